Background: an optimization exercise with open tools, aiming at small area and a short achievable clock period. Do not read the settings as production practice. At most, simulation tests tie the RTL to the original design; equivalence was not proved. Order is by start time. A run may have started before the one above it ended, and the first run may already hold edits. Not every run is shown, and edits may drop behaviour that the tests do not exercise. For runs 3, 5 to 10, 18, 25 and 26, only the layout was checked, not whether the RTL still works.

`run.sh`:
```
#!/bin/bash
# synth_recipe.tcl (not shown) runs the flow's synth.tcl, then flattens the netlist and writes it again
# the make line also repeats each setting of config.mk as NAME=value (left out here)
make -C /OpenROAD-flow-scripts/flow DESIGN_CONFIG=/design/flow/config.mk WORK_HOME=/design/flow/orfs CLKGATE_MAP_FILE= SYNTH_SCRIPT=/design/flow/synth_recipe.tcl finish
```
`config.mk`:
```
export PLATFORM = sky130hd
export DESIGN_NAME = mac_sequencer
export DESIGN_NICKNAME = mac_sequencer
export VERILOG_FILES = /design/flow/design.v
export SDC_FILE = /design/flow/constraint.sdc
export NUM_CORES = 4
export LEC_CHECK = 0
export CAP_MARGIN = 20
export CORE_MARGIN = 2
export CORE_UTILIZATION = 40
export SLEW_MARGIN = 20
```
`constraint.sdc`:
```
create_clock -name core_clock -period 10.0 [get_ports {clk}]
set_input_delay 2.0000 -clock core_clock [delete_from_list [all_inputs] [get_ports {clk}]]
set_output_delay 2.0000 -clock core_clock [all_outputs]
set_load 0.01 [all_outputs]
```
`design.v`:
```
module mac_sequencer #(
    parameter int ADDR_W = 21,
    parameter int CNT_W  = 4,
    parameter int STRIDE = 8,
    parameter int DATA_W = 64
) (
    input  logic                      clk,
    input  logic                      rst_n,
    input  logic                      start,
    input  logic [ADDR_W-1:0]         start_addr,
    input  logic [CNT_W-1:0]          start_count,
    output logic                      busy,
    output logic [ADDR_W+CNT_W:0]     mir,
    output logic                      mem_req,
    output logic [ADDR_W-1:0]         mem_addr,
    input  logic                      mem_ack,
    input  logic [DATA_W-1:0]         mem_rdata,
    output logic [DATA_W-1:0]         acc_out,
    output logic                      done
);
    localparam int HALF = DATA_W / 2;
    typedef enum logic [1:0] {
        S_IDLE = 2'd0,
        S_REQ  = 2'd1,
        S_MAC  = 2'd2,
        S_DONE = 2'd3
    } state_t;
    state_t state, state_nxt;
    logic                     valid_q;
    logic [ADDR_W-1:0]        addr_q;
    logic [CNT_W-1:0]         count_q;
    logic [DATA_W-1:0]        operand_q;
    logic [DATA_W-1:0]        acc_q;
    logic [CNT_W-1:0]         count_dec;
    logic [ADDR_W-1:0]        addr_inc;
    logic signed [DATA_W-1:0] op_a;
    logic signed [DATA_W-1:0] op_b;
    logic signed [DATA_W-1:0] product;
    assign count_dec = count_q - CNT_W'(1);
    assign addr_inc  = addr_q + ADDR_W'(STRIDE);
    assign op_a      = {{HALF{operand_q[DATA_W-1]}}, operand_q[DATA_W-1:HALF]};
    assign op_b      = {{HALF{operand_q[HALF-1]}}, operand_q[HALF-1:0]};
    assign product   = op_a * op_b;
    always_ff @(posedge clk or negedge rst_n) begin
        if (!rst_n) state <= S_IDLE;
        else        state <= state_nxt;
    end
    always_comb begin
        state_nxt = state;
        case (state)
            S_IDLE: if (start) state_nxt = (start_count != '0) ? S_REQ : S_DONE;
            S_REQ:  if (mem_ack) state_nxt = S_MAC;
            S_MAC:  state_nxt = (count_dec == '0) ? S_DONE : S_REQ;
            S_DONE: state_nxt = S_IDLE;
            default: state_nxt = S_IDLE;
        endcase
    end
    always_ff @(posedge clk or negedge rst_n) begin
        if (!rst_n) begin
            valid_q   <= 1'b0;
            addr_q    <= '0;
            count_q   <= '0;
            operand_q <= '0;
            acc_q     <= '0;
        end else begin
            case (state)
                S_IDLE: begin
                    if (start) begin
                        acc_q <= '0;
                        if (start_count != '0) begin
                            valid_q <= 1'b1;
                            addr_q  <= start_addr;
                            count_q <= start_count;
                        end
                    end
                end
                S_REQ: if (mem_ack) operand_q <= mem_rdata;
                S_MAC: begin
                    acc_q <= acc_q + product;
                    if (count_dec == '0) begin
                        valid_q <= 1'b0;
                        addr_q  <= '0;
                        count_q <= '0;
                    end else begin
                        addr_q  <= addr_inc;
                        count_q <= count_dec;
                    end
                end
                default: ;
            endcase
        end
    end
    assign mir      = {valid_q, addr_q, count_q};
    assign mem_addr = addr_q;
    assign mem_req  = (state == S_REQ);
    assign busy     = (state != S_IDLE);
    assign done     = (state == S_DONE);
    assign acc_out  = acc_q;
endmodule
```
==> impl_metrics.yaml, run 1 <==
logic_synthesis:
  async_reset_ff_share_pct: 100
  netlist_area_sq_mm: 0.0466
  synth_cell_types: 75
  avgSynthCellArea_sq_um: 9.49
  yosysWarnings: 1
  yosys.area_share.simple_pct: 13.8
  yosys_most_used_dff: "dfrtp_1"
  synthXorXnorAreaFrac_pct: 1.43
  netlist_instances: 4914
  synth_compound_area_share_pct: 4.40
  synthMuxAreaShare_pct: 1.59
  synth-seq-cells: 156
  synth-adder-area-share_pct: 57.9
  synth_edf_count: 0
  ys_seq_area_share_pct: 8.37
  synth_comb_area_leader: "adder cells"
job:
  cap_violations: 0
sta:
  slew_viol_final: 0
  grt_setup_unrepaired: "false"
  setup_tns_ns: 0
  worst_pin_slew_ns: 1.02
  maxSlewHeadroom_pct: 31.7
  fin_worst_skew_ns: 0.0288
  finalCriticalPeriod_ns: 9.48
  hold_viol_final: 0
  fmax_ghz: 0.105
  setup-violations-final: 0
  finalCritPeriodShare_pct: 94.8
global_route:
  antenna_found_initial: 6
  grt_max_degree: 81
  grt_pass1_wl_mm: 223
  grt_pass1_vias: 36784
  overflow: 0
  grt_use_total_pct: 24.8
clock_network:
  cts_inserted_buffers: 17
  cts_tree: "done"
  cts_hold_buf: 0
  root_buffer: "clkbuf_16"
  post_cts_buffers: 0
  cts-resized-gates: 0
  path_clk_slew_ns: 0.08
  clockBufferDepth: 2
  clk_latency_ns: 0.54
  cts.htree.levels: 4
  cts.sinks: 156
worst_setup_path:
  crit_type: "reg2reg"
  startpoint_type: "flip-flop"
  crit_path_end_kind: "flip-flop"
  cpMaxStageDelayCell: "dfrtp_1"
  r2r_cells: 29
  cpMostUsedCell: "fa_1"
  worstPathRequired_ns: 10.41
  slowest_delay_ns: 0.92
  crit_fanout: 17
  arrival_ns: 9.89
floorplanning:
  die_y_um: 345
  core_sq_mm: 0.116
  die_area_sq_mm: 0.119
  fp.dieW_um: 345
  rows: 125
  start_util_pct: 40.2
  io_pins: 207
route:
  drc: 0
  num_vias: 33044
  dr.pass1.iters: 5
  routed_wirelength_mm: 141
  vias_per_cell: 5.08
  drt.antenna.violating_nets: 0
  drt_iter0_drc: 2255
  routedWlPerCell_um: 21.7
placement:
  io_buffer_count: 206
  post-dp-hpwl_mm: 114
  gp_congestion: 0.943
finish:
  syn_to_final_growth_pct: 8.95
  fin_nets: 6489
  drive_gt1_share_pct: 4.88
worst_hold_path:
  worstHoldPathCells: 2
  hp-class: "reg2reg"
outcome:
  status: "timing/DRC/antenna clean"
==> final cells by class <==
class	instances	area (sq um)
fill	11189	65100
clock inverter	14	110
tap	1524	1910
sequential	156	3940
multi-input combinational	3235	36900
inverter	1257	4720
clock buffer	18	429
timing repair buffer	298	2800
antenna	1	2.50
==> worst max-delay path, delay by kind of cell (launching register included) <==
| family | cells | cell delay (ns) |
|---|---|---|
| and+or+nand+nor | 3 | 0.89 |
| buffers and inverters | 8 | 1.49 |
| DFF | 1 | 0.92 |
| AOI/OAI and AO/OA | 8 | 1.77 |
| xor gates and xnor gates | 1 | 0.17 |
| adders and majority gates | 9 | 4.11 |
==> kinds of logic (layout without fill, tap and decap cells) <==
group / after synthesis / in the layout
AOI/OAI and AO/OA: 333 / 333
xor gates and xnor gates: 76 / 76
adders and majority gates: 1431 / 1431
buffers and inverters: 1523 / 1587
DFF: 156 / 156
muxes: 66 / 66
other: 0 / 1
and+or+nand+nor: 1329 / 1329
==> state kept, by name (all words and copies together), names as in the netlist <==
register	cells
acc_q	64
operand_q	64
addr_q	21
count_q	4
state	2
valid_q	1
==> per-layer routing <==
layer,up-vias,track usage (%),routed length [um]
met5,-,0,0
met4,0,7.11,3900
met3,203,4.36,10000
met2,1189,40.9,67800
met1,17448,33.5,59300
li1,14204,-,-
==> per-stage QoR <==
stage / hold WS (ns) / worst slack [ns] / cells / util, % / area, sq um
after floorplan: 0.451 / 1.33 / 4914 / - / 46600
after global placement: 0.461 / 0.612 / 6469 / 43.3 / 50200
after detailed placement: 0.471 / 0.583 / 6469 / 43.3 / 50200
after CTS: 0.486 / 0.525 / 6501 / 43.8 / 50800
after global routing: 0.537 / 0.257 / 6502 / 43.8 / 50800
final: 0.484 / 0.520 / 6503 / 43.8 / 50800
==> cells in the mapped netlist (all sizes together) (47+ instances only) <==
cell type / count / area, sq um
xnor2: 47 / 412
clkbuf: 231 / 867
nand2: 671 / 2520
o21ai: 136 / 692
and2: 454 / 2840
mux2: 64 / 721
a21oi: 83 / 419
fa: 1210 / 24200
dfrtp: 156 / 3900
inv: 1257 / 4720
ha: 221 / 2770
nor2: 82 / 310
==> layout by cell type, fill, tap and decap left out, types with 4 or more instances in the layout <==
cell type and n:
inv_1 1253, fa_1 1210, nand2_1 668, and2_1 454
nor2b_1 9, nand3_1 22, nor3b_1 8, nor2_1 80
nor4_1 5, o21bai_1 9, clkbuf_16 17, a21o_1 24
clkdlybuf4s50_1 205, a22oi_1 10, xor2_1 29, a211oi_1 9
ha_1 221, buf_4 89, a22o_1 8, nand4_1 7
o21a_1 5, a31oi_1 10, xnor2_1 47, mux2_2 64
dfrtp_1 127, clkinv_2 4, nand2b_1 18, o21ai_0 102
dfrtp_2 29, nor3_1 17, inv_6 4, and3_1 21
o21ai_1 33, a21oi_1 82
==> path summary, 6_finish.rpt <==
path	start	endpoint	slack, ns
worst min-delay path	valid_q$_DFFE_PN0P_	valid_q$_DFFE_PN0P_	0.48
worst max register to register	operand_q[2]$_DFFE_PN0P_	acc_q[61]$_DFFE_PN0P_	0.52
worst min register to register	valid_q$_DFFE_PN0P_	valid_q$_DFFE_PN0P_	0.48
min in group asynchronous	rst_n	acc_q[54]$_DFFE_PN0P_	1.45
worst max-delay path	operand_q[2]$_DFFE_PN0P_	acc_q[61]$_DFFE_PN0P_	0.52
max in group asynchronous	rst_n	operand_q[48]$_DFFE_PN0P_	7.13
Power of run 1 is left out: the tool's default activity adds up to more than one toggle a clock period on the data nets, which glitch-free logic cannot reach.
==> run 2: too many edits to list; what changed since run 1 <==
design.v: 99 -> 3425 lines; modules unchanged: 0
  mac_sequencer: edited, 99 -> 3425 lines, shown in part
==> module mac_sequencer, changes in run 2, first 47 of 3473 lines <==
@@ -20,79 +20,3405 @@
 );
-    localparam int HALF = DATA_W / 2;
-    typedef enum logic [1:0] {
-        S_IDLE = 2'd0,
-        S_REQ  = 2'd1,
-        S_MAC  = 2'd2,
-        S_DONE = 2'd3
-    } state_t;
-    state_t state, state_nxt;
-    logic                     valid_q;
-    logic [ADDR_W-1:0]        addr_q;
-    logic [CNT_W-1:0]         count_q;
-    logic [DATA_W-1:0]        operand_q;
-    logic [DATA_W-1:0]        acc_q;
-    logic [CNT_W-1:0]         count_dec;
-    logic [ADDR_W-1:0]        addr_inc;
-    logic signed [DATA_W-1:0] op_a;
-    logic signed [DATA_W-1:0] op_b;
-    logic signed [DATA_W-1:0] product;
-    assign count_dec = count_q - CNT_W'(1);
-    assign addr_inc  = addr_q + ADDR_W'(STRIDE);
-    assign op_a      = {{HALF{operand_q[DATA_W-1]}}, operand_q[DATA_W-1:HALF]};
-    assign op_b      = {{HALF{operand_q[HALF-1]}}, operand_q[HALF-1:0]};
-    assign product   = op_a * op_b;
-    always_ff @(posedge clk or negedge rst_n) begin
-        if (!rst_n) state <= S_IDLE;
-        else        state <= state_nxt;
-    end
-    always_comb begin
-        state_nxt = state;
-        case (state)
-            S_IDLE: if (start) state_nxt = (start_count != '0) ? S_REQ : S_DONE;
-            S_REQ:  if (mem_ack) state_nxt = S_MAC;
-            S_MAC:  state_nxt = (count_dec == '0) ? S_DONE : S_REQ;
-            S_DONE: state_nxt = S_IDLE;
-            default: state_nxt = S_IDLE;
-        endcase
-    end
+    logic                 busy_q, req_q, mac_q, done_q;
+    logic                 valid_q;
+    logic [ADDR_W-1:0]    addr_q;
+    logic [CNT_W-1:0]     count_q;
+    logic [63:0]          acc_q;
+    logic                 last;
+    assign last = (count_q == CNT_W'(1));
     always_ff @(posedge clk or negedge rst_n) begin
==> impl_metrics.yaml, run 2 <==
floorplanning:
  fp.dieW_um: 281
  start_util_pct: 40.4
  die_area_sq_mm: 0.0788
  die_y_um: 281
  rows: 101
  core_sq_mm: 0.0758
  io_pins: 207
logic_synthesis:
  netlist_area_sq_mm: 0.0306
  async_reset_ff_share_pct: 54.0
  ys_seq_area_share_pct: 12.9
  synth_comb_area_leader: "adder cells"
  synthXorXnorAreaFrac_pct: 16.6
  synthMuxAreaShare_pct: 0.0327
  yosys.area.top_type_share_pct: 31.9
  yosys.area_share.simple_pct: 4.04
  netlist_instances: 3278
  yosys_most_used_dff: "dfrtp_1"
  synth_most_common_cell: "inv_1"
  synth_edf_count: 0
  synth-seq-cells: 174
  synth_top_area_cell: "fa_1"
  avgSynthCellArea_sq_um: 9.34
  synth_cell_types: 66
  synth-adder-area-share_pct: 36.9
  synthTopCellsByArea: "fa_1 (32%), a22oi_1 (12%), xnor2_1 (11%)"
  yosysWarnings: 2
  netlist_top_cells_count: "inv_1 (582), a22oi_1 (499), fa_1 (488)"
  synth_compound_area_share_pct: 18.1
worst_setup_path:
  startpoint_type: "flip-flop"
  worstPathRequired_ns: 10.43
  crit_type: "reg2reg"
  crit_fanout: 24
  crit_path_end_kind: "flip-flop"
  r2r_setup_slack_ns: 2.11
  arrival_ns: 8.33
finish:
  drive_gt1_share_pct: 5.27
  final_common_cell: "inv_1"
  largest_reg_flops: 64
  fin_nets: 3994
  regMostFlops: "acc_q"
  largest_registers: "acc_q: 64 flops, a_q: 32 flops, addr_q: 21 flops"
  num_antenna_cells: 0
  syn_to_final_growth_pct: 11.1
  mostFrequentLayoutCells: "inv_1 (581), a22oi_1 (499), fa_1 (488), xnor2_1 (381), clkdlybuf4s50_1 (205)"
clock_network:
  root_buffer: "clkbuf_16"
  cts.htree.levels: 4
  cts_tree: "done"
  cts_inserted_buffers: 17
  path_clk_slew_ns: 0.09
  cts-resized-gates: 0
  clk_latency_ns: 0.53
  cts_hold_buf: 0
  post_cts_buffers: 0
  clockBufferDepth: 2
  cts.sinks: 174
route:
  routed_wirelength_mm: 110
  routedWlPerCell_um: 25.6
  num_vias: 25048
  drt.antenna.violating_nets: 0
  dr.pass1.iters: 6
  drc: 0
  drt_iter0_drc: 2580
  vias_per_cell: 5.85
global_route:
  overflow: 0
  antenna_found_initial: 1
  grt_use_total_pct: 28.4
  grt_max_degree: 65
  grt_pass1_wl_mm: 166
  grt_pass1_vias: 26432
sta:
  slew_viol_final: 0
  worst_pin_slew_ns: 1.17
  fin_worst_skew_ns: 0.0222
  finalCriticalPeriod_ns: 7.89
  fmax_ghz: 0.127
  grt_setup_unrepaired: "false"
  setup_tns_ns: 0
  hold_viol_final: 0
  maxSlewHeadroom_pct: 22.0
  timing.hold.ws_ns: 0.490
  finalCritPeriodShare_pct: 78.9
  setup-violations-final: 0
placement:
  gp_congestion: 0.949
  io_buffer_count: 206
  post-dp-hpwl_mm: 77.4
job:
  cap_violations: 0
outcome:
  status: "timing/DRC/antenna clean"
worst_hold_path:
  hp-class: "reg2reg"
==> run 2: metrics by stage <==
stage               std cells  instance area (sq um)  setup slack [ns]  utilization (%)
finish                   4281                  34000              2.11             44.9
global route             4281                  34000              1.80             44.9
CTS                      4281                  34000              2.24             44.9
detailed placement       4249                  33400              2.28             44.1
global placement         4249                  33400              2.36             44.1
floorplan                3278                  30600              3.23                -
==> run 2: layout make-up <==
cell class,count,area [sq um]
flip-flops and latches,174,3980
well taps,978,1220
repair buffers,305,2800
multi-input cells,2202,23200
clock buffers,17,425
inverters,590,2210
clock inverters,15,170
fillers,7329,41800
==> run 2: routing by layer <==
layer | wire length, um | global-route usage [%]
met1 | 41900 | 35.6
met2 | 51900 | 46.5
met3 | 9990 | 5.61
met4 | 5980 | 14.4
met5 | 13 | 0
==> run 2: worst max-delay path: stages, from the launching register on <==
cell,delay (ns)
dfxtp_1,0.81
inv_2,0.58
xnor2_1,0.32
fa_1,0.56
inv_1,0.05
fa_1,0.48
inv_1,0.05
fa_1,0.43
fa_1,0.52
inv_1,0.05
fa_1,0.43
ha_1,0.21
fa_1,0.41
ha_1,0.33
nand2_1,0.13
nor3_1,0.37
nand2_1,0.20
a21oi_2,0.46
o211ai_1,0.26
a31oi_1,0.59
a221oi_1,0.19
xor2_1,0.19
o21ai_0,0.16
==> run 2: cell families (layout without fill, tap and decap cells) <==
family | after synthesis | in the layout
flip-flops | 174 | 174
AO/OA/AOI/OAI | 763 | 763
buffers and inverters | 902 | 927
adder cells (fa/ha/maj) | 611 | 611
multiplexers | 1 | 1
XOR/XNOR | 581 | 581
AND/OR/NAND/NOR | 246 | 246
==> run 2: path summary, 6_finish.rpt <==
check                      cells past startpoint                 from                     to
min in group asynchronous                      1                rst_n   acc_q[8]$_DFFE_PN0P_
setup / recovery                              22     neg_q[3]$_DFF_P_  acc_q[47]$_DFFE_PN0P_
hold reg to reg                                1  valid_q$_DFFE_PN0P_    valid_q$_DFFE_PN0P_
setup reg to reg                              22     neg_q[3]$_DFF_P_  acc_q[47]$_DFFE_PN0P_
max in group asynchronous                      2                rst_n  acc_q[45]$_DFFE_PN0P_
hold / removal                                 1  valid_q$_DFFE_PN0P_    valid_q$_DFFE_PN0P_
Power of run 2 is left out for the same reason.
## Run 3: large edit since run 2, in outline
design.v: 3425 -> 2605 lines; modules unchanged: 0
  mac_sequencer: edited, 3425 -> 2586 lines, shown in part
  mac_fa: new, 10 lines
  mac_ha: new, 9 lines
==> module mac_sequencer, changes in run 3, first 59 of 3659 lines <==
@@ -72,3 +72,4 @@
     end
-    logic [31:0] a_q;
+    logic [31:0] a_m;
+    logic [32:0] bx;
     logic [15:0] neg, one, two;
@@ -76,21 +77,13 @@
     logic [63:0] acc_sum;
-    logic [15:0] neg_q, one_q, two_q;
-    logic [32:0] bx;
-    assign bx = {mem_rdata[31:0], 1'b0};
-    always_ff @(posedge clk) begin
-        a_q <= mem_rdata[63:32];
-        for (int j = 0; j < 16; j++) begin
-            neg_q[j] <= bx[2*j+2];
-            one_q[j] <= bx[2*j+1] ^ bx[2*j];
-            two_q[j] <= (bx[2*j+2] & ~bx[2*j+1] & ~bx[2*j]) | (~bx[2*j+2] & bx[2*j+1] & bx[2*j]);
-        end
-    end
-    assign neg = neg_q;
-    assign one = one_q;
-    assign two = two_q;
+    logic [344:0] ps_q;
+    assign a_m = mem_rdata[63:32];
+    assign bx  = {mem_rdata[31:0], 1'b0};
     always_comb begin
         for (int j = 0; j < 16; j++) begin
-            pp[j][0] = (one[j] & a_q[0]) ^ neg[j];
+            neg[j] = bx[2*j+2];
+            one[j] = bx[2*j+1] ^ bx[2*j];
+            two[j] = (bx[2*j+2] & ~bx[2*j+1] & ~bx[2*j]) | (~bx[2*j+2] & bx[2*j+1] & bx[2*j]);
+            pp[j][0] = (one[j] & a_m[0]) ^ neg[j];
             for (int i = 1; i < 33; i++)
-                pp[j][i] = ((one[j] & a_q[i < 32 ? i : 31]) | (two[j] & a_q[i-1])) ^ neg[j];
+                pp[j][i] = ((one[j] & a_m[i < 32 ? i : 31]) | (two[j] & a_m[i-1])) ^ neg[j];
         end
@@ -1184,2228 +1177,1396 @@
     logic s1087;
-    logic g1088;
-    logic p1089;
-    logic g1090;
-    logic p1091;
-    logic g1092;
-    logic p1093;
-    logic g1094;
-    logic p1095;
-    logic g1096;
-    logic p1097;
-    logic g1098;
-    logic p1099;
-    logic g1100;
-    logic p1101;
-    logic g1102;
-    logic p1103;
-    logic g1104;
-    logic p1105;
-    logic g1106;
-    logic p1107;
-    logic g1108;
==> module mac_fa as of run 3 <==
module mac_fa (
    input  logic a,
    input  logic b,
    input  logic c,
    output logic s,
    output logic co
);
    assign s  = a ^ b ^ c;
    assign co = (a & b) | (a & c) | (b & c);
endmodule
==> module mac_ha as of run 3 <==
module mac_ha (
    input  logic a,
    input  logic b,
    output logic s,
    output logic co
);
    assign s  = a ^ b;
    assign co = a & b;
endmodule
--- a/config.mk
+++ b/config.mk
@@ -7,2 +7,3 @@
 export LEC_CHECK = 0
+export ABC_AREA = 1
 export CAP_MARGIN = 20
@@ -11 +12,3 @@
 export SLEW_MARGIN = 20
+export SYNTH_HIERARCHICAL = 1
+export SYNTH_MINIMUM_KEEP_SIZE = 0
==> impl_metrics.yaml, run 3 <==
logic_synthesis:
  synthMuxAreaShare_pct: 0
  synth-seq-cells: 439
  yosysWarnings: 9
  synth-adder-area-share_pct: 35.3
  synth_edf_count: 0
  yosys.area.top_type_share_pct: 31.4
  yosys_most_used_dff: "dfxtp_1"
  synth_cell_types: 47
  async_reset_ff_share_pct: 21.4
  netlist_area_sq_mm: 0.0338
  synthTopCellsByArea: "fa_1 (31%), dfxtp_1 (20%), xor2_1 (14%)"
  netlist_top_cells_count: "xor2_1 (542), fa_1 (530), o22ai_1 (495)"
  ys_seq_area_share_pct: 27.4
  synth_most_common_cell: "xor2_1"
  synth_compound_area_share_pct: 12.8
  synthXorXnorAreaFrac_pct: 14.2
  synth_comb_area_leader: "adder cells"
  yosys.area_share.simple_pct: 4.57
  netlist_instances: 3162
  synth_top_area_cell: "fa_1"
  avgSynthCellArea_sq_um: 10.7
sta:
  hold_viol_final: 0
  finalCriticalPeriod_ns: 5.25
  fin_worst_skew_ns: 0.0232
  slew_viol_final: 0
  setup_tns_ns: 0
  finalCritPeriodShare_pct: 52.5
  worst_pin_slew_ns: 1.14
  timing.hold.ws_ns: 0.400
  fmax_ghz: 0.191
  setup-violations-final: 0
  maxSlewHeadroom_pct: 24.1
  grt_setup_unrepaired: "false"
route:
  drc: 0
  num_vias: 25206
  wl_met1_mm: 46.7
  drt.antenna.violating_nets: 0
  routedWlPerCell_um: 25.8
  highest_layer: "met4"
  dr_wl_met2_mm: 50.0
  routed_wirelength_mm: 113
  dr.pass1.iters: 6
  met3_length_mm: 12.2
  vias_per_cell: 5.75
  drt_iter0_drc: 2629
worst_setup_path:
  crit_fanout: 24
  worstReg2RegEnd: "acc_q[62]$_DFFE_PN0P_"
  startpoint_type: "primary input"
  crit_buf_inv: 2
  cp_num_cells: 9
  crit_path_end_kind: "flip-flop"
  path_cells: "buf_2 > nand2_1 > nand2_1 > buf_4 > o22ai_1 > xor2_1 > fa_1 > fa_1 > fa_1"
  crit_type: "in2reg"
  r2r_cells: 22
  slowest_delay_ns: 0.76
  arrival_ns: 5.74
  r2r-start: "ps_q[21]$_DFF_P_"
  cpMostUsedCell: "fa_1"
  path_delay_family: "adder cells"
  r2r_setup_slack_ns: 5.11
  cpMaxStageDelayCell: "nand2_1"
  worstPathRequired_ns: 10.49
clock_network:
  clockBufferDepth: 3
  post_cts_buffers: 0
  cts.htree.levels: 2
  cts_tree: "done"
  root_buffer: "clkbuf_16"
  path_clk_slew_ns: 0.06
  clk_latency_ns: 0.63
  cts_inserted_buffers: 51
  cts_hold_buf: 0
  cts-resized-gates: 0
  cts.sinks: 439
finish:
  fillers: 7747
  final_common_cell: "xor2_1"
  num_antenna_cells: 0
  largest_reg_flops: 345
  mostFrequentLayoutCells: "xor2_1 (542), fa_1 (530), o22ai_1 (495), dfxtp_1 (345), clkdlybuf4s50_1 (189)"
  drive_gt1_share_pct: 6.89
  regMostFlops: "ps_q"
  largest_registers: "ps_q: 345 flops, acc_q: 64 flops, addr_q: 21 flops"
  fin_nets: 3940
  syn_to_final_growth_pct: 13.5
floorplanning:
  fp.dieW_um: 295
  io_pins: 207
  core_sq_mm: 0.0837
  die_area_sq_mm: 0.0868
  start_util_pct: 40.4
  rows: 106
  die_y_um: 295
worst_hold_path:
  hold_start: "acc_q[62]$_DFFE_PN0P_"
  hp-class: "reg2reg"
  hold_path_end: "ps_q[342]$_DFF_P_"
  worstHoldPathCells: 0
global_route:
  grt_pass1_wl_mm: 171
  grt_pass1_vias: 26338
  overflow: 0
  grt_max_degree: 82
  antenna_found_initial: 1
  grt_use_total_pct: 26.5
job:
  cap_violations: 0
placement:
  gp_congestion: 0.891
  post-dp-hpwl_mm: 74.4
  io_buffer_count: 206
outcome:
  status: "timing/DRC/antenna clean"
==> run 3: cell count changes after synthesis, sizes merged, moves of 68 or more <==
cell    delta
xor2     +342
clkbuf    -78
xnor2    -377
dfxtp    +265
nand3     +68
a22oi    -488
o22ai    +495
nand2     +70
buf       +74
inv      -421
==> run 3: how the worst max path moves through the flow <==
stage | start | end | slack, ns
final | mem_rdata[15] | ps_q[178]$_DFF_P_ | 4.75
after detailed placement | mem_rdata[15] | ps_q[178]$_DFF_P_ | 4.18
after CTS | mem_rdata[15] | ps_q[178]$_DFF_P_ | 4.85
after global placement | mem_rdata[0] | ps_q[160]$_DFF_P_ | 4.20
after global routing | mem_rdata[15] | ps_q[178]$_DFF_P_ | 4.59
after floorplan | mem_rdata[19] | ps_q[196]$_DFF_P_ | 5.39
==> run 3: worst reg2reg max path, stage by stage, from the launching register on <==
cell and delay (ns):
dfxtp_1 0.33, fa_1 0.51, fa_1 0.42, fa_1 0.40
fa_1 0.39, ha_1 0.36, nand2_1 0.08, nand2_1 0.06
nand2_1 0.06, nand2_1 0.07, a21oi_1 0.15, nand2_2 0.18
nand2_2 0.11, nand2_2 0.19, nand2_1 0.16, nand2_2 0.17
nand2_1 0.15, nand2_2 0.08, nand2_1 0.07, nand2_1 0.07
a21oi_1 0.20, fa_1 0.44, o21ai_0 0.15
==> run 3: cell type report <==
cell class | instances | area [sq um] | share of cell area, %
Clock buffer | 75 | 1540 | 4.01
Clock inverter | 19 | 196 | 0.512
Inverter | 167 | 628 | 1.64
Multi-Input combinational cell | 2264 | 22700 | 59.2
Sequential cell | 439 | 9260 | 24.1
Tap cell | 1134 | 1420 | 3.70
Timing Repair Buffer | 288 | 2590 | 6.77
==> run 3: layer usage <==
| metal | vias to the layer above | track usage (%) |
|---|---|---|
| met2 | 1528 | 40.8 |
| met4 | 0 | 9.84 |
| met5 | - | 0 |
| met1 | 12686 | 35.8 |
| met3 | 309 | 7.08 |
| li1 | 10683 | - |
==> run 3: metrics by stage <==
step	instance area [sq um]	instances	utilization (%)	setup WS (ns)
floorplan	33800	3178	-	5.39
global placement	36600	4292	43.7	4.20
detailed placement	36600	4292	43.7	4.18
CTS	38300	4386	45.8	4.85
global route	38300	4386	45.8	4.59
finish	38300	4386	45.8	4.75
==> run 3: cell families (layout without fill, tap and decap cells) <==
| kind of cell | count (synthesis) | count (layout) |
|---|---|---|
| adders and majority gates | 636 | 636 |
| xor gates and xnor gates | 546 | 546 |
| buffers and inverters | 475 | 549 |
| DFF | 439 | 439 |
| AOI/OAI and AO/OA | 709 | 709 |
| and+or+nand+nor | 356 | 356 |
| other | 1 | 17 |
==> run 3: Yosys stat by module (local to each module, per instance) <==
module	flip-flops and latches	times used	area, sq um
mac_ha	0	44	12.5
mac_sequencer	439	1	23200
mac_fa	0	500	20.0
Power of run 3 is left out for the same reason.
==> run 4, diff against run 3 <==
--- a/design.v
+++ b/design.v
@@ -77,3 +77,3 @@
     logic [63:0] acc_sum;
-    logic [344:0] ps_q;
+    logic [244:0] ps_q;
     assign a_m = mem_rdata[63:32];
@@ -1298,6 +1298,6 @@
     logic p1208;
-    logic G1209;
-    logic P1210;
-    logic G1211;
-    logic P1212;
+    logic g1209;
+    logic p1210;
+    logic g1211;
+    logic p1212;
     logic G1213;
@@ -1538,6 +1538,6 @@
     logic P1448;
-    logic y1449;
-    logic y1450;
-    logic y1451;
-    logic y1452;
+    logic G1449;
+    logic P1450;
+    logic G1451;
+    logic P1452;
     logic y1453;
@@ -1601,2 +1601,6 @@
     logic y1511;
+    logic y1512;
+    logic y1513;
+    logic y1514;
+    logic y1515;
     mac_ha u_s1 (.a(acc_q[22]), .b(neg[11]), .s(s1), .co(k2));
@@ -1913,660 +1917,664 @@
     mac_ha u_s623 (.a(acc_q[55]), .b(1'b1), .s(s623), .co(k624));
-    mac_fa u_s625 (.a(ps_q[0]), .b(ps_q[1]), .c(ps_q[2]), .s(s625), .co(k626));
-    mac_ha u_s627 (.a(ps_q[3]), .b(ps_q[4]), .s(s627), .co(k628));
-    mac_fa u_s629 (.a(ps_q[5]), .b(ps_q[6]), .c(ps_q[7]), .s(s629), .co(k630));
-    mac_ha u_s631 (.a(ps_q[8]), .b(k628), .s(s631), .co(k632));
-    mac_fa u_s633 (.a(ps_q[9]), .b(ps_q[10]), .c(ps_q[11]), .s(s633), .co(k634));
-    mac_fa u_s635 (.a(k630), .b(s633), .c(k632), .s(s635), .co(k636));
-    mac_fa u_s637 (.a(ps_q[12]), .b(ps_q[13]), .c(ps_q[14]), .s(s637), .co(k638));
-    mac_fa u_s639 (.a(ps_q[15]), .b(ps_q[16]), .c(k634), .s(s639), .co(k640));
-    mac_fa u_s641 (.a(s637), .b(s639), .c(k636), .s(s641), .co(k642));
-    mac_fa u_s643 (.a(ps_q[17]), .b(ps_q[18]), .c(ps_q[19]), .s(s643), .co(k644));
-    mac_fa u_s645 (.a(ps_q[20]), .b(k638), .c(s643), .s(s645), .co(k646));
-    mac_ha u_s647 (.a(k640), .b(s645), .s(s647), .co(k648));
-    mac_fa u_s649 (.a(ps_q[21]), .b(ps_q[22]), .c(ps_q[23]), .s(s649), .co(k650));
-    mac_fa u_s651 (.a(ps_q[24]), .b(ps_q[25]), .c(ps_q[26]), .s(s651), .co(k652));
-    mac_fa u_s653 (.a(k644), .b(s649), .c(s651), .s(s653), .co(k654));
-    mac_ha u_s655 (.a(k646), .b(s653), .s(s655), .co(k656));
-    mac_fa u_s657 (.a(ps_q[27]), .b(ps_q[28]), .c(ps_q[29]), .s(s657), .co(k658));
-    mac_fa u_s659 (.a(ps_q[30]), .b(ps_q[31]), .c(k650), .s(s659), .co(k660));
-    mac_fa u_s661 (.a(k652), .b(s657), .c(k654), .s(s661), .co(k662));
-    mac_ha u_s663 (.a(s659), .b(k656), .s(s663), .co(k664));
-    mac_fa u_s665 (.a(ps_q[32]), .b(ps_q[33]), .c(ps_q[34]), .s(s665), .co(k666));
-    mac_fa u_s667 (.a(ps_q[35]), .b(ps_q[36]), .c(ps_q[37]), .s(s667), .co(k668));
-    mac_fa u_s669 (.a(k658), .b(s665), .c(s667), .s(s669), .co(k670));
-    mac_fa u_s671 (.a(k660), .b(s669), .c(k662), .s(s671), .co(k672));
-    mac_fa u_s673 (.a(ps_q[38]), .b(ps_q[39]), .c(ps_q[40]), .s(s673), .co(k674));
-    mac_fa u_s675 (.a(ps_q[41]), .b(ps_q[42]), .c(ps_q[43]), .s(s675), .co(k676));
-    mac_fa u_s677 (.a(k666), .b(k668), .c(s673), .s(s677), .co(k678));
-    mac_fa u_s679 (.a(s675), .b(k670), .c(s677), .s(s679), .co(k680));
-    mac_fa u_s681 (.a(ps_q[44]), .b(ps_q[45]), .c(ps_q[46]), .s(s681), .co(k682));
-    mac_fa u_s683 (.a(ps_q[47]), .b(ps_q[48]), .c(ps_q[49]), .s(s683), .co(k684));
-    mac_fa u_s685 (.a(k674), .b(k676), .c(s681), .s(s685), .co(k686));
-    mac_fa u_s687 (.a(s683), .b(k678), .c(s685), .s(s687), .co(k688));
-    mac_fa u_s689 (.a(ps_q[50]), .b(ps_q[51]), .c(ps_q[52]), .s(s689), .co(k690));
-    mac_fa u_s691 (.a(ps_q[53]), .b(ps_q[54]), .c(ps_q[55]), .s(s691), .co(k692));
-    mac_fa u_s693 (.a(k682), .b(k684), .c(s689), .s(s693), .co(k694));
-    mac_fa u_s695 (.a(s691), .b(k686), .c(s693), .s(s695), .co(k696));
-    mac_fa u_s697 (.a(ps_q[56]), .b(ps_q[57]), .c(ps_q[58]), .s(s697), .co(k698));
-    mac_fa u_s699 (.a(ps_q[59]), .b(ps_q[60]), .c(ps_q[61]), .s(s699), .co(k700));
-    mac_fa u_s701 (.a(k690), .b(k692), .c(s697), .s(s701), .co(k702));
-    mac_fa u_s703 (.a(s699), .b(k694), .c(s701), .s(s703), .co(k704));
-    mac_fa u_s705 (.a(ps_q[62]), .b(ps_q[63]), .c(ps_q[64]), .s(s705), .co(k706));
-    mac_fa u_s707 (.a(ps_q[65]), .b(ps_q[66]), .c(ps_q[67]), .s(s707), .co(k708));
-    mac_fa u_s709 (.a(k698), .b(k700), .c(s705), .s(s709), .co(k710));
-    mac_fa u_s711 (.a(s707), .b(k702), .c(s709), .s(s711), .co(k712));
-    mac_fa u_s713 (.a(ps_q[68]), .b(ps_q[69]), .c(ps_q[70]), .s(s713), .co(k714));
-    mac_fa u_s715 (.a(ps_q[71]), .b(ps_q[72]), .c(ps_q[73]), .s(s715), .co(k716));
-    mac_fa u_s717 (.a(k706), .b(k708), .c(s713), .s(s717), .co(k718));
-    mac_fa u_s719 (.a(s715), .b(k710), .c(s717), .s(s719), .co(k720));
-    mac_fa u_s721 (.a(ps_q[74]), .b(ps_q[75]), .c(ps_q[76]), .s(s721), .co(k722));
-    mac_fa u_s723 (.a(ps_q[77]), .b(ps_q[78]), .c(ps_q[79]), .s(s723), .co(k724));
-    mac_fa u_s725 (.a(k714), .b(k716), .c(s721), .s(s725), .co(k726));
-    mac_fa u_s727 (.a(s723), .b(k718), .c(s725), .s(s727), .co(k728));
-    mac_fa u_s729 (.a(ps_q[80]), .b(ps_q[81]), .c(ps_q[82]), .s(s729), .co(k730));
-    mac_fa u_s731 (.a(ps_q[83]), .b(ps_q[84]), .c(ps_q[85]), .s(s731), .co(k732));
-    mac_fa u_s733 (.a(k722), .b(k724), .c(s729), .s(s733), .co(k734));
-    mac_fa u_s735 (.a(s731), .b(k726), .c(s733), .s(s735), .co(k736));
-    mac_fa u_s737 (.a(ps_q[86]), .b(ps_q[87]), .c(ps_q[88]), .s(s737), .co(k738));
-    mac_fa u_s739 (.a(ps_q[89]), .b(ps_q[90]), .c(ps_q[91]), .s(s739), .co(k740));
-    mac_fa u_s741 (.a(k730), .b(k732), .c(s737), .s(s741), .co(k742));
-    mac_fa u_s743 (.a(s739), .b(k734), .c(s741), .s(s743), .co(k744));
-    mac_fa u_s745 (.a(ps_q[92]), .b(ps_q[93]), .c(ps_q[94]), .s(s745), .co(k746));
-    mac_fa u_s747 (.a(ps_q[95]), .b(ps_q[96]), .c(ps_q[97]), .s(s747), .co(k748));
-    mac_fa u_s749 (.a(k738), .b(k740), .c(s745), .s(s749), .co(k750));
-    mac_fa u_s751 (.a(s747), .b(k742), .c(s749), .s(s751), .co(k752));
-    mac_fa u_s753 (.a(ps_q[98]), .b(ps_q[99]), .c(ps_q[100]), .s(s753), .co(k754));
-    mac_fa u_s755 (.a(ps_q[101]), .b(ps_q[102]), .c(ps_q[103]), .s(s755), .co(k756));
-    mac_fa u_s757 (.a(k746), .b(k748), .c(s753), .s(s757), .co(k758));
-    mac_fa u_s759 (.a(s755), .b(k750), .c(s757), .s(s759), .co(k760));
-    mac_fa u_s761 (.a(ps_q[104]), .b(ps_q[105]), .c(ps_q[106]), .s(s761), .co(k762));
-    mac_fa u_s763 (.a(ps_q[107]), .b(ps_q[108]), .c(ps_q[109]), .s(s763), .co(k764));
-    mac_fa u_s765 (.a(k754), .b(k756), .c(s761), .s(s765), .co(k766));
-    mac_fa u_s767 (.a(s763), .b(k758), .c(s765), .s(s767), .co(k768));
-    mac_fa u_s769 (.a(ps_q[110]), .b(ps_q[111]), .c(ps_q[112]), .s(s769), .co(k770));
-    mac_fa u_s771 (.a(ps_q[113]), .b(ps_q[114]), .c(ps_q[115]), .s(s771), .co(k772));
-    mac_fa u_s773 (.a(k762), .b(k764), .c(s769), .s(s773), .co(k774));
-    mac_fa u_s775 (.a(s771), .b(k766), .c(s773), .s(s775), .co(k776));
-    mac_fa u_s777 (.a(ps_q[116]), .b(ps_q[117]), .c(ps_q[118]), .s(s777), .co(k778));
-    mac_fa u_s779 (.a(ps_q[119]), .b(ps_q[120]), .c(ps_q[121]), .s(s779), .co(k780));
-    mac_fa u_s781 (.a(k770), .b(k772), .c(s777), .s(s781), .co(k782));
-    mac_fa u_s783 (.a(s779), .b(k774), .c(s781), .s(s783), .co(k784));
-    mac_fa u_s785 (.a(ps_q[122]), .b(ps_q[123]), .c(ps_q[124]), .s(s785), .co(k786));
-    mac_fa u_s787 (.a(ps_q[125]), .b(ps_q[126]), .c(ps_q[127]), .s(s787), .co(k788));
-    mac_fa u_s789 (.a(k778), .b(k780), .c(s785), .s(s789), .co(k790));
-    mac_fa u_s791 (.a(s787), .b(k782), .c(s789), .s(s791), .co(k792));
-    mac_fa u_s793 (.a(ps_q[128]), .b(ps_q[129]), .c(ps_q[130]), .s(s793), .co(k794));
-    mac_fa u_s795 (.a(ps_q[131]), .b(ps_q[132]), .c(ps_q[133]), .s(s795), .co(k796));
-    mac_fa u_s797 (.a(k786), .b(k788), .c(s793), .s(s797), .co(k798));
-    mac_fa u_s799 (.a(s795), .b(k790), .c(s797), .s(s799), .co(k800));
-    mac_fa u_s801 (.a(ps_q[134]), .b(ps_q[135]), .c(ps_q[136]), .s(s801), .co(k802));
-    mac_fa u_s803 (.a(ps_q[137]), .b(ps_q[138]), .c(ps_q[139]), .s(s803), .co(k804));
-    mac_fa u_s805 (.a(k794), .b(k796), .c(s801), .s(s805), .co(k806));
-    mac_fa u_s807 (.a(s803), .b(k798), .c(s805), .s(s807), .co(k808));
-    mac_fa u_s809 (.a(ps_q[140]), .b(ps_q[141]), .c(ps_q[142]), .s(s809), .co(k810));
-    mac_fa u_s811 (.a(ps_q[143]), .b(ps_q[144]), .c(ps_q[145]), .s(s811), .co(k812));
-    mac_fa u_s813 (.a(k802), .b(k804), .c(s809), .s(s813), .co(k814));
-    mac_fa u_s815 (.a(s811), .b(k806), .c(s813), .s(s815), .co(k816));
-    mac_fa u_s817 (.a(ps_q[146]), .b(ps_q[147]), .c(ps_q[148]), .s(s817), .co(k818));
-    mac_fa u_s819 (.a(ps_q[149]), .b(ps_q[150]), .c(ps_q[151]), .s(s819), .co(k820));
-    mac_fa u_s821 (.a(k810), .b(k812), .c(s817), .s(s821), .co(k822));
-    mac_fa u_s823 (.a(s819), .b(k814), .c(s821), .s(s823), .co(k824));
-    mac_fa u_s825 (.a(ps_q[152]), .b(ps_q[153]), .c(ps_q[154]), .s(s825), .co(k826));
-    mac_fa u_s827 (.a(ps_q[155]), .b(ps_q[156]), .c(ps_q[157]), .s(s827), .co(k828));
-    mac_fa u_s829 (.a(k818), .b(k820), .c(s825), .s(s829), .co(k830));
-    mac_fa u_s831 (.a(s827), .b(k822), .c(s829), .s(s831), .co(k832));
-    mac_fa u_s833 (.a(ps_q[158]), .b(ps_q[159]), .c(ps_q[160]), .s(s833), .co(k834));
-    mac_fa u_s835 (.a(ps_q[161]), .b(ps_q[162]), .c(ps_q[163]), .s(s835), .co(k836));
-    mac_fa u_s837 (.a(k826), .b(k828), .c(s833), .s(s837), .co(k838));
-    mac_fa u_s839 (.a(s835), .b(k830), .c(s837), .s(s839), .co(k840));
-    mac_fa u_s841 (.a(ps_q[164]), .b(ps_q[165]), .c(ps_q[166]), .s(s841), .co(k842));
-    mac_fa u_s843 (.a(ps_q[167]), .b(ps_q[168]), .c(ps_q[169]), .s(s843), .co(k844));
-    mac_fa u_s845 (.a(k834), .b(k836), .c(s841), .s(s845), .co(k846));
-    mac_fa u_s847 (.a(s843), .b(k838), .c(s845), .s(s847), .co(k848));
-    mac_fa u_s849 (.a(ps_q[170]), .b(ps_q[171]), .c(ps_q[172]), .s(s849), .co(k850));
-    mac_fa u_s851 (.a(ps_q[173]), .b(ps_q[174]), .c(ps_q[175]), .s(s851), .co(k852));
-    mac_fa u_s853 (.a(k842), .b(k844), .c(s849), .s(s853), .co(k854));
-    mac_fa u_s855 (.a(s851), .b(k846), .c(s853), .s(s855), .co(k856));
-    mac_fa u_s857 (.a(ps_q[176]), .b(ps_q[177]), .c(ps_q[178]), .s(s857), .co(k858));
-    mac_fa u_s859 (.a(ps_q[179]), .b(ps_q[180]), .c(ps_q[181]), .s(s859), .co(k860));
-    mac_fa u_s861 (.a(k850), .b(k852), .c(s857), .s(s861), .co(k862));
-    mac_fa u_s863 (.a(s859), .b(k854), .c(s861), .s(s863), .co(k864));
-    mac_fa u_s865 (.a(ps_q[182]), .b(ps_q[183]), .c(ps_q[184]), .s(s865), .co(k866));
-    mac_fa u_s867 (.a(ps_q[185]), .b(ps_q[186]), .c(ps_q[187]), .s(s867), .co(k868));
-    mac_fa u_s869 (.a(k858), .b(k860), .c(s865), .s(s869), .co(k870));
-    mac_fa u_s871 (.a(s867), .b(k862), .c(s869), .s(s871), .co(k872));
-    mac_fa u_s873 (.a(ps_q[188]), .b(ps_q[189]), .c(ps_q[190]), .s(s873), .co(k874));
-    mac_fa u_s875 (.a(ps_q[191]), .b(ps_q[192]), .c(ps_q[193]), .s(s875), .co(k876));
-    mac_fa u_s877 (.a(k866), .b(k868), .c(s873), .s(s877), .co(k878));
-    mac_fa u_s879 (.a(s875), .b(k870), .c(s877), .s(s879), .co(k880));
-    mac_fa u_s881 (.a(ps_q[194]), .b(ps_q[195]), .c(ps_q[196]), .s(s881), .co(k882));
-    mac_fa u_s883 (.a(ps_q[197]), .b(ps_q[198]), .c(ps_q[199]), .s(s883), .co(k884));
-    mac_fa u_s885 (.a(k874), .b(k876), .c(s881), .s(s885), .co(k886));
-    mac_fa u_s887 (.a(s883), .b(k878), .c(s885), .s(s887), .co(k888));
-    mac_fa u_s889 (.a(ps_q[200]), .b(ps_q[201]), .c(ps_q[202]), .s(s889), .co(k890));
-    mac_fa u_s891 (.a(ps_q[203]), .b(ps_q[204]), .c(ps_q[205]), .s(s891), .co(k892));
-    mac_fa u_s893 (.a(k882), .b(k884), .c(s889), .s(s893), .co(k894));
-    mac_fa u_s895 (.a(s891), .b(k886), .c(s893), .s(s895), .co(k896));
-    mac_fa u_s897 (.a(ps_q[206]), .b(ps_q[207]), .c(ps_q[208]), .s(s897), .co(k898));
-    mac_fa u_s899 (.a(ps_q[209]), .b(ps_q[210]), .c(ps_q[211]), .s(s899), .co(k900));
-    mac_fa u_s901 (.a(k890), .b(k892), .c(s897), .s(s901), .co(k902));
-    mac_fa u_s903 (.a(s899), .b(k894), .c(s901), .s(s903), .co(k904));
-    mac_fa u_s905 (.a(ps_q[212]), .b(ps_q[213]), .c(ps_q[214]), .s(s905), .co(k906));
-    mac_fa u_s907 (.a(ps_q[215]), .b(ps_q[216]), .c(ps_q[217]), .s(s907), .co(k908));
-    mac_fa u_s909 (.a(k898), .b(k900), .c(s905), .s(s909), .co(k910));
-    mac_fa u_s911 (.a(s907), .b(k902), .c(s909), .s(s911), .co(k912));
-    mac_fa u_s913 (.a(ps_q[218]), .b(ps_q[219]), .c(ps_q[220]), .s(s913), .co(k914));
-    mac_fa u_s915 (.a(ps_q[221]), .b(ps_q[222]), .c(ps_q[223]), .s(s915), .co(k916));
-    mac_fa u_s917 (.a(k906), .b(k908), .c(s913), .s(s917), .co(k918));
-    mac_fa u_s919 (.a(s915), .b(k910), .c(s917), .s(s919), .co(k920));
-    mac_fa u_s921 (.a(ps_q[224]), .b(ps_q[225]), .c(ps_q[226]), .s(s921), .co(k922));
-    mac_fa u_s923 (.a(ps_q[227]), .b(ps_q[228]), .c(ps_q[229]), .s(s923), .co(k924));
-    mac_fa u_s925 (.a(k914), .b(k916), .c(s921), .s(s925), .co(k926));
-    mac_fa u_s927 (.a(s923), .b(k918), .c(s925), .s(s927), .co(k928));
-    mac_fa u_s929 (.a(ps_q[230]), .b(ps_q[231]), .c(ps_q[232]), .s(s929), .co(k930));
-    mac_fa u_s931 (.a(ps_q[233]), .b(ps_q[234]), .c(ps_q[235]), .s(s931), .co(k932));
-    mac_fa u_s933 (.a(k922), .b(k924), .c(s929), .s(s933), .co(k934));
-    mac_fa u_s935 (.a(s931), .b(k926), .c(s933), .s(s935), .co(k936));
-    mac_fa u_s937 (.a(ps_q[236]), .b(ps_q[237]), .c(ps_q[238]), .s(s937), .co(k938));
-    mac_fa u_s939 (.a(ps_q[239]), .b(ps_q[240]), .c(ps_q[241]), .s(s939), .co(k940));
-    mac_fa u_s941 (.a(k930), .b(k932), .c(s937), .s(s941), .co(k942));
-    mac_fa u_s943 (.a(s939), .b(k934), .c(s941), .s(s943), .co(k944));
-    mac_fa u_s945 (.a(ps_q[242]), .b(ps_q[243]), .c(ps_q[244]), .s(s945), .co(k946));
-    mac_fa u_s947 (.a(ps_q[245]), .b(ps_q[246]), .c(ps_q[247]), .s(s947), .co(k948));
-    mac_fa u_s949 (.a(k938), .b(k940), .c(s945), .s(s949), .co(k950));
-    mac_fa u_s951 (.a(s947), .b(k942), .c(s949), .s(s951), .co(k952));
-    mac_fa u_s953 (.a(ps_q[248]), .b(ps_q[249]), .c(ps_q[250]), .s(s953), .co(k954));
-    mac_fa u_s955 (.a(ps_q[251]), .b(ps_q[252]), .c(ps_q[253]), .s(s955), .co(k956));
-    mac_fa u_s957 (.a(k946), .b(k948), .c(s953), .s(s957), .co(k958));
-    mac_fa u_s959 (.a(s955), .b(k950), .c(s957), .s(s959), .co(k960));
-    mac_fa u_s961 (.a(ps_q[254]), .b(ps_q[255]), .c(ps_q[256]), .s(s961), .co(k962));
-    mac_fa u_s963 (.a(ps_q[257]), .b(ps_q[258]), .c(ps_q[259]), .s(s963), .co(k964));
-    mac_fa u_s965 (.a(k954), .b(k956), .c(s961), .s(s965), .co(k966));
-    mac_fa u_s967 (.a(s963), .b(k958), .c(s965), .s(s967), .co(k968));
-    mac_fa u_s969 (.a(ps_q[260]), .b(ps_q[261]), .c(ps_q[262]), .s(s969), .co(k970));
-    mac_fa u_s971 (.a(ps_q[263]), .b(ps_q[264]), .c(ps_q[265]), .s(s971), .co(k972));
-    mac_fa u_s973 (.a(k962), .b(k964), .c(s969), .s(s973), .co(k974));
-    mac_fa u_s975 (.a(s971), .b(k966), .c(s973), .s(s975), .co(k976));
-    mac_fa u_s977 (.a(ps_q[266]), .b(ps_q[267]), .c(ps_q[268]), .s(s977), .co(k978));
-    mac_fa u_s979 (.a(ps_q[269]), .b(ps_q[270]), .c(ps_q[271]), .s(s979), .co(k980));
-    mac_fa u_s981 (.a(k970), .b(k972), .c(s977), .s(s981), .co(k982));
-    mac_fa u_s983 (.a(s979), .b(k974), .c(s981), .s(s983), .co(k984));
-    mac_fa u_s985 (.a(ps_q[272]), .b(ps_q[273]), .c(ps_q[274]), .s(s985), .co(k986));
-    mac_fa u_s987 (.a(ps_q[275]), .b(ps_q[276]), .c(ps_q[277]), .s(s987), .co(k988));
-    mac_fa u_s989 (.a(k978), .b(k980), .c(s985), .s(s989), .co(k990));
-    mac_fa u_s991 (.a(s987), .b(k982), .c(s989), .s(s991), .co(k992));
-    mac_fa u_s993 (.a(ps_q[278]), .b(ps_q[279]), .c(ps_q[280]), .s(s993), .co(k994));
-    mac_fa u_s995 (.a(ps_q[281]), .b(ps_q[282]), .c(ps_q[283]), .s(s995), .co(k996));
-    mac_fa u_s997 (.a(k986), .b(k988), .c(s993), .s(s997), .co(k998));
-    mac_fa u_s999 (.a(s995), .b(k990), .c(s997), .s(s999), .co(k1000));
-    mac_fa u_s1001 (.a(ps_q[284]), .b(ps_q[285]), .c(ps_q[286]), .s(s1001), .co(k1002));
-    mac_fa u_s1003 (.a(ps_q[287]), .b(ps_q[288]), .c(ps_q[289]), .s(s1003), .co(k1004));
-    mac_fa u_s1005 (.a(k994), .b(k996), .c(s1001), .s(s1005), .co(k1006));
-    mac_fa u_s1007 (.a(s1003), .b(k998), .c(s1005), .s(s1007), .co(k1008));
-    mac_fa u_s1009 (.a(ps_q[290]), .b(ps_q[291]), .c(ps_q[292]), .s(s1009), .co(k1010));
-    mac_fa u_s1011 (.a(ps_q[293]), .b(ps_q[294]), .c(ps_q[295]), .s(s1011), .co(k1012));
-    mac_fa u_s1013 (.a(k1002), .b(k1004), .c(s1009), .s(s1013), .co(k1014));
-    mac_fa u_s1015 (.a(s1011), .b(k1006), .c(s1013), .s(s1015), .co(k1016));
-    mac_fa u_s1017 (.a(ps_q[296]), .b(ps_q[297]), .c(ps_q[298]), .s(s1017), .co(k1018));
-    mac_fa u_s1019 (.a(ps_q[299]), .b(ps_q[300]), .c(ps_q[301]), .s(s1019), .co(k1020));
-    mac_fa u_s1021 (.a(k1010), .b(k1012), .c(s1017), .s(s1021), .co(k1022));
-    mac_fa u_s1023 (.a(s1019), .b(k1014), .c(s1021), .s(s1023), .co(k1024));
-    mac_fa u_s1025 (.a(ps_q[302]), .b(ps_q[303]), .c(ps_q[304]), .s(s1025), .co(k1026));
-    mac_fa u_s1027 (.a(ps_q[305]), .b(ps_q[306]), .c(ps_q[307]), .s(s1027), .co(k1028));
-    mac_fa u_s1029 (.a(k1018), .b(k1020), .c(s1025), .s(s1029), .co(k1030));
-    mac_fa u_s1031 (.a(s1027), .b(k1022), .c(s1029), .s(s1031), .co(k1032));
-    mac_fa u_s1033 (.a(ps_q[308]), .b(ps_q[309]), .c(ps_q[310]), .s(s1033), .co(k1034));
-    mac_fa u_s1035 (.a(ps_q[311]), .b(ps_q[312]), .c(ps_q[313]), .s(s1035), .co(k1036));
-    mac_fa u_s1037 (.a(k1026), .b(k1028), .c(s1033), .s(s1037), .co(k1038));
-    mac_fa u_s1039 (.a(s1035), .b(k1030), .c(s1037), .s(s1039), .co(k1040));
-    mac_fa u_s1041 (.a(ps_q[314]), .b(ps_q[315]), .c(ps_q[316]), .s(s1041), .co(k1042));
-    mac_fa u_s1043 (.a(ps_q[317]), .b(ps_q[318]), .c(ps_q[319]), .s(s1043), .co(k1044));
-    mac_fa u_s1045 (.a(k1034), .b(k1036), .c(s1041), .s(s1045), .co(k1046));
-    mac_fa u_s1047 (.a(s1043), .b(k1038), .c(s1045), .s(s1047), .co(k1048));
-    mac_fa u_s1049 (.a(ps_q[320]), .b(ps_q[321]), .c(ps_q[322]), .s(s1049), .co(k1050));
-    mac_fa u_s1051 (.a(ps_q[323]), .b(ps_q[324]), .c(ps_q[325]), .s(s1051), .co(k1052));
-    mac_fa u_s1053 (.a(k1042), .b(k1044), .c(s1049), .s(s1053), .co(k1054));
-    mac_fa u_s1055 (.a(s1051), .b(k1046), .c(s1053), .s(s1055), .co(k1056));
-    mac_fa u_s1057 (.a(1'b1), .b(ps_q[326]), .c(ps_q[327]), .s(s1057), .co(k1058));
-    mac_fa u_s1059 (.a(ps_q[328]), .b(ps_q[329]), .c(k1050), .s(s1059), .co(k1060));
-    mac_fa u_s1061 (.a(k1052), .b(s1057), .c(k1054), .s(s1061), .co(k1062));
-    mac_fa u_s1063 (.a(s1059), .b(s1061), .c(k1056), .s(s1063), .co(k1064));
-    mac_fa u_s1065 (.a(ps_q[330]), .b(ps_q[331]), .c(ps_q[332]), .s(s1065), .co(k1066));
-    mac_fa u_s1067 (.a(ps_q[333]), .b(k1058), .c(s1065), .s(s1067), .co(k1068));
-    mac_fa u_s1069 (.a(k1060), .b(s1067), .c(k1062), .s(s1069), .co(k1070));
-    mac_fa u_s1071 (.a(1'b1), .b(ps_q[334]), .c(ps_q[335]), .s(s1071), .co(k1072));
-    mac_fa u_s1073 (.a(ps_q[336]), .b(k1066), .c(s1071), .s(s1073), .co(k1074));
-    mac_ha u_s1075 (.a(k1068), .b(s1073), .s(s1075), .co(k1076));
-    mac_fa u_s1077 (.a(ps_q[337]), .b(ps_q[338]), .c(ps_q[339]), .s(s1077), .co(k1078));
-    mac_fa u_s1079 (.a(k1072), .b(s1077), .c(k1074), .s(s1079), .co(k1080));
-    mac_fa u_s1081 (.a(1'b1), .b(ps_q[340]), .c(ps_q[341]), .s(s1081), .co(k1082));
+    mac_ha u_s625 (.a(acc_q[4]), .b(neg[2]), .s(s625), .co(k626));
+    mac_ha u_s627 (.a(acc_q[5]), .b(pp[0][5]), .s(s627), .co(k628));
+    mac_fa u_s629 (.a(acc_q[6]), .b(neg[3]), .c(pp[0][6]), .s(s629), .co(k630));
+    mac_ha u_s631 (.a(pp[1][4]), .b(pp[2][2]), .s(s631), .co(k632));
+    mac_fa u_s633 (.a(acc_q[7]), .b(pp[0][7]), .c(pp[1][5]), .s(s633), .co(k634));
+    mac_ha u_s635 (.a(pp[2][3]), .b(pp[3][1]), .s(s635), .co(k636));
+    mac_fa u_s637 (.a(s361), .b(pp[0][8]), .c(pp[1][6]), .s(s637), .co(k638));
+    mac_fa u_s639 (.a(pp[2][4]), .b(pp[3][2]), .c(pp[4][0]), .s(s639), .co(k640));
+    mac_fa u_s641 (.a(k362), .b(pp[1][7]), .c(pp[2][5]), .s(s641), .co(k642));
+    mac_fa u_s643 (.a(pp[3][3]), .b(pp[4][1]), .c(s363), .s(s643), .co(k644));
+    mac_fa u_s645 (.a(pp[3][4]), .b(pp[4][2]), .c(pp[5][0]), .s(s645), .co(k646));
+    mac_fa u_s647 (.a(k364), .b(s367), .c(s365), .s(s647), .co(k648));
+    mac_fa u_s649 (.a(pp[4][3]), .b(pp[5][1]), .c(k368), .s(s649), .co(k650));
+    mac_fa u_s651 (.a(s371), .b(k366), .c(s369), .s(s651), .co(k652));
+    mac_fa u_s653 (.a(pp[6][0]), .b(k372), .c(s377), .s(s653), .co(k654));
+    mac_fa u_s655 (.a(k370), .b(s373), .c(s375), .s(s655), .co(k656));
+    mac_fa u_s657 (.a(k378), .b(s383), .c(k374), .s(s657), .co(k658));
+    mac_fa u_s659 (.a(k376), .b(s379), .c(s381), .s(s659), .co(k660));
+    mac_fa u_s661 (.a(k384), .b(k380), .c(k382), .s(s661), .co(k662));
+    mac_fa u_s663 (.a(s385), .b(s387), .c(s389), .s(s663), .co(k664));
+    mac_fa u_s665 (.a(k386), .b(k388), .c(k390), .s(s665), .co(k666));
+    mac_fa u_s667 (.a(s391), .b(s393), .c(s395), .s(s667), .co(k668));
+    mac_fa u_s669 (.a(k392), .b(k394), .c(s397), .s(s669), .co(k670));
+    mac_fa u_s671 (.a(s399), .b(k396), .c(s401), .s(s671), .co(k672));
+    mac_fa u_s673 (.a(k398), .b(k400), .c(s403), .s(s673), .co(k674));
+    mac_fa u_s675 (.a(s405), .b(k402), .c(s407), .s(s675), .co(k676));
+    mac_fa u_s677 (.a(k404), .b(s409), .c(k406), .s(s677), .co(k678));
+    mac_fa u_s679 (.a(s411), .b(k408), .c(s413), .s(s679), .co(k680));
+    mac_fa u_s681 (.a(k410), .b(s415), .c(k412), .s(s681), .co(k682));
+    mac_fa u_s683 (.a(s417), .b(k414), .c(s419), .s(s683), .co(k684));
+    mac_fa u_s685 (.a(k416), .b(s421), .c(k418), .s(s685), .co(k686));
+    mac_fa u_s687 (.a(s423), .b(k420), .c(s425), .s(s687), .co(k688));
+    mac_fa u_s689 (.a(k422), .b(s427), .c(k424), .s(s689), .co(k690));
+    mac_fa u_s691 (.a(s429), .b(k426), .c(s431), .s(s691), .co(k692));
+    mac_fa u_s693 (.a(k428), .b(k430), .c(s433), .s(s693), .co(k694));
+    mac_fa u_s695 (.a(k432), .b(s435), .c(s437), .s(s695), .co(k696));
+    mac_fa u_s697 (.a(k434), .b(s439), .c(k436), .s(s697), .co(k698));
+    mac_fa u_s699 (.a(k438), .b(s441), .c(s443), .s(s699), .co(k700));
+    mac_fa u_s701 (.a(k440), .b(s445), .c(k442), .s(s701), .co(k702));
+    mac_fa u_s703 (.a(k444), .b(s447), .c(s449), .s(s703), .co(k704));
+    mac_fa u_s705 (.a(k446), .b(s451), .c(k448), .s(s705), .co(k706));
+    mac_fa u_s707 (.a(s453), .b(k450), .c(s455), .s(s707), .co(k708));
+    mac_fa u_s709 (.a(k452), .b(s457), .c(k454), .s(s709), .co(k710));
+    mac_fa u_s711 (.a(s459), .b(k456), .c(s461), .s(s711), .co(k712));
+    mac_fa u_s713 (.a(k458), .b(k460), .c(s463), .s(s713), .co(k714));
+    mac_fa u_s715 (.a(s465), .b(k462), .c(s467), .s(s715), .co(k716));
+    mac_fa u_s717 (.a(k464), .b(s469), .c(k466), .s(s717), .co(k718));
+    mac_fa u_s719 (.a(s471), .b(k468), .c(s473), .s(s719), .co(k720));
+    mac_fa u_s721 (.a(k470), .b(s475), .c(k472), .s(s721), .co(k722));
+    mac_fa u_s723 (.a(s477), .b(k474), .c(s479), .s(s723), .co(k724));
+    mac_fa u_s725 (.a(k476), .b(s481), .c(k478), .s(s725), .co(k726));
+    mac_fa u_s727 (.a(s483), .b(k480), .c(s485), .s(s727), .co(k728));
+    mac_fa u_s729 (.a(k482), .b(s487), .c(k484), .s(s729), .co(k730));
+    mac_fa u_s731 (.a(s489), .b(k486), .c(s491), .s(s731), .co(k732));
+    mac_fa u_s733 (.a(k488), .b(s493), .c(k490), .s(s733), .co(k734));
+    mac_fa u_s735 (.a(s495), .b(k492), .c(s497), .s(s735), .co(k736));
+    mac_fa u_s737 (.a(k494), .b(s499), .c(k496), .s(s737), .co(k738));
+    mac_fa u_s739 (.a(s501), .b(k498), .c(s503), .s(s739), .co(k740));
+    mac_fa u_s741 (.a(k500), .b(s505), .c(k502), .s(s741), .co(k742));
+    mac_fa u_s743 (.a(s507), .b(k504), .c(s509), .s(s743), .co(k744));
+    mac_fa u_s745 (.a(k506), .b(s511), .c(s513), .s(s745), .co(k746));
+    mac_fa u_s747 (.a(k508), .b(k510), .c(s515), .s(s747), .co(k748));
+    mac_fa u_s749 (.a(k512), .b(s517), .c(k514), .s(s749), .co(k750));
+    mac_fa u_s751 (.a(s519), .b(k516), .c(s521), .s(s751), .co(k752));
+    mac_fa u_s753 (.a(k518), .b(s523), .c(k520), .s(s753), .co(k754));
+    mac_fa u_s755 (.a(s525), .b(k522), .c(s527), .s(s755), .co(k756));
+    mac_fa u_s757 (.a(k524), .b(s529), .c(s531), .s(s757), .co(k758));
+    mac_fa u_s759 (.a(k526), .b(k528), .c(s533), .s(s759), .co(k760));
+    mac_fa u_s761 (.a(k530), .b(s535), .c(s537), .s(s761), .co(k762));
+    mac_fa u_s763 (.a(k532), .b(k534), .c(s539), .s(s763), .co(k764));
+    mac_fa u_s765 (.a(s541), .b(k536), .c(k538), .s(s765), .co(k766));
+    mac_fa u_s767 (.a(s543), .b(k540), .c(s545), .s(s767), .co(k768));
+    mac_fa u_s769 (.a(k542), .b(s547), .c(k544), .s(s769), .co(k770));
+    mac_fa u_s771 (.a(s549), .b(s551), .c(k546), .s(s771), .co(k772));
+    mac_fa u_s773 (.a(k548), .b(s553), .c(k550), .s(s773), .co(k774));
+    mac_fa u_s775 (.a(s555), .b(s557), .c(k552), .s(s775), .co(k776));
+    mac_fa u_s777 (.a(k554), .b(s559), .c(s561), .s(s777), .co(k778));
+    mac_fa u_s779 (.a(k556), .b(k558), .c(s563), .s(s779), .co(k780));
+    mac_fa u_s781 (.a(s565), .b(k560), .c(k562), .s(s781), .co(k782));
+    mac_fa u_s783 (.a(s567), .b(k564), .c(s569), .s(s783), .co(k784));
+    mac_fa u_s785 (.a(s571), .b(k566), .c(k568), .s(s785), .co(k786));
+    mac_fa u_s787 (.a(s573), .b(k570), .c(s575), .s(s787), .co(k788));
+    mac_fa u_s789 (.a(k572), .b(s577), .c(k574), .s(s789), .co(k790));
+    mac_fa u_s791 (.a(s579), .b(k576), .c(s581), .s(s791), .co(k792));
+    mac_fa u_s793 (.a(k578), .b(s583), .c(s585), .s(s793), .co(k794));
+    mac_fa u_s795 (.a(k580), .b(k582), .c(s587), .s(s795), .co(k796));
+    mac_fa u_s797 (.a(k584), .b(s589), .c(s591), .s(s797), .co(k798));
+    mac_fa u_s799 (.a(k586), .b(k588), .c(s593), .s(s799), .co(k800));
+    mac_fa u_s801 (.a(k590), .b(s595), .c(s597), .s(s801), .co(k802));
+    mac_fa u_s803 (.a(k592), .b(s599), .c(k594), .s(s803), .co(k804));
+    mac_fa u_s805 (.a(k596), .b(k598), .c(s601), .s(s805), .co(k806));
+    mac_fa u_s807 (.a(s603), .b(s605), .c(k600), .s(s807), .co(k808));
+    mac_fa u_s809 (.a(s611), .b(k602), .c(k604), .s(s809), .co(k810));
+    mac_fa u_s811 (.a(s607), .b(s609), .c(k606), .s(s811), .co(k812));
+    mac_fa u_s813 (.a(~pp[10][32]), .b(k612), .c(k608), .s(s813), .co(k814));
+    mac_fa u_s815 (.a(k610), .b(s613), .c(s615), .s(s815), .co(k816));
+    mac_fa u_s817 (.a(pp[14][25]), .b(pp[15][23]), .c(s619), .s(s817), .co(k818));
+    mac_fa u_s819 (.a(k614), .b(k616), .c(s617), .s(s819), .co(k820));
+    mac_fa u_s821 (.a(pp[14][26]), .b(pp[15][24]), .c(~pp[11][32]), .s(s821), .co(k822));
+    mac_fa u_s823 (.a(k620), .b(k618), .c(s621), .s(s823), .co(k824));
+    mac_fa u_s825 (.a(s623), .b(pp[12][31]), .c(pp[13][29]), .s(s825), .co(k826));
+    mac_fa u_s827 (.a(pp[14][27]), .b(pp[15][25]), .c(k622), .s(s827), .co(k828));
+    mac_fa u_s829 (.a(acc_q[56]), .b(k624), .c(pp[13][30]), .s(s829), .co(k830));
+    mac_fa u_s831 (.a(pp[14][28]), .b(pp[15][26]), .c(~pp[12][32]), .s(s831), .co(k832));
+    mac_fa u_s833 (.a(acc_q[57]), .b(1'b1), .c(pp[13][31]), .s(s833), .co(k834));
+    mac_ha u_s835 (.a(pp[14][29]), .b(pp[15][27]), .s(s835), .co(k836));
+    mac_fa u_s837 (.a(acc_q[58]), .b(pp[14][30]), .c(pp[15][28]), .s(s837), .co(k838));
+    mac_ha u_s839 (.a(acc_q[59]), .b(1'b1), .s(s839), .co(k840));
+    mac_fa u_s841 (.a(ps_q[0]), .b(ps_q[1]), .c(ps_q[2]), .s(s841), .co(k842));
+    mac_ha u_s843 (.a(ps_q[3]), .b(ps_q[4]), .s(s843), .co(k844));
+    mac_fa u_s845 (.a(ps_q[5]), .b(ps_q[6]), .c(ps_q[7]), .s(s845), .co(k846));
+    mac_ha u_s847 (.a(ps_q[8]), .b(k844), .s(s847), .co(k848));
+    mac_fa u_s849 (.a(ps_q[9]), .b(ps_q[10]), .c(ps_q[11]), .s(s849), .co(k850));
+    mac_fa u_s851 (.a(k846), .b(s849), .c(k848), .s(s851), .co(k852));
+    mac_fa u_s853 (.a(ps_q[12]), .b(ps_q[13]), .c(ps_q[14]), .s(s853), .co(k854));
+    mac_fa u_s855 (.a(ps_q[15]), .b(k850), .c(s853), .s(s855), .co(k856));
+    mac_fa u_s857 (.a(ps_q[16]), .b(ps_q[17]), .c(ps_q[18]), .s(s857), .co(k858));
+    mac_fa u_s859 (.a(ps_q[19]), .b(k854), .c(s857), .s(s859), .co(k860));
+    mac_fa u_s861 (.a(ps_q[20]), .b(ps_q[21]), .c(ps_q[22]), .s(s861), .co(k862));
+    mac_fa u_s863 (.a(ps_q[23]), .b(k858), .c(s861), .s(s863), .co(k864));
+    mac_fa u_s865 (.a(ps_q[24]), .b(ps_q[25]), .c(ps_q[26]), .s(s865), .co(k866));
+    mac_fa u_s867 (.a(ps_q[27]), .b(k862), .c(s865), .s(s867), .co(k868));
+    mac_fa u_s869 (.a(ps_q[28]), .b(ps_q[29]), .c(ps_q[30]), .s(s869), .co(k870));
+    mac_fa u_s871 (.a(ps_q[31]), .b(k866), .c(s869), .s(s871), .co(k872));
+    mac_fa u_s873 (.a(ps_q[32]), .b(ps_q[33]), .c(ps_q[34]), .s(s873), .co(k874));
+    mac_fa u_s875 (.a(ps_q[35]), .b(k870), .c(s873), .s(s875), .co(k876));
+    mac_fa u_s877 (.a(ps_q[36]), .b(ps_q[37]), .c(ps_q[38]), .s(s877), .co(k878));
+    mac_fa u_s879 (.a(ps_q[39]), .b(k874), .c(s877), .s(s879), .co(k880));
+    mac_fa u_s881 (.a(ps_q[40]), .b(ps_q[41]), .c(ps_q[42]), .s(s881), .co(k882));
+    mac_fa u_s883 (.a(ps_q[43]), .b(k878), .c(s881), .s(s883), .co(k884));
+    mac_fa u_s885 (.a(ps_q[44]), .b(ps_q[45]), .c(ps_q[46]), .s(s885), .co(k886));
+    mac_fa u_s887 (.a(ps_q[47]), .b(k882), .c(s885), .s(s887), .co(k888));
+    mac_fa u_s889 (.a(ps_q[48]), .b(ps_q[49]), .c(ps_q[50]), .s(s889), .co(k890));
+    mac_fa u_s891 (.a(ps_q[51]), .b(k886), .c(s889), .s(s891), .co(k892));
+    mac_fa u_s893 (.a(ps_q[52]), .b(ps_q[53]), .c(ps_q[54]), .s(s893), .co(k894));
+    mac_fa u_s895 (.a(ps_q[55]), .b(k890), .c(s893), .s(s895), .co(k896));
+    mac_fa u_s897 (.a(ps_q[56]), .b(ps_q[57]), .c(ps_q[58]), .s(s897), .co(k898));
+    mac_fa u_s899 (.a(ps_q[59]), .b(k894), .c(s897), .s(s899), .co(k900));
+    mac_fa u_s901 (.a(ps_q[60]), .b(ps_q[61]), .c(ps_q[62]), .s(s901), .co(k902));
+    mac_fa u_s903 (.a(ps_q[63]), .b(k898), .c(s901), .s(s903), .co(k904));
+    mac_fa u_s905 (.a(ps_q[64]), .b(ps_q[65]), .c(ps_q[66]), .s(s905), .co(k906));
+    mac_fa u_s907 (.a(ps_q[67]), .b(k902), .c(s905), .s(s907), .co(k908));
+    mac_fa u_s909 (.a(ps_q[68]), .b(ps_q[69]), .c(ps_q[70]), .s(s909), .co(k910));
+    mac_fa u_s911 (.a(ps_q[71]), .b(k906), .c(s909), .s(s911), .co(k912));
+    mac_fa u_s913 (.a(ps_q[72]), .b(ps_q[73]), .c(ps_q[74]), .s(s913), .co(k914));
+    mac_fa u_s915 (.a(ps_q[75]), .b(k910), .c(s913), .s(s915), .co(k916));
+    mac_fa u_s917 (.a(ps_q[76]), .b(ps_q[77]), .c(ps_q[78]), .s(s917), .co(k918));
+    mac_fa u_s919 (.a(ps_q[79]), .b(k914), .c(s917), .s(s919), .co(k920));
+    mac_fa u_s921 (.a(ps_q[80]), .b(ps_q[81]), .c(ps_q[82]), .s(s921), .co(k922));
+    mac_fa u_s923 (.a(ps_q[83]), .b(k918), .c(s921), .s(s923), .co(k924));
+    mac_fa u_s925 (.a(ps_q[84]), .b(ps_q[85]), .c(ps_q[86]), .s(s925), .co(k926));
+    mac_fa u_s927 (.a(ps_q[87]), .b(k922), .c(s925), .s(s927), .co(k928));
+    mac_fa u_s929 (.a(ps_q[88]), .b(ps_q[89]), .c(ps_q[90]), .s(s929), .co(k930));
+    mac_fa u_s931 (.a(ps_q[91]), .b(k926), .c(s929), .s(s931), .co(k932));
+    mac_fa u_s933 (.a(ps_q[92]), .b(ps_q[93]), .c(ps_q[94]), .s(s933), .co(k934));
+    mac_fa u_s935 (.a(ps_q[95]), .b(k930), .c(s933), .s(s935), .co(k936));
+    mac_fa u_s937 (.a(ps_q[96]), .b(ps_q[97]), .c(ps_q[98]), .s(s937), .co(k938));
+    mac_fa u_s939 (.a(ps_q[99]), .b(k934), .c(s937), .s(s939), .co(k940));
+    mac_fa u_s941 (.a(ps_q[100]), .b(ps_q[101]), .c(ps_q[102]), .s(s941), .co(k942));
+    mac_fa u_s943 (.a(ps_q[103]), .b(k938), .c(s941), .s(s943), .co(k944));
+    mac_fa u_s945 (.a(ps_q[104]), .b(ps_q[105]), .c(ps_q[106]), .s(s945), .co(k946));
+    mac_fa u_s947 (.a(ps_q[107]), .b(k942), .c(s945), .s(s947), .co(k948));
+    mac_fa u_s949 (.a(ps_q[108]), .b(ps_q[109]), .c(ps_q[110]), .s(s949), .co(k950));
+    mac_fa u_s951 (.a(ps_q[111]), .b(k946), .c(s949), .s(s951), .co(k952));
+    mac_fa u_s953 (.a(ps_q[112]), .b(ps_q[113]), .c(ps_q[114]), .s(s953), .co(k954));
+    mac_fa u_s955 (.a(ps_q[115]), .b(k950), .c(s953), .s(s955), .co(k956));
+    mac_fa u_s957 (.a(ps_q[116]), .b(ps_q[117]), .c(ps_q[118]), .s(s957), .co(k958));
+    mac_fa u_s959 (.a(ps_q[119]), .b(k954), .c(s957), .s(s959), .co(k960));
+    mac_fa u_s961 (.a(ps_q[120]), .b(ps_q[121]), .c(ps_q[122]), .s(s961), .co(k962));
+    mac_fa u_s963 (.a(ps_q[123]), .b(k958), .c(s961), .s(s963), .co(k964));
+    mac_fa u_s965 (.a(ps_q[124]), .b(ps_q[125]), .c(ps_q[126]), .s(s965), .co(k966));
+    mac_fa u_s967 (.a(ps_q[127]), .b(k962), .c(s965), .s(s967), .co(k968));
+    mac_fa u_s969 (.a(ps_q[128]), .b(ps_q[129]), .c(ps_q[130]), .s(s969), .co(k970));
+    mac_fa u_s971 (.a(ps_q[131]), .b(k966), .c(s969), .s(s971), .co(k972));
+    mac_fa u_s973 (.a(ps_q[132]), .b(ps_q[133]), .c(ps_q[134]), .s(s973), .co(k974));
+    mac_fa u_s975 (.a(ps_q[135]), .b(k970), .c(s973), .s(s975), .co(k976));
+    mac_fa u_s977 (.a(ps_q[136]), .b(ps_q[137]), .c(ps_q[138]), .s(s977), .co(k978));
+    mac_fa u_s979 (.a(ps_q[139]), .b(k974), .c(s977), .s(s979), .co(k980));
+    mac_fa u_s981 (.a(ps_q[140]), .b(ps_q[141]), .c(ps_q[142]), .s(s981), .co(k982));
+    mac_fa u_s983 (.a(ps_q[143]), .b(k978), .c(s981), .s(s983), .co(k984));
+    mac_fa u_s985 (.a(ps_q[144]), .b(ps_q[145]), .c(ps_q[146]), .s(s985), .co(k986));
+    mac_fa u_s987 (.a(ps_q[147]), .b(k982), .c(s985), .s(s987), .co(k988));
+    mac_fa u_s989 (.a(ps_q[148]), .b(ps_q[149]), .c(ps_q[150]), .s(s989), .co(k990));
+    mac_fa u_s991 (.a(ps_q[151]), .b(k986), .c(s989), .s(s991), .co(k992));
+    mac_fa u_s993 (.a(ps_q[152]), .b(ps_q[153]), .c(ps_q[154]), .s(s993), .co(k994));
+    mac_fa u_s995 (.a(ps_q[155]), .b(k990), .c(s993), .s(s995), .co(k996));
+    mac_fa u_s997 (.a(ps_q[156]), .b(ps_q[157]), .c(ps_q[158]), .s(s997), .co(k998));
+    mac_fa u_s999 (.a(ps_q[159]), .b(k994), .c(s997), .s(s999), .co(k1000));
+    mac_fa u_s1001 (.a(ps_q[160]), .b(ps_q[161]), .c(ps_q[162]), .s(s1001), .co(k1002));
+    mac_fa u_s1003 (.a(ps_q[163]), .b(k998), .c(s1001), .s(s1003), .co(k1004));
+    mac_fa u_s1005 (.a(ps_q[164]), .b(ps_q[165]), .c(ps_q[166]), .s(s1005), .co(k1006));
+    mac_fa u_s1007 (.a(ps_q[167]), .b(k1002), .c(s1005), .s(s1007), .co(k1008));
+    mac_fa u_s1009 (.a(ps_q[168]), .b(ps_q[169]), .c(ps_q[170]), .s(s1009), .co(k1010));
+    mac_fa u_s1011 (.a(ps_q[171]), .b(k1006), .c(s1009), .s(s1011), .co(k1012));
+    mac_fa u_s1013 (.a(ps_q[172]), .b(ps_q[173]), .c(ps_q[174]), .s(s1013), .co(k1014));
+    mac_fa u_s1015 (.a(ps_q[175]), .b(k1010), .c(s1013), .s(s1015), .co(k1016));
+    mac_fa u_s1017 (.a(ps_q[176]), .b(ps_q[177]), .c(ps_q[178]), .s(s1017), .co(k1018));
+    mac_fa u_s1019 (.a(ps_q[179]), .b(k1014), .c(s1017), .s(s1019), .co(k1020));
+    mac_fa u_s1021 (.a(ps_q[180]), .b(ps_q[181]), .c(ps_q[182]), .s(s1021), .co(k1022));
+    mac_fa u_s1023 (.a(ps_q[183]), .b(k1018), .c(s1021), .s(s1023), .co(k1024));
+    mac_fa u_s1025 (.a(ps_q[184]), .b(ps_q[185]), .c(ps_q[186]), .s(s1025), .co(k1026));
+    mac_fa u_s1027 (.a(ps_q[187]), .b(k1022), .c(s1025), .s(s1027), .co(k1028));
+    mac_fa u_s1029 (.a(ps_q[188]), .b(ps_q[189]), .c(ps_q[190]), .s(s1029), .co(k1030));
+    mac_fa u_s1031 (.a(ps_q[191]), .b(k1026), .c(s1029), .s(s1031), .co(k1032));
+    mac_fa u_s1033 (.a(ps_q[192]), .b(ps_q[193]), .c(ps_q[194]), .s(s1033), .co(k1034));
+    mac_fa u_s1035 (.a(ps_q[195]), .b(k1030), .c(s1033), .s(s1035), .co(k1036));
+    mac_fa u_s1037 (.a(ps_q[196]), .b(ps_q[197]), .c(ps_q[198]), .s(s1037), .co(k1038));
+    mac_fa u_s1039 (.a(ps_q[199]), .b(k1034), .c(s1037), .s(s1039), .co(k1040));
+    mac_fa u_s1041 (.a(ps_q[200]), .b(ps_q[201]), .c(ps_q[202]), .s(s1041), .co(k1042));
+    mac_fa u_s1043 (.a(ps_q[203]), .b(k1038), .c(s1041), .s(s1043), .co(k1044));
+    mac_fa u_s1045 (.a(ps_q[204]), .b(ps_q[205]), .c(ps_q[206]), .s(s1045), .co(k1046));
+    mac_fa u_s1047 (.a(ps_q[207]), .b(k1042), .c(s1045), .s(s1047), .co(k1048));
+    mac_fa u_s1049 (.a(ps_q[208]), .b(ps_q[209]), .c(ps_q[210]), .s(s1049), .co(k1050));
+    mac_fa u_s1051 (.a(ps_q[211]), .b(k1046), .c(s1049), .s(s1051), .co(k1052));
+    mac_fa u_s1053 (.a(ps_q[212]), .b(ps_q[213]), .c(ps_q[214]), .s(s1053), .co(k1054));
+    mac_fa u_s1055 (.a(ps_q[215]), .b(k1050), .c(s1053), .s(s1055), .co(k1056));
+    mac_fa u_s1057 (.a(ps_q[216]), .b(ps_q[217]), .c(ps_q[218]), .s(s1057), .co(k1058));
+    mac_fa u_s1059 (.a(ps_q[219]), .b(k1054), .c(s1057), .s(s1059), .co(k1060));
+    mac_fa u_s1061 (.a(ps_q[220]), .b(ps_q[221]), .c(ps_q[222]), .s(s1061), .co(k1062));
+    mac_fa u_s1063 (.a(ps_q[223]), .b(k1058), .c(s1061), .s(s1063), .co(k1064));
+    mac_fa u_s1065 (.a(ps_q[224]), .b(ps_q[225]), .c(ps_q[226]), .s(s1065), .co(k1066));
+    mac_fa u_s1067 (.a(ps_q[227]), .b(k1062), .c(s1065), .s(s1067), .co(k1068));
+    mac_fa u_s1069 (.a(ps_q[228]), .b(ps_q[229]), .c(ps_q[230]), .s(s1069), .co(k1070));
+    mac_fa u_s1071 (.a(ps_q[231]), .b(k1066), .c(s1069), .s(s1071), .co(k1072));
+    mac_fa u_s1073 (.a(ps_q[232]), .b(ps_q[233]), .c(ps_q[234]), .s(s1073), .co(k1074));
+    mac_fa u_s1075 (.a(ps_q[235]), .b(k1070), .c(s1073), .s(s1075), .co(k1076));
+    mac_fa u_s1077 (.a(ps_q[236]), .b(ps_q[237]), .c(ps_q[238]), .s(s1077), .co(k1078));
+    mac_fa u_s1079 (.a(ps_q[239]), .b(k1074), .c(s1077), .s(s1079), .co(k1080));
+    mac_fa u_s1081 (.a(1'b1), .b(ps_q[240]), .c(ps_q[241]), .s(s1081), .co(k1082));
     mac_ha u_s1083 (.a(k1078), .b(s1081), .s(s1083), .co(k1084));
-    mac_fa u_s1085 (.a(ps_q[342]), .b(ps_q[343]), .c(k1082), .s(s1085), .co(k1086));
-    mac_ha u_s1087 (.a(1'b1), .b(ps_q[344]), .s(s1087), .co(k1088));
-    assign g1089 = k626 & s627;
-    assign p1090 = k626 ^ s627;
-    assign g1091 = s629 & s631;
-    assign p1092 = s629 ^ s631;
-    assign g1093 = k642 & s647;
-    assign p1094 = k642 ^ s647;
-    assign g1095 = k648 & s655;
-    assign p1096 = k648 ^ s655;
-    assign g1097 = s661 & s663;
-    assign p1098 = s661 ^ s663;
-    assign g1099 = k664 & s671;
-    assign p1100 = k664 ^ s671;
-    assign g1101 = k672 & s679;
-    assign p1102 = k672 ^ s679;
-    assign g1103 = k680 & s687;
-    assign p1104 = k680 ^ s687;
-    assign g1105 = k688 & s695;
-    assign p1106 = k688 ^ s695;
-    assign g1107 = k696 & s703;
-    assign p1108 = k696 ^ s703;
-    assign g1109 = k704 & s711;
-    assign p1110 = k704 ^ s711;
-    assign g1111 = k712 & s719;
-    assign p1112 = k712 ^ s719;
-    assign g1113 = k720 & s727;
-    assign p1114 = k720 ^ s727;
-    assign g1115 = k728 & s735;
-    assign p1116 = k728 ^ s735;
-    assign g1117 = k736 & s743;
-    assign p1118 = k736 ^ s743;
-    assign g1119 = k744 & s751;
-    assign p1120 = k744 ^ s751;
-    assign g1121 = k752 & s759;
-    assign p1122 = k752 ^ s759;
-    assign g1123 = k760 & s767;
-    assign p1124 = k760 ^ s767;
-    assign g1125 = k768 & s775;
-    assign p1126 = k768 ^ s775;
-    assign g1127 = k776 & s783;
-    assign p1128 = k776 ^ s783;
-    assign g1129 = k784 & s791;
-    assign p1130 = k784 ^ s791;
-    assign g1131 = k792 & s799;
-    assign p1132 = k792 ^ s799;
-    assign g1133 = k800 & s807;
-    assign p1134 = k800 ^ s807;
-    assign g1135 = k808 & s815;
-    assign p1136 = k808 ^ s815;
-    assign g1137 = k816 & s823;
-    assign p1138 = k816 ^ s823;
-    assign g1139 = k824 & s831;
-    assign p1140 = k824 ^ s831;
-    assign g1141 = k832 & s839;
-    assign p1142 = k832 ^ s839;
-    assign g1143 = k840 & s847;
-    assign p1144 = k840 ^ s847;
-    assign g1145 = k848 & s855;
-    assign p1146 = k848 ^ s855;
-    assign g1147 = k856 & s863;
-    assign p1148 = k856 ^ s863;
-    assign g1149 = k864 & s871;
-    assign p1150 = k864 ^ s871;
-    assign g1151 = k872 & s879;
-    assign p1152 = k872 ^ s879;
-    assign g1153 = k880 & s887;
-    assign p1154 = k880 ^ s887;
-    assign g1155 = k888 & s895;
-    assign p1156 = k888 ^ s895;
-    assign g1157 = k896 & s903;
-    assign p1158 = k896 ^ s903;
-    assign g1159 = k904 & s911;
-    assign p1160 = k904 ^ s911;
-    assign g1161 = k912 & s919;
-    assign p1162 = k912 ^ s919;
-    assign g1163 = k920 & s927;
-    assign p1164 = k920 ^ s927;
-    assign g1165 = k928 & s935;
-    assign p1166 = k928 ^ s935;
-    assign g1167 = k936 & s943;
-    assign p1168 = k936 ^ s943;
-    assign g1169 = k944 & s951;
-    assign p1170 = k944 ^ s951;
-    assign g1171 = k952 & s959;
-    assign p1172 = k952 ^ s959;
-    assign g1173 = k960 & s967;
-    assign p1174 = k960 ^ s967;
-    assign g1175 = k968 & s975;
-    assign p1176 = k968 ^ s975;
-    assign g1177 = k976 & s983;
-    assign p1178 = k976 ^ s983;
-    assign g1179 = k984 & s991;
-    assign p1180 = k984 ^ s991;
-    assign g1181 = k992 & s999;
-    assign p1182 = k992 ^ s999;
-    assign g1183 = k1000 & s1007;
-    assign p1184 = k1000 ^ s1007;
-    assign g1185 = k1008 & s1015;
-    assign p1186 = k1008 ^ s1015;
-    assign g1187 = k1016 & s1023;
-    assign p1188 = k1016 ^ s1023;
-    assign g1189 = k1024 & s1031;
-    assign p1190 = k1024 ^ s1031;
-    assign g1191 = k1032 & s1039;
-    assign p1192 = k1032 ^ s1039;
-    assign g1193 = k1040 & s1047;
-    assign p1194 = k1040 ^ s1047;
-    assign g1195 = k1048 & s1055;
-    assign p1196 = k1048 ^ s1055;
-    assign g1197 = k1064 & s1069;
-    assign p1198 = k1064 ^ s1069;
-    assign g1199 = k1070 & s1075;
-    assign p1200 = k1070 ^ s1075;
-    assign g1201 = k1076 & s1079;
-    assign p1202 = k1076 ^ s1079;
-    assign g1203 = k1080 & s1083;
-    assign p1204 = k1080 ^ s1083;
-    assign g1205 = k1084 & s1085;
-    assign p1206 = k1084 ^ s1085;
-    assign g1207 = k1086 & s1087;
-    assign p1208 = k1086 ^ s1087;
-    assign G1209 = g1089 | (p1090 & 1'b0);
-    assign P1210 = p1090 & s625;
-    assign G1211 = 1'b0 | (s635 & g1091);
-    assign P1212 = s635 & p1092;
-    assign G1213 = g1093 | (p1094 & 1'b0);
-    assign P1214 = p1094 & s641;
-    assign G1215 = g1097 | (p1098 & g1095);
-    assign P1216 = p1098 & p1096;
-    assign G1217 = g1101 | (p1102 & g1099);
-    assign P1218 = p1102 & p1100;
-    assign G1219 = g1105 | (p1106 & g1103);
-    assign P1220 = p1106 & p1104;
-    assign G1221 = g1109 | (p1110 & g1107);
-    assign P1222 = p1110 & p1108;
-    assign G1223 = g1113 | (p1114 & g1111);
-    assign P1224 = p1114 & p1112;
-    assign G1225 = g1117 | (p1118 & g1115);
-    assign P1226 = p1118 & p1116;
-    assign G1227 = g1121 | (p1122 & g1119);
-    assign P1228 = p1122 & p1120;
-    assign G1229 = g1125 | (p1126 & g1123);
-    assign P1230 = p1126 & p1124;
-    assign G1231 = g1129 | (p1130 & g1127);
-    assign P1232 = p1130 & p1128;
-    assign G1233 = g1133 | (p1134 & g1131);
-    assign P1234 = p1134 & p1132;
-    assign G1235 = g1137 | (p1138 & g1135);
-    assign P1236 = p1138 & p1136;
-    assign G1237 = g1141 | (p1142 & g1139);
-    assign P1238 = p1142 & p1140;
-    assign G1239 = g1145 | (p1146 & g1143);
-    assign P1240 = p1146 & p1144;
-    assign G1241 = g1149 | (p1150 & g1147);
-    assign P1242 = p1150 & p1148;
-    assign G1243 = g1153 | (p1154 & g1151);
-    assign P1244 = p1154 & p1152;
-    assign G1245 = g1157 | (p1158 & g1155);
-    assign P1246 = p1158 & p1156;
-    assign G1247 = g1161 | (p1162 & g1159);
-    assign P1248 = p1162 & p1160;
-    assign G1249 = g1165 | (p1166 & g1163);
-    assign P1250 = p1166 & p1164;
-    assign G1251 = g1169 | (p1170 & g1167);
-    assign P1252 = p1170 & p1168;
-    assign G1253 = g1173 | (p1174 & g1171);
-    assign P1254 = p1174 & p1172;
-    assign G1255 = g1177 | (p1178 & g1175);
-    assign P1256 = p1178 & p1176;
-    assign G1257 = g1181 | (p1182 & g1179);
-    assign P1258 = p1182 & p1180;
-    assign G1259 = g1185 | (p1186 & g1183);
-    assign P1260 = p1186 & p1184;
-    assign G1261 = g1189 | (p1190 & g1187);
-    assign P1262 = p1190 & p1188;
-    assign G1263 = g1193 | (p1194 & g1191);
-    assign P1264 = p1194 & p1192;
-    assign G1265 = 1'b0 | (s1063 & g1195);
-    assign P1266 = s1063 & p1196;
-    assign G1267 = g1199 | (p1200 & g1197);
-    assign P1268 = p1200 & p1198;
-    assign G1269 = g1203 | (p1204 & g1201);
-    assign P1270 = p1204 & p1202;
-    assign G1271 = g1207 | (p1208 & g1205);
-    assign P1272 = p1208 & p1206;
-    assign G1273 = G1211 | (P1212 & G1209);
-    assign P1274 = P1212 & P1210;
-    assign G1275 = G1215 | (P1216 & G1213);
-    assign P1276 = P1216 & P1214;
-    assign G1277 = G1219 | (P1220 & G1217);
-    assign P1278 = P1220 & P1218;
-    assign G1279 = G1223 | (P1224 & G1221);
-    assign P1280 = P1224 & P1222;
-    assign G1281 = G1227 | (P1228 & G1225);
-    assign P1282 = P1228 & P1226;
-    assign G1283 = G1231 | (P1232 & G1229);
-    assign P1284 = P1232 & P1230;
-    assign G1285 = G1235 | (P1236 & G1233);
-    assign P1286 = P1236 & P1234;
-    assign G1287 = G1239 | (P1240 & G1237);
-    assign P1288 = P1240 & P1238;
-    assign G1289 = G1243 | (P1244 & G1241);
-    assign P1290 = P1244 & P1242;
-    assign G1291 = G1247 | (P1248 & G1245);
-    assign P1292 = P1248 & P1246;
-    assign G1293 = G1251 | (P1252 & G1249);
-    assign P1294 = P1252 & P1250;
-    assign G1295 = G1255 | (P1256 & G1253);
-    assign P1296 = P1256 & P1254;
-    assign G1297 = G1259 | (P1260 & G1257);
-    assign P1298 = P1260 & P1258;
-    assign G1299 = G1263 | (P1264 & G1261);
-    assign P1300 = P1264 & P1262;
-    assign G1301 = G1267 | (P1268 & G1265);
-    assign P1302 = P1268 & P1266;
-    assign G1303 = G1271 | (P1272 & G1269);
-    assign P1304 = P1272 & P1270;
-    assign G1305 = G1275 | (P1276 & G1273);
-    assign P1306 = P1276 & P1274;
-    assign G1307 = G1279 | (P1280 & G1277);
-    assign P1308 = P1280 & P1278;
-    assign G1309 = G1283 | (P1284 & G1281);
-    assign P1310 = P1284 & P1282;
-    assign G1311 = G1287 | (P1288 & G1285);
-    assign P1312 = P1288 & P1286;
-    assign G1313 = G1291 | (P1292 & G1289);
-    assign P1314 = P1292 & P1290;
-    assign G1315 = G1295 | (P1296 & G1293);
-    assign P1316 = P1296 & P1294;
-    assign G1317 = G1299 | (P1300 & G1297);
-    assign P1318 = P1300 & P1298;
-    assign G1319 = G1303 | (P1304 & G1301);
-    assign P1320 = P1304 & P1302;
-    assign G1321 = G1307 | (P1308 & G1305);
-    assign P1322 = P1308 & P1306;
-    assign G1323 = G1311 | (P1312 & G1309);
-    assign P1324 = P1312 & P1310;
-    assign G1325 = G1315 | (P1316 & G1313);
-    assign P1326 = P1316 & P1314;
-    assign G1327 = G1319 | (P1320 & G1317);
-    assign P1328 = P1320 & P1318;
-    assign G1329 = G1323 | (P1324 & G1321);
-    assign P1330 = P1324 & P1322;
-    assign G1331 = G1327 | (P1328 & G1325);
-    assign P1332 = P1328 & P1326;
-    assign G1333 = G1331 | (P1332 & G1329);
-    assign P1334 = P1332 & P1330;
-    assign G1335 = G1325 | (P1326 & G1329);
-    assign P1336 = P1326 & P1330;
-    assign G1337 = G1309 | (P1310 & G1321);
-    assign P1338 = P1310 & P1322;
-    assign G1339 = G1313 | (P1314 & G1329);
-    assign P1340 = P1314 & P1330;
-    assign G1341 = G1317 | (P1318 & G1335);
-    assign P1342 = P1318 & P1336;
-    assign G1343 = G1277 | (P1278 & G1305);
-    assign P1344 = P1278 & P1306;
-    assign G1345 = G1281 | (P1282 & G1321);
-    assign P1346 = P1282 & P1322;
-    assign G1347 = G1285 | (P1286 & G1337);
-    assign P1348 = P1286 & P1338;
-    assign G1349 = G1289 | (P1290 & G1329);
-    assign P1350 = P1290 & P1330;
-    assign G1351 = G1293 | (P1294 & G1339);
-    assign P1352 = P1294 & P1340;
-    assign G1353 = G1297 | (P1298 & G1335);
-    assign P1354 = P1298 & P1336;
-    assign G1355 = G1301 | (P1302 & G1341);
-    assign P1356 = P1302 & P1342;
-    assign G1357 = G1213 | (P1214 & G1273);
-    assign P1358 = P1214 & P1274;
-    assign G1359 = G1217 | (P1218 & G1305);
-    assign P1360 = P1218 & P1306;
-    assign G1361 = G1221 | (P1222 & G1343);
-    assign P1362 = P1222 & P1344;
-    assign G1363 = G1225 | (P1226 & G1321);
-    assign P1364 = P1226 & P1322;
-    assign G1365 = G1229 | (P1230 & G1345);
-    assign P1366 = P1230 & P1346;
-    assign G1367 = G1233 | (P1234 & G1337);
-    assign P1368 = P1234 & P1338;
-    assign G1369 = G1237 | (P1238 & G1347);
-    assign P1370 = P1238 & P1348;
-    assign G1371 = G1241 | (P1242 & G1329);
-    assign P1372 = P1242 & P1330;
-    assign G1373 = G1245 | (P1246 & G1349);
-    assign P1374 = P1246 & P1350;
-    assign G1375 = G1249 | (P1250 & G1339);
-    assign P1376 = P1250 & P1340;
-    assign G1377 = G1253 | (P1254 & G1351);
-    assign P1378 = P1254 & P1352;
-    assign G1379 = G1257 | (P1258 & G1335);
-    assign P1380 = P1258 & P1336;
-    assign G1381 = G1261 | (P1262 & G1353);
-    assign P1382 = P1262 & P1354;
-    assign G1383 = G1265 | (P1266 & G1341);
-    assign P1384 = P1266 & P1342;
-    assign G1385 = G1269 | (P1270 & G1355);
-    assign P1386 = P1270 & P1356;
-    assign G1387 = g1091 | (p1092 & G1209);
-    assign P1388 = p1092 & P1210;
-    assign G1389 = 1'b0 | (s641 & G1273);
-    assign P1390 = s641 & P1274;
-    assign G1391 = g1095 | (p1096 & G1357);
-    assign P1392 = p1096 & P1358;
-    assign G1393 = g1099 | (p1100 & G1305);
-    assign P1394 = p1100 & P1306;
-    assign G1395 = g1103 | (p1104 & G1359);
-    assign P1396 = p1104 & P1360;
-    assign G1397 = g1107 | (p1108 & G1343);
-    assign P1398 = p1108 & P1344;
-    assign G1399 = g1111 | (p1112 & G1361);
-    assign P1400 = p1112 & P1362;
-    assign G1401 = g1115 | (p1116 & G1321);
-    assign P1402 = p1116 & P1322;
-    assign G1403 = g1119 | (p1120 & G1363);
-    assign P1404 = p1120 & P1364;
-    assign G1405 = g1123 | (p1124 & G1345);
-    assign P1406 = p1124 & P1346;
-    assign G1407 = g1127 | (p1128 & G1365);
-    assign P1408 = p1128 & P1366;
-    assign G1409 = g1131 | (p1132 & G1337);
-    assign P1410 = p1132 & P1338;
-    assign G1411 = g1135 | (p1136 & G1367);
-    assign P1412 = p1136 & P1368;
-    assign G1413 = g1139 | (p1140 & G1347);
-    assign P1414 = p1140 & P1348;
-    assign G1415 = g1143 | (p1144 & G1369);
-    assign P1416 = p1144 & P1370;
-    assign G1417 = g1147 | (p1148 & G1329);
-    assign P1418 = p1148 & P1330;
-    assign G1419 = g1151 | (p1152 & G1371);
-    assign P1420 = p1152 & P1372;
-    assign G1421 = g1155 | (p1156 & G1349);
-    assign P1422 = p1156 & P1350;
-    assign G1423 = g1159 | (p1160 & G1373);
-    assign P1424 = p1160 & P1374;
-    assign G1425 = g1163 | (p1164 & G1339);
-    assign P1426 = p1164 & P1340;
-    assign G1427 = g1167 | (p1168 & G1375);
-    assign P1428 = p1168 & P1376;
-    assign G1429 = g1171 | (p1172 & G1351);
-    assign P1430 = p1172 & P1352;
-    assign G1431 = g1175 | (p1176 & G1377);
-    assign P1432 = p1176 & P1378;
-    assign G1433 = g1179 | (p1180 & G1335);
-    assign P1434 = p1180 & P1336;
-    assign G1435 = g1183 | (p1184 & G1379);
-    assign P1436 = p1184 & P1380;
-    assign G1437 = g1187 | (p1188 & G1353);
-    assign P1438 = p1188 & P1354;
-    assign G1439 = g1191 | (p1192 & G1381);
-    assign P1440 = p1192 & P1382;
-    assign G1441 = g1195 | (p1196 & G1341);
-    assign P1442 = p1196 & P1342;
-    assign G1443 = g1197 | (p1198 & G1383);
-    assign P1444 = p1198 & P1384;
-    assign G1445 = g1201 | (p1202 & G1355);
-    assign P1446 = p1202 & P1356;
-    assign G1447 = g1205 | (p1206 & G1385);
-    assign P1448 = p1206 & P1386;
-    assign y1449 = p1090 ^ 1'b0;
-    assign y1450 = p1092 ^ G1209;
-    assign y1451 = s635 ^ G1387;
-    assign y1452 = s641 ^ G1273;
-    assign y1453 = p1094 ^ G1389;
-    assign y1454 = p1096 ^ G1357;
-    assign y1455 = p1098 ^ G1391;
-    assign y1456 = p1100 ^ G1305;
-    assign y1457 = p1102 ^ G1393;
-    assign y1458 = p1104 ^ G1359;
-    assign y1459 = p1106 ^ G1395;
-    assign y1460 = p1108 ^ G1343;
-    assign y1461 = p1110 ^ G1397;
-    assign y1462 = p1112 ^ G1361;
-    assign y1463 = p1114 ^ G1399;
-    assign y1464 = p1116 ^ G1321;
-    assign y1465 = p1118 ^ G1401;
-    assign y1466 = p1120 ^ G1363;
-    assign y1467 = p1122 ^ G1403;
-    assign y1468 = p1124 ^ G1345;
-    assign y1469 = p1126 ^ G1405;
-    assign y1470 = p1128 ^ G1365;
-    assign y1471 = p1130 ^ G1407;
-    assign y1472 = p1132 ^ G1337;
-    assign y1473 = p1134 ^ G1409;
-    assign y1474 = p1136 ^ G1367;
-    assign y1475 = p1138 ^ G1411;
-    assign y1476 = p1140 ^ G1347;
-    assign y1477 = p1142 ^ G1413;
-    assign y1478 = p1144 ^ G1369;
-    assign y1479 = p1146 ^ G1415;
-    assign y1480 = p1148 ^ G1329;
-    assign y1481 = p1150 ^ G1417;
-    assign y1482 = p1152 ^ G1371;
-    assign y1483 = p1154 ^ G1419;
-    assign y1484 = p1156 ^ G1349;
-    assign y1485 = p1158 ^ G1421;
-    assign y1486 = p1160 ^ G1373;
-    assign y1487 = p1162 ^ G1423;
-    assign y1488 = p1164 ^ G1339;
-    assign y1489 = p1166 ^ G1425;
-    assign y1490 = p1168 ^ G1375;
-    assign y1491 = p1170 ^ G1427;
-    assign y1492 = p1172 ^ G1351;
-    assign y1493 = p1174 ^ G1429;
-    assign y1494 = p1176 ^ G1377;
-    assign y1495 = p1178 ^ G1431;
-    assign y1496 = p1180 ^ G1335;
-    assign y1497 = p1182 ^ G1433;
-    assign y1498 = p1184 ^ G1379;
-    assign y1499 = p1186 ^ G1435;
-    assign y1500 = p1188 ^ G1353;
-    assign y1501 = p1190 ^ G1437;
-    assign y1502 = p1192 ^ G1381;
-    assign y1503 = p1194 ^ G1439;
-    assign y1504 = p1196 ^ G1341;
-    assign y1505 = s1063 ^ G1441;
-    assign y1506 = p1198 ^ G1383;
-    assign y1507 = p1200 ^ G1443;
-    assign y1508 = p1202 ^ G1355;
-    assign y1509 = p1204 ^ G1445;
-    assign y1510 = p1206 ^ G1385;
-    assign y1511 = p1208 ^ G1447;
-    assign acc_sum = {y1511, y1510, y1509, y1508, y1507, y1506, y1505, y1504, y1503, y1502, y1501, y1500, y1499, y1498, y1497, y1496, y1495, y1494, y1493, y1492, y1491, y1490, y1489, y1488, y1487, y1486, y1485, y1484, y1483, y1482, y1481, y1480, y1479, y1478, y1477, y1476, y1475, y1474, y1473, y1472, y1471, y1470, y1469, y1468, y1467, y1466, y1465, y1464, y1463, y1462, y1461, y1460, y1459, y1458, y1457, y1456, y1455, y1454, y1453, y1452, y1451, y1450, y1449, s625};
+    mac_fa u_s1085 (.a(ps_q[242]), .b(ps_q[243]), .c(k1082), .s(s1085), .co(k1086));
+    mac_ha u_s1087 (.a(1'b1), .b(ps_q[244]), .s(s1087), .co(k1088));
+    assign g1089 = k842 & s843;
+    assign p1090 = k842 ^ s843;
+    assign g1091 = s845 & s847;
+    assign p1092 = s845 ^ s847;
+    assign g1093 = k852 & s855;
+    assign p1094 = k852 ^ s855;
+    assign g1095 = k856 & s859;
+    assign p1096 = k856 ^ s859;
+    assign g1097 = k860 & s863;
+    assign p1098 = k860 ^ s863;
+    assign g1099 = k864 & s867;
+    assign p1100 = k864 ^ s867;
+    assign g1101 = k868 & s871;
+    assign p1102 = k868 ^ s871;
+    assign g1103 = k872 & s875;
+    assign p1104 = k872 ^ s875;
+    assign g1105 = k876 & s879;
+    assign p1106 = k876 ^ s879;
+    assign g1107 = k880 & s883;
+    assign p1108 = k880 ^ s883;
+    assign g1109 = k884 & s887;
+    assign p1110 = k884 ^ s887;
+    assign g1111 = k888 & s891;
+    assign p1112 = k888 ^ s891;
+    assign g1113 = k892 & s895;
+    assign p1114 = k892 ^ s895;
+    assign g1115 = k896 & s899;
+    assign p1116 = k896 ^ s899;
+    assign g1117 = k900 & s903;
+    assign p1118 = k900 ^ s903;
+    assign g1119 = k904 & s907;
+    assign p1120 = k904 ^ s907;
+    assign g1121 = k908 & s911;
+    assign p1122 = k908 ^ s911;
+    assign g1123 = k912 & s915;
+    assign p1124 = k912 ^ s915;
+    assign g1125 = k916 & s919;
+    assign p1126 = k916 ^ s919;
+    assign g1127 = k920 & s923;
+    assign p1128 = k920 ^ s923;
+    assign g1129 = k924 & s927;
+    assign p1130 = k924 ^ s927;
+    assign g1131 = k928 & s931;
+    assign p1132 = k928 ^ s931;
+    assign g1133 = k932 & s935;
+    assign p1134 = k932 ^ s935;
+    assign g1135 = k936 & s939;
+    assign p1136 = k936 ^ s939;
+    assign g1137 = k940 & s943;
+    assign p1138 = k940 ^ s943;
+    assign g1139 = k944 & s947;
+    assign p1140 = k944 ^ s947;
+    assign g1141 = k948 & s951;
+    assign p1142 = k948 ^ s951;
+    assign g1143 = k952 & s955;
+    assign p1144 = k952 ^ s955;
+    assign g1145 = k956 & s959;
+    assign p1146 = k956 ^ s959;
+    assign g1147 = k960 & s963;
+    assign p1148 = k960 ^ s963;
+    assign g1149 = k964 & s967;
+    assign p1150 = k964 ^ s967;
+    assign g1151 = k968 & s971;
+    assign p1152 = k968 ^ s971;
+    assign g1153 = k972 & s975;
+    assign p1154 = k972 ^ s975;
+    assign g1155 = k976 & s979;
+    assign p1156 = k976 ^ s979;
+    assign g1157 = k980 & s983;
+    assign p1158 = k980 ^ s983;
+    assign g1159 = k984 & s987;
+    assign p1160 = k984 ^ s987;
+    assign g1161 = k988 & s991;
+    assign p1162 = k988 ^ s991;
+    assign g1163 = k992 & s995;
+    assign p1164 = k992 ^ s995;
+    assign g1165 = k996 & s999;
+    assign p1166 = k996 ^ s999;
+    assign g1167 = k1000 & s1003;
+    assign p1168 = k1000 ^ s1003;
+    assign g1169 = k1004 & s1007;
+    assign p1170 = k1004 ^ s1007;
+    assign g1171 = k1008 & s1011;
+    assign p1172 = k1008 ^ s1011;
+    assign g1173 = k1012 & s1015;
+    assign p1174 = k1012 ^ s1015;
+    assign g1175 = k1016 & s1019;
+    assign p1176 = k1016 ^ s1019;
+    assign g1177 = k1020 & s1023;
+    assign p1178 = k1020 ^ s1023;
+    assign g1179 = k1024 & s1027;
+    assign p1180 = k1024 ^ s1027;
+    assign g1181 = k1028 & s1031;
+    assign p1182 = k1028 ^ s1031;
+    assign g1183 = k1032 & s1035;
+    assign p1184 = k1032 ^ s1035;
+    assign g1185 = k1036 & s1039;
+    assign p1186 = k1036 ^ s1039;
+    assign g1187 = k1040 & s1043;
+    assign p1188 = k1040 ^ s1043;
+    assign g1189 = k1044 & s1047;
+    assign p1190 = k1044 ^ s1047;
+    assign g1191 = k1048 & s1051;
+    assign p1192 = k1048 ^ s1051;
+    assign g1193 = k1052 & s1055;
+    assign p1194 = k1052 ^ s1055;
+    assign g1195 = k1056 & s1059;
+    assign p1196 = k1056 ^ s1059;
+    assign g1197 = k1060 & s1063;
+    assign p1198 = k1060 ^ s1063;
+    assign g1199 = k1064 & s1067;
+    assign p1200 = k1064 ^ s1067;
+    assign g1201 = k1068 & s1071;
+    assign p1202 = k1068 ^ s1071;
+    assign g1203 = k1072 & s1075;
+    assign p1204 = k1072 ^ s1075;
+    assign g1205 = k1076 & s1079;
+    assign p1206 = k1076 ^ s1079;
+    assign g1207 = k1080 & s1083;
+    assign p1208 = k1080 ^ s1083;
+    assign g1209 = k1084 & s1085;
+    assign p1210 = k1084 ^ s1085;
+    assign g1211 = k1086 & s1087;
+    assign p1212 = k1086 ^ s1087;
+    assign G1213 = g1089 | (p1090 & 1'b0);
+    assign P1214 = p1090 & s841;
+    assign G1215 = 1'b0 | (s851 & g1091);
+    assign P1216 = s851 & p1092;
+    assign G1217 = g1095 | (p1096 & g1093);
+    assign P1218 = p1096 & p1094;
+    assign G1219 = g1099 | (p1100 & g1097);
+    assign P1220 = p1100 & p1098;
+    assign G1221 = g1103 | (p1104 & g1101);
+    assign P1222 = p1104 & p1102;
+    assign G1223 = g1107 | (p1108 & g1105);
+    assign P1224 = p1108 & p1106;
+    assign G1225 = g1111 | (p1112 & g1109);
+    assign P1226 = p1112 & p1110;
+    assign G1227 = g1115 | (p1116 & g1113);
+    assign P1228 = p1116 & p1114;
+    assign G1229 = g1119 | (p1120 & g1117);
+    assign P1230 = p1120 & p1118;
+    assign G1231 = g1123 | (p1124 & g1121);
+    assign P1232 = p1124 & p1122;
+    assign G1233 = g1127 | (p1128 & g1125);
+    assign P1234 = p1128 & p1126;
+    assign G1235 = g1131 | (p1132 & g1129);
+    assign P1236 = p1132 & p1130;
+    assign G1237 = g1135 | (p1136 & g1133);
+    assign P1238 = p1136 & p1134;
+    assign G1239 = g1139 | (p1140 & g1137);
+    assign P1240 = p1140 & p1138;
+    assign G1241 = g1143 | (p1144 & g1141);
+    assign P1242 = p1144 & p1142;
+    assign G1243 = g1147 | (p1148 & g1145);
+    assign P1244 = p1148 & p1146;
+    assign G1245 = g1151 | (p1152 & g1149);
+    assign P1246 = p1152 & p1150;
+    assign G1247 = g1155 | (p1156 & g1153);
+    assign P1248 = p1156 & p1154;
+    assign G1249 = g1159 | (p1160 & g1157);
+    assign P1250 = p1160 & p1158;
+    assign G1251 = g1163 | (p1164 & g1161);
+    assign P1252 = p1164 & p1162;
+    assign G1253 = g1167 | (p1168 & g1165);
+    assign P1254 = p1168 & p1166;
+    assign G1255 = g1171 | (p1172 & g1169);
+    assign P1256 = p1172 & p1170;
+    assign G1257 = g1175 | (p1176 & g1173);
+    assign P1258 = p1176 & p1174;
+    assign G1259 = g1179 | (p1180 & g1177);
+    assign P1260 = p1180 & p1178;
+    assign G1261 = g1183 | (p1184 & g1181);
+    assign P1262 = p1184 & p1182;
+    assign G1263 = g1187 | (p1188 & g1185);
+    assign P1264 = p1188 & p1186;
+    assign G1265 = g1191 | (p1192 & g1189);
+    assign P1266 = p1192 & p1190;
+    assign G1267 = g1195 | (p1196 & g1193);
+    assign P1268 = p1196 & p1194;
+    assign G1269 = g1199 | (p1200 & g1197);
+    assign P1270 = p1200 & p1198;
+    assign G1271 = g1203 | (p1204 & g1201);
+    assign P1272 = p1204 & p1202;
+    assign G1273 = g1207 | (p1208 & g1205);
+    assign P1274 = p1208 & p1206;
+    assign G1275 = g1211 | (p1212 & g1209);
+    assign P1276 = p1212 & p1210;
+    assign G1277 = G1215 | (P1216 & G1213);
+    assign P1278 = P1216 & P1214;
+    assign G1279 = G1219 | (P1220 & G1217);
+    assign P1280 = P1220 & P1218;
+    assign G1281 = G1223 | (P1224 & G1221);
+    assign P1282 = P1224 & P1222;
+    assign G1283 = G1227 | (P1228 & G1225);
+    assign P1284 = P1228 & P1226;
+    assign G1285 = G1231 | (P1232 & G1229);
+    assign P1286 = P1232 & P1230;
+    assign G1287 = G1235 | (P1236 & G1233);
+    assign P1288 = P1236 & P1234;
+    assign G1289 = G1239 | (P1240 & G1237);
+    assign P1290 = P1240 & P1238;
+    assign G1291 = G1243 | (P1244 & G1241);
+    assign P1292 = P1244 & P1242;
+    assign G1293 = G1247 | (P1248 & G1245);
+    assign P1294 = P1248 & P1246;
+    assign G1295 = G1251 | (P1252 & G1249);
+    assign P1296 = P1252 & P1250;
+    assign G1297 = G1255 | (P1256 & G1253);
+    assign P1298 = P1256 & P1254;
+    assign G1299 = G1259 | (P1260 & G1257);
+    assign P1300 = P1260 & P1258;
+    assign G1301 = G1263 | (P1264 & G1261);
+    assign P1302 = P1264 & P1262;
+    assign G1303 = G1267 | (P1268 & G1265);
+    assign P1304 = P1268 & P1266;
+    assign G1305 = G1271 | (P1272 & G1269);
+    assign P1306 = P1272 & P1270;
+    assign G1307 = G1275 | (P1276 & G1273);
+    assign P1308 = P1276 & P1274;
+    assign G1309 = G1279 | (P1280 & G1277);
+    assign P1310 = P1280 & P1278;
+    assign G1311 = G1283 | (P1284 & G1281);
+    assign P1312 = P1284 & P1282;
+    assign G1313 = G1287 | (P1288 & G1285);
+    assign P1314 = P1288 & P1286;
+    assign G1315 = G1291 | (P1292 & G1289);
+    assign P1316 = P1292 & P1290;
+    assign G1317 = G1295 | (P1296 & G1293);
+    assign P1318 = P1296 & P1294;
+    assign G1319 = G1299 | (P1300 & G1297);
+    assign P1320 = P1300 & P1298;
+    assign G1321 = G1303 | (P1304 & G1301);
+    assign P1322 = P1304 & P1302;
+    assign G1323 = G1307 | (P1308 & G1305);
+    assign P1324 = P1308 & P1306;
+    assign G1325 = G1311 | (P1312 & G1309);
+    assign P1326 = P1312 & P1310;
+    assign G1327 = G1315 | (P1316 & G1313);
+    assign P1328 = P1316 & P1314;
+    assign G1329 = G1319 | (P1320 & G1317);
+    assign P1330 = P1320 & P1318;
+    assign G1331 = G1323 | (P1324 & G1321);
+    assign P1332 = P1324 & P1322;
+    assign G1333 = G1327 | (P1328 & G1325);
+    assign P1334 = P1328 & P1326;
+    assign G1335 = G1331 | (P1332 & G1329);
+    assign P1336 = P1332 & P1330;
+    assign G1337 = G1335 | (P1336 & G1333);
+    assign P1338 = P1336 & P1334;
+    assign G1339 = G1329 | (P1330 & G1333);
+    assign P1340 = P1330 & P1334;
+    assign G1341 = G1313 | (P1314 & G1325);
+    assign P1342 = P1314 & P1326;
+    assign G1343 = G1317 | (P1318 & G1333);
+    assign P1344 = P1318 & P1334;
+    assign G1345 = G1321 | (P1322 & G1339);
+    assign P1346 = P1322 & P1340;
+    assign G1347 = G1281 | (P1282 & G1309);
+    assign P1348 = P1282 & P1310;
+    assign G1349 = G1285 | (P1286 & G1325);
+    assign P1350 = P1286 & P1326;
+    assign G1351 = G1289 | (P1290 & G1341);
+    assign P1352 = P1290 & P1342;
+    assign G1353 = G1293 | (P1294 & G1333);
+    assign P1354 = P1294 & P1334;
+    assign G1355 = G1297 | (P1298 & G1343);
+    assign P1356 = P1298 & P1344;
+    assign G1357 = G1301 | (P1302 & G1339);
+    assign P1358 = P1302 & P1340;
+    assign G1359 = G1305 | (P1306 & G1345);
+    assign P1360 = P1306 & P1346;
+    assign G1361 = G1217 | (P1218 & G1277);
+    assign P1362 = P1218 & P1278;
+    assign G1363 = G1221 | (P1222 & G1309);
+    assign P1364 = P1222 & P1310;
+    assign G1365 = G1225 | (P1226 & G1347);
+    assign P1366 = P1226 & P1348;
+    assign G1367 = G1229 | (P1230 & G1325);
+    assign P1368 = P1230 & P1326;
+    assign G1369 = G1233 | (P1234 & G1349);
+    assign P1370 = P1234 & P1350;
+    assign G1371 = G1237 | (P1238 & G1341);
+    assign P1372 = P1238 & P1342;
+    assign G1373 = G1241 | (P1242 & G1351);
+    assign P1374 = P1242 & P1352;
+    assign G1375 = G1245 | (P1246 & G1333);
+    assign P1376 = P1246 & P1334;
+    assign G1377 = G1249 | (P1250 & G1353);
+    assign P1378 = P1250 & P1354;
+    assign G1379 = G1253 | (P1254 & G1343);
+    assign P1380 = P1254 & P1344;
+    assign G1381 = G1257 | (P1258 & G1355);
+    assign P1382 = P1258 & P1356;
+    assign G1383 = G1261 | (P1262 & G1339);
+    assign P1384 = P1262 & P1340;
+    assign G1385 = G1265 | (P1266 & G1357);
+    assign P1386 = P1266 & P1358;
+    assign G1387 = G1269 | (P1270 & G1345);
+    assign P1388 = P1270 & P1346;
+    assign G1389 = G1273 | (P1274 & G1359);
+    assign P1390 = P1274 & P1360;
+    assign G1391 = g1091 | (p1092 & G1213);
+    assign P1392 = p1092 & P1214;
+    assign G1393 = g1093 | (p1094 & G1277);
+    assign P1394 = p1094 & P1278;
+    assign G1395 = g1097 | (p1098 & G1361);
+    assign P1396 = p1098 & P1362;
+    assign G1397 = g1101 | (p1102 & G1309);
+    assign P1398 = p1102 & P1310;
+    assign G1399 = g1105 | (p1106 & G1363);
+    assign P1400 = p1106 & P1364;
+    assign G1401 = g1109 | (p1110 & G1347);
+    assign P1402 = p1110 & P1348;
+    assign G1403 = g1113 | (p1114 & G1365);
+    assign P1404 = p1114 & P1366;
+    assign G1405 = g1117 | (p1118 & G1325);
+    assign P1406 = p1118 & P1326;
+    assign G1407 = g1121 | (p1122 & G1367);
+    assign P1408 = p1122 & P1368;
+    assign G1409 = g1125 | (p1126 & G1349);
+    assign P1410 = p1126 & P1350;
+    assign G1411 = g1129 | (p1130 & G1369);
+    assign P1412 = p1130 & P1370;
+    assign G1413 = g1133 | (p1134 & G1341);
+    assign P1414 = p1134 & P1342;
+    assign G1415 = g1137 | (p1138 & G1371);
+    assign P1416 = p1138 & P1372;
+    assign G1417 = g1141 | (p1142 & G1351);
+    assign P1418 = p1142 & P1352;
+    assign G1419 = g1145 | (p1146 & G1373);
+    assign P1420 = p1146 & P1374;
+    assign G1421 = g1149 | (p1150 & G1333);
+    assign P1422 = p1150 & P1334;
+    assign G1423 = g1153 | (p1154 & G1375);
+    assign P1424 = p1154 & P1376;
+    assign G1425 = g1157 | (p1158 & G1353);
+    assign P1426 = p1158 & P1354;
+    assign G1427 = g1161 | (p1162 & G1377);
+    assign P1428 = p1162 & P1378;
+    assign G1429 = g1165 | (p1166 & G1343);
+    assign P1430 = p1166 & P1344;
+    assign G1431 = g1169 | (p1170 & G1379);
+    assign P1432 = p1170 & P1380;
+    assign G1433 = g1173 | (p1174 & G1355);
+    assign P1434 = p1174 & P1356;
+    assign G1435 = g1177 | (p1178 & G1381);
+    assign P1436 = p1178 & P1382;
+    assign G1437 = g1181 | (p1182 & G1339);
+    assign P1438 = p1182 & P1340;
+    assign G1439 = g1185 | (p1186 & G1383);
+    assign P1440 = p1186 & P1384;
+    assign G1441 = g1189 | (p1190 & G1357);
+    assign P1442 = p1190 & P1358;
+    assign G1443 = g1193 | (p1194 & G1385);
+    assign P1444 = p1194 & P1386;
+    assign G1445 = g1197 | (p1198 & G1345);
+    assign P1446 = p1198 & P1346;
+    assign G1447 = g1201 | (p1202 & G1387);
+    assign P1448 = p1202 & P1388;
+    assign G1449 = g1205 | (p1206 & G1359);
+    assign P1450 = p1206 & P1360;
+    assign G1451 = g1209 | (p1210 & G1389);
+    assign P1452 = p1210 & P1390;
+    assign y1453 = p1090 ^ 1'b0;
+    assign y1454 = p1092 ^ G1213;
+    assign y1455 = s851 ^ G1391;
+    assign y1456 = p1094 ^ G1277;
+    assign y1457 = p1096 ^ G1393;
+    assign y1458 = p1098 ^ G1361;
+    assign y1459 = p1100 ^ G1395;
+    assign y1460 = p1102 ^ G1309;
+    assign y1461 = p1104 ^ G1397;
+    assign y1462 = p1106 ^ G1363;
+    assign y1463 = p1108 ^ G1399;
+    assign y1464 = p1110 ^ G1347;
+    assign y1465 = p1112 ^ G1401;
+    assign y1466 = p1114 ^ G1365;
+    assign y1467 = p1116 ^ G1403;
+    assign y1468 = p1118 ^ G1325;
+    assign y1469 = p1120 ^ G1405;
+    assign y1470 = p1122 ^ G1367;
+    assign y1471 = p1124 ^ G1407;
+    assign y1472 = p1126 ^ G1349;
+    assign y1473 = p1128 ^ G1409;
+    assign y1474 = p1130 ^ G1369;
+    assign y1475 = p1132 ^ G1411;
+    assign y1476 = p1134 ^ G1341;
+    assign y1477 = p1136 ^ G1413;
+    assign y1478 = p1138 ^ G1371;
+    assign y1479 = p1140 ^ G1415;
+    assign y1480 = p1142 ^ G1351;
+    assign y1481 = p1144 ^ G1417;
+    assign y1482 = p1146 ^ G1373;
+    assign y1483 = p1148 ^ G1419;
+    assign y1484 = p1150 ^ G1333;
+    assign y1485 = p1152 ^ G1421;
+    assign y1486 = p1154 ^ G1375;
+    assign y1487 = p1156 ^ G1423;
+    assign y1488 = p1158 ^ G1353;
+    assign y1489 = p1160 ^ G1425;
+    assign y1490 = p1162 ^ G1377;
+    assign y1491 = p1164 ^ G1427;
+    assign y1492 = p1166 ^ G1343;
+    assign y1493 = p1168 ^ G1429;
+    assign y1494 = p1170 ^ G1379;
+    assign y1495 = p1172 ^ G1431;
+    assign y1496 = p1174 ^ G1355;
+    assign y1497 = p1176 ^ G1433;
+    assign y1498 = p1178 ^ G1381;
+    assign y1499 = p1180 ^ G1435;
+    assign y1500 = p1182 ^ G1339;
+    assign y1501 = p1184 ^ G1437;
+    assign y1502 = p1186 ^ G1383;
+    assign y1503 = p1188 ^ G1439;
+    assign y1504 = p1190 ^ G1357;
+    assign y1505 = p1192 ^ G1441;
+    assign y1506 = p1194 ^ G1385;
+    assign y1507 = p1196 ^ G1443;
+    assign y1508 = p1198 ^ G1345;
+    assign y1509 = p1200 ^ G1445;
+    assign y1510 = p1202 ^ G1387;
+    assign y1511 = p1204 ^ G1447;
+    assign y1512 = p1206 ^ G1359;
+    assign y1513 = p1208 ^ G1449;
+    assign y1514 = p1210 ^ G1389;
+    assign y1515 = p1212 ^ G1451;
+    assign acc_sum = {y1515, y1514, y1513, y1512, y1511, y1510, y1509, y1508, y1507, y1506, y1505, y1504, y1503, y1502, y1501, y1500, y1499, y1498, y1497, y1496, y1495, y1494, y1493, y1492, y1491, y1490, y1489, y1488, y1487, y1486, y1485, y1484, y1483, y1482, y1481, y1480, y1479, y1478, y1477, y1476, y1475, y1474, y1473, y1472, y1471, y1470, y1469, y1468, y1467, y1466, y1465, y1464, y1463, y1462, y1461, y1460, y1459, y1458, y1457, y1456, y1455, y1454, y1453, s841};
     always_ff @(posedge clk)
-        ps_q <= {acc_q[63], ~pp[15][32], acc_q[62], pp[15][31], acc_q[61], ~pp[14][32], pp[15][30], acc_q[60], pp[15][29], pp[14][31], acc_q[59], ~pp[13][32], pp[15][28], pp[14][30], acc_q[58], pp[15][27], pp[14][29], pp[13][31], acc_q[57], k624, ~pp[12][32], pp[15][26], pp[14][28], pp[13][30], acc_q[56], k622, s623, pp[15][25], pp[14][27], pp[13][29], pp[12][31], k620, k618, s621, ~pp[11][32], pp[15][24], pp[14][26], k616, k614, s619, s617, pp[15][23], pp[14][25], k612, k610, k608, s615, s613, ~pp[10][32], k606, k604, k602, s611, s609, s607, k600, k598, k596, s605, s603, s601, k594, k592, k590, s599, s597, s595, k588, k586, k584, s593, s591, s589, k582, k580, k578, s587, s585, s583, k576, k574, k572, s581, s579, s577, k570, k568, k566, s575, s573, s571, k564, k562, k560, s569, s567, s565, k558, k556, k554, s563, s561, s559, k552, k550, k548, s557, s555, s553, k546, k544, k542, s551, s549, s547, k540, k538, k536, s545, s543, s541, k534, k532, k530, s539, s537, s535, k528, k526, k524, s533, s531, s529, k522, k520, k518, s527, s525, s523, k516, k514, k512, s521, s519, s517, k510, k508, k506, s515, s513, s511, k504, k502, k500, s509, s507, s505, k498, k496, k494, s503, s501, s499, k492, k490, k488, s497, s495, s493, k486, k484, k482, s491, s489, s487, k480, k478, k476, s485, s483, s481, k474, k472, k470, s479, s477, s475, k468, k466, k464, s473, s471, s469, k462, k460, k458, s467, s465, s463, k456, k454, k452, s461, s459, s457, k450, k448, k446, s455, s453, s451, k444, k442, k440, s449, s447, s445, k438, k436, k434, s443, s441, s439, k432, k430, k428, s437, s435, s433, k426, k424, k422, s431, s429, s427, k420, k418, k416, s425, s423, s421, k414, k412, k410, s419, s417, s415, k408, k406, k404, s413, s411, s409, k402, k400, k398, s407, s405, s403, k396, k394, k392, s401, s399, s397, k390, k388, k386, s395, s393, s391, k384, k382, k380, s389, s387, s385, k378, k376, k374, s383, s381, s379, k372, k370, s377, s375, s373, pp[6][0], k368, k366, s371, s369, pp[5][1], pp[4][3], k364, s367, s365, pp[5][0], pp[4][2], pp[3][4], k362, s363, pp[4][1], pp[3][3], pp[2][5], pp[1][7], s361, pp[4][0], pp[3][2], pp[2][4], pp[1][6], pp[0][8], pp[3][1], pp[2][3], pp[1][5], pp[0][7], acc_q[7], pp[3][0], pp[2][2], pp[1][4], pp[0][6], neg[3], acc_q[6], pp[2][1], pp[1][3], pp[0][5], acc_q[5], pp[2][0], pp[1][2], pp[0][4], neg[2], acc_q[4], pp[1][1], pp[0][3], acc_q[3], pp[1][0], pp[0][2], neg[1], acc_q[2], pp[0][1], acc_q[1], pp[0][0], neg[0], acc_q[0]};
+        ps_q <= {acc_q[63], ~pp[15][32], acc_q[62], pp[15][31], acc_q[61], k840, ~pp[14][32], pp[15][30], acc_q[60], k838, s839, pp[15][29], pp[14][31], k836, k834, s837, ~pp[13][32], k832, k830, s835, s833, k828, k826, s831, s829, k824, k822, s827, s825, k820, k818, s823, s821, k816, k814, s819, s817, k812, k810, s815, s813, k808, k806, s811, s809, k804, k802, s807, s805, k800, k798, s803, s801, k796, k794, s799, s797, k792, k790, s795, s793, k788, k786, s791, s789, k784, k782, s787, s785, k780, k778, s783, s781, k776, k774, s779, s777, k772, k770, s775, s773, k768, k766, s771, s769, k764, k762, s767, s765, k760, k758, s763, s761, k756, k754, s759, s757, k752, k750, s755, s753, k748, k746, s751, s749, k744, k742, s747, s745, k740, k738, s743, s741, k736, k734, s739, s737, k732, k730, s735, s733, k728, k726, s731, s729, k724, k722, s727, s725, k720, k718, s723, s721, k716, k714, s719, s717, k712, k710, s715, s713, k708, k706, s711, s709, k704, k702, s707, s705, k700, k698, s703, s701, k696, k694, s699, s697, k692, k690, s695, s693, k688, k686, s691, s689, k684, k682, s687, s685, k680, k678, s683, s681, k676, k674, s679, s677, k672, k670, s675, s673, k668, k666, s671, s669, k664, k662, s667, s665, k660, k658, s663, s661, k656, k654, s659, s657, k652, k650, s655, s653, k648, k646, s651, s649, k644, k642, s647, s645, k640, k638, s643, s641, k636, k634, s639, s637, k632, k630, s635, s633, k628, s631, s629, pp[3][0], k626, s627, pp[2][1], pp[1][3], s625, pp[2][0], pp[1][2], pp[0][4], pp[1][1], pp[0][3], acc_q[3], pp[1][0], pp[0][2], neg[1], acc_q[2], pp[0][1], acc_q[1], pp[0][0], neg[0], acc_q[0]};
     always_ff @(posedge clk or negedge rst_n) begin
==> impl_metrics.yaml, run 4 <==
worst_setup_path:
  path_delay_family: "adder cells"
  crit_buf_inv: 2
  path_cells: "buf_2 > buf_4 > nor2_1 > a21oi_2 > o22ai_1 > xor2_1 > fa_1 > fa_1 > fa_1 > fa_1"
  startpoint: "mem_rdata[3]"
  critPathCapture: "ps_q[121]$_DFF_P_"
  worstReg2RegEnd: "acc_q[63]$_DFFE_PN0P_"
  crit_type: "in2reg"
  slowest_delay_ns: 0.62
  cp_num_cells: 10
  worstPathRequired_ns: 10.47
  arrival_ns: 6.18
  crit_path_end_kind: "flip-flop"
  cpMaxStageDelayCell: "a21oi_2"
  r2r_setup_slack_ns: 5.71
  crit_fanout: 23
  startpoint_type: "primary input"
  cpMostUsedCell: "fa_1"
  r2r_cells: 21
  r2r-start: "ps_q[56]$_DFF_P_"
logic_synthesis:
  yosys.area.top_type_share_pct: 33.3
  async_reset_ff_share_pct: 27.7
  synth_most_common_cell: "xor2_1"
  yosysWarnings: 9
  netlist_instances: 3070
  avgSynthCellArea_sq_um: 10.4
  synth-seq-cells: 339
  synth_edf_count: 0
  ys_seq_area_share_pct: 22.8
  synth_cell_types: 44
  netlist_area_sq_mm: 0.0318
  synth_top_area_cell: "fa_1"
  yosys_most_used_dff: "dfxtp_1"
  netlist_top_cells_count: "xor2_1 (542), fa_1 (529), o22ai_1 (495)"
  synthTopCellsByArea: "fa_1 (33%), dfxtp_1 (15%), xor2_1 (15%)"
finish:
  largest_registers: "ps_q: 245 flops, acc_q: 64 flops, addr_q: 21 flops"
  regMostFlops: "ps_q"
  multi_input_area_sq_mm: 0.0228
  num_antenna_cells: 0
  largest_reg_flops: 245
  fin_nets: 3844
  final_common_cell: "xor2_1"
  drive_gt1_share_pct: 6.51
  syn_to_final_growth_pct: 13.1
  final-seq-area_sq_mm: 0.00726
  fillers: 7406
  mostFrequentLayoutCells: "xor2_1 (542), fa_1 (529), o22ai_1 (495), dfxtp_1 (245), clkdlybuf4s50_1 (189)"
floorplanning:
  die_area_sq_mm: 0.0819
  core_sq_mm: 0.0789
  die_y_um: 286
  io_pins: 207
  fp.dieW_um: 286
  start_util_pct: 40.4
  rows: 103
route:
  drt.antenna.violating_nets: 0
  drt_iter0_drc: 2589
  dr.pass1.iters: 6
  vias_per_cell: 5.85
  routedWlPerCell_um: 25.2
  routed_wirelength_mm: 106
  num_vias: 24570
  drc: 0
global_route:
  grt_use_total_pct: 26.0
  overflow: 0
  grt_max_degree: 74
  grt_pass1_wl_mm: 162
  antenna_found_initial: 2
  grt_pass1_vias: 25966
worst_hold_path:
  worstHoldPathCells: 0
  hp-class: "reg2reg"
  hold_start: "acc_q[1]$_DFFE_PN0P_"
sta:
  fin_worst_skew_ns: 0.0202
  setup-violations-final: 0
  setup_tns_ns: 0
  hold_viol_final: 0
  slew_viol_final: 0
  maxSlewHeadroom_pct: 39.8
  finalCritPeriodShare_pct: 57.1
  worst_pin_slew_ns: 0.903
  fmax_ghz: 0.175
  finalCriticalPeriod_ns: 5.71
  fin_ws_ns: 4.29
  grt_setup_unrepaired: "false"
clock_network:
  cts_tree: "done"
  cts.sinks: 339
  clockBufferDepth: 3
  path_clk_slew_ns: 0.05
  cts_hold_buf: 0
  cts_inserted_buffers: 42
  root_buffer: "clkbuf_16"
  post_cts_buffers: 0
  cts-resized-gates: 0
  clk_latency_ns: 0.59
  cts.htree.levels: 2
outcome:
  status: "timing/DRC/antenna clean"
placement:
  gp_congestion: 0.897
  io_buffer_count: 206
  post-dp-hpwl_mm: 71.3
  pre_cts_ws_ns: 3.77
job:
  cap_violations: 0
==> run 4: cell types whose count changed after synthesis, moves of 3 or more <==
cell,before,now
ha_1,106,109
dfxtp_1,345,245
clkbuf_1,180,174
nor2_1,84,80
nand2_1,160,156
buf_1,55,61
nand3_1,86,78
o21ai_1,1,4
nand4_1,5,9
a21oi_1,70,77
==> run 4: final cells by class <==
type | count | area share, %
Tap cell | 1050 | 3.65
Timing Repair Buffer | 291 | 7.27
Sequential cell | 339 | 20.2
Multi-Input combinational cell | 2269 | 63.2
Inverter | 170 | 1.78
Clock inverter | 14 | 0.542
Clock buffer | 64 | 3.37
==> run 4: cell families (layout without fill, tap and decap cells) <==
group | count (synthesis) | in the layout | share of synthesized area, %
flip-flops | 339 | 339 | 22.8
XOR/XNOR | 547 | 547 | 15.1
adder cells (fa/ha/maj) | 638 | 638 | 37.6
other | 1 | 17 | 0.0118
AND/OR/NAND/NOR | 345 | 345 | 4.71
AO/OA/AOI/OAI | 722 | 722 | 13.8
buffers and inverters | 478 | 539 | 6.10
==> run 4: worst min-delay path by stage <==
stage,endpoint,slack (ns)
floorplan,ps_q[0]$_DFF_P_,0.43
global placement,ps_q[244]$_DFF_P_,0.38
detailed placement,ps_q[9]$_DFF_P_,0.40
CTS,ps_q[3]$_DFF_P_,0.41
global route,ps_q[3]$_DFF_P_,0.42
finish,ps_q[3]$_DFF_P_,0.41
==> run 4: per-module statistics from Yosys (local to each module, per instance) <==
module / flops+latches / cells inside / cell area [sq um]
mac_sequencer: 339 / 2526 / 21300
mac_ha: 0 / 1 / 12.5
mac_fa: 0 / 1 / 20.0
==> run 4: per-layer routing <==
layer | vias up | routed length, um | global-route usage (%)
met2 | 1509 | 46500 | 39.9
li1 | 10405 | - | -
met5 | - | 26 | 0
met3 | 355 | 12300 | 7.97
met1 | 12297 | 42400 | 34.7
met4 | 4 | 4290 | 9.12
==> run 4: through the flow <==
stage	hold slack, ns	instance area, sq um	util (%)	cells
floorplan	0.429	31900	-	3086
global placement	0.383	34600	43.8	4119
detailed placement	0.398	34600	43.8	4119
CTS	0.412	36000	45.6	4197
global route	0.419	36000	45.6	4197
finish	0.409	36000	45.6	4197
Power of run 4 is not shown: the default activity estimate is doubtful for this run.
==> run 5, diff against run 4 <==
==> design.v: back to that of run 3 <==
--- a/config.mk
+++ b/config.mk
@@ -11,2 +11,3 @@
 export CORE_UTILIZATION = 40
+export SETUP_SLACK_MARGIN = 4.5
 export SLEW_MARGIN = 20
==> impl_metrics.yaml, run 5 <==
finish:
  multi_input_area_sq_mm: 0.0227
  regMostFlops: "ps_q"
  drive_gt1_share_pct: 6.89
  largest_reg_flops: 345
  final_common_cell: "xor2_1"
  layout.cells.non_filler: 4386
  num_antenna_cells: 0
  syn_to_final_growth_pct: 13.5
  final_area_sq_mm: 0.0383
  fin_nets: 3940
  largest_registers: "ps_q: 345 flops, acc_q: 64 flops, addr_q: 21 flops"
  fillers: 7747
  final-seq-area_sq_mm: 0.00926
  mostFrequentLayoutCells: "xor2_1 (542), fa_1 (530), o22ai_1 (495), dfxtp_1 (345), clkdlybuf4s50_1 (189)"
worst_setup_path:
  worstPathRequired_ns: 10.49
  startpoint: "mem_rdata[15]"
  crit_type: "in2reg"
  crit_fanout: 24
  startpoint_type: "primary input"
  r2r-start: "ps_q[21]$_DFF_P_"
  crit_path_end_kind: "flip-flop"
  arrival_ns: 5.74
placement:
  place_inst: 4292
  io_buffer_count: 206
  gp_congestion: 0.891
  post-dp-hpwl_mm: 74.4
  placed_area_sq_mm: 0.0366
logic_synthesis:
  async_reset_ff_share_pct: 21.4
  synth-seq-cells: 439
  synth_most_common_cell: "xor2_1"
  netlist_area_sq_mm: 0.0338
  ys_seq_area_share_pct: 27.4
  yosysWarnings: 9
  synth_edf_count: 0
  avgSynthCellArea_sq_um: 10.7
  synth_top_area_cell: "fa_1"
  netlist_top_cells_count: "xor2_1 (542), fa_1 (530), o22ai_1 (495)"
  synthTopCellsByArea: "fa_1 (31%), dfxtp_1 (20%), xor2_1 (14%)"
  yosys_most_used_dff: "dfxtp_1"
  synth_cell_types: 47
  yosys.area.top_type_share_pct: 31.4
  netlist_instances: 3162
floorplanning:
  die_area_sq_mm: 0.0868
  start_util_pct: 40.4
  rows: 106
  die_y_um: 295
  core_sq_mm: 0.0837
  io_pins: 207
  fp.dieW_um: 295
clock_network:
  cts-resized-gates: 0
  clockBufferDepth: 3
  cts_hold_buf: 0
  cts.htree.levels: 2
  post_cts_buffers: 0
  path_clk_slew_ns: 0.06
  cts_inserted_buffers: 51
  root_buffer: "clkbuf_16"
  cts.sinks: 439
  cts_tree: "done"
  clk_latency_ns: 0.63
route:
  drt_iter0_drc: 2629
  dr.pass1.iters: 6
  num_vias: 25206
  routed_wirelength_mm: 113
  routedWlPerCell_um: 25.8
  vias_per_cell: 5.75
  drt.antenna.violating_nets: 0
  drc: 0
sta:
  worst_pin_slew_ns: 1.14
  finalCritPeriodShare_pct: 52.5
  timing.hold.ws_ns: 0.400
  fin_worst_skew_ns: 0.0232
  slew_viol_final: 0
  hold_viol_final: 0
  fmax_ghz: 0.191
  finalCriticalPeriod_ns: 5.25
  setup_tns_ns: 0
  setup-violations-final: 0
  maxSlewHeadroom_pct: 24.1
  grt_setup_unrepaired: "false"
global_route:
  grt_use_total_pct: 26.5
  grt_max_degree: 82
  grt_pass1_wl_mm: 171
  grt_pass1_vias: 26338
  antenna_found_initial: 1
  overflow: 0
worst_hold_path:
  hp-class: "reg2reg"
  hold_start: "acc_q[62]$_DFFE_PN0P_"
outcome:
  status: "timing/DRC/antenna clean"
job:
  cap_violations: 0
## run 5: worst paths after layout
check                                             end  slack, ns  cells after the start
worst min register to register      ps_q[342]$_DFF_P_       0.40                      0
worst max-delay path                ps_q[178]$_DFF_P_       4.75                      9
min in group asynchronous       acc_q[29]$_DFFE_PN0P_       1.44                      1
max in group asynchronous       addr_q[7]$_DFFE_PN0P_       7.38                      2
worst max register to register  acc_q[62]$_DFFE_PN0P_       5.11                     22
worst min-delay path                ps_q[342]$_DFF_P_       0.40                      0
## run 5: cell type report
| type | count | area share, % |
|---|---|---|
| multi-input cells | 2264 | 59.2 |
| flip-flops and latches | 439 | 24.1 |
| repair buffers | 288 | 6.77 |
| clock buffers | 75 | 4.01 |
| well taps | 1134 | 3.70 |
| inverters | 167 | 1.64 |
| clock inverters | 19 | 0.512 |
## run 5: per-layer routing
metal	GRT usage (%)	wire length, um	vias up
li1	-	-	10683
met1	35.8	46700	12686
met2	40.8	50000	1528
met3	7.08	12200	309
met4	9.84	4460	0
met5	0	0	-
## run 5: modules after synthesis (local to each module, per instance)
| module | cell area [sq um] | copies in the design |
|---|---|---|
| mac_sequencer | 23200 | 1 |
| mac_fa | 20.0 | 500 |
| mac_ha | 12.5 | 44 |
## run 5: metrics by stage
stage | util (%) | setup slack [ns]
CTS | 45.8 | 4.85
detailed placement | 43.7 | 4.18
global placement | 43.7 | 4.20
global route | 45.8 | 4.59
floorplan | - | 5.39
finish | 45.8 | 4.75
## run 5: logic make-up after synthesis
group / synth area share [%]
AOI/OAI and AO/OA: 12.8
adders and majority gates: 35.3
and+or+nand+nor: 4.57
xor gates and xnor gates: 14.2
other: 0.0111
DFF: 27.4
buffers and inverters: 5.73
## run 5: critical path: stages
cell and delay, ns:
buf_2 0.61, nand2_1 0.21, nand2_1 0.76, buf_4 0.35
o22ai_1 0.12, xor2_1 0.21, fa_1 0.48, fa_1 0.55
fa_1 0.42
Power of run 5 is left out: the tool's default activity adds up to more than one toggle a clock period on the data nets, which glitch-free logic cannot reach.
==> run 6, diff against run 5 <==
--- a/config.mk
+++ b/config.mk
@@ -11,3 +11,3 @@
 export CORE_UTILIZATION = 40
-export SETUP_SLACK_MARGIN = 4.5
+export SETUP_SLACK_MARGIN = 5
 export SLEW_MARGIN = 20
==> impl_metrics.yaml, run 6 <==
outcome:
  status: "timing/DRC/antenna clean"
sta:
  grt_setup_unrepaired: "false"
  setup_tns_ns: 0
  maxSlewHeadroom_pct: 18.5
  fin_worst_skew_ns: 0.0294
  finalCriticalPeriod_ns: 4.96
  finalCritPeriodShare_pct: 49.6
  hold_viol_final: 0
  setup-violations-final: 0
  fmax_ghz: 0.202
  slew_viol_final: 0
  worst_pin_slew_ns: 1.22
  timing.hold.ws_ns: 0.400
route:
  num_vias: 25274
  highest_layer: "met4"
  dr.pass1.iters: 5
  wl_met1_mm: 46.2
  drc: 0
  vias_per_cell: 5.76
  met3_length_mm: 12.6
  dr_wl_met2_mm: 50.2
  drt_iter0_drc: 2610
  drt.antenna.violating_nets: 0
  routed_wirelength_mm: 113
  routedWlPerCell_um: 25.8
logic_synthesis:
  synth_cell_types: 47
  yosys.area.top_type_share_pct: 31.4
  netlist_area_sq_mm: 0.0338
  synthTopCellsByArea: "fa_1 (31%), dfxtp_1 (20%), xor2_1 (14%)"
  synth_most_common_cell: "xor2_1"
  netlist_instances: 3162
  synth_top_area_cell: "fa_1"
  netlist_top_cells_count: "xor2_1 (542), fa_1 (530), o22ai_1 (495)"
  synth_edf_count: 0
  ys_seq_area_share_pct: 27.4
  async_reset_ff_share_pct: 21.4
  avgSynthCellArea_sq_um: 10.7
  yosysWarnings: 9
  yosys_most_used_dff: "dfxtp_1"
  synth-seq-cells: 439
finish:
  layout.cells.non_filler: 4388
  regMostFlops: "ps_q"
  fin_nets: 3942
  fillers: 7740
  final_common_cell: "xor2_1"
  largest_reg_flops: 345
  final-seq-area_sq_mm: 0.00926
  syn_to_final_growth_pct: 13.9
  drive_gt1_share_pct: 7.16
  largest_registers: "ps_q: 345 flops, acc_q: 64 flops, addr_q: 21 flops"
  final_area_sq_mm: 0.0385
  multi_input_area_sq_mm: 0.0228
  num_antenna_cells: 0
  mostFrequentLayoutCells: "xor2_1 (542), fa_1 (530), o22ai_1 (495), dfxtp_1 (345), clkdlybuf4s50_1 (189)"
worst_setup_path:
  crit_path_end_kind: "flip-flop"
  arrival_ns: 5.44
  crit_fanout: 32
  startpoint_type: "primary input"
  worstPathRequired_ns: 10.48
  crit_type: "in2reg"
clock_network:
  cts.htree.levels: 2
  clockBufferDepth: 3
  cts.sinks: 439
  clk_latency_ns: 0.63
  cts_tree: "done"
  cts_inserted_buffers: 51
  path_clk_slew_ns: 0.06
  root_buffer: "clkbuf_16"
floorplanning:
  core_sq_mm: 0.0837
  die_y_um: 295
  fp.dieW_um: 295
  start_util_pct: 40.4
  io_pins: 207
  rows: 106
  die_area_sq_mm: 0.0868
global_route:
  grt_use_total_pct: 26.5
  grt_pass1_wl_mm: 171
  grt_pass1_vias: 26334
  grt_max_degree: 82
  antenna_found_initial: 1
  overflow: 0
placement:
  gp_congestion: 0.891
  placed_area_sq_mm: 0.0366
  post-dp-hpwl_mm: 74.4
  place_inst: 4292
  io_buffer_count: 206
job:
  cap_violations: 0
worst_hold_path:
  hp-class: "reg2reg"
-- run 6: critical path: stages --
cell and delay [ns]:
clkdlybuf4s50_1 0.54, nor2_1 0.27, inv_1 0.07, nand2_1 0.06, buf_4 0.56, o22ai_1 0.18
xor2_1 0.32, fa_1 0.49, fa_1 0.53, fa_1 0.42
-- run 6: repair_timing --
action	in CTS	in global routing
pin swaps	0	1
endpoints found under the setup margin	16	49
gates resized for setup	4	23
hold buffers	0	0
setup buffers	0	2
-- run 6: worst paths after layout --
check | from | depth (start not counted) | slack, ns | end
min | acc_q[62]$_DFFE_PN0P_ | 0 | 0.40 | ps_q[342]$_DFF_P_
max in group asynchronous | rst_n | 2 | 7.37 | addr_q[7]$_DFFE_PN0P_
min reg2reg | acc_q[62]$_DFFE_PN0P_ | 0 | 0.40 | ps_q[342]$_DFF_P_
min in group asynchronous | rst_n | 1 | 1.45 | acc_q[29]$_DFFE_PN0P_
max reg2reg | ps_q[170]$_DFF_P_ | 18 | 5.33 | acc_q[62]$_DFFE_PN0P_
max | mem_rdata[12] | 10 | 5.04 | ps_q[184]$_DFF_P_
-- run 6: cell type report --
| class | count | share of cell area (%) |
|---|---|---|
| Multi-Input combinational cell | 2264 | 59.2 |
| Sequential cell | 439 | 24.1 |
| Timing Repair Buffer | 290 | 6.89 |
| Clock buffer | 75 | 4.00 |
| Tap cell | 1134 | 3.69 |
| Inverter | 167 | 1.63 |
| Clock inverter | 19 | 0.511 |
-- run 6: cells by family after synthesis --
family / after synthesis / synth area share [%]
flip-flops: 439 / 27.4
XOR/XNOR: 546 / 14.2
other: 1 / 0.0111
AND/OR/NAND/NOR: 356 / 4.57
buffers and inverters: 475 / 5.73
adder cells (fa/ha/maj): 636 / 35.3
AO/OA/AOI/OAI: 709 / 12.8
-- run 6: stage by stage --
step	setup WS [ns]	util, %
3_5_place_dp	4.18	43.7
4_1_cts	5.02	45.8
5_1_grt	5.00	46.0
3_3_place_gp	4.20	43.7
6_report	5.04	46.0
2_1_floorplan	5.39	-
-- run 6: metal layers --
metal | vias up | global-route usage [%]
met3 | 319 | 7.23
met1 | 12654 | 35.7
met2 | 1602 | 40.7
met4 | 0 | 9.98
li1 | 10699 | -
met5 | - | 0
-- run 6: modules after synthesis (local to each module, per instance) --
module	area, sq um	flip-flops and latches	copies in the design
mac_ha	12.5	0	44
mac_fa	20.0	0	500
mac_sequencer	23200	439	1
Power of run 6 is left out for the same reason.
==> run 7, diff against run 6 <==
--- a/config.mk
+++ b/config.mk
@@ -10,3 +10,4 @@
 export CORE_MARGIN = 2
-export CORE_UTILIZATION = 40
+export CORE_UTILIZATION = 60
+export CTS_BUF_LIST = sky130_fd_sc_hd__clkbuf_8
 export SETUP_SLACK_MARGIN = 5
==> impl_metrics.yaml, run 7 <==
clock_network:
  root_buffer: "clkbuf_8"
  path_clk_slew_ns: 0.06
  cts_inserted_buffers: 81
  clockBufferDepth: 3
  cts.sinks: 439
  clk_latency_ns: 0.72
  cts_tree: "done"
  cts.htree.levels: 3
outcome:
  status: "timing/DRC/antenna clean"
finish:
  final-seq-area_sq_mm: 0.00926
  largest_registers: "ps_q: 345 flops, acc_q: 64 flops, addr_q: 21 flops"
  fillers: 4265
  regMostFlops: "ps_q"
  multi_input_area_sq_mm: 0.0228
  layout.cells.non_filler: 4055
  largest_reg_flops: 345
  mostFrequentLayoutCells: "xor2_1 (540), fa_1 (530), o22ai_1 (494), dfxtp_1 (345), clkdlybuf4s50_1 (189)"
  drive_gt1_share_pct: 8.29
  fin_nets: 3968
  syn_to_final_growth_pct: 12.6
  final_common_cell: "xor2_1"
floorplanning:
  fp.dieW_um: 241
  start_util_pct: 61.0
  io_pins: 207
  die_area_sq_mm: 0.0582
  core_sq_mm: 0.0554
  die_y_um: 241
  rows: 86
global_route:
  grt_max_degree: 70
  grt_use_total_pct: 39.4
  grt_pass1_vias: 27615
  grt_pass1_wl_mm: 168
  antenna_found_initial: 1
  overflow: 0
sta:
  hold_viol_final: 0
  setup-violations-final: 0
  setup_tns_ns: 0
  slew_viol_final: 0
  fin_worst_skew_ns: 0.0435
  timing.hold.ws_ns: 0.398
  maxSlewHeadroom_pct: 29.6
  fmax_ghz: 0.199
  finalCriticalPeriod_ns: 5.03
  finalCritPeriodShare_pct: 50.3
  grt_setup_unrepaired: "false"
  worst_pin_slew_ns: 1.05
logic_synthesis:
  yosysWarnings: 9
  yosys.area.top_type_share_pct: 31.4
  synthTopCellsByArea: "fa_1 (31%), dfxtp_1 (20%), xor2_1 (14%)"
  synth_most_common_cell: "xor2_1"
  synth_cell_types: 47
  synth_edf_count: 0
  avgSynthCellArea_sq_um: 10.7
  synth-seq-cells: 439
  netlist_area_sq_mm: 0.0338
  async_reset_ff_share_pct: 21.4
  ys_seq_area_share_pct: 27.4
  netlist_instances: 3162
  netlist_top_cells_count: "xor2_1 (542), fa_1 (530), o22ai_1 (495)"
  yosys_most_used_dff: "dfxtp_1"
  synth_top_area_cell: "fa_1"
route:
  routedWlPerCell_um: 27.9
  drt_iter0_drc: 3283
  drt.antenna.violating_nets: 0
  num_vias: 26485
  vias_per_cell: 6.53
  dr.pass1.iters: 6
  drc: 0
  routed_wirelength_mm: 113
worst_setup_path:
  cpMaxStageDelayCell: "buf_4"
  path_cells: "buf_2 > buf_4 > nor2_1 > a21oi_2 > buf_4 > o22ai_1 > xor2_1 > fa_1 > fa_1 > fa_1"
  crit_fanout: 39
  arrival_ns: 5.61
  crit_path_end_kind: "flip-flop"
  startpoint_type: "primary input"
  crit_type: "in2reg"
  path_delay_family: "adder cells"
  slowest_delay_ns: 0.68
  crit_buf_inv: 3
  cpMostUsedCell: "fa_1"
  cp_num_cells: 10
  worstPathRequired_ns: 10.59
  r2r_cells: 17
placement:
  place_inst: 3903
  io_buffer_count: 206
  post-dp-hpwl_mm: 72.7
  gp_congestion: 0.907
worst_hold_path:
  hp-class: "reg2reg"
  worstHoldPathCells: 0
job:
  cap_violations: 0
==> run 7: cell counts after synthesis <==
No cell type changed its count.
==> run 7: path summary, 6_finish.rpt <==
kind,from,slack [ns],end
min in group asynchronous,rst_n,1.27,acc_q[18]$_DFFE_PN0P_
min reg2reg,acc_q[5]$_DFFE_PN0P_,0.40,ps_q[17]$_DFF_P_
max in group asynchronous,rst_n,7.48,addr_q[9]$_DFFE_PN0P_
max,mem_rdata[7],4.97,ps_q[172]$_DFF_P_
min,acc_q[5]$_DFFE_PN0P_,0.40,ps_q[17]$_DFF_P_
max reg2reg,ps_q[17]$_DFF_P_,5.27,acc_q[30]$_DFFE_PN0P_
==> run 7: final cells by class <==
type / instances / area share (%)
diodes: 1 / 0.00658
clock buffers: 100 / 3.62
clock inverters: 50 / 1.19
inverters: 167 / 1.65
multi-input cells: 2264 / 59.9
flip-flops and latches: 439 / 24.3
well taps: 748 / 2.46
repair buffers: 286 / 6.88
==> run 7: kinds of logic after synthesis <==
logic type / after synthesis / synth area share [%]
DFF: 439 / 27.4
buffers and inverters: 475 / 5.73
adders and majority gates: 636 / 35.3
AOI/OAI and AO/OA: 709 / 12.8
and+or+nand+nor: 356 / 4.57
other: 1 / 0.0111
xor gates and xnor gates: 546 / 14.2
==> run 7: routing by layer <==
metal  GRT usage, %  share of wire, %  up-vias  wire length [um]
met5              0                 0        -                 0
met4           18.1               5.0        0              5620
met1           52.2                38    13189             42500
met3           13.7                14      494             15400
li1               -                 -    10757                 -
met2           58.8                44     2045             49500
==> run 7: what timing repair did <==
action / CTS / global route
resized for setup: 1 / 15
pin swaps: 0 / 2
hold buffers: 0 / 0
hold endpoints to repair: 0 / 0
endpoints found under the setup margin: 3 / 44
setup buffers: 0 / 1
==> run 7: through the flow <==
step                      util [%]  instance area [sq um]  setup slack, ns
after global placement        65.2                  36100             4.30
after global routing          68.6                  38000             4.99
after CTS                     68.5                  37900             5.04
after floorplan                  -                  33800             5.39
after detailed placement      65.2                  36100             4.22
final                         68.6                  38000             4.97
==> run 7: per-module statistics from Yosys (local to each module, per instance) <==
module	cells inside	area, sq um	flip-flops and latches	times used
mac_fa	1	20.0	0	500
mac_sequencer	2618	23200	439	1
mac_ha	1	12.5	0	44
Power of run 7 is left out for the same reason.
==> run 8, diff against run 7 <==
==> flow/run.sh (new file) <==
#!/bin/bash
# Standard ORFS layout, with a tighter setup target for repair_timing and the
# smallest buffer on the ports.
set -uo pipefail
bash standard.sh SETUP_SLACK_MARGIN=6 'BUFFER_PORTS_ARGS=-buffer_cell sky130_fd_sc_hd__buf_1' finish > make_finish.log 2>&1
==> standard.sh (new file) <==
#!/bin/bash
# synth_recipe.tcl (not shown) runs the flow's synth.tcl, then flattens the netlist and writes it again
# the make line also repeats each setting of config.mk as NAME=value (left out here)
make -C /OpenROAD-flow-scripts/flow DESIGN_CONFIG=/design/flow/config.mk WORK_HOME=/design/flow/orfs CLKGATE_MAP_FILE= SYNTH_SCRIPT=/design/flow/synth_recipe.tcl "${@:-finish}"
--- a/config.mk
+++ b/config.mk
@@ -10,5 +10,3 @@
 export CORE_MARGIN = 2
-export CORE_UTILIZATION = 60
-export CTS_BUF_LIST = sky130_fd_sc_hd__clkbuf_8
-export SETUP_SLACK_MARGIN = 5
+export CORE_UTILIZATION = 40
 export SLEW_MARGIN = 20
removed: run.sh
==> impl_metrics.yaml, run 8 <==
outcome:
  status: "timing/DRC/antenna clean"
floorplanning:
  core_sq_mm: 0.0837
  rows: 106
  start_util_pct: 40.4
  io_pins: 207
  die_area_sq_mm: 0.0868
  die_y_um: 295
  fp.dieW_um: 295
placement:
  gp_congestion: 0.912
  io_buffer_count: 206
  post-dp-hpwl_mm: 75.3
worst_hold_path:
  worstHoldPathCells: 0
  hold_start: "acc_q[60]$_DFFE_PN0P_"
  hp-class: "reg2reg"
  hold_path_end: "ps_q[337]$_DFF_P_"
global_route:
  grt_max_degree: 82
  grt_pass1_wl_mm: 188
  antenna_found_initial: 7
  grt_use_total_pct: 29.6
  overflow: 0
  grt_pass1_vias: 28169
worst_setup_path:
  startpoint_type: "flip-flop"
  r2r-start: "ps_q[176]$_DFF_P_"
  worstPathRequired_ns: 10.48
  crit_path_end_kind: "flip-flop"
  worstReg2RegEnd: "acc_q[58]$_DFFE_PN0P_"
  r2r_setup_slack_ns: 5.70
  r2r_cells: 15
  arrival_ns: 4.79
  crit_type: "reg2reg"
  crit_fanout: 3
clock_network:
  cts.htree.levels: 2
  cts_inserted_buffers: 51
  root_buffer: "clkbuf_16"
  cts.sinks: 439
  path_clk_slew_ns: 0.07
  cts_tree: "done"
  clockBufferDepth: 3
  clk_latency_ns: 0.66
logic_synthesis:
  synth_most_common_cell: "xor2_1"
  netlist_instances: 3162
  synth-seq-cells: 439
  yosys_most_used_dff: "dfxtp_1"
  async_reset_ff_share_pct: 21.4
  ys_seq_area_share_pct: 27.4
  avgSynthCellArea_sq_um: 10.7
  yosysWarnings: 9
  synth_cell_types: 47
  netlist_area_sq_mm: 0.0338
  synthTopCellsByArea: "fa_1 (31%), dfxtp_1 (20%), xor2_1 (14%)"
  synth_top_area_cell: "fa_1"
  yosys.area.top_type_share_pct: 31.4
  netlist_top_cells_count: "xor2_1 (542), fa_1 (530), o22ai_1 (495)"
  synth_edf_count: 0
finish:
  final_common_cell: "xor2_1"
  largest_reg_flops: 345
  mostFrequentLayoutCells: "xor2_1 (522), fa_1 (449), o22ai_1 (438), dfxtp_1 (339), buf_1 (178)"
  fin_util_pct: 51.2
  drive_gt1_share_pct: 22.4
  syn_to_final_growth_pct: 26.8
  largest_registers: "ps_q: 345 flops, acc_q: 64 flops, addr_q: 21 flops"
  fin_nets: 4163
  regMostFlops: "ps_q"
route:
  wl_met1_mm: 48.6
  met3_length_mm: 17.6
  drt_iter0_drc: 3650
  routed_wirelength_mm: 130
  routedWlPerCell_um: 28.2
  dr.pass1.iters: 10
  drt.antenna.violating_nets: 0
  drc: 0
  num_vias: 27913
  highest_layer: "met5"
  dr_wl_met2_mm: 54.6
  vias_per_cell: 6.05
sta:
  maxSlewHeadroom_pct: 41.9
  slew_viol_final: 0
  fin_worst_skew_ns: 0.0346
  finalCritPeriodShare_pct: 43.0
  fmax_ghz: 0.232
  setup_tns_ns: 0
  finalCriticalPeriod_ns: 4.30
  hold_viol_final: 0
  setup-violations-final: 0
  grt_setup_unrepaired: "true"
  worst_pin_slew_ns: 0.871
job:
  cap_violations: 0
run 8: cell counts after synthesis:
Identical to the previous run, type by type.
run 8: what timing repair did:
item | in CTS | in global routing
resized for setup | 362 | 226
endpoints found under the hold margin | 0 | 0
pin swaps | 93 | 147
hold buffers | 0 | 0
gates cloned | 42 | 2
setup buffers | 119 | 60
endpoints found under the setup margin | 263 | 118
run 8: final cells by class:
type	instances	area, sq um
Fill cell	7150	40900
Multi-Input combinational cell	2267	24700
Sequential cell	439	9270
Timing Repair Buffer	508	5030
Clock buffer	73	1530
Tap cell	1134	1420
Inverter	167	647
Clock inverter	23	235
Antenna cell	3	7.51
run 8: per-module statistics from Yosys (local to each module, per instance):
module         copies in the design  area, sq um  flops+latches  cells inside
mac_ha                           44         12.5              0             1
mac_sequencer                     1        23200            439          2618
mac_fa                          500         20.0              0             1
run 8: worst max-delay path by stage:
stage / from / to / slack (ns) / cells after the start
global placement: mem_rdata[19] / ps_q[178]$_DFF_P_ / 4.25 / 10
detailed placement: mem_rdata[5] / ps_q[178]$_DFF_P_ / 4.17 / 9
floorplan: mem_rdata[11] / ps_q[172]$_DFF_P_ / 5.61 / 10
CTS: ps_q[26]$_DFF_P_ / acc_q[51]$_DFFE_PN0P_ / 5.63 / 22
finish: ps_q[176]$_DFF_P_ / acc_q[58]$_DFFE_PN0P_ / 5.70 / 15
global route: ps_q[22]$_DFF_P_ / acc_q[47]$_DFFE_PN0P_ / 5.58 / 22
run 8: kinds of logic after synthesis:
group | after synthesis | synth area share [%]
AO/OA/AOI/OAI | 709 | 12.8
XOR/XNOR | 546 | 14.2
adder cells (fa/ha/maj) | 636 | 35.3
buffers and inverters | 475 | 5.73
flip-flops | 439 | 27.4
other | 1 | 0.0111
AND/OR/NAND/NOR | 356 | 4.57
run 8: through the flow:
| stage | hold WS (ns) | setup slack (ns) | instances | cell area, sq um |
|---|---|---|---|---|
| after floorplan | 0.429 | 5.61 | 3178 | 34700 |
| after global placement | 0.381 | 4.25 | 4292 | 35800 |
| after detailed placement | 0.383 | 4.17 | 4292 | 35800 |
| after CTS | 0.393 | 5.63 | 4549 | 41400 |
| after global routing | 0.402 | 5.58 | 4611 | 42800 |
| final | 0.392 | 5.70 | 4614 | 42800 |
run 8: routing by layer:
layer / global-route usage, % / vias up
li1: - / 11177
met1: 37.1 / 13859
met2: 43.5 / 2161
met3: 12.4 / 704
met4: 15.5 / 12
met5: 0 / -
run 8: critical path, cell delays in order, from the launching register on:
cell and delay, ns:
dfxtp_1 0.53, fa_1 0.47, fa_1 0.51, fa_1 0.47, ha_1 0.38, nand4_1 0.11, buf_4 0.18, nor4_4 0.31
nand2_4 0.11, nand2_8 0.10, nand2_4 0.06, nand2_4 0.08, inv_4 0.03, o21a_1 0.20, fa_2 0.52, o21ai_0 0.06
Power of run 8 is left out for the same reason.
==> run 9, diff against run 8 <==
==> flow/run.sh (replaced) <==
#!/bin/bash
# Standard ORFS layout, with a tighter setup target for repair_timing and the
# smallest buffer on the ports.
set -uo pipefail
bash standard.sh SETUP_SLACK_MARGIN=5 'BUFFER_PORTS_ARGS=-buffer_cell sky130_fd_sc_hd__buf_1' finish > make_finish.log 2>&1
==> impl_metrics.yaml, run 9 <==
global_route:
  grt_max_degree: 82
  grt_busiest_layer: "met2"
  grt_use_met2_pct: 40.5
  grt_pass1_vias: 26324
  grt_use_total_pct: 26.2
  use_met1_pct: 35.1
  overflow: 0
  antenna_found_initial: 3
  grt_pass1_wl_mm: 170
  gr-usage-met3_pct: 7.21
finish:
  drive_gt1_share_pct: 7.29
  mostFrequentLayoutCells: "xor2_1 (542), fa_1 (529), o22ai_1 (495), dfxtp_1 (345), buf_1 (189)"
  final_common_cell: "xor2_1"
  fin_nets: 3939
  num_antenna_cells: 0
  syn_to_final_growth_pct: 10.4
  largest_reg_flops: 345
  layout.cells.non_filler: 4386
  regMostFlops: "ps_q"
  fillers: 7834
  largest_registers: "ps_q: 345 flops, acc_q: 64 flops, addr_q: 21 flops"
clock_network:
  cts.htree.levels: 2
  cts.sinks: 439
  path_clk_slew_ns: 0.07
  clockBufferDepth: 3
  clk_latency_ns: 0.63
  cts_tree: "done"
  cts_inserted_buffers: 50
  root_buffer: "clkbuf_16"
worst_setup_path:
  path_cells: "clkbuf_2 > buf_6 > nor2_1 > a21oi_2 > buf_4 > o22ai_1 > xor2_1 > fa_1 > fa_1 > fa_1"
  worstPathRequired_ns: 10.50
  crit_type: "in2reg"
  cpMaxStageDelayCell: "fa_1"
  path_delay_family: "adder cells"
  cpMostUsedCell: "fa_1"
  crit_fanout: 39
  slowest_delay_ns: 0.59
  crit_buf_inv: 3
  startpoint_type: "primary input"
  arrival_ns: 5.50
  crit_path_end_kind: "flip-flop"
route:
  drc: 0
  dr.pass1.iters: 5
  num_vias: 25358
  routedWlPerCell_um: 25.6
  vias_per_cell: 5.78
  drt.antenna.violating_nets: 0
  routed_wirelength_mm: 112
  drt_iter0_drc: 2678
sta:
  fin_ws_ns: 5.00
  finalCritPeriodShare_pct: 50.0
  fin_worst_skew_ns: 0.0261
  setup-violations-final: 0
  grt_setup_unrepaired: "false"
  maxSlewHeadroom_pct: 35.3
  worst_pin_slew_ns: 0.971
  setup_tns_ns: 0
  fmax_ghz: 0.200
  slew_viol_final: 0
  hold_viol_final: 0
  timing.hold.ws_ns: 0.398
  finalCriticalPeriod_ns: 5.00
logic_synthesis:
  yosysWarnings: 9
  netlist_area_sq_mm: 0.0338
  synth_cell_types: 47
  avgSynthCellArea_sq_um: 10.7
  synth-seq-cells: 439
  async_reset_ff_share_pct: 21.4
  yosys_most_used_dff: "dfxtp_1"
  synth_most_common_cell: "xor2_1"
  synth_top_area_cell: "fa_1"
  ys_seq_area_share_pct: 27.4
  synthTopCellsByArea: "fa_1 (31%), dfxtp_1 (20%), xor2_1 (14%)"
  netlist_top_cells_count: "xor2_1 (542), fa_1 (530), o22ai_1 (495)"
  netlist_instances: 3162
  yosys.area.top_type_share_pct: 31.4
  synth_edf_count: 0
outcome:
  status: "timing/DRC/antenna clean"
placement:
  io_buffer_count: 206
  gp_congestion: 0.909
  pre_cts_ws_ns: 4.16
  place_inst: 4292
  post-dp-hpwl_mm: 74.6
floorplanning:
  die_y_um: 295
  rows: 106
  io_pins: 207
  core_sq_mm: 0.0837
  fp.dieW_um: 295
  die_area_sq_mm: 0.0868
  start_util_pct: 40.4
worst_hold_path:
  hp-class: "reg2reg"
job:
  cap_violations: 0
==> run 9: cells by family (layout without fill, tap and decap cells) <==
kind of cell,Yosys count,after routing,synth area share [%]
adder cells (fa/ha/maj),636,636,35.3
flip-flops,439,439,27.4
other,1,17,0.0111
XOR/XNOR,546,546,14.2
buffers and inverters,475,549,5.73
AND/OR/NAND/NOR,356,356,4.57
AO/OA/AOI/OAI,709,709,12.8
==> run 9: Yosys stat by module (local to each module, per instance) <==
module | area, sq um | cells
mac_fa | 20.0 | 1
mac_ha | 12.5 | 1
mac_sequencer | 23200 | 2618
==> run 9: worst paths after layout <==
check                      slack [ns]  cells after the start                     to                  start
min in group asynchronous        1.44                      1  acc_q[31]$_DFFE_PN0P_                  rst_n
setup reg to reg                 5.33                     21  acc_q[63]$_DFFE_PN0P_       ps_q[21]$_DFF_P_
hold / removal                   0.40                      0      ps_q[342]$_DFF_P_  acc_q[62]$_DFFE_PN0P_
max in group asynchronous        7.31                      2  acc_q[56]$_DFFE_PN0P_                  rst_n
hold reg to reg                  0.40                      0      ps_q[342]$_DFF_P_  acc_q[62]$_DFFE_PN0P_
setup / recovery                 5.00                     10      ps_q[172]$_DFF_P_           mem_rdata[9]
==> run 9: layout make-up <==
type                            count  area (sq um)  share of cell area (%)
Clock buffer                       75          1580                    4.24
Clock inverter                     19           208                   0.557
Inverter                          167           628                    1.68
Multi-Input combinational cell   2264         22800                    61.0
Sequential cell                   439          9260                    24.8
Tap cell                         1134          1420                    3.80
Timing Repair Buffer              288          1450                    3.88
==> run 9: through the flow <==
| stage | utilization (%) | area [sq um] |
|---|---|---|
| after global routing | 44.6 | 37300 |
| after global placement | 42.3 | 35400 |
| after floorplan | - | 33800 |
| final | 44.6 | 37300 |
| after CTS | 44.5 | 37200 |
| after detailed placement | 42.3 | 35400 |
==> run 9: timing repair <==
item	in CTS	in global routing
setup endpoints to repair	26	32
setup buffers	0	0
hold buffers	0	0
pin swaps	0	1
gates resized for setup	7	17
==> run 9: routing by layer <==
layer | part of all wire [%] | wire length (um)
met1 | 40 | 44900
met3 | 11 | 12400
met5 | 0.041 | 46
met4 | 3.9 | 4420
met2 | 45 | 50800
Power of run 9 is left out for the same reason.
## Run 10: large edit since run 9, in outline
design.v: 2605 -> 2689 lines; modules unchanged: 2
  mac_sequencer: edited, 2586 -> 2670 lines, shown in part
==> module mac_sequencer, changes in run 10, first 80 of 2263 lines <==
@@ -77,3 +77,3 @@
     logic [63:0] acc_sum;
-    logic [344:0] ps_q;
+    logic [199:0] ps_q;
     assign a_m = mem_rdata[63:32];
@@ -90,2 +90,27 @@
     end
+    logic [31:0] a_q;
+    logic [15:0] negq, oneq, twoq;
+    logic [32:0] pq [16];
+    always_ff @(posedge clk) begin
+        a_q <= a_m;
+        negq[0] <= neg[0];
+        oneq[0] <= one[0];
+        twoq[0] <= two[0];
+        negq[1] <= neg[1];
+        oneq[1] <= one[1];
+        twoq[1] <= two[1];
+        negq[2] <= neg[2];
+        oneq[2] <= one[2];
+        twoq[2] <= two[2];
+        negq[3] <= neg[3];
+        oneq[3] <= one[3];
+        twoq[3] <= two[3];
+    end
+    always_comb begin
+        for (int j = 0; j < 16; j++) begin
+            pq[j][0] = (oneq[j] & a_q[0]) ^ negq[j];
+            for (int i = 1; i < 33; i++)
+                pq[j][i] = ((oneq[j] & a_q[i < 32 ? i : 31]) | (twoq[j] & a_q[i-1])) ^ negq[j];
+        end
+    end
     logic s1;
@@ -1178,36 +1203,36 @@
     logic k1088;
-    logic g1089;
-    logic p1090;
-    logic g1091;
-    logic p1092;
-    logic g1093;
-    logic p1094;
-    logic g1095;
-    logic p1096;
-    logic g1097;
-    logic p1098;
-    logic g1099;
-    logic p1100;
-    logic g1101;
-    logic p1102;
-    logic g1103;
-    logic p1104;
-    logic g1105;
-    logic p1106;
-    logic g1107;
-    logic p1108;
-    logic g1109;
-    logic p1110;
-    logic g1111;
-    logic p1112;
-    logic g1113;
-    logic p1114;
-    logic g1115;
-    logic p1116;
-    logic g1117;
-    logic p1118;
-    logic g1119;
-    logic p1120;
-    logic g1121;
-    logic p1122;
+    logic s1089;
+    logic k1090;
+    logic s1091;
+    logic k1092;
+    logic s1093;
+    logic k1094;
+    logic s1095;
+    logic k1096;
+    logic s1097;
+    logic k1098;
+    logic s1099;
removed: flow/run.sh
removed: standard.sh
==> run.sh (new file) <==
#!/bin/bash
# synth_recipe.tcl (not shown) runs the flow's synth.tcl, then flattens the netlist and writes it again
# the make line also repeats each setting of config.mk as NAME=value (left out here)
make -C /OpenROAD-flow-scripts/flow DESIGN_CONFIG=/design/flow/config.mk WORK_HOME=/design/flow/orfs CLKGATE_MAP_FILE= SYNTH_SCRIPT=/design/flow/synth_recipe.tcl finish
--- a/config.mk
+++ b/config.mk
@@ -11,2 +11,3 @@
 export CORE_UTILIZATION = 40
+export SETUP_SLACK_MARGIN = 5
 export SLEW_MARGIN = 20
==> impl_metrics.yaml, run 10 <==
finish:
  final-seq-area_sq_mm: 0.00728
  multi_input_area_sq_mm: 0.0242
  syn_to_final_growth_pct: 20.8
  num_antenna_cells: 0
  fillers: 7047
  drive_gt1_share_pct: 15.4
  mostFrequentLayoutCells: "xor2_1 (510), fa_1 (485), o22ai_1 (475), dfxtp_1 (230), clkdlybuf4s50_1 (190)"
  regMostFlops: "ps_q"
  largest_registers: "ps_q: 200 flops, acc_q: 64 flops, a_q: 32 flops"
  final_common_cell: "xor2_1"
  fin_nets: 3949
  largest_reg_flops: 200
sta:
  worst_pin_slew_ns: 1.15
  finalCritPeriodShare_pct: 53.5
  maxSlewHeadroom_pct: 23.3
  grt_setup_unrepaired: "true"
  fin_worst_skew_ns: 0.0288
  fmax_ghz: 0.187
  setup-violations-final: 0
  finalCriticalPeriod_ns: 5.35
  slew_viol_final: 0
  hold_viol_final: 0
  setup_tns_ns: 0
worst_setup_path:
  cpMaxStageDelayCell: "fa_2"
  startpoint_type: "flip-flop"
  crit_path_end_kind: "flip-flop"
  worstPathRequired_ns: 10.45
  path_cells: "inv_2 > o22ai_1 > xor2_1 > fa_1 > fa_1 > fa_2 > fa_1 > ha_1 > nand2_1 > nor2_2 > nand2_1 > nor2_2 > nand2_4 > nand2_4 > nand2_4 > nand2_8 > nand2_4 > nand2_4 > nand2_4 > nand2_4 > a21oi_4 > fa_2 > o21ai_2"
  cpMostUsedCell: "nand2_4"
  arrival_ns: 5.80
  crit_fanout: 8
  slowest_delay_ns: 0.56
  crit_type: "reg2reg"
route:
  drt_iter0_drc: 2279
  routedWlPerCell_um: 25.8
  vias_per_cell: 5.81
  dr.pass1.iters: 5
  drc: 0
  routed_wirelength_mm: 111
  drt.antenna.violating_nets: 0
  num_vias: 24912
logic_synthesis:
  yosys_most_used_dff: "dfxtp_1"
  async_reset_ff_share_pct: 27.8
  synth-seq-cells: 338
  netlist_area_sq_mm: 0.0320
  synthTopCellsByArea: "fa_1 (33%), dfxtp_1 (15%), xor2_1 (14%)"
  synth_top_area_cell: "fa_1"
  yosys.area.top_type_share_pct: 33.1
  netlist_instances: 3064
  yosysWarnings: 11
  netlist_top_cells_count: "fa_1 (529), xor2_1 (528), o22ai_1 (497)"
  synth_most_common_cell: "fa_1"
  synth_cell_types: 46
  avgSynthCellArea_sq_um: 10.4
  ys_seq_area_share_pct: 22.7
  synth_edf_count: 0
clock_network:
  cts_tree: "done"
  cts.sinks: 338
  cts_inserted_buffers: 44
  cts.htree.levels: 2
  clk_latency_ns: 0.60
  root_buffer: "clkbuf_16"
  clockBufferDepth: 3
  path_clk_slew_ns: 0.06
floorplanning:
  start_util_pct: 40.4
  die_area_sq_mm: 0.0822
  rows: 103
  core_sq_mm: 0.0790
  io_pins: 207
  fp.dieW_um: 287
  die_y_um: 287
placement:
  post-dp-hpwl_mm: 73.3
  io_buffer_count: 206
  gp_congestion: 0.868
global_route:
  grt_pass1_wl_mm: 162
  grt_pass1_vias: 25518
  grt_max_degree: 111
  overflow: 0
  antenna_found_initial: 2
  grt_use_total_pct: 26.2
outcome:
  status: "timing/DRC/antenna clean"
worst_hold_path:
  hp-class: "reg2reg"
job:
  cap_violations: 0
[run 10: cell types whose count changed after synthesis, moves of 17 or more]
cell      change
o21ai_0      -18
dfxtp_1     -101
ha_1         +20
xnor2_1      +20
nand2_1      +22
clkbuf_1     -17
[run 10: per-module statistics from Yosys (local to each module, per instance)]
module	flip-flops and latches	cell area (sq um)
mac_sequencer	338	21200
mac_fa	0	20.0
mac_ha	0	12.5
[run 10: layout make-up]
| type | count | share of cell area, % |
|---|---|---|
| Multi-Input combinational cell | 2296 | 62.6 |
| Clock inverter | 16 | 0.483 |
| Clock buffer | 66 | 3.74 |
| Timing Repair Buffer | 349 | 9.09 |
| Inverter | 172 | 1.83 |
| Sequential cell | 338 | 18.9 |
| Tap cell | 1050 | 3.40 |
[run 10: cell families after synthesis]
| group | share of synthesized area [%] |
|---|---|
| DFF | 22.7 |
| and+or+nand+nor | 5.14 |
| buffers and inverters | 5.71 |
| xor gates and xnor gates | 15.1 |
| other | 0.0117 |
| adders and majority gates | 38.1 |
| AOI/OAI and AO/OA | 13.2 |
| muxes | 0.106 |
[run 10: worst paths after layout]
check | from | to | slack, ns | depth (start not counted)
min in group asynchronous | rst_n | addr_q[13]$_DFFE_PN0P_ | 1.42 | 1
max reg2reg | a_q[21]$_DFF_P_ | acc_q[62]$_DFFE_PN0P_ | 4.65 | 23
max | a_q[21]$_DFF_P_ | acc_q[62]$_DFFE_PN0P_ | 4.65 | 23
min reg2reg | valid_q$_DFFE_PN0P_ | valid_q$_DFFE_PN0P_ | 0.50 | 2
min | valid_q$_DFFE_PN0P_ | valid_q$_DFFE_PN0P_ | 0.50 | 2
max in group asynchronous | rst_n | acc_q[24]$_DFFE_PN0P_ | 7.23 | 2
[run 10: routing by layer]
| metal | part of all wire, % | up-vias | track usage [%] |
|---|---|---|---|
| li1 | - | 10598 | - |
| met1 | 40 | 12642 | 34.8 |
| met2 | 46 | 1403 | 41.3 |
| met3 | 9.6 | 265 | 6.03 |
| met4 | 4.2 | 4 | 10.4 |
| met5 | 0.026 | - | 0 |
[run 10: worst max-delay path: cells and delay by family (launching register included)]
family	cells	cell delay, ns
flip-flops	1	0.47
AO/OA/AOI/OAI	3	0.32
XOR/XNOR	1	0.23
adder cells (fa/ha/maj)	6	2.82
AND/OR/NAND/NOR	12	1.18
buffers and inverters	1	0.17
[run 10: repair_timing]
item                       in CTS  in global routing
gates resized for setup       131                183
setup buffers                  25                 34
cloned                          3                  7
pin swaps                      43                 66
setup endpoints to repair     117                101
hold buffers                    0                  0
[run 10: per-stage QoR]
stage | hold WS [ns] | setup slack, ns | util [%] | cells | area [sq um]
finish | 0.500 | 4.65 | 48.9 | 4287 | 38600
global route | 0.531 | 4.52 | 48.9 | 4287 | 38600
CTS | 0.501 | 4.67 | 47.2 | 4245 | 37300
detailed placement | 0.488 | 3.76 | 44.1 | 4135 | 34900
global placement | 0.493 | 3.79 | 44.1 | 4133 | 34800
floorplan | 0.466 | 5.01 | - | 3080 | 32000
Power of run 10 is left out for the same reason.
==> run 11, diff against run 10 <==
==> design.v: back to that of run 4 <==
--- a/config.mk
+++ b/config.mk
@@ -10,3 +10,3 @@
 export CORE_MARGIN = 2
-export CORE_UTILIZATION = 40
+export CORE_UTILIZATION = 60
 export SETUP_SLACK_MARGIN = 5
==> impl_metrics.yaml, run 11 <==
outcome:
  status: "timing/DRC/antenna clean"
finish:
  largest_registers: "ps_q: 245 flops, acc_q: 64 flops, addr_q: 21 flops"
  drive_gt1_share_pct: 8.69
  syn_to_final_growth_pct: 15.1
  fillers: 4049
  regMostFlops: "ps_q"
  fin_util_pct: 69.7
  fin_nets: 3873
  mostFrequentLayoutCells: "xor2_1 (541), fa_1 (528), o22ai_1 (494), dfxtp_1 (245), clkdlybuf4s50_1 (180)"
  num_antenna_cells: 0
  multi_input_area_sq_mm: 0.0230
  largest_reg_flops: 245
  final_common_cell: "xor2_1"
  final-seq-area_sq_mm: 0.00726
sta:
  timing.hold.ws_ns: 0.404
  finalCritPeriodShare_pct: 50.3
  fmax_ghz: 0.199
  maxSlewHeadroom_pct: 40.9
  grt_setup_unrepaired: "true"
  worst_pin_slew_ns: 0.887
  setup-violations-final: 0
  finalCriticalPeriod_ns: 5.03
  setup_tns_ns: 0
  slew_viol_final: 0
  fin_worst_skew_ns: 0.0310
  hold_viol_final: 0
logic_synthesis:
  synth-seq-cells: 339
  synth_most_common_cell: "xor2_1"
  ys_seq_area_share_pct: 22.8
  synth_edf_count: 0
  yosys.area.top_type_share_pct: 33.3
  netlist_area_sq_mm: 0.0318
  netlist_instances: 3070
  yosysWarnings: 9
  avgSynthCellArea_sq_um: 10.4
  async_reset_ff_share_pct: 27.7
  yosys_most_used_dff: "dfxtp_1"
  synth_top_area_cell: "fa_1"
  synthTopCellsByArea: "fa_1 (33%), dfxtp_1 (15%), xor2_1 (15%)"
  netlist_top_cells_count: "xor2_1 (542), fa_1 (529), o22ai_1 (495)"
  synth_cell_types: 44
route:
  vias_per_cell: 6.78
  routedWlPerCell_um: 29.2
  drc: 0
  dr.pass1.iters: 10
  routed_wirelength_mm: 113
  num_vias: 26174
  drt.antenna.violating_nets: 0
  drt_iter0_drc: 3431
global_route:
  overflow: 0
  grt_pass1_wl_mm: 166
  grt_pass1_vias: 27237
  grt_use_total_pct: 41.0
  grt_max_degree: 81
  antenna_found_initial: 2
job:
  cap_violations: 0
clock_network:
  path_clk_slew_ns: 0.06
  cts_tree: "done"
  root_buffer: "clkbuf_16"
  clk_latency_ns: 0.60
  cts_inserted_buffers: 41
  cts.htree.levels: 2
  cts_hold_buf: 0
  cts.sinks: 339
  clockBufferDepth: 3
placement:
  post-dp-hpwl_mm: 71.9
  io_buffer_count: 206
  gp_congestion: 0.934
floorplanning:
  die_area_sq_mm: 0.0549
  core_sq_mm: 0.0526
  io_pins: 207
  start_util_pct: 60.6
  rows: 84
  fp.dieW_um: 234
  die_y_um: 234
worst_setup_path:
  arrival_ns: 5.48
  crit_fanout: 31
  worstPathRequired_ns: 10.45
  crit_type: "in2reg"
  crit_path_end_kind: "flip-flop"
  startpoint_type: "primary input"
worst_hold_path:
  hp-class: "reg2reg"
==> run 11: cell families (layout without fill, tap and decap cells) <==
group | count (synthesis) | count (layout) | synth area share (%)
xor gates and xnor gates | 547 | 547 | 15.1
AOI/OAI and AO/OA | 722 | 722 | 13.8
other | 1 | 17 | 0.0118
adders and majority gates | 638 | 638 | 37.6
and+or+nand+nor | 345 | 345 | 4.71
DFF | 339 | 339 | 22.8
buffers and inverters | 478 | 567 | 6.10
==> run 11: timing repair <==
action / 4_1_cts / 5_1_grt
resized for setup: 102 / 75
cloned: 1 / 9
pin swaps: 1 / 8
setup endpoints to repair: 94 / 31
setup buffers: 4 / 15
==> run 11: Yosys stat by module (local to each module, per instance) <==
module,flops+latches,copies in the design,cells
mac_ha,0,46,1
mac_sequencer,339,1,2526
mac_fa,0,498,1
==> run 11: path summary, 6_finish.rpt <==
path	start	end	cells past startpoint	slack [ns]
worst max-delay path	mem_rdata[6]	ps_q[133]$_DFF_P_	11	4.97
worst min-delay path	acc_q[3]$_DFFE_PN0P_	ps_q[9]$_DFF_P_	0	0.40
worst max register to register	ps_q[56]$_DFF_P_	acc_q[63]$_DFFE_PN0P_	21	5.71
worst min register to register	acc_q[3]$_DFFE_PN0P_	ps_q[9]$_DFF_P_	0	0.40
max in group asynchronous	rst_n	acc_q[57]$_DFFE_PN0P_	2	7.30
min in group asynchronous	rst_n	acc_q[17]$_DFFE_PN0P_	1	1.41
==> run 11: final cells by class <==
class | count | area share, %
Inverter | 170 | 1.76
Multi-Input combinational cell | 2269 | 62.7
Tap cell | 688 | 2.35
Timing Repair Buffer | 321 | 9.44
Sequential cell | 339 | 19.8
Clock buffer | 59 | 3.35
Clock inverter | 17 | 0.642
==> run 11: per-layer routing <==
layer / share of wire, % / GRT usage [%] / vias up
met4: 6.5 / 21.3 / 4
met2: 43 / 61.0 / 2091
met3: 13 / 14.4 / 634
met1: 37 / 53.1 / 12974
li1: - / - / 10471
met5: 0.068 / 0 / -
==> run 11: metrics by stage <==
step | cell area, sq um | cells | setup slack (ns)
after CTS | 36000 | 3839 | 5.00
after floorplan | 31900 | 3086 | 5.00
after global routing | 36600 | 3863 | 4.96
after global placement | 34100 | 3758 | 3.87
after detailed placement | 34100 | 3758 | 3.76
final | 36600 | 3863 | 4.97
==> run 11: critical path, cell delays in order <==
cell and delay [ns]:
clkdlybuf4s15_1 0.37, nand2_1 0.23, nor2_1 0.07, a21oi_2 0.17, buf_12 0.23, o22ai_1 0.12, xor2_1 0.24, fa_1 0.49
fa_1 0.63, fa_1 0.48, fa_1 0.45
Power of run 11 is not shown: the default activity estimate is doubtful for this run.
==> run 12: too many edits to list; what changed since run 11 <==
design.v: 2613 -> 2649 lines; modules unchanged: 2
  mac_sequencer: edited, 2594 -> 2630 lines, shown in part
==> module mac_sequencer, changes in run 12, first 96 of 2091 lines <==
@@ -77,3 +77,3 @@
     logic [63:0] acc_sum;
-    logic [244:0] ps_q;
+    logic [256:0] ps_q;
     assign a_m = mem_rdata[63:32];
@@ -1178,20 +1178,20 @@
     logic k1088;
-    logic g1089;
-    logic p1090;
-    logic g1091;
-    logic p1092;
-    logic g1093;
-    logic p1094;
-    logic g1095;
-    logic p1096;
-    logic g1097;
-    logic p1098;
-    logic g1099;
-    logic p1100;
-    logic g1101;
-    logic p1102;
-    logic g1103;
-    logic p1104;
-    logic g1105;
-    logic p1106;
+    logic s1089;
+    logic k1090;
+    logic s1091;
+    logic k1092;
+    logic s1093;
+    logic k1094;
+    logic s1095;
+    logic k1096;
+    logic s1097;
+    logic k1098;
+    logic s1099;
+    logic k1100;
+    logic s1101;
+    logic k1102;
+    logic s1103;
+    logic k1104;
+    logic s1105;
+    logic k1106;
     logic g1107;
@@ -1302,16 +1302,16 @@
     logic p1212;
-    logic G1213;
-    logic P1214;
-    logic G1215;
-    logic P1216;
-    logic G1217;
-    logic P1218;
-    logic G1219;
-    logic P1220;
-    logic G1221;
-    logic P1222;
-    logic G1223;
-    logic P1224;
-    logic G1225;
-    logic P1226;
+    logic g1213;
+    logic p1214;
+    logic g1215;
+    logic p1216;
+    logic g1217;
+    logic p1218;
+    logic g1219;
+    logic p1220;
+    logic g1221;
+    logic p1222;
+    logic g1223;
+    logic p1224;
+    logic g1225;
+    logic p1226;
     logic G1227;
@@ -1542,16 +1542,16 @@
     logic P1452;
-    logic y1453;
-    logic y1454;
-    logic y1455;
-    logic y1456;
-    logic y1457;
-    logic y1458;
-    logic y1459;
-    logic y1460;
-    logic y1461;
-    logic y1462;
-    logic y1463;
-    logic y1464;
-    logic y1465;
-    logic y1466;
+    logic G1453;
+    logic P1454;
+    logic G1455;
+    logic P1456;
+    logic G1457;
removed: run.sh
==> flow/run.sh (new file) <==
#!/bin/bash
# The standard ORFS layout (standard.sh), with the smallest buffer on the ports
# (buffer_ports -buffer_cell); repair_timing upsizes the ones on critical paths.
set -uo pipefail
bash standard.sh 'BUFFER_PORTS_ARGS=-buffer_cell sky130_fd_sc_hd__buf_1' finish > make_finish.log 2>&1
==> standard.sh (new file) <==
#!/bin/bash
# synth_recipe.tcl (not shown) runs the flow's synth.tcl, then flattens the netlist and writes it again
# the make line also repeats each setting of config.mk as NAME=value (left out here)
make -C /OpenROAD-flow-scripts/flow DESIGN_CONFIG=/design/flow/config.mk WORK_HOME=/design/flow/orfs CLKGATE_MAP_FILE= SYNTH_SCRIPT=/design/flow/synth_recipe.tcl "${@:-finish}"
--- a/config.mk
+++ b/config.mk
@@ -10,3 +10,5 @@
 export CORE_MARGIN = 2
-export CORE_UTILIZATION = 60
+export CORE_UTILIZATION = 40
+export CTS_CLUSTER_DIAMETER = 80
+export CTS_CLUSTER_SIZE = 24
 export SETUP_SLACK_MARGIN = 5
==> impl_metrics.yaml, run 12 <==
worst_setup_path:
  crit_path_end_kind: "flip-flop"
  arrival_ns: 5.45
  startpoint_type: "primary input"
  crit_type: "in2reg"
  startpoint: "mem_rdata[11]"
  worstPathRequired_ns: 10.47
  r2r-start: "acc_q[30]$_DFFE_PN0P_"
  crit_fanout: 40
logic_synthesis:
  synth_top_area_cell: "fa_1"
  yosys.area.top_type_share_pct: 32.0
  avgSynthCellArea_sq_um: 10.3
  yosys_most_used_dff: "dfxtp_1"
  yosysWarnings: 9
  synth_most_common_cell: "xor2_1"
  netlist_area_sq_mm: 0.0321
  synth_cell_types: 43
  async_reset_ff_share_pct: 26.8
  synth-seq-cells: 351
  netlist_instances: 3118
  synth_edf_count: 0
  synthTopCellsByArea: "fa_1 (32%), dfxtp_1 (16%), xor2_1 (15%)"
  netlist_top_cells_count: "xor2_1 (538), fa_1 (513), o22ai_1 (511)"
  ys_seq_area_share_pct: 23.3
sta:
  maxSlewHeadroom_pct: 31.6
  worst_pin_slew_ns: 1.02
  finalCritPeriodShare_pct: 49.8
  timing.hold.ws_ns: 0.531
  fin_worst_skew_ns: 0.0341
  slew_viol_final: 0
  grt_setup_unrepaired: "true"
  finalCriticalPeriod_ns: 4.98
  setup_tns_ns: 0
  fmax_ghz: 0.201
  setup-violations-final: 0
  hold_viol_final: 0
finish:
  final_common_cell: "xor2_1"
  regMostFlops: "ps_q"
  largest_registers: "ps_q: 257 flops, acc_q: 64 flops, addr_q: 21 flops"
  fin_util_pct: 44.2
  fin_nets: 3874
  syn_to_final_growth_pct: 8.97
  drive_gt1_share_pct: 7.79
  largest_reg_flops: 257
  mostFrequentLayoutCells: "xor2_1 (538), o22ai_1 (511), fa_1 (499), dfxtp_1 (257), inv_1 (218)"
clock_network:
  clk_latency_ns: 0.62
  path_clk_slew_ns: 0.09
  cts_inserted_buffers: 26
  root_buffer: "clkbuf_16"
  cts.sinks: 351
  cts_tree: "done"
  clockBufferDepth: 3
  cts.htree.levels: 1
route:
  num_vias: 24671
  drt_iter0_drc: 2669
  routedWlPerCell_um: 25.1
  dr.pass1.iters: 8
  routed_wirelength_mm: 106
  drt.antenna.violating_nets: 0
  drc: 0
  vias_per_cell: 5.86
global_route:
  overflow: 0
  grt_max_degree: 64
  antenna_found_initial: 2
  grt_pass1_wl_mm: 161
  grt_pass1_vias: 25789
  grt_use_total_pct: 25.6
placement:
  io_buffer_count: 206
  gp_congestion: 0.837
  post-dp-hpwl_mm: 66.6
floorplanning:
  fp.dieW_um: 287
  rows: 103
  die_y_um: 287
  io_pins: 207
  die_area_sq_mm: 0.0826
  core_sq_mm: 0.0793
  start_util_pct: 40.5
outcome:
  status: "timing/DRC/antenna clean"
job:
  cap_violations: 0
worst_hold_path:
  hold_start: "addr_q[0]$_DFFE_PN0P_"
  hp-class: "reg2reg"
==> run 12: per-stage QoR <==
stage          setup slack, ns  instances  instance area [sq um]
4_1_cts                   4.96       4204                  34800
5_1_grt                   4.92       4207                  35000
3_5_place_dp              4.00       4143                  33600
3_3_place_gp              4.04       4143                  33600
6_report                  5.02       4208                  35000
2_1_floorplan             5.33       3118                  32100
==> run 12: final cells by class <==
cell class	count	area, sq um
clock buffers	32	704
inverters	226	850
multi-input cells	2239	22900
repair buffers	293	1530
diodes	1	2.50
fillers	7581	44200
flip-flops and latches	351	7500
clock inverters	16	179
well taps	1050	1310
==> run 12: modules after synthesis (local to each module, per instance) <==
module | area, sq um | cells
mac_fa | 20.0 | 1
mac_ha | 12.5 | 1
mac_sequencer | 21800 | 2582
==> run 12: metal layers <==
layer,routed length [um],vias to the layer above,track usage (%)
li1,-,10468,-
met1,43100,12520,34.9
met2,48300,1401,40.0
met3,10400,278,5.63
met4,3800,4,9.00
met5,24,-,0
==> run 12: logic make-up after synthesis <==
family	Yosys count	share of synthesized area, %
XOR/XNOR	547	14.9
AND/OR/NAND/NOR	348	4.64
buffers and inverters	532	6.71
AO/OA/AOI/OAI	696	13.4
adder cells (fa/ha/maj)	644	37.1
flip-flops	351	23.3
==> run 12: worst paths after layout <==
path                       slack (ns)               endpoint  cells past startpoint
min in group asynchronous        1.41   acc_q[8]$_DFFE_PN0P_                      1
hold reg to reg                  0.53  addr_q[0]$_DFFE_PN0P_                      2
setup reg to reg                 5.15  acc_q[63]$_DFFE_PN0P_                     22
max in group asynchronous        7.27  acc_q[56]$_DFFE_PN0P_                      2
hold / removal                   0.53  addr_q[0]$_DFFE_PN0P_                      2
setup / recovery                 5.02      ps_q[109]$_DFF_P_                     11
==> run 12: critical path, stage by stage <==
cell and delay [ns]:
clkbuf_2 0.08, clkbuf_8 0.31, nor2_4 0.35, inv_1 0.09, nand2_2 0.22, buf_4 0.41
o22ai_1 0.15, xor2_1 0.19, fa_1 0.55, fa_1 0.57, fa_1 0.46
==> run 12: timing repair <==
action	in CTS	in global routing
pin swaps	7	8
setup buffers	9	3
gates resized for setup	39	43
cloned	4	0
endpoints found under the setup margin	118	85
hold buffers	0	0
Power of run 12 is left out: the tool's default activity adds up to more than one toggle a clock period on the data nets, which glitch-free logic cannot reach.
==> run 13, diff against run 12 <==
==> run.sh (new file) <==
#!/bin/bash
# synth_recipe.tcl (not shown) runs the flow's synth.tcl, then flattens the netlist and writes it again
# the make line also repeats each setting of config.mk as NAME=value (left out here)
make -C /OpenROAD-flow-scripts/flow DESIGN_CONFIG=/design/flow/config.mk WORK_HOME=/design/flow/orfs CLKGATE_MAP_FILE= SYNTH_SCRIPT=/design/flow/synth_recipe.tcl finish
removed: flow/run.sh
removed: standard.sh
==> impl_metrics.yaml, run 13 <==
global_route:
  grt_use_total_pct: 25.8
  grt_pass1_vias: 25955
  overflow: 0
  grt_pass1_wl_mm: 162
  grt_max_degree: 63
  antenna_found_initial: 0
finish:
  drive_gt1_share_pct: 7.86
  fin_nets: 3871
  largest_registers: "ps_q: 257 flops, acc_q: 64 flops, addr_q: 21 flops"
  final_common_cell: "xor2_1"
  num_antenna_cells: 0
  final_area_sq_mm: 0.0363
  largest_reg_flops: 257
  regMostFlops: "ps_q"
  mostFrequentLayoutCells: "xor2_1 (538), o22ai_1 (511), fa_1 (498), dfxtp_1 (257), inv_1 (218)"
  syn_to_final_growth_pct: 12.8
floorplanning:
  fp.dieW_um: 287
  die_area_sq_mm: 0.0826
  start_util_pct: 40.5
  io_pins: 207
  die_y_um: 287
  core_sq_mm: 0.0793
  rows: 103
clock_network:
  path_clk_slew_ns: 0.08
  clk_latency_ns: 0.60
  root_buffer: "clkbuf_16"
  cts.sinks: 351
  cts.htree.levels: 1
  cts_inserted_buffers: 26
  clockBufferDepth: 3
  cts_tree: "done"
sta:
  fin_ws_ns: 5.07
  hold_viol_final: 0
  slew_viol_final: 0
  grt_setup_unrepaired: "true"
  maxSlewHeadroom_pct: 31.0
  finalCritPeriodShare_pct: 49.3
  finalCriticalPeriod_ns: 4.93
  setup-violations-final: 0
  fin_worst_skew_ns: 0.0264
  setup_tns_ns: 0
  worst_pin_slew_ns: 1.03
  fmax_ghz: 0.203
logic_synthesis:
  avgSynthCellArea_sq_um: 10.3
  synthXorXnorAreaFrac_pct: 14.9
  async_reset_ff_share_pct: 26.8
  synthMuxAreaShare_pct: 0
  ys_seq_area_share_pct: 23.3
  synth-adder-area-share_pct: 37.1
  synth_compound_area_share_pct: 13.4
  netlist_instances: 3118
  synth_cell_types: 43
  netlist_area_sq_mm: 0.0321
  synthTopCellsByArea: "fa_1 (32%), dfxtp_1 (16%), xor2_1 (15%)"
  yosys.area_share.simple_pct: 4.64
  synth_edf_count: 0
  yosys.area.top_type_share_pct: 32.0
  yosysWarnings: 9
  synth_comb_area_leader: "adder cells"
  synth_top_area_cell: "fa_1"
  synth-seq-cells: 351
  netlist_top_cells_count: "xor2_1 (538), fa_1 (513), o22ai_1 (511)"
  synth_most_common_cell: "xor2_1"
  yosys_most_used_dff: "dfxtp_1"
route:
  drt_iter0_drc: 2557
  drt.antenna.violating_nets: 0
  drc: 0
  routedWlPerCell_um: 25.2
  dr.pass1.iters: 5
  vias_per_cell: 5.84
  num_vias: 24555
  routed_wirelength_mm: 106
job:
  cap_violations: 0
worst_setup_path:
  startpoint_type: "primary input"
  crit_buf_inv: 1
  crit_type: "in2reg"
  cpMostUsedCell: "fa_1"
  crit_fanout: 15
  crit_path_end_kind: "flip-flop"
  path_delay_family: "adder cells"
  path_cells: "clkdlybuf4s50_1 > nand2_1 > nor2_2 > a21oi_4 > o22ai_1 > xor2_1 > fa_1 > fa_1 > fa_1"
  slowest_delay_ns: 0.67
  worstPathRequired_ns: 10.48
  arrival_ns: 5.41
  cpMaxStageDelayCell: "a21oi_4"
placement:
  gp_congestion: 0.851
  io_buffer_count: 206
  placed_area_sq_mm: 0.0348
  post-dp-hpwl_mm: 66.8
  pre_cts_ws_ns: 4.08
outcome:
  status: "timing/DRC/antenna clean"
worst_hold_path:
  hp-class: "reg2reg"
-- run 13: cell counts after synthesis --
No cell type changed its count.
-- run 13: worst min-delay path, delay by kind of cell, from the launching register on --
kind,cells,cell delay [ns]
AO/OA/AOI/OAI,1,0.09
flip-flops,1,0.36
AND/OR/NAND/NOR,1,0.06
-- run 13: per-module statistics from Yosys, one instance, submodules excluded --
module,cells inside,area (sq um),flip-flops and latches,times used
mac_fa,1,20.0,0,484
mac_ha,1,12.5,0,52
mac_sequencer,2582,21800,351,1
-- run 13: layer usage --
layer  vias up  routed length, um  GRT usage (%)
met5         -                  0              0
met4         0               3460           8.58
met3       254              10500           5.61
met2      1444              48400           40.7
met1     12388              43600           35.1
li1      10469                  -              -
-- run 13: cells by family after synthesis --
kind of cell | count (synthesis)
compound gates | 696
fa+ha+maj | 644
xor+xnor | 547
buf+inv | 532
flops | 351
simple gates | 348
-- run 13: final cells by class --
| cell class | instances | area (sq um) |
|---|---|---|
| Inverter | 226 | 850 |
| Tap cell | 1050 | 1310 |
| Clock buffer | 29 | 704 |
| Clock inverter | 19 | 220 |
| Sequential cell | 351 | 7500 |
| Multi-Input combinational cell | 2240 | 23000 |
| Fill cell | 7456 | 43000 |
| Timing Repair Buffer | 289 | 2690 |
-- run 13: repair_timing --
| action | 4_1_cts | 5_1_grt |
|---|---|---|
| pin swaps | 12 | 11 |
| cloned | 5 | 0 |
| gates resized for setup | 44 | 46 |
| setup endpoints to repair | 113 | 90 |
| setup buffers | 5 | 4 |
| hold buffers | 0 | 0 |
-- run 13: final timing paths --
| kind | start | endpoint | slack [ns] | cells past startpoint |
|---|---|---|---|---|
| worst max-delay path | mem_rdata[12] | ps_q[185]$_DFF_P_ | 5.07 | 9 |
| worst max register to register | acc_q[30]$_DFFE_PN0P_ | acc_q[63]$_DFFE_PN0P_ | 5.11 | 22 |
| worst min-delay path | valid_q$_DFFE_PN0P_ | valid_q$_DFFE_PN0P_ | 0.53 | 2 |
| worst min register to register | valid_q$_DFFE_PN0P_ | valid_q$_DFFE_PN0P_ | 0.53 | 2 |
| min in group asynchronous | rst_n | acc_q[8]$_DFFE_PN0P_ | 1.31 | 1 |
| max in group asynchronous | rst_n | acc_q[46]$_DFFE_PN0P_ | 7.20 | 3 |
-- run 13: through the flow --
stage	instances	hold WS [ns]	util (%)
after floorplan	3118	0.466	-
after global placement	4142	0.483	43.9
final	4204	0.535	45.7
after detailed placement	4142	0.517	43.9
after CTS	4200	0.534	45.5
after global routing	4204	0.554	45.7
Power of run 13 is left out for the same reason.
## Run 14: large edit since run 13, in outline
design.v: 2649 -> 2628 lines; modules unchanged: 2
  mac_sequencer: edited, 2630 -> 2609 lines, shown in part
==> module mac_sequencer, changes in run 14, first 96 of 2098 lines <==
@@ -77,3 +77,3 @@
     logic [63:0] acc_sum;
-    logic [256:0] ps_q;
+    logic [206:0] ps_q;
     assign a_m = mem_rdata[63:32];
@@ -1182,16 +1182,16 @@
     logic k1092;
-    logic s1093;
-    logic k1094;
-    logic s1095;
-    logic k1096;
-    logic s1097;
-    logic k1098;
-    logic s1099;
-    logic k1100;
-    logic s1101;
-    logic k1102;
-    logic s1103;
-    logic k1104;
-    logic s1105;
-    logic k1106;
+    logic g1093;
+    logic p1094;
+    logic g1095;
+    logic p1096;
+    logic g1097;
+    logic p1098;
+    logic g1099;
+    logic p1100;
+    logic g1101;
+    logic p1102;
+    logic g1103;
+    logic p1104;
+    logic g1105;
+    logic p1106;
     logic g1107;
@@ -1302,16 +1302,16 @@
     logic p1212;
-    logic g1213;
-    logic p1214;
-    logic g1215;
-    logic p1216;
-    logic g1217;
-    logic p1218;
-    logic g1219;
-    logic p1220;
-    logic g1221;
-    logic p1222;
-    logic g1223;
-    logic p1224;
-    logic g1225;
-    logic p1226;
+    logic G1213;
+    logic P1214;
+    logic G1215;
+    logic P1216;
+    logic G1217;
+    logic P1218;
+    logic G1219;
+    logic P1220;
+    logic G1221;
+    logic P1222;
+    logic G1223;
+    logic P1224;
+    logic G1225;
+    logic P1226;
     logic G1227;
@@ -1542,16 +1542,16 @@
     logic P1452;
-    logic G1453;
-    logic P1454;
-    logic G1455;
-    logic P1456;
-    logic G1457;
-    logic P1458;
-    logic G1459;
-    logic P1460;
-    logic G1461;
-    logic P1462;
-    logic G1463;
-    logic P1464;
-    logic G1465;
-    logic P1466;
+    logic y1453;
+    logic y1454;
+    logic y1455;
+    logic y1456;
+    logic y1457;
+    logic y1458;
+    logic y1459;
+    logic y1460;
+    logic y1461;
+    logic y1462;
+    logic y1463;
+    logic y1464;
+    logic y1465;
==> impl_metrics.yaml, run 14 <==
outcome:
  status: "timing/DRC/antenna clean"
floorplanning:
  rows: 102
  fp.dieW_um: 283
  die_area_sq_mm: 0.0800
  start_util_pct: 40.3
  core_sq_mm: 0.0772
  die_y_um: 283
  io_pins: 207
sta:
  slew_viol_final: 0
  setup_tns_ns: 0
  worst_pin_slew_ns: 1.07
  maxSlewHeadroom_pct: 28.7
  setup-violations-final: 0
  finalCriticalPeriod_ns: 4.99
  hold_viol_final: 0
  fin_ws_ns: 5.01
  grt_setup_unrepaired: "true"
  finalCritPeriodShare_pct: 49.9
  fin_worst_skew_ns: 0.0346
  fmax_ghz: 0.200
finish:
  drive_gt1_share_pct: 7.11
  fillers: 7286
  fin_nets: 3803
  final_common_cell: "xor2_1"
  largest_registers: "ps_q: 207 flops, acc_q: 64 flops, addr_q: 21 flops"
  num_antenna_cells: 0
  regMostFlops: "ps_q"
  mostFrequentLayoutCells: "xor2_1 (537), o22ai_1 (511), fa_1 (510), inv_1 (211), dfxtp_1 (207)"
  largest_reg_flops: 207
  syn_to_final_growth_pct: 13.0
clock_network:
  path_clk_slew_ns: 0.08
  clk_latency_ns: 0.62
  cts_inserted_buffers: 29
  clockBufferDepth: 3
  cts.sinks: 301
  cts.htree.levels: 1
  cts_tree: "done"
  root_buffer: "clkbuf_16"
worst_hold_path:
  hp-class: "reg2reg"
  worstHoldPathCells: 2
route:
  dr.pass1.iters: 5
  drt_iter0_drc: 2465
  drt.antenna.violating_nets: 0
  routedWlPerCell_um: 26.0
  vias_per_cell: 5.97
  num_vias: 24686
  drc: 0
  routed_wirelength_mm: 108
logic_synthesis:
  synthTopCellsByArea: "fa_1 (33%), xor2_1 (15%), dfxtp_1 (13%)"
  synth_edf_count: 0
  avgSynthCellArea_sq_um: 10.1
  yosysWarnings: 9
  netlist_top_cells_count: "xor2_1 (537), fa_1 (512), o22ai_1 (511)"
  synth-seq-cells: 301
  yosys_most_used_dff: "dfxtp_1"
  yosys.area.top_type_share_pct: 32.9
  netlist_area_sq_mm: 0.0311
  synth_most_common_cell: "xor2_1"
  synth_top_area_cell: "fa_1"
  netlist_instances: 3072
  async_reset_ff_share_pct: 31.2
  synth_cell_types: 45
  ys_seq_area_share_pct: 20.9
placement:
  io_buffer_count: 206
  gp_congestion: 0.873
  post-dp-hpwl_mm: 66.3
  pre_cts_ws_ns: 3.77
global_route:
  grt_max_degree: 61
  overflow: 0
  grt_use_total_pct: 26.9
  grt_pass1_wl_mm: 161
  antenna_found_initial: 0
  grt_pass1_vias: 25402
worst_setup_path:
  crit_path_end_kind: "flip-flop"
  r2r_setup_slack_ns: 5.17
  worstPathRequired_ns: 10.48
  crit_type: "in2reg"
  arrival_ns: 5.47
  crit_fanout: 28
  r2r_cells: 22
  startpoint_type: "primary input"
job:
  cap_violations: 0
## run 14: cells by family (layout without fill, tap and decap cells)
kind of cell             count (synthesis)  in the layout  synth area share [%]
AO/OA/AOI/OAI                          707            713                  13.9
XOR/XNOR                               545            545                  15.3
adder cells (fa/ha/maj)                637            637                  38.0
buffers and inverters                  533            550                  6.95
flip-flops                             301            301                  20.9
AND/OR/NAND/NOR                        349            349                  4.93
## run 14: path summary, 6_finish.rpt
check,start,endpoint
setup / recovery,mem_rdata[12],ps_q[70]$_DFF_P_
hold / removal,addr_q[2]$_DFFE_PN0P_,addr_q[2]$_DFFE_PN0P_
setup reg to reg,acc_q[25]$_DFFE_PN0P_,acc_q[62]$_DFFE_PN0P_
hold reg to reg,addr_q[2]$_DFFE_PN0P_,addr_q[2]$_DFFE_PN0P_
max in group asynchronous,rst_n,acc_q[40]$_DFFE_PN0P_
min in group asynchronous,rst_n,acc_q[7]$_DFFE_PN0P_
## run 14: layout make-up
| type | count | area, sq um | area share, % |
|---|---|---|---|
| sequential | 301 | 6500 | 18.5 |
| inverter | 226 | 850 | 2.42 |
| clock buffer | 30 | 729 | 2.08 |
| clock inverter | 23 | 328 | 0.933 |
| timing repair buffer | 271 | 2580 | 7.34 |
| multi-input combinational | 2244 | 22900 | 65.1 |
| tap | 1040 | 1300 | 3.70 |
## run 14: worst max-delay path, stage by stage
cell             delay [ns]
clkdlybuf4s50_1        0.57
nor2_4                 0.27
inv_1                  0.06
nand2_1                0.31
buf_6                  0.38
o22ai_1                0.14
xor2_1                 0.20
fa_1                   0.54
fa_1                   0.56
fa_1                   0.43
## run 14: repair_timing
item	4_1_cts	5_1_grt
gates cloned	6	0
gates resized for setup	33	36
pin swaps	6	1
setup endpoints to repair	157	88
setup buffers	1	2
hold buffers	0	0
## run 14: through the flow
| stage | hold WS (ns) | std cells | util [%] | cell area, sq um |
|---|---|---|---|---|
| finish | 0.522 | 4135 | 45.5 | 35200 |
| global route | 0.570 | 4135 | 45.5 | 35200 |
| CTS | 0.520 | 4132 | 45.3 | 35000 |
| detailed placement | 0.500 | 4072 | 43.7 | 33700 |
| global placement | 0.492 | 4072 | 43.7 | 33700 |
| floorplan | 0.474 | 3072 | - | 31100 |
## run 14: per-layer routing
metal	global-route usage, %	vias up	part of all wire (%)
met5	0	-	0.031
met3	6.57	364	11
met1	34.8	12396	38
li1	-	10312	-
met2	43.2	1612	46
met4	10.9	2	4.6
## run 14: per-module statistics from Yosys (local to each module, per instance)
module / flip-flops and latches / area, sq um / copies in the design
mac_sequencer: 301 / 20900 / 1
mac_ha: 0 / 12.5 / 45
mac_fa: 0 / 20.0 / 484
Power of run 14 is left out for the same reason.
==> run 15, diff against run 14 <==
==> flow/run.sh (new file) <==
#!/bin/bash
# The standard ORFS layout (standard.sh), with the smallest buffer on the ports
# (buffer_ports -buffer_cell); repair_timing upsizes the ones on critical paths.
set -uo pipefail
bash standard.sh 'BUFFER_PORTS_ARGS=-buffer_cell sky130_fd_sc_hd__buf_1' finish > make_finish.log 2>&1
==> standard.sh (new file) <==
#!/bin/bash
# synth_recipe.tcl (not shown) runs the flow's synth.tcl, then flattens the netlist and writes it again
# the make line also repeats each setting of config.mk as NAME=value (left out here)
make -C /OpenROAD-flow-scripts/flow DESIGN_CONFIG=/design/flow/config.mk WORK_HOME=/design/flow/orfs CLKGATE_MAP_FILE= SYNTH_SCRIPT=/design/flow/synth_recipe.tcl "${@:-finish}"
removed: run.sh
==> impl_metrics.yaml, run 15 <==
logic_synthesis:
  synth_most_common_cell: "xor2_1"
  synth-seq-cells: 301
  yosysWarnings: 9
  async_reset_ff_share_pct: 31.2
  yosys_most_used_dff: "dfxtp_1"
  synth_top_area_cell: "fa_1"
  netlist_top_cells_count: "xor2_1 (537), fa_1 (512), o22ai_1 (511)"
  ys_seq_area_share_pct: 20.9
  yosys.area.top_type_share_pct: 32.9
  netlist_instances: 3072
  avgSynthCellArea_sq_um: 10.1
  netlist_area_sq_mm: 0.0311
  synth_edf_count: 0
  synth_cell_types: 45
  synthTopCellsByArea: "fa_1 (33%), xor2_1 (15%), dfxtp_1 (13%)"
clock_network:
  cts_hold_buf: 0
  cts_tree: "done"
  clockBufferDepth: 3
  cts.sinks: 301
  clk_latency_ns: 0.60
  path_clk_slew_ns: 0.08
  root_buffer: "clkbuf_16"
  cts_inserted_buffers: 26
  cts.htree.levels: 1
sta:
  fin_worst_skew_ns: 0.0338
  hold_viol_final: 0
  worst_pin_slew_ns: 1.06
  finalCritPeriodShare_pct: 51.0
  fmax_ghz: 0.196
  maxSlewHeadroom_pct: 29.3
  setup-violations-final: 0
  setup_tns_ns: 0
  grt_setup_unrepaired: "true"
  finalCriticalPeriod_ns: 5.10
  slew_viol_final: 0
worst_setup_path:
  crit_type: "in2reg"
  arrival_ns: 5.56
  crit_fanout: 39
  worstPathRequired_ns: 10.46
  crit_path_end_kind: "flip-flop"
  startpoint_type: "primary input"
floorplanning:
  start_util_pct: 40.3
  die_y_um: 283
  rows: 102
  die_area_sq_mm: 0.0800
  core_sq_mm: 0.0772
  fp.dieW_um: 283
  io_pins: 207
finish:
  fin_util_pct: 43.8
  layout.cells.non_filler: 4138
  largest_reg_flops: 207
  fin_nets: 3807
  final_common_cell: "xor2_1"
  regMostFlops: "ps_q"
  final_area_sq_mm: 0.0338
  largest_registers: "ps_q: 207 flops, acc_q: 64 flops, addr_q: 21 flops"
  syn_to_final_growth_pct: 8.72
  mostFrequentLayoutCells: "xor2_1 (537), o22ai_1 (511), fa_1 (507), inv_1 (217), dfxtp_1 (207)"
  drive_gt1_share_pct: 7.04
route:
  vias_per_cell: 5.85
  dr.pass1.iters: 6
  drt_iter0_drc: 2600
  routedWlPerCell_um: 24.4
  drc: 0
  drt.antenna.violating_nets: 0
  routed_wirelength_mm: 101
  num_vias: 24196
placement:
  place_inst: 4080
  io_buffer_count: 206
  placed_area_sq_mm: 0.0326
  gp_congestion: 0.869
  post-dp-hpwl_mm: 65.7
job:
  cap_violations: 0
global_route:
  antenna_found_initial: 3
  grt_pass1_vias: 24933
  grt_max_degree: 107
  grt_pass1_wl_mm: 153
  grt_use_total_pct: 25.3
  overflow: 0
outcome:
  status: "timing/DRC/antenna clean"
worst_hold_path:
  hp-class: "reg2reg"
[run 15: cell counts after synthesis]
No cell type changed its count.
[run 15: cells by family after synthesis]
family          count (synthesis)  share of synthesized area [%]
buf+inv                       533                           6.95
fa+ha+maj                     637                           38.0
simple gates                  349                           4.93
xor+xnor                      545                           15.3
compound gates                707                           13.9
flops                         301                           20.9
[run 15: repair_timing]
item | in CTS | in global routing
gates resized for setup | 28 | 32
pin swaps | 4 | 3
endpoints found under the setup margin | 123 | 89
setup buffers | 0 | 4
cloned | 5 | 0
[run 15: critical path, stage by stage]
cell	delay [ns]
clkbuf_2	0.08
buf_6	0.40
nand2_1	0.21
nor2_1	0.53
a21oi_4	0.23
o22ai_1	0.23
xor2_1	0.24
fa_1	0.51
fa_1	0.59
fa_1	0.44
[run 15: per-stage QoR]
stage	worst slack, ns	hold WS [ns]
after CTS	4.96	0.536
after detailed placement	3.97	0.507
after floorplan	5.33	0.474
final	4.90	0.530
after global routing	4.93	0.565
after global placement	3.99	0.493
[run 15: final cells by class]
cell class | count | area (sq um)
antenna | 1 | 2.50
clock buffer | 32 | 747
clock inverter | 16 | 206
fill | 7421 | 43400
inverter | 226 | 850
multi-input combinational | 2243 | 22800
sequential | 301 | 6500
tap | 1040 | 1300
timing repair buffer | 279 | 1400
[run 15: per-module statistics from Yosys, one instance, submodules excluded]
module	times used	area (sq um)	flip-flops and latches	cells inside
mac_sequencer	1	20900	301	2543
mac_fa	484	20.0	0	1
mac_ha	45	12.5	0	1
[run 15: path summary, 6_finish.rpt]
kind | from | end | slack (ns) | cells past startpoint
min | valid_q$_DFFE_PN0P_ | valid_q$_DFFE_PN0P_ | 0.53 | 2
max reg2reg | acc_q[27]$_DFFE_PN0P_ | acc_q[61]$_DFFE_PN0P_ | 5.25 | 21
max in group asynchronous | rst_n | acc_q[42]$_DFFE_PN0P_ | 7.24 | 2
min in group asynchronous | rst_n | acc_q[9]$_DFFE_PN0P_ | 1.47 | 1
max | mem_rdata[7] | ps_q[70]$_DFF_P_ | 4.90 | 10
min reg2reg | valid_q$_DFFE_PN0P_ | valid_q$_DFFE_PN0P_ | 0.53 | 2
[run 15: layer usage]
metal  part of all wire [%]  track usage [%]
met3                     10             6.94
met2                     47             40.8
met5                  0.017                0
met1                     39             32.4
met4                    4.0             9.62
Power of run 15 is left out for the same reason.
==> run 16, diff against run 15 <==
==> flow/run.sh (replaced) <==
#!/bin/bash
# The standard ORFS layout (standard.sh), with the smallest buffer on the ports
# (buffer_ports -buffer_cell), and repair_timing aiming for a few tenths of a ns more
# setup slack than the standard flow's setting allows, to cover the routed parasitics.
set -uo pipefail
bash standard.sh SETUP_SLACK_MARGIN=5.6 'BUFFER_PORTS_ARGS=-buffer_cell sky130_fd_sc_hd__buf_1' finish > make_finish.log 2>&1
--- a/config.mk
+++ b/config.mk
@@ -13,3 +13,2 @@
 export CTS_CLUSTER_SIZE = 24
-export SETUP_SLACK_MARGIN = 5
 export SLEW_MARGIN = 20
==> impl_metrics.yaml, run 16 <==
sta:
  grt_setup_unrepaired: "true"
  finalCriticalPeriod_ns: 4.47
  finalCritPeriodShare_pct: 44.7
  slew_viol_final: 0
  setup_tns_ns: 0
  worst_pin_slew_ns: 0.939
  fmax_ghz: 0.223
  fin_worst_skew_ns: 0.0318
  hold_viol_final: 0
  setup-violations-final: 0
  maxSlewHeadroom_pct: 37.2
logic_synthesis:
  netlist_instances: 3072
  async_reset_ff_share_pct: 31.2
  netlist_area_sq_mm: 0.0311
  synth_cell_types: 45
  synth-seq-cells: 301
  netlist_top_cells_count: "xor2_1 (537), fa_1 (512), o22ai_1 (511)"
  synth_top_area_cell: "fa_1"
  synth_most_common_cell: "xor2_1"
  yosys_most_used_dff: "dfxtp_1"
  synth_edf_count: 0
  synthTopCellsByArea: "fa_1 (33%), xor2_1 (15%), dfxtp_1 (13%)"
  yosysWarnings: 9
  avgSynthCellArea_sq_um: 10.1
  ys_seq_area_share_pct: 20.9
  yosys.area.top_type_share_pct: 32.9
route:
  drc: 0
  routedWlPerCell_um: 26.6
  vias_per_cell: 6.07
  drt.antenna.violating_nets: 0
  drt_iter0_drc: 3318
  num_vias: 25847
  dr.pass1.iters: 6
  routed_wirelength_mm: 113
placement:
  gp_congestion: 0.874
  post-dp-hpwl_mm: 65.7
  io_buffer_count: 206
global_route:
  antenna_found_initial: 1
  grt_use_total_pct: 26.6
  grt_pass1_vias: 25653
  grt_pass1_wl_mm: 160
  overflow: 0
  grt_max_degree: 85
floorplanning:
  fp.dieW_um: 283
  die_y_um: 283
  io_pins: 207
  core_sq_mm: 0.0772
  rows: 102
  start_util_pct: 40.3
  die_area_sq_mm: 0.0800
finish:
  fin_nets: 3929
  drive_gt1_share_pct: 14.9
  largest_reg_flops: 207
  largest_registers: "ps_q: 207 flops, acc_q: 64 flops, addr_q: 21 flops"
  syn_to_final_growth_pct: 18.2
  mostFrequentLayoutCells: "xor2_1 (532), o22ai_1 (501), fa_1 (471), inv_1 (215), dfxtp_1 (206)"
  final_common_cell: "xor2_1"
  regMostFlops: "ps_q"
worst_setup_path:
  startpoint_type: "primary input"
  crit_type: "in2reg"
  arrival_ns: 4.96
  cpMaxStageDelayCell: "fa_1"
  cpMostUsedCell: "fa_1"
  crit_path_end_kind: "flip-flop"
  worstPathRequired_ns: 10.48
  crit_fanout: 10
  path_cells: "buf_2 > buf_12 > nand2_4 > nor2_4 > a21oi_4 > buf_12 > o22ai_1 > xor2_1 > fa_1 > fa_1 > fa_1"
  slowest_delay_ns: 0.58
clock_network:
  root_buffer: "clkbuf_16"
  path_clk_slew_ns: 0.08
  cts_inserted_buffers: 27
  clockBufferDepth: 3
  cts_tree: "done"
  clk_latency_ns: 0.61
  cts_hold_buf: 0
  cts.sinks: 301
  cts.htree.levels: 1
outcome:
  status: "timing/DRC/antenna clean"
worst_hold_path:
  hp-class: "reg2reg"
job:
  cap_violations: 0
[run 16: through the flow]
step | hold slack (ns) | area [sq um] | util, % | setup slack (ns) | std cells
global route | 0.564 | 36800 | 47.6 | 5.42 | 4260
finish | 0.523 | 36800 | 47.6 | 5.53 | 4260
detailed placement | 0.509 | 32700 | 42.4 | 4.01 | 4083
floorplan | 0.474 | 31800 | - | 5.58 | 3072
CTS | 0.529 | 35400 | 45.8 | 5.50 | 4197
global placement | 0.492 | 32700 | 42.4 | 4.04 | 4083
[run 16: cells by family (layout without fill, tap and decap cells)]
kind of cell               after synthesis  after routing  synth area share (%)
other                                    0              1                     0
buffers and inverters                  533            668                  6.95
and+or+nand+nor                        349            354                  4.93
DFF                                    301            301                  20.9
AOI/OAI and AO/OA                      707            714                  13.9
adders and majority gates              637            637                  38.0
xor gates and xnor gates               545            545                  15.3
[run 16: final timing paths]
kind	from	end	slack, ns	depth (start not counted)
max reg2reg	acc_q[29]$_DFFE_PN0P_	acc_q[62]$_DFFE_PN0P_	5.56	20
min reg2reg	addr_q[0]$_DFFE_PN0P_	addr_q[0]$_DFFE_PN0P_	0.52	2
min in group asynchronous	rst_n	acc_q[11]$_DFFE_PN0P_	1.35	1
min	addr_q[0]$_DFFE_PN0P_	addr_q[0]$_DFFE_PN0P_	0.52	2
max	mem_rdata[1]	ps_q[74]$_DFF_P_	5.53	11
max in group asynchronous	rst_n	acc_q[59]$_DFFE_PN0P_	7.16	3
[run 16: layout make-up]
type | instances | area, sq um
flip-flops and latches | 301 | 6500
repair buffers | 392 | 3240
clock buffers | 29 | 693
diodes | 1 | 2.50
inverters | 226 | 873
multi-input cells | 2250 | 23800
clock inverters | 20 | 319
repair inverters | 1 | 7.51
fillers | 7070 | 40500
well taps | 1040 | 1300
[run 16: repair_timing]
item | 4_1_cts | 5_1_grt
endpoints found under the hold margin | 0 | 0
gates cloned | 16 | 20
pin swaps | 44 | 59
resized for setup | 200 | 128
setup buffers | 49 | 42
endpoints found under the setup margin | 229 | 110
[run 16: critical path: cells and delay by family]
family / cells / cell delay (ns)
simple gates: 2 / 0.35
buf+inv: 3 / 0.49
fa+ha+maj: 3 / 1.56
xor+xnor: 1 / 0.29
compound gates: 2 / 0.24
[run 16: per-module statistics from Yosys, one instance, submodules excluded]
module / cells / cell area [sq um]
mac_sequencer: 2543 / 20900
mac_fa: 1 / 20.0
mac_ha: 1 / 12.5
[run 16: routing by layer]
layer	global-route usage [%]	vias up	part of all wire, %	wire [um]
met3	7.38	504	13	14900
li1	-	10599	-	-
met4	12.3	0	6.3	7100
met5	0	-	0	0
met2	41.8	2014	44	50000
met1	34.0	12730	36	41400
Power of run 16 is left out for the same reason.
==> run 17, diff against run 16 <==
--- a/flow/run.sh
+++ b/flow/run.sh
@@ -5,2 +5,2 @@
 set -uo pipefail
-bash standard.sh SETUP_SLACK_MARGIN=5.6 'BUFFER_PORTS_ARGS=-buffer_cell sky130_fd_sc_hd__buf_1' finish > make_finish.log 2>&1
+bash standard.sh SETUP_SLACK_MARGIN=5.3 'BUFFER_PORTS_ARGS=-buffer_cell sky130_fd_sc_hd__buf_1' finish > make_finish.log 2>&1
==> impl_metrics.yaml, run 17 <==
clock_network:
  cts_tree: "done"
  path_clk_slew_ns: 0.08
  clockBufferDepth: 3
  cts.sinks: 301
  root_buffer: "clkbuf_16"
  clk_latency_ns: 0.60
  cts_inserted_buffers: 26
  cts.htree.levels: 1
placement:
  place_inst: 4080
  gp_congestion: 0.869
  post-dp-hpwl_mm: 65.7
  io_buffer_count: 206
worst_setup_path:
  slowest_delay_ns: 0.60
  crit_type: "in2reg"
  startpoint_type: "primary input"
  cpMostUsedCell: "fa_1"
  crit_fanout: 40
  crit_path_end_kind: "flip-flop"
  path_cells: "clkbuf_2 > buf_12 > nand2_1 > nor2_2 > a21oi_4 > o22ai_1 > xor2_1 > fa_1 > fa_1 > fa_1"
  worstPathRequired_ns: 10.46
  arrival_ns: 5.18
  cpMaxStageDelayCell: "fa_1"
  crit_buf_inv: 2
  path_delay_family: "adder cells"
sta:
  setup_tns_ns: 0
  finalCritPeriodShare_pct: 47.1
  worst_pin_slew_ns: 1.05
  finalCriticalPeriod_ns: 4.71
  grt_setup_unrepaired: "true"
  hold_viol_final: 0
  timing.hold.ws_ns: 0.530
  setup-violations-final: 0
  slew_viol_final: 0
  maxSlewHeadroom_pct: 30.1
  fmax_ghz: 0.212
  fin_worst_skew_ns: 0.0329
finish:
  fin_nets: 3820
  largest_registers: "ps_q: 207 flops, acc_q: 64 flops, addr_q: 21 flops"
  layout.cells.non_filler: 4151
  mostFrequentLayoutCells: "xor2_1 (536), o22ai_1 (511), fa_1 (493), inv_1 (215), dfxtp_1 (207)"
  drive_gt1_share_pct: 9.20
  largest_reg_flops: 207
  syn_to_final_growth_pct: 10.9
  regMostFlops: "ps_q"
  final_common_cell: "xor2_1"
logic_synthesis:
  synth_comb_area_leader: "adder cells"
  yosysWarnings: 9
  netlist_top_cells_count: "xor2_1 (537), fa_1 (512), o22ai_1 (511)"
  ys_seq_area_share_pct: 20.9
  yosys.area_share.simple_pct: 4.93
  synthXorXnorAreaFrac_pct: 15.3
  synth_top_area_cell: "fa_1"
  synth-seq-cells: 301
  synth_compound_area_share_pct: 13.9
  yosys_most_used_dff: "dfxtp_1"
  synthTopCellsByArea: "fa_1 (33%), xor2_1 (15%), dfxtp_1 (13%)"
  avgSynthCellArea_sq_um: 10.1
  synthMuxAreaShare_pct: 0
  netlist_area_sq_mm: 0.0311
  synth_most_common_cell: "xor2_1"
  async_reset_ff_share_pct: 31.2
  netlist_instances: 3072
  synth_cell_types: 45
  yosys.area.top_type_share_pct: 32.9
  synth-adder-area-share_pct: 38.0
  synth_edf_count: 0
route:
  num_vias: 24324
  routedWlPerCell_um: 24.6
  drc: 0
  drt_iter0_drc: 2392
  dr.pass1.iters: 7
  routed_wirelength_mm: 102
  vias_per_cell: 5.86
  drt.antenna.violating_nets: 0
job:
  cap_violations: 0
global_route:
  grt_pass1_wl_mm: 154
  overflow: 0
  grt_use_total_pct: 25.4
  grt_pass1_vias: 24991
  grt_max_degree: 107
  antenna_found_initial: 3
floorplanning:
  rows: 102
  die_area_sq_mm: 0.0800
  core_sq_mm: 0.0772
  io_pins: 207
  start_util_pct: 40.3
  die_y_um: 283
  fp.dieW_um: 283
worst_hold_path:
  hp-class: "reg2reg"
outcome:
  status: "timing/DRC/antenna clean"
-- run 17: area by class of cell --
type | instances | area (sq um)
Fill cell | 7344 | 42700
Multi-Input combinational cell | 2243 | 23200
Sequential cell | 301 | 6500
Timing Repair Buffer | 292 | 1710
Tap cell | 1040 | 1300
Inverter | 226 | 852
Clock buffer | 32 | 747
Clock inverter | 16 | 206
Antenna cell | 1 | 2.50
-- run 17: worst paths after layout --
check | from | to | slack [ns] | depth (start not counted)
min in group asynchronous | rst_n | acc_q[28]$_DFFE_PN0P_ | 1.46 | 1
min reg2reg | valid_q$_DFFE_PN0P_ | valid_q$_DFFE_PN0P_ | 0.53 | 2
min | valid_q$_DFFE_PN0P_ | valid_q$_DFFE_PN0P_ | 0.53 | 2
max in group asynchronous | rst_n | acc_q[38]$_DFFE_PN0P_ | 7.20 | 2
max reg2reg | acc_q[31]$_DFFE_PN0P_ | acc_q[51]$_DFFE_PN0P_ | 5.35 | 17
max | mem_rdata[9] | ps_q[70]$_DFF_P_ | 5.29 | 10
-- run 17: Yosys stat by module (local to each module, per instance) --
module	flip-flops and latches	cells inside	times used	area, sq um
mac_fa	0	1	484	20.0
mac_ha	0	1	45	12.5
mac_sequencer	301	2543	1	20900
-- run 17: repair_timing --
action	CTS	global route
hold endpoints to repair	0	0
hold buffers	0	0
setup endpoints to repair	194	96
pin swaps	9	22
gates cloned	5	1
setup buffers	6	10
gates resized for setup	92	93
-- run 17: cells by family (layout without fill, tap and decap cells) --
family | Yosys count | after routing
DFF | 301 | 301
buffers and inverters | 533 | 566
and+or+nand+nor | 349 | 349
adders and majority gates | 637 | 637
other | 0 | 1
xor gates and xnor gates | 545 | 545
AOI/OAI and AO/OA | 707 | 712
-- run 17: layer usage --
| metal | global-route usage (%) | share of wire [%] | vias up |
|---|---|---|---|
| met3 | 6.80 | 11 | 287 |
| met5 | 0 | 0.015 | - |
| met1 | 32.6 | 38 | 12207 |
| met2 | 40.9 | 47 | 1474 |
| li1 | - | - | 10352 |
| met4 | 9.58 | 3.8 | 4 |
-- run 17: metrics by stage --
step | utilization, % | setup WS (ns) | cell area (sq um)
after floorplan | - | 5.33 | 31100
after global placement | 42.2 | 3.99 | 32600
after detailed placement | 42.2 | 3.97 | 32600
after CTS | 44.0 | 5.30 | 34000
after global routing | 44.7 | 5.23 | 34500
final | 44.7 | 5.29 | 34500
-- run 17: worst min-delay path: stages (launching register included) --
cell,delay [ns]
dfrtp_1,0.35
o21ai_0,0.07
o21ai_0,0.07
Power of run 17 is left out for the same reason.
## Run 18: large edit since run 17, in outline
design.v: 2628 -> 2641 lines; modules unchanged: 2
  mac_sequencer: edited, 2609 -> 2622 lines, shown in part
==> module mac_sequencer, changes in run 18, first 75 of 2046 lines <==
@@ -77,3 +77,3 @@
     logic [63:0] acc_sum;
-    logic [206:0] ps_q;
+    logic [278:0] ps_q;
     assign a_m = mem_rdata[63:32];
@@ -1182,8 +1182,8 @@
     logic k1092;
-    logic g1093;
-    logic p1094;
-    logic g1095;
-    logic p1096;
-    logic g1097;
-    logic p1098;
+    logic s1093;
+    logic k1094;
+    logic s1095;
+    logic k1096;
+    logic s1097;
+    logic k1098;
     logic g1099;
@@ -1302,10 +1302,10 @@
     logic p1212;
-    logic G1213;
-    logic P1214;
-    logic G1215;
-    logic P1216;
-    logic G1217;
-    logic P1218;
-    logic G1219;
-    logic P1220;
+    logic g1213;
+    logic p1214;
+    logic g1215;
+    logic p1216;
+    logic g1217;
+    logic p1218;
+    logic g1219;
+    logic p1220;
     logic G1221;
@@ -1542,10 +1542,10 @@
     logic P1452;
-    logic y1453;
-    logic y1454;
-    logic y1455;
-    logic y1456;
-    logic y1457;
-    logic y1458;
-    logic y1459;
-    logic y1460;
+    logic G1453;
+    logic P1454;
+    logic G1455;
+    logic P1456;
+    logic G1457;
+    logic P1458;
+    logic G1459;
+    logic P1460;
     logic y1461;
@@ -1605,2 +1605,10 @@
     logic y1515;
+    logic y1516;
+    logic y1517;
+    logic y1518;
+    logic y1519;
+    logic y1520;
+    logic y1521;
+    logic y1522;
+    logic y1523;
     mac_fa u_s1 (.a(neg[1]), .b(pp[0][2]), .c(pp[1][0]), .s(s1), .co(k2));
@@ -1608,988 +1616,993 @@
     mac_fa u_s5 (.a(neg[2]), .b(pp[0][4]), .c(pp[1][2]), .s(s5), .co(k6));
-    mac_fa u_s7 (.a(pp[2][0]), .b(s5), .c(k4), .s(s7), .co(k8));
-    mac_fa u_s9 (.a(pp[0][5]), .b(pp[1][3]), .c(pp[2][1]), .s(s9), .co(k10));
-    mac_fa u_s11 (.a(neg[3]), .b(pp[0][6]), .c(pp[1][4]), .s(s11), .co(k12));
-    mac_fa u_s13 (.a(pp[2][2]), .b(pp[3][0]), .c(k10), .s(s13), .co(k14));
--- a/flow/run.sh
+++ b/flow/run.sh
@@ -5,2 +5,2 @@
 set -uo pipefail
-bash standard.sh SETUP_SLACK_MARGIN=5.3 'BUFFER_PORTS_ARGS=-buffer_cell sky130_fd_sc_hd__buf_1' finish > make_finish.log 2>&1
+bash standard.sh SETUP_SLACK_MARGIN=5.6 'BUFFER_PORTS_ARGS=-buffer_cell sky130_fd_sc_hd__buf_1' finish > make_finish.log 2>&1
==> impl_metrics.yaml, run 18 <==
worst_setup_path:
  crit_fanout: 3
  startpoint: "acc_q[28]$_DFFE_PN0P_"
  r2r-start: "acc_q[28]$_DFFE_PN0P_"
  worstReg2RegEnd: "acc_q[60]$_DFFE_PN0P_"
  arrival_ns: 5.41
  r2r_setup_slack_ns: 5.01
  crit_path_end_kind: "flip-flop"
  crit_type: "reg2reg"
  r2r_cells: 18
  worstPathRequired_ns: 10.43
  critPathCapture: "acc_q[60]$_DFFE_PN0P_"
  startpoint_type: "flip-flop"
global_route:
  grt_pass1_wl_mm: 166
  grt_pass1_vias: 26563
  overflow: 0
  grt_use_total_pct: 25.9
  antenna_found_initial: 2
  grt_max_degree: 61
sta:
  finalCriticalPeriod_ns: 4.99
  slew_viol_final: 0
  hold_viol_final: 0
  fmax_ghz: 0.201
  fin_worst_skew_ns: 0.0409
  setup-violations-final: 0
  grt_setup_unrepaired: "true"
  maxSlewHeadroom_pct: 37.5
  finalCritPeriodShare_pct: 49.9
  worst_pin_slew_ns: 0.938
  fin_ws_ns: 5.01
  setup_tns_ns: 0
clock_network:
  root_buffer: "clkbuf_16"
  cts_inserted_buffers: 34
  cts.htree.levels: 2
  cts_hold_buf: 0
  clk_latency_ns: 0.60
  clockBufferDepth: 3
  cts_tree: "done"
  path_clk_slew_ns: 0.09
  cts.sinks: 373
finish:
  largest_reg_flops: 279
  regMostFlops: "ps_q"
  multi_input_area_sq_mm: 0.0235
  fin_nets: 3948
  fillers: 7549
  drive_gt1_share_pct: 12.2
  num_antenna_cells: 0
  layout.cells.non_filler: 4299
  mostFrequentLayoutCells: "xor2_1 (537), o22ai_1 (511), fa_1 (463), dfxtp_1 (279), inv_1 (212)"
  largest_registers: "ps_q: 279 flops, acc_q: 64 flops, addr_q: 21 flops"
  final_common_cell: "xor2_1"
  final-seq-area_sq_mm: 0.00795
  syn_to_final_growth_pct: 12.5
  fin_util_pct: 45.5
route:
  routed_wirelength_mm: 109
  drt.antenna.violating_nets: 0
  drt_iter0_drc: 2341
  vias_per_cell: 5.90
  dr.pass1.iters: 6
  num_vias: 25348
  drc: 0
  routedWlPerCell_um: 25.4
floorplanning:
  start_util_pct: 40.5
  core_sq_mm: 0.0808
  die_y_um: 290
  die_area_sq_mm: 0.0841
  fp.dieW_um: 290
  io_pins: 207
  rows: 104
logic_synthesis:
  yosysWarnings: 9
  ys_seq_area_share_pct: 24.3
  avgSynthCellArea_sq_um: 10.4
  yosys.area.top_type_share_pct: 31.4
  synth-seq-cells: 373
  synth_top_area_cell: "fa_1"
  netlist_top_cells_count: "xor2_1 (538), fa_1 (513), o22ai_1 (511)"
  async_reset_ff_share_pct: 25.2
  synthTopCellsByArea: "fa_1 (31%), dfxtp_1 (17%), xor2_1 (14%)"
  netlist_area_sq_mm: 0.0327
  netlist_instances: 3155
  synth_most_common_cell: "xor2_1"
  synth_cell_types: 46
  synth_edf_count: 0
  yosys_most_used_dff: "dfxtp_1"
job:
  cap_violations: 0
placement:
  place_inst: 4187
  post-dp-hpwl_mm: 68.5
  io_buffer_count: 206
  pre_cts_ws_ns: 4.48
  gp_congestion: 0.918
outcome:
  status: "timing/DRC/antenna clean"
worst_hold_path:
  hp-class: "reg2reg"
-- run 18: changes by cell type after synthesis, sizes merged, moves of 2 or more --
cell,delta
clkbuf,-73
buf,+74
nand3,-2
nand2,-4
xnor2,-2
nand4,+3
ha,+3
a21oi,-2
o21ai,+2
dfxtp,+72
o21bai,-3
or2,+2
inv,+10
-- run 18: layer usage --
metal | vias to the layer above | global-route usage, % | wire length [um]
li1 | 10668 | - | -
met1 | 12725 | 33.5 | 42800
met2 | 1612 | 41.1 | 50000
met3 | 339 | 6.89 | 11600
met4 | 4 | 10.5 | 4730
met5 | - | 0 | 22
-- run 18: critical path: stages, from the launching register on --
cell	delay [ns]
dfrtp_1	0.42
fa_2	0.42
fa_2	0.38
fa_2	0.40
fa_1	0.48
fa_1	0.57
ha_1	0.43
nand4_1	0.13
buf_6	0.16
nor4_4	0.31
nand2_4	0.11
nand2_8	0.10
nand2_4	0.05
nand2_4	0.08
nand2_4	0.05
nand2_4	0.08
inv_2	0.05
fa_2	0.54
o21ai_1	0.06
-- run 18: worst min path at each step --
| stage | start | end | slack (ns) | cells past startpoint |
|---|---|---|---|---|
| after global routing | addr_q[2]$_DFFE_PN0P_ | addr_q[2]$_DFFE_PN0P_ | 0.57 | 2 |
| after detailed placement | count_q[3]$_DFFE_PN0P_ | count_q[3]$_DFFE_PN0P_ | 0.51 | 2 |
| after CTS | count_q[3]$_DFFE_PN0P_ | count_q[3]$_DFFE_PN0P_ | 0.54 | 2 |
| final | count_q[3]$_DFFE_PN0P_ | count_q[3]$_DFFE_PN0P_ | 0.53 | 2 |
| after floorplan | valid_q$_DFFE_PN0P_ | valid_q$_DFFE_PN0P_ | 0.47 | 2 |
| after global placement | count_q[3]$_DFFE_PN0P_ | count_q[3]$_DFFE_PN0P_ | 0.50 | 2 |
-- run 18: final cells by class --
class | count | area share, %
Tap cell | 1060 | 3.60
Timing Repair Buffer | 327 | 5.24
Sequential cell | 373 | 21.6
Clock inverter | 25 | 0.993
Inverter | 235 | 2.41
Multi-Input combinational cell | 2243 | 63.8
Clock buffer | 36 | 2.39
-- run 18: cell families after synthesis --
group           share of synthesized area, %
flops                                   24.3
xor+xnor                                14.6
fa+ha+maj                               36.3
simple gates                            4.79
compound gates                          13.3
buf+inv                                 6.80
-- run 18: modules after synthesis (local to each module, per instance) --
module         area (sq um)  times used
mac_sequencer         22400           1
mac_fa                 20.0         483
mac_ha                 12.5          49
-- run 18: per-stage QoR --
step | instance area [sq um] | hold slack, ns
after floorplan | 32800 | 0.474
after global placement | 34300 | 0.497
after detailed placement | 34300 | 0.515
after CTS | 36300 | 0.537
after global routing | 36800 | 0.566
final | 36800 | 0.532
-- run 18: repair_timing --
item,CTS,global route
gates cloned,4,0
endpoints found under the hold margin,0,0
endpoints found under the setup margin,248,156
gates resized for setup,113,85
pin swaps,40,53
setup buffers,26,21
Power of run 18 is left out for the same reason.
==> run 19, diff against run 18 <==
==> design.v: back to that of run 14 <==
--- a/flow/run.sh
+++ b/flow/run.sh
@@ -5,2 +5,2 @@
 set -uo pipefail
-bash standard.sh SETUP_SLACK_MARGIN=5.6 'BUFFER_PORTS_ARGS=-buffer_cell sky130_fd_sc_hd__buf_1' finish > make_finish.log 2>&1
+bash standard.sh SETUP_SLACK_MARGIN=5.45 'BUFFER_PORTS_ARGS=-buffer_cell sky130_fd_sc_hd__buf_1' finish > make_finish.log 2>&1
==> impl_metrics.yaml, run 19 <==
outcome:
  status: "timing/DRC/antenna clean"
worst_setup_path:
  path_cells: "fa_2 > fa_1 > fa_1 > ha_4 > ha_1 > nand2_1 > nor2_1 > nor2_1 > nand2_2 > a21oi_4 > nand2_8 > nand2_4 > nand2_8 > nand2_4 > nand2_4 > nand2_4 > nand2_4 > a21oi_4 > fa_2 > o21ai_2"
  crit_buf_inv: 0
  path_delay_family: "adder cells"
  crit_fanout: 4
  cpMostUsedCell: "nand2_4"
  crit_path_end_kind: "flip-flop"
  worstPathRequired_ns: 10.51
  slowest_delay_ns: 0.60
  cpMaxStageDelayCell: "fa_1"
  arrival_ns: 5.09
  startpoint_type: "flip-flop"
  crit_type: "reg2reg"
  cp_num_cells: 20
  r2r_cells: 20
global_route:
  antenna_found_initial: 5
  grt_pass1_wl_mm: 158
  grt_pass1_vias: 25680
  grt_use_total_pct: 26.1
  overflow: 0
  grt_max_degree: 61
worst_hold_path:
  worstHoldPathCells: 2
  hp-class: "reg2reg"
finish:
  final_area_sq_mm: 0.0356
  mostFrequentLayoutCells: "xor2_1 (536), o22ai_1 (511), fa_1 (492), inv_1 (216), dfxtp_1 (207)"
  largest_reg_flops: 207
  drive_gt1_share_pct: 11.7
  final_common_cell: "xor2_1"
  regMostFlops: "ps_q"
  syn_to_final_growth_pct: 14.4
  fin_nets: 3882
  largest_registers: "ps_q: 207 flops, acc_q: 64 flops, addr_q: 21 flops"
sta:
  maxSlewHeadroom_pct: 35.2
  fin_worst_skew_ns: 0.0417
  worst_pin_slew_ns: 0.969
  hold_viol_final: 0
  finalCriticalPeriod_ns: 4.58
  finalCritPeriodShare_pct: 45.8
  grt_setup_unrepaired: "true"
  setup-violations-final: 0
  slew_viol_final: 0
  fin_ws_ns: 5.42
  fmax_ghz: 0.218
  setup_tns_ns: 0
clock_network:
  cts_tree: "done"
  path_clk_slew_ns: 0.09
  cts.sinks: 301
  cts_inserted_buffers: 26
  clockBufferDepth: 3
  cts.htree.levels: 1
  root_buffer: "clkbuf_16"
  cts_hold_buf: 0
  clk_latency_ns: 0.62
logic_synthesis:
  synth_edf_count: 0
  yosysWarnings: 9
  yosys_most_used_dff: "dfxtp_1"
  netlist_instances: 3072
  async_reset_ff_share_pct: 31.2
  avgSynthCellArea_sq_um: 10.1
  synth_cell_types: 45
  netlist_area_sq_mm: 0.0311
  synth_top_area_cell: "fa_1"
  ys_seq_area_share_pct: 20.9
  synth_most_common_cell: "xor2_1"
  netlist_top_cells_count: "xor2_1 (537), fa_1 (512), o22ai_1 (511)"
  synthTopCellsByArea: "fa_1 (33%), xor2_1 (15%), dfxtp_1 (13%)"
  synth-seq-cells: 301
  yosys.area.top_type_share_pct: 32.9
route:
  routed_wirelength_mm: 108
  routedWlPerCell_um: 25.6
  dr.pass1.iters: 6
  num_vias: 25215
  drt.antenna.violating_nets: 0
  drt_iter0_drc: 3146
  drc: 0
  vias_per_cell: 5.98
placement:
  placed_area_sq_mm: 0.0326
  pre_cts_ws_ns: 3.95
  io_buffer_count: 206
  gp_congestion: 0.897
  post-dp-hpwl_mm: 65.8
floorplanning:
  die_y_um: 283
  io_pins: 207
  fp.dieW_um: 283
  rows: 102
  core_sq_mm: 0.0772
  die_area_sq_mm: 0.0800
  start_util_pct: 40.3
job:
  cap_violations: 0
==> run 19: cell types whose count changed after synthesis, moves of 14 or more <==
cell,change
dfxtp_1,-72
clkbuf_1,+70
buf_2,-42
buf_1,-32
o21ai_1,-16
o21ai_0,+14
==> run 19: Yosys stat by module, one instance, submodules excluded <==
| module | cells inside | cell area [sq um] |
|---|---|---|
| mac_sequencer | 2543 | 20900 |
| mac_fa | 1 | 20.0 |
| mac_ha | 1 | 12.5 |
==> run 19: cell families after synthesis <==
family          count (synthesis)  share of synthesized area [%]
simple gates                  349                           4.93
buf+inv                       533                           6.95
fa+ha+maj                     637                           38.0
xor+xnor                      545                           15.3
flops                         301                           20.9
compound gates                707                           13.9
==> run 19: repair_timing <==
action,CTS,global route
resized for setup,145,116
setup buffers,30,29
hold endpoints to repair,0,0
cloned,9,13
endpoints found under the setup margin,212,96
pin swaps,25,41
==> run 19: metal layers <==
metal | wire [um] | track usage [%]
met1 | 40600 | 33.7
met2 | 48800 | 41.3
met4 | 5660 | 11.2
met5 | 103 | 0.549
met3 | 12900 | 7.06
==> run 19: through the flow <==
stage | std cells | utilization [%] | hold slack, ns
after global placement | 4083 | 42.2 | 0.492
after detailed placement | 4083 | 42.2 | 0.516
after floorplan | 3072 | - | 0.474
after CTS | 4170 | 44.7 | 0.536
final | 4214 | 46.1 | 0.530
after global routing | 4213 | 46.1 | 0.557
==> run 19: worst register-to-register path: stages (launching register included) <==
cell	delay (ns)
dfrtp_2	0.45
fa_2	0.54
fa_1	0.43
fa_1	0.60
ha_4	0.23
ha_1	0.27
nand2_1	0.14
nor2_1	0.07
nor2_1	0.17
nand2_2	0.08
a21oi_4	0.17
nand2_8	0.13
nand2_4	0.12
nand2_8	0.07
nand2_4	0.07
nand2_4	0.06
nand2_4	0.09
nand2_4	0.06
a21oi_4	0.16
fa_2	0.46
o21ai_2	0.11
==> run 19: path summary, 6_finish.rpt <==
| check | slack [ns] | endpoint | start |
|---|---|---|---|
| max | 5.42 | acc_q[62]$_DFFE_PN0P_ | acc_q[30]$_DFFE_PN0P_ |
| min | 0.53 | addr_q[2]$_DFFE_PN0P_ | addr_q[2]$_DFFE_PN0P_ |
| max reg2reg | 5.42 | acc_q[62]$_DFFE_PN0P_ | acc_q[30]$_DFFE_PN0P_ |
| min reg2reg | 0.53 | addr_q[2]$_DFFE_PN0P_ | addr_q[2]$_DFFE_PN0P_ |
| max in group asynchronous | 7.23 | acc_q[1]$_DFFE_PN0P_ | rst_n |
| min in group asynchronous | 1.37 | acc_q[14]$_DFFE_PN0P_ | rst_n |
==> run 19: final cells by class <==
cell class	instances	area, sq um
diodes	2	5.00
clock buffers	30	697
clock inverters	18	239
fillers	7182	41600
inverters	226	857
multi-input cells	2248	23500
flip-flops and latches	301	6500
well taps	1040	1300
repair buffers	349	2510
Power of run 19 is left out for the same reason.
==> run 20, diff against run 19 <==
--- a/config.mk
+++ b/config.mk
@@ -11,4 +11,4 @@
 export CORE_UTILIZATION = 40
-export CTS_CLUSTER_DIAMETER = 80
-export CTS_CLUSTER_SIZE = 24
+export CTS_CLUSTER_DIAMETER = 100
+export CTS_CLUSTER_SIZE = 30
 export SLEW_MARGIN = 20
==> impl_metrics.yaml, run 20 <==
sta:
  setup-violations-final: 0
  finalCriticalPeriod_ns: 4.55
  grt_setup_unrepaired: "true"
  finalCritPeriodShare_pct: 45.5
  fin_worst_skew_ns: 0.0298
  worst_pin_slew_ns: 0.939
  fin_ws_ns: 5.45
  timing.hold.ws_ns: 0.533
  maxSlewHeadroom_pct: 37.3
  hold_viol_final: 0
  slew_viol_final: 0
  setup_tns_ns: 0
  fmax_ghz: 0.220
logic_synthesis:
  synth_comb_area_leader: "adder cells"
  synth_compound_area_share_pct: 13.9
  synth-seq-cells: 301
  synth_most_common_cell: "xor2_1"
  synth_edf_count: 0
  synthTopCellsByArea: "fa_1 (33%), xor2_1 (15%), dfxtp_1 (13%)"
  yosys.area_share.simple_pct: 4.93
  netlist_area_sq_mm: 0.0311
  netlist_top_cells_count: "xor2_1 (537), fa_1 (512), o22ai_1 (511)"
  ys_seq_area_share_pct: 20.9
  async_reset_ff_share_pct: 31.2
  synth-adder-area-share_pct: 38.0
  yosys_most_used_dff: "dfxtp_1"
  synthMuxAreaShare_pct: 0
  yosysWarnings: 9
  synthXorXnorAreaFrac_pct: 15.3
  avgSynthCellArea_sq_um: 10.1
  netlist_instances: 3072
  yosys.area.top_type_share_pct: 32.9
  synth_top_area_cell: "fa_1"
  synth_cell_types: 45
clock_network:
  cts_inserted_buffers: 19
  clk_latency_ns: 0.58
  clockBufferDepth: 3
  cts.sinks: 301
  cts_tree: "done"
  root_buffer: "clkbuf_16"
  cts.htree.levels: 1
  path_clk_slew_ns: 0.10
finish:
  largest_reg_flops: 207
  drive_gt1_share_pct: 12.0
  final_common_cell: "xor2_1"
  mostFrequentLayoutCells: "xor2_1 (536), o22ai_1 (511), fa_1 (486), inv_1 (216), dfxtp_1 (207)"
  fin_nets: 3880
  syn_to_final_growth_pct: 14.4
  regMostFlops: "ps_q"
  largest_registers: "ps_q: 207 flops, acc_q: 64 flops, addr_q: 21 flops"
placement:
  io_buffer_count: 206
  gp_congestion: 0.897
  post-dp-hpwl_mm: 65.8
  pre_cts_ws_ns: 3.95
worst_setup_path:
  path_cells: "clkbuf_8 > nand2_1 > nand2_4 > buf_4 > o22ai_1 > xor2_1 > fa_1 > fa_1 > fa_1"
  crit_path_end_kind: "flip-flop"
  crit_type: "in2reg"
  cpMostUsedCell: "fa_1"
  startpoint_type: "primary input"
  worstPathRequired_ns: 10.46
  slowest_delay_ns: 0.62
  startpoint: "mem_rdata[11]"
  arrival_ns: 5.01
  r2r-start: "acc_q[29]$_DFFE_PN0P_"
  crit_fanout: 17
  cpMaxStageDelayCell: "fa_1"
route:
  drt.antenna.violating_nets: 0
  vias_per_cell: 6.07
  drt_iter0_drc: 3256
  dr.pass1.iters: 9
  num_vias: 25530
  drc: 0
  routedWlPerCell_um: 26.1
  routed_wirelength_mm: 110
floorplanning:
  start_util_pct: 40.3
  rows: 102
  core_sq_mm: 0.0772
  die_area_sq_mm: 0.0800
  fp.dieW_um: 283
  io_pins: 207
  die_y_um: 283
global_route:
  grt_max_degree: 61
  antenna_found_initial: 5
  overflow: 0
  grt_pass1_vias: 25608
  grt_pass1_wl_mm: 157
  grt_use_total_pct: 26.0
job:
  cap_violations: 0
outcome:
  status: "timing/DRC/antenna clean"
worst_hold_path:
  hold_start: "addr_q[2]$_DFFE_PN0P_"
  hp-class: "reg2reg"
[run 20: changes by cell type in the layout (fill, tap and decap cells not counted), moves of 3 or more]
cell	previous run	this run
buf_12	28	33
clkbuf_16	39	35
fa_1	492	486
fa_2	20	26
ha_1	115	112
ha_4	10	13
inv_8	4	0
nand2_1	127	124
o21ai_0	59	56
o21ai_1	5	9
[run 20: path summary, 6_finish.rpt]
kind,end,slack (ns),depth (start not counted)
hold reg to reg,addr_q[2]$_DFFE_PN0P_,0.53,2
min in group asynchronous,acc_q[12]$_DFFE_PN0P_,1.41,1
setup / recovery,ps_q[106]$_DFF_P_,5.45,9
hold / removal,addr_q[2]$_DFFE_PN0P_,0.53,2
max in group asynchronous,acc_q[3]$_DFFE_PN0P_,7.15,3
setup reg to reg,acc_q[38]$_DFFE_PN0P_,5.51,19
[run 20: final cells by class]
cell class	instances	area (sq um)
clock buffer	22	497
multi-input combinational	2247	23600
tap	1040	1300
timing repair buffer	355	2710
clock inverter	12	171
fill	7197	41600
antenna	3	7.51
sequential	301	6510
inverter	226	850
[run 20: routing by layer]
| layer | track usage [%] | up-vias | routed length [um] |
|---|---|---|---|
| li1 | - | 10479 | - |
| met1 | 33.6 | 12704 | 40900 |
| met2 | 41.5 | 1899 | 49200 |
| met3 | 6.84 | 444 | 13500 |
| met4 | 10.6 | 4 | 6010 |
| met5 | 0.183 | - | 23 |
[run 20: worst max-delay path, delay by kind of cell]
| kind | cells | cell delay, ns |
|---|---|---|
| fa+ha+maj | 3 | 1.55 |
| buf+inv | 2 | 0.58 |
| simple gates | 2 | 0.52 |
| xor+xnor | 1 | 0.20 |
| compound gates | 1 | 0.13 |
[run 20: kinds of logic (layout without fill, tap and decap cells)]
| logic type | count (synthesis) | count (layout) |
|---|---|---|
| AOI/OAI and AO/OA | 707 | 715 |
| xor gates and xnor gates | 545 | 545 |
| adders and majority gates | 637 | 637 |
| buffers and inverters | 533 | 615 |
| DFF | 301 | 301 |
| other | 0 | 3 |
| and+or+nand+nor | 349 | 350 |
[run 20: repair_timing]
| action | CTS | global route |
|---|---|---|
| setup buffers | 31 | 29 |
| pin swaps | 16 | 48 |
| hold buffers | 0 | 0 |
| endpoints found under the setup margin | 213 | 98 |
| cloned | 9 | 17 |
| gates resized for setup | 146 | 141 |
[run 20: per-module statistics from Yosys, one instance, submodules excluded]
module         flops+latches  area (sq um)  times used
mac_sequencer            301         20900           1
mac_ha                     0          12.5          45
mac_fa                     0          20.0         484
[run 20: per-stage QoR]
step | cell area, sq um | std cells | util (%)
after floorplan | 31200 | 3072 | -
after global placement | 32600 | 4083 | 42.2
after detailed placement | 32600 | 4083 | 42.2
after CTS | 34400 | 4157 | 44.5
after global routing | 35600 | 4204 | 46.1
final | 35600 | 4206 | 46.1
Power of run 20 is left out for the same reason.
==> run 21, diff against run 20 <==
--- a/config.mk
+++ b/config.mk
@@ -10,3 +10,3 @@
 export CORE_MARGIN = 2
-export CORE_UTILIZATION = 40
+export CORE_UTILIZATION = 50
 export CTS_CLUSTER_DIAMETER = 100
==> impl_metrics.yaml, run 21 <==
logic_synthesis:
  yosys_most_used_dff: "dfxtp_1"
  yosysWarnings: 9
  netlist_area_sq_mm: 0.0311
  synth_most_common_cell: "xor2_1"
  ys_seq_area_share_pct: 20.9
  synth_cell_types: 45
  async_reset_ff_share_pct: 31.2
  yosys.area.top_type_share_pct: 32.9
  netlist_instances: 3072
  avgSynthCellArea_sq_um: 10.1
  netlist_top_cells_count: "xor2_1 (537), fa_1 (512), o22ai_1 (511)"
  synth_edf_count: 0
  synth_top_area_cell: "fa_1"
  synthTopCellsByArea: "fa_1 (33%), xor2_1 (15%), dfxtp_1 (13%)"
  synth-seq-cells: 301
route:
  wl_met1_mm: 41.5
  routed_wirelength_mm: 117
  vias_per_cell: 6.69
  drt_iter0_drc: 4172
  drt.antenna.violating_nets: 0
  highest_layer: "met5"
  met3_length_mm: 16.5
  drc: 0
  dr_wl_met2_mm: 51.0
  num_vias: 26810
  dr.pass1.iters: 10
  routedWlPerCell_um: 29.1
placement:
  post-dp-hpwl_mm: 65.6
  place_inst: 3880
  placed_area_sq_mm: 0.0324
  gp_congestion: 0.910
  io_buffer_count: 206
clock_network:
  root_buffer: "clkbuf_16"
  cts.htree.levels: 1
  cts_inserted_buffers: 19
  clk_latency_ns: 0.58
  cts_tree: "done"
  clockBufferDepth: 3
  cts.sinks: 301
  path_clk_slew_ns: 0.10
finish:
  largest_reg_flops: 207
  fin_nets: 3887
  layout.cells.non_filler: 4008
  largest_registers: "ps_q: 207 flops, acc_q: 64 flops, addr_q: 21 flops"
  drive_gt1_share_pct: 11.9
  syn_to_final_growth_pct: 14.3
  regMostFlops: "ps_q"
  final_common_cell: "xor2_1"
  mostFrequentLayoutCells: "xor2_1 (534), o22ai_1 (510), fa_1 (488), inv_1 (213), dfxtp_1 (205)"
  final_area_sq_mm: 0.0356
sta:
  finalCritPeriodShare_pct: 46.1
  maxSlewHeadroom_pct: 32.0
  fin_worst_skew_ns: 0.0481
  hold_viol_final: 0
  setup_tns_ns: 0
  setup-violations-final: 0
  slew_viol_final: 0
  fmax_ghz: 0.217
  timing.hold.ws_ns: 0.534
  worst_pin_slew_ns: 1.02
  grt_setup_unrepaired: "true"
  finalCriticalPeriod_ns: 4.61
worst_setup_path:
  r2r-start: "acc_q[31]$_DFFE_PN0P_"
  worstPathRequired_ns: 10.47
  crit_type: "reg2reg"
  arrival_ns: 5.08
  startpoint_type: "flip-flop"
  crit_path_end_kind: "flip-flop"
  worstReg2RegEnd: "acc_q[62]$_DFFE_PN0P_"
  r2r_cells: 19
  r2r_setup_slack_ns: 5.39
  crit_fanout: 4
outcome:
  status: "timing/DRC/antenna clean"
floorplanning:
  io_pins: 207
  die_area_sq_mm: 0.0642
  rows: 91
  core_sq_mm: 0.0616
  die_y_um: 253
  start_util_pct: 50.5
  fp.dieW_um: 253
global_route:
  grt_pass1_vias: 27541
  grt_max_degree: 69
  antenna_found_initial: 0
  grt_pass1_wl_mm: 167
  grt_use_total_pct: 34.5
  overflow: 0
worst_hold_path:
  hold_path_end: "addr_q[2]$_DFFE_PN0P_"
  hp-class: "reg2reg"
  worstHoldPathCells: 2
  hold_start: "addr_q[2]$_DFFE_PN0P_"
job:
  cap_violations: 0
## run 21: cell types whose count changed in the layout (fill, tap and decap cells not counted), sizes merged, moves of 5 or more
cell / before / now
inv: 230 / 223
clkbuf: 55 / 49
buf: 321 / 326
nand2: 167 / 172
## run 21: worst max-delay path by stage
stage	start	endpoint	slack [ns]	cells past startpoint
floorplan	mem_rdata[9]	ps_q[74]$_DFF_P_	5.42	10
global placement	mem_rdata[9]	ps_q[74]$_DFF_P_	3.68	9
detailed placement	mem_rdata[9]	ps_q[70]$_DFF_P_	3.82	9
CTS	acc_q[25]$_DFFE_PN0P_	acc_q[62]$_DFFE_PN0P_	5.39	22
global route	acc_q[30]$_DFFE_PN0P_	acc_q[59]$_DFFE_PN0P_	5.36	20
finish	acc_q[31]$_DFFE_PN0P_	acc_q[62]$_DFFE_PN0P_	5.39	19
## run 21: kinds of logic (layout without fill, tap and decap cells)
kind of cell / count (synthesis) / count (layout) / share of synthesized area (%)
AND/OR/NAND/NOR: 349 / 355 / 4.93
other: 0 / 2 / 0
flip-flops: 301 / 301 / 20.9
AO/OA/AOI/OAI: 707 / 715 / 13.9
adder cells (fa/ha/maj): 637 / 637 / 38.0
XOR/XNOR: 545 / 545 / 15.3
buffers and inverters: 533 / 616 / 6.95
## run 21: timing repair
action | CTS | global route
cloned | 14 | 19
hold buffers | 0 | 0
gates resized for setup | 177 | 106
endpoints found under the hold margin | 0 | 0
pin swaps | 26 | 42
endpoints found under the setup margin | 219 | 102
setup buffers | 36 | 24
## run 21: layout make-up
type / instances / area [sq um]
clock inverter: 11 / 123
timing repair buffer: 357 / 2920
inverter: 226 / 861
sequential: 301 / 6510
fill: 5249 / 26000
clock buffer: 22 / 487
multi-input combinational: 2252 / 23600
tap: 837 / 1050
antenna: 2 / 5.00
## run 21: critical path, cell delays in order, from the launching register on
cell and delay [ns]:
dfrtp_2 0.44, fa_2 0.55, fa_2 0.45, fa_2 0.61, ha_4 0.22, ha_4 0.23
a21o_1 0.16, nor2_1 0.18, nand2_1 0.12, a21oi_4 0.19, nand2_8 0.13, nand2_4 0.13
nand2_8 0.08, nand2_4 0.08, nand2_4 0.05, nand2_1 0.07, nand2_2 0.07, a21oi_2 0.15
fa_2 0.44, o21ai_1 0.12
## run 21: Yosys stat by module (local to each module, per instance)
module	cell area, sq um	flops+latches	cells inside
mac_fa	20.0	0	1
mac_sequencer	20900	301	2543
mac_ha	12.5	0	1
## run 21: per-layer routing
metal	global-route usage [%]	vias to the layer above
met2	53.6	2346
met1	43.3	13268
met4	16.9	2
li1	-	10463
met5	0	-
met3	11.4	731
## run 21: stage by stage
stage | util, % | setup WS, ns
finish | 57.7 | 5.39
global route | 57.7 | 5.36
CTS | 56.0 | 5.39
detailed placement | 52.6 | 3.82
global placement | 52.5 | 3.68
floorplan | - | 5.42
Power of run 21 is left out for the same reason.
==> run 22, diff against run 21 <==
--- a/flow/run.sh
+++ b/flow/run.sh
@@ -5,2 +5,2 @@
 set -uo pipefail
-bash standard.sh SETUP_SLACK_MARGIN=5.45 'BUFFER_PORTS_ARGS=-buffer_cell sky130_fd_sc_hd__buf_1' finish > make_finish.log 2>&1
+bash standard.sh SETUP_SLACK_MARGIN=5.3 'BUFFER_PORTS_ARGS=-buffer_cell sky130_fd_sc_hd__buf_1' finish > make_finish.log 2>&1
--- a/config.mk
+++ b/config.mk
@@ -10,3 +10,3 @@
 export CORE_MARGIN = 2
-export CORE_UTILIZATION = 50
+export CORE_UTILIZATION = 40
 export CTS_CLUSTER_DIAMETER = 100
==> impl_metrics.yaml, run 22 <==
outcome:
  status: "timing/DRC/antenna clean"
worst_setup_path:
  arrival_ns: 5.17
  worstPathRequired_ns: 10.47
  crit_type: "in2reg"
  crit_fanout: 39
  crit_path_end_kind: "flip-flop"
  startpoint_type: "primary input"
  r2r_cells: 19
sta:
  setup_tns_ns: 0
  slew_viol_final: 0
  worst_pin_slew_ns: 1.05
  fin_worst_skew_ns: 0.0330
  finalCritPeriodShare_pct: 46.9
  fmax_ghz: 0.213
  maxSlewHeadroom_pct: 29.8
  grt_setup_unrepaired: "true"
  hold_viol_final: 0
  finalCriticalPeriod_ns: 4.69
  setup-violations-final: 0
  timing.hold.ws_ns: 0.525
finish:
  largest_registers: "ps_q: 207 flops, acc_q: 64 flops, addr_q: 21 flops"
  mostFrequentLayoutCells: "xor2_1 (536), o22ai_1 (511), fa_1 (497), inv_1 (216), dfxtp_1 (207)"
  final_area_sq_mm: 0.0343
  final_common_cell: "xor2_1"
  fin_nets: 3815
  syn_to_final_growth_pct: 10.3
  regMostFlops: "ps_q"
  largest_reg_flops: 207
  drive_gt1_share_pct: 8.58
logic_synthesis:
  yosys.area.top_type_share_pct: 32.9
  yosysWarnings: 9
  synth_top_area_cell: "fa_1"
  netlist_area_sq_mm: 0.0311
  synth_most_common_cell: "xor2_1"
  yosys_most_used_dff: "dfxtp_1"
  synth-seq-cells: 301
  synthTopCellsByArea: "fa_1 (33%), xor2_1 (15%), dfxtp_1 (13%)"
  ys_seq_area_share_pct: 20.9
  synth_edf_count: 0
  synth_cell_types: 45
  avgSynthCellArea_sq_um: 10.1
  netlist_instances: 3072
  async_reset_ff_share_pct: 31.2
  netlist_top_cells_count: "xor2_1 (537), fa_1 (512), o22ai_1 (511)"
placement:
  placed_area_sq_mm: 0.0326
  post-dp-hpwl_mm: 65.7
  gp_congestion: 0.869
  io_buffer_count: 206
route:
  routed_wirelength_mm: 102
  num_vias: 24284
  dr_wl_met2_mm: 48.2
  routedWlPerCell_um: 24.7
  drc: 0
  vias_per_cell: 5.86
  drt.antenna.violating_nets: 0
  wl_met1_mm: 39.0
  dr.pass1.iters: 6
  highest_layer: "met5"
  drt_iter0_drc: 2665
  met3_length_mm: 11.0
floorplanning:
  die_y_um: 283
  core_sq_mm: 0.0772
  io_pins: 207
  fp.dieW_um: 283
  start_util_pct: 40.3
  rows: 102
  die_area_sq_mm: 0.0800
clock_network:
  clockBufferDepth: 3
  cts.htree.levels: 1
  cts.sinks: 301
  cts_tree: "done"
  root_buffer: "clkbuf_16"
  clk_latency_ns: 0.59
  path_clk_slew_ns: 0.11
  cts_inserted_buffers: 21
worst_hold_path:
  hp-class: "reg2reg"
  worstHoldPathCells: 2
job:
  cap_violations: 0
global_route:
  grt_use_total_pct: 25.5
  antenna_found_initial: 4
  grt_pass1_vias: 25112
  overflow: 0
  grt_pass1_wl_mm: 154
  grt_max_degree: 107
## run 22: critical path: stages
cell,delay (ns)
clkbuf_2,0.10
buf_12,0.30
nor2_1,0.16
a21oi_4,0.42
buf_6,0.29
o22ai_1,0.12
xor2_1,0.32
fa_1,0.49
fa_1,0.45
fa_1,0.47
## run 22: cell families (layout without fill, tap and decap cells)
kind of cell	Yosys count	after routing	synth area share (%)
AO/OA/AOI/OAI	707	712	13.9
adder cells (fa/ha/maj)	637	637	38.0
XOR/XNOR	545	545	15.3
buffers and inverters	533	556	6.95
AND/OR/NAND/NOR	349	349	4.93
flip-flops	301	301	20.9
other	0	1	0
## run 22: what timing repair did
action                                  CTS  global route
setup buffers                            10             6
gates cloned                              5             1
pin swaps                                10            16
hold buffers                              0             0
gates resized for setup                  92            81
endpoints found under the setup margin  198            96
## run 22: area by class of cell
class,instances,area [sq um]
sequential,301,6500
clock buffer,22,529
timing repair buffer,292,1720
clock inverter,16,283
multi-input combinational,2243,23100
tap,1040,1300
inverter,226,850
antenna,1,2.50
fill,7353,42900
## run 22: path summary, 6_finish.rpt
| path | slack, ns | endpoint | from |
|---|---|---|---|
| max in group asynchronous | 7.17 | acc_q[38]$_DFFE_PN0P_ | rst_n |
| hold / removal | 0.52 | valid_q$_DFFE_PN0P_ | valid_q$_DFFE_PN0P_ |
| setup / recovery | 5.31 | ps_q[100]$_DFF_P_ | mem_rdata[25] |
| setup reg to reg | 5.41 | acc_q[62]$_DFFE_PN0P_ | acc_q[31]$_DFFE_PN0P_ |
| hold reg to reg | 0.52 | valid_q$_DFFE_PN0P_ | valid_q$_DFFE_PN0P_ |
| min in group asynchronous | 1.46 | acc_q[8]$_DFFE_PN0P_ | rst_n |
## run 22: per-stage QoR
| step | cells | worst slack, ns | util, % |
|---|---|---|---|
| after floorplan | 3072 | 5.33 | - |
| after global placement | 4080 | 3.99 | 42.2 |
| after detailed placement | 4080 | 3.97 | 42.2 |
| after CTS | 4133 | 5.30 | 43.9 |
| after global routing | 4141 | 5.22 | 44.4 |
| final | 4141 | 5.31 | 44.4 |
## run 22: routing by layer
metal  GRT usage [%]  vias up
met3            6.79      291
met4            10.0        4
met1            32.7    12197
li1                -    10324
met2            41.0     1468
met5               0        -
## run 22: per-module statistics from Yosys, one instance, submodules excluded
module	flops+latches	copies in the design	area, sq um
mac_fa	0	484	20.0
mac_sequencer	301	1	20900
mac_ha	0	45	12.5
Power of run 22 is left out for the same reason.
==> run 23, diff against run 22 <==
--- a/config.mk
+++ b/config.mk
@@ -8,3 +8,3 @@
 export ABC_AREA = 1
-export CAP_MARGIN = 20
+export CAP_MARGIN = 10
 export CORE_MARGIN = 2
@@ -13,3 +13,3 @@
 export CTS_CLUSTER_SIZE = 30
-export SLEW_MARGIN = 20
+export SLEW_MARGIN = 10
 export SYNTH_HIERARCHICAL = 1
==> impl_metrics.yaml, run 23 <==
sta:
  setup_tns_ns: 0
  finalCriticalPeriod_ns: 4.69
  fin_worst_skew_ns: 0.0379
  worst_pin_slew_ns: 1.15
  maxSlewHeadroom_pct: 23.6
  fmax_ghz: 0.213
  hold_viol_final: 0
  finalCritPeriodShare_pct: 46.9
  grt_setup_unrepaired: "true"
  setup-violations-final: 0
  slew_viol_final: 0
global_route:
  antenna_found_initial: 4
  grt_use_total_pct: 25.5
  grt_pass1_wl_mm: 154
  overflow: 0
  grt_max_degree: 107
  grt_pass1_vias: 25112
finish:
  largest_registers: "ps_q: 207 flops, acc_q: 64 flops, addr_q: 21 flops"
  regMostFlops: "ps_q"
  syn_to_final_growth_pct: 10.5
  fin_nets: 3814
  drive_gt1_share_pct: 8.78
  largest_reg_flops: 207
  fillers: 7341
  mostFrequentLayoutCells: "xor2_1 (536), o22ai_1 (511), fa_1 (495), inv_1 (216), dfxtp_1 (207)"
  final_common_cell: "xor2_1"
clock_network:
  clk_latency_ns: 0.59
  root_buffer: "clkbuf_16"
  cts_hold_buf: 0
  path_clk_slew_ns: 0.11
  cts.sinks: 301
  cts.htree.levels: 1
  cts_tree: "done"
  clockBufferDepth: 3
  cts_inserted_buffers: 21
worst_setup_path:
  crit_path_end_kind: "flip-flop"
  path_delay_family: "adder cells"
  worstReg2RegEnd: "acc_q[62]$_DFFE_PN0P_"
  worstPathRequired_ns: 10.47
  r2r_cells: 22
  cp_num_cells: 11
  path_cells: "clkbuf_2 > buf_12 > nor2_4 > inv_1 > nand2_4 > buf_6 > o22ai_1 > xor2_1 > fa_1 > fa_1 > fa_1"
  r2r-start: "acc_q[25]$_DFFE_PN0P_"
  startpoint_type: "primary input"
  arrival_ns: 5.16
  slowest_delay_ns: 0.60
  critPathCapture: "ps_q[70]$_DFF_P_"
  startpoint: "mem_rdata[7]"
  r2r_setup_slack_ns: 5.41
  crit_type: "in2reg"
  cpMostUsedCell: "fa_1"
  cpMaxStageDelayCell: "fa_1"
  crit_fanout: 39
  crit_buf_inv: 4
placement:
  gp_congestion: 0.869
  io_buffer_count: 206
  post-dp-hpwl_mm: 65.7
floorplanning:
  die_y_um: 283
  core_sq_mm: 0.0772
  io_pins: 207
  fp.dieW_um: 283
  rows: 102
  start_util_pct: 40.3
  die_area_sq_mm: 0.0800
logic_synthesis:
  synth_edf_count: 0
  synth_most_common_cell: "xor2_1"
  netlist_top_cells_count: "xor2_1 (537), fa_1 (512), o22ai_1 (511)"
  netlist_area_sq_mm: 0.0311
  netlist_instances: 3072
  ys_seq_area_share_pct: 20.9
  yosys_most_used_dff: "dfxtp_1"
  avgSynthCellArea_sq_um: 10.1
  synth-seq-cells: 301
  async_reset_ff_share_pct: 31.2
  yosys.area.top_type_share_pct: 32.9
  yosysWarnings: 9
  synth_cell_types: 45
  synthTopCellsByArea: "fa_1 (33%), xor2_1 (15%), dfxtp_1 (13%)"
  synth_top_area_cell: "fa_1"
outcome:
  status: "timing/DRC/antenna clean"
route:
  routed_wirelength_mm: 102
  routedWlPerCell_um: 24.7
  drt.antenna.violating_nets: 0
  num_vias: 24483
  drt_iter0_drc: 2554
  vias_per_cell: 5.91
  drc: 0
  dr.pass1.iters: 5
worst_hold_path:
  hp-class: "reg2reg"
job:
  cap_violations: 0
## run 23: cell count changes in the layout (fill, tap and decap cells not counted), sizes merged
cell,before,now
buf,273,272
diode,1,2
## run 23: per-module statistics from Yosys, one instance, submodules excluded
module / area (sq um) / times used
mac_sequencer: 20900 / 1
mac_ha: 12.5 / 45
mac_fa: 20.0 / 484
## run 23: logic make-up (layout without fill, tap and decap cells)
| kind of cell | Yosys count | after routing | share of synthesized area [%] |
|---|---|---|---|
| adder cells (fa/ha/maj) | 637 | 637 | 38.0 |
| flip-flops | 301 | 301 | 20.9 |
| AND/OR/NAND/NOR | 349 | 349 | 4.93 |
| AO/OA/AOI/OAI | 707 | 712 | 13.9 |
| XOR/XNOR | 545 | 545 | 15.3 |
| buffers and inverters | 533 | 555 | 6.95 |
| other | 0 | 2 | 0 |
## run 23: cell type report
type / count / area (sq um) / share of cell area, %
Clock inverter: 16 / 283 / 0.823
Clock buffer: 22 / 529 / 1.54
Timing Repair Buffer: 291 / 1710 / 4.96
Multi-Input combinational cell: 2243 / 23200 / 67.5
Sequential cell: 301 / 6500 / 18.9
Inverter: 226 / 850 / 2.47
Tap cell: 1040 / 1300 / 3.79
Antenna cell: 2 / 5.00 / 0.0146
## run 23: per-layer routing
layer  vias up  track usage (%)  part of all wire, %
met5         -                0                0.020
met4         4             10.0                  3.9
met3       300             6.79                   10
met2      1471             41.0                   47
met1     12380             32.7                   39
li1      10328                -                    -
## run 23: how the worst min path moves through the flow
| stage | startpoint | end | depth (start not counted) |
|---|---|---|---|
| after CTS | valid_q$_DFFE_PN0P_ | valid_q$_DFFE_PN0P_ | 2 |
| after global routing | valid_q$_DFFE_PN0P_ | valid_q$_DFFE_PN0P_ | 2 |
| after detailed placement | valid_q$_DFFE_PN0P_ | valid_q$_DFFE_PN0P_ | 2 |
| after global placement | valid_q$_DFFE_PN0P_ | valid_q$_DFFE_PN0P_ | 2 |
| after floorplan | valid_q$_DFFE_PN0P_ | valid_q$_DFFE_PN0P_ | 2 |
| final | valid_q$_DFFE_PN0P_ | valid_q$_DFFE_PN0P_ | 2 |
## run 23: repair_timing
item	4_1_cts	5_1_grt
pin swaps	10	27
gates cloned	5	1
setup buffers	10	5
setup endpoints to repair	198	97
gates resized for setup	92	96
## run 23: through the flow
| stage | worst slack [ns] | hold slack, ns | cells | util [%] | cell area, sq um |
|---|---|---|---|---|---|
| floorplan | 5.33 | 0.474 | 3072 | - | 31100 |
| global placement | 3.99 | 0.493 | 4080 | 42.2 | 32600 |
| detailed placement | 3.97 | 0.507 | 4080 | 42.2 | 32600 |
| CTS | 5.30 | 0.534 | 4133 | 43.9 | 33900 |
| global route | 5.23 | 0.564 | 4140 | 44.5 | 34400 |
| finish | 5.31 | 0.525 | 4141 | 44.5 | 34400 |
## run 23: tightest hold or removal path, cell delays in order (launching register included)
cell	delay [ns]
dfrtp_1	0.35
o21ai_0	0.07
o21ai_0	0.07
Power of run 23 is left out for the same reason.
==> run 24, diff against run 23 <==
--- a/config.mk
+++ b/config.mk
@@ -8,3 +8,3 @@
 export ABC_AREA = 1
-export CAP_MARGIN = 10
+export CAP_MARGIN = 20
 export CORE_MARGIN = 2
@@ -13,3 +13,4 @@
 export CTS_CLUSTER_SIZE = 30
-export SLEW_MARGIN = 10
+export GPL_ROUTABILITY_DRIVEN = 0
+export SLEW_MARGIN = 20
 export SYNTH_HIERARCHICAL = 1
==> impl_metrics.yaml, run 24 <==
route:
  routed_wirelength_mm: 102
  drt_iter0_drc: 2665
  routedWlPerCell_um: 24.7
  drt.antenna.violating_nets: 0
  dr.pass1.iters: 6
  drc: 0
  vias_per_cell: 5.86
  num_vias: 24284
finish:
  multi_input_area_sq_mm: 0.0231
  fin_nets: 3815
  final_common_cell: "xor2_1"
  regMostFlops: "ps_q"
  final_area_sq_mm: 0.0343
  syn_to_final_growth_pct: 10.3
  final-seq-area_sq_mm: 0.00650
  largest_registers: "ps_q: 207 flops, acc_q: 64 flops, addr_q: 21 flops"
  mostFrequentLayoutCells: "xor2_1 (536), o22ai_1 (511), fa_1 (497), inv_1 (216), dfxtp_1 (207)"
  largest_reg_flops: 207
  drive_gt1_share_pct: 8.58
  fillers: 7353
worst_setup_path:
  crit_path_end_kind: "flip-flop"
  crit_fanout: 39
  arrival_ns: 5.17
  crit_type: "in2reg"
  worstPathRequired_ns: 10.47
  startpoint_type: "primary input"
outcome:
  status: "timing/DRC/antenna clean"
logic_synthesis:
  async_reset_ff_share_pct: 31.2
  synthTopCellsByArea: "fa_1 (33%), xor2_1 (15%), dfxtp_1 (13%)"
  netlist_top_cells_count: "xor2_1 (537), fa_1 (512), o22ai_1 (511)"
  synth-seq-cells: 301
  yosys_most_used_dff: "dfxtp_1"
  avgSynthCellArea_sq_um: 10.1
  netlist_area_sq_mm: 0.0311
  synth_most_common_cell: "xor2_1"
  netlist_instances: 3072
  ys_seq_area_share_pct: 20.9
  yosysWarnings: 9
  synth_top_area_cell: "fa_1"
  synth_cell_types: 45
  yosys.area.top_type_share_pct: 32.9
  synth_edf_count: 0
placement:
  io_buffer_count: 206
  placed_area_sq_mm: 0.0326
  post-dp-hpwl_mm: 65.7
  pre_cts_ws_ns: 3.97
job:
  cap_violations: 0
clock_network:
  clockBufferDepth: 3
  cts_tree: "done"
  cts_inserted_buffers: 21
  cts.sinks: 301
  cts.htree.levels: 1
  path_clk_slew_ns: 0.11
  clk_latency_ns: 0.59
  root_buffer: "clkbuf_16"
  cts_hold_buf: 0
floorplanning:
  fp.dieW_um: 283
  die_y_um: 283
  io_pins: 207
  core_sq_mm: 0.0772
  rows: 102
  start_util_pct: 40.3
  die_area_sq_mm: 0.0800
global_route:
  grt_max_degree: 107
  antenna_found_initial: 4
  overflow: 0
  grt_use_total_pct: 25.5
  grt_pass1_wl_mm: 154
  grt_pass1_vias: 25112
sta:
  finalCriticalPeriod_ns: 4.69
  setup_tns_ns: 0
  fin_ws_ns: 5.31
  hold_viol_final: 0
  setup-violations-final: 0
  worst_pin_slew_ns: 1.05
  grt_setup_unrepaired: "true"
  maxSlewHeadroom_pct: 29.8
  fmax_ghz: 0.213
  fin_worst_skew_ns: 0.0330
  finalCritPeriodShare_pct: 46.9
  slew_viol_final: 0
worst_hold_path:
  hp-class: "reg2reg"
[run 24: cell counts after synthesis]
No cell type changed its count.
[run 24: metrics by stage]
step	utilization (%)	hold WS, ns	instances
floorplan	-	0.474	3072
CTS	43.9	0.534	4133
detailed placement	42.2	0.507	4080
finish	44.4	0.525	4141
global placement	42.2	0.493	4080
global route	44.4	0.564	4141
[run 24: worst max-delay path, cell delays in order]
cell	delay, ns
clkbuf_2	0.10
buf_12	0.30
nor2_1	0.16
a21oi_4	0.42
buf_6	0.29
o22ai_1	0.12
xor2_1	0.32
fa_1	0.49
fa_1	0.45
fa_1	0.47
[run 24: layer usage]
layer	GRT usage, %	up-vias	wire length, um
met5	0	-	21
met4	10.0	4	4100
met3	6.79	291	11000
met2	41.0	1468	48200
met1	32.7	12197	39000
li1	-	10324	-
[run 24: path summary, 6_finish.rpt]
check	slack, ns	depth (start not counted)	endpoint	start
setup reg to reg	5.41	19	acc_q[62]$_DFFE_PN0P_	acc_q[31]$_DFFE_PN0P_
min in group asynchronous	1.46	1	acc_q[8]$_DFFE_PN0P_	rst_n
hold reg to reg	0.52	2	valid_q$_DFFE_PN0P_	valid_q$_DFFE_PN0P_
hold / removal	0.52	2	valid_q$_DFFE_PN0P_	valid_q$_DFFE_PN0P_
setup / recovery	5.31	10	ps_q[100]$_DFF_P_	mem_rdata[25]
max in group asynchronous	7.17	2	acc_q[38]$_DFFE_PN0P_	rst_n
[run 24: cells by family (layout without fill, tap and decap cells)]
family / Yosys count / in the layout / synth area share, %
AO/OA/AOI/OAI: 707 / 712 / 13.9
adder cells (fa/ha/maj): 637 / 637 / 38.0
XOR/XNOR: 545 / 545 / 15.3
buffers and inverters: 533 / 556 / 6.95
AND/OR/NAND/NOR: 349 / 349 / 4.93
flip-flops: 301 / 301 / 20.9
other: 0 / 1 / 0
[run 24: final cells by class]
cell class / count / area share (%)
antenna: 1 / 0.00730
tap: 1040 / 3.79
clock buffer: 22 / 1.54
inverter: 226 / 2.48
multi-input combinational: 2243 / 67.4
sequential: 301 / 19.0
clock inverter: 16 / 0.824
timing repair buffer: 292 / 5.01
[run 24: Yosys stat by module (local to each module, per instance)]
| module | cells | flops+latches |
|---|---|---|
| mac_sequencer | 2543 | 301 |
| mac_ha | 1 | 0 |
| mac_fa | 1 | 0 |
[run 24: repair_timing]
item,in CTS,in global routing
pin swaps,10,16
setup buffers,10,6
endpoints found under the setup margin,198,96
cloned,5,1
resized for setup,92,81
Power of run 24 is left out for the same reason.
==> run 25, diff against run 24 <==
--- a/design.v
+++ b/design.v
@@ -80,2 +80,9 @@
     assign bx  = {mem_rdata[31:0], 1'b0};
+    logic [1:0] onex [16];
+    logic [1:0] twox [16];
+    for (genvar j = 0; j < 16; j++) begin : g_enc
+        for (genvar k = 0; k < 2; k++) begin : g_copy
+            mac_benc u_enc (.b2(bx[2*j+2]), .b1(bx[2*j+1]), .b0(bx[2*j]), .one(onex[j][k]), .two(twox[j][k]));
+        end
+    end
     always_comb begin
@@ -83,7 +90,7 @@
             neg[j] = bx[2*j+2];
-            one[j] = bx[2*j+1] ^ bx[2*j];
-            two[j] = (bx[2*j+2] & ~bx[2*j+1] & ~bx[2*j]) | (~bx[2*j+2] & bx[2*j+1] & bx[2*j]);
-            pp[j][0] = (one[j] & a_m[0]) ^ neg[j];
+            one[j] = onex[j][0];
+            two[j] = twox[j][0];
+            pp[j][0] = (onex[j][0] & a_m[0]) ^ neg[j];
             for (int i = 1; i < 33; i++)
-                pp[j][i] = ((one[j] & a_m[i < 32 ? i : 31]) | (two[j] & a_m[i-1])) ^ neg[j];
+                pp[j][i] = ((onex[j][i / 17] & a_m[i < 32 ? i : 31]) | (twox[j][i / 17] & a_m[i-1])) ^ neg[j];
         end
@@ -2628 +2635,11 @@
 endmodule
+module mac_benc (
+    input  logic b2,
+    input  logic b1,
+    input  logic b0,
+    output logic one,
+    output logic two
+);
+    assign one = b1 ^ b0;
+    assign two = (b2 & ~b1 & ~b0) | (~b2 & b1 & b0);
+endmodule
--- a/config.mk
+++ b/config.mk
@@ -13,3 +13,2 @@
 export CTS_CLUSTER_SIZE = 30
-export GPL_ROUTABILITY_DRIVEN = 0
 export SLEW_MARGIN = 20
==> impl_metrics.yaml, run 25 <==
finish:
  largest_reg_flops: 207
  fin_util_pct: 44.0
  final-seq-area_sq_mm: 0.00650
  drive_gt1_share_pct: 7.40
  final_common_cell: "xor2_1"
  mostFrequentLayoutCells: "xor2_1 (571), o22ai_1 (512), fa_1 (495), inv_1 (330), dfxtp_1 (207)"
  multi_input_area_sq_mm: 0.0232
  num_antenna_cells: 0
  syn_to_final_growth_pct: 9.00
  fin_nets: 3986
  regMostFlops: "ps_q"
  fillers: 7618
  largest_registers: "ps_q: 207 flops, acc_q: 64 flops, addr_q: 21 flops"
clock_network:
  path_clk_slew_ns: 0.11
  root_buffer: "clkbuf_16"
  cts.htree.levels: 1
  cts.sinks: 301
  clk_latency_ns: 0.59
  clockBufferDepth: 3
  cts_tree: "done"
  cts_inserted_buffers: 19
worst_setup_path:
  crit_buf_inv: 3
  r2r-start: "acc_q[31]$_DFFE_PN0P_"
  worstPathRequired_ns: 10.45
  arrival_ns: 5.11
  cpMostUsedCell: "fa_1"
  r2r_setup_slack_ns: 5.49
  startpoint: "mem_rdata[1]"
  crit_fanout: 44
  path_cells: "clkbuf_2 > buf_12 > nand3_1 > nand2_1 > inv_1 > o22ai_1 > xor2_1 > fa_1 > fa_1 > fa_1"
  worstReg2RegEnd: "acc_q[61]$_DFFE_PN0P_"
  cpMaxStageDelayCell: "fa_1"
  cp_num_cells: 10
  startpoint_type: "primary input"
  critPathCapture: "ps_q[66]$_DFF_P_"
  crit_type: "in2reg"
  path_delay_family: "adder cells"
  slowest_delay_ns: 0.63
  r2r_cells: 21
  crit_path_end_kind: "flip-flop"
global_route:
  grt_use_total_pct: 23.9
  grt_max_degree: 63
  grt_pass1_vias: 24751
  grt_pass1_wl_mm: 151
  antenna_found_initial: 4
  overflow: 0
logic_synthesis:
  yosys.area.top_type_share_pct: 32.1
  synthTopCellsByArea: "fa_1 (32%), xor2_1 (16%), dfxtp_1 (13%)"
  async_reset_ff_share_pct: 31.2
  synth_cell_types: 50
  synth-seq-cells: 301
  yosysWarnings: 11
  ys_seq_area_share_pct: 20.4
  synth_top_area_cell: "fa_1"
  synth_edf_count: 0
  yosys_most_used_dff: "dfxtp_1"
  avgSynthCellArea_sq_um: 9.90
  netlist_area_sq_mm: 0.0319
  netlist_top_cells_count: "xor2_1 (571), fa_1 (512), o22ai_1 (512)"
  netlist_instances: 3222
  synth_most_common_cell: "xor2_1"
sta:
  slew_viol_final: 0
  finalCritPeriodShare_pct: 46.6
  setup_tns_ns: 0
  fin_worst_skew_ns: 0.0285
  finalCriticalPeriod_ns: 4.66
  worst_pin_slew_ns: 1.01
  fmax_ghz: 0.215
  timing.hold.ws_ns: 0.501
  maxSlewHeadroom_pct: 32.4
  setup-violations-final: 0
  grt_setup_unrepaired: "false"
  hold_viol_final: 0
  fin_ws_ns: 5.34
floorplanning:
  start_util_pct: 40.4
  rows: 103
  core_sq_mm: 0.0790
  io_pins: 207
  die_y_um: 286
  fp.dieW_um: 286
  die_area_sq_mm: 0.0820
route:
  drt_iter0_drc: 2468
  drt.antenna.violating_nets: 0
  routed_wirelength_mm: 97.8
  drc: 0
  num_vias: 24388
  dr.pass1.iters: 6
  vias_per_cell: 5.65
  routedWlPerCell_um: 22.6
placement:
  io_buffer_count: 206
  pre_cts_ws_ns: 4.47
  gp_congestion: 0.925
  post-dp-hpwl_mm: 70.2
outcome:
  status: "timing/DRC/antenna clean"
worst_hold_path:
  hp-class: "reg2reg"
job:
  cap_violations: 0
[run 25: changes by cell type after synthesis, moves of 7 or more]
| cell | before | now |
|---|---|---|
| o21ai_1 | 2 | 9 |
| nand2_1 | 156 | 184 |
| nand2_2 | 10 | 3 |
| inv_1 | 222 | 361 |
| buf_2 | 37 | 25 |
| a21oi_1 | 69 | 27 |
| a211oi_1 | 16 | 0 |
| xor2_1 | 537 | 571 |
| clkbuf_1 | 186 | 162 |
| nand3_1 | 73 | 133 |
| o211ai_1 | 2 | 9 |
| xnor2_1 | 8 | 25 |
| nor2_1 | 82 | 42 |
[run 25: final cells by class]
class,instances,area share (%)
Clock buffer,20,1.38
Clock inverter,14,0.648
Inverter,366,4.24
Multi-Input combinational cell,2287,66.7
Sequential cell,301,18.7
Tap cell,1050,3.78
Timing Repair Buffer,281,4.52
[run 25: per-module statistics from Yosys (local to each module, per instance)]
module	flops+latches	cells inside	cell area, sq um	times used
mac_benc	0	7	33.8	32
mac_fa	0	1	20.0	484
mac_sequencer	301	2469	20600	1
mac_ha	0	1	12.5	45
[run 25: per-stage QoR]
step | cell area, sq um | instances
after detailed placement | 33300 | 4264
after floorplan | 31900 | 3227
after global placement | 33300 | 4264
after global routing | 34800 | 4319
after CTS | 34200 | 4302
final | 34800 | 4319
[run 25: cells by family after synthesis]
group / count (synthesis) / share of synthesized area, %
other cells: 1 / 0.0118
buf+inv: 639 / 7.94
compound gates: 660 / 12.8
xor+xnor: 596 / 16.4
fa+ha+maj: 637 / 37.0
flops: 301 / 20.4
simple gates: 388 / 5.45
[run 25: repair_timing]
item / CTS / global route
pin swaps: 1 / 14
setup buffers: 4 / 17
resized for setup: 40 / 111
hold buffers: 0 / 0
endpoints found under the setup margin: 107 / 107
[run 25: worst min-delay path by stage]
stage                                    from                  end  slack, ns  depth (start not counted)
after floorplan           valid_q$_DFFE_PN0P_  valid_q$_DFFE_PN0P_       0.45                          2
after global placement    valid_q$_DFFE_PN0P_  valid_q$_DFFE_PN0P_       0.46                          2
after detailed placement  valid_q$_DFFE_PN0P_  valid_q$_DFFE_PN0P_       0.49                          2
after CTS                 valid_q$_DFFE_PN0P_  valid_q$_DFFE_PN0P_       0.51                          2
after global routing      valid_q$_DFFE_PN0P_  valid_q$_DFFE_PN0P_       0.53                          2
final                     valid_q$_DFFE_PN0P_  valid_q$_DFFE_PN0P_       0.50                          2
[run 25: worst reg2reg max path, cell delays in order, from the launching register on]
cell	delay (ns)
dfrtp_2	0.45
fa_2	0.58
fa_2	0.44
fa_1	0.54
ha_4	0.22
ha_4	0.28
nand2_2	0.08
nor2_4	0.16
nand2_2	0.07
nor2_1	0.10
nand2_1	0.10
nand2_4	0.19
nand2_4	0.08
nand2_4	0.12
nand2_2	0.06
nand2_2	0.08
nand2_1	0.05
nand2_1	0.09
inv_1	0.06
fa_1	0.37
xor2_1	0.14
o22ai_1	0.09
[run 25: layer usage]
layer	GRT usage [%]	vias to the layer above	part of all wire (%)
met2	38.0	1298	46
met1	33.1	12183	41
met5	0.349	-	0.080
met4	7.29	8	3.1
li1	-	10692	-
met3	4.30	207	9.2
Power of run 25 is left out for the same reason.
==> run 26, diff against run 25 <==
--- a/flow/run.sh
+++ b/flow/run.sh
@@ -5,2 +5,2 @@
 set -uo pipefail
-bash standard.sh SETUP_SLACK_MARGIN=5.3 'BUFFER_PORTS_ARGS=-buffer_cell sky130_fd_sc_hd__buf_1' finish > make_finish.log 2>&1
+bash standard.sh SETUP_SLACK_MARGIN=5.45 'BUFFER_PORTS_ARGS=-buffer_cell sky130_fd_sc_hd__buf_1' finish > make_finish.log 2>&1
==> impl_metrics.yaml, run 26 <==
outcome:
  status: "timing/DRC/antenna clean"
sta:
  maxSlewHeadroom_pct: 34.6
  setup_tns_ns: 0
  finalCritPeriodShare_pct: 45.5
  finalCriticalPeriod_ns: 4.55
  fmax_ghz: 0.220
  setup-violations-final: 0
  worst_pin_slew_ns: 0.978
  slew_viol_final: 0
  hold_viol_final: 0
  grt_setup_unrepaired: "true"
  fin_worst_skew_ns: 0.0321
global_route:
  grt_pass1_vias: 24823
  antenna_found_initial: 4
  grt_use_total_pct: 24.0
  grt_pass1_wl_mm: 152
  overflow: 0
  grt_max_degree: 63
floorplanning:
  rows: 103
  fp.dieW_um: 286
  die_y_um: 286
  io_pins: 207
  core_sq_mm: 0.0790
  start_util_pct: 40.4
  die_area_sq_mm: 0.0820
route:
  dr.pass1.iters: 6
  routedWlPerCell_um: 22.9
  vias_per_cell: 5.68
  routed_wirelength_mm: 100
  num_vias: 24899
  drc: 0
  drt.antenna.violating_nets: 0
  drt_iter0_drc: 2551
logic_synthesis:
  synth_edf_count: 0
  avgSynthCellArea_sq_um: 9.90
  ys_seq_area_share_pct: 20.4
  synth_top_area_cell: "fa_1"
  async_reset_ff_share_pct: 31.2
  netlist_instances: 3222
  synthTopCellsByArea: "fa_1 (32%), xor2_1 (16%), dfxtp_1 (13%)"
  yosys_most_used_dff: "dfxtp_1"
  yosys.area.top_type_share_pct: 32.1
  synth_cell_types: 50
  netlist_area_sq_mm: 0.0319
  synth-seq-cells: 301
  netlist_top_cells_count: "xor2_1 (571), fa_1 (512), o22ai_1 (512)"
  synth_most_common_cell: "xor2_1"
  yosysWarnings: 11
finish:
  fin_nets: 4051
  largest_reg_flops: 207
  fin_util_pct: 45.3
  mostFrequentLayoutCells: "xor2_1 (565), o22ai_1 (511), fa_1 (487), inv_1 (311), dfxtp_1 (207)"
  largest_registers: "ps_q: 207 flops, acc_q: 64 flops, addr_q: 21 flops"
  regMostFlops: "ps_q"
  syn_to_final_growth_pct: 12.3
  drive_gt1_share_pct: 10.9
  num_antenna_cells: 0
  final_common_cell: "xor2_1"
clock_network:
  path_clk_slew_ns: 0.11
  clockBufferDepth: 3
  root_buffer: "clkbuf_16"
  cts_inserted_buffers: 19
  cts_tree: "done"
  cts.sinks: 301
  clk_latency_ns: 0.59
  cts.htree.levels: 1
worst_hold_path:
  hp-class: "reg2reg"
  worstHoldPathCells: 2
placement:
  io_buffer_count: 206
  post-dp-hpwl_mm: 70.2
  gp_congestion: 0.925
worst_setup_path:
  r2r_setup_slack_ns: 5.48
  crit_path_end_kind: "flip-flop"
  worstPathRequired_ns: 10.47
  crit_fanout: 22
  crit_type: "in2reg"
  startpoint_type: "primary input"
  arrival_ns: 5.02
  r2r_cells: 17
job:
  cap_violations: 0
[run 26: cell counts after synthesis]
No cell type changed its count.
[run 26: critical path, cell delays in order]
cell and delay (ns):
clkbuf_2 0.18, buf_12 0.23, nand3_1 0.13, nand2_2 0.19
clkinvlp_4 0.26, o22ai_1 0.23, xor2_1 0.24, fa_1 0.52
fa_1 0.59, fa_1 0.42
[run 26: Yosys stat by module (local to each module, per instance)]
module,flops+latches,copies in the design,cells
mac_fa,0,484,1
mac_benc,0,32,7
mac_ha,0,45,1
mac_sequencer,301,1,2469
[run 26: area by class of cell]
type                       count  area [sq um]
fill                        7524         43200
timing repair buffer         344          2340
tap                         1050          1310
clock inverter                14           225
timing repair inverter         2          12.5
inverter                     366          1520
multi-input combinational   2287         23400
sequential                   301          6500
clock buffer                  20           479
[run 26: what timing repair did]
action / CTS / global route
resized for setup: 101 / 131
pin swaps: 9 / 35
hold buffers: 0 / 0
setup buffers: 17 / 61
endpoints found under the setup margin: 177 / 111
gates cloned: 0 / 8
[run 26: cell families (layout without fill, tap and decap cells)]
logic type                 after synthesis  after routing  synth area share [%]
adders and majority gates              637            637                  37.0
DFF                                    301            301                  20.4
AOI/OAI and AO/OA                      660            660                  12.8
buffers and inverters                  639            746                  7.94
xor gates and xnor gates               596            596                  16.4
and+or+nand+nor                        388            388                  5.45
other                                    1              6                0.0118
[run 26: metrics by stage]
stage	worst slack, ns	hold slack, ns	cells	area [sq um]
final	5.45	0.500	4384	35800
after global routing	5.35	0.533	4384	35800
after CTS	5.41	0.511	4315	34600
after detailed placement	4.47	0.486	4264	33300
after global placement	4.45	0.462	4264	33300
after floorplan	5.54	0.451	3227	31900
[run 26: routing by layer]
metal / GRT usage (%) / vias to the layer above / share of wire (%)
met4: 7.47 / 8 / 3.1
met2: 38.2 / 1412 / 46
met3: 4.43 / 202 / 10
li1: - / 10819 / -
met1: 33.1 / 12458 / 40
met5: 0.349 / - / 0.078
[run 26: worst paths after layout]
kind | endpoint | start
max in group asynchronous | acc_q[36]$_DFFE_PN0P_ | rst_n
worst min-delay path | valid_q$_DFFE_PN0P_ | valid_q$_DFFE_PN0P_
worst max-delay path | ps_q[100]$_DFF_P_ | mem_rdata[3]
min in group asynchronous | acc_q[3]$_DFFE_PN0P_ | rst_n
worst max register to register | acc_q[46]$_DFFE_PN0P_ | acc_q[29]$_DFFE_PN0P_
worst min register to register | valid_q$_DFFE_PN0P_ | valid_q$_DFFE_PN0P_
Power of run 26 is left out for the same reason.
==> run 27, diff against run 26 <==
--- a/design.v
+++ b/design.v
@@ -80,9 +80,2 @@
     assign bx  = {mem_rdata[31:0], 1'b0};
-    logic [1:0] onex [16];
-    logic [1:0] twox [16];
-    for (genvar j = 0; j < 16; j++) begin : g_enc
-        for (genvar k = 0; k < 2; k++) begin : g_copy
-            mac_benc u_enc (.b2(bx[2*j+2]), .b1(bx[2*j+1]), .b0(bx[2*j]), .one(onex[j][k]), .two(twox[j][k]));
-        end
-    end
     always_comb begin
@@ -90,7 +83,7 @@
             neg[j] = bx[2*j+2];
-            one[j] = onex[j][0];
-            two[j] = twox[j][0];
-            pp[j][0] = (onex[j][0] & a_m[0]) ^ neg[j];
+            one[j] = bx[2*j+1] ^ bx[2*j];
+            two[j] = (bx[2*j+2] & ~bx[2*j+1] & ~bx[2*j]) | (~bx[2*j+2] & bx[2*j+1] & bx[2*j]);
+            pp[j][0] = (one[j] & a_m[0]) ^ neg[j];
             for (int i = 1; i < 33; i++)
-                pp[j][i] = ((onex[j][i / 17] & a_m[i < 32 ? i : 31]) | (twox[j][i / 17] & a_m[i-1])) ^ neg[j];
+                pp[j][i] = ((one[j] & a_m[i < 32 ? i : 31]) | (two[j] & a_m[i-1])) ^ neg[j];
         end
@@ -2635,11 +2628 @@
 endmodule
-module mac_benc (
-    input  logic b2,
-    input  logic b1,
-    input  logic b0,
-    output logic one,
-    output logic two
-);
-    assign one = b1 ^ b0;
-    assign two = (b2 & ~b1 & ~b0) | (~b2 & b1 & b0);
-endmodule
--- a/flow/run.sh
+++ b/flow/run.sh
@@ -5,2 +5,2 @@
 set -uo pipefail
-bash standard.sh SETUP_SLACK_MARGIN=5.45 'BUFFER_PORTS_ARGS=-buffer_cell sky130_fd_sc_hd__buf_1' finish > make_finish.log 2>&1
+bash standard.sh SETUP_SLACK_MARGIN=5.3 'BUFFER_PORTS_ARGS=-buffer_cell sky130_fd_sc_hd__buf_1' finish > make_finish.log 2>&1
--- a/config.mk
+++ b/config.mk
@@ -16 +16,2 @@
 export SYNTH_MINIMUM_KEEP_SIZE = 0
+export TNS_END_PERCENT = 0
==> impl_metrics.yaml, run 27 <==
outcome:
  status: "timing/DRC/antenna clean"
worst_setup_path:
  r2r_setup_slack_ns: 5.37
  crit_path_end_kind: "flip-flop"
  r2r_cells: 17
  arrival_ns: 5.26
  r2r-start: "acc_q[31]$_DFFE_PN0P_"
  startpoint_type: "primary input"
  worstReg2RegEnd: "acc_q[51]$_DFFE_PN0P_"
  worstPathRequired_ns: 10.47
  crit_fanout: 39
  crit_type: "in2reg"
finish:
  drive_gt1_share_pct: 8.30
  fin_nets: 3812
  largest_reg_flops: 207
  largest_registers: "ps_q: 207 flops, acc_q: 64 flops, addr_q: 21 flops"
  mostFrequentLayoutCells: "xor2_1 (537), o22ai_1 (511), fa_1 (497), inv_1 (217), dfxtp_1 (207)"
  final_common_cell: "xor2_1"
  syn_to_final_growth_pct: 9.68
  final_area_sq_mm: 0.0341
  regMostFlops: "ps_q"
clock_network:
  cts_tree: "done"
  path_clk_slew_ns: 0.11
  cts_hold_buf: 0
  cts_inserted_buffers: 21
  clk_latency_ns: 0.59
  cts.sinks: 301
  root_buffer: "clkbuf_16"
  clockBufferDepth: 3
  cts.htree.levels: 1
global_route:
  grt_use_total_pct: 25.4
  grt_pass1_wl_mm: 154
  grt_max_degree: 107
  grt_pass1_vias: 25074
  overflow: 0
  antenna_found_initial: 3
floorplanning:
  start_util_pct: 40.3
  die_area_sq_mm: 0.0800
  fp.dieW_um: 283
  die_y_um: 283
  core_sq_mm: 0.0772
  rows: 102
  io_pins: 207
worst_hold_path:
  hp-class: "reg2reg"
  hold_start: "valid_q$_DFFE_PN0P_"
  hold_path_end: "valid_q$_DFFE_PN0P_"
  worstHoldPathCells: 2
route:
  vias_per_cell: 5.88
  drt_iter0_drc: 2617
  dr.pass1.iters: 6
  routedWlPerCell_um: 24.5
  drt.antenna.violating_nets: 0
  routed_wirelength_mm: 102
  num_vias: 24337
  drc: 0
sta:
  setup_tns_ns: 0
  worst_pin_slew_ns: 1.05
  finalCriticalPeriod_ns: 4.79
  finalCritPeriodShare_pct: 47.9
  grt_setup_unrepaired: "true"
  slew_viol_final: 0
  hold_viol_final: 0
  timing.hold.ws_ns: 0.524
  fin_worst_skew_ns: 0.0364
  setup-violations-final: 0
  fmax_ghz: 0.209
  maxSlewHeadroom_pct: 30.0
logic_synthesis:
  netlist_area_sq_mm: 0.0311
  synthTopCellsByArea: "fa_1 (33%), xor2_1 (15%), dfxtp_1 (13%)"
  synth_most_common_cell: "xor2_1"
  netlist_instances: 3072
  synth_edf_count: 0
  synth-seq-cells: 301
  avgSynthCellArea_sq_um: 10.1
  yosys.area.top_type_share_pct: 32.9
  yosysWarnings: 9
  ys_seq_area_share_pct: 20.9
  synth_top_area_cell: "fa_1"
  yosys_most_used_dff: "dfxtp_1"
  synth_cell_types: 45
  netlist_top_cells_count: "xor2_1 (537), fa_1 (512), o22ai_1 (511)"
  async_reset_ff_share_pct: 31.2
placement:
  io_buffer_count: 206
  placed_area_sq_mm: 0.0326
  gp_congestion: 0.869
  post-dp-hpwl_mm: 65.7
job:
  cap_violations: 0
==> run 27: changes by cell type in the layout (fill, tap and decap cells not counted), moves of 21 or more <==
cell and change:
nand2_1 -30, xor2_1 -28, a21oi_1 +32, buf_4 -35, nand3_1 -60, nor2_1 +32
buf_12 -21, clkinvlp_4 -40, inv_1 -94
==> run 27: final cells by class <==
type                            count  area [sq um]
Fill cell                        7383         43100
Multi-Input combinational cell   2243         23100
Sequential cell                   301          6500
Timing Repair Buffer              289          1600
Tap cell                         1040          1300
Inverter                          226           850
Clock buffer                       22           529
Clock inverter                     16           283
Antenna cell                        1          2.50
==> run 27: metal layers <==
metal	track usage (%)	share of wire (%)	vias to the layer above	wire, um
met5	0	0.021	-	21
met4	10.3	4.3	4	4370
met3	6.64	10	315	10600
met2	40.8	47	1474	47600
met1	32.7	38	12229	39000
li1	-	-	10315	-
==> run 27: how the worst max path moves through the flow <==
stage                                from                     to  slack, ns  cells after the start
floorplan                    mem_rdata[5]       ps_q[70]$_DFF_P_       5.33                     10
global placement            mem_rdata[27]      ps_q[145]$_DFF_P_       3.99                     10
detailed placement          mem_rdata[27]      ps_q[145]$_DFF_P_       3.97                     10
CTS                          mem_rdata[7]       ps_q[70]$_DFF_P_       5.27                     11
global route        acc_q[25]$_DFFE_PN0P_  acc_q[62]$_DFFE_PN0P_       5.20                     22
finish                      mem_rdata[25]      ps_q[100]$_DFF_P_       5.21                     10
==> run 27: cells by family (layout without fill, tap and decap cells) <==
kind of cell,Yosys count,count (layout),synth area share [%]
buf+inv,533,553,6.95
fa+ha+maj,637,637,38.0
xor+xnor,545,545,15.3
compound gates,707,712,13.9
other cells,0,1,0
flops,301,301,20.9
simple gates,349,349,4.93
==> run 27: critical path, cell delays in order <==
cell and delay [ns]:
clkbuf_2 0.10, buf_12 0.30, nor2_1 0.17, a21oi_4 0.42
buf_4 0.38, o22ai_1 0.14, xor2_1 0.32, fa_1 0.49
fa_1 0.45, fa_1 0.47
==> run 27: metrics by stage <==
stage | util [%] | setup WS [ns] | instances
final | 44.2 | 5.21 | 4138
after global routing | 44.2 | 5.20 | 4138
after CTS | 43.8 | 5.27 | 4130
after detailed placement | 42.2 | 3.97 | 4080
after global placement | 42.2 | 3.99 | 4080
after floorplan | - | 5.33 | 3072
==> run 27: what timing repair did <==
item | 4_1_cts | 5_1_grt
pin swaps | 8 | 14
resized for setup | 84 | 59
endpoints found under the hold margin | 0 | 0
setup buffers | 7 | 7
endpoints found under the setup margin | 198 | 115
cloned | 5 | 0
==> run 27: modules after synthesis (local to each module, per instance) <==
module | copies in the design | flops+latches | cells inside
mac_ha | 45 | 0 | 1
mac_sequencer | 1 | 301 | 2543
mac_fa | 484 | 0 | 1
Power of run 27 is left out for the same reason.
==> run 28, diff against run 27 <==
--- a/flow/run.sh
+++ b/flow/run.sh
@@ -5,2 +5,2 @@
 set -uo pipefail
-bash standard.sh SETUP_SLACK_MARGIN=5.3 'BUFFER_PORTS_ARGS=-buffer_cell sky130_fd_sc_hd__buf_1' finish > make_finish.log 2>&1
+bash standard.sh SETUP_SLACK_MARGIN=5.45 'BUFFER_PORTS_ARGS=-buffer_cell sky130_fd_sc_hd__buf_1' finish > make_finish.log 2>&1
==> impl_metrics.yaml, run 28 <==
clock_network:
  root_buffer: "clkbuf_16"
  path_clk_slew_ns: 0.10
  clockBufferDepth: 3
  cts.sinks: 301
  cts_tree: "done"
  clk_latency_ns: 0.58
  cts.htree.levels: 1
  cts_inserted_buffers: 19
logic_synthesis:
  yosys.area_share.simple_pct: 4.93
  synthXorXnorAreaFrac_pct: 15.3
  avgSynthCellArea_sq_um: 10.1
  ys_seq_area_share_pct: 20.9
  synth_top_area_cell: "fa_1"
  async_reset_ff_share_pct: 31.2
  synth_edf_count: 0
  synth_comb_area_leader: "adder cells"
  synthMuxAreaShare_pct: 0
  yosys_most_used_dff: "dfxtp_1"
  synth_most_common_cell: "xor2_1"
  synthTopCellsByArea: "fa_1 (33%), xor2_1 (15%), dfxtp_1 (13%)"
  netlist_instances: 3072
  synth_cell_types: 45
  synth-adder-area-share_pct: 38.0
  netlist_top_cells_count: "xor2_1 (537), fa_1 (512), o22ai_1 (511)"
  synth_compound_area_share_pct: 13.9
  synth-seq-cells: 301
  yosys.area.top_type_share_pct: 32.9
  yosysWarnings: 9
  netlist_area_sq_mm: 0.0311
sta:
  worst_pin_slew_ns: 0.954
  maxSlewHeadroom_pct: 36.3
  fin_ws_ns: 5.41
  grt_setup_unrepaired: "true"
  finalCriticalPeriod_ns: 4.59
  setup_tns_ns: 0
  fmax_ghz: 0.218
  slew_viol_final: 0
  finalCritPeriodShare_pct: 45.9
  setup-violations-final: 0
  hold_viol_final: 0
  fin_worst_skew_ns: 0.0273
finish:
  regMostFlops: "ps_q"
  largest_reg_flops: 207
  largest_registers: "ps_q: 207 flops, acc_q: 64 flops, addr_q: 21 flops"
  layout.cells.non_filler: 4171
  final_common_cell: "xor2_1"
  fin_nets: 3847
  syn_to_final_growth_pct: 12.5
  mostFrequentLayoutCells: "xor2_1 (537), o22ai_1 (511), fa_1 (497), inv_1 (220), dfxtp_1 (207)"
  drive_gt1_share_pct: 10.1
floorplanning:
  start_util_pct: 40.3
  core_sq_mm: 0.0772
  io_pins: 207
  rows: 102
  fp.dieW_um: 283
  die_y_um: 283
  die_area_sq_mm: 0.0800
worst_setup_path:
  crit_path_end_kind: "flip-flop"
  worstPathRequired_ns: 10.44
  arrival_ns: 5.04
  crit_type: "in2reg"
  startpoint_type: "primary input"
  crit_fanout: 32
global_route:
  grt_use_total_pct: 25.6
  grt_pass1_vias: 25094
  antenna_found_initial: 4
  grt_max_degree: 63
  grt_pass1_wl_mm: 155
  overflow: 0
worst_hold_path:
  hp-class: "reg2reg"
route:
  num_vias: 24685
  drt_iter0_drc: 2915
  wl_met1_mm: 40.1
  drc: 0
  dr_wl_met2_mm: 48.1
  routedWlPerCell_um: 25.1
  dr.pass1.iters: 6
  routed_wirelength_mm: 105
  drt.antenna.violating_nets: 0
  met3_length_mm: 12.1
  vias_per_cell: 5.92
  highest_layer: "met5"
placement:
  pre_cts_ws_ns: 4.10
  gp_congestion: 0.900
  place_inst: 4080
  io_buffer_count: 206
  post-dp-hpwl_mm: 65.6
job:
  cap_violations: 0
outcome:
  status: "timing/DRC/antenna clean"
[run 28: area by class of cell]
cell class                 count  area [sq um]
inverter                     226           850
timing repair buffer         323          2240
tap                         1040          1300
multi-input combinational   2246         23400
fill                        7230         42200
clock buffer                  20           479
sequential                   301          6500
clock inverter                13           211
antenna                        2          5.00
[run 28: cell families after synthesis]
group,Yosys count
AO/OA/AOI/OAI,707
AND/OR/NAND/NOR,349
flip-flops,301
buffers and inverters,533
XOR/XNOR,545
adder cells (fa/ha/maj),637
[run 28: per-module statistics from Yosys (local to each module, per instance)]
module         flip-flops and latches  cell area, sq um
mac_ha                              0              12.5
mac_fa                              0              20.0
mac_sequencer                     301             20900
[run 28: through the flow]
stage | instance area, sq um | hold slack, ns | utilization, %
3_3_place_gp | 32600 | 0.492 | 42.2
5_1_grt | 35000 | 0.572 | 45.3
3_5_place_dp | 32600 | 0.519 | 42.2
4_1_cts | 34000 | 0.544 | 44.1
2_1_floorplan | 31100 | 0.474 | -
6_report | 35000 | 0.535 | 45.3
[run 28: worst max-delay path, cell delays in order]
cell	delay (ns)
clkbuf_2	0.22
buf_12	0.24
nor2_4	0.25
inv_1	0.07
nand2_1	0.12
buf_12	0.22
o22ai_1	0.12
xor2_1	0.20
fa_1	0.54
fa_1	0.60
fa_1	0.44
[run 28: worst paths after layout]
kind / start / endpoint / cells after the start / slack [ns]
max: mem_rdata[11] / ps_q[70]$_DFF_P_ / 11 / 5.41
min: addr_q[1]$_DFFE_PN0P_ / addr_q[1]$_DFFE_PN0P_ / 2 / 0.53
max reg2reg: acc_q[25]$_DFFE_PN0P_ / acc_q[62]$_DFFE_PN0P_ / 22 / 5.52
min reg2reg: addr_q[1]$_DFFE_PN0P_ / addr_q[1]$_DFFE_PN0P_ / 2 / 0.53
max in group asynchronous: rst_n / acc_q[56]$_DFFE_PN0P_ / 2 / 7.29
min in group asynchronous: rst_n / acc_q[8]$_DFFE_PN0P_ / 1 / 1.42
[run 28: repair_timing]
item                       4_1_cts  5_1_grt
setup endpoints to repair      210      132
pin swaps                       13       37
setup buffers                   11       30
hold buffers                     0        0
resized for setup              121       98
cloned                           9        6
[run 28: layer usage]
layer | track usage (%) | up-vias
met2 | 40.9 | 1621
met1 | 33.7 | 12350
met3 | 6.48 | 325
met4 | 9.40 | 4
li1 | - | 10385
met5 | 0 | -
Power of run 28 is left out for the same reason.

## port drivers added, routing unchanged
The results above use ideal ports. As a check the final layouts listed here were re-extracted and re-timed, cells and wires unchanged. Step 1 (the two cells are an assumption about what drives the block):
set clk [get_ports {clk}]
set_driving_cell -lib_cell sky130_fd_sc_hd__clkbuf_16 $clk
set_driving_cell -lib_cell sky130_fd_sc_hd__buf_2 [delete_from_list [all_inputs] $clk]
Step 2 also shifts input and output timing later by t, the mid clock arrival at the registers, as if the neighbouring blocks saw the same clock. Slacks: no drivers / after step 1 / after step 2; pairs: no drivers / after step 1.
run | shift t [ns] | slack for setup (ns) | worst setup path after step 2 | clock arrival spread, ns | cell pins on the clock port's net
run 1 | 0.599 | 0.520 / 0.520 / 0.520 | register to register | 0.029 / 0.029 | 1
run 2 | 0.576 | 2.106 / 2.106 / 2.106 | register to register | 0.023 / 0.022 | 1
run 3 | 0.685 | 4.751 / 4.795 / 4.110 | input to register | 0.024 / 0.024 | 1
run 4 | 0.649 | 4.290 / 4.310 / 3.661 | input to register | 0.024 / 0.024 | 1
run 5 | 0.685 | 4.751 / 4.795 / 4.110 | input to register | 0.024 / 0.024 | 1
run 6 | 0.684 | 5.042 / 5.069 / 4.385 | input to register | 0.030 / 0.030 | 1
run 7 | 0.753 | 4.975 / 5.010 / 4.257 | input to register | 0.046 / 0.046 | 1
run 8 | 0.718 | 5.696 / 5.598 / 4.880 | input to register | 0.036 / 0.036 | 1
run 9 | 0.681 | 5.004 / 5.047 / 4.366 | input to register | 0.027 / 0.026 | 1
run 10 | 0.651 | 4.649 / 4.649 / 4.425 | input to register | 0.030 / 0.029 | 1
run 11 | 0.653 | 4.968 / 4.999 / 4.346 | input to register | 0.033 / 0.032 | 1
run 12 | 0.676 | 5.021 / 5.068 / 4.392 | input to register | 0.038 / 0.038 | 1
run 13 | 0.655 | 5.068 / 5.110 / 4.455 | input to register | 0.027 / 0.027 | 1
run 14 | 0.662 | 5.012 / 5.042 / 4.380 | input to register | 0.036 / 0.036 | 1
run 15 | 0.652 | 4.902 / 4.946 / 4.294 | input to register | 0.034 / 0.034 | 1
run 16 | 0.671 | 5.526 / 5.554 / 4.883 | input to register | 0.032 / 0.032 | 1
run 17 | 0.651 | 5.289 / 5.327 / 4.676 | input to register | 0.033 / 0.033 | 1
run 18 | 0.645 | 5.015 / 5.015 / 5.015 | register to register | 0.041 / 0.041 | 1
run 19 | 0.663 | 5.416 / 5.416 / 4.778 | input to register | 0.044 / 0.044 | 1
run 20 | 0.631 | 5.450 / 5.479 / 4.848 | input to register | 0.030 / 0.030 | 1
run 21 | 0.620 | 5.390 / 5.390 / 4.827 | input to register | 0.048 / 0.048 | 1
run 22 | 0.645 | 5.305 / 5.350 / 4.705 | input to register | 0.040 / 0.039 | 1
run 23 | 0.645 | 5.311 / 5.343 / 4.698 | input to register | 0.042 / 0.042 | 1
run 24 | 0.645 | 5.305 / 5.350 / 4.705 | input to register | 0.040 / 0.039 | 1
run 25 | 0.639 | 5.340 / 5.368 / 4.729 | input to register | 0.034 / 0.034 | 1
run 26 | 0.639 | 5.449 / 5.456 / 4.817 | input to register | 0.037 / 0.037 | 1
run 27 | 0.641 | 5.206 / 5.251 / 4.609 | input to register | 0.041 / 0.041 | 1
run 28 | 0.628 | 5.407 / 5.449 / 4.821 | input to register | 0.029 / 0.030 | 1
After both steps setup and hold are still met in every run listed. For run 8, which loses most, drivers alone change the setup slack by -0.098 ns; drivers and shift together by -0.816 ns.
